Source: an optimization exercise on an open RTL-to-GDS flow (aim: small area, a short achievable clock period and few clock cycles per item). Production flows keep margins and buffers that such runs may drop. RTL that was checked went through simulation tests only; none was proved equivalent to the original. Runs are listed by start time; runs that overlapped did not see each other's results, and the first one shown may already differ from the original design. Some runs may be left out. An edit can pass the tests and still lose a function that they never use. For runs 6 to 12, only the layout was checked, not whether the RTL still works. No driver is modelled on the clock port, so clocking that relies on it looks cheaper here than on a real chip.

==> design/flow/design.v <==
module factorial_core #(
    parameter int unsigned MAX_N = 20
) (
    input  logic             clk,
    input  logic             reset_n,
    input  logic             fifo_empty,
    input  logic [31:0]      fifo_dout,
    output logic             fifo_rd_en,
    output logic [63:0]      result,
    output logic             result_valid,
    input  logic             result_ready,
    output logic             overflow,
    output logic             busy
);
    logic        r_armed;    
    logic        r_pend;     
    logic        r_v0;       
    logic        r_v1;       
    logic [4:0]  r_c0;       
    logic [4:0]  r_c1;       
    logic [4:0]  w_code;
    logic        w_hs;
    logic        w_rd;
    logic [63:0] w_fact;
    assign w_code = fifo_dout[4:0] | {5{|fifo_dout[31:5]}};
    assign w_hs = r_v0 && result_ready;
    assign w_rd = r_armed && !fifo_empty &&
                  (({1'b0, r_v0} + {1'b0, r_v1} + {1'b0, r_pend}) <= (w_hs ? 2'd2 : 2'd1));
    always_comb begin
        case (r_c0)
            5'd0: w_fact = 64'h0000000000000001;
            5'd1: w_fact = 64'h0000000000000001;
            5'd2: w_fact = 64'h0000000000000002;
            5'd3: w_fact = 64'h0000000000000006;
            5'd4: w_fact = 64'h0000000000000018;
            5'd5: w_fact = 64'h0000000000000078;
            5'd6: w_fact = 64'h00000000000002d0;
            5'd7: w_fact = 64'h00000000000013b0;
            5'd8: w_fact = 64'h0000000000009d80;
            5'd9: w_fact = 64'h0000000000058980;
            5'd10: w_fact = 64'h0000000000375f00;
            5'd11: w_fact = 64'h0000000002611500;
            5'd12: w_fact = 64'h000000001c8cfc00;
            5'd13: w_fact = 64'h000000017328cc00;
            5'd14: w_fact = 64'h000000144c3b2800;
            5'd15: w_fact = 64'h0000013077775800;
            5'd16: w_fact = 64'h0000130777758000;
            5'd17: w_fact = 64'h0001437eeecd8000;
            5'd18: w_fact = 64'h0016beecca730000;
            5'd19: w_fact = 64'h01b02b9306890000;
            5'd20: w_fact = 64'h21c3677c82b40000;
            default: w_fact = 64'd0;
        endcase
    end
    assign fifo_rd_en   = w_rd;
    assign result       = w_fact;
    assign overflow     = r_c0 > 5'(MAX_N);
    assign result_valid = r_v0;
    assign busy         = r_v0 || r_pend;
    always_ff @(posedge clk or negedge reset_n) begin
        if (!reset_n) begin
            r_armed <= 1'b0;
            r_pend  <= 1'b0;
            r_v0    <= 1'b0;
            r_v1    <= 1'b0;
        end else begin
            r_armed <= 1'b1;
            r_pend  <= w_rd;
            if (w_hs || !r_v0) begin
                r_v0 <= r_v1 || r_pend;
                r_v1 <= r_v1 && r_pend;
            end else begin
                r_v1 <= r_v1 || r_pend;
            end
        end
    end
    always_ff @(posedge clk) begin
        if (w_hs || !r_v0) r_c0 <= r_v1 ? r_c1 : w_code;
        if (w_hs || !r_v1) r_c1 <= w_code;
    end
endmodule
==> design/flow/run.sh <==
#!/bin/bash
# synth_recipe.tcl (not shown) runs the flow's synth.tcl, then flattens the netlist and writes it again
# the make line also repeats each setting of config.mk as NAME=value (left out here)
make -C /OpenROAD-flow-scripts/flow DESIGN_CONFIG=/design/flow/config.mk WORK_HOME=/design/flow/orfs CLKGATE_MAP_FILE= SYNTH_SCRIPT=/design/flow/synth_recipe.tcl finish
==> design/flow/config.mk <==
export PLATFORM = sky130hd
export DESIGN_NAME = factorial_core
export DESIGN_NICKNAME = factorial_core
export VERILOG_FILES = /design/flow/design.v
export SDC_FILE = /design/flow/constraint.sdc
export NUM_CORES = 4
export LEC_CHECK = 0
export CAP_MARGIN = 20
export CORE_MARGIN = 2
export CORE_UTILIZATION = 40
export SLEW_MARGIN = 20
==> design/flow/constraint.sdc <==
create_clock -name core_clock -period 10.0 [get_ports {clk}]
set_input_delay 2.0000 -clock core_clock [delete_from_list [all_inputs] [get_ports {clk}]]
set_output_delay 2.0000 -clock core_clock [all_outputs]
set_load 0.01 [all_outputs]
==> impl_metrics.py, run 1 <==
metrics = {
    "status": {
        "status": "no timing/DRC/antenna violations",
    },
    "floorplanning": {
        "fp-row-count": 30,
        "initial_utilization": 0.415,
        "ios": 104,
        "dieArea_um2": 7740,
        "die_y_um": 88.0,
        "core_um2": 6790,
        "die_w_um": 88.0,
    },
    "global_route": {
        "grt_pass1_vias": 2149,
        "globalRouteOverflowTotal": 0,
        "antenna_found_initial": 0,
        "grt_use_total": 0.174,
        "grt_pass1_wl_um": 10300,
        "grt_max_degree": 20,
    },
    "timing": {
        "slew_headroom": 0.488,
        "slew_viol_final": 0,
        "post-route-period-util": 0.591,
        "holdWs_ns": 0.547,
        "fmax_mhz": 169,
        "rsz0062_at_grt": "false",
        "fin_crit_ns": 5.91,
        "setup_tns_ns": 0,
        "setup_slack_ns": 4.09,
        "setup_viol": 0,
        "skew_ns": 0.00625,
        "worst_pin_slew_ns": 0.768,
        "hold_violations": 0,
    },
    "worst_setup_path": {
        "timing.rr.start": "r_v0",
        "rrSetupSlack_ns": 7.22,
        "cp-end-kind": "output pin",
        "path_buf_inv": 2,
        "slowest_stage": "clkdlybuf4s50_1",
        "ff2ff_path_depth": 11,
        "crit_fanout": 3,
        "path_class": "in2out",
        "r2r-end": "result[25]",
        "crit_family": "buffers and inverters",
        "arrival_ns": 3.91,
        "worstPathRequired_ns": 8.00,
        "max_stage_delay_ns": 0.59,
        "startpoint_type": "input port",
        "cp_cell_sequence": "clkdlybuf4s50_1, nand2_1, ha_1, a21oi_1, a21oi_1, nor3b_1, clkdlybuf4s50_1",
    },
    "yosys": {
        "netlist_top_cells_area": "dfxtp_1 34%, edfxtp_1 11%, nor4_4 5.3%, ha_1 4.9%, buf_4 4.5%",
        "synth_simple_gate_area_share": 0.197,
        "synth_edf_count": 10,
        "synth_mux_area_frac": 0.0151,
        "yosys_warnings": 1,
        "synth_cells": 262,
        "synth_top_area_cell": "dfxtp_1",
        "synth_comb_area_leader": "simple AND/OR/NAND/NOR gates",
        "synth_cell_types": 57,
        "synthAdderAreaFrac": 0.0559,
        "synthFlopType": "dfxtp_1",
        "async_flop_share": 0.0645,
        "synth_compound_area_frac": 0.152,
        "synth_area_per_cell_um2": 10.8,
        "synth-seq-cells": 62,
        "synth_top_area_share": 0.341,
        "ys_seq_area_frac": 0.483,
        "synth_xor_area_frac": 0,
        "synth_area_um2": 2820,
    },
    "cells_and_area": {
        "drive_above_1_share": 0.136,
        "fin_nets": 398,
        "post-route-cell-area_um2": 3910,
        "antenna_cells": 0,
        "synthToLayoutAreaGrowth_pct": 38.7,
    },
    "job": {
        "cap_violations": 0,
    },
    "clock_network": {
        "clock-root-buffer": "clkbuf_8",
        "clk_latency_ns": 0.33,
        "post_cts_resized": 0,
        "cts_tree": "built",
        "ctsHoldBuffers": 0,
        "clock-sinks": 62,
        "htreeDepth": 3,
        "post_cts_buffers": 0,
        "cts_made_buffers": 9,
        "clock_path_buffers": 2,
        "clk_pin_slew_ns": 0.07,
    },
    "worst_hold_path": {
        "hold_class": "reg2reg",
        "hold_end": "r_pend",
        "hold_depth": 1,
        "min_from": "r_armed",
    },
    "detailed_routing": {
        "wl_um": 6500,
        "wl_per_cell_um": 14.4,
        "dr.pass1.iters": 4,
        "drtAntennaViolNets": 0,
        "drc_errors": 0,
        "drtIter0Drc": 110,
        "vias": 2225,
        "via_per_inst": 4.94,
    },
    "place": {
        "pre_cts_ws_ns": 4.07,
        "placed_area_um2": 3710,
        "place_hpwl_um": 4990,
        "portBuffers": 96,
        "gp_congestion": 0.776,
    },
}
==> flip-flops by register name (all words and copies together) (netlist names) <==
name / count
result: 48
r_c0: 5
r_c1: 5
r_armed: 1
r_pend: 1
r_v0: 1
r_v1: 1
==> cells in the final DEF, fill, tap and decap left out, drive strengths merged, types with 4 or more instances in the layout <==
cell / n
ha: 11
a21oi: 16
clkdlybuf4s50: 96
conb: 8
nand4: 4
o21ai: 9
inv: 16
o22ai: 11
or3: 4
nand2: 16
o21a: 4
nor4: 9
dfxtp: 48
o221ai: 4
clkbuf: 13
dfrtp: 4
edfxtp: 10
nor2: 21
nand3: 8
nor2b: 4
==> layout make-up <==
cell class | instances | area, um^2
Sequential cell | 62 | 1360
Timing Repair Buffer | 96 | 961
Inverter | 16 | 60.1
Tap cell | 96 | 120
Clock buffer | 13 | 180
Clock inverter | 2 | 13.8
Multi-Input combinational cell | 165 | 1210
Fill cell | 629 | 2890
==> how the worst max path moves through the flow <==
stage,cells after the start,slack (ns),to,from
finish,7,4.09,fifo_rd_en,result_ready
global placement,7,4.14,fifo_rd_en,result_ready
floorplan,5,5.09,fifo_rd_en,result_ready
detailed placement,7,4.07,fifo_rd_en,result_ready
global route,7,3.88,fifo_rd_en,result_ready
CTS,7,4.05,fifo_rd_en,result_ready
==> cells in the mapped netlist (all sizes together) (2+ instances only) <==
master   n
ha      11
nand2b   2
o211ai   3
dfrtp    4
nor2    21
or2      3
mux2i    2
o21a     4
dfxtp   48
a221oi   2
o221ai   4
nand4    4
nand2   16
mux2     2
conb     2
a31o     2
and2     3
buf     24
or3      4
nor4     9
edfxtp  10
o21ai    9
inv     16
nor3b    2
nor3     3
nor2b    4
a21oi   16
o22ai   11
nand3    8
==> worst register-to-register path, cell delays in order, from the launching register on <==
cell and delay [ns]:
dfrtp_1 0.45, and2b_4 0.23, inv_1 0.41, nand2_1 0.08, o21ai_0 0.09, a31o_2 0.36
inv_2 0.22, ha_1 0.27, inv_1 0.24, nand3_1 0.11, o21ai_0 0.09, o21ai_0 0.09
==> kinds of logic after synthesis <==
group           count (synthesis)
fa+ha+maj                      12
flops                          62
compound gates                 59
simple gates                   82
mux                             4
buf+inv                        41
other cells                     2
==> per-stage QoR <==
step,utilization,instances
after global placement,0.547,435
after detailed placement,0.547,435
after floorplan,-,268
after CTS,0.575,450
final,0.575,450
after global routing,0.575,450
==> metal layers <==
metal / vias up / routed length (um) / global-route usage
met1: 1060 / 2810 / 0.223
li1: 1082 / - / -
met2: 76 / 3280 / 0.291
met3: 7 / 351 / 0.0386
met4: 0 / 59 / 0.0587
met5: - / 0 / 0
Testbench counts, summed over its fixed seeds: cycles 1,048, items 1,024.
Power of run 1 is not shown: the default activity estimate is doubtful for this run.
==> inputs of run 2 (changes only) <==
--- a/design/flow/design.v
+++ b/design/flow/design.v
@@ -26,32 +26,74 @@
     assign w_hs = r_v0 && result_ready;
     assign w_rd = r_armed && !fifo_empty &&
                   (({1'b0, r_v0} + {1'b0, r_v1} + {1'b0, r_pend}) <= (w_hs ? 2'd2 : 2'd1));
+    logic [20:0] w_dec;
     always_comb begin
-        case (r_c0)
-            5'd0: w_fact = 64'h0000000000000001;
-            5'd1: w_fact = 64'h0000000000000001;
-            5'd2: w_fact = 64'h0000000000000002;
-            5'd3: w_fact = 64'h0000000000000006;
-            5'd4: w_fact = 64'h0000000000000018;
-            5'd5: w_fact = 64'h0000000000000078;
-            5'd6: w_fact = 64'h00000000000002d0;
-            5'd7: w_fact = 64'h00000000000013b0;
-            5'd8: w_fact = 64'h0000000000009d80;
-            5'd9: w_fact = 64'h0000000000058980;
-            5'd10: w_fact = 64'h0000000000375f00;
-            5'd11: w_fact = 64'h0000000002611500;
-            5'd12: w_fact = 64'h000000001c8cfc00;
-            5'd13: w_fact = 64'h000000017328cc00;
-            5'd14: w_fact = 64'h000000144c3b2800;
-            5'd15: w_fact = 64'h0000013077775800;
-            5'd16: w_fact = 64'h0000130777758000;
-            5'd17: w_fact = 64'h0001437eeecd8000;
-            5'd18: w_fact = 64'h0016beecca730000;
-            5'd19: w_fact = 64'h01b02b9306890000;
-            5'd20: w_fact = 64'h21c3677c82b40000;
-            default: w_fact = 64'd0;
-        endcase
+        for (int k = 0; k <= 20; k++) w_dec[k] = (r_c0 == 5'(k));
     end
+    assign w_fact[0] = w_dec[0] | w_dec[1];
+    assign w_fact[1] = w_dec[2] | w_dec[3];
+    assign w_fact[2] = w_dec[3];
+    assign w_fact[3] = w_dec[4] | w_dec[5];
+    assign w_fact[4] = w_dec[4] | w_dec[5] | w_dec[6] | w_dec[7];
+    assign w_fact[5] = w_dec[5] | w_dec[7];
+    assign w_fact[6] = w_dec[5] | w_dec[6];
+    assign w_fact[7] = w_dec[6] | w_dec[7] | w_dec[8] | w_dec[9];
+    assign w_fact[8] = w_dec[7] | w_dec[8] | w_dec[9] | w_dec[10] | w_dec[11];
+    assign w_fact[9] = w_dec[6] | w_dec[7] | w_dec[10];
+    assign w_fact[10] = w_dec[8] | w_dec[10] | w_dec[11] | w_dec[12] | w_dec[13];
+    assign w_fact[11] = w_dec[8] | w_dec[9] | w_dec[10] | w_dec[12] | w_dec[13] | w_dec[14] | w_dec[15];
+    assign w_fact[12] = w_dec[7] | w_dec[8] | w_dec[10] | w_dec[11] | w_dec[12] | w_dec[15];
+    assign w_fact[13] = w_dec[12] | w_dec[14];
+    assign w_fact[14] = w_dec[10] | w_dec[12] | w_dec[13] | w_dec[15];
+    assign w_fact[15] = w_dec[8] | w_dec[9] | w_dec[12] | w_dec[13] | w_dec[16] | w_dec[17];
+    assign w_fact[16] = w_dec[9] | w_dec[10] | w_dec[11] | w_dec[14] | w_dec[15] | w_dec[16] | w_dec[17] | w_dec[18] | w_dec[19];
+    assign w_fact[17] = w_dec[10] | w_dec[14] | w_dec[15] | w_dec[18];
+    assign w_fact[18] = w_dec[9] | w_dec[10] | w_dec[12] | w_dec[15] | w_dec[16] | w_dec[17] | w_dec[20];
+    assign w_fact[19] = w_dec[12] | w_dec[13] | w_dec[14] | w_dec[17] | w_dec[19];
+    assign w_fact[20] = w_dec[10] | w_dec[14] | w_dec[15] | w_dec[16] | w_dec[18] | w_dec[20];
+    assign w_fact[21] = w_dec[10] | w_dec[11] | w_dec[13] | w_dec[14] | w_dec[15] | w_dec[16] | w_dec[18] | w_dec[20];
+    assign w_fact[22] = w_dec[11] | w_dec[15] | w_dec[16] | w_dec[17] | w_dec[18];
+    assign w_fact[23] = w_dec[12] | w_dec[17] | w_dec[19] | w_dec[20];
+    assign w_fact[24] = w_dec[13] | w_dec[15] | w_dec[16];
+    assign w_fact[25] = w_dec[11] | w_dec[13] | w_dec[15] | w_dec[16] | w_dec[17] | w_dec[18] | w_dec[19] | w_dec[20];
+    assign w_fact[26] = w_dec[12] | w_dec[14] | w_dec[15] | w_dec[16] | w_dec[17] | w_dec[19];
+    assign w_fact[27] = w_dec[12] | w_dec[14] | w_dec[17] | w_dec[18];
+    assign w_fact[28] = w_dec[12] | w_dec[13] | w_dec[15] | w_dec[16];
+    assign w_fact[29] = w_dec[13] | w_dec[15] | w_dec[16] | w_dec[17];
+    assign w_fact[30] = w_dec[13] | w_dec[14] | w_dec[15] | w_dec[16] | w_dec[17] | w_dec[18];
+    assign w_fact[31] = w_dec[17] | w_dec[18] | w_dec[20];
+    assign w_fact[32] = w_dec[13] | w_dec[16] | w_dec[19];
+    assign w_fact[33] = w_dec[16] | w_dec[17] | w_dec[19];
+    assign w_fact[34] = w_dec[14] | w_dec[16] | w_dec[17] | w_dec[18] | w_dec[20];
+    assign w_fact[35] = w_dec[17] | w_dec[18] | w_dec[20];
+    assign w_fact[36] = w_dec[14] | w_dec[15] | w_dec[17] | w_dec[19] | w_dec[20];
+    assign w_fact[37] = w_dec[15] | w_dec[17] | w_dec[18] | w_dec[20];
+    assign w_fact[38] = w_dec[17] | w_dec[18] | w_dec[20];
+    assign w_fact[39] = w_dec[18] | w_dec[19];
+    assign w_fact[40] = w_dec[15] | w_dec[16] | w_dec[17] | w_dec[19] | w_dec[20];
+    assign w_fact[41] = w_dec[16] | w_dec[17] | w_dec[18] | w_dec[19] | w_dec[20];
+    assign w_fact[42] = w_dec[18] | w_dec[20];
+    assign w_fact[43] = w_dec[18] | w_dec[19];
+    assign w_fact[44] = w_dec[16] | w_dec[18];
+    assign w_fact[45] = w_dec[18] | w_dec[19] | w_dec[20];
+    assign w_fact[46] = w_dec[17] | w_dec[20];
+    assign w_fact[47] = w_dec[18];
+    assign w_fact[48] = w_dec[17] | w_dec[20];
+    assign w_fact[49] = w_dec[18] | w_dec[20];
+    assign w_fact[50] = w_dec[18];
+    assign w_fact[51] = 1'b0;
+    assign w_fact[52] = w_dec[18] | w_dec[19];
+    assign w_fact[53] = w_dec[19];
+    assign w_fact[54] = w_dec[20];
+    assign w_fact[55] = w_dec[19] | w_dec[20];
+    assign w_fact[56] = w_dec[19] | w_dec[20];
+    assign w_fact[57] = 1'b0;
+    assign w_fact[58] = 1'b0;
+    assign w_fact[59] = 1'b0;
+    assign w_fact[60] = 1'b0;
+    assign w_fact[61] = w_dec[20];
+    assign w_fact[62] = 1'b0;
+    assign w_fact[63] = 1'b0;
     assign fifo_rd_en   = w_rd;
     assign result       = w_fact;
     assign overflow     = r_c0 > 5'(MAX_N);
==> impl_metrics.py, run 2 <==
metrics = {
    "status": {
        "status": "no timing/DRC/antenna violations",
    },
    "floorplanning": {
        "fp-row-count": 22,
        "initial_utilization": 0.415,
        "die_y_um": 65.7,
        "die_w_um": 65.7,
        "core_um2": 3660,
        "ios": 104,
        "dieArea_um2": 4310,
    },
    "timing": {
        "fin_crit_ns": 5.94,
        "hold_violations": 0,
        "worst_pin_slew_ns": 0.785,
        "setup_slack_ns": 4.06,
        "slew_viol_final": 0,
        "fmax_mhz": 168,
        "post-route-period-util": 0.594,
        "rsz0062_at_grt": "false",
        "slew_headroom": 0.477,
        "skew_ns": 0.00358,
        "setup_viol": 0,
        "setup_tns_ns": 0,
    },
    "worst_setup_path": {
        "arrival_ns": 3.94,
        "cp_cell_sequence": "clkdlybuf4s50_1, nand2_1, ha_1, nor2b_1, a2bb2oi_1, nor3b_1, clkdlybuf4s50_1",
        "startpoint_type": "input port",
        "path_buf_inv": 2,
        "slowest_stage": "clkdlybuf4s50_1",
        "crit_family": "buffers and inverters",
        "worstPathRequired_ns": 8.00,
        "path_class": "in2out",
        "cp_common_cell": "clkdlybuf4s50_1",
        "rrSetupSlack_ns": 8.18,
        "cp-end-kind": "output pin",
        "crit_fanout": 3,
        "max_stage_delay_ns": 0.58,
    },
    "yosys": {
        "async_flop_share": 0.286,
        "synthFlopType": "edfxtp_1",
        "synth_area_per_cell_um2": 7.60,
        "synth_top_area_share": 0.198,
        "yosysMostFrequentCell": "buf_4",
        "synth_area_um2": 1520,
        "synth_edf_count": 10,
        "ys_seq_area_frac": 0.263,
        "synth_cells": 200,
        "yosys_warnings": 1,
        "synth-seq-cells": 14,
        "synth_top_cells_by_count": "18 x buf_4, 17 x nand2_1, 17 x nor2_1, 17 x o21ai_1, 14 x inv_1",
        "synth_top_area_cell": "edfxtp_1",
        "synth_cell_types": 48,
        "netlist_top_cells_area": "edfxtp_1 20%, buf_4 8.9%, dfrtp_1 6.6%, o21ai_1 5.6%, nand2_1 4.2%",
    },
    "cells_and_area": {
        "mostFrequentLayoutCells": "96 x clkdlybuf4s50_1, 17 x nor2_1, 17 x nand2_1, 17 x o21ai_1, 14 x inv_1",
        "synthToLayoutAreaGrowth_pct": 59.1,
        "layout_commonest_cell": "clkdlybuf4s50_1",
        "antenna_cells": 0,
        "fin_nets": 316,
        "drive_above_1_share": 0.0473,
        "layout.cells.non_filler": 323,
    },
    "clock_network": {
        "cts_tree": "built",
        "ctsHoldBuffers": 0,
        "post_cts_buffers": 0,
        "htreeDepth": 1,
        "clock-sinks": 14,
        "cts_made_buffers": 3,
        "clk_latency_ns": 0.25,
        "post_cts_resized": 0,
        "clock-root-buffer": "clkbuf_8",
        "clock_path_buffers": 2,
        "clk_pin_slew_ns": 0.05,
    },
    "detailed_routing": {
        "drc_errors": 0,
        "wl_per_cell_um": 12.6,
        "dr.pass1.iters": 4,
        "via_per_inst": 5.08,
        "vias": 1641,
        "drtIter0Drc": 173,
        "drtAntennaViolNets": 0,
        "wl_um": 4070,
    },
    "job": {
        "cap_violations": 0,
    },
    "global_route": {
        "grt_use_total": 0.190,
        "grt_max_degree": 25,
        "globalRouteOverflowTotal": 0,
        "grt_pass1_vias": 1449,
        "antenna_found_initial": 0,
        "grt_pass1_wl_um": 6640,
    },
    "place": {
        "dp.cells": 319,
        "portBuffers": 96,
        "place_hpwl_um": 3240,
        "pre_cts_ws_ns": 4.07,
        "gp_congestion": 0.824,
    },
    "worst_hold_path": {
        "hold_class": "reg2reg",
    },
}
==> run 2: cell count changes after synthesis, sizes merged, moves of 5 or more <==
| cell | before | now |
|---|---|---|
| nand3b | 0 | 6 |
| nand3 | 8 | 1 |
| a21oi | 16 | 11 |
| nor3 | 3 | 8 |
| o21ai | 9 | 19 |
| ha | 11 | 3 |
| dfxtp | 48 | 0 |
| o22ai | 11 | 2 |
| a32oi | 0 | 5 |
==> run 2: per-stage QoR <==
step           hold WS [ns]  instance area [um^2]  utilization
6_report              0.531                  2420        0.661
5_1_grt               0.559                  2420        0.661
4_1_cts               0.538                  2420        0.661
3_5_place_dp          0.528                  2360        0.646
3_3_place_gp          0.526                  2360        0.646
2_1_floorplan         0.512                  1540            -
==> run 2: cell families (layout without fill, tap and decap cells) <==
| family | Yosys count | after routing | share of synthesized area |
|---|---|---|---|
| simple gates | 83 | 83 | 0.315 |
| other cells | 2 | 8 | 0.00494 |
| mux | 1 | 1 | 0.00658 |
| flops | 14 | 14 | 0.263 |
| compound gates | 46 | 46 | 0.184 |
| buf+inv | 47 | 116 | 0.171 |
| fa+ha+maj | 4 | 4 | 0.0379 |
| xor+xnor | 3 | 3 | 0.0173 |
==> run 2: cell type report <==
cell class	count	area, um^2
clock buffers	4	55.1
fillers	317	1240
inverters	16	60.1
multi-input cells	145	882
flip-flops and latches	14	400
well taps	48	60.1
repair buffers	96	961
==> run 2: worst paths after layout <==
kind / depth (start not counted) / to / start
max in group asynchronous: 1 / r_v1 / reset_n
min reg2reg: 1 / r_pend / r_armed
min in group asynchronous: 1 / r_armed / reset_n
max: 7 / fifo_rd_en / result_ready
min: 1 / r_pend / r_armed
max reg2reg: 5 / r_pend / r_v1
==> run 2: layer usage <==
metal | share of wire | up-vias | track usage
li1 | - | 825 | -
met1 | 0.42 | 741 | 0.247
met2 | 0.50 | 73 | 0.346
met3 | 0.069 | 2 | 0.0137
met4 | 0.0027 | 0 | 0.0313
met5 | 0 | - | 0
Testbench counts for the RTL of run 2, summed over its fixed seeds: cycles 1,048, items 1,024.
Power of run 2 is not shown: the default activity estimate is doubtful for this run.
==> inputs of run 3 (changes only) <==
--- a/design/flow/design.v
+++ b/design/flow/design.v
@@ -12,7 +12,8 @@
     output logic             overflow,
     output logic             busy
 );
-    logic        r_armed;    
+    logic        r_rdok;     
+    logic        r_rdhs;     
     logic        r_pend;     
     logic        r_v0;       
     logic        r_v1;       
@@ -24,8 +25,7 @@
     logic [63:0] w_fact;
     assign w_code = fifo_dout[4:0] | {5{|fifo_dout[31:5]}};
     assign w_hs = r_v0 && result_ready;
-    assign w_rd = r_armed && !fifo_empty &&
-                  (({1'b0, r_v0} + {1'b0, r_v1} + {1'b0, r_pend}) <= (w_hs ? 2'd2 : 2'd1));
+    assign w_rd = !fifo_empty && (r_rdok || (r_rdhs && result_ready));
     logic [20:0] w_dec;
     always_comb begin
         for (int k = 0; k <= 20; k++) w_dec[k] = (r_c0 == 5'(k));
@@ -99,21 +99,30 @@
     assign overflow     = r_c0 > 5'(MAX_N);
     assign result_valid = r_v0;
     assign busy         = r_v0 || r_pend;
+    logic w_v0;
+    logic w_v1;
+    always_comb begin
+        if (w_hs || !r_v0) begin
+            w_v0 = r_v1 || r_pend;
+            w_v1 = r_v1 && r_pend;
+        end else begin
+            w_v0 = 1'b1;
+            w_v1 = r_v1 || r_pend;
+        end
+    end
     always_ff @(posedge clk or negedge reset_n) begin
         if (!reset_n) begin
-            r_armed <= 1'b0;
-            r_pend  <= 1'b0;
-            r_v0    <= 1'b0;
-            r_v1    <= 1'b0;
+            r_rdok <= 1'b0;
+            r_rdhs <= 1'b0;
+            r_pend <= 1'b0;
+            r_v0   <= 1'b0;
+            r_v1   <= 1'b0;
         end else begin
-            r_armed <= 1'b1;
-            r_pend  <= w_rd;
-            if (w_hs || !r_v0) begin
-                r_v0 <= r_v1 || r_pend;
-                r_v1 <= r_v1 && r_pend;
-            end else begin
-                r_v1 <= r_v1 || r_pend;
-            end
+            r_rdok <= !w_v1 && !(w_v0 && w_rd);
+            r_rdhs <= (w_v1 && !w_rd) || (!w_v1 && w_v0 && w_rd);
+            r_pend <= w_rd;
+            r_v0   <= w_v0;
+            r_v1   <= w_v1;
         end
     end
     always_ff @(posedge clk) begin
==> design/flow/flow/run.sh (new file) <==
#!/bin/bash
# The standard ORFS layout, step by step, with the port buffers made of the
# smallest plain buffer (buffer_ports otherwise picks a delay cell) so repair
# can size them up where timing needs it. Each step's output goes to its own log.
set -euo pipefail
export BUFFER_PORTS_ARGS="-buffer_cell sky130_fd_sc_hd__buf_1"
for step in synth floorplan place cts route finish; do
  bash standard.sh "$step" > "log_$step.txt" 2>&1
done
==> design/flow/standard.sh (new file) <==
#!/bin/bash
# synth_recipe.tcl (not shown) runs the flow's synth.tcl, then flattens the netlist and writes it again
# the make line also repeats each setting of config.mk as NAME=value (left out here)
make -C /OpenROAD-flow-scripts/flow DESIGN_CONFIG=/design/flow/config.mk WORK_HOME=/design/flow/orfs CLKGATE_MAP_FILE= SYNTH_SCRIPT=/design/flow/synth_recipe.tcl "${@:-finish}"
removed: design/flow/run.sh
==> impl_metrics.py, run 3 <==
metrics = {
    "cells_and_area": {
        "antenna_cells": 0,
        "final-seq-area_um2": 425,
        "synthToLayoutAreaGrowth_pct": 18.4,
        "fillers": 391,
        "layout_commonest_cell": "buf_1",
        "mostFrequentLayoutCells": "96 x buf_1, 17 x nand2_1, 17 x o21ai_0",
        "multi_input_area_um2": 872,
        "fin_nets": 308,
        "drive_above_1_share": 0.0369,
    },
    "clock_network": {
        "htreeDepth": 1,
        "clock-sinks": 15,
        "clk_pin_slew_ns": 0.05,
        "ctsHoldBuffers": 0,
        "clock_path_buffers": 2,
        "clk_latency_ns": 0.25,
        "post_cts_resized": 0,
        "post_cts_buffers": 0,
        "clock-root-buffer": "clkbuf_8",
        "cts_made_buffers": 3,
        "cts_tree": "built",
    },
    "global_route": {
        "grt_use_total": 0.174,
        "globalRouteOverflowTotal": 0,
        "antenna_found_initial": 0,
        "grt_pass1_vias": 1368,
        "grt_pass1_wl_um": 5960,
        "grt_max_degree": 30,
    },
    "worst_setup_path": {
        "crit_fanout": 4,
        "arrival_ns": 2.59,
        "worstPathRequired_ns": 8.00,
        "startpoint_type": "input port",
        "path_class": "in2out",
        "cp-end-kind": "output pin",
    },
    "timing": {
        "slew_headroom": 0.380,
        "holdWs_ns": 0.571,
        "worst_pin_slew_ns": 0.930,
        "skew_ns": 0.00129,
        "hold_violations": 0,
        "rsz0062_at_grt": "false",
        "post-route-period-util": 0.459,
        "fin_crit_ns": 4.59,
        "setup_viol": 0,
        "fmax_mhz": 218,
        "slew_viol_final": 0,
        "setup_tns_ns": 0,
    },
    "yosys": {
        "synth_top_area_cell": "edfxtp_1",
        "ys_seq_area_frac": 0.279,
        "synth_area_um2": 1520,
        "synth_area_per_cell_um2": 7.70,
        "yosys_warnings": 1,
        "netlist_top_cells_area": "edfxtp_1 20%, dfrtp_1 8.2%, buf_4 7.9%, o21ai_0 5.6%, a21oi_1 4.3%",
        "synth_top_cells_by_count": "17 x nand2_1, 17 x o21ai_0, 16 x buf_4, 15 x nor2_1, 13 x a21oi_1",
        "synthFlopType": "edfxtp_1",
        "async_flop_share": 0.333,
        "synth_edf_count": 10,
        "synth_cell_types": 47,
        "synth_cells": 198,
        "synth-seq-cells": 15,
        "synth_top_area_share": 0.197,
    },
    "detailed_routing": {
        "drtAntennaViolNets": 0,
        "vias": 1623,
        "dr.pass1.iters": 6,
        "drtIter0Drc": 107,
        "wl_um": 3690,
        "via_per_inst": 5.09,
        "wl_per_cell_um": 11.6,
        "drc_errors": 0,
    },
    "status": {
        "status": "no timing/DRC/antenna violations",
    },
    "job": {
        "cap_violations": 0,
    },
    "floorplanning": {
        "initial_utilization": 0.416,
        "dieArea_um2": 4320,
        "die_y_um": 65.7,
        "ios": 104,
        "core_um2": 3660,
        "die_w_um": 65.7,
        "fp-row-count": 22,
    },
    "place": {
        "place_hpwl_um": 2810,
        "gp_congestion": 0.742,
        "portBuffers": 96,
    },
    "worst_hold_path": {
        "hold_class": "reg2reg",
    },
}
-- run 3: cell count changes after synthesis, sizes merged, moves of 3 or more --
cell	delta
inv	-5
buf	-3
ha	-3
nor2	-3
clkbuf	+5
-- run 3: area by class of cell --
cell class | count | area share
tap | 48 | 0.0333
multi-input combinational | 145 | 0.483
sequential | 15 | 0.236
clock buffer | 4 | 0.0250
timing repair buffer | 96 | 0.200
inverter | 11 | 0.0229
-- run 3: stage by stage --
| stage | std cells | instance area (um^2) | worst slack (ns) | util |
|---|---|---|---|---|
| after floorplan | 204 | 1550 | 5.70 | - |
| after global placement | 315 | 1760 | 5.45 | 0.481 |
| after detailed placement | 315 | 1760 | 5.41 | 0.481 |
| after CTS | 319 | 1800 | 5.41 | 0.493 |
| after global routing | 319 | 1800 | 5.33 | 0.493 |
| final | 319 | 1800 | 5.41 | 0.493 |
-- run 3: worst max-delay path, stage by stage --
cell and delay [ns]:
buf_1 0.12, a21oi_1 0.10, nor2_1 0.19, buf_1 0.18
-- run 3: logic make-up (layout without fill, tap and decap cells) --
logic type                 Yosys count  count (layout)  share of synthesized area
muxes                                2               2                     0.0131
buffers and inverters               44             111                      0.163
other                                1               7                    0.00246
xor gates and xnor gates             4               4                     0.0230
and+or+nand+nor                     85              85                      0.327
adders and majority gates            1               1                    0.00657
DFF                                 15              15                      0.279
AOI/OAI and AO/OA                   46              46                      0.186
-- run 3: path summary, 6_finish.rpt --
path / from / depth (start not counted) / endpoint / slack (ns)
worst max register to register: r_v0 / 4 / r_rdhs / 8.69
worst min-delay path: r_pend / 2 / r_v0 / 0.57
worst min register to register: r_pend / 2 / r_v0 / 0.57
min in group asynchronous: reset_n / 1 / r_pend / 1.59
worst max-delay path: result_ready / 4 / fifo_rd_en / 5.41
max in group asynchronous: reset_n / 1 / r_v1 / 8.21
-- run 3: layer usage --
layer  global-route usage  wire [um]  vias to the layer above
met4               0.0703         57                        0
met2                0.307       1820                       49
li1                     -          -                      822
met5                    0          0                        -
met3               0.0274        238                        5
met1                0.209       1570                      747
Testbench counts for the RTL of run 3, summed over its fixed seeds: cycles 1,048, items 1,024.
Power of run 3 is not shown: the default activity estimate is doubtful for this run.
==> inputs of run 4 (changes only) <==
==> design/flow/run.sh (new file) <==
#!/bin/bash
# synth_recipe.tcl (not shown) runs the flow's synth.tcl, then flattens the netlist and writes it again
# the make line also repeats each setting of config.mk as NAME=value (left out here)
make -C /OpenROAD-flow-scripts/flow DESIGN_CONFIG=/design/flow/config.mk WORK_HOME=/design/flow/orfs CLKGATE_MAP_FILE= SYNTH_SCRIPT=/design/flow/synth_recipe.tcl finish
--- a/design/flow/config.mk
+++ b/design/flow/config.mk
@@ -8,4 +8,5 @@
 export CAP_MARGIN = 20
 export CORE_MARGIN = 2
 export CORE_UTILIZATION = 40
+export SETUP_SLACK_MARGIN = 5
 export SLEW_MARGIN = 20
removed: design/flow/flow/run.sh
removed: design/flow/standard.sh
==> impl_metrics.py, run 4 <==
metrics = {
    "cells_and_area": {
        "mostFrequentLayoutCells": "95 x clkdlybuf4s50_1, 17 x nand2_1, 17 x o21ai_0",
        "fillers": 337,
        "drive_above_1_share": 0.0551,
        "antenna_cells": 0,
        "layout_commonest_cell": "clkdlybuf4s50_1",
        "synthToLayoutAreaGrowth_pct": 58.5,
        "fin_nets": 309,
    },
    "worst_setup_path": {
        "cp-end-kind": "output pin",
        "worstPathRequired_ns": 8.00,
        "cp.depth": 4,
        "path_buf_inv": 2,
        "timing.rr.start": "r_v0",
        "rrSetupSlack_ns": 8.69,
        "arrival_ns": 2.89,
        "startpoint_type": "input port",
        "crit_end": "fifo_rd_en",
        "ff2ff_path_depth": 4,
        "crit_family": "buffers and inverters",
        "max_stage_delay_ns": 0.52,
        "crit_fanout": 3,
        "cp_cell_sequence": "clkdlybuf4s50_1, a21oi_2, nor2_2, clkbuf_2",
        "r2r-end": "r_rdhs",
        "slowest_stage": "clkdlybuf4s50_1",
        "critPathLaunch": "result_ready",
        "path_class": "in2out",
    },
    "timing": {
        "slew_headroom": 0.402,
        "worst_pin_slew_ns": 0.897,
        "fmax_mhz": 204,
        "holdWs_ns": 0.544,
        "fin_crit_ns": 4.89,
        "hold_violations": 0,
        "setup_tns_ns": 0,
        "slew_viol_final": 0,
        "post-route-period-util": 0.489,
        "setup_viol": 0,
        "skew_ns": 0.00459,
        "rsz0062_at_grt": "false",
        "setup_slack_ns": 5.11,
    },
    "place": {
        "gp_congestion": 0.744,
        "portBuffers": 96,
        "pre_cts_ws_ns": 4.58,
        "place_hpwl_um": 3250,
    },
    "detailed_routing": {
        "dr.pass1.iters": 4,
        "vias": 1631,
        "via_per_inst": 5.10,
        "drtIter0Drc": 72,
        "wl_um": 4100,
        "drc_errors": 0,
        "drtAntennaViolNets": 0,
        "wl_per_cell_um": 12.8,
    },
    "floorplanning": {
        "die_y_um": 65.7,
        "dieArea_um2": 4320,
        "die_w_um": 65.7,
        "core_um2": 3660,
        "ios": 104,
        "initial_utilization": 0.416,
        "fp-row-count": 22,
    },
    "yosys": {
        "synth_cells": 198,
        "synth_edf_count": 10,
        "synth_area_um2": 1520,
        "synth_top_area_cell": "edfxtp_1",
        "synth_area_per_cell_um2": 7.70,
        "synth_top_cells_by_count": "17 x nand2_1, 17 x o21ai_0, 16 x buf_4, 15 x nor2_1, 13 x a21oi_1",
        "async_flop_share": 0.333,
        "yosys_warnings": 1,
        "synth_cell_types": 47,
        "synth-seq-cells": 15,
        "ys_seq_area_frac": 0.279,
        "synth_top_area_share": 0.197,
        "netlist_top_cells_area": "edfxtp_1 20%, dfrtp_1 8.2%, buf_4 7.9%, o21ai_0 5.6%, a21oi_1 4.3%",
        "synthFlopType": "edfxtp_1",
    },
    "clock_network": {
        "clock-sinks": 15,
        "htreeDepth": 1,
        "clk_latency_ns": 0.25,
        "clock_path_buffers": 2,
        "clk_pin_slew_ns": 0.06,
        "cts_tree": "built",
        "clock-root-buffer": "clkbuf_8",
        "cts_made_buffers": 3,
    },
    "global_route": {
        "antenna_found_initial": 0,
        "grt_pass1_wl_um": 6800,
        "grt_use_total": 0.195,
        "grt_pass1_vias": 1528,
        "grt_max_degree": 30,
        "globalRouteOverflowTotal": 0,
    },
    "worst_hold_path": {
        "hold_class": "reg2reg",
    },
    "job": {
        "cap_violations": 0,
    },
    "status": {
        "status": "no timing/DRC/antenna violations",
    },
}
-- run 4: cell counts after synthesis --
No cell type changed its count.
-- run 4: cells by family after synthesis --
| kind of cell | Yosys count | share of synthesized area |
|---|---|---|
| simple gates | 85 | 0.327 |
| mux | 2 | 0.0131 |
| compound gates | 46 | 0.186 |
| fa+ha+maj | 1 | 0.00657 |
| xor+xnor | 4 | 0.0230 |
| other cells | 1 | 0.00246 |
| flops | 15 | 0.279 |
| buf+inv | 44 | 0.163 |
-- run 4: worst min-delay path by stage --
| stage | cells after the start | to | start |
|---|---|---|---|
| global route | 2 | r_v0 | r_pend |
| global placement | 2 | r_v0 | r_pend |
| detailed placement | 2 | r_v0 | r_pend |
| finish | 2 | r_v0 | r_pend |
| CTS | 2 | r_v0 | r_pend |
| floorplan | 2 | r_v0 | r_pend |
-- run 4: metrics by stage --
step / util / area (um^2) / cells
floorplan: - / 1550 / 204
global placement: 0.645 / 2360 / 315
detailed placement: 0.645 / 2360 / 315
CTS: 0.661 / 2420 / 320
global route: 0.660 / 2410 / 320
finish: 0.660 / 2410 / 320
-- run 4: what timing repair did --
action / in CTS / in global routing
hold buffers: 0 / 0
endpoints found under the hold margin: 0 / 0
pin swaps: 1 / 0
gates resized for setup: 3 / 2
setup endpoints to repair: 1 / 1
setup buffers: 1 / 0
-- run 4: cell type report --
type	count	area (um^2)	share of cell area
clock inverter	1	5.00	0.00207
multi-input combinational	145	878	0.364
sequential	15	425	0.176
timing repair buffer	97	963	0.399
clock buffer	3	41.3	0.0171
inverter	11	41.3	0.0171
tap	48	60.1	0.0249
-- run 4: routing by layer --
layer	up-vias	global-route usage	wire length (um)
li1	828	-	-
met1	749	0.232	1720
met2	49	0.362	2160
met3	5	0.0291	182
met4	0	0.0495	31
met5	-	0	0
-- run 4: worst reg2reg max path, stage by stage (launching register included) --
cell	delay, ns
dfrtp_1	0.37
nor2b_1	0.18
inv_1	0.15
a311o_1	0.39
mux2i_1	0.13
Power of run 4 is not shown: the default activity estimate is doubtful for this run.
==> inputs of run 5 (changes only) <==
==> design/flow/flow/run.sh (new file) <==
#!/bin/bash
set -euo pipefail
export BUFFER_PORTS_ARGS="-buffer_cell sky130_fd_sc_hd__buf_1"
export SETUP_SLACK_MARGIN=5.8
for step in synth floorplan place cts route finish; do
  bash standard.sh "$step" > "log_$step.txt" 2>&1
done
==> design/flow/standard.sh (new file) <==
#!/bin/bash
# synth_recipe.tcl (not shown) runs the flow's synth.tcl, then flattens the netlist and writes it again
# the make line also repeats each setting of config.mk as NAME=value (left out here)
make -C /OpenROAD-flow-scripts/flow DESIGN_CONFIG=/design/flow/config.mk WORK_HOME=/design/flow/orfs CLKGATE_MAP_FILE= SYNTH_SCRIPT=/design/flow/synth_recipe.tcl "${@:-finish}"
--- a/design/flow/config.mk
+++ b/design/flow/config.mk
@@ -8,5 +8,4 @@
 export CAP_MARGIN = 20
 export CORE_MARGIN = 2
 export CORE_UTILIZATION = 40
-export SETUP_SLACK_MARGIN = 5
 export SLEW_MARGIN = 20
removed: design/flow/run.sh
==> impl_metrics.py, run 5 <==
metrics = {
    "place": {
        "placed_area_um2": 1780,
        "portBuffers": 96,
        "gp_congestion": 0.817,
        "place_hpwl_um": 2880,
    },
    "timing": {
        "fmax_mhz": 226,
        "hold_violations": 0,
        "slew_headroom": 0.402,
        "rsz0062_at_grt": "true",
        "slew_viol_final": 0,
        "post-route-period-util": 0.442,
        "worst_pin_slew_ns": 0.897,
        "fin_crit_ns": 4.42,
        "setup_viol": 0,
        "skew_ns": 0.00455,
        "setup_tns_ns": 0,
    },
    "detailed_routing": {
        "drtAntennaViolNets": 0,
        "wl_per_cell_um": 12.3,
        "wl_um": 3960,
        "dr.pass1.iters": 4,
        "via_per_inst": 5.06,
        "drc_errors": 0,
        "vias": 1628,
        "drtIter0Drc": 108,
    },
    "worst_setup_path": {
        "path_class": "in2out",
        "r2r-end": "r_rdhs",
        "ff2ff_path_depth": 4,
        "cp-end-kind": "output pin",
        "crit_fanout": 2,
        "arrival_ns": 2.42,
        "worstPathRequired_ns": 8.00,
        "timing.rr.start": "r_v0",
        "startpoint_type": "input port",
        "rrSetupSlack_ns": 8.67,
    },
    "cells_and_area": {
        "fillers": 405,
        "post-route-cell-area_um2": 1870,
        "mostFrequentLayoutCells": "94 x buf_1, 17 x nand2_1, 17 x o21ai_0",
        "fin_nets": 311,
        "synthToLayoutAreaGrowth_pct": 22.4,
        "drive_above_1_share": 0.0657,
        "antenna_cells": 0,
        "layout_commonest_cell": "buf_1",
    },
    "clock_network": {
        "cts_tree": "built",
        "ctsHoldBuffers": 0,
        "clk_pin_slew_ns": 0.06,
        "htreeDepth": 1,
        "clock-root-buffer": "clkbuf_8",
        "cts_made_buffers": 3,
        "clk_latency_ns": 0.25,
        "clock_path_buffers": 2,
        "clock-sinks": 15,
    },
    "floorplanning": {
        "die_y_um": 65.7,
        "core_um2": 3660,
        "die_w_um": 65.7,
        "fp-row-count": 22,
        "initial_utilization": 0.416,
        "ios": 104,
        "dieArea_um2": 4320,
    },
    "worst_hold_path": {
        "min_from": "r_pend",
        "hold_depth": 2,
        "hold_class": "reg2reg",
        "hold_end": "r_v0",
    },
    "global_route": {
        "antenna_found_initial": 0,
        "globalRouteOverflowTotal": 0,
        "grt_use_total": 0.176,
        "grt_max_degree": 30,
        "grt_pass1_wl_um": 6040,
        "grt_pass1_vias": 1329,
    },
    "status": {
        "status": "no timing/DRC/antenna violations",
    },
    "yosys": {
        "ys_seq_area_frac": 0.279,
        "yosys_warnings": 1,
        "synthFlopType": "edfxtp_1",
        "synth_edf_count": 10,
        "synth_area_per_cell_um2": 7.70,
        "synth_top_area_share": 0.197,
        "synth-seq-cells": 15,
        "synth_top_cells_by_count": "17 x nand2_1, 17 x o21ai_0, 16 x buf_4, 15 x nor2_1, 13 x a21oi_1",
        "async_flop_share": 0.333,
        "synth_cell_types": 47,
        "netlist_top_cells_area": "edfxtp_1 20%, dfrtp_1 8.2%, buf_4 7.9%, o21ai_0 5.6%, a21oi_1 4.3%",
        "synth_top_area_cell": "edfxtp_1",
        "synth_cells": 198,
        "synth_area_um2": 1520,
    },
    "job": {
        "cap_violations": 0,
    },
}
-- run 5: how the worst max path moves through the flow --
stage / startpoint / to / cells past startpoint
after floorplan: result_ready / fifo_rd_en / 2
after global placement: result_ready / fifo_rd_en / 4
after detailed placement: result_ready / fifo_rd_en / 4
after CTS: result_ready / fifo_rd_en / 4
after global routing: result_ready / fifo_rd_en / 4
final: result_ready / fifo_rd_en / 4
-- run 5: stage by stage --
stage / hold slack (ns) / cells / utilization / worst slack [ns]
after floorplan: 0.495 / 204 / - / 5.80
after global placement: 0.559 / 315 / 0.486 / 5.47
after detailed placement: 0.567 / 315 / 0.486 / 5.43
after CTS: 0.596 / 321 / 0.508 / 5.57
after global routing: 0.642 / 322 / 0.510 / 5.56
final: 0.592 / 322 / 0.510 / 5.58
-- run 5: cell families (layout without fill, tap and decap cells) --
kind of cell | Yosys count | count (layout) | synth area share
adders and majority gates | 1 | 1 | 0.00657
xor gates and xnor gates | 4 | 4 | 0.0230
and+or+nand+nor | 85 | 85 | 0.327
buffers and inverters | 44 | 114 | 0.163
AOI/OAI and AO/OA | 46 | 46 | 0.186
other | 1 | 7 | 0.00246
DFF | 15 | 15 | 0.279
muxes | 2 | 2 | 0.0131
-- run 5: cell type report --
type / instances / area, um^2 / area share
clock buffer: 3 / 41.3 / 0.0221
sequential: 15 / 425 / 0.228
timing repair buffer: 99 / 402 / 0.215
clock inverter: 1 / 5.00 / 0.00268
multi-input combinational: 145 / 891 / 0.478
inverter: 11 / 41.3 / 0.0221
tap: 48 / 60.1 / 0.0322
-- run 5: worst max-delay path, stage by stage --
cell and delay [ns]:
buf_8 0.10, a21oi_4 0.15, nor2_4 0.05, buf_6 0.12
-- run 5: repair_timing --
action | in CTS | in global routing
endpoints found under the hold margin | 0 | 0
endpoints found under the setup margin | 1 | 11
resized for setup | 6 | 0
pin swaps | 2 | 1
setup buffers | 2 | 1
-- run 5: metal layers --
| metal | global-route usage | share of wire | up-vias |
|---|---|---|---|
| met5 | 0 | 0 | - |
| met4 | 0.0625 | 0.015 | 0 |
| met3 | 0.0274 | 0.054 | 6 |
| met2 | 0.298 | 0.48 | 55 |
| met1 | 0.225 | 0.45 | 734 |
| li1 | - | - | 833 |
Power of run 5 is not shown: the default activity estimate is doubtful for this run.
==> inputs of run 6 (changes only) <==
==> design/flow/design.v (replaced) <==
module factorial_core #(
    parameter int unsigned MAX_N = 20
) (
    input  logic             clk,
    input  logic             reset_n,
    input  logic             fifo_empty,
    input  logic [31:0]      fifo_dout,
    output logic             fifo_rd_en,
    output logic [63:0]      result,
    output logic             result_valid,
    input  logic             result_ready,
    output logic             overflow,
    output logic             busy
);
    logic        r_pend;     
    logic        r_v0;       
    logic        r_v1;       
    logic [4:0]  r_c0;       
    logic [4:0]  r_c1;       
    logic [4:0]  w_code;
    logic        w_hs;
    logic        w_rd;
    logic        w_rdok;
    logic        w_rdhs;
    logic [63:0] w_fact;
    assign w_code = fifo_dout[4:0] | {5{|fifo_dout[31:5]}};
    assign w_hs = r_v0 && result_ready;
    assign w_rdok = !r_v1 && !(r_v0 && r_pend);
    assign w_rdhs = r_v0 && (r_v1 != r_pend);
    assign w_rd   = !fifo_empty && (w_rdok || (w_rdhs && result_ready));
    logic w_l000;
    logic w_l001;
    logic w_l002;
    logic w_l003;
    logic w_l004;
    logic w_l005;
    logic w_l006;
    logic w_l007;
    logic w_l008;
    logic w_l009;
    logic w_l010;
    logic w_l011;
    logic w_l012;
    logic w_l013;
    logic w_l014;
    logic w_l015;
    logic w_l016;
    logic w_l017;
    logic w_l018;
    logic w_l019;
    logic w_l020;
    logic w_l021;
    logic w_l022;
    logic w_l023;
    logic w_l024;
    logic w_l025;
    logic w_l026;
    logic w_l027;
    logic w_l028;
    logic w_l029;
    logic w_l030;
    logic w_l031;
    logic w_l032;
    logic w_l033;
    logic w_l034;
    logic w_l035;
    logic w_l036;
    logic w_l037;
    logic w_l038;
    logic w_l039;
    logic w_l040;
    logic w_l041;
  wire [20:0] d;
    assign w_l014 = 4'h4 >> r_c0[4:3];
    assign w_l015 = 4'h4 >> { w_l014, r_c0[2] };
    assign w_fact[39] = 4'h8 >> { w_l015, r_c0[1] };
    assign w_fact[47] = 4'h4 >> { w_fact[39], r_c0[0] };
    assign w_l016 = 4'h1 >> r_c0[1:0];
    assign w_l017 = 4'h8 >> { w_l016, w_l014 };
    assign w_fact[54] = 4'h8 >> { w_l017, r_c0[2] };
    assign w_l018 = 4'h8 >> r_c0[1:0];
    assign w_fact[53] = 4'h8 >> { w_l018, w_l015 };
    assign w_fact[55] = 4'he >> { w_fact[53], w_fact[54] };
    assign w_l019 = 4'h2 >> r_c0[4:3];
    assign w_l020 = 4'h8 >> { w_l019, r_c0[2] };
    assign w_fact[13] = 4'h4 >> { w_l020, r_c0[0] };
    assign w_l021 = 4'h1 >> { w_l018, w_l016 };
    assign w_l022 = 4'h8 >> { w_l021, w_l015 };
    assign w_fact[27] = 4'he >> { w_l022, w_fact[13] };
    assign w_l023 = 4'h4 >> { w_fact[27], r_c0[1] };
    assign w_fact[23] = 4'he >> { w_l023, w_fact[55] };
    assign w_l024 = 4'h1 >> { w_l021, r_c0[2] };
    assign w_l025 = 4'h8 >> { w_l021, r_c0[2] };
    assign w_l026 = 4'h1 >> { w_l025, w_l024 };
    assign w_l027 = 4'h4 >> { w_l018, r_c0[2] };
    assign w_fact[11] = 4'h2 >> { w_l027, w_l019 };
    assign w_l028 = 4'h1 >> { w_l019, w_l015 };
    assign w_l029 = 4'h2 >> { w_l028, r_c0[1] };
    assign w_l030 = 4'h4 >> { w_l015, r_c0[1] };
    assign w_l031 = 4'h1 >> { w_l030, w_l017 };
    assign w_l032 = 4'h8 >> { w_l026, w_l019 };
    assign w_fact[18] = 4'hd >> { w_l032, w_l031 };
    assign w_l033 = 4'h4 >> { w_fact[18], r_c0[2] };
    assign w_fact[16] = 4'he >> { w_l033, w_l029 };
    assign w_l034 = 4'h2 >> { w_fact[16], w_fact[11] };
    assign w_l035 = 4'h4 >> { w_l019, r_c0[2] };
    assign w_l036 = 4'h8 >> { w_l035, r_c0[1] };
    assign w_fact[10] = 4'he >> { w_l036, w_l034 };
    assign w_l037 = 4'h8 >> { w_fact[10], r_c0[0] };
    assign w_l038 = 4'h8 >> { w_l020, r_c0[0] };
    assign w_fact[41] = 4'he >> { w_l017, w_l015 };
    assign w_l039 = 4'h1 >> { w_fact[41], w_l038 };
    assign w_fact[25] = 4'hb >> { w_l039, w_l037 };
    assign w_fact[37] = 4'h8 >> { w_fact[25], w_l026 };
    assign w_fact[46] = 4'h8 >> { w_fact[37], w_fact[23] };
    assign w_fact[42] = 4'he >> { w_fact[54], w_fact[47] };
    assign w_l040 = 4'h1 >> { w_l039, w_fact[10] };
    assign w_l041 = 4'h1 >> { w_l040, w_fact[27] };
    assign w_fact[26] = 4'h1 >> { w_l041, w_fact[42] };
    assign w_l000 = 4'h8 >> { w_fact[26], r_c0[1] };
    assign w_fact[36] = 4'he >> { w_l000, w_fact[46] };
    assign w_fact[45] = 4'he >> { w_fact[54], w_fact[39] };
    assign w_fact[17] = 4'h4 >> { w_l029, w_l027 };
    assign w_fact[20] = 4'he >> { w_fact[17], w_l017 };
    assign w_l001 = 4'h8 >> { w_fact[20], w_fact[27] };
    assign w_fact[34] = 4'hd >> { w_l001, w_l031 };
    assign w_l002 = 4'h4 >> r_c0[1:0];
    assign w_fact[33] = 4'h2 >> { w_l002, w_l015 };
    assign w_fact[32] = 4'h1 >> { w_l039, w_l026 };
    assign w_fact[31] = 4'he >> { w_fact[46], w_fact[47] };
    assign w_fact[44] = 4'h4 >> { w_l015, r_c0[0] };
    assign w_fact[29] = 4'he >> { w_l038, w_l030 };
    assign w_fact[30] = 4'he >> { w_fact[29], w_l001 };
    assign w_fact[24] = 4'h4 >> { w_fact[29], w_fact[27] };
    assign w_l003 = 4'h2 >> { w_l002, w_l020 };
    assign w_fact[28] = 4'he >> { w_l003, w_fact[24] };
    assign w_l004 = 4'h4 >> { w_fact[16], w_fact[53] };
    assign w_fact[22] = 4'h8 >> { w_l004, w_fact[25] };
    assign w_fact[21] = 4'he >> { w_fact[20], w_l037 };
    assign w_l005 = 4'h1 >> { w_fact[32], w_fact[27] };
    assign w_fact[19] = 4'h1 >> { w_l005, w_fact[44] };
    assign w_fact[15] = 4'h1 >> { w_l028, r_c0[1] };
    assign w_l006 = 4'h8 >> { w_l002, w_l035 };
    assign w_fact[14] = 4'he >> { w_l006, w_l003 };
    assign w_l007 = 4'h1 >> r_c0[4:3];
    assign w_fact[4] = 4'h8 >> { w_l007, r_c0[2] };
    assign w_l008 = 4'h8 >> { w_fact[4], r_c0[1] };
    assign w_l009 = 4'h4 >> { w_l035, r_c0[1] };
    assign w_fact[7] = 4'he >> { w_l009, w_l008 };
    assign w_l010 = 4'h1 >> { w_fact[7], w_l020 };
    assign w_l011 = 4'h1 >> { w_l010, w_l021 };
    assign w_fact[12] = 4'he >> { w_l011, w_l036 };
    assign w_fact[40] = 4'h4 >> { w_l040, w_fact[47] };
    assign w_fact[9] = 4'he >> { w_l008, w_l006 };
    assign w_l012 = 4'h8 >> { w_fact[4], w_l018 };
    assign w_fact[8] = 4'he >> { w_l012, w_l035 };
    assign w_fact[6] = 4'h8 >> { w_l007, w_l025 };
    assign w_fact[5] = 4'h8 >> { w_fact[4], r_c0[0] };
    assign w_fact[3] = 4'h4 >> { w_fact[4], r_c0[1] };
    assign w_fact[2] = 4'h8 >> { w_l007, w_l027 };
    assign w_l013 = 4'h4 >> { w_l007, r_c0[2] };
    assign w_fact[1] = 4'h8 >> { w_l013, r_c0[1] };
    assign w_fact[0] = 4'h4 >> { w_l013, r_c0[1] };
    assign { d[20:18], d[3] } = { w_fact[54:53], w_fact[47], w_fact[2] };
    assign { w_fact[63:56], w_fact[52:48], w_fact[43], w_fact[38], w_fact[35] } = { 2'h0, w_fact[54], 4'h0, w_fact[55], w_fact[39], 1'h0, w_fact[47], w_fact[42], w_fact[46], w_fact[39], w_fact[31], w_fact[31] };
    assign fifo_rd_en   = w_rd;
    assign result       = w_fact;
    assign overflow     = r_c0 > 5'(MAX_N);
    assign result_valid = r_v0;
    assign busy         = r_v0 || r_pend;
    logic w_v0;
    logic w_v1;
    always_comb begin
        if (r_v0) begin
            w_v0 = !w_hs || r_v1 || r_pend;
            w_v1 = w_hs ? (r_v1 && r_pend) : (r_v1 || r_pend);
        end else begin
            w_v0 = r_pend;
            w_v1 = 1'b0;
        end
    end
    always_ff @(posedge clk or negedge reset_n) begin
        if (!reset_n) begin
            r_pend <= 1'b0;
            r_v0   <= 1'b0;
            r_v1   <= 1'b1;
        end else begin
            r_pend <= w_rd;
            r_v0   <= w_v0;
            r_v1   <= w_v1;
        end
    end
    always_ff @(posedge clk) begin
        if (w_hs || !r_v0) r_c0 <= r_v1 ? r_c1 : w_code;
        if (w_hs || !r_v1) r_c1 <= w_code;
    end
endmodule
==> design/flow/flow/run.sh (replaced) <==
#!/bin/bash
# The standard ORFS layout, step by step, with the port buffers made of the
# smallest plain buffer (buffer_ports otherwise picks a delay cell) so repair
# can size them up where timing needs it. Each step's output goes to its own log.
set -euo pipefail
export BUFFER_PORTS_ARGS="-buffer_cell sky130_fd_sc_hd__buf_1"
for step in synth floorplan place cts route finish; do
  bash standard.sh "$step" > "log_$step.txt" 2>&1
done
==> impl_metrics.py, run 6 <==
metrics = {
    "detailed_routing": {
        "dr.pass1.iters": 4,
        "vias": 1446,
        "wl_um": 3210,
        "drtAntennaViolNets": 0,
        "wl_per_cell_um": 10.6,
        "drc_errors": 0,
        "via_per_inst": 4.77,
        "drtIter0Drc": 54,
    },
    "floorplanning": {
        "fp-row-count": 21,
        "core_um2": 3280,
        "die_w_um": 62.2,
        "die_y_um": 62.2,
        "dieArea_um2": 3870,
        "initial_utilization": 0.413,
        "ios": 104,
    },
    "timing": {
        "fin_crit_ns": 4.64,
        "rsz0062_at_grt": "false",
        "setup_viol": 0,
        "worst_pin_slew_ns": 0.562,
        "skew_ns": 0.00220,
        "slew_headroom": 0.625,
        "hold_violations": 0,
        "post-route-period-util": 0.464,
        "fmax_mhz": 216,
        "setup_tns_ns": 0,
        "slew_viol_final": 0,
    },
    "place": {
        "portBuffers": 96,
        "gp_congestion": 0.880,
        "place_hpwl_um": 2710,
    },
    "clock_network": {
        "clk_latency_ns": 0.27,
        "clock_path_buffers": 2,
        "clock-sinks": 13,
        "clk_pin_slew_ns": 0.07,
        "cts_made_buffers": 3,
        "ctsHoldBuffers": 0,
        "post_cts_resized": 0,
        "post_cts_buffers": 0,
        "htreeDepth": 1,
        "cts_tree": "built",
        "clock-root-buffer": "clkbuf_4",
    },
    "global_route": {
        "grt_pass1_wl_um": 5400,
        "grt_use_total": 0.167,
        "grt_pass1_vias": 1283,
        "antenna_found_initial": 0,
        "globalRouteOverflowTotal": 0,
        "grt_max_degree": 21,
    },
    "yosys": {
        "synth_cells": 172,
        "ys_seq_area_frac": 0.278,
        "synth_top_area_share": 0.222,
        "synth_edf_count": 10,
        "netlist_top_cells_area": "edfxtp_1 22%, buf_4 9.4%, nor2_1 5.8%, ha_1 5.5%, nand2_1 4.4%",
        "synth_top_area_cell": "edfxtp_1",
        "async_flop_share": 0.231,
        "synth_area_um2": 1360,
        "yosys_warnings": 1,
        "synth_top_cells_by_count": "21 x nor2_1, 17 x buf_4, 16 x nand2_1, 11 x inv_1",
        "synth_area_per_cell_um2": 7.88,
        "synth-seq-cells": 13,
        "yosysMostFrequentCell": "nor2_1",
        "synthFlopType": "edfxtp_1",
        "synth_cell_types": 46,
    },
    "worst_setup_path": {
        "slowest_stage": "edfxtp_1",
        "path_class": "reg2out",
        "cp_cell_sequence": "inv_1, ha_1, ha_1, nor2_1, o211a_1, or2_2, and3_1, buf_1",
        "critPathLaunch": "r_c0[0]",
        "arrival_ns": 2.64,
        "max_stage_delay_ns": 0.55,
        "worstPathRequired_ns": 8.00,
        "cp-end-kind": "output pin",
        "crit_fanout": 8,
        "cp_common_cell": "ha_1",
        "startpoint_type": "register",
        "timing.rr.start": "r_v1",
    },
    "status": {
        "status": "no timing/DRC/antenna violations",
    },
    "cells_and_area": {
        "layout_commonest_cell": "buf_1",
        "antenna_cells": 0,
        "mostFrequentLayoutCells": "96 x buf_1, 21 x nor2_1, 16 x nand2_1",
        "drive_above_1_share": 0.0700,
        "synthToLayoutAreaGrowth_pct": 23.9,
        "fin_nets": 300,
        "utilization": 0.511,
    },
    "worst_hold_path": {
        "hold_class": "reg2reg",
        "min_from": "r_c1[1]",
    },
    "job": {
        "cap_violations": 0,
    },
}
## run 6: path summary, 6_finish.rpt
| path | end | slack [ns] | depth (start not counted) |
|---|---|---|---|
| max in group asynchronous | r_v1 | 8.24 | 1 |
| worst max register to register | r_pend | 8.57 | 4 |
| worst min-delay path | r_c0[1] | 0.55 | 1 |
| min in group asynchronous | r_pend | 1.53 | 1 |
| worst max-delay path | result[22] | 5.36 | 8 |
| worst min register to register | r_c0[1] | 0.55 | 1 |
## run 6: cells by family after synthesis
| group | Yosys count | synth area share |
|---|---|---|
| AO/OA/AOI/OAI | 33 | 0.154 |
| XOR/XNOR | 1 | 0.00646 |
| multiplexers | 5 | 0.0415 |
| AND/OR/NAND/NOR | 79 | 0.319 |
| flip-flops | 13 | 0.278 |
| adder cells (fa/ha/maj) | 6 | 0.0554 |
| buffers and inverters | 34 | 0.142 |
| other | 1 | 0.00277 |
## run 6: area by class of cell
| class | instances | area [um^2] |
|---|---|---|
| fillers | 373 | 1610 |
| multi-input cells | 131 | 808 |
| flip-flops and latches | 13 | 377 |
| repair buffers | 96 | 360 |
| well taps | 46 | 57.6 |
| inverters | 13 | 48.8 |
| clock buffers | 3 | 22.5 |
| clock inverters | 1 | 5.00 |
## run 6: routing by layer
metal	up-vias	track usage	wire [um]	share of wire
li1	747	-	-	-
met1	634	0.183	1320	0.41
met2	61	0.327	1660	0.52
met3	4	0.0181	196	0.061
met4	0	0.0583	30	0.0094
met5	-	0	0	0
## run 6: metrics by stage
| stage | cell area, um^2 | setup WS (ns) | instances | hold slack [ns] |
|---|---|---|---|---|
| finish | 1680 | 5.36 | 303 | 0.550 |
| CTS | 1680 | 5.34 | 303 | 0.551 |
| detailed placement | 1650 | 5.46 | 299 | 0.532 |
| global placement | 1650 | 5.47 | 299 | 0.527 |
| global route | 1680 | 5.17 | 303 | 0.581 |
| floorplan | 1380 | 5.74 | 178 | 0.488 |
## run 6: critical path, delay by kind of cell (launching register included)
kind,cells,cell delay (ns)
compound gates,1,0.23
fa+ha+maj,2,0.75
buf+inv,2,0.31
flops,1,0.55
simple gates,3,0.52
Power of run 6 is not shown: the default activity estimate is doubtful for this run.
==> inputs of run 7 (changes only) <==
--- a/design/flow/config.mk
+++ b/design/flow/config.mk
@@ -5,6 +5,7 @@
 export SDC_FILE = /design/flow/constraint.sdc
 export NUM_CORES = 4
 export LEC_CHECK = 0
+export ABC_AREA = 1
 export CAP_MARGIN = 20
 export CORE_MARGIN = 2
 export CORE_UTILIZATION = 40
==> impl_metrics.py, run 7 <==
metrics = {
    "status": {
        "status": "no timing/DRC/antenna violations",
    },
    "worst_hold_path": {
        "hold_class": "reg2reg",
    },
    "clock_network": {
        "clk_latency_ns": 0.27,
        "clock_path_buffers": 2,
        "post_cts_resized": 0,
        "cts_made_buffers": 3,
        "clk_pin_slew_ns": 0.08,
        "ctsHoldBuffers": 0,
        "post_cts_buffers": 0,
        "htreeDepth": 1,
        "clock-sinks": 13,
        "clock-root-buffer": "clkbuf_4",
        "cts_tree": "built",
    },
    "yosys": {
        "synthAdderAreaFrac": 0.0609,
        "synth_simple_gate_area_share": 0.342,
        "yosys_warnings": 1,
        "synth_area_per_cell_um2": 6.63,
        "synth_cells": 186,
        "synth-seq-cells": 13,
        "async_flop_share": 0.231,
        "netlist_top_cells_area": "edfxtp_1 24%, nand2_1 11%, nor2_1 11%, buf_4 9.7%, inv_1 8.5%",
        "synth_top_area_share": 0.243,
        "synth_xor_area_frac": 0,
        "synth_top_area_cell": "edfxtp_1",
        "synth_area_um2": 1230,
        "synth_edf_count": 10,
        "ys_seq_area_frac": 0.305,
        "synth_compound_area_frac": 0.0943,
        "synthFlopType": "edfxtp_1",
        "synth_comb_area_leader": "simple AND/OR/NAND/NOR gates",
        "synth_top_cells_by_count": "37 x nand2_1, 37 x nor2_1, 28 x inv_1, 16 x buf_4, 13 x o21ai_0",
        "synth_mux_area_frac": 0,
        "synth_cell_types": 26,
    },
    "worst_setup_path": {
        "path_class": "reg2out",
        "crit_fanout": 13,
        "worstPathRequired_ns": 8.00,
        "startpoint_type": "register",
        "arrival_ns": 2.83,
        "cp-end-kind": "output pin",
    },
    "floorplanning": {
        "ios": 104,
        "core_um2": 3000,
        "fp-row-count": 20,
        "die_y_um": 59.5,
        "dieArea_um2": 3540,
        "initial_utilization": 0.411,
        "die_w_um": 59.5,
    },
    "cells_and_area": {
        "antenna_cells": 0,
        "fin_nets": 317,
        "drive_above_1_share": 0.0547,
        "mostFrequentLayoutCells": "96 x buf_1, 37 x nor2_1, 37 x nand2_1",
        "synthToLayoutAreaGrowth_pct": 26.3,
        "layout_commonest_cell": "buf_1",
    },
    "timing": {
        "setup_tns_ns": 0,
        "hold_violations": 0,
        "fmax_mhz": 207,
        "rsz0062_at_grt": "false",
        "post-route-period-util": 0.483,
        "skew_ns": 0.000948,
        "fin_crit_ns": 4.83,
        "setup_viol": 0,
        "slew_viol_final": 0,
    },
    "detailed_routing": {
        "wl_per_cell_um": 9.64,
        "drtAntennaViolNets": 0,
        "wl_um": 2960,
        "via_per_inst": 4.50,
        "vias": 1380,
        "drc_errors": 0,
        "drtIter0Drc": 28,
        "dr.pass1.iters": 4,
    },
    "global_route": {
        "grt_max_degree": 15,
        "grt_use_total": 0.168,
        "globalRouteOverflowTotal": 0,
        "grt_pass1_vias": 1175,
        "antenna_found_initial": 0,
        "grt_pass1_wl_um": 4710,
    },
    "place": {
        "gp_congestion": 0.852,
        "place_hpwl_um": 2550,
        "portBuffers": 96,
    },
    "job": {
        "cap_violations": 0,
    },
}
-- run 7: logic make-up (layout without fill, tap and decap cells) --
logic type      count (synthesis)  count (layout)
simple gates                   97              97
fa+ha+maj                       6               6
flops                          13              13
other cells                     1               7
buf+inv                        48             130
compound gates                 21              21
-- run 7: critical path: stages (launching register included) --
cell and delay [ns]:
edfxtp_1 0.63, inv_1 0.18, ha_1 0.36, ha_1 0.36
nand3b_1 0.11, nand3_1 0.10, nand2_1 0.09, nand3_1 0.09
nand2_1 0.09, nand2_1 0.08, nand2_2 0.11, nand3_2 0.08
nand2_1 0.10, buf_1 0.16
-- run 7: stage by stage --
stage          cell area, um^2  hold slack [ns]  instances  worst slack [ns]  utilization
3_5_place_dp              1530            0.513        303              5.43        0.510
4_1_cts                   1560            0.532        307              5.15        0.519
2_1_floorplan             1260            0.484        192              5.67            -
3_3_place_gp              1530            0.504        303              5.45        0.510
5_1_grt                   1560            0.554        307              4.88        0.519
6_report                  1560            0.533        307              5.17        0.519
-- run 7: layout make-up --
cell class / count / area, um^2
sequential: 13 / 377
tap: 33 / 41.3
timing repair buffer: 96 / 360
inverter: 30 / 113
clock buffer: 3 / 22.5
multi-input combinational: 131 / 639
fill: 355 / 1450
clock inverter: 1 / 5.00
-- run 7: metal layers --
layer	routed length, um	share of wire	global-route usage	up-vias
li1	-	-	-	743
met3	200	0.068	0.0197	3
met2	1480	0.50	0.303	54
met1	1250	0.42	0.206	580
met4	28	0.0095	0.0540	0
met5	0	0	0	-
-- run 7: final timing paths --
kind | slack [ns] | cells after the start | end | start
max in group asynchronous | 8.26 | 1 | r_v1 | reset_n
min in group asynchronous | 1.51 | 1 | r_v0 | reset_n
worst min register to register | 0.53 | 2 | r_c0[2] | r_c1[2]
worst max-delay path | 5.17 | 13 | result[38] | r_c0[1]
worst min-delay path | 0.53 | 2 | r_c0[2] | r_c1[2]
worst max register to register | 8.67 | 4 | r_pend | r_v1
Power of run 7 is not shown: the default activity estimate is doubtful for this run.
==> inputs of run 8 (changes only) <==
==> design/flow/flow/run.sh (replaced) <==
#!/bin/bash
set -euo pipefail
export BUFFER_PORTS_ARGS="-buffer_cell sky130_fd_sc_hd__buf_1"
export SETUP_SLACK_MARGIN=5.6
for step in synth floorplan place cts route finish; do
  bash standard.sh "$step" > "log_$step.txt" 2>&1
done
==> impl_metrics.py, run 8 <==
metrics = {
    "cells_and_area": {
        "drive_above_1_share": 0.129,
        "layout_commonest_cell": "buf_1",
        "antenna_cells": 0,
        "fin_nets": 323,
        "mostFrequentLayoutCells": "89 x buf_1, 37 x nor2_1, 35 x nand2_1",
        "fillers": 343,
        "synthToLayoutAreaGrowth_pct": 36.2,
    },
    "detailed_routing": {
        "drtAntennaViolNets": 0,
        "wl_per_cell_um": 10.1,
        "wl_um": 3170,
        "vias": 1422,
        "dr.pass1.iters": 4,
        "drc_errors": 0,
        "drtIter0Drc": 42,
        "via_per_inst": 4.54,
    },
    "clock_network": {
        "clock-sinks": 13,
        "clk_latency_ns": 0.27,
        "clock-root-buffer": "clkbuf_4",
        "clk_pin_slew_ns": 0.08,
        "cts_tree": "built",
        "clock_path_buffers": 2,
        "ctsHoldBuffers": 0,
        "cts_made_buffers": 3,
        "htreeDepth": 1,
    },
    "floorplanning": {
        "initial_utilization": 0.411,
        "fp-row-count": 20,
        "die_w_um": 59.5,
        "die_y_um": 59.5,
        "dieArea_um2": 3540,
        "core_um2": 3000,
        "ios": 104,
    },
    "global_route": {
        "antenna_found_initial": 0,
        "grt_use_total": 0.174,
        "globalRouteOverflowTotal": 0,
        "grt_max_degree": 15,
        "grt_pass1_wl_um": 4880,
        "grt_pass1_vias": 1223,
    },
    "timing": {
        "rsz0062_at_grt": "true",
        "hold_violations": 0,
        "setup_tns_ns": 0,
        "slew_viol_final": 0,
        "fmax_mhz": 228,
        "skew_ns": 0.00109,
        "setup_viol": 0,
        "fin_crit_ns": 4.39,
        "post-route-period-util": 0.439,
    },
    "yosys": {
        "yosys_warnings": 1,
        "synthFlopType": "edfxtp_1",
        "synth_area_per_cell_um2": 6.63,
        "synth_edf_count": 10,
        "async_flop_share": 0.231,
        "synth-seq-cells": 13,
        "synth_cell_types": 26,
        "netlist_top_cells_area": "edfxtp_1 24%, nand2_1 11%, nor2_1 11%, buf_4 9.7%, inv_1 8.5%",
        "synth_cells": 186,
        "synth_top_area_share": 0.243,
        "synth_top_cells_by_count": "37 x nand2_1, 37 x nor2_1, 28 x inv_1, 16 x buf_4, 13 x o21ai_0",
        "ys_seq_area_frac": 0.305,
        "synth_area_um2": 1230,
        "synth_top_area_cell": "edfxtp_1",
    },
    "worst_setup_path": {
        "critPathLaunch": "result_ready",
        "path_class": "in2out",
        "slowest_stage": "buf_2",
        "startpoint_type": "input port",
        "worstPathRequired_ns": 8.00,
        "arrival_ns": 2.39,
        "timing.rr.start": "r_v1",
        "cp-end-kind": "output pin",
        "cp_cell_sequence": "buf_8, nand3_4, a21oi_2, buf_2",
        "crit_fanout": 2,
        "max_stage_delay_ns": 0.14,
    },
    "place": {
        "portBuffers": 96,
        "gp_congestion": 0.852,
        "place_hpwl_um": 2550,
    },
    "worst_hold_path": {
        "min_from": "r_c1[2]",
        "hold_class": "reg2reg",
    },
    "job": {
        "cap_violations": 0,
    },
    "status": {
        "status": "no timing/DRC/antenna violations",
    },
}
==> run 8: cell counts after synthesis <==
Identical to the previous run, type by type.
==> run 8: worst paths after layout <==
check	cells past startpoint	endpoint	slack [ns]
max	4	fifo_rd_en	5.61
min	2	r_c0[2]	0.53
max reg2reg	4	r_pend	8.64
min reg2reg	2	r_c0[2]	0.53
max in group asynchronous	1	r_v1	8.26
min in group asynchronous	1	r_v0	1.51
==> run 8: cell families after synthesis <==
| group | synth area share |
|---|---|
| simple gates | 0.342 |
| buf+inv | 0.195 |
| compound gates | 0.0943 |
| flops | 0.305 |
| fa+ha+maj | 0.0609 |
| other cells | 0.00304 |
==> run 8: layout make-up <==
class	count	area, um^2	area share
clock buffers	3	22.5	0.0134
clock inverters	1	5.00	0.00298
inverters	30	113	0.0670
multi-input cells	131	698	0.415
flip-flops and latches	13	377	0.224
well taps	33	41.3	0.0246
repair buffers	102	424	0.252
==> run 8: critical path, delay by kind of cell <==
family          cells  cell delay (ns)
compound gates      1             0.13
buf+inv             2             0.22
simple gates        1             0.05
==> run 8: timing repair <==
| item | 4_1_cts | 5_1_grt |
|---|---|---|
| hold endpoints to repair | 0 | 0 |
| gates resized for setup | 9 | 14 |
| setup buffers | 3 | 3 |
| setup endpoints to repair | 14 | 9 |
| pin swaps | 2 | 2 |
==> run 8: per-layer routing <==
| layer | part of all wire | track usage | up-vias |
|---|---|---|---|
| met4 | 0.012 | 0.0603 | 0 |
| met5 | 0 | 0 | - |
| met3 | 0.068 | 0.0218 | 4 |
| met1 | 0.41 | 0.209 | 603 |
| met2 | 0.51 | 0.317 | 58 |
| li1 | - | - | 757 |
==> run 8: through the flow <==
step / instance area [um^2] / util / std cells / hold slack [ns] / setup WS [ns]
4_1_cts: 1610 / 0.538 / 310 / 0.532 / 5.61
3_3_place_gp: 1530 / 0.510 / 303 / 0.504 / 5.45
5_1_grt: 1680 / 0.560 / 313 / 0.554 / 5.56
3_5_place_dp: 1530 / 0.510 / 303 / 0.513 / 5.43
6_report: 1680 / 0.560 / 313 / 0.533 / 5.61
2_1_floorplan: 1260 / - / 192 / 0.484 / 5.67
Power of run 8 is not shown: the default activity estimate is doubtful for this run.
==> inputs of run 9 (changes only) <==
--- a/design/flow/design.v
+++ b/design/flow/design.v
@@ -23,7 +23,7 @@
     logic        w_rdok;
     logic        w_rdhs;
     logic [63:0] w_fact;
-    assign w_code = fifo_dout[4:0] | {5{|fifo_dout[31:5]}};
+    assign w_code = {fifo_dout[4:3] | {2{|fifo_dout[31:5]}}, fifo_dout[2:0]};
     assign w_hs = r_v0 && result_ready;
     assign w_rdok = !r_v1 && !(r_v0 && r_pend);
     assign w_rdhs = r_v0 && (r_v1 != r_pend);
==> design/flow/flow/run.sh (replaced) <==
#!/bin/bash
set -euo pipefail
export BUFFER_PORTS_ARGS="-buffer_cell sky130_fd_sc_hd__buf_1"
export SETUP_SLACK_MARGIN=5.6
export SKIP_REPAIR_TIE_FANOUT=1
for step in synth floorplan place cts route finish; do
  bash standard.sh "$step" > "log_$step.txt" 2>&1
done
==> impl_metrics.py, run 9 <==
metrics = {
    "status": {
        "status": "no timing/DRC/antenna violations",
    },
    "timing": {
        "skew_ns": 0.00479,
        "slew_viol_final": 0,
        "rsz0062_at_grt": "true",
        "fmax_mhz": 225,
        "fin_crit_ns": 4.45,
        "hold_violations": 0,
        "setup_tns_ns": 0,
        "setup_viol": 0,
        "post-route-period-util": 0.445,
    },
    "floorplanning": {
        "die_w_um": 59.0,
        "die_y_um": 59.0,
        "core_um2": 2810,
        "initial_utilization": 0.432,
        "ios": 104,
        "dieArea_um2": 3480,
        "fp-row-count": 19,
    },
    "yosys": {
        "synth_cells": 180,
        "synth_cell_types": 27,
        "synth_edf_count": 10,
        "yosys_warnings": 1,
        "netlist_top_cells_area": "edfxtp_1 25%, nand2_1 14%, buf_4 9.9%, nor2_1 9.0%, inv_1 7.7%",
        "synth-seq-cells": 13,
        "ys_seq_area_frac": 0.311,
        "yosysMostFrequentCell": "nand2_1",
        "synth_top_area_cell": "edfxtp_1",
        "synth_top_area_share": 0.248,
        "synth_area_um2": 1210,
        "synth_area_per_cell_um2": 6.73,
        "synthFlopType": "edfxtp_1",
        "async_flop_share": 0.231,
        "synth_top_cells_by_count": "44 x nand2_1, 29 x nor2_1, 25 x inv_1, 16 x buf_4, 11 x nand3_1",
    },
    "worst_setup_path": {
        "cp-end-kind": "output pin",
        "path_class": "in2out",
        "crit_family": "buffers and inverters",
        "worstPathRequired_ns": 8.00,
        "path_buf_inv": 2,
        "startpoint_type": "input port",
        "crit_fanout": 2,
        "max_stage_delay_ns": 0.17,
        "slowest_stage": "a21oi_2",
        "arrival_ns": 2.45,
        "cp_cell_sequence": "buf_8, nand3_4, a21oi_2, buf_2",
    },
    "place": {
        "portBuffers": 96,
        "gp_congestion": 0.818,
        "place_hpwl_um": 2670,
    },
    "cells_and_area": {
        "synthToLayoutAreaGrowth_pct": 36.1,
        "antenna_cells": 0,
        "multi_input_area_um2": 649,
        "mostFrequentLayoutCells": "88 x buf_1, 43 x nand2_1, 29 x nor2_1",
        "final-seq-area_um2": 377,
        "fillers": 287,
        "fin_nets": 315,
        "drive_above_1_share": 0.147,
        "layout_commonest_cell": "buf_1",
    },
    "global_route": {
        "grt_max_degree": 13,
        "grt_pass1_wl_um": 5220,
        "globalRouteOverflowTotal": 0,
        "antenna_found_initial": 0,
        "grt_pass1_vias": 1250,
        "grt_use_total": 0.188,
    },
    "detailed_routing": {
        "vias": 1439,
        "wl_per_cell_um": 11.3,
        "via_per_inst": 4.75,
        "dr.pass1.iters": 4,
        "drc_errors": 0,
        "wl_um": 3410,
        "drtIter0Drc": 63,
        "drtAntennaViolNets": 0,
    },
    "clock_network": {
        "cts_made_buffers": 3,
        "clock_path_buffers": 2,
        "htreeDepth": 1,
        "clk_pin_slew_ns": 0.07,
        "clk_latency_ns": 0.27,
        "cts_tree": "built",
        "ctsHoldBuffers": 0,
        "clock-root-buffer": "clkbuf_4",
        "clock-sinks": 13,
    },
    "worst_hold_path": {
        "hold_class": "reg2reg",
    },
    "job": {
        "cap_violations": 0,
    },
}
## run 9: metrics by stage
| stage | cell area, um^2 | instances | hold slack, ns | setup WS [ns] | util |
|---|---|---|---|---|---|
| floorplan | 1210 | 180 | 0.484 | 5.67 | - |
| global placement | 1480 | 289 | 0.503 | 5.43 | 0.529 |
| detailed placement | 1480 | 289 | 0.504 | 5.42 | 0.529 |
| CTS | 1590 | 299 | 0.521 | 5.60 | 0.566 |
| global route | 1650 | 303 | 0.537 | 5.52 | 0.587 |
| finish | 1650 | 303 | 0.518 | 5.55 | 0.587 |
## run 9: worst paths after layout
path,from,end,slack [ns],cells after the start
setup / recovery,result_ready,fifo_rd_en,5.55,4
min in group asynchronous,reset_n,r_pend,1.52,1
hold reg to reg,r_c1[4],r_c0[4],0.52,2
max in group asynchronous,reset_n,r_v1,8.25,1
hold / removal,r_c1[4],r_c0[4],0.52,2
setup reg to reg,r_v1,r_pend,8.26,7
## run 9: area by class of cell
cell class              instances  area share
repair buffers                106       0.276
clock buffers                   4      0.0159
well taps                      31      0.0235
multi-input cells             122       0.394
inverters                      27      0.0615
flip-flops and latches         13       0.229
## run 9: worst min-delay path: cells and delay by family (launching register included)
family	cells	cell delay [ns]
AND/OR/NAND/NOR	2	0.10
flip-flops	1	0.32
## run 9: cells by family after synthesis
kind of cell    Yosys count  share of synthesized area
fa+ha+maj                 6                     0.0620
simple gates             99                      0.360
other cells               1                    0.00310
flops                    13                      0.311
compound gates           16                     0.0754
buf+inv                  45                      0.189
## run 9: per-layer routing
layer	GRT usage	part of all wire	up-vias
met5	0	0	-
met4	0.0617	0.011	0
met3	0.0131	0.060	5
met2	0.348	0.52	61
met1	0.231	0.41	629
li1	-	-	744
## run 9: what timing repair did
item	CTS	global route
endpoints found under the setup margin	14	10
gates cloned	0	0
resized for setup	9	12
pin swaps	2	4
endpoints found under the hold margin	0	0
setup buffers	6	4
Power of run 9 is not shown: the default activity estimate is doubtful for this run.
==> inputs of run 10 (changes only) <==
--- a/design/flow/design.v
+++ b/design/flow/design.v
@@ -26,7 +26,7 @@
     assign w_code = {fifo_dout[4:3] | {2{|fifo_dout[31:5]}}, fifo_dout[2:0]};
     assign w_hs = r_v0 && result_ready;
     assign w_rdok = !r_v1 && !(r_v0 && r_pend);
-    assign w_rdhs = r_v0 && (r_v1 != r_pend);
+    assign w_rdhs = r_v0 && (r_v1 || r_pend);
     assign w_rd   = !fifo_empty && (w_rdok || (w_rdhs && result_ready));
     logic w_l000;
     logic w_l001;
@@ -173,7 +173,7 @@
     always_comb begin
         if (r_v0) begin
             w_v0 = !w_hs || r_v1 || r_pend;
-            w_v1 = w_hs ? (r_v1 && r_pend) : (r_v1 || r_pend);
+            w_v1 = !w_hs && (r_v1 || r_pend);
         end else begin
             w_v0 = r_pend;
             w_v1 = 1'b0;
==> impl_metrics.py, run 10 <==
metrics = {
    "cells_and_area": {
        "layout_commonest_cell": "buf_1",
        "layout.cells.non_filler": 295,
        "synthToLayoutAreaGrowth_pct": 29.4,
        "fin_nets": 303,
        "mostFrequentLayoutCells": "93 x buf_1, 39 x nand2_1, 26 x nor2_1",
        "drive_above_1_share": 0.172,
        "antenna_cells": 0,
        "post-route-cell-area_um2": 1620,
    },
    "place": {
        "gp_congestion": 0.894,
        "place_hpwl_um": 2610,
        "portBuffers": 96,
        "dp.cells": 287,
        "placed_area_um2": 1540,
    },
    "worst_setup_path": {
        "path_class": "in2out",
        "worstPathRequired_ns": 8.00,
        "startpoint_type": "input port",
        "crit_fanout": 3,
        "arrival_ns": 2.61,
        "cp-end-kind": "output pin",
        "cp_cell_sequence": "buf_6, or2_4, nor2_4, nor3b_4, buf_2",
        "max_stage_delay_ns": 0.23,
        "slowest_stage": "or2_4",
    },
    "yosys": {
        "synth_cells": 176,
        "synth_edf_count": 10,
        "synth_mux_area_frac": 0,
        "async_flop_share": 0.231,
        "netlist_top_cells_area": "edfxtp_1 24%, nand2_1 12%, buf_4 9.6%, nor2_1 8.1%, inv_1 6.0%",
        "synth_top_area_share": 0.240,
        "synth_area_per_cell_um2": 7.10,
        "synth_top_area_cell": "edfxtp_1",
        "yosys_warnings": 1,
        "synthAdderAreaFrac": 0.0400,
        "synthFlopType": "edfxtp_1",
        "yosysMostFrequentCell": "nand2_1",
        "synth_compound_area_frac": 0.0721,
        "synth_cell_types": 33,
        "synth_comb_area_leader": "simple AND/OR/NAND/NOR gates",
        "ys_seq_area_frac": 0.301,
        "synth-seq-cells": 13,
        "synth_xor_area_frac": 0,
        "synth_top_cells_by_count": "40 x nand2_1, 27 x nor2_1, 20 x inv_1, 16 x buf_4, 10 x edfxtp_1",
        "synth_simple_gate_area_share": 0.392,
        "synth_area_um2": 1250,
    },
    "timing": {
        "fmax_mhz": 217,
        "post-route-period-util": 0.461,
        "slew_viol_final": 0,
        "rsz0062_at_grt": "true",
        "setup_viol": 0,
        "fin_crit_ns": 4.61,
        "skew_ns": 0.00188,
        "setup_tns_ns": 0,
        "hold_violations": 0,
    },
    "clock_network": {
        "cts_tree": "built",
        "clk_pin_slew_ns": 0.07,
        "clk_latency_ns": 0.27,
        "htreeDepth": 1,
        "clock_path_buffers": 2,
        "clock-sinks": 13,
        "cts_made_buffers": 3,
        "clock-root-buffer": "clkbuf_4",
    },
    "detailed_routing": {
        "wl_um": 3030,
        "drtIter0Drc": 35,
        "via_per_inst": 4.57,
        "dr.pass1.iters": 4,
        "wl_per_cell_um": 10.3,
        "drtAntennaViolNets": 0,
        "vias": 1347,
        "drc_errors": 0,
    },
    "global_route": {
        "grt_max_degree": 13,
        "grt_use_total": 0.165,
        "grt_pass1_vias": 1153,
        "globalRouteOverflowTotal": 0,
        "antenna_found_initial": 0,
        "grt_pass1_wl_um": 4690,
    },
    "worst_hold_path": {
        "hold_class": "reg2reg",
    },
    "job": {
        "cap_violations": 0,
    },
    "floorplanning": {
        "ios": 104,
        "die_y_um": 59.9,
        "initial_utilization": 0.416,
        "dieArea_um2": 3590,
        "die_w_um": 59.9,
        "core_um2": 3000,
        "fp-row-count": 20,
    },
    "status": {
        "status": "no timing/DRC/antenna violations",
    },
}
run 10: cell types whose count changed after synthesis, moves of 4 or more:
cell     before  now
nand3_1      11    5
inv_2         2    6
nand2_1      44   40
nand3_2       2    6
inv_1        25   20
run 10: final cells by class:
type,instances,area (um^2)
Clock buffer,3,22.5
Clock inverter,1,5.00
Fill cell,320,1390
Inverter,27,101
Multi-Input combinational cell,118,671
Sequential cell,13,377
Tap cell,33,41.3
Timing Repair Buffer,100,400
run 10: worst paths after layout:
kind | start | end | slack (ns) | cells past startpoint
max in group asynchronous | reset_n | r_v1 | 8.24 | 1
min in group asynchronous | reset_n | r_pend | 1.53 | 1
worst min register to register | r_c1[4] | r_c0[4] | 0.52 | 2
worst min-delay path | r_c1[4] | r_c0[4] | 0.52 | 2
worst max-delay path | result_ready | fifo_rd_en | 5.39 | 5
worst max register to register | r_v1 | r_c0[3] | 8.90 | 3
run 10: per-stage QoR:
stage	setup WS (ns)	util	hold WS (ns)
2_1_floorplan	5.57	-	0.494
3_3_place_gp	5.31	0.512	0.512
6_report	5.39	0.539	0.519
5_1_grt	5.38	0.539	0.553
3_5_place_dp	5.31	0.512	0.506
4_1_cts	5.39	0.538	0.524
run 10: logic make-up after synthesis:
group | Yosys count
other cells | 1
buf+inv | 45
fa+ha+maj | 4
compound gates | 13
flops | 13
simple gates | 100
run 10: metal layers:
layer | vias to the layer above | wire length [um] | global-route usage
met5 | - | 0 | 0
met2 | 52 | 1520 | 0.315
met4 | 0 | 29 | 0.0476
li1 | 714 | - | -
met1 | 579 | 1310 | 0.194
met3 | 2 | 177 | 0.0130
run 10: critical path: cells and delay by family:
family	cells	cell delay, ns
buffers and inverters	2	0.22
and+or+nand+nor	3	0.38
run 10: what timing repair did:
| item | CTS | global route |
|---|---|---|
| endpoints found under the setup margin | 15 | 7 |
| setup buffers | 4 | 0 |
| resized for setup | 4 | 3 |
| hold buffers | 0 | 0 |
| pin swaps | 1 | 0 |
Power of run 10 is not shown: the default activity estimate is doubtful for this run.
==> inputs of run 11 (changes only) <==
--- a/design/flow/config.mk
+++ b/design/flow/config.mk
@@ -9,4 +9,6 @@
 export CAP_MARGIN = 20
 export CORE_MARGIN = 2
 export CORE_UTILIZATION = 40
+export CTS_CLUSTER_DIAMETER = 300
+export CTS_CLUSTER_SIZE = 30
 export SLEW_MARGIN = 20
==> impl_metrics.py, run 11 <==
metrics = {
    "floorplanning": {
        "fp-row-count": 20,
        "dieArea_um2": 3590,
        "die_w_um": 59.9,
        "die_y_um": 59.9,
        "initial_utilization": 0.416,
        "ios": 104,
        "core_um2": 3000,
    },
    "worst_hold_path": {
        "hold_class": "reg2reg",
        "hold_depth": 2,
    },
    "detailed_routing": {
        "vias": 1347,
        "drtIter0Drc": 35,
        "wl_per_cell_um": 10.3,
        "wl_um": 3030,
        "via_per_inst": 4.57,
        "drc_errors": 0,
        "dr.pass1.iters": 4,
        "drtAntennaViolNets": 0,
    },
    "clock_network": {
        "clk_pin_slew_ns": 0.07,
        "clock-root-buffer": "clkbuf_4",
        "ctsHoldBuffers": 0,
        "cts_tree": "built",
        "clk_latency_ns": 0.27,
        "clock-sinks": 13,
        "htreeDepth": 1,
        "cts_made_buffers": 3,
        "clock_path_buffers": 2,
    },
    "global_route": {
        "antenna_found_initial": 0,
        "grt_pass1_vias": 1153,
        "grt_max_degree": 13,
        "globalRouteOverflowTotal": 0,
        "grt_use_total": 0.165,
        "grt_pass1_wl_um": 4690,
    },
    "yosys": {
        "yosys_warnings": 1,
        "synth_cells": 176,
        "yosysMostFrequentCell": "nand2_1",
        "synth_edf_count": 10,
        "synth_top_cells_by_count": "40 x nand2_1, 27 x nor2_1, 20 x inv_1, 16 x buf_4, 10 x edfxtp_1",
        "synth_area_um2": 1250,
        "synth_cell_types": 33,
        "synth-seq-cells": 13,
        "netlist_top_cells_area": "edfxtp_1 24%, nand2_1 12%, buf_4 9.6%, nor2_1 8.1%, inv_1 6.0%",
        "async_flop_share": 0.231,
        "synth_top_area_share": 0.240,
        "synth_top_area_cell": "edfxtp_1",
        "ys_seq_area_frac": 0.301,
        "synth_area_per_cell_um2": 7.10,
        "synthFlopType": "edfxtp_1",
    },
    "timing": {
        "setup_tns_ns": 0,
        "fmax_mhz": 217,
        "post-route-period-util": 0.461,
        "holdWs_ns": 0.519,
        "rsz0062_at_grt": "true",
        "fin_crit_ns": 4.61,
        "slew_viol_final": 0,
        "skew_ns": 0.00188,
        "hold_violations": 0,
        "setup_viol": 0,
    },
    "place": {
        "portBuffers": 96,
        "gp_congestion": 0.894,
        "place_hpwl_um": 2610,
    },
    "worst_setup_path": {
        "worstPathRequired_ns": 8.00,
        "arrival_ns": 2.61,
        "rrSetupSlack_ns": 8.90,
        "startpoint_type": "input port",
        "crit_fanout": 3,
        "cp-end-kind": "output pin",
        "ff2ff_path_depth": 3,
        "path_class": "in2out",
    },
    "cells_and_area": {
        "antenna_cells": 0,
        "synthToLayoutAreaGrowth_pct": 29.4,
        "mostFrequentLayoutCells": "93 x buf_1, 39 x nand2_1, 26 x nor2_1",
        "multi_input_area_um2": 671,
        "final-seq-area_um2": 377,
        "layout_commonest_cell": "buf_1",
        "fin_nets": 303,
        "fillers": 320,
        "drive_above_1_share": 0.172,
    },
    "job": {
        "cap_violations": 0,
    },
    "status": {
        "status": "no timing/DRC/antenna violations",
    },
}
==> run 11: per-stage QoR <==
step                      instance area [um^2]  worst slack [ns]  std cells   util
after floorplan                           1270              5.57        176      -
final                                     1620              5.39        295  0.539
after global routing                      1620              5.38        295  0.539
after global placement                    1540              5.31        287  0.512
after detailed placement                  1540              5.31        287  0.512
after CTS                                 1620              5.39        295  0.538
==> run 11: layout make-up <==
class | instances | area share
multi-input cells | 118 | 0.415
repair buffers | 100 | 0.247
flip-flops and latches | 13 | 0.233
inverters | 27 | 0.0626
well taps | 33 | 0.0255
clock buffers | 3 | 0.0139
clock inverters | 1 | 0.00309
==> run 11: cell families after synthesis <==
kind of cell | share of synthesized area
buf+inv | 0.191
other cells | 0.00300
fa+ha+maj | 0.0400
flops | 0.301
simple gates | 0.392
compound gates | 0.0721
==> run 11: routing by layer <==
layer | track usage | up-vias | part of all wire
met1 | 0.194 | 579 | 0.43
met3 | 0.0130 | 2 | 0.058
met2 | 0.315 | 52 | 0.50
met4 | 0.0476 | 0 | 0.0096
met5 | 0 | - | 0
li1 | - | 714 | -
==> run 11: critical path, stage by stage <==
cell,delay [ns]
buf_6,0.09
or2_4,0.23
nor2_4,0.10
nor3b_4,0.05
buf_2,0.13
==> run 11: timing repair <==
item / in CTS / in global routing
gates resized for setup: 4 / 3
setup endpoints to repair: 15 / 7
pin swaps: 1 / 0
setup buffers: 4 / 0
==> run 11: final timing paths <==
check | endpoint | from
hold / removal | r_c0[4] | r_c1[4]
setup reg to reg | r_c0[3] | r_v1
setup / recovery | fifo_rd_en | result_ready
min in group asynchronous | r_pend | reset_n
hold reg to reg | r_c0[4] | r_c1[4]
max in group asynchronous | r_v1 | reset_n
Power of run 11 is not shown: the default activity estimate is doubtful for this run.
==> inputs of run 12 (changes only) <==
==> design/flow/design.v (replaced) <==
module factorial_core #(
    parameter int unsigned MAX_N = 20
) (
    input  logic             clk,
    input  logic             reset_n,
    input  logic             fifo_empty,
    input  logic [31:0]      fifo_dout,
    output logic             fifo_rd_en,
    output logic [63:0]      result,
    output logic             result_valid,
    input  logic             result_ready,
    output logic             overflow,
    output logic             busy
);
    logic        r_pend;     
    logic        r_v0;       
    logic        r_v1;       
    logic [4:0]  r_c0;       
    logic [4:0]  r_c1;       
    logic [4:0]  w_code;
    logic        w_hs;
    logic        w_rd;
    logic        w_rdok;
    logic        w_rdhs;
    logic [63:0] w_fact;
    assign w_code = {fifo_dout[4:3] | {2{|fifo_dout[31:5]}}, fifo_dout[2:0]};
    assign w_hs = r_v0 && result_ready;
    assign w_rdok = !r_v1 && !(r_v0 && r_pend);
    assign w_rdhs = r_v0 && (r_v1 || r_pend);
    assign w_rd   = !fifo_empty && (w_rdok || (w_rdhs && result_ready));
    logic w_l000;
    logic w_l001;
    logic w_l002;
    logic w_l003;
    logic w_l004;
    logic w_l005;
    logic w_l006;
    logic w_l007;
    logic w_l008;
    logic w_l009;
    logic w_l010;
    logic w_l011;
    logic w_l012;
    logic w_l013;
    logic w_l014;
    logic w_l015;
    logic w_l016;
    logic w_l017;
    logic w_l018;
    logic w_l019;
    logic w_l020;
    logic w_l021;
    logic w_l022;
    logic w_l023;
    logic w_l024;
    logic w_l025;
    logic w_l026;
    logic w_l027;
    logic w_l028;
    logic w_l029;
    logic w_l030;
    logic w_l031;
    logic w_l032;
    logic w_l033;
    logic w_l034;
    logic w_l035;
    logic w_l036;
    logic w_l037;
    logic w_l038;
    logic w_l039;
    logic w_l040;
    logic w_l041;
    assign w_l014 = r_c0[4] & ~r_c0[3];
    assign w_l015 = w_l014 & ~r_c0[2];
    assign w_fact[39] = w_l015 & r_c0[1];
    assign w_fact[47] = w_fact[39] & ~r_c0[0];
    assign w_l016 = ~(r_c0[1] | r_c0[0]);
    assign w_l017 = w_l016 & w_l014;
    assign w_fact[54] = w_l017 & r_c0[2];
    assign w_l018 = r_c0[1] & r_c0[0];
    assign w_fact[53] = w_l018 & w_l015;
    assign w_fact[55] = w_fact[53] | w_fact[54];
    assign w_l019 = ~r_c0[4] & r_c0[3];
    assign w_l020 = w_l019 & r_c0[2];
    assign w_fact[13] = w_l020 & ~r_c0[0];
    assign w_l021 = ~(w_l018 | w_l016);
    assign w_l022 = w_l021 & w_l015;
    assign w_fact[27] = w_l022 | w_fact[13];
    assign w_l023 = w_fact[27] & ~r_c0[1];
    assign w_fact[23] = w_l023 | w_fact[55];
    assign w_l024 = ~(w_l021 | r_c0[2]);
    assign w_l025 = w_l021 & r_c0[2];
    assign w_l026 = ~(w_l025 | w_l024);
    assign w_l027 = w_l018 & ~r_c0[2];
    assign w_fact[11] = ~w_l027 & w_l019;
    assign w_l028 = ~(w_l019 | w_l015);
    assign w_l029 = ~w_l028 & r_c0[1];
    assign w_l030 = w_l015 & ~r_c0[1];
    assign w_l031 = ~(w_l030 | w_l017);
    assign w_l032 = w_l026 & w_l019;
    assign w_fact[18] = w_l032 | ~w_l031;
    assign w_l033 = w_fact[18] & ~r_c0[2];
    assign w_fact[16] = w_l033 | w_l029;
    assign w_l034 = ~w_fact[16] & w_fact[11];
    assign w_l035 = w_l019 & ~r_c0[2];
    assign w_l036 = w_l035 & r_c0[1];
    assign w_fact[10] = w_l036 | w_l034;
    assign w_l037 = w_fact[10] & r_c0[0];
    assign w_l038 = w_l020 & r_c0[0];
    assign w_fact[41] = w_l017 | w_l015;
    assign w_l039 = ~(w_fact[41] | w_l038);
    assign w_fact[25] = ~w_l039 | w_l037;
    assign w_fact[37] = w_fact[25] & w_l026;
    assign w_fact[46] = w_fact[37] & w_fact[23];
    assign w_fact[42] = w_fact[54] | w_fact[47];
    assign w_l040 = ~(w_l039 | w_fact[10]);
    assign w_l041 = ~(w_l040 | w_fact[27]);
    assign w_fact[26] = ~(w_l041 | w_fact[42]);
    assign w_l000 = w_fact[26] & r_c0[1];
    assign w_fact[36] = w_l000 | w_fact[46];
    assign w_fact[45] = w_fact[54] | w_fact[39];
    assign w_fact[17] = w_l029 & ~w_l027;
    assign w_fact[20] = w_fact[17] | w_l017;
    assign w_l001 = w_fact[20] & w_fact[27];
    assign w_fact[34] = w_l001 | ~w_l031;
    assign w_l002 = r_c0[1] & ~r_c0[0];
    assign w_fact[33] = ~w_l002 & w_l015;
    assign w_fact[32] = ~(w_l039 | w_l026);
    assign w_fact[31] = w_fact[46] | w_fact[47];
    assign w_fact[44] = w_l015 & ~r_c0[0];
    assign w_fact[29] = w_l038 | w_l030;
    assign w_fact[30] = w_fact[29] | w_l001;
    assign w_fact[24] = w_fact[29] & ~w_fact[27];
    assign w_l003 = ~w_l002 & w_l020;
    assign w_fact[28] = w_l003 | w_fact[24];
    assign w_l004 = w_fact[16] & ~w_fact[53];
    assign w_fact[22] = w_l004 & w_fact[25];
    assign w_fact[21] = w_fact[20] | w_l037;
    assign w_l005 = ~(w_fact[32] | w_fact[27]);
    assign w_fact[19] = ~(w_l005 | w_fact[44]);
    assign w_fact[15] = ~(w_l028 | r_c0[1]);
    assign w_l006 = w_l002 & w_l035;
    assign w_fact[14] = w_l006 | w_l003;
    assign w_l007 = ~(r_c0[4] | r_c0[3]);
    assign w_fact[4] = w_l007 & r_c0[2];
    assign w_l008 = w_fact[4] & r_c0[1];
    assign w_l009 = w_l035 & ~r_c0[1];
    assign w_fact[7] = w_l009 | w_l008;
    assign w_l010 = ~(w_fact[7] | w_l020);
    assign w_l011 = ~(w_l010 | w_l021);
    assign w_fact[12] = w_l011 | w_l036;
    assign w_fact[40] = w_l040 & ~w_fact[47];
    assign w_fact[9] = w_l008 | w_l006;
    assign w_l012 = w_fact[4] & w_l018;
    assign w_fact[8] = w_l012 | w_l035;
    assign w_fact[6] = w_l007 & w_l025;
    assign w_fact[5] = w_fact[4] & r_c0[0];
    assign w_fact[3] = w_fact[4] & ~r_c0[1];
    assign w_fact[2] = w_l007 & w_l027;
    assign w_l013 = w_l007 & ~r_c0[2];
    assign w_fact[1] = w_l013 & r_c0[1];
    assign w_fact[0] = w_l013 & ~r_c0[1];
    assign { w_fact[63:56], w_fact[52:48], w_fact[43], w_fact[38], w_fact[35] } = { 2'h0, w_fact[54], 4'h0, w_fact[55], w_fact[39], 1'h0, w_fact[47], w_fact[42], w_fact[46], w_fact[39], w_fact[31], w_fact[31] };
    assign fifo_rd_en   = w_rd;
    assign result       = w_fact;
    assign overflow     = r_c0 > 5'(MAX_N);
    assign result_valid = r_v0;
    assign busy         = r_v0 || r_pend;
    logic w_v0;
    logic w_v1;
    always_comb begin
        if (r_v0) begin
            w_v0 = !w_hs || r_v1 || r_pend;
            w_v1 = !w_hs && (r_v1 || r_pend);
        end else begin
            w_v0 = r_pend;
            w_v1 = 1'b0;
        end
    end
    always_ff @(posedge clk or negedge reset_n) begin
        if (!reset_n) begin
            r_pend <= 1'b0;
            r_v0   <= 1'b0;
            r_v1   <= 1'b1;
        end else begin
            r_pend <= w_rd;
            r_v0   <= w_v0;
            r_v1   <= w_v1;
        end
    end
    always_ff @(posedge clk) begin
        if (w_hs || !r_v0) r_c0 <= r_v1 ? r_c1 : w_code;
        if (w_hs || !r_v1) r_c1 <= w_code;
    end
endmodule
--- a/design/flow/config.mk
+++ b/design/flow/config.mk
@@ -9,6 +9,4 @@
 export CAP_MARGIN = 20
 export CORE_MARGIN = 2
 export CORE_UTILIZATION = 40
-export CTS_CLUSTER_DIAMETER = 300
-export CTS_CLUSTER_SIZE = 30
 export SLEW_MARGIN = 20
==> impl_metrics.py, run 12 <==
metrics = {
    "worst_setup_path": {
        "critPathLaunch": "result_ready",
        "worstPathRequired_ns": 8.00,
        "max_stage_delay_ns": 0.24,
        "arrival_ns": 2.61,
        "slowest_stage": "or2_4",
        "path_class": "in2out",
        "timing.rr.start": "r_v1",
        "crit_fanout": 3,
        "cp_cell_sequence": "buf_6, or2_4, nor2_4, nor3b_4, buf_2",
        "cp-end-kind": "output pin",
        "startpoint_type": "input port",
    },
    "timing": {
        "slew_viol_final": 0,
        "setup_slack_ns": 5.39,
        "rsz0062_at_grt": "true",
        "holdWs_ns": 0.518,
        "fmax_mhz": 217,
        "skew_ns": 0.00273,
        "setup_viol": 0,
        "hold_violations": 0,
        "setup_tns_ns": 0,
        "post-route-period-util": 0.461,
        "fin_crit_ns": 4.61,
    },
    "global_route": {
        "antenna_found_initial": 0,
        "grt_pass1_vias": 1092,
        "grt_use_total": 0.157,
        "grt_max_degree": 13,
        "globalRouteOverflowTotal": 0,
        "grt_pass1_wl_um": 4370,
    },
    "detailed_routing": {
        "wl_per_cell_um": 9.81,
        "drtIter0Drc": 63,
        "vias": 1370,
        "drc_errors": 0,
        "dr.pass1.iters": 4,
        "via_per_inst": 4.42,
        "wl_um": 3040,
        "drtAntennaViolNets": 0,
    },
    "yosys": {
        "async_flop_share": 0.231,
        "netlist_top_cells_area": "edfxtp_1 24%, nand2_1 13%, buf_4 9.5%, nor2_1 7.1%, inv_1 6.0%",
        "ys_seq_area_frac": 0.299,
        "synth_top_cells_by_count": "42 x nand2_1, 24 x nor2_1, 20 x inv_1, 16 x buf_4, 10 x edfxtp_1",
        "synth_top_area_cell": "edfxtp_1",
        "synth_edf_count": 10,
        "synth_cells": 177,
        "synth_cell_types": 32,
        "yosys_warnings": 1,
        "yosysMostFrequentCell": "nand2_1",
        "synth_area_um2": 1260,
        "synth_area_per_cell_um2": 7.13,
        "synth_top_area_share": 0.238,
        "synth-seq-cells": 13,
        "synthFlopType": "edfxtp_1",
    },
    "status": {
        "status": "no timing/DRC/antenna violations",
    },
    "place": {
        "place_hpwl_um": 2470,
        "gp_congestion": 0.823,
        "pre_cts_ws_ns": 5.28,
        "portBuffers": 96,
        "placed_area_um2": 1570,
    },
    "clock_network": {
        "clk_pin_slew_ns": 0.07,
        "cts_made_buffers": 3,
        "htreeDepth": 1,
        "clock-root-buffer": "clkbuf_4",
        "clock_path_buffers": 2,
        "cts_tree": "built",
        "clock-sinks": 13,
        "ctsHoldBuffers": 0,
        "clk_latency_ns": 0.27,
    },
    "cells_and_area": {
        "layout_commonest_cell": "buf_1",
        "synthToLayoutAreaGrowth_pct": 35.2,
        "fin_nets": 307,
        "drive_above_1_share": 0.207,
        "post-route-cell-area_um2": 1710,
        "antenna_cells": 0,
        "mostFrequentLayoutCells": "90 x buf_1, 39 x nand2_1, 23 x nor2_1",
    },
    "floorplanning": {
        "die_y_um": 60.2,
        "dieArea_um2": 3620,
        "ios": 104,
        "die_w_um": 60.2,
        "initial_utilization": 0.417,
        "fp-row-count": 20,
        "core_um2": 3030,
    },
    "worst_hold_path": {
        "hold_class": "reg2reg",
        "min_from": "r_c1[2]",
    },
    "job": {
        "cap_violations": 0,
    },
}
-- run 12: cell types whose count changed in the layout (fill, tap and decap cells not counted), sizes merged --
cell    previous run  this run
inv               26        27
nand4              1         0
nand2             45        46
nand3             11        10
clkbuf             4         8
clkinv             2         0
nand3b             1         2
and3               0         1
-- run 12: metal layers --
metal,vias to the layer above,GRT usage,routed length (um)
met5,-,0,0
met4,0,0.0381,5
met3,2,0.0195,200
met2,54,0.293,1530
met1,588,0.188,1300
li1,726,-,-
-- run 12: through the flow --
stage	util	cells
after global placement	0.519	299
after detailed placement	0.519	299
after CTS	0.547	307
final	0.563	310
after floorplan	-	177
after global routing	0.563	310
-- run 12: worst paths after layout --
kind | endpoint | cells after the start | slack, ns
max | fifo_rd_en | 5 | 5.39
min | r_c0[2] | 2 | 0.52
max reg2reg | r_c0[3] | 3 | 8.86
min reg2reg | r_c0[2] | 2 | 0.52
max in group asynchronous | r_v1 | 1 | 8.25
min in group asynchronous | r_pend | 1 | 1.52
-- run 12: critical path: cells and delay by family --
kind	cells	cell delay, ns
buffers and inverters	2	0.22
and+or+nand+nor	3	0.39
-- run 12: timing repair --
item | CTS | global route
gates resized for setup | 5 | 10
pin swaps | 1 | 0
setup endpoints to repair | 15 | 11
setup buffers | 4 | 3
-- run 12: cell type report --
| cell class | count | area [um^2] |
|---|---|---|
| inverters | 27 | 104 |
| multi-input cells | 119 | 717 |
| flip-flops and latches | 13 | 377 |
| fillers | 315 | 1320 |
| well taps | 44 | 55.1 |
| repair buffers | 103 | 427 |
| clock buffers | 4 | 26.3 |
-- run 12: kinds of logic after synthesis --
| family | after synthesis | share of synthesized area |
|---|---|---|
| simple gates | 101 | 0.398 |
| fa+ha+maj | 4 | 0.0397 |
| flops | 13 | 0.299 |
| compound gates | 13 | 0.0774 |
| other cells | 1 | 0.00297 |
| buf+inv | 45 | 0.184 |
Power of run 12 is not shown: the default activity estimate is doubtful for this run.
==> inputs of run 13 (changes only) <==
--- a/design/flow/design.v
+++ b/design/flow/design.v
@@ -12,22 +12,24 @@
     output logic             overflow,
     output logic             busy
 );
-    logic        r_pend;     
-    logic        r_v0;       
-    logic        r_v1;       
+    logic        r_ok;
+    logic        r_hs;
+    logic        r_z;
+    logic        w_pend;     
+    logic        w_v0;       
+    logic        w_v1;       
     logic [4:0]  r_c0;       
     logic [4:0]  r_c1;       
     logic [4:0]  w_code;
     logic        w_hs;
     logic        w_rd;
-    logic        w_rdok;
-    logic        w_rdhs;
     logic [63:0] w_fact;
     assign w_code = {fifo_dout[4:3] | {2{|fifo_dout[31:5]}}, fifo_dout[2:0]};
-    assign w_hs = r_v0 && result_ready;
-    assign w_rdok = !r_v1 && !(r_v0 && r_pend);
-    assign w_rdhs = r_v0 && (r_v1 || r_pend);
-    assign w_rd   = !fifo_empty && (w_rdok || (w_rdhs && result_ready));
+    assign w_pend = r_hs && !r_z;
+    assign w_v0   = r_ok ? r_z : r_hs;
+    assign w_v1   = !r_ok && r_hs && r_z;
+    assign w_hs   = w_v0 && result_ready;
+    assign w_rd   = !fifo_empty && (r_ok || (r_hs && result_ready));
     logic w_l000;
     logic w_l001;
     logic w_l002;
@@ -164,32 +166,34 @@
     assign fifo_rd_en   = w_rd;
     assign result       = w_fact;
     assign overflow     = r_c0 > 5'(MAX_N);
-    assign result_valid = r_v0;
-    assign busy         = r_v0 || r_pend;
-    logic w_v0;
-    logic w_v1;
+    assign result_valid = w_v0;
+    assign busy         = w_v0 || w_pend;
+    logic w_nv0;
+    logic w_nv1;
+    logic w_nok;
     always_comb begin
-        if (r_v0) begin
-            w_v0 = !w_hs || r_v1 || r_pend;
-            w_v1 = !w_hs && (r_v1 || r_pend);
+        if (w_v0) begin
+            w_nv0 = !w_hs || w_v1 || w_pend;
+            w_nv1 = !w_hs && (w_v1 || w_pend);
         end else begin
-            w_v0 = r_pend;
-            w_v1 = 1'b0;
+            w_nv0 = w_pend;
+            w_nv1 = 1'b0;
         end
+        w_nok = !w_nv1 && !(w_nv0 && w_rd);
     end
     always_ff @(posedge clk or negedge reset_n) begin
         if (!reset_n) begin
-            r_pend <= 1'b0;
-            r_v0   <= 1'b0;
-            r_v1   <= 1'b1;
+            r_ok <= 1'b0;
+            r_hs <= 1'b0;
+            r_z  <= 1'b0;
         end else begin
-            r_pend <= w_rd;
-            r_v0   <= w_v0;
-            r_v1   <= w_v1;
+            r_ok <= w_nok;
+            r_hs <= w_nok ? (w_rd && !w_nv0) : 1'b1;
+            r_z  <= w_nok ? w_nv0 : w_nv1;
         end
     end
     always_ff @(posedge clk) begin
-        if (w_hs || !r_v0) r_c0 <= r_v1 ? r_c1 : w_code;
-        if (w_hs || !r_v1) r_c1 <= w_code;
+        if (w_hs || !w_v0) r_c0 <= w_v1 ? r_c1 : w_code;
+        if (w_hs || !w_v1) r_c1 <= w_code;
     end
 endmodule
==> impl_metrics.py, run 13 <==
metrics = {
    "global_route": {
        "globalRouteOverflowTotal": 0,
        "grt_pass1_vias": 1251,
        "grt_use_total": 0.179,
        "grt_max_degree": 13,
        "antenna_found_initial": 0,
        "grt_pass1_wl_um": 5140,
    },
    "floorplanning": {
        "initial_utilization": 0.419,
        "ios": 104,
        "fp-row-count": 20,
        "die_y_um": 60.5,
        "die_w_um": 60.5,
        "core_um2": 3050,
        "dieArea_um2": 3670,
    },
    "place": {
        "placed_area_um2": 1570,
        "pre_cts_ws_ns": 5.45,
        "portBuffers": 96,
        "gp_congestion": 0.868,
        "place_hpwl_um": 2680,
    },
    "worst_setup_path": {
        "crit_family": "buffers and inverters",
        "path_buf_inv": 2,
        "cp_cell_sequence": "buf_8, nand2_4, a21oi_4, buf_2",
        "worstPathRequired_ns": 8.00,
        "max_stage_delay_ns": 0.15,
        "startpoint_type": "input port",
        "critPathLaunch": "result_ready",
        "timing.rr.start": "r_ok",
        "slowest_stage": "buf_2",
        "arrival_ns": 2.42,
        "crit_fanout": 3,
        "path_class": "in2out",
        "cp-end-kind": "output pin",
    },
    "yosys": {
        "synth-seq-cells": 13,
        "synth_top_cells_by_count": "47 x nand2_1, 23 x nor2_1, 22 x inv_1, 16 x buf_4, 10 x edfxtp_1",
        "synth_edf_count": 10,
        "synth_area_per_cell_um2": 6.99,
        "netlist_top_cells_area": "edfxtp_1 23%, nand2_1 14%, buf_4 9.4%, nor2_1 6.8%, inv_1 6.5%",
        "synth_top_area_share": 0.235,
        "synth_top_area_cell": "edfxtp_1",
        "synthFlopType": "edfxtp_1",
        "synth_cell_types": 29,
        "synth_cells": 183,
        "async_flop_share": 0.231,
        "synth_area_um2": 1280,
        "ys_seq_area_frac": 0.294,
        "yosysMostFrequentCell": "nand2_1",
        "yosys_warnings": 1,
    },
    "detailed_routing": {
        "drc_errors": 0,
        "drtIter0Drc": 44,
        "vias": 1410,
        "dr.pass1.iters": 4,
        "wl_um": 3180,
        "drtAntennaViolNets": 0,
        "via_per_inst": 4.48,
        "wl_per_cell_um": 10.1,
    },
    "timing": {
        "post-route-period-util": 0.442,
        "fin_crit_ns": 4.42,
        "holdWs_ns": 0.516,
        "slew_viol_final": 0,
        "hold_violations": 0,
        "skew_ns": 0.00101,
        "setup_viol": 0,
        "setup_slack_ns": 5.58,
        "setup_tns_ns": 0,
        "rsz0062_at_grt": "true",
        "fmax_mhz": 226,
    },
    "cells_and_area": {
        "layout_commonest_cell": "buf_1",
        "mostFrequentLayoutCells": "89 x buf_1, 44 x nand2_1, 23 x nor2_1",
        "fillers": 331,
        "synthToLayoutAreaGrowth_pct": 33.1,
        "antenna_cells": 0,
        "fin_nets": 312,
        "drive_above_1_share": 0.196,
        "post-route-cell-area_um2": 1700,
    },
    "clock_network": {
        "cts_tree": "built",
        "htreeDepth": 1,
        "ctsHoldBuffers": 0,
        "clk_latency_ns": 0.26,
        "cts_made_buffers": 3,
        "clock-root-buffer": "clkbuf_4",
        "clk_pin_slew_ns": 0.07,
        "clock-sinks": 13,
        "clock_path_buffers": 2,
    },
    "worst_hold_path": {
        "hold_class": "reg2reg",
        "min_from": "r_c1[4]",
    },
    "status": {
        "status": "no timing/DRC/antenna violations",
    },
    "job": {
        "cap_violations": 0,
    },
}
-- run 13: metrics by stage --
step	utilization	instances
after global routing	0.557	315
final	0.557	315
after global placement	0.514	306
after detailed placement	0.514	306
after floorplan	-	183
after CTS	0.542	314
-- run 13: path summary, 6_finish.rpt --
| path | to | slack (ns) | cells past startpoint |
|---|---|---|---|
| worst max-delay path | fifo_rd_en | 5.58 | 4 |
| worst min-delay path | r_c0[4] | 0.52 | 2 |
| worst max register to register | r_c1[4] | 8.81 | 4 |
| worst min register to register | r_c0[4] | 0.52 | 2 |
| max in group asynchronous | r_hs | 8.32 | 1 |
| min in group asynchronous | r_z | 1.53 | 1 |
-- run 13: area by class of cell --
| class | instances | area (um^2) | share of cell area |
|---|---|---|---|
| multi-input combinational | 124 | 717 | 0.421 |
| timing repair buffer | 101 | 417 | 0.245 |
| sequential | 13 | 375 | 0.221 |
| inverter | 29 | 111 | 0.0654 |
| tap | 44 | 55.1 | 0.0324 |
| clock buffer | 4 | 26.3 | 0.0154 |
-- run 13: timing repair --
item | in CTS | in global routing
resized for setup | 6 | 15
gates cloned | 0 | 0
pin swaps | 1 | 1
setup endpoints to repair | 15 | 10
endpoints found under the hold margin | 0 | 0
setup buffers | 4 | 1
-- run 13: metal layers --
layer | GRT usage | up-vias | routed length [um]
met2 | 0.359 | 50 | 1730
met4 | 0.0497 | 0 | 21
met1 | 0.205 | 620 | 1280
met5 | 0 | - | 0
met3 | 0.00853 | 2 | 148
li1 | - | 738 | -
-- run 13: worst register-to-register path: stages, from the launching register on --
cell	delay (ns)
dfrtp_1	0.38
inv_1	0.13
nand2_1	0.09
nor2_1	0.13
nand2_1	0.17
-- run 13: logic make-up after synthesis --
kind of cell / synth area share
AND/OR/NAND/NOR: 0.402
buffers and inverters: 0.184
AO/OA/AOI/OAI: 0.0783
flip-flops: 0.294
adder cells (fa/ha/maj): 0.0391
other: 0.00293
Testbench counts for the RTL of run 13, summed over its fixed seeds: cycles 1,048, items 1,024.
Power of run 13 is not shown: the default activity estimate is doubtful for this run.
==> inputs of run 14 (changes only) <==
==> design/flow/flow/run.sh (replaced) <==
#!/bin/bash
set -euo pipefail
export BUFFER_PORTS_ARGS="-buffer_cell sky130_fd_sc_hd__buf_1"
export SETUP_SLACK_MARGIN=5.3
export SKIP_REPAIR_TIE_FANOUT=1
for step in synth floorplan place cts route finish; do
  bash standard.sh "$step" > "log_$step.txt" 2>&1
done
==> impl_metrics.py, run 14 <==
metrics = {
    "cells_and_area": {
        "synthToLayoutAreaGrowth_pct": 26.6,
        "drive_above_1_share": 0.130,
        "fin_nets": 310,
        "layout_commonest_cell": "buf_1",
        "fillers": 340,
        "antenna_cells": 0,
        "mostFrequentLayoutCells": "96 x buf_1, 47 x nand2_1, 23 x nor2_1",
    },
    "yosys": {
        "synth_top_cells_by_count": "47 x nand2_1, 23 x nor2_1, 22 x inv_1, 16 x buf_4, 10 x edfxtp_1",
        "yosysMostFrequentCell": "nand2_1",
        "synth-seq-cells": 13,
        "synth_cell_types": 29,
        "netlist_top_cells_area": "edfxtp_1 23%, nand2_1 14%, buf_4 9.4%, nor2_1 6.8%, inv_1 6.5%",
        "synth_top_area_cell": "edfxtp_1",
        "synth_area_um2": 1280,
        "async_flop_share": 0.231,
        "synth_edf_count": 10,
        "synthFlopType": "edfxtp_1",
        "ys_seq_area_frac": 0.294,
        "yosys_warnings": 1,
        "synth_top_area_share": 0.235,
        "synth_cells": 183,
        "synth_area_per_cell_um2": 6.99,
    },
    "detailed_routing": {
        "vias": 1387,
        "drtIter0Drc": 31,
        "dr.pass1.iters": 4,
        "via_per_inst": 4.43,
        "drc_errors": 0,
        "wl_um": 3070,
        "drtAntennaViolNets": 0,
        "wl_per_cell_um": 9.80,
    },
    "job": {
        "cap_violations": 0,
    },
    "timing": {
        "fin_crit_ns": 4.54,
        "setup_viol": 0,
        "holdWs_ns": 0.516,
        "post-route-period-util": 0.454,
        "hold_violations": 0,
        "slew_viol_final": 0,
        "rsz0062_at_grt": "false",
        "setup_tns_ns": 0,
        "skew_ns": 0.000214,
        "fmax_mhz": 220,
    },
    "global_route": {
        "antenna_found_initial": 0,
        "grt_pass1_wl_um": 4920,
        "grt_pass1_vias": 1215,
        "grt_use_total": 0.170,
        "grt_max_degree": 13,
        "globalRouteOverflowTotal": 0,
    },
    "place": {
        "portBuffers": 96,
        "place_hpwl_um": 2680,
        "gp_congestion": 0.868,
    },
    "worst_setup_path": {
        "ff2ff_path_depth": 4,
        "cp-end-kind": "output pin",
        "startpoint_type": "input port",
        "arrival_ns": 2.54,
        "crit_fanout": 3,
        "path_class": "in2out",
        "worstPathRequired_ns": 8.00,
    },
    "clock_network": {
        "clock-root-buffer": "clkbuf_4",
        "clk_pin_slew_ns": 0.07,
        "cts_tree": "built",
        "clock-sinks": 13,
        "ctsHoldBuffers": 0,
        "cts_made_buffers": 3,
        "clk_latency_ns": 0.26,
        "clock_path_buffers": 2,
        "htreeDepth": 1,
    },
    "worst_hold_path": {
        "hold_depth": 2,
        "hold_class": "reg2reg",
    },
    "floorplanning": {
        "dieArea_um2": 3670,
        "fp-row-count": 20,
        "die_w_um": 60.5,
        "initial_utilization": 0.419,
        "ios": 104,
        "core_um2": 3050,
        "die_y_um": 60.5,
    },
    "status": {
        "status": "no timing/DRC/antenna violations",
    },
}
run 14: changes by cell type in the layout (fill, tap and decap cells not counted), moves of 2 or more:
cell      delta
buf_1        +7
buf_4        -2
clkbuf_2     -5
ha_1         +2
ha_4         -2
inv_1        +3
inv_2        -3
nand2_1      +3
nand2_2      -2
run 14: timing repair:
| item | 4_1_cts | 5_1_grt |
|---|---|---|
| setup buffers | 1 | 2 |
| endpoints found under the setup margin | 8 | 9 |
| gates resized for setup | 0 | 0 |
run 14: path summary, 6_finish.rpt:
path | startpoint | endpoint | slack [ns]
max reg2reg | r_hs | r_c0[1] | 8.88
min in group asynchronous | reset_n | r_z | 1.53
min | r_c1[4] | r_c0[4] | 0.52
min reg2reg | r_c1[4] | r_c0[4] | 0.52
max in group asynchronous | reset_n | r_hs | 8.33
max | result_ready | fifo_rd_en | 5.46
run 14: cell families after synthesis:
kind of cell / count (synthesis) / share of synthesized area
AND/OR/NAND/NOR: 105 / 0.402
buffers and inverters: 46 / 0.184
AO/OA/AOI/OAI: 14 / 0.0783
flip-flops: 13 / 0.294
adder cells (fa/ha/maj): 4 / 0.0391
other: 1 / 0.00293
run 14: per-stage QoR:
step	cell area, um^2	utilization	instances	setup slack (ns)
5_1_grt	1620	0.530	313	5.30
3_5_place_dp	1570	0.514	306	5.45
6_report	1620	0.530	313	5.46
4_1_cts	1600	0.525	311	5.34
2_1_floorplan	1280	-	183	5.70
3_3_place_gp	1570	0.514	306	5.49
run 14: final cells by class:
class                           count  area [um^2]  share of cell area
Timing Repair Buffer               99          383               0.236
Multi-Input combinational cell    124          668               0.413
Inverter                           29          111              0.0688
Tap cell                           44         55.1              0.0340
Clock buffer                        4         26.3              0.0162
Sequential cell                    13          375               0.232
run 14: metal layers:
metal | vias to the layer above | track usage | share of wire
met1 | 606 | 0.201 | 0.42
met2 | 49 | 0.337 | 0.53
met3 | 0 | 0.00853 | 0.051
li1 | 732 | - | -
met4 | 0 | 0.0373 | 0
met5 | - | 0 | 0
run 14: worst max-delay path: stages:
cell and delay, ns:
buf_1 0.11, nand2_1 0.06, a21oi_1 0.19, buf_1 0.17
Power of run 14 is not shown: the default activity estimate is doubtful for this run.
==> inputs of run 15 (changes only) <==
==> design/flow/flow/run.sh (replaced) <==
#!/bin/bash
set -euo pipefail
export BUFFER_PORTS_ARGS="-buffer_cell sky130_fd_sc_hd__buf_1"
export SETUP_SLACK_MARGIN=5.45
export SKIP_REPAIR_TIE_FANOUT=1
for step in synth floorplan place cts route finish; do
  bash standard.sh "$step" > "log_$step.txt" 2>&1
done
==> impl_metrics.py, run 15 <==
metrics = {
    "detailed_routing": {
        "wl_per_cell_um": 9.94,
        "wl_um": 3100,
        "dr.pass1.iters": 4,
        "drc_errors": 0,
        "via_per_inst": 4.47,
        "drtIter0Drc": 47,
        "vias": 1396,
        "drtAntennaViolNets": 0,
    },
    "yosys": {
        "async_flop_share": 0.231,
        "synth_top_area_share": 0.235,
        "synthFlopType": "edfxtp_1",
        "synth_cells": 183,
        "yosysMostFrequentCell": "nand2_1",
        "netlist_top_cells_area": "edfxtp_1 23%, nand2_1 14%, buf_4 9.4%, nor2_1 6.8%, inv_1 6.5%",
        "synth_cell_types": 29,
        "synth-seq-cells": 13,
        "yosys_warnings": 1,
        "synth_top_cells_by_count": "47 x nand2_1, 23 x nor2_1, 22 x inv_1, 16 x buf_4, 10 x edfxtp_1",
        "synth_area_per_cell_um2": 6.99,
        "ys_seq_area_frac": 0.294,
        "synth_edf_count": 10,
        "synth_top_area_cell": "edfxtp_1",
        "synth_area_um2": 1280,
    },
    "worst_setup_path": {
        "critPathLaunch": "result_ready",
        "max_stage_delay_ns": 0.18,
        "cp_cell_sequence": "clkbuf_2, nand2_2, a21oi_2, buf_2",
        "crit_fanout": 3,
        "worstPathRequired_ns": 8.00,
        "arrival_ns": 2.50,
        "cp-end-kind": "output pin",
        "rrSetupSlack_ns": 8.87,
        "crit_end": "fifo_rd_en",
        "startpoint_type": "input port",
        "path_class": "in2out",
        "slowest_stage": "a21oi_2",
        "timing.rr.start": "r_ok",
        "ff2ff_path_depth": 4,
        "r2r-end": "r_c1[4]",
    },
    "timing": {
        "post-route-period-util": 0.450,
        "fin_crit_ns": 4.50,
        "hold_violations": 0,
        "rsz0062_at_grt": "false",
        "setup_viol": 0,
        "slew_viol_final": 0,
        "setup_tns_ns": 0,
        "setup_slack_ns": 5.50,
        "fmax_mhz": 222,
        "skew_ns": 0.00233,
    },
    "cells_and_area": {
        "final-seq-area_um2": 375,
        "antenna_cells": 0,
        "synthToLayoutAreaGrowth_pct": 27.7,
        "fillers": 339,
        "mostFrequentLayoutCells": "94 x buf_1, 46 x nand2_1, 23 x nor2_1",
        "fin_nets": 309,
        "layout_commonest_cell": "buf_1",
        "drive_above_1_share": 0.146,
        "multi_input_area_um2": 687,
    },
    "clock_network": {
        "clk_latency_ns": 0.26,
        "clock-sinks": 13,
        "clk_pin_slew_ns": 0.07,
        "ctsHoldBuffers": 0,
        "cts_made_buffers": 3,
        "clock_path_buffers": 2,
        "cts_tree": "built",
        "htreeDepth": 1,
        "clock-root-buffer": "clkbuf_4",
    },
    "floorplanning": {
        "ios": 104,
        "fp-row-count": 20,
        "initial_utilization": 0.419,
        "core_um2": 3050,
        "die_y_um": 60.5,
        "dieArea_um2": 3670,
        "die_w_um": 60.5,
    },
    "job": {
        "cap_violations": 0,
    },
    "global_route": {
        "grt_pass1_wl_um": 4950,
        "grt_pass1_vias": 1223,
        "globalRouteOverflowTotal": 0,
        "grt_max_degree": 13,
        "antenna_found_initial": 0,
        "grt_use_total": 0.172,
    },
    "worst_hold_path": {
        "hold_class": "reg2reg",
    },
    "place": {
        "pre_cts_ws_ns": 5.45,
        "place_hpwl_um": 2680,
        "gp_congestion": 0.868,
        "portBuffers": 96,
    },
    "status": {
        "status": "no timing/DRC/antenna violations",
    },
}
## run 15: per-stage QoR
stage	utilization	hold WS [ns]	instances	area (um^2)
6_report	0.535	0.516	312	1630
5_1_grt	0.535	0.544	312	1630
4_1_cts	0.528	0.520	312	1610
3_5_place_dp	0.514	0.502	306	1570
3_3_place_gp	0.514	0.498	306	1570
2_1_floorplan	-	0.487	183	1280
## run 15: worst min-delay path by stage
stage / end / depth (start not counted) / start
after floorplan: r_c0[0] / 2 / r_c1[0]
after global placement: r_c0[2] / 2 / r_c1[2]
after detailed placement: r_c0[4] / 2 / r_c1[4]
after CTS: r_c0[4] / 2 / r_c1[4]
after global routing: r_c0[4] / 2 / r_c1[4]
final: r_c0[4] / 2 / r_c1[4]
## run 15: layout make-up
type	count	share of cell area
clock buffers	4	0.0161
inverters	29	0.0682
multi-input cells	124	0.421
flip-flops and latches	13	0.230
well taps	44	0.0337
repair buffers	98	0.231
## run 15: cell families (layout without fill, tap and decap cells)
kind of cell             after synthesis  in the layout  share of synthesized area
AO/OA/AOI/OAI                         14             14                     0.0783
adder cells (fa/ha/maj)                4              4                     0.0391
buffers and inverters                 46            131                      0.184
flip-flops                            13             13                      0.294
AND/OR/NAND/NOR                      105            105                      0.402
other                                  1              1                    0.00293
## run 15: layer usage
| metal | vias up | share of wire | global-route usage |
|---|---|---|---|
| met3 | 2 | 0.052 | 0.00853 |
| met1 | 611 | 0.41 | 0.201 |
| met2 | 52 | 0.53 | 0.337 |
| met5 | - | 0 | 0 |
| met4 | 0 | 0.0068 | 0.0497 |
| li1 | 731 | - | - |
## run 15: timing repair
action / 4_1_cts / 5_1_grt
setup endpoints to repair: 12 / 8
hold endpoints to repair: 0 / 0
gates resized for setup: 0 / 6
pin swaps: 0 / 1
setup buffers: 2 / 0
## run 15: critical path, delay by kind of cell
kind / cells / cell delay (ns)
compound gates: 1 / 0.18
buf+inv: 2 / 0.27
simple gates: 1 / 0.06
Power of run 15 is not shown: the default activity estimate is doubtful for this run.
==> inputs of run 16 (changes only) <==
--- a/design/flow/config.mk
+++ b/design/flow/config.mk
@@ -5,7 +5,6 @@
 export SDC_FILE = /design/flow/constraint.sdc
 export NUM_CORES = 4
 export LEC_CHECK = 0
-export ABC_AREA = 1
 export CAP_MARGIN = 20
 export CORE_MARGIN = 2
 export CORE_UTILIZATION = 40
==> impl_metrics.py, run 16 <==
metrics = {
    "status": {
        "status": "no timing/DRC/antenna violations",
    },
    "yosys": {
        "synth_cell_types": 45,
        "synth_cells": 174,
        "synth_area_um2": 1350,
        "synth_top_area_share": 0.223,
        "synth_top_cells_by_count": "20 x nor2_1, 16 x buf_4, 14 x inv_1, 13 x a21oi_1, 13 x nand2_1",
        "netlist_top_cells_area": "edfxtp_1 22%, buf_4 8.9%, dfrtp_1 5.6%, nor2_1 5.6%, a21oi_1 4.8%",
        "async_flop_share": 0.231,
        "synth_top_area_cell": "edfxtp_1",
        "synth-seq-cells": 13,
        "ys_seq_area_frac": 0.279,
        "synth_edf_count": 10,
        "yosys_warnings": 1,
        "yosysMostFrequentCell": "nor2_1",
        "synth_area_per_cell_um2": 7.73,
        "synthFlopType": "edfxtp_1",
    },
    "worst_setup_path": {
        "path_buf_inv": 2,
        "timing.rr.start": "r_ok",
        "path_class": "in2out",
        "arrival_ns": 2.46,
        "ff2ff_path_depth": 2,
        "crit_fanout": 8,
        "rrSetupSlack_ns": 8.53,
        "max_stage_delay_ns": 0.15,
        "crit_family": "buffers and inverters",
        "startpoint_type": "input port",
        "cp_cell_sequence": "buf_2, a21oi_1, nor2_1, buf_1",
        "cp-end-kind": "output pin",
        "slowest_stage": "buf_2",
        "worstPathRequired_ns": 8.00,
        "r2r-end": "r_c1[1]",
    },
    "timing": {
        "rsz0062_at_grt": "false",
        "skew_ns": 0.00219,
        "slew_viol_final": 0,
        "setup_tns_ns": 0,
        "hold_violations": 0,
        "worst_pin_slew_ns": 0.636,
        "post-route-period-util": 0.446,
        "fin_crit_ns": 4.46,
        "fmax_mhz": 224,
        "slew_headroom": 0.576,
        "setup_viol": 0,
    },
    "cells_and_area": {
        "drive_above_1_share": 0.101,
        "antenna_cells": 0,
        "mostFrequentLayoutCells": "95 x buf_1, 20 x nor2_1, 13 x nand2_1, 13 x a21oi_1, 12 x inv_1",
        "fillers": 333,
        "layout_commonest_cell": "buf_1",
        "utilization": 0.518,
        "synthToLayoutAreaGrowth_pct": 26.4,
        "fin_nets": 298,
    },
    "global_route": {
        "grt_max_degree": 20,
        "grt_use_total": 0.168,
        "antenna_found_initial": 0,
        "globalRouteOverflowTotal": 0,
        "grt_pass1_vias": 1174,
        "grt_pass1_wl_um": 4860,
    },
    "detailed_routing": {
        "via_per_inst": 4.98,
        "vias": 1510,
        "wl_per_cell_um": 11.1,
        "drc_errors": 0,
        "drtAntennaViolNets": 0,
        "drtIter0Drc": 81,
        "wl_um": 3380,
        "dr.pass1.iters": 4,
    },
    "clock_network": {
        "clk_pin_slew_ns": 0.08,
        "clock-root-buffer": "clkbuf_4",
        "clk_latency_ns": 0.28,
        "htreeDepth": 1,
        "clock_path_buffers": 2,
        "clock-sinks": 13,
        "cts_tree": "built",
        "ctsHoldBuffers": 0,
        "cts_made_buffers": 3,
    },
    "floorplanning": {
        "dieArea_um2": 3840,
        "fp-row-count": 21,
        "die_y_um": 62.0,
        "die_w_um": 62.0,
        "ios": 104,
        "initial_utilization": 0.410,
        "core_um2": 3280,
    },
    "place": {
        "place_hpwl_um": 2680,
        "gp_congestion": 0.847,
        "portBuffers": 96,
    },
    "job": {
        "cap_violations": 0,
    },
    "worst_hold_path": {
        "hold_depth": 1,
        "min_from": "r_c1[4]",
        "hold_end": "r_c0[4]",
        "hold_class": "reg2reg",
    },
}
==> run 16: changes by cell type after synthesis, moves of 3 or more <==
| cell | delta |
|---|---|
| nand3_1 | -4 |
| o21ai_0 | +6 |
| nand2b_1 | +6 |
| nand3_2 | -5 |
| a21oi_1 | +10 |
| o21a_1 | +3 |
| nor2_2 | -7 |
| inv_1 | -8 |
| nand2_1 | -34 |
| inv_2 | -5 |
| nor3_1 | +7 |
| mux2_2 | +3 |
| nor2_1 | -3 |
==> run 16: cell type report <==
cell class / instances / area (um^2) / area share
Sequential cell: 13 / 375 / 0.221
Timing Repair Buffer: 101 / 399 / 0.235
Tap cell: 46 / 57.6 / 0.0338
Multi-Input combinational cell: 124 / 786 / 0.462
Clock buffer: 4 / 26.3 / 0.0155
Inverter: 15 / 56.3 / 0.0331
==> run 16: cell families (layout without fill, tap and decap cells) <==
family | count (synthesis) | after routing | synth area share
AO/OA/AOI/OAI | 41 | 41 | 0.197
buffers and inverters | 37 | 120 | 0.151
XOR/XNOR | 1 | 1 | 0.00651
other | 1 | 1 | 0.00279
flip-flops | 13 | 13 | 0.279
multiplexers | 5 | 5 | 0.0474
AND/OR/NAND/NOR | 72 | 72 | 0.279
adder cells (fa/ha/maj) | 4 | 4 | 0.0372
==> run 16: stage by stage <==
step	std cells	area (um^2)	setup WS, ns	hold slack (ns)
finish	303	1700	5.54	0.553
global route	303	1700	5.48	0.571
CTS	300	1670	5.49	0.557
detailed placement	294	1620	5.37	0.535
global placement	294	1620	5.45	0.531
floorplan	174	1350	5.50	0.521
==> run 16: worst reg2reg max path, cell delays in order (launching register included) <==
cell and delay, ns:
dfrtp_1 0.44, nand3b_1 0.35, or2_2 0.43
==> run 16: how the worst max path moves through the flow <==
stage / from / to / slack, ns / depth (start not counted)
after floorplan: r_c0[1] / result[35] / 5.50 / 9
after global placement: result_ready / fifo_rd_en / 5.45 / 4
after detailed placement: r_c0[1] / result[35] / 5.37 / 8
after CTS: r_c0[1] / result[22] / 5.49 / 9
after global routing: r_c0[1] / result[22] / 5.48 / 9
final: result_ready / fifo_rd_en / 5.54 / 4
==> run 16: routing by layer <==
metal,vias up,track usage,routed length (um)
li1,760,-,-
met1,676,0.206,1460
met2,72,0.302,1660
met3,2,0.0207,232
met4,0,0.0578,22
met5,-,0,0
==> run 16: timing repair <==
action / in CTS / in global routing
resized for setup: 4 / 2
endpoints found under the hold margin: 0 / 0
setup endpoints to repair: 13 / 6
pin swaps: 0 / 1
setup buffers: 2 / 3
gates cloned: 0 / 0
Power of run 16 is not shown: the default activity estimate is doubtful for this run.
==> inputs of run 17 (changes only) <==
--- a/design/flow/config.mk
+++ b/design/flow/config.mk
@@ -5,7 +5,8 @@
 export SDC_FILE = /design/flow/constraint.sdc
 export NUM_CORES = 4
 export LEC_CHECK = 0
+export ABC_AREA = 1
 export CAP_MARGIN = 20
 export CORE_MARGIN = 2
-export CORE_UTILIZATION = 40
+export CORE_UTILIZATION = 62
 export SLEW_MARGIN = 20
==> impl_metrics.py, run 17 <==
metrics = {
    "clock_network": {
        "cts_tree": "built",
        "clk_latency_ns": 0.27,
        "clk_pin_slew_ns": 0.07,
        "htreeDepth": 1,
        "clock-root-buffer": "clkbuf_4",
        "cts_made_buffers": 3,
        "clock-sinks": 13,
        "clock_path_buffers": 2,
    },
    "cells_and_area": {
        "mostFrequentLayoutCells": "95 x buf_1, 47 x nand2_1, 23 x nor2_1",
        "drive_above_1_share": 0.138,
        "antenna_cells": 0,
        "synthToLayoutAreaGrowth_pct": 25.7,
        "fin_nets": 309,
        "fillers": 160,
        "layout_commonest_cell": "buf_1",
    },
    "detailed_routing": {
        "drc_errors": 0,
        "vias": 1436,
        "dr.pass1.iters": 4,
        "drtAntennaViolNets": 0,
        "wl_um": 3180,
        "via_per_inst": 4.87,
        "wl_per_cell_um": 10.8,
        "drtIter0Drc": 28,
    },
    "worst_setup_path": {
        "max_stage_delay_ns": 0.18,
        "arrival_ns": 2.54,
        "startpoint_type": "input port",
        "slowest_stage": "a21oi_2",
        "cp-end-kind": "output pin",
        "cp_cell_sequence": "buf_1, nand2_1, a21oi_2, clkbuf_2",
        "crit_family": "buffers and inverters",
        "crit_fanout": 3,
        "path_buf_inv": 2,
        "path_class": "in2out",
        "worstPathRequired_ns": 8.00,
    },
    "timing": {
        "setup_viol": 0,
        "setup_tns_ns": 0,
        "rsz0062_at_grt": "false",
        "fin_crit_ns": 4.54,
        "fmax_mhz": 220,
        "post-route-period-util": 0.454,
        "slew_viol_final": 0,
        "hold_violations": 0,
        "skew_ns": 0.000310,
    },
    "yosys": {
        "synth-seq-cells": 13,
        "synth_area_um2": 1280,
        "async_flop_share": 0.231,
        "ys_seq_area_frac": 0.294,
        "synth_top_cells_by_count": "47 x nand2_1, 23 x nor2_1, 22 x inv_1, 16 x buf_4, 10 x edfxtp_1",
        "netlist_top_cells_area": "edfxtp_1 23%, nand2_1 14%, buf_4 9.4%, nor2_1 6.8%, inv_1 6.5%",
        "synth_area_per_cell_um2": 6.99,
        "synth_edf_count": 10,
        "synthFlopType": "edfxtp_1",
        "synth_cells": 183,
        "synth_top_area_cell": "edfxtp_1",
        "yosysMostFrequentCell": "nand2_1",
        "yosys_warnings": 1,
        "synth_top_area_share": 0.235,
        "synth_cell_types": 29,
    },
    "global_route": {
        "grt_use_total": 0.261,
        "grt_max_degree": 13,
        "grt_pass1_vias": 1335,
        "grt_pass1_wl_um": 5120,
        "globalRouteOverflowTotal": 0,
        "antenna_found_initial": 0,
    },
    "worst_hold_path": {
        "hold_class": "reg2reg",
    },
    "place": {
        "portBuffers": 96,
        "gp_congestion": 0.933,
        "place_hpwl_um": 2480,
    },
    "job": {
        "cap_violations": 0,
    },
    "floorplanning": {
        "fp-row-count": 16,
        "ios": 104,
        "die_w_um": 49.4,
        "initial_utilization": 0.652,
        "core_um2": 1960,
        "dieArea_um2": 2440,
        "die_y_um": 49.4,
    },
    "status": {
        "status": "no timing/DRC/antenna violations",
    },
}
-- run 17: cell types whose count changed after synthesis, sizes merged, moves of 5 or more --
cell,previous run,this run
nand2,13,51
inv,15,29
nor2,20,32
a21oi,14,4
nand3,2,11
nor3,8,1
nand2b,6,0
mux2,5,0
-- run 17: per-layer routing --
| metal | routed length (um) | part of all wire | up-vias | global-route usage |
|---|---|---|---|---|
| met3 | 150 | 0.047 | 11 | 0.0307 |
| met5 | 0 | 0 | - | 0 |
| met1 | 1220 | 0.38 | 633 | 0.270 |
| li1 | - | - | 737 | - |
| met4 | 82 | 0.026 | 0 | 0.106 |
| met2 | 1730 | 0.54 | 55 | 0.520 |
-- run 17: final timing paths --
kind | from | depth (start not counted) | endpoint | slack [ns]
min | r_c1[1] | 2 | r_c0[1] | 0.52
min in group asynchronous | reset_n | 1 | r_ok | 1.51
max reg2reg | r_ok | 4 | r_c1[3] | 8.87
min reg2reg | r_c1[1] | 2 | r_c0[1] | 0.52
max | result_ready | 4 | fifo_rd_en | 5.46
max in group asynchronous | reset_n | 1 | r_z | 8.34
-- run 17: cells by family after synthesis --
family / after synthesis / share of synthesized area
buffers and inverters: 46 / 0.184
adder cells (fa/ha/maj): 4 / 0.0391
other: 1 / 0.00293
AO/OA/AOI/OAI: 14 / 0.0783
flip-flops: 13 / 0.294
AND/OR/NAND/NOR: 105 / 0.402
-- run 17: tightest hold or removal path, stage by stage, from the launching register on --
cell	delay [ns]
edfxtp_1	0.33
nand2_1	0.05
nand2_1	0.05
-- run 17: timing repair --
item                       4_1_cts  5_1_grt
gates resized for setup          0        3
setup endpoints to repair       12        7
hold buffers                     0        0
setup buffers                    2        0
gates cloned                     0        0
-- run 17: stage by stage --
step,hold slack [ns],area [um^2],cells,setup slack [ns],utilization
final,0.524,1610,295,5.46,0.820
after detailed placement,0.506,1550,289,5.47,0.790
after floorplan,0.487,1280,183,5.70,-
after global placement,0.496,1550,289,5.48,0.790
after CTS,0.526,1590,295,5.46,0.811
after global routing,0.549,1610,295,5.41,0.820
-- run 17: area by class of cell --
class | count | area, um^2 | area share
flip-flops and latches | 13 | 375 | 0.233
multi-input cells | 124 | 684 | 0.426
inverters | 29 | 111 | 0.0693
repair buffers | 98 | 377 | 0.234
clock buffers | 4 | 26.3 | 0.0163
well taps | 27 | 33.8 | 0.0210
Power of run 17 is not shown: the default activity estimate is doubtful for this run.
==> inputs of run 18 (changes only) <==
==> design/flow/flow/run.sh (replaced) <==
#!/bin/bash
set -euo pipefail
export BUFFER_PORTS_ARGS="-buffer_cell sky130_fd_sc_hd__buf_1"
export SETUP_SLACK_MARGIN=5.45
export SKIP_REPAIR_TIE_FANOUT=1
export CTS_ARGS="-repair_clock_nets -root_buf sky130_fd_sc_hd__clkbuf_4 -buf_list sky130_fd_sc_hd__clkbuf_4 -sink_clustering_enable -sink_clustering_size 20 -sink_clustering_max_diameter 500"
for step in synth floorplan place cts route finish; do
  bash standard.sh "$step" > "log_$step.txt" 2>&1
done
--- a/design/flow/config.mk
+++ b/design/flow/config.mk
@@ -8,5 +8,5 @@
 export ABC_AREA = 1
 export CAP_MARGIN = 20
 export CORE_MARGIN = 2
-export CORE_UTILIZATION = 62
+export CORE_UTILIZATION = 55
 export SLEW_MARGIN = 20
==> impl_metrics.py, run 18 <==
metrics = {
    "yosys": {
        "synth_mux_area_frac": 0,
        "async_flop_share": 0.231,
        "synthAdderAreaFrac": 0.0391,
        "synth_area_um2": 1280,
        "synth_cell_types": 29,
        "netlist_top_cells_area": "edfxtp_1 23%, nand2_1 14%, buf_4 9.4%, nor2_1 6.8%, inv_1 6.5%",
        "yosys_warnings": 1,
        "synth_edf_count": 10,
        "synth_top_cells_by_count": "47 x nand2_1, 23 x nor2_1, 22 x inv_1, 16 x buf_4, 10 x edfxtp_1",
        "yosysMostFrequentCell": "nand2_1",
        "synth_simple_gate_area_share": 0.402,
        "ys_seq_area_frac": 0.294,
        "synth_top_area_cell": "edfxtp_1",
        "synth_area_per_cell_um2": 6.99,
        "synth-seq-cells": 13,
        "synth_comb_area_leader": "simple AND/OR/NAND/NOR gates",
        "synth_compound_area_frac": 0.0783,
        "synth_top_area_share": 0.235,
        "synth_xor_area_frac": 0,
        "synth_cells": 183,
        "synthFlopType": "edfxtp_1",
    },
    "global_route": {
        "antenna_found_initial": 0,
        "grt_pass1_wl_um": 4700,
        "grt_use_total": 0.221,
        "globalRouteOverflowTotal": 0,
        "grt_max_degree": 13,
        "grt_pass1_vias": 1137,
    },
    "floorplanning": {
        "core_um2": 2210,
        "die_w_um": 52.2,
        "die_y_um": 52.2,
        "dieArea_um2": 2730,
        "fp-row-count": 17,
        "ios": 104,
        "initial_utilization": 0.578,
    },
    "clock_network": {
        "clock-root-buffer": "clkbuf_4",
        "cts_tree": "built",
        "ctsHoldBuffers": 0,
        "clk_pin_slew_ns": 0.07,
        "cts_made_buffers": 3,
        "clock-sinks": 13,
        "clk_latency_ns": 0.26,
        "htreeDepth": 1,
        "clock_path_buffers": 2,
    },
    "worst_setup_path": {
        "ff2ff_path_depth": 4,
        "timing.rr.start": "r_hs",
        "worstPathRequired_ns": 8.00,
        "path_class": "in2out",
        "cp-end-kind": "output pin",
        "r2r-end": "r_c0[4]",
        "rrSetupSlack_ns": 8.87,
        "crit_fanout": 3,
        "arrival_ns": 2.53,
        "startpoint_type": "input port",
    },
    "worst_hold_path": {
        "hold_depth": 2,
        "hold_end": "r_c0[2]",
        "hold_class": "reg2reg",
        "min_from": "r_c1[2]",
    },
    "timing": {
        "fmax_mhz": 221,
        "holdWs_ns": 0.512,
        "slew_viol_final": 0,
        "post-route-period-util": 0.453,
        "setup_tns_ns": 0,
        "fin_crit_ns": 4.53,
        "hold_violations": 0,
        "setup_viol": 0,
        "rsz0062_at_grt": "true",
        "skew_ns": 0.000507,
    },
    "place": {
        "portBuffers": 96,
        "gp_congestion": 0.955,
        "place_hpwl_um": 2440,
    },
    "detailed_routing": {
        "drtAntennaViolNets": 0,
        "vias": 1407,
        "wl_per_cell_um": 9.76,
        "drtIter0Drc": 16,
        "drc_errors": 0,
        "dr.pass1.iters": 4,
        "via_per_inst": 4.75,
        "wl_um": 2890,
    },
    "job": {
        "cap_violations": 0,
    },
    "cells_and_area": {
        "antenna_cells": 0,
        "synthToLayoutAreaGrowth_pct": 25.0,
        "layout_commonest_cell": "buf_1",
        "utilization": 0.723,
        "fin_nets": 309,
        "mostFrequentLayoutCells": "95 x buf_1, 47 x nand2_1, 23 x nor2_1",
        "drive_above_1_share": 0.138,
    },
    "status": {
        "status": "no timing/DRC/antenna violations",
    },
}
[run 18: changes by cell type in the layout (fill, tap and decap cells not counted)]
cell	delta
a21oi_2	-1
ha_2	+1
clkbuf_1	-1
clkbuf_4	+1
ha_4	-1
a21oi_1	+1
[run 18: worst max-delay path by stage]
stage / from / end / slack (ns) / cells after the start
global placement: result_ready / fifo_rd_en / 5.48 / 4
finish: result_ready / fifo_rd_en / 5.47 / 4
CTS: result_ready / fifo_rd_en / 5.46 / 4
floorplan: result_ready / fifo_rd_en / 5.70 / 2
detailed placement: result_ready / fifo_rd_en / 5.46 / 4
global route: result_ready / fifo_rd_en / 5.40 / 4
[run 18: layout make-up]
type / count / area [um^2]
fillers: 232 / 613
clock buffers: 4 / 30.0
flip-flops and latches: 13 / 375
multi-input cells: 124 / 671
well taps: 28 / 35.0
inverters: 29 / 111
repair buffers: 98 / 377
[run 18: kinds of logic (layout without fill, tap and decap cells)]
kind of cell             count (synthesis)  count (layout)
AO/OA/AOI/OAI                           14              14
adder cells (fa/ha/maj)                  4               4
buffers and inverters                   46             131
flip-flops                              13              13
other                                    1               1
AND/OR/NAND/NOR                        105             105
[run 18: per-stage QoR]
step                instances  cell area, um^2  setup WS (ns)
floorplan                 183             1280           5.70
global placement          290             1550           5.48
detailed placement        290             1550           5.46
CTS                       296             1600           5.46
global route              296             1600           5.40
finish                    296             1600           5.47
[run 18: routing by layer]
metal,share of wire,up-vias,routed length [um],global-route usage
met3,0.066,6,191,0.0257
met1,0.41,610,1180,0.283
met5,0,-,0,0
met2,0.51,55,1470,0.397
li1,-,736,-,-
met4,0.018,0,52,0.0556
[run 18: critical path: stages]
cell and delay [ns]:
buf_1 0.11, nand2_1 0.07, a21oi_1 0.19, clkbuf_2 0.17
[run 18: timing repair]
action / in CTS / in global routing
setup endpoints to repair: 12 / 9
setup buffers: 2 / 0
gates resized for setup: 0 / 2
Power of run 18 is not shown: the default activity estimate is doubtful for this run.
==> inputs of run 19 (changes only) <==
==> design/flow/flow/run.sh (replaced) <==
#!/bin/bash
set -euo pipefail
here=$(pwd)
{
  cat <<'EOT'
proc use_flow_abc_script {name1 name2 op} {
  upvar #0 abc_args a
  set i [lsearch -exact $a -script]
  if {$i >= 0 && [lindex $a [expr {$i + 1}]] ne $::env(FLOW_ABC_SCRIPT)} {
    lset a [expr {$i + 1}] $::env(FLOW_ABC_SCRIPT)
  }
}
trace add variable ::abc_args write use_flow_abc_script
EOT
  cat synth_recipe.tcl
} > flow_synth.tcl
export FLOW_ABC_SCRIPT="$here/flow/area.abc"
sed "s#SYNTH_SCRIPT=[^ ]*#SYNTH_SCRIPT=$here/flow_synth.tcl#" standard.sh > flow_standard.sh
export BUFFER_PORTS_ARGS="-buffer_cell sky130_fd_sc_hd__buf_1"
export SETUP_SLACK_MARGIN=5.45
export SKIP_REPAIR_TIE_FANOUT=1
for step in synth floorplan place cts route finish; do
  bash flow_standard.sh "$step" > "log_$step.txt" 2>&1
done
==> design/flow/flow/area.abc (new file) <==
strash; dch -f; amap; mfs2; strash; dch -f; amap; topo
--- a/design/flow/config.mk
+++ b/design/flow/config.mk
@@ -8,5 +8,5 @@
 export ABC_AREA = 1
 export CAP_MARGIN = 20
 export CORE_MARGIN = 2
-export CORE_UTILIZATION = 55
+export CORE_UTILIZATION = 40
 export SLEW_MARGIN = 20
==> impl_metrics.py, run 19 <==
metrics = {
    "cells_and_area": {
        "synthToLayoutAreaGrowth_pct": 49.4,
        "fin_nets": 292,
        "layout.cells.non_filler": 282,
        "fillers": 261,
        "drive_above_1_share": 0.183,
        "layout_commonest_cell": "buf_1",
        "antenna_cells": 0,
        "mostFrequentLayoutCells": "89 x buf_1, 25 x nor2_1, 22 x clkinv_1",
    },
    "worst_setup_path": {
        "path_class": "reg2out",
        "path_buf_inv": 5,
        "timing.rr.start": "r_hs",
        "critPathLaunch": "r_c0[1]",
        "cp_cell_sequence": "clkinv_4, ha_4, ha_4, a21oi_4, o21ai_2, inv_2, nand2_2, o21ai_4, clkinv_2, o21ai_4, inv_4, nor2b_4, nand2_4, o21ai_1, buf_2",
        "crit_family": "compound AO/OA/AOI/OAI gates",
        "cp.depth": 15,
        "cp-end-kind": "output pin",
        "arrival_ns": 2.54,
        "ff2ff_path_depth": 5,
        "slowest_stage": "edfxtp_1",
        "max_stage_delay_ns": 0.42,
        "startpoint_type": "register",
        "rrSetupSlack_ns": 8.59,
        "crit_end": "result[36]",
        "crit_fanout": 3,
        "worstPathRequired_ns": 8.00,
        "r2r-end": "r_c1[4]",
    },
    "yosys": {
        "synth_simple_gate_area_share": 0.248,
        "yosys_warnings": 1,
        "async_flop_share": 0.231,
        "synth_compound_area_frac": 0.167,
        "synthAdderAreaFrac": 0.0449,
        "synth_cell_types": 20,
        "synth_top_area_share": 0.270,
        "yosysMostFrequentCell": "nor2_1",
        "synth_area_per_cell_um2": 7.23,
        "ys_seq_area_frac": 0.337,
        "netlist_top_cells_area": "edfxtp_1 27%, buf_4 11%, nor2_1 9.4%, clkinv_1 9.1%, dfrtp_1 6.7%",
        "synth_area_um2": 1110,
        "synth_comb_area_leader": "simple AND/OR/NAND/NOR gates",
        "synth_top_cells_by_count": "28 x nor2_1, 27 x clkinv_1, 16 x buf_4, 15 x o21ai_0, 12 x nand2_1",
        "synth_xor_area_frac": 0,
        "synth_top_area_cell": "edfxtp_1",
        "synth_edf_count": 10,
        "synth-seq-cells": 13,
        "synthFlopType": "edfxtp_1",
        "synth_mux_area_frac": 0,
        "synth_cells": 154,
    },
    "place": {
        "portBuffers": 96,
        "gp_congestion": 0.871,
        "place_hpwl_um": 2620,
        "dp.cells": 265,
    },
    "clock_network": {
        "clock-sinks": 13,
        "cts_tree": "built",
        "clock-root-buffer": "clkbuf_4",
        "ctsHoldBuffers": 0,
        "cts_made_buffers": 3,
        "clk_latency_ns": 0.27,
        "clk_pin_slew_ns": 0.08,
        "clock_path_buffers": 2,
        "htreeDepth": 1,
    },
    "global_route": {
        "globalRouteOverflowTotal": 0,
        "grt_use_total": 0.183,
        "grt_pass1_wl_um": 4860,
        "antenna_found_initial": 0,
        "grt_max_degree": 11,
        "grt_pass1_vias": 1217,
    },
    "detailed_routing": {
        "wl_um": 3400,
        "drc_errors": 0,
        "vias": 1415,
        "dr.pass1.iters": 4,
        "wl_per_cell_um": 12.0,
        "via_per_inst": 5.02,
        "drtAntennaViolNets": 0,
        "drtIter0Drc": 59,
    },
    "floorplanning": {
        "initial_utilization": 0.411,
        "fp-row-count": 19,
        "die_y_um": 56.8,
        "dieArea_um2": 3220,
        "core_um2": 2710,
        "ios": 104,
        "die_w_um": 56.8,
    },
    "status": {
        "status": "no timing/DRC/antenna violations",
    },
    "timing": {
        "fin_crit_ns": 4.54,
        "rsz0062_at_grt": "true",
        "slew_viol_final": 0,
        "post-route-period-util": 0.454,
        "setup_tns_ns": 0,
        "holdWs_ns": 0.549,
        "skew_ns": 0.000181,
        "hold_violations": 0,
        "setup_viol": 0,
        "fmax_mhz": 220,
    },
    "job": {
        "cap_violations": 0,
    },
    "worst_hold_path": {
        "hold_class": "reg2reg",
    },
}
-- run 19: cell types whose count changed after synthesis, sizes merged, moves of 4 or more --
cell / before / now
clkinv: 0 / 27
inv: 29 / 0
nand2: 51 / 12
nand3: 11 / 1
nor2: 32 / 28
nor3: 1 / 5
o21ai: 8 / 15
o22a: 0 / 5
o22ai: 1 / 6
or2: 1 / 5
-- run 19: final cells by class --
| type | instances | area [um^2] | area share |
|---|---|---|---|
| multi-input cells | 98 | 641 | 0.385 |
| well taps | 31 | 38.8 | 0.0233 |
| flip-flops and latches | 13 | 375 | 0.226 |
| repair buffers | 109 | 467 | 0.280 |
| inverters | 27 | 115 | 0.0692 |
| clock inverters | 1 | 5.00 | 0.00301 |
| clock buffers | 3 | 22.5 | 0.0135 |
-- run 19: through the flow --
stage               utilization  cell area [um^2]  worst slack [ns]
floorplan                     -              1200              5.42
global placement          0.542              1470              5.35
detailed placement        0.542              1470              5.29
CTS                       0.577              1560              5.46
global route              0.614              1660              5.33
finish                    0.614              1660              5.46
-- run 19: worst min path at each step --
stage,end,start,slack [ns],cells after the start
global route,r_c0[4],r_c1[4],0.56,1
global placement,r_c0[3],r_c1[3],0.53,1
floorplan,r_c0[4],r_c1[4],0.52,1
detailed placement,r_c0[4],r_c1[4],0.53,1
finish,r_c0[2],r_c1[2],0.55,1
CTS,r_c0[2],r_c1[2],0.55,1
-- run 19: what timing repair did --
action,CTS,global route
setup buffers,6,7
pin swaps,1,5
setup endpoints to repair,12,11
resized for setup,10,19
gates cloned,0,0
-- run 19: kinds of logic (layout without fill, tap and decap cells) --
group	after synthesis	in the layout
compound gates	32	32
fa+ha+maj	4	4
buf+inv	43	140
flops	13	13
other cells	1	1
simple gates	61	61
-- run 19: routing by layer --
layer	track usage	share of wire	vias to the layer above
li1	-	-	700
met1	0.203	0.39	644
met2	0.357	0.53	69
met3	0.0207	0.073	2
met4	0.0532	0.0024	0
met5	0	0	-
Power of run 19 is not shown: the default activity estimate is doubtful for this run.
==> inputs of run 20 (changes only) <==
==> design/flow/flow/area.abc (replaced) <==
strash; dch -f; map -a; mfs2; strash; dch -f; map -a; topo; stime -c; buffer -c; dnsize -c
==> impl_metrics.py, run 20 <==
metrics = {
    "yosys": {
        "synth_edf_count": 10,
        "async_flop_share": 0.231,
        "synth_area_um2": 1170,
        "ys_seq_area_frac": 0.321,
        "synth_cell_types": 19,
        "synth_cells": 181,
        "synthFlopType": "edfxtp_1",
        "synth_top_area_cell": "edfxtp_1",
        "synth-seq-cells": 13,
        "yosys_warnings": 1,
        "yosysMostFrequentCell": "nor2_1",
        "synth_top_area_share": 0.257,
        "synth_top_cells_by_count": "41 x nor2_1, 35 x nand2_1, 34 x inv_1, 16 x buf_4, 12 x o21ai_0",
        "netlist_top_cells_area": "edfxtp_1 26%, nor2_1 13%, nand2_1 11%, inv_1 11%, buf_4 10%",
        "synth_area_per_cell_um2": 6.46,
    },
    "clock_network": {
        "htreeDepth": 1,
        "clock-root-buffer": "clkbuf_4",
        "ctsHoldBuffers": 0,
        "clock-sinks": 13,
        "cts_tree": "built",
        "clk_pin_slew_ns": 0.08,
        "clock_path_buffers": 2,
        "clk_latency_ns": 0.27,
        "cts_made_buffers": 3,
    },
    "detailed_routing": {
        "drtAntennaViolNets": 0,
        "dr.pass1.iters": 4,
        "wl_per_cell_um": 10.8,
        "via_per_inst": 4.73,
        "vias": 1456,
        "drtIter0Drc": 44,
        "drc_errors": 0,
        "wl_um": 3330,
    },
    "global_route": {
        "busiest_layer": "met2",
        "grt_max_degree": 12,
        "antenna_found_initial": 0,
        "grt_use_total": 0.178,
        "use_met1": 0.213,
        "met3_usage": 0.0156,
        "grt_pass1_wl_um": 4840,
        "grt_pass1_vias": 1190,
        "globalRouteOverflowTotal": 0,
        "met2_usage": 0.331,
    },
    "status": {
        "status": "no timing/DRC/antenna violations",
    },
    "cells_and_area": {
        "mostFrequentLayoutCells": "89 x buf_1, 37 x nor2_1, 33 x nand2_1",
        "antenna_cells": 0,
        "drive_above_1_share": 0.141,
        "synthToLayoutAreaGrowth_pct": 39.0,
        "fillers": 274,
        "fin_nets": 318,
        "final-seq-area_um2": 375,
        "multi_input_area_um2": 583,
        "layout_commonest_cell": "buf_1",
    },
    "floorplanning": {
        "fp-row-count": 19,
        "ios": 104,
        "die_y_um": 58.1,
        "core_um2": 2760,
        "initial_utilization": 0.424,
        "dieArea_um2": 3370,
        "die_w_um": 58.1,
    },
    "timing": {
        "setup_viol": 0,
        "slew_viol_final": 0,
        "post-route-period-util": 0.447,
        "fmax_mhz": 224,
        "skew_ns": 0.000480,
        "hold_violations": 0,
        "rsz0062_at_grt": "false",
        "fin_crit_ns": 4.47,
        "setup_tns_ns": 0,
    },
    "worst_setup_path": {
        "path_buf_inv": 2,
        "cp-end-kind": "output pin",
        "timing.rr.start": "r_ok",
        "worstPathRequired_ns": 8.00,
        "rrSetupSlack_ns": 8.47,
        "max_stage_delay_ns": 0.15,
        "r2r-end": "r_c1[0]",
        "startpoint_type": "input port",
        "crit_family": "buffers and inverters",
        "ff2ff_path_depth": 4,
        "path_class": "in2out",
        "crit_fanout": 3,
        "cp_cell_sequence": "clkbuf_2, a21oi_2, nor2_1, buf_2",
        "arrival_ns": 2.47,
        "slowest_stage": "a21oi_2",
    },
    "job": {
        "cap_violations": 0,
    },
    "worst_hold_path": {
        "hold_end": "r_c0[2]",
        "min_from": "r_c1[2]",
        "hold_class": "reg2reg",
        "hold_depth": 2,
    },
    "place": {
        "portBuffers": 96,
        "place_hpwl_um": 2630,
        "gp_congestion": 0.871,
    },
}
run 20: changes by cell type after synthesis, moves of 2 or more:
cell      delta
inv_1       +34
nor2_1      +13
or2_0        -5
o22a_1       -5
a21oi_1      +2
o21ai_0      -3
nor3_1       -2
nand2_1     +23
o22ai_1      -4
clkinv_1    -26
run 20: final cells by class:
class | instances | area share
timing repair buffer | 109 | 0.287
sequential | 13 | 0.231
clock buffer | 3 | 0.0139
tap | 31 | 0.0239
multi-input combinational | 116 | 0.359
clock inverter | 1 | 0.00308
inverter | 35 | 0.0817
run 20: worst max-delay path by stage:
stage                       from          to  slack, ns  cells past startpoint
finish              result_ready  fifo_rd_en       5.53                      4
global route             r_c0[0]  result[38]       5.41                     15
CTS                      r_c0[2]  result[35]       5.45                     15
detailed placement       r_c0[1]  result[35]       5.41                     15
global placement         r_c0[1]  result[35]       5.50                     15
floorplan                r_c0[1]  result[35]       5.45                     16
run 20: logic make-up (layout without fill, tap and decap cells):
group	after synthesis	count (layout)	share of synthesized area
flip-flops	13	13	0.321
adder cells (fa/ha/maj)	4	4	0.0428
buffers and inverters	52	148	0.225
AO/OA/AOI/OAI	24	24	0.109
other	1	1	0.00321
AND/OR/NAND/NOR	87	87	0.299
run 20: worst reg2reg max path: stages (launching register included):
cell and delay (ns):
dfrtp_1 0.42, nor2_1 0.11, inv_1 0.07, nor2_1 0.38
nand2_1 0.26
run 20: timing repair:
action / in CTS / in global routing
gates resized for setup: 6 / 15
setup buffers: 4 / 9
setup endpoints to repair: 11 / 14
pin swaps: 1 / 1
run 20: metal layers:
layer	routed length (um)	vias up
met5	0	-
met4	52	0
met3	235	4
met2	1700	69
met1	1350	636
li1	-	747
run 20: metrics by stage:
step                      setup slack [ns]  area, um^2  hold slack, ns  instances  utilization
after floorplan                       5.45        1170           0.494        181            -
after global placement                5.50        1440           0.502        291        0.523
after detailed placement              5.41        1440           0.502        291        0.523
after CTS                             5.45        1510           0.522        299        0.546
after global routing                  5.41        1620           0.551        308        0.589
final                                 5.53        1620           0.520        308        0.589
Power of run 20 is not shown: the default activity estimate is doubtful for this run.
==> inputs of run 21 (changes only) <==
==> design/flow/flow/area.abc (replaced) <==
strash; dch -f; map -D 1200; mfs2; strash; dch -f; map -D 1200; topo; stime -c; buffer -c; dnsize -c
==> impl_metrics.py, run 21 <==
metrics = {
    "floorplanning": {
        "initial_utilization": 0.421,
        "core_um2": 2760,
        "die_y_um": 57.9,
        "fp-row-count": 19,
        "dieArea_um2": 3350,
        "ios": 104,
        "die_w_um": 57.9,
    },
    "worst_setup_path": {
        "crit_fanout": 3,
        "path_class": "in2out",
        "timing.rr.start": "r_ok",
        "r2r-end": "r_c1[4]",
        "rrSetupSlack_ns": 8.51,
        "path_buf_inv": 2,
        "slowest_stage": "nor2_1",
        "arrival_ns": 2.51,
        "crit_family": "buffers and inverters",
        "ff2ff_path_depth": 4,
        "cp.depth": 4,
        "startpoint_type": "input port",
        "cp-end-kind": "output pin",
        "max_stage_delay_ns": 0.15,
        "cp_cell_sequence": "buf_1, a21oi_1, nor2_1, clkbuf_2",
        "worstPathRequired_ns": 8.00,
    },
    "place": {
        "dp.cells": 288,
        "portBuffers": 96,
        "gp_congestion": 0.819,
        "pre_cts_ws_ns": 5.43,
        "place_hpwl_um": 2520,
    },
    "yosys": {
        "synth_top_area_cell": "edfxtp_1",
        "synth_compound_area_frac": 0.0992,
        "synth_mux_area_frac": 0,
        "synth_top_area_share": 0.259,
        "synth_simple_gate_area_share": 0.311,
        "synth_edf_count": 10,
        "synthFlopType": "edfxtp_1",
        "yosys_warnings": 1,
        "ys_seq_area_frac": 0.324,
        "synth_cells": 178,
        "yosysMostFrequentCell": "nand2_1",
        "synth_top_cells_by_count": "40 x nand2_1, 36 x nor2_1, 32 x inv_1, 16 x buf_4",
        "synth_area_per_cell_um2": 6.52,
        "synth_comb_area_leader": "simple AND/OR/NAND/NOR gates",
        "synth_xor_area_frac": 0,
        "synth_cell_types": 21,
        "netlist_top_cells_area": "edfxtp_1 26%, nand2_1 13%, nor2_1 12%, buf_4 10%, inv_1 10%",
        "async_flop_share": 0.231,
        "synth-seq-cells": 13,
        "synthAdderAreaFrac": 0.0431,
        "synth_area_um2": 1160,
    },
    "detailed_routing": {
        "wl_um": 3110,
        "dr.pass1.iters": 4,
        "drtIter0Drc": 44,
        "drc_errors": 0,
        "drtAntennaViolNets": 0,
        "wl_per_cell_um": 10.2,
        "vias": 1411,
        "via_per_inst": 4.64,
    },
    "clock_network": {
        "cts_made_buffers": 3,
        "clk_latency_ns": 0.26,
        "clock-root-buffer": "clkbuf_4",
        "clock-sinks": 13,
        "htreeDepth": 1,
        "clock_path_buffers": 2,
        "ctsHoldBuffers": 0,
        "clk_pin_slew_ns": 0.08,
        "cts_tree": "built",
    },
    "timing": {
        "slew_viol_final": 0,
        "post-route-period-util": 0.451,
        "fin_crit_ns": 4.51,
        "skew_ns": 0.000263,
        "setup_tns_ns": 0,
        "setup_viol": 0,
        "setup_slack_ns": 5.49,
        "hold_violations": 0,
        "fmax_mhz": 222,
        "rsz0062_at_grt": "false",
    },
    "cells_and_area": {
        "utilization": 0.585,
        "layout_commonest_cell": "buf_1",
        "antenna_cells": 0,
        "drive_above_1_share": 0.125,
        "final-seq-area_um2": 375,
        "fillers": 283,
        "fin_nets": 314,
        "multi_input_area_um2": 593,
        "layout.cells.non_filler": 304,
        "mostFrequentLayoutCells": "94 x buf_1, 36 x nand2_1, 35 x nor2_1",
        "synthToLayoutAreaGrowth_pct": 39.1,
    },
    "global_route": {
        "globalRouteOverflowTotal": 0,
        "grt_pass1_vias": 1182,
        "grt_pass1_wl_um": 4740,
        "antenna_found_initial": 0,
        "grt_use_total": 0.175,
        "grt_max_degree": 11,
    },
    "worst_hold_path": {
        "min_from": "r_c1[2]",
        "hold_end": "r_c0[2]",
        "hold_depth": 2,
        "hold_class": "reg2reg",
    },
    "job": {
        "cap_violations": 0,
    },
    "status": {
        "status": "no timing/DRC/antenna violations",
    },
}
[run 21: cell count changes in the layout (fill, tap and decap cells not counted), sizes merged, moves of 2 or more]
cell and delta:
o21ai -2, nand2 +5, inv -2, a21oi -2
clkbuf -2, nor2 -5
[run 21: stage by stage]
step                      hold WS [ns]  area, um^2
after detailed placement         0.507        1450
after floorplan                  0.494        1180
after CTS                        0.526        1550
final                            0.522        1610
after global placement           0.503        1450
after global routing             0.562        1610
[run 21: final cells by class]
cell class	instances	area share
multi-input combinational	115	0.368
timing repair buffer	108	0.281
sequential	13	0.233
inverter	33	0.0776
tap	31	0.0240
clock buffer	3	0.0140
clock inverter	1	0.00310
[run 21: worst max path at each step]
stage / startpoint / endpoint
2_1_floorplan: r_c0[1] / result[35]
3_3_place_gp: r_c0[1] / result[31]
3_5_place_dp: r_c0[1] / result[31]
4_1_cts: r_c0[1] / result[36]
5_1_grt: r_c0[0] / result[36]
6_report: result_ready / fifo_rd_en
[run 21: worst reg2reg max path: cells and delay by family (launching register included)]
| family | cells | cell delay (ns) |
|---|---|---|
| AND/OR/NAND/NOR | 3 | 0.72 |
| flip-flops | 1 | 0.40 |
| buffers and inverters | 1 | 0.07 |
[run 21: repair_timing]
item	4_1_cts	5_1_grt
setup endpoints to repair	10	14
pin swaps	2	4
gates resized for setup	4	6
setup buffers	9	3
gates cloned	0	0
[run 21: kinds of logic after synthesis]
family	after synthesis
buf+inv	50
fa+ha+maj	4
flops	13
compound gates	21
other cells	1
simple gates	89
[run 21: routing by layer]
layer	track usage	vias up	share of wire
li1	-	732	-
met1	0.201	615	0.40
met2	0.330	62	0.52
met3	0.0201	2	0.076
met4	0.0631	0	0.0064
met5	0	-	0
Power of run 21 is not shown: the default activity estimate is doubtful for this run.
==> inputs of run 22 (changes only) <==
==> design/flow/flow/area.abc (replaced) <==
strash; dch -f; map -D 1800; mfs2; strash; dch -f; map -D 1800; topo; stime -c; buffer -c; dnsize -c
==> impl_metrics.py, run 22 <==
metrics = {
    "yosys": {
        "synth-seq-cells": 13,
        "async_flop_share": 0.231,
        "synth_area_per_cell_um2": 6.46,
        "synth_cell_types": 19,
        "synth_edf_count": 10,
        "synth_area_um2": 1170,
        "synthFlopType": "edfxtp_1",
        "yosys_warnings": 1,
        "synth_top_cells_by_count": "41 x nor2_1, 35 x nand2_1, 34 x inv_1, 16 x buf_4, 12 x o21ai_0",
        "yosysMostFrequentCell": "nor2_1",
        "netlist_top_cells_area": "edfxtp_1 26%, nor2_1 13%, nand2_1 11%, inv_1 11%, buf_4 10%",
        "ys_seq_area_frac": 0.321,
        "synth_cells": 181,
        "synth_top_area_cell": "edfxtp_1",
        "synth_top_area_share": 0.257,
    },
    "place": {
        "pre_cts_ws_ns": 5.41,
        "dp.cells": 291,
        "portBuffers": 96,
        "place_hpwl_um": 2630,
        "gp_congestion": 0.871,
    },
    "cells_and_area": {
        "mostFrequentLayoutCells": "89 x buf_1, 37 x nor2_1, 33 x nand2_1",
        "drive_above_1_share": 0.141,
        "layout_commonest_cell": "buf_1",
        "layout.cells.non_filler": 308,
        "synthToLayoutAreaGrowth_pct": 39.0,
        "antenna_cells": 0,
        "fin_nets": 318,
        "fillers": 274,
    },
    "worst_setup_path": {
        "worstPathRequired_ns": 8.00,
        "cp-end-kind": "output pin",
        "startpoint_type": "input port",
        "path_class": "in2out",
        "arrival_ns": 2.47,
        "crit_fanout": 3,
    },
    "timing": {
        "fmax_mhz": 224,
        "setup_tns_ns": 0,
        "skew_ns": 0.000480,
        "slew_viol_final": 0,
        "post-route-period-util": 0.447,
        "setup_viol": 0,
        "rsz0062_at_grt": "false",
        "hold_violations": 0,
        "fin_crit_ns": 4.47,
        "setup_slack_ns": 5.53,
    },
    "clock_network": {
        "cts_made_buffers": 3,
        "clk_latency_ns": 0.27,
        "clock_path_buffers": 2,
        "clk_pin_slew_ns": 0.08,
        "cts_tree": "built",
        "htreeDepth": 1,
        "clock-sinks": 13,
        "clock-root-buffer": "clkbuf_4",
    },
    "detailed_routing": {
        "wl_per_cell_um": 10.8,
        "drc_errors": 0,
        "vias": 1456,
        "wl_um": 3330,
        "via_per_inst": 4.73,
        "drtAntennaViolNets": 0,
        "drtIter0Drc": 44,
        "dr.pass1.iters": 4,
    },
    "global_route": {
        "antenna_found_initial": 0,
        "grt_pass1_vias": 1190,
        "grt_max_degree": 12,
        "grt_pass1_wl_um": 4840,
        "globalRouteOverflowTotal": 0,
        "grt_use_total": 0.178,
    },
    "floorplanning": {
        "die_w_um": 58.1,
        "initial_utilization": 0.424,
        "core_um2": 2760,
        "fp-row-count": 19,
        "die_y_um": 58.1,
        "dieArea_um2": 3370,
        "ios": 104,
    },
    "status": {
        "status": "no timing/DRC/antenna violations",
    },
    "job": {
        "cap_violations": 0,
    },
    "worst_hold_path": {
        "hold_class": "reg2reg",
    },
}
## run 22: critical path: stages
cell and delay [ns]:
clkbuf_2 0.11, a21oi_2 0.15, nor2_1 0.07, buf_2 0.14
## run 22: metal layers
| metal | track usage | wire length (um) | vias to the layer above | share of wire |
|---|---|---|---|---|
| met3 | 0.0156 | 235 | 4 | 0.071 |
| met1 | 0.213 | 1350 | 636 | 0.40 |
| met5 | 0 | 0 | - | 0 |
| met2 | 0.331 | 1700 | 69 | 0.51 |
| li1 | - | - | 747 | - |
| met4 | 0.0598 | 52 | 0 | 0.016 |
## run 22: worst paths after layout
kind	startpoint	endpoint	slack [ns]	cells past startpoint
hold reg to reg	r_c1[2]	r_c0[2]	0.52	2
max in group asynchronous	reset_n	r_z	8.32	1
hold / removal	r_c1[2]	r_c0[2]	0.52	2
min in group asynchronous	reset_n	r_hs	1.52	1
setup / recovery	result_ready	fifo_rd_en	5.53	4
setup reg to reg	r_ok	r_c1[0]	8.47	4
## run 22: kinds of logic after synthesis
| group | synth area share |
|---|---|
| and+or+nand+nor | 0.299 |
| buffers and inverters | 0.225 |
| AOI/OAI and AO/OA | 0.109 |
| DFF | 0.321 |
| adders and majority gates | 0.0428 |
| other | 0.00321 |
## run 22: metrics by stage
stage | utilization | hold WS [ns] | cell area (um^2)
CTS | 0.546 | 0.522 | 1510
finish | 0.589 | 0.520 | 1620
global placement | 0.523 | 0.502 | 1440
detailed placement | 0.523 | 0.502 | 1440
global route | 0.589 | 0.551 | 1620
floorplan | - | 0.494 | 1170
## run 22: repair_timing
| action | in CTS | in global routing |
|---|---|---|
| hold endpoints to repair | 0 | 0 |
| pin swaps | 1 | 1 |
| resized for setup | 6 | 15 |
| hold buffers | 0 | 0 |
| setup endpoints to repair | 11 | 14 |
| setup buffers | 4 | 9 |
## run 22: layout make-up
type,instances,area (um^2),share of cell area
Clock buffer,3,22.5,0.0139
Tap cell,31,38.8,0.0239
Timing Repair Buffer,109,467,0.287
Sequential cell,13,375,0.231
Multi-Input combinational cell,116,583,0.359
Clock inverter,1,5.00,0.00308
Inverter,35,133,0.0817
Power of run 22 is not shown: the default activity estimate is doubtful for this run.
==> inputs of run 23 (changes only) <==
==> design/flow/flow/run.sh (replaced) <==
#!/bin/bash
# The standard ORFS layout, step by step, with two changes: the port buffers
# are the smallest plain buffer (buffer_ports otherwise picks a delay cell), and
# the constant outputs share one tie cell. Each step's output goes to its own log.
set -euo pipefail
export BUFFER_PORTS_ARGS="-buffer_cell sky130_fd_sc_hd__buf_1"
export SKIP_REPAIR_TIE_FANOUT=1
for step in synth floorplan place cts route finish; do
  bash standard.sh "$step" > "log_$step.txt" 2>&1
done
removed: design/flow/flow/area.abc
==> impl_metrics.py, run 23 <==
metrics = {
    "place": {
        "placed_area_um2": 1570,
        "gp_congestion": 0.868,
        "dp.cells": 306,
        "portBuffers": 96,
        "pre_cts_ws_ns": 5.45,
        "place_hpwl_um": 2680,
    },
    "yosys": {
        "synthFlopType": "edfxtp_1",
        "synth_top_area_cell": "edfxtp_1",
        "synth-seq-cells": 13,
        "ys_seq_area_frac": 0.294,
        "netlist_top_cells_area": "edfxtp_1 23%, nand2_1 14%, buf_4 9.4%, nor2_1 6.8%, inv_1 6.5%",
        "synth_top_cells_by_count": "47 x nand2_1, 23 x nor2_1, 22 x inv_1, 16 x buf_4, 10 x edfxtp_1",
        "synth_cells": 183,
        "synth_edf_count": 10,
        "synth_cell_types": 29,
        "yosys_warnings": 1,
        "synth_top_area_share": 0.235,
        "synth_area_um2": 1280,
        "yosysMostFrequentCell": "nand2_1",
        "synth_area_per_cell_um2": 6.99,
        "async_flop_share": 0.231,
    },
    "clock_network": {
        "clock_path_buffers": 2,
        "cts_made_buffers": 3,
        "clk_pin_slew_ns": 0.07,
        "clk_latency_ns": 0.26,
        "ctsHoldBuffers": 0,
        "htreeDepth": 1,
        "clock-sinks": 13,
        "cts_tree": "built",
        "post_cts_resized": 0,
        "post_cts_buffers": 0,
        "clock-root-buffer": "clkbuf_4",
    },
    "floorplanning": {
        "die_w_um": 60.5,
        "fp-row-count": 20,
        "core_um2": 3050,
        "dieArea_um2": 3670,
        "die_y_um": 60.5,
        "initial_utilization": 0.419,
        "ios": 104,
    },
    "cells_and_area": {
        "antenna_cells": 0,
        "fin_nets": 307,
        "layout_commonest_cell": "buf_1",
        "mostFrequentLayoutCells": "96 x buf_1, 47 x nand2_1, 23 x nor2_1",
        "drive_above_1_share": 0.120,
        "post-route-cell-area_um2": 1600,
        "synthToLayoutAreaGrowth_pct": 24.9,
        "layout.cells.non_filler": 310,
    },
    "timing": {
        "fin_crit_ns": 4.81,
        "rsz0062_at_grt": "false",
        "hold_violations": 0,
        "fmax_mhz": 208,
        "skew_ns": 0.00134,
        "post-route-period-util": 0.481,
        "setup_slack_ns": 5.19,
        "setup_tns_ns": 0,
        "setup_viol": 0,
        "slew_viol_final": 0,
    },
    "worst_setup_path": {
        "worstPathRequired_ns": 8.00,
        "rrSetupSlack_ns": 8.88,
        "arrival_ns": 2.81,
        "path_class": "reg2out",
        "startpoint_type": "register",
        "crit_fanout": 13,
        "cp-end-kind": "output pin",
    },
    "detailed_routing": {
        "drtAntennaViolNets": 0,
        "via_per_inst": 4.46,
        "drc_errors": 0,
        "wl_per_cell_um": 9.81,
        "vias": 1383,
        "dr.pass1.iters": 4,
        "drtIter0Drc": 38,
        "wl_um": 3040,
    },
    "worst_hold_path": {
        "hold_class": "reg2reg",
    },
    "global_route": {
        "grt_pass1_vias": 1215,
        "grt_use_total": 0.170,
        "grt_pass1_wl_um": 4920,
        "grt_max_degree": 14,
        "antenna_found_initial": 0,
        "globalRouteOverflowTotal": 0,
    },
    "status": {
        "status": "no timing/DRC/antenna violations",
    },
    "job": {
        "cap_violations": 0,
    },
}
## run 23: path summary, 6_finish.rpt
kind | start | endpoint | depth (start not counted)
max in group asynchronous | reset_n | r_hs | 1
worst max register to register | r_hs | r_c0[1] | 4
min in group asynchronous | reset_n | r_z | 1
worst min-delay path | r_c1[4] | r_c0[4] | 2
worst min register to register | r_c1[4] | r_c0[4] | 2
worst max-delay path | r_c0[1] | result[35] | 13
## run 23: logic make-up (layout without fill, tap and decap cells)
logic type | count (synthesis) | count (layout) | synth area share
AO/OA/AOI/OAI | 14 | 14 | 0.0783
other | 1 | 1 | 0.00293
buffers and inverters | 46 | 129 | 0.184
flip-flops | 13 | 13 | 0.294
adder cells (fa/ha/maj) | 4 | 4 | 0.0391
AND/OR/NAND/NOR | 105 | 105 | 0.402
## run 23: layer usage
layer | vias to the layer above | GRT usage | share of wire
met5 | - | 0 | 0
met1 | 603 | 0.201 | 0.42
met4 | 0 | 0.0373 | 0.0085
met3 | 2 | 0.00853 | 0.053
met2 | 51 | 0.337 | 0.52
li1 | 727 | - | -
## run 23: stage by stage
stage,utilization,hold WS [ns]
global placement,0.514,0.498
detailed placement,0.514,0.502
finish,0.523,0.516
global route,0.523,0.544
CTS,0.523,0.520
floorplan,-,0.487
## run 23: critical path, cell delays in order, from the launching register on
cell and delay (ns):
edfxtp_1 0.66, inv_1 0.18, ha_1 0.38, ha_1 0.36
nand3_1 0.12, nand3_2 0.09, nand2_1 0.10, nand3_2 0.08
nand2_2 0.08, nand2_2 0.07, nand2_4 0.09, nand3_2 0.08
nand2_1 0.10, buf_1 0.16
## run 23: cell type report
class,instances,area (um^2)
Fill cell,343,1460
Sequential cell,13,375
Inverter,29,111
Timing Repair Buffer,96,360
Clock buffer,4,26.3
Tap cell,44,55.1
Multi-Input combinational cell,124,668
Power of run 23 is not shown: the default activity estimate is doubtful for this run.
==> inputs of run 24 (changes only) <==
==> design/flow/flow/run.sh (replaced) <==
#!/bin/bash
set -euo pipefail
export BUFFER_PORTS_ARGS="-buffer_cell sky130_fd_sc_hd__buf_1"
export SETUP_SLACK_MARGIN=5.45
export SKIP_REPAIR_TIE_FANOUT=1
export CTS_ARGS="-repair_clock_nets -root_buf sky130_fd_sc_hd__clkbuf_8 -buf_list sky130_fd_sc_hd__clkbuf_8 -sink_clustering_enable -sink_clustering_size 50 -sink_clustering_max_diameter 1000 -sink_clustering_levels 1"
for step in synth floorplan place cts route finish; do
  bash standard.sh "$step" > "log_$step.txt" 2>&1
done
==> impl_metrics.py, run 24 <==
metrics = {
    "cells_and_area": {
        "multi_input_area_um2": 684,
        "layout_commonest_cell": "buf_1",
        "fillers": 336,
        "mostFrequentLayoutCells": "96 x buf_1, 47 x nand2_1, 23 x nor2_1, 23 x inv_1, 10 x edfxtp_1",
        "layout.cells.non_filler": 312,
        "final-seq-area_um2": 375,
        "drive_above_1_share": 0.134,
        "fin_nets": 309,
        "post-route-cell-area_um2": 1650,
        "antenna_cells": 0,
        "synthToLayoutAreaGrowth_pct": 28.8,
    },
    "timing": {
        "post-route-period-util": 0.452,
        "fin_crit_ns": 4.52,
        "hold_violations": 0,
        "slew_viol_final": 0,
        "fmax_mhz": 221,
        "rsz0062_at_grt": "true",
        "holdWs_ns": 0.512,
        "setup_viol": 0,
        "skew_ns": 0.00218,
        "setup_tns_ns": 0,
    },
    "worst_setup_path": {
        "slowest_stage": "buf_1",
        "startpoint_type": "input port",
        "r2r-end": "r_c1[2]",
        "arrival_ns": 2.52,
        "ff2ff_path_depth": 4,
        "cp_cell_sequence": "buf_1, nand2_1, a21oi_2, buf_1",
        "crit_fanout": 3,
        "path_class": "in2out",
        "max_stage_delay_ns": 0.17,
        "cp_common_cell": "buf_1",
        "rrSetupSlack_ns": 8.88,
        "timing.rr.start": "r_ok",
        "worstPathRequired_ns": 8.00,
        "cp-end-kind": "output pin",
    },
    "yosys": {
        "synth_cell_types": 29,
        "synth_area_um2": 1280,
        "ys_seq_area_frac": 0.294,
        "netlist_top_cells_area": "edfxtp_1 23%, nand2_1 14%, buf_4 9.4%, nor2_1 6.8%, inv_1 6.5%",
        "synth_area_per_cell_um2": 6.99,
        "synth_edf_count": 10,
        "synth-seq-cells": 13,
        "synthFlopType": "edfxtp_1",
        "synth_top_area_share": 0.235,
        "async_flop_share": 0.231,
        "synth_top_area_cell": "edfxtp_1",
        "synth_top_cells_by_count": "47 x nand2_1, 23 x nor2_1, 22 x inv_1, 16 x buf_4, 10 x edfxtp_1",
        "yosys_warnings": 1,
        "synth_cells": 183,
        "yosysMostFrequentCell": "nand2_1",
    },
    "clock_network": {
        "clk_pin_slew_ns": 0.05,
        "clock_path_buffers": 2,
        "clock-sinks": 13,
        "clk_latency_ns": 0.24,
        "cts_made_buffers": 3,
        "clock-root-buffer": "clkbuf_8",
        "htreeDepth": 1,
        "cts_tree": "built",
        "ctsHoldBuffers": 0,
    },
    "floorplanning": {
        "fp-row-count": 20,
        "ios": 104,
        "die_w_um": 60.5,
        "core_um2": 3050,
        "initial_utilization": 0.419,
        "die_y_um": 60.5,
        "dieArea_um2": 3670,
    },
    "global_route": {
        "grt_pass1_wl_um": 4980,
        "busiest_layer": "met2",
        "met2_usage": 0.334,
        "grt_use_total": 0.175,
        "antenna_found_initial": 0,
        "met3_usage": 0.0149,
        "grt_pass1_vias": 1219,
        "globalRouteOverflowTotal": 0,
        "use_met1": 0.205,
        "grt_max_degree": 13,
    },
    "detailed_routing": {
        "vias": 1403,
        "drtIter0Drc": 52,
        "drtAntennaViolNets": 0,
        "dr.pass1.iters": 4,
        "via_per_inst": 4.50,
        "wl_per_cell_um": 9.93,
        "wl_um": 3100,
        "drc_errors": 0,
    },
    "place": {
        "gp_congestion": 0.868,
        "placed_area_um2": 1570,
        "dp.cells": 306,
        "place_hpwl_um": 2680,
        "portBuffers": 96,
    },
    "worst_hold_path": {
        "hold_end": "r_c0[4]",
        "min_from": "r_c1[4]",
        "hold_class": "reg2reg",
        "hold_depth": 2,
    },
    "status": {
        "status": "no timing/DRC/antenna violations",
    },
    "job": {
        "cap_violations": 0,
    },
}
-- run 24: timing repair --
| action | 4_1_cts | 5_1_grt |
|---|---|---|
| setup buffers | 2 | 0 |
| setup endpoints to repair | 12 | 7 |
| gates resized for setup | 0 | 2 |
-- run 24: through the flow --
| stage | setup WS (ns) | utilization |
|---|---|---|
| 2_1_floorplan | 5.70 | - |
| 3_3_place_gp | 5.49 | 0.514 |
| 3_5_place_dp | 5.45 | 0.514 |
| 4_1_cts | 5.45 | 0.534 |
| 5_1_grt | 5.40 | 0.539 |
| 6_report | 5.48 | 0.539 |
-- run 24: area by class of cell --
cell class	count	share of cell area
multi-input cells	124	0.416
flip-flops and latches	13	0.228
repair buffers	98	0.228
inverters	29	0.0676
well taps	44	0.0334
clock buffers	3	0.0251
clock inverters	1	0.00228
-- run 24: how the worst max path moves through the flow --
stage | start | endpoint | slack, ns | cells after the start
after CTS | result_ready | fifo_rd_en | 5.45 | 4
after global routing | result_ready | fifo_rd_en | 5.40 | 4
after global placement | result_ready | fifo_rd_en | 5.49 | 4
after floorplan | result_ready | fifo_rd_en | 5.70 | 2
after detailed placement | result_ready | fifo_rd_en | 5.45 | 4
final | result_ready | fifo_rd_en | 5.48 | 4
-- run 24: layer usage --
layer | wire length, um | share of wire | up-vias
li1 | - | - | 731
met5 | 0 | 0 | -
met2 | 1640 | 0.53 | 56
met4 | 21 | 0.0068 | 0
met3 | 171 | 0.055 | 2
met1 | 1260 | 0.41 | 614
-- run 24: cells by family after synthesis --
family,synth area share
AOI/OAI and AO/OA,0.0783
adders and majority gates,0.0391
buffers and inverters,0.184
DFF,0.294
other,0.00293
and+or+nand+nor,0.402
-- run 24: worst max-delay path, delay by kind of cell --
| family | cells | cell delay [ns] |
|---|---|---|
| buffers and inverters | 2 | 0.29 |
| AO/OA/AOI/OAI | 1 | 0.16 |
| AND/OR/NAND/NOR | 1 | 0.08 |
Power of run 24 is not shown: the default activity estimate is doubtful for this run.
==> inputs of run 25 (changes only) <==
==> design/flow/flow/run.sh (replaced) <==
#!/bin/bash
set -euo pipefail
here=$(pwd)
{
  cat <<'EOT'
proc use_flow_abc_script {name1 name2 op} {
  upvar #0 abc_args a
  set i [lsearch -exact $a -script]
  if {$i >= 0 && [lindex $a [expr {$i + 1}]] ne $::env(FLOW_ABC_SCRIPT)} {
    lset a [expr {$i + 1}] $::env(FLOW_ABC_SCRIPT)
  }
}
trace add variable ::abc_args write use_flow_abc_script
EOT
  cat synth_recipe.tcl
} > flow_synth.tcl
export FLOW_ABC_SCRIPT="$here/flow/area.abc"
sed "s#SYNTH_SCRIPT=[^ ]*#SYNTH_SCRIPT=$here/flow_synth.tcl#" standard.sh > flow_standard.sh
export BUFFER_PORTS_ARGS="-buffer_cell sky130_fd_sc_hd__buf_1"
export SETUP_SLACK_MARGIN=5.55
export SKIP_REPAIR_TIE_FANOUT=1
for step in synth floorplan place cts route finish; do
  bash flow_standard.sh "$step" > "log_$step.txt" 2>&1
done
==> design/flow/flow/area.abc (new file) <==
strash; dch -f; map -a; mfs2; strash; dch -f; map -a; topo; stime -c; buffer -c; dnsize -c
==> impl_metrics.py, run 25 <==
metrics = {
    "status": {
        "status": "no timing/DRC/antenna violations",
    },
    "yosys": {
        "synth_comb_area_leader": "simple AND/OR/NAND/NOR gates",
        "synth_compound_area_frac": 0.109,
        "synth-seq-cells": 13,
        "synth_area_per_cell_um2": 6.46,
        "synth_edf_count": 10,
        "async_flop_share": 0.231,
        "yosysMostFrequentCell": "nor2_1",
        "synth_simple_gate_area_share": 0.299,
        "yosys_warnings": 1,
        "netlist_top_cells_area": "edfxtp_1 26%, nor2_1 13%, nand2_1 11%, inv_1 11%, buf_4 10%",
        "synth_cells": 181,
        "synthFlopType": "edfxtp_1",
        "synth_top_area_share": 0.257,
        "synth_top_area_cell": "edfxtp_1",
        "synth_top_cells_by_count": "41 x nor2_1, 35 x nand2_1, 34 x inv_1, 16 x buf_4, 12 x o21ai_0",
        "synth_mux_area_frac": 0,
        "synthAdderAreaFrac": 0.0428,
        "ys_seq_area_frac": 0.321,
        "synth_cell_types": 19,
        "synth_xor_area_frac": 0,
        "synth_area_um2": 1170,
    },
    "place": {
        "place_hpwl_um": 2550,
        "gp_congestion": 0.897,
        "pre_cts_ws_ns": 5.47,
        "portBuffers": 96,
    },
    "timing": {
        "post-route-period-util": 0.444,
        "slew_viol_final": 0,
        "rsz0062_at_grt": "true",
        "setup_viol": 0,
        "hold_violations": 0,
        "fin_crit_ns": 4.44,
        "fmax_mhz": 225,
        "setup_tns_ns": 0,
        "setup_slack_ns": 5.56,
        "skew_ns": 0.00463,
    },
    "floorplanning": {
        "ios": 104,
        "initial_utilization": 0.424,
        "die_y_um": 58.1,
        "die_w_um": 58.1,
        "core_um2": 2760,
        "fp-row-count": 19,
        "dieArea_um2": 3370,
    },
    "detailed_routing": {
        "drtAntennaViolNets": 0,
        "wl_met3_um": 233,
        "met2_length_um": 1690,
        "drtIter0Drc": 55,
        "drc_errors": 0,
        "vias": 1448,
        "wl_per_cell_um": 10.5,
        "dr.pass1.iters": 4,
        "wl_um": 3270,
        "top_layer": "met4",
        "met1Wirelength_um": 1280,
        "via_per_inst": 4.67,
    },
    "clock_network": {
        "cts_tree": "built",
        "clk_latency_ns": 0.26,
        "clock-sinks": 13,
        "clock-root-buffer": "clkbuf_4",
        "clk_pin_slew_ns": 0.07,
        "clock_path_buffers": 2,
        "cts_made_buffers": 3,
        "htreeDepth": 1,
        "ctsHoldBuffers": 0,
    },
    "cells_and_area": {
        "synthToLayoutAreaGrowth_pct": 44.3,
        "final-seq-area_um2": 375,
        "mostFrequentLayoutCells": "88 x buf_1, 37 x nor2_1, 32 x nand2_1",
        "antenna_cells": 0,
        "multi_input_area_um2": 602,
        "fin_nets": 320,
        "layout_commonest_cell": "buf_1",
        "drive_above_1_share": 0.158,
        "fillers": 270,
    },
    "worst_setup_path": {
        "r2r-end": "r_c1[0]",
        "rrSetupSlack_ns": 8.45,
        "timing.rr.start": "r_ok",
        "critPathLaunch": "result_ready",
        "ff2ff_path_depth": 4,
        "arrival_ns": 2.44,
        "cp-end-kind": "output pin",
        "crit_fanout": 3,
        "worstPathRequired_ns": 8.00,
        "path_class": "in2out",
        "startpoint_type": "input port",
    },
    "worst_hold_path": {
        "hold_depth": 2,
        "hold_class": "reg2reg",
        "hold_end": "r_c0[0]",
        "min_from": "r_c1[0]",
    },
    "job": {
        "cap_violations": 0,
    },
    "global_route": {
        "grt_use_total": 0.179,
        "antenna_found_initial": 0,
        "grt_pass1_vias": 1194,
        "grt_pass1_wl_um": 4820,
        "globalRouteOverflowTotal": 0,
        "grt_max_degree": 12,
    },
}
run 25: changes by cell type in the layout (fill, tap and decap cells not counted), sizes merged, moves of 3 or more:
cell	previous run	this run
clkbuf	3	6
o21ai	8	12
nand3	11	1
a21oi	4	8
inv	30	34
nand2	51	35
buf	98	109
nor2	32	41
run 25: critical path, stage by stage:
cell,delay [ns]
buf_8,0.10
a21oi_4,0.14
nor2_2,0.06
buf_2,0.13
run 25: final cells by class:
class | count | area share
clock buffer | 4 | 0.0156
sequential | 13 | 0.223
timing repair buffer | 111 | 0.303
tap | 31 | 0.0230
inverter | 35 | 0.0786
multi-input combinational | 116 | 0.357
run 25: cells by family (layout without fill, tap and decap cells):
family / count (synthesis) / count (layout)
flops: 13 / 13
compound gates: 24 / 24
fa+ha+maj: 4 / 4
simple gates: 87 / 87
other cells: 1 / 1
buf+inv: 52 / 150
run 25: metal layers:
| metal | vias up | GRT usage |
|---|---|---|
| met4 | 0 | 0.0664 |
| met1 | 630 | 0.206 |
| met2 | 62 | 0.334 |
| met5 | - | 0 |
| met3 | 6 | 0.0246 |
| li1 | 750 | - |
run 25: worst max-delay path by stage:
stage | endpoint | depth (start not counted)
2_1_floorplan | result[35] | 16
3_3_place_gp | fifo_rd_en | 4
3_5_place_dp | result[38] | 15
4_1_cts | fifo_rd_en | 4
5_1_grt | result[31] | 15
6_report | fifo_rd_en | 4
run 25: stage by stage:
stage / hold WS [ns] / cell area [um^2] / std cells / util
2_1_floorplan: 0.494 / 1190 / 181 / -
3_3_place_gp: 0.504 / 1460 / 291 / 0.530
3_5_place_dp: 0.505 / 1460 / 291 / 0.530
4_1_cts: 0.518 / 1550 / 301 / 0.563
5_1_grt: 0.551 / 1690 / 310 / 0.612
6_report: 0.515 / 1690 / 310 / 0.612
run 25: timing repair:
action / in CTS / in global routing
setup buffers: 6 / 9
setup endpoints to repair: 14 / 8
resized for setup: 10 / 16
pin swaps: 2 / 6
Power of run 25 is not shown: the default activity estimate is doubtful for this run.
==> inputs of run 26 (changes only) <==
--- a/design/flow/flow/run.sh
+++ b/design/flow/flow/run.sh
@@ -17,7 +17,7 @@
 export FLOW_ABC_SCRIPT="$here/flow/area.abc"
 sed "s#SYNTH_SCRIPT=[^ ]*#SYNTH_SCRIPT=$here/flow_synth.tcl#" standard.sh > flow_standard.sh
 export BUFFER_PORTS_ARGS="-buffer_cell sky130_fd_sc_hd__buf_1"
-export SETUP_SLACK_MARGIN=5.55
+export SETUP_SLACK_MARGIN=5.2
 export SKIP_REPAIR_TIE_FANOUT=1
 for step in synth floorplan place cts route finish; do
   bash flow_standard.sh "$step" > "log_$step.txt" 2>&1
==> impl_metrics.py, run 26 <==
metrics = {
    "status": {
        "status": "no timing/DRC/antenna violations",
    },
    "clock_network": {
        "clk_pin_slew_ns": 0.08,
        "clock-sinks": 13,
        "htreeDepth": 1,
        "clock-root-buffer": "clkbuf_4",
        "cts_made_buffers": 3,
        "clk_latency_ns": 0.27,
        "clock_path_buffers": 2,
        "ctsHoldBuffers": 0,
        "cts_tree": "built",
    },
    "detailed_routing": {
        "via_per_inst": 4.70,
        "vias": 1414,
        "dr.pass1.iters": 4,
        "drc_errors": 0,
        "drtAntennaViolNets": 0,
        "wl_per_cell_um": 10.8,
        "wl_um": 3260,
        "drtIter0Drc": 81,
    },
    "yosys": {
        "synth_cell_types": 19,
        "synth_top_cells_by_count": "41 x nor2_1, 35 x nand2_1, 34 x inv_1, 16 x buf_4, 12 x o21ai_0",
        "synth_edf_count": 10,
        "synth_area_um2": 1170,
        "synth_mux_area_frac": 0,
        "async_flop_share": 0.231,
        "synth_top_area_cell": "edfxtp_1",
        "synth_top_area_share": 0.257,
        "synth_comb_area_leader": "simple AND/OR/NAND/NOR gates",
        "yosys_warnings": 1,
        "synth_compound_area_frac": 0.109,
        "synthAdderAreaFrac": 0.0428,
        "yosysMostFrequentCell": "nor2_1",
        "netlist_top_cells_area": "edfxtp_1 26%, nor2_1 13%, nand2_1 11%, inv_1 11%, buf_4 10%",
        "synth_xor_area_frac": 0,
        "synthFlopType": "edfxtp_1",
        "synth-seq-cells": 13,
        "ys_seq_area_frac": 0.321,
        "synth_simple_gate_area_share": 0.299,
        "synth_area_per_cell_um2": 6.46,
        "synth_cells": 181,
    },
    "floorplanning": {
        "fp-row-count": 19,
        "dieArea_um2": 3370,
        "initial_utilization": 0.424,
        "core_um2": 2760,
        "ios": 104,
        "die_w_um": 58.1,
        "die_y_um": 58.1,
    },
    "cells_and_area": {
        "drive_above_1_share": 0.0815,
        "mostFrequentLayoutCells": "90 x buf_1, 41 x nor2_1, 34 x nand2_1",
        "layout_commonest_cell": "buf_1",
        "post-route-cell-area_um2": 1540,
        "synthToLayoutAreaGrowth_pct": 31.6,
        "final-seq-area_um2": 375,
        "fin_nets": 311,
        "fillers": 298,
        "antenna_cells": 0,
        "multi_input_area_um2": 549,
    },
    "worst_setup_path": {
        "worstPathRequired_ns": 8.00,
        "critPathLaunch": "r_c0[0]",
        "cp-end-kind": "output pin",
        "ff2ff_path_depth": 4,
        "path_buf_inv": 3,
        "crit_family": "simple AND/OR/NAND/NOR gates",
        "max_stage_delay_ns": 0.43,
        "rrSetupSlack_ns": 8.53,
        "path_class": "reg2out",
        "crit_fanout": 4,
        "startpoint_type": "register",
        "arrival_ns": 2.65,
        "cp.depth": 15,
        "cp_common_cell": "nand2_1",
        "timing.rr.start": "r_ok",
        "slowest_stage": "edfxtp_1",
        "cp_cell_sequence": "inv_4, ha_1, ha_4, a21oi_1, nand2_1, a21oi_2, nand2_1, nand2_1, inv_1, nor2_1, nor2_1, nor2_1, nand2_1, nand2_2, clkbuf_2",
    },
    "timing": {
        "rsz0062_at_grt": "false",
        "hold_violations": 0,
        "setup_viol": 0,
        "setup_tns_ns": 0,
        "skew_ns": 0.00361,
        "fmax_mhz": 215,
        "fin_crit_ns": 4.65,
        "setup_slack_ns": 5.35,
        "slew_viol_final": 0,
        "holdWs_ns": 0.520,
        "post-route-period-util": 0.465,
    },
    "worst_hold_path": {
        "hold_depth": 2,
        "hold_class": "reg2reg",
        "min_from": "r_c1[1]",
    },
    "place": {
        "placed_area_um2": 1440,
        "place_hpwl_um": 2700,
        "gp_congestion": 0.879,
        "portBuffers": 96,
        "pre_cts_ws_ns": 5.35,
    },
    "global_route": {
        "grt_use_total": 0.181,
        "antenna_found_initial": 0,
        "grt_pass1_wl_um": 4890,
        "globalRouteOverflowTotal": 0,
        "grt_max_degree": 12,
        "grt_pass1_vias": 1180,
    },
    "job": {
        "cap_violations": 0,
    },
}
[run 26: cell counts after synthesis]
No cell type changed its count.
[run 26: stage by stage]
| stage | instances | util |
|---|---|---|
| after CTS | 296 | 0.534 |
| after detailed placement | 291 | 0.521 |
| final | 301 | 0.558 |
| after global routing | 301 | 0.558 |
| after global placement | 291 | 0.521 |
| after floorplan | 181 | - |
[run 26: tightest hold or removal path, cell delays in order, from the launching register on]
cell	delay [ns]
edfxtp_1	0.32
nand2_1	0.05
nand2_1	0.05
[run 26: path summary, 6_finish.rpt]
path / end
worst max-delay path: result[35]
worst min-delay path: r_c0[1]
worst max register to register: r_c1[3]
worst min register to register: r_c0[1]
max in group asynchronous: r_ok
min in group asynchronous: r_hs
[run 26: timing repair]
item                                    in CTS  in global routing
pin swaps                                    0                  2
gates resized for setup                      1                 12
setup buffers                                1                  5
endpoints found under the setup margin       6                  6
[run 26: area by class of cell]
class                           count  area share
Tap cell                           31      0.0252
Clock buffer                        3      0.0146
Multi-Input combinational cell    116       0.357
Clock inverter                      1     0.00325
Timing Repair Buffer              102       0.269
Sequential cell                    13       0.244
Inverter                           35      0.0871
[run 26: layer usage]
metal,global-route usage,share of wire
met1,0.205,0.40
met5,0,0
met3,0.0179,0.076
met2,0.362,0.52
met4,0.0365,0.0080
[run 26: kinds of logic (layout without fill, tap and decap cells)]
family / after synthesis / after routing
DFF: 13 / 13
adders and majority gates: 4 / 4
AOI/OAI and AO/OA: 24 / 24
buffers and inverters: 52 / 141
and+or+nand+nor: 87 / 87
other: 1 / 1
Power of run 26 is not shown: the default activity estimate is doubtful for this run.
==> inputs of run 27 (changes only) <==
--- a/design/flow/flow/run.sh
+++ b/design/flow/flow/run.sh
@@ -17,7 +17,7 @@
 export FLOW_ABC_SCRIPT="$here/flow/area.abc"
 sed "s#SYNTH_SCRIPT=[^ ]*#SYNTH_SCRIPT=$here/flow_synth.tcl#" standard.sh > flow_standard.sh
 export BUFFER_PORTS_ARGS="-buffer_cell sky130_fd_sc_hd__buf_1"
-export SETUP_SLACK_MARGIN=5.2
+export SETUP_SLACK_MARGIN=5.38
 export SKIP_REPAIR_TIE_FANOUT=1
 for step in synth floorplan place cts route finish; do
   bash flow_standard.sh "$step" > "log_$step.txt" 2>&1
==> impl_metrics.py, run 27 <==
metrics = {
    "status": {
        "status": "no timing/DRC/antenna violations",
    },
    "detailed_routing": {
        "via_per_inst": 4.72,
        "wl_per_cell_um": 11.4,
        "dr.pass1.iters": 5,
        "drtIter0Drc": 66,
        "top_layer": "met4",
        "wl_um": 3480,
        "wl_met3_um": 239,
        "met2_length_um": 1830,
        "met1Wirelength_um": 1400,
        "drtAntennaViolNets": 0,
        "drc_errors": 0,
        "vias": 1440,
    },
    "place": {
        "placed_area_um2": 1440,
        "dp.cells": 291,
        "gp_congestion": 0.917,
        "portBuffers": 96,
        "place_hpwl_um": 2720,
    },
    "worst_setup_path": {
        "cp_common_cell": "buf_1",
        "r2r-end": "r_c1[4]",
        "crit_family": "buffers and inverters",
        "rrSetupSlack_ns": 8.52,
        "ff2ff_path_depth": 4,
        "cp_cell_sequence": "buf_1, a21oi_1, nor2_1, buf_1",
        "cp-end-kind": "output pin",
        "startpoint_type": "input port",
        "worstPathRequired_ns": 8.00,
        "path_class": "in2out",
        "crit_fanout": 3,
        "path_buf_inv": 2,
        "slowest_stage": "buf_1",
        "arrival_ns": 2.51,
        "max_stage_delay_ns": 0.17,
        "timing.rr.start": "r_ok",
    },
    "cells_and_area": {
        "post-route-cell-area_um2": 1590,
        "layout.cells.non_filler": 305,
        "synthToLayoutAreaGrowth_pct": 36.0,
        "mostFrequentLayoutCells": "92 x buf_1, 38 x nor2_1, 34 x nand2_1",
        "layout_commonest_cell": "buf_1",
        "antenna_cells": 0,
        "fin_nets": 315,
        "drive_above_1_share": 0.109,
    },
    "clock_network": {
        "clk_latency_ns": 0.27,
        "cts_made_buffers": 3,
        "clock-sinks": 13,
        "cts_tree": "built",
        "clk_pin_slew_ns": 0.08,
        "clock_path_buffers": 2,
        "clock-root-buffer": "clkbuf_4",
        "ctsHoldBuffers": 0,
        "htreeDepth": 1,
    },
    "yosys": {
        "synth_area_per_cell_um2": 6.46,
        "netlist_top_cells_area": "edfxtp_1 26%, nor2_1 13%, nand2_1 11%, inv_1 11%, buf_4 10%",
        "synthFlopType": "edfxtp_1",
        "yosysMostFrequentCell": "nor2_1",
        "synth_area_um2": 1170,
        "synth_top_area_share": 0.257,
        "async_flop_share": 0.231,
        "ys_seq_area_frac": 0.321,
        "synth_edf_count": 10,
        "synth_cell_types": 19,
        "synth_top_area_cell": "edfxtp_1",
        "synth-seq-cells": 13,
        "synth_top_cells_by_count": "41 x nor2_1, 35 x nand2_1, 34 x inv_1, 16 x buf_4, 12 x o21ai_0",
        "synth_cells": 181,
        "yosys_warnings": 1,
    },
    "timing": {
        "post-route-period-util": 0.451,
        "fmax_mhz": 222,
        "rsz0062_at_grt": "false",
        "setup_tns_ns": 0,
        "holdWs_ns": 0.525,
        "skew_ns": 0.00109,
        "fin_crit_ns": 4.51,
        "setup_viol": 0,
        "hold_violations": 0,
        "slew_viol_final": 0,
    },
    "floorplanning": {
        "fp-row-count": 19,
        "initial_utilization": 0.424,
        "dieArea_um2": 3370,
        "die_y_um": 58.1,
        "ios": 104,
        "core_um2": 2760,
        "die_w_um": 58.1,
    },
    "global_route": {
        "antenna_found_initial": 0,
        "globalRouteOverflowTotal": 0,
        "grt_use_total": 0.185,
        "grt_pass1_vias": 1201,
        "grt_max_degree": 12,
        "grt_pass1_wl_um": 4910,
    },
    "worst_hold_path": {
        "min_from": "r_c1[0]",
        "hold_end": "r_c0[0]",
        "hold_class": "reg2reg",
        "hold_depth": 2,
    },
    "job": {
        "cap_violations": 0,
    },
}
[run 27: kinds of logic after synthesis]
family / Yosys count / share of synthesized area
AND/OR/NAND/NOR: 87 / 0.299
buffers and inverters: 52 / 0.225
AO/OA/AOI/OAI: 24 / 0.109
flip-flops: 13 / 0.321
adder cells (fa/ha/maj): 4 / 0.0428
other: 1 / 0.00321
[run 27: layout make-up]
| type | instances | area (um^2) |
|---|---|---|
| Clock buffer | 3 | 22.5 |
| Clock inverter | 1 | 5.00 |
| Fill cell | 305 | 1170 |
| Inverter | 35 | 133 |
| Multi-Input combinational cell | 116 | 574 |
| Sequential cell | 13 | 375 |
| Tap cell | 31 | 38.8 |
| Timing Repair Buffer | 106 | 440 |
[run 27: through the flow]
step	worst slack (ns)	utilization
after floorplan	5.42	-
after global placement	5.46	0.522
after detailed placement	5.33	0.522
after CTS	5.39	0.542
after global routing	5.37	0.576
final	5.49	0.576
[run 27: what timing repair did]
item | in CTS | in global routing
setup buffers | 3 | 7
pin swaps | 0 | 1
setup endpoints to repair | 11 | 9
gates resized for setup | 4 | 11
[run 27: worst max path at each step]
stage	from	cells after the start	end	slack, ns
2_1_floorplan	r_c0[1]	16	result[35]	5.42
3_3_place_gp	r_c0[1]	15	result[31]	5.46
3_5_place_dp	r_c0[1]	15	result[31]	5.33
4_1_cts	r_c0[1]	15	result[31]	5.39
5_1_grt	r_c0[2]	15	result[35]	5.37
6_report	result_ready	4	fifo_rd_en	5.49
[run 27: worst reg2reg max path, cell delays in order, from the launching register on]
cell and delay, ns:
dfrtp_1 0.41, nor2_1 0.11, inv_1 0.07, nor2_1 0.36
nand2_1 0.25
[run 27: layer usage]
metal  vias up  global-route usage
li1        743                   -
met2        56               0.356
met1       639               0.210
met3         2              0.0246
met4         0              0.0498
met5         -                   0
Power of run 27 is not shown: the default activity estimate is doubtful for this run.
==> inputs of run 28 (changes only) <==
--- a/design/flow/flow/run.sh
+++ b/design/flow/flow/run.sh
@@ -11,13 +11,15 @@
   }
 }
 trace add variable ::abc_args write use_flow_abc_script
+# no half/full adder cells: they would only come from XORs in the table
+set ::env(ADDER_MAP_FILE) ""
 EOT
   cat synth_recipe.tcl
 } > flow_synth.tcl
 export FLOW_ABC_SCRIPT="$here/flow/area.abc"
 sed "s#SYNTH_SCRIPT=[^ ]*#SYNTH_SCRIPT=$here/flow_synth.tcl#" standard.sh > flow_standard.sh
 export BUFFER_PORTS_ARGS="-buffer_cell sky130_fd_sc_hd__buf_1"
-export SETUP_SLACK_MARGIN=5.38
+export SETUP_SLACK_MARGIN=5.3
 export SKIP_REPAIR_TIE_FANOUT=1
 for step in synth floorplan place cts route finish; do
   bash flow_standard.sh "$step" > "log_$step.txt" 2>&1
==> impl_metrics.py, run 28 <==
metrics = {
    "cells_and_area": {
        "mostFrequentLayoutCells": "96 x buf_1, 45 x nor2_1, 41 x nand2_1",
        "antenna_cells": 0,
        "drive_above_1_share": 0.0403,
        "layout_commonest_cell": "buf_1",
        "fin_nets": 310,
        "synthToLayoutAreaGrowth_pct": 29.6,
        "layout.cells.non_filler": 304,
    },
    "timing": {
        "setup_tns_ns": 0,
        "post-route-period-util": 0.451,
        "slew_viol_final": 0,
        "skew_ns": 0.000314,
        "rsz0062_at_grt": "false",
        "hold_violations": 0,
        "holdWs_ns": 0.521,
        "fin_crit_ns": 4.51,
        "setup_viol": 0,
        "fmax_mhz": 222,
    },
    "worst_setup_path": {
        "startpoint_type": "input port",
        "arrival_ns": 2.51,
        "max_stage_delay_ns": 0.16,
        "path_class": "in2out",
        "cp_cell_sequence": "buf_1, a21oi_1, nor2_1, buf_1",
        "slowest_stage": "buf_1",
        "timing.rr.start": "r_ok",
        "crit_family": "buffers and inverters",
        "cp-end-kind": "output pin",
        "path_buf_inv": 2,
        "worstPathRequired_ns": 8.00,
        "cp_common_cell": "buf_1",
        "crit_fanout": 3,
        "critPathLaunch": "result_ready",
    },
    "floorplanning": {
        "die_w_um": 57.4,
        "dieArea_um2": 3300,
        "initial_utilization": 0.417,
        "ios": 104,
        "core_um2": 2730,
        "fp-row-count": 19,
        "die_y_um": 57.4,
    },
    "detailed_routing": {
        "drtAntennaViolNets": 0,
        "dr.pass1.iters": 4,
        "wl_per_cell_um": 9.79,
        "drc_errors": 0,
        "drtIter0Drc": 77,
        "via_per_inst": 4.49,
        "vias": 1366,
        "wl_um": 2980,
    },
    "yosys": {
        "synth_area_um2": 1140,
        "synth_cell_types": 18,
        "yosysMostFrequentCell": "nor2_1",
        "synth_edf_count": 10,
        "synth_top_area_share": 0.263,
        "synth_cells": 186,
        "yosys_warnings": 1,
        "synth_top_cells_by_count": "47 x nor2_1, 41 x nand2_1, 35 x inv_1, 16 x buf_4, 12 x o21ai_0",
        "synthFlopType": "edfxtp_1",
        "synth_top_area_cell": "edfxtp_1",
        "synth_area_per_cell_um2": 6.13,
        "ys_seq_area_frac": 0.329,
        "synth-seq-cells": 13,
        "netlist_top_cells_area": "edfxtp_1 26%, nor2_1 15%, nand2_1 13%, inv_1 12%, buf_4 11%",
        "async_flop_share": 0.231,
    },
    "global_route": {
        "grt_use_total": 0.171,
        "grt_pass1_wl_um": 4690,
        "globalRouteOverflowTotal": 0,
        "antenna_found_initial": 0,
        "grt_pass1_vias": 1181,
        "grt_max_degree": 11,
    },
    "clock_network": {
        "clock-sinks": 13,
        "clock_path_buffers": 2,
        "cts_made_buffers": 3,
        "clock-root-buffer": "clkbuf_4",
        "htreeDepth": 1,
        "cts_tree": "built",
        "clk_pin_slew_ns": 0.08,
        "ctsHoldBuffers": 0,
        "clk_latency_ns": 0.26,
    },
    "place": {
        "dp.cells": 296,
        "place_hpwl_um": 2580,
        "portBuffers": 96,
        "gp_congestion": 0.899,
    },
    "worst_hold_path": {
        "min_from": "r_c1[1]",
        "hold_class": "reg2reg",
    },
    "job": {
        "cap_violations": 0,
    },
    "status": {
        "status": "no timing/DRC/antenna violations",
    },
}
## run 28: cell count changes after synthesis, sizes merged
cell / previous run / this run
nand2: 35 / 41
nor2: 41 / 47
ha: 4 / 0
a21oi: 8 / 6
a211oi: 1 / 0
inv: 34 / 35
nor3: 3 / 2
o22ai: 2 / 1
xor2: 0 / 1
## run 28: per-stage QoR
step	util	cell area, um^2	setup WS [ns]
global route	0.541	1480	5.32
floorplan	-	1140	5.55
detailed placement	0.518	1420	5.49
CTS	0.528	1440	5.41
finish	0.541	1480	5.49
global placement	0.518	1420	5.52
## run 28: area by class of cell
| cell class | instances | area (um^2) |
|---|---|---|
| inverters | 36 | 136 |
| well taps | 31 | 38.8 |
| clock inverters | 1 | 5.00 |
| repair buffers | 100 | 390 |
| multi-input cells | 120 | 510 |
| fillers | 300 | 1250 |
| flip-flops and latches | 13 | 375 |
| clock buffers | 3 | 22.5 |
## run 28: repair_timing
item / CTS / global route
setup buffers: 0 / 4
resized for setup: 2 / 3
pin swaps: 0 / 0
endpoints found under the setup margin: 2 / 3
## run 28: final timing paths
| path | to | slack, ns | cells after the start |
|---|---|---|---|
| hold / removal | r_c0[1] | 0.52 | 2 |
| setup reg to reg | r_c1[0] | 8.50 | 4 |
| hold reg to reg | r_c0[1] | 0.52 | 2 |
| setup / recovery | fifo_rd_en | 5.49 | 4 |
| min in group asynchronous | r_z | 1.52 | 1 |
| max in group asynchronous | r_ok | 8.33 | 1 |
## run 28: metal layers
metal | track usage | routed length [um]
met1 | 0.220 | 1250
met2 | 0.300 | 1490
met3 | 0.0204 | 215
met5 | 0 | 0
met4 | 0.0498 | 26
## run 28: cell families (layout without fill, tap and decap cells)
group,Yosys count,in the layout,synth area share
compound gates,20,20,0.0910
xor+xnor,1,1,0.00768
buf+inv,53,140,0.228
flops,13,13,0.329
other cells,1,1,0.00329
simple gates,98,98,0.341
## run 28: worst min-delay path: cells and delay by family, from the launching register on
family           cells  cell delay [ns]
AND/OR/NAND/NOR      2             0.10
flip-flops           1             0.32
Power of run 28 is not shown: the default activity estimate is doubtful for this run.
==> inputs of run 29 (changes only) <==
--- a/design/flow/flow/run.sh
+++ b/design/flow/flow/run.sh
@@ -19,7 +19,7 @@
 export FLOW_ABC_SCRIPT="$here/flow/area.abc"
 sed "s#SYNTH_SCRIPT=[^ ]*#SYNTH_SCRIPT=$here/flow_synth.tcl#" standard.sh > flow_standard.sh
 export BUFFER_PORTS_ARGS="-buffer_cell sky130_fd_sc_hd__buf_1"
-export SETUP_SLACK_MARGIN=5.3
+export SETUP_SLACK_MARGIN=5.4
 export SKIP_REPAIR_TIE_FANOUT=1
 for step in synth floorplan place cts route finish; do
   bash flow_standard.sh "$step" > "log_$step.txt" 2>&1
--- a/design/flow/config.mk
+++ b/design/flow/config.mk
@@ -7,6 +7,6 @@
 export LEC_CHECK = 0
 export ABC_AREA = 1
 export CAP_MARGIN = 20
-export CORE_MARGIN = 2
-export CORE_UTILIZATION = 40
+export CORE_AREA = 2 2 60 60
+export DIE_AREA = 0 0 62 62
 export SLEW_MARGIN = 20
==> impl_metrics.py, run 29 <==
metrics = {
    "cells_and_area": {
        "mostFrequentLayoutCells": "95 x buf_1, 46 x nor2_1, 41 x nand2_1",
        "fin_nets": 311,
        "synthToLayoutAreaGrowth_pct": 32.0,
        "drive_above_1_share": 0.0438,
        "antenna_cells": 0,
        "layout_commonest_cell": "buf_1",
    },
    "yosys": {
        "ys_seq_area_frac": 0.329,
        "yosys_warnings": 1,
        "synth_cell_types": 18,
        "synthAdderAreaFrac": 0,
        "synth_edf_count": 10,
        "async_flop_share": 0.231,
        "synth_top_area_share": 0.263,
        "synth-seq-cells": 13,
        "yosysMostFrequentCell": "nor2_1",
        "synth_simple_gate_area_share": 0.341,
        "synth_area_per_cell_um2": 6.13,
        "synthFlopType": "edfxtp_1",
        "synth_comb_area_leader": "simple AND/OR/NAND/NOR gates",
        "synth_xor_area_frac": 0.00768,
        "netlist_top_cells_area": "edfxtp_1 26%, nor2_1 15%, nand2_1 13%, inv_1 12%, buf_4 11%",
        "synth_compound_area_frac": 0.0910,
        "synth_mux_area_frac": 0,
        "synth_cells": 186,
        "synth_top_cells_by_count": "47 x nor2_1, 41 x nand2_1, 35 x inv_1, 16 x buf_4, 12 x o21ai_0",
        "synth_top_area_cell": "edfxtp_1",
        "synth_area_um2": 1140,
    },
    "place": {
        "place_hpwl_um": 2720,
        "gp_congestion": 0.875,
        "portBuffers": 96,
    },
    "clock_network": {
        "cts_tree": "built",
        "clk_pin_slew_ns": 0.08,
        "clock_path_buffers": 2,
        "htreeDepth": 1,
        "clock-root-buffer": "clkbuf_4",
        "clock-sinks": 13,
        "clk_latency_ns": 0.26,
        "cts_made_buffers": 3,
    },
    "status": {
        "status": "no timing/DRC/antenna violations",
    },
    "worst_setup_path": {
        "ff2ff_path_depth": 4,
        "startpoint_type": "input port",
        "cp-end-kind": "output pin",
        "path_class": "in2out",
        "arrival_ns": 2.53,
        "crit_fanout": 3,
        "worstPathRequired_ns": 8.00,
    },
    "detailed_routing": {
        "wl_per_cell_um": 9.91,
        "drtIter0Drc": 103,
        "drc_errors": 0,
        "wl_um": 3170,
        "drtAntennaViolNets": 0,
        "via_per_inst": 4.37,
        "dr.pass1.iters": 4,
        "vias": 1397,
    },
    "floorplanning": {
        "ios": 104,
        "die_y_um": 62,
        "dieArea_um2": 3840,
        "fp-row-count": 21,
        "core_um2": 3280,
        "die_w_um": 62,
        "initial_utilization": 0.347,
    },
    "timing": {
        "slew_viol_final": 0,
        "rsz0062_at_grt": "false",
        "fmax_mhz": 221,
        "hold_violations": 0,
        "skew_ns": 0.00142,
        "fin_crit_ns": 4.53,
        "post-route-period-util": 0.453,
        "setup_viol": 0,
        "setup_tns_ns": 0,
    },
    "global_route": {
        "grt_max_degree": 11,
        "globalRouteOverflowTotal": 0,
        "grt_use_total": 0.162,
        "grt_pass1_vias": 1161,
        "antenna_found_initial": 0,
        "grt_pass1_wl_um": 4810,
    },
    "job": {
        "cap_violations": 0,
    },
    "worst_hold_path": {
        "hold_depth": 2,
        "hold_class": "reg2reg",
    },
}
## run 29: cell type report
cell class / instances / area [um^2]
fillers: 396 / 1780
multi-input cells: 120 / 512
repair buffers: 101 / 399
flip-flops and latches: 13 / 375
inverters: 36 / 136
well taps: 46 / 57.6
clock buffers: 4 / 26.3
## run 29: cell families after synthesis
logic type	Yosys count
simple gates	98
buf+inv	53
compound gates	20
flops	13
xor+xnor	1
other cells	1
## run 29: final timing paths
path,slack (ns),start,to
worst max-delay path,5.47,result_ready,fifo_rd_en
worst min-delay path,0.52,r_c1[2],r_c0[2]
worst max register to register,8.49,r_ok,r_c1[0]
worst min register to register,0.52,r_c1[2],r_c0[2]
max in group asynchronous,8.32,reset_n,r_hs
min in group asynchronous,1.53,reset_n,r_z
## run 29: metrics by stage
step	cells	setup slack (ns)	instance area (um^2)	utilization	hold slack, ns
finish	320	5.47	1510	0.459	0.524
CTS	318	5.46	1480	0.452	0.526
global route	320	5.39	1510	0.459	0.567
detailed placement	311	5.46	1430	0.437	0.508
floorplan	186	5.55	1140	-	0.494
global placement	311	5.52	1430	0.437	0.509
## run 29: repair_timing
| action | 4_1_cts | 5_1_grt |
|---|---|---|
| resized for setup | 1 | 5 |
| hold buffers | 0 | 0 |
| endpoints found under the setup margin | 5 | 6 |
| setup buffers | 3 | 2 |
## run 29: routing by layer
layer  up-vias  routed length, um  GRT usage  part of all wire
li1        730                  -          -                 -
met4         0                 23     0.0578            0.0073
met5         -                  0          0                 0
met2        54               1630      0.290              0.51
met3         4                209     0.0186             0.066
met1       609               1310      0.199              0.41
## run 29: worst max-delay path: stages
cell and delay (ns):
buf_1 0.10, a21oi_1 0.21, nor2_1 0.08, clkbuf_2 0.13
Power of run 29 is not shown: the default activity estimate is doubtful for this run.
==> inputs of run 30 (changes only) <==
--- a/design/flow/flow/run.sh
+++ b/design/flow/flow/run.sh
@@ -19,7 +19,7 @@
 export FLOW_ABC_SCRIPT="$here/flow/area.abc"
 sed "s#SYNTH_SCRIPT=[^ ]*#SYNTH_SCRIPT=$here/flow_synth.tcl#" standard.sh > flow_standard.sh
 export BUFFER_PORTS_ARGS="-buffer_cell sky130_fd_sc_hd__buf_1"
-export SETUP_SLACK_MARGIN=5.4
+export SETUP_SLACK_MARGIN=5.3
 export SKIP_REPAIR_TIE_FANOUT=1
 for step in synth floorplan place cts route finish; do
   bash flow_standard.sh "$step" > "log_$step.txt" 2>&1
==> impl_metrics.py, run 30 <==
metrics = {
    "status": {
        "status": "no timing/DRC/antenna violations",
    },
    "detailed_routing": {
        "wl_per_cell_um": 9.94,
        "drtIter0Drc": 78,
        "vias": 1393,
        "wl_um": 3150,
        "drc_errors": 0,
        "via_per_inst": 4.39,
        "drtAntennaViolNets": 0,
        "dr.pass1.iters": 4,
    },
    "floorplanning": {
        "initial_utilization": 0.347,
        "core_um2": 3280,
        "ios": 104,
        "die_y_um": 62,
        "dieArea_um2": 3840,
        "die_w_um": 62,
        "fp-row-count": 21,
    },
    "cells_and_area": {
        "post-route-cell-area_um2": 1480,
        "drive_above_1_share": 0.0221,
        "fin_nets": 308,
        "layout_commonest_cell": "buf_1",
        "synthToLayoutAreaGrowth_pct": 29.4,
        "fillers": 401,
        "mostFrequentLayoutCells": "96 x buf_1, 47 x nor2_1, 41 x nand2_1",
        "antenna_cells": 0,
    },
    "clock_network": {
        "htreeDepth": 1,
        "clk_latency_ns": 0.26,
        "cts_made_buffers": 3,
        "cts_tree": "built",
        "clock-sinks": 13,
        "clk_pin_slew_ns": 0.08,
        "ctsHoldBuffers": 0,
        "clock_path_buffers": 2,
        "clock-root-buffer": "clkbuf_4",
    },
    "worst_hold_path": {
        "hold_depth": 2,
        "min_from": "r_c1[2]",
        "hold_end": "r_c0[2]",
        "hold_class": "reg2reg",
    },
    "worst_setup_path": {
        "cp_cell_sequence": "buf_1, a21oi_1, nor2_1, buf_1",
        "max_stage_delay_ns": 0.17,
        "cp_common_cell": "buf_1",
        "crit_family": "buffers and inverters",
        "rrSetupSlack_ns": 8.49,
        "arrival_ns": 2.54,
        "cp-end-kind": "output pin",
        "slowest_stage": "buf_1",
        "path_buf_inv": 2,
        "path_class": "in2out",
        "startpoint_type": "input port",
        "crit_fanout": 3,
        "worstPathRequired_ns": 8.00,
        "timing.rr.start": "r_ok",
        "r2r-end": "r_c1[0]",
        "ff2ff_path_depth": 4,
    },
    "yosys": {
        "yosys_warnings": 1,
        "synth_comb_area_leader": "simple AND/OR/NAND/NOR gates",
        "synth_top_area_share": 0.263,
        "synth_cell_types": 18,
        "async_flop_share": 0.231,
        "synthFlopType": "edfxtp_1",
        "synth_area_per_cell_um2": 6.13,
        "ys_seq_area_frac": 0.329,
        "synth_top_area_cell": "edfxtp_1",
        "synth_top_cells_by_count": "47 x nor2_1, 41 x nand2_1, 35 x inv_1, 16 x buf_4, 12 x o21ai_0",
        "synth_xor_area_frac": 0.00768,
        "synth_simple_gate_area_share": 0.341,
        "synth_compound_area_frac": 0.0910,
        "synth-seq-cells": 13,
        "synth_edf_count": 10,
        "yosysMostFrequentCell": "nor2_1",
        "synth_mux_area_frac": 0,
        "synth_area_um2": 1140,
        "netlist_top_cells_area": "edfxtp_1 26%, nor2_1 15%, nand2_1 13%, inv_1 12%, buf_4 11%",
        "synthAdderAreaFrac": 0,
        "synth_cells": 186,
    },
    "timing": {
        "slew_viol_final": 0,
        "setup_tns_ns": 0,
        "fmax_mhz": 220,
        "rsz0062_at_grt": "false",
        "fin_crit_ns": 4.54,
        "hold_violations": 0,
        "setup_viol": 0,
        "skew_ns": 0.00131,
        "post-route-period-util": 0.454,
    },
    "global_route": {
        "grt_pass1_wl_um": 4750,
        "antenna_found_initial": 0,
        "grt_max_degree": 11,
        "globalRouteOverflowTotal": 0,
        "grt_pass1_vias": 1137,
        "grt_use_total": 0.160,
    },
    "place": {
        "portBuffers": 96,
        "placed_area_um2": 1430,
        "gp_congestion": 0.875,
        "place_hpwl_um": 2720,
    },
    "job": {
        "cap_violations": 0,
    },
}
==> run 30: cell type report <==
class / instances / area [um^2] / area share
multi-input cells: 120 / 505 / 0.342
clock buffers: 4 / 26.3 / 0.0178
inverters: 36 / 136 / 0.0924
flip-flops and latches: 13 / 375 / 0.254
repair buffers: 98 / 375 / 0.254
well taps: 46 / 57.6 / 0.0390
==> run 30: tightest hold or removal path, cell delays in order, from the launching register on <==
cell and delay [ns]:
edfxtp_1 0.32, nand2_1 0.05, nand2_1 0.05
==> run 30: kinds of logic (layout without fill, tap and decap cells) <==
family	count (synthesis)	in the layout
AND/OR/NAND/NOR	98	98
buffers and inverters	53	138
AO/OA/AOI/OAI	20	20
flip-flops	13	13
other	1	1
XOR/XNOR	1	1
==> run 30: what timing repair did <==
item | CTS | global route
setup buffers | 0 | 2
pin swaps | 0 | 0
setup endpoints to repair | 2 | 6
resized for setup | 1 | 2
==> run 30: worst max path at each step <==
stage                 start    endpoint  slack (ns)  cells past startpoint
2_1_floorplan       r_c0[1]  result[36]        5.55                     14
5_1_grt             r_c0[0]  result[22]        5.36                     13
3_3_place_gp   result_ready  fifo_rd_en        5.52                      4
6_report       result_ready  fifo_rd_en        5.46                      4
4_1_cts             r_c0[1]  result[22]        5.36                     13
3_5_place_dp   result_ready  fifo_rd_en        5.46                      4
==> run 30: layer usage <==
metal | vias to the layer above | part of all wire | GRT usage
li1 | 725 | - | -
met1 | 614 | 0.42 | 0.199
met2 | 52 | 0.51 | 0.289
met3 | 2 | 0.061 | 0.0166
met4 | 0 | 0.0025 | 0.0517
met5 | - | 0 | 0
==> run 30: metrics by stage <==
| stage | hold slack (ns) | utilization | std cells | setup WS [ns] |
|---|---|---|---|---|
| 2_1_floorplan | 0.494 | - | 186 | 5.55 |
| 3_3_place_gp | 0.509 | 0.437 | 311 | 5.52 |
| 3_5_place_dp | 0.508 | 0.437 | 311 | 5.46 |
| 4_1_cts | 0.526 | 0.445 | 315 | 5.36 |
| 5_1_grt | 0.567 | 0.450 | 317 | 5.36 |
| 6_report | 0.524 | 0.450 | 317 | 5.46 |
Power of run 30 is not shown: the default activity estimate is doubtful for this run.
==> inputs of run 31 (changes only) <==
==> design/flow/flow/area.abc (replaced) <==
strash; dch -f; map -a; mfs2; strash; dch -f; map -a; mfs2; strash; dch -f; amap; topo; stime -c; buffer -c; dnsize -c
==> impl_metrics.py, run 31 <==
metrics = {
    "yosys": {
        "synth_edf_count": 10,
        "netlist_top_cells_area": "edfxtp_1 27%, nor2_1 12%, buf_4 11%, inv_1 7.2%, dfrtp_1 6.8%",
        "yosysMostFrequentCell": "nor2_1",
        "synth_cells": 157,
        "synth_area_per_cell_um2": 7.02,
        "synth_area_um2": 1100,
        "synth-seq-cells": 13,
        "synth_top_area_share": 0.272,
        "yosys_warnings": 1,
        "synthFlopType": "edfxtp_1",
        "async_flop_share": 0.231,
        "synth_top_area_cell": "edfxtp_1",
        "synth_top_cells_by_count": "34 x nor2_1, 21 x inv_1, 16 x buf_4, 15 x o21ai_0, 14 x nand2_1",
        "synth_cell_types": 21,
        "ys_seq_area_frac": 0.341,
    },
    "clock_network": {
        "ctsHoldBuffers": 0,
        "clock-sinks": 13,
        "clk_latency_ns": 0.28,
        "clock_path_buffers": 2,
        "clock-root-buffer": "clkbuf_4",
        "cts_made_buffers": 3,
        "cts_tree": "built",
        "clk_pin_slew_ns": 0.08,
        "htreeDepth": 1,
    },
    "floorplanning": {
        "core_um2": 3280,
        "die_y_um": 62,
        "fp-row-count": 21,
        "ios": 104,
        "die_w_um": 62,
        "initial_utilization": 0.336,
        "dieArea_um2": 3840,
    },
    "global_route": {
        "antenna_found_initial": 0,
        "grt_pass1_wl_um": 4350,
        "globalRouteOverflowTotal": 0,
        "use_met1": 0.173,
        "grt_use_total": 0.152,
        "met3_usage": 0.0186,
        "grt_pass1_vias": 1032,
        "met2_usage": 0.290,
        "busiest_layer": "met2",
        "grt_max_degree": 9,
    },
    "timing": {
        "post-route-period-util": 0.463,
        "hold_violations": 0,
        "skew_ns": 0.00507,
        "fin_crit_ns": 4.63,
        "rsz0062_at_grt": "true",
        "slew_headroom": 0.650,
        "worst_pin_slew_ns": 0.520,
        "setup_tns_ns": 0,
        "setup_viol": 0,
        "fmax_mhz": 216,
        "slew_viol_final": 0,
    },
    "cells_and_area": {
        "antenna_cells": 0,
        "drive_above_1_share": 0.118,
        "mostFrequentLayoutCells": "95 x buf_1, 33 x nor2_1, 20 x inv_1",
        "layout_commonest_cell": "buf_1",
        "synthToLayoutAreaGrowth_pct": 38.4,
        "fillers": 363,
        "final-seq-area_um2": 375,
        "fin_nets": 283,
        "multi_input_area_um2": 566,
    },
    "worst_setup_path": {
        "path_buf_inv": 3,
        "crit_family": "buffers and inverters",
        "startpoint_type": "input port",
        "worstPathRequired_ns": 8.00,
        "path_class": "in2out",
        "arrival_ns": 2.63,
        "cp_cell_sequence": "buf_1, inv_1, o21bai_1, nor2b_4, buf_6",
        "crit_fanout": 4,
        "cp-end-kind": "output pin",
        "slowest_stage": "nor2b_4",
        "max_stage_delay_ns": 0.20,
    },
    "detailed_routing": {
        "wl_per_cell_um": 11.3,
        "drtIter0Drc": 50,
        "drc_errors": 0,
        "dr.pass1.iters": 4,
        "wl_um": 3310,
        "drtAntennaViolNets": 0,
        "via_per_inst": 4.57,
        "vias": 1335,
    },
    "place": {
        "portBuffers": 96,
        "place_hpwl_um": 2650,
        "gp_congestion": 0.819,
    },
    "worst_hold_path": {
        "hold_class": "reg2reg",
    },
    "status": {
        "status": "no timing/DRC/antenna violations",
    },
    "job": {
        "cap_violations": 0,
    },
}
[run 31: cell count changes after synthesis, moves of 3 or more]
cell	change
inv_1	-14
nor2_1	-13
nor2b_1	+4
o21ai_0	+3
o22a_1	+5
a21oi_1	-3
or2_2	+7
nand2_1	-27
[run 31: kinds of logic after synthesis]
kind of cell           share of synthesized area
other                                    0.00340
buffers and inverters                      0.190
and+or+nand+nor                            0.320
AOI/OAI and AO/OA                          0.146
DFF                                        0.341
[run 31: stage by stage]
| stage | instance area [um^2] | worst slack, ns | instances | utilization | hold slack (ns) |
|---|---|---|---|---|---|
| 6_report | 1530 | 5.37 | 292 | 0.464 | 0.547 |
| 5_1_grt | 1530 | 5.20 | 292 | 0.464 | 0.575 |
| 4_1_cts | 1460 | 5.32 | 290 | 0.445 | 0.551 |
| 3_5_place_dp | 1390 | 5.33 | 281 | 0.423 | 0.529 |
| 3_3_place_gp | 1390 | 5.35 | 281 | 0.423 | 0.532 |
| 2_1_floorplan | 1100 | 5.53 | 157 | - | 0.518 |
[run 31: area by class of cell]
class | instances | area share
clock buffers | 3 | 0.0148
clock inverters | 1 | 0.00328
inverters | 21 | 0.0517
multi-input cells | 105 | 0.371
flip-flops and latches | 13 | 0.246
well taps | 46 | 0.0377
repair buffers | 103 | 0.276
[run 31: layer usage]
layer,share of wire,wire [um],up-vias
li1,-,-,683
met1,0.40,1320,573
met2,0.50,1650,70
met3,0.081,268,9
met4,0.020,67,0
met5,0,0,-
[run 31: what timing repair did]
item                       CTS  global route
resized for setup            2            16
pin swaps                    0             1
setup buffers                5             2
setup endpoints to repair    8             9
[run 31: worst paths after layout]
check | startpoint | end | slack [ns] | cells past startpoint
hold reg to reg | r_c1[0] | r_c0[0] | 0.55 | 1
max in group asynchronous | reset_n | r_z | 8.33 | 1
setup / recovery | result_ready | fifo_rd_en | 5.37 | 5
hold / removal | r_c1[0] | r_c0[0] | 0.55 | 1
setup reg to reg | r_hs | r_c1[0] | 8.66 | 5
min in group asynchronous | reset_n | r_hs | 1.51 | 1
Power of run 31 is not shown: the default activity estimate is doubtful for this run.
==> inputs of run 32 (changes only) <==
--- a/design/flow/flow/run.sh
+++ b/design/flow/flow/run.sh
@@ -19,7 +19,7 @@
 export FLOW_ABC_SCRIPT="$here/flow/area.abc"
 sed "s#SYNTH_SCRIPT=[^ ]*#SYNTH_SCRIPT=$here/flow_synth.tcl#" standard.sh > flow_standard.sh
 export BUFFER_PORTS_ARGS="-buffer_cell sky130_fd_sc_hd__buf_1"
-export SETUP_SLACK_MARGIN=5.3
+export SETUP_SLACK_MARGIN=5.4
 export SKIP_REPAIR_TIE_FANOUT=1
 for step in synth floorplan place cts route finish; do
   bash flow_standard.sh "$step" > "log_$step.txt" 2>&1
==> impl_metrics.py, run 32 <==
metrics = {
    "cells_and_area": {
        "fin_nets": 291,
        "layout.cells.non_filler": 300,
        "mostFrequentLayoutCells": "95 x buf_1, 31 x nor2_1, 19 x inv_1",
        "synthToLayoutAreaGrowth_pct": 45.5,
        "antenna_cells": 0,
        "layout_commonest_cell": "buf_1",
        "fillers": 353,
        "drive_above_1_share": 0.169,
    },
    "global_route": {
        "grt_pass1_wl_um": 4420,
        "globalRouteOverflowTotal": 0,
        "grt_use_total": 0.154,
        "grt_pass1_vias": 1050,
        "antenna_found_initial": 0,
        "grt_max_degree": 9,
    },
    "timing": {
        "setup_tns_ns": 0,
        "worst_pin_slew_ns": 0.531,
        "fmax_mhz": 218,
        "rsz0062_at_grt": "true",
        "hold_violations": 0,
        "post-route-period-util": 0.458,
        "setup_slack_ns": 5.42,
        "skew_ns": 0.00241,
        "slew_headroom": 0.643,
        "slew_viol_final": 0,
        "setup_viol": 0,
        "fin_crit_ns": 4.58,
    },
    "worst_setup_path": {
        "worstPathRequired_ns": 8.00,
        "slowest_stage": "nor2b_4",
        "path_class": "in2out",
        "cp_cell_sequence": "buf_1, inv_2, o21bai_2, nor2b_4, buf_6",
        "startpoint_type": "input port",
        "path_buf_inv": 3,
        "cp-end-kind": "output pin",
        "max_stage_delay_ns": 0.19,
        "arrival_ns": 2.58,
        "crit_fanout": 4,
        "crit_family": "buffers and inverters",
    },
    "clock_network": {
        "cts_tree": "built",
        "htreeDepth": 1,
        "cts_made_buffers": 3,
        "clock-sinks": 13,
        "clock-root-buffer": "clkbuf_4",
        "ctsHoldBuffers": 0,
        "clk_latency_ns": 0.28,
        "clock_path_buffers": 2,
        "clk_pin_slew_ns": 0.08,
    },
    "yosys": {
        "netlist_top_cells_area": "edfxtp_1 27%, nor2_1 12%, buf_4 11%, inv_1 7.2%, dfrtp_1 6.8%",
        "synth_area_um2": 1100,
        "yosys_warnings": 1,
        "synth_top_area_cell": "edfxtp_1",
        "yosysMostFrequentCell": "nor2_1",
        "ys_seq_area_frac": 0.341,
        "async_flop_share": 0.231,
        "synth_cells": 157,
        "synth-seq-cells": 13,
        "synth_edf_count": 10,
        "synth_top_cells_by_count": "34 x nor2_1, 21 x inv_1, 16 x buf_4, 15 x o21ai_0, 14 x nand2_1",
        "synth_area_per_cell_um2": 7.02,
        "synthFlopType": "edfxtp_1",
        "synth_cell_types": 21,
        "synth_top_area_share": 0.272,
    },
    "detailed_routing": {
        "drtAntennaViolNets": 0,
        "drc_errors": 0,
        "wl_um": 3390,
        "dr.pass1.iters": 4,
        "met2_length_um": 1730,
        "drtIter0Drc": 52,
        "via_per_inst": 4.56,
        "vias": 1369,
        "top_layer": "met4",
        "wl_per_cell_um": 11.3,
        "met1Wirelength_um": 1340,
        "wl_met3_um": 289,
    },
    "place": {
        "gp_congestion": 0.819,
        "pre_cts_ws_ns": 5.33,
        "place_hpwl_um": 2650,
        "portBuffers": 96,
        "dp.cells": 281,
    },
    "floorplanning": {
        "ios": 104,
        "die_y_um": 62,
        "fp-row-count": 21,
        "core_um2": 3280,
        "dieArea_um2": 3840,
        "initial_utilization": 0.336,
        "die_w_um": 62,
    },
    "job": {
        "cap_violations": 0,
    },
    "worst_hold_path": {
        "hold_class": "reg2reg",
    },
    "status": {
        "status": "no timing/DRC/antenna violations",
    },
}
==> run 32: final cells by class <==
type / count / area [um^2] / area share
clock inverter: 1 / 5.00 / 0.00312
inverter: 21 / 78.8 / 0.0491
multi-input combinational: 105 / 584 / 0.364
sequential: 13 / 375 / 0.234
clock buffer: 3 / 22.5 / 0.0140
tap: 46 / 57.6 / 0.0359
timing repair buffer: 111 / 480 / 0.300
==> run 32: worst paths after layout <==
kind	start	endpoint	slack, ns	cells past startpoint
min	r_c1[0]	r_c0[0]	0.55	1
max	result_ready	fifo_rd_en	5.42	5
max in group asynchronous	reset_n	r_ok	8.33	1
min in group asynchronous	reset_n	r_hs	1.51	1
max reg2reg	r_hs	r_ok	8.64	7
min reg2reg	r_c1[0]	r_c0[0]	0.55	1
==> run 32: layer usage <==
| layer | up-vias | GRT usage |
|---|---|---|
| met4 | 0 | 0.0426 |
| li1 | 699 | - |
| met2 | 70 | 0.302 |
| met5 | - | 0 |
| met3 | 3 | 0.0207 |
| met1 | 597 | 0.171 |
==> run 32: cell families (layout without fill, tap and decap cells) <==
group / Yosys count / after routing / share of synthesized area
flops: 13 / 13 / 0.341
other cells: 1 / 1 / 0.00340
compound gates: 27 / 27 / 0.146
buf+inv: 39 / 136 / 0.190
simple gates: 77 / 77 / 0.320
==> run 32: per-stage QoR <==
step	hold WS [ns]	instance area (um^2)	util
floorplan	0.518	1100	-
global route	0.575	1600	0.488
global placement	0.532	1390	0.423
detailed placement	0.529	1390	0.423
CTS	0.551	1480	0.451
finish	0.547	1600	0.488
==> run 32: repair_timing <==
item	4_1_cts	5_1_grt
setup endpoints to repair	9	9
setup buffers	6	9
pin swaps	0	7
resized for setup	7	17
Power of run 32 is not shown: the default activity estimate is doubtful for this run.
==> inputs of run 33 (changes only) <==
--- a/design/flow/flow/run.sh
+++ b/design/flow/flow/run.sh
@@ -19,7 +19,7 @@
 export FLOW_ABC_SCRIPT="$here/flow/area.abc"
 sed "s#SYNTH_SCRIPT=[^ ]*#SYNTH_SCRIPT=$here/flow_synth.tcl#" standard.sh > flow_standard.sh
 export BUFFER_PORTS_ARGS="-buffer_cell sky130_fd_sc_hd__buf_1"
-export SETUP_SLACK_MARGIN=5.4
+export SETUP_SLACK_MARGIN=5.35
 export SKIP_REPAIR_TIE_FANOUT=1
 for step in synth floorplan place cts route finish; do
   bash flow_standard.sh "$step" > "log_$step.txt" 2>&1
==> design/flow/flow/area.abc (replaced) <==
strash; dch -f; map -a; mfs2; strash; dch -f; map -a; topo; stime -c; buffer -c; dnsize -c
==> impl_metrics.py, run 33 <==
metrics = {
    "timing": {
        "rsz0062_at_grt": "false",
        "hold_violations": 0,
        "slew_viol_final": 0,
        "holdWs_ns": 0.524,
        "fin_crit_ns": 4.54,
        "setup_tns_ns": 0,
        "setup_viol": 0,
        "skew_ns": 0.00131,
        "fmax_mhz": 220,
        "post-route-period-util": 0.454,
    },
    "clock_network": {
        "clock-root-buffer": "clkbuf_4",
        "clk_pin_slew_ns": 0.08,
        "htreeDepth": 1,
        "ctsHoldBuffers": 0,
        "clock-sinks": 13,
        "clk_latency_ns": 0.26,
        "clock_path_buffers": 2,
        "cts_made_buffers": 3,
        "cts_tree": "built",
    },
    "detailed_routing": {
        "via_per_inst": 4.39,
        "vias": 1393,
        "wl_per_cell_um": 9.94,
        "drtIter0Drc": 78,
        "dr.pass1.iters": 4,
        "drtAntennaViolNets": 0,
        "wl_um": 3150,
        "drc_errors": 0,
    },
    "cells_and_area": {
        "drive_above_1_share": 0.0221,
        "fillers": 401,
        "post-route-cell-area_um2": 1480,
        "fin_nets": 308,
        "utilization": 0.450,
        "synthToLayoutAreaGrowth_pct": 29.4,
        "mostFrequentLayoutCells": "96 x buf_1, 47 x nor2_1, 41 x nand2_1",
        "layout_commonest_cell": "buf_1",
        "antenna_cells": 0,
    },
    "worst_hold_path": {
        "hold_class": "reg2reg",
    },
    "yosys": {
        "synth_area_um2": 1140,
        "yosys_warnings": 1,
        "synth_top_area_cell": "edfxtp_1",
        "ys_seq_area_frac": 0.329,
        "synth_edf_count": 10,
        "async_flop_share": 0.231,
        "synth_top_cells_by_count": "47 x nor2_1, 41 x nand2_1, 35 x inv_1, 16 x buf_4, 12 x o21ai_0",
        "synthFlopType": "edfxtp_1",
        "synth_top_area_share": 0.263,
        "synth_area_per_cell_um2": 6.13,
        "synth_cell_types": 18,
        "yosysMostFrequentCell": "nor2_1",
        "synth-seq-cells": 13,
        "synth_cells": 186,
        "netlist_top_cells_area": "edfxtp_1 26%, nor2_1 15%, nand2_1 13%, inv_1 12%, buf_4 11%",
    },
    "worst_setup_path": {
        "cp-end-kind": "output pin",
        "arrival_ns": 2.54,
        "worstPathRequired_ns": 8.00,
        "crit_fanout": 3,
        "startpoint_type": "input port",
        "path_class": "in2out",
    },
    "global_route": {
        "antenna_found_initial": 0,
        "grt_use_total": 0.160,
        "grt_max_degree": 11,
        "globalRouteOverflowTotal": 0,
        "grt_pass1_wl_um": 4750,
        "grt_pass1_vias": 1137,
    },
    "place": {
        "gp_congestion": 0.875,
        "placed_area_um2": 1430,
        "place_hpwl_um": 2720,
        "portBuffers": 96,
    },
    "floorplanning": {
        "fp-row-count": 21,
        "ios": 104,
        "initial_utilization": 0.347,
        "die_w_um": 62,
        "dieArea_um2": 3840,
        "core_um2": 3280,
        "die_y_um": 62,
    },
    "job": {
        "cap_violations": 0,
    },
    "status": {
        "status": "no timing/DRC/antenna violations",
    },
}
[run 33: cell types whose count changed after synthesis, sizes merged, moves of 4 or more]
cell / delta
inv: +14
nand2: +27
nor2: +13
nor2b: -4
o22a: -5
or2: -7
[run 33: metal layers]
layer / global-route usage / share of wire / wire length, um
met5: 0 / 0 / 0
met4: 0.0517 / 0.0025 / 8
met3: 0.0166 / 0.061 / 191
met2: 0.289 / 0.51 / 1610
met1: 0.199 / 0.42 / 1340
[run 33: worst max-delay path, stage by stage]
cell and delay (ns):
buf_1 0.13, a21oi_1 0.11, nor2_1 0.14, buf_1 0.17
[run 33: final cells by class]
type / count / area [um^2] / share of cell area
inverters: 36 / 136 / 0.0924
clock buffers: 4 / 26.3 / 0.0178
flip-flops and latches: 13 / 375 / 0.254
multi-input cells: 120 / 505 / 0.342
repair buffers: 98 / 375 / 0.254
well taps: 46 / 57.6 / 0.0390
[run 33: cells by family (layout without fill, tap and decap cells)]
group,count (synthesis),in the layout,synth area share
AND/OR/NAND/NOR,98,98,0.341
buffers and inverters,53,138,0.228
XOR/XNOR,1,1,0.00768
other,1,1,0.00329
AO/OA/AOI/OAI,20,20,0.0910
flip-flops,13,13,0.329
[run 33: path summary, 6_finish.rpt]
kind / cells after the start / slack, ns / startpoint / endpoint
max: 4 / 5.46 / result_ready / fifo_rd_en
min: 2 / 0.52 / r_c1[2] / r_c0[2]
max reg2reg: 4 / 8.49 / r_ok / r_c1[0]
min reg2reg: 2 / 0.52 / r_c1[2] / r_c0[2]
max in group asynchronous: 1 / 8.32 / reset_n / r_hs
min in group asynchronous: 1 / 1.53 / reset_n / r_z
[run 33: what timing repair did]
item / 4_1_cts / 5_1_grt
endpoints found under the hold margin: 0 / 0
setup buffers: 0 / 2
endpoints found under the setup margin: 3 / 6
gates cloned: 0 / 0
resized for setup: 1 / 2
[run 33: through the flow]
| step | worst slack [ns] | cells |
|---|---|---|
| 2_1_floorplan | 5.55 | 186 |
| 3_3_place_gp | 5.52 | 311 |
| 3_5_place_dp | 5.46 | 311 |
| 4_1_cts | 5.36 | 315 |
| 5_1_grt | 5.36 | 317 |
| 6_report | 5.46 | 317 |
Power of run 33 is not shown: the default activity estimate is doubtful for this run.
==> inputs of run 34 (changes only) <==
--- a/design/flow/flow/run.sh
+++ b/design/flow/flow/run.sh
@@ -19,7 +19,7 @@
 export FLOW_ABC_SCRIPT="$here/flow/area.abc"
 sed "s#SYNTH_SCRIPT=[^ ]*#SYNTH_SCRIPT=$here/flow_synth.tcl#" standard.sh > flow_standard.sh
 export BUFFER_PORTS_ARGS="-buffer_cell sky130_fd_sc_hd__buf_1"
-export SETUP_SLACK_MARGIN=5.35
+export SETUP_SLACK_MARGIN=5.2
 export SKIP_REPAIR_TIE_FANOUT=1
 for step in synth floorplan place cts route finish; do
   bash flow_standard.sh "$step" > "log_$step.txt" 2>&1
==> impl_metrics.py, run 34 <==
metrics = {
    "global_route": {
        "grt_max_degree": 11,
        "globalRouteOverflowTotal": 0,
        "use_met1": 0.199,
        "grt_pass1_wl_um": 4750,
        "met3_usage": 0.0166,
        "antenna_found_initial": 0,
        "met2_usage": 0.289,
        "grt_use_total": 0.160,
        "busiest_layer": "met2",
        "grt_pass1_vias": 1137,
    },
    "worst_setup_path": {
        "cp-end-kind": "output pin",
        "slowest_stage": "buf_1",
        "path_class": "in2out",
        "crit_fanout": 3,
        "startpoint_type": "input port",
        "arrival_ns": 2.54,
        "cp_cell_sequence": "buf_1, a21oi_1, nor2_1, buf_1",
        "worstPathRequired_ns": 8.00,
        "max_stage_delay_ns": 0.17,
        "cp_common_cell": "buf_1",
    },
    "timing": {
        "hold_violations": 0,
        "skew_ns": 0.00131,
        "rsz0062_at_grt": "false",
        "post-route-period-util": 0.454,
        "setup_tns_ns": 0,
        "slew_viol_final": 0,
        "setup_viol": 0,
        "fmax_mhz": 220,
        "fin_crit_ns": 4.54,
    },
    "clock_network": {
        "htreeDepth": 1,
        "clock_path_buffers": 2,
        "cts_made_buffers": 3,
        "cts_tree": "built",
        "clock-sinks": 13,
        "clk_latency_ns": 0.26,
        "clk_pin_slew_ns": 0.08,
        "clock-root-buffer": "clkbuf_4",
    },
    "floorplanning": {
        "dieArea_um2": 3840,
        "fp-row-count": 21,
        "core_um2": 3280,
        "die_y_um": 62,
        "die_w_um": 62,
        "ios": 104,
        "initial_utilization": 0.347,
    },
    "detailed_routing": {
        "drtAntennaViolNets": 0,
        "wl_per_cell_um": 9.92,
        "via_per_inst": 4.39,
        "vias": 1391,
        "wl_um": 3150,
        "dr.pass1.iters": 4,
        "drtIter0Drc": 73,
        "drc_errors": 0,
    },
    "yosys": {
        "netlist_top_cells_area": "edfxtp_1 26%, nor2_1 15%, nand2_1 13%, inv_1 12%, buf_4 11%",
        "async_flop_share": 0.231,
        "synth_area_um2": 1140,
        "synth_cells": 186,
        "synth_top_area_share": 0.263,
        "yosysMostFrequentCell": "nor2_1",
        "synth_edf_count": 10,
        "synth_top_cells_by_count": "47 x nor2_1, 41 x nand2_1, 35 x inv_1, 16 x buf_4, 12 x o21ai_0",
        "synth-seq-cells": 13,
        "yosys_warnings": 1,
        "synthFlopType": "edfxtp_1",
        "synth_cell_types": 18,
        "ys_seq_area_frac": 0.329,
        "synth_area_per_cell_um2": 6.13,
        "synth_top_area_cell": "edfxtp_1",
    },
    "cells_and_area": {
        "synthToLayoutAreaGrowth_pct": 29.6,
        "fin_nets": 308,
        "drive_above_1_share": 0.0221,
        "layout_commonest_cell": "buf_1",
        "utilization": 0.450,
        "mostFrequentLayoutCells": "96 x buf_1, 47 x nor2_1, 41 x nand2_1",
        "antenna_cells": 0,
    },
    "worst_hold_path": {
        "hold_class": "reg2reg",
    },
    "job": {
        "cap_violations": 0,
    },
    "status": {
        "status": "no timing/DRC/antenna violations",
    },
    "place": {
        "gp_congestion": 0.875,
        "portBuffers": 96,
        "place_hpwl_um": 2720,
    },
}
==> run 34: cell counts after synthesis <==
No cell type changed its count.
==> run 34: final timing paths <==
kind | start | to | slack [ns] | cells after the start
worst max register to register | r_ok | r_c1[0] | 8.49 | 4
max in group asynchronous | reset_n | r_hs | 8.32 | 1
worst min-delay path | r_c1[2] | r_c0[2] | 0.52 | 2
worst min register to register | r_c1[2] | r_c0[2] | 0.52 | 2
min in group asynchronous | reset_n | r_z | 1.53 | 1
worst max-delay path | result_ready | fifo_rd_en | 5.46 | 4
==> run 34: cells by family after synthesis <==
group                  share of synthesized area
other                                    0.00329
AND/OR/NAND/NOR                            0.341
AO/OA/AOI/OAI                             0.0910
buffers and inverters                      0.228
XOR/XNOR                                 0.00768
flip-flops                                 0.329
==> run 34: layer usage <==
metal  wire length [um]  part of all wire  up-vias
met1               1330              0.42      607
li1                   -                 -      726
met2               1600              0.51       56
met4                  8            0.0025        0
met5                  0                 0        -
met3                199             0.063        2
==> run 34: critical path: cells and delay by family <==
| kind | cells | cell delay [ns] |
|---|---|---|
| buf+inv | 2 | 0.30 |
| compound gates | 1 | 0.11 |
| simple gates | 1 | 0.14 |
==> run 34: what timing repair did <==
item                       in CTS  in global routing
hold buffers                    0                  0
setup buffers                   0                  2
setup endpoints to repair       0                  6
gates resized for setup         0                  2
==> run 34: final cells by class <==
class / instances / area (um^2)
fillers: 402 / 1810
repair buffers: 98 / 375
well taps: 46 / 57.6
multi-input cells: 120 / 505
clock buffers: 4 / 26.3
flip-flops and latches: 13 / 375
inverters: 36 / 139
==> run 34: through the flow <==
stage / setup slack, ns / std cells / area (um^2) / hold slack [ns]
3_5_place_dp: 5.46 / 311 / 1430 / 0.508
5_1_grt: 5.22 / 317 / 1480 / 0.567
6_report: 5.46 / 317 / 1480 / 0.524
3_3_place_gp: 5.52 / 311 / 1430 / 0.509
4_1_cts: 5.23 / 315 / 1460 / 0.526
2_1_floorplan: 5.55 / 186 / 1140 / 0.494
Power of run 34 is not shown: the default activity estimate is doubtful for this run.
==> inputs of run 35 (changes only) <==
--- a/design/flow/flow/run.sh
+++ b/design/flow/flow/run.sh
@@ -19,7 +19,7 @@
 export FLOW_ABC_SCRIPT="$here/flow/area.abc"
 sed "s#SYNTH_SCRIPT=[^ ]*#SYNTH_SCRIPT=$here/flow_synth.tcl#" standard.sh > flow_standard.sh
 export BUFFER_PORTS_ARGS="-buffer_cell sky130_fd_sc_hd__buf_1"
-export SETUP_SLACK_MARGIN=5.2
+export SETUP_SLACK_MARGIN=4.8
 export SKIP_REPAIR_TIE_FANOUT=1
 for step in synth floorplan place cts route finish; do
   bash flow_standard.sh "$step" > "log_$step.txt" 2>&1
==> impl_metrics.py, run 35 <==
metrics = {
    "floorplanning": {
        "dieArea_um2": 3840,
        "fp-row-count": 21,
        "core_um2": 3280,
        "ios": 104,
        "die_y_um": 62,
        "die_w_um": 62,
        "initial_utilization": 0.347,
    },
    "timing": {
        "rsz0062_at_grt": "false",
        "fmax_mhz": 209,
        "fin_crit_ns": 4.77,
        "slew_viol_final": 0,
        "hold_violations": 0,
        "skew_ns": 0.00131,
        "setup_tns_ns": 0,
        "post-route-period-util": 0.477,
        "setup_viol": 0,
    },
    "global_route": {
        "antenna_found_initial": 0,
        "grt_pass1_vias": 1137,
        "grt_use_total": 0.160,
        "grt_pass1_wl_um": 4750,
        "grt_max_degree": 11,
        "globalRouteOverflowTotal": 0,
    },
    "worst_setup_path": {
        "ff2ff_path_depth": 4,
        "cp_cell_sequence": "clkinv_1, nor2_1, nor2_1, xor2_1, o21ai_0, nand2_1, nand2_1, o21ai_0, nand2_1, nand2_1, nand2_1, nor2_1, buf_1",
        "startpoint_type": "register",
        "max_stage_delay_ns": 0.53,
        "slowest_stage": "edfxtp_1",
        "crit_fanout": 10,
        "timing.rr.start": "r_ok",
        "worstPathRequired_ns": 8.00,
        "r2r-end": "r_c1[0]",
        "arrival_ns": 2.77,
        "cp_common_cell": "nand2_1",
        "rrSetupSlack_ns": 8.49,
        "path_class": "reg2out",
        "cp-end-kind": "output pin",
    },
    "status": {
        "status": "no timing/DRC/antenna violations",
    },
    "detailed_routing": {
        "drtIter0Drc": 61,
        "drtAntennaViolNets": 0,
        "wl_um": 3140,
        "wl_per_cell_um": 9.96,
        "vias": 1377,
        "via_per_inst": 4.37,
        "dr.pass1.iters": 4,
        "drc_errors": 0,
    },
    "yosys": {
        "synth-seq-cells": 13,
        "synth_comb_area_leader": "simple AND/OR/NAND/NOR gates",
        "synth_edf_count": 10,
        "synth_xor_area_frac": 0.00768,
        "synth_area_um2": 1140,
        "synthAdderAreaFrac": 0,
        "synth_area_per_cell_um2": 6.13,
        "synth_top_cells_by_count": "47 x nor2_1, 41 x nand2_1, 35 x inv_1, 16 x buf_4, 12 x o21ai_0",
        "yosysMostFrequentCell": "nor2_1",
        "yosys_warnings": 1,
        "synth_cells": 186,
        "synth_mux_area_frac": 0,
        "synth_simple_gate_area_share": 0.341,
        "netlist_top_cells_area": "edfxtp_1 26%, nor2_1 15%, nand2_1 13%, inv_1 12%, buf_4 11%",
        "synth_compound_area_frac": 0.0910,
        "synth_top_area_share": 0.263,
        "synth_top_area_cell": "edfxtp_1",
        "synth_cell_types": 18,
        "async_flop_share": 0.231,
        "ys_seq_area_frac": 0.329,
        "synthFlopType": "edfxtp_1",
    },
    "cells_and_area": {
        "antenna_cells": 0,
        "mostFrequentLayoutCells": "96 x buf_1, 47 x nor2_1, 41 x nand2_1",
        "multi_input_area_um2": 505,
        "fillers": 402,
        "layout_commonest_cell": "buf_1",
        "final-seq-area_um2": 375,
        "fin_nets": 306,
        "drive_above_1_share": 0.0112,
        "synthToLayoutAreaGrowth_pct": 28.0,
    },
    "clock_network": {
        "post_cts_buffers": 0,
        "cts_tree": "built",
        "clock_path_buffers": 2,
        "clk_latency_ns": 0.26,
        "cts_made_buffers": 3,
        "clock-sinks": 13,
        "clk_pin_slew_ns": 0.08,
        "htreeDepth": 1,
        "clock-root-buffer": "clkbuf_4",
        "ctsHoldBuffers": 0,
        "post_cts_resized": 0,
    },
    "worst_hold_path": {
        "hold_class": "reg2reg",
        "hold_depth": 2,
        "min_from": "r_c1[2]",
        "hold_end": "r_c0[2]",
    },
    "job": {
        "cap_violations": 0,
    },
    "place": {
        "place_hpwl_um": 2720,
        "portBuffers": 96,
        "gp_congestion": 0.875,
    },
}
run 35: cell counts after synthesis:
Identical to the previous run, type by type.
run 35: kinds of logic after synthesis:
kind of cell / Yosys count
flip-flops: 13
other: 1
buffers and inverters: 53
AND/OR/NAND/NOR: 98
AO/OA/AOI/OAI: 20
XOR/XNOR: 1
run 35: metrics by stage:
step	std cells	worst slack (ns)	area, um^2	util	hold slack, ns
floorplan	186	5.55	1140	-	0.494
global placement	311	5.52	1430	0.437	0.509
detailed placement	311	5.46	1430	0.437	0.508
CTS	315	5.23	1460	0.445	0.526
global route	315	4.88	1460	0.445	0.567
finish	315	5.23	1460	0.445	0.524
run 35: layer usage:
metal  global-route usage  wire length, um  vias to the layer above
met2                0.289             1600                       49
met3               0.0166              189                        2
met5                    0                0                        -
met1                0.199             1340                      604
met4               0.0517                8                        0
li1                     -                -                      722
run 35: how the worst max path moves through the flow:
stage / start / endpoint / slack (ns)
2_1_floorplan: r_c0[1] / result[36] / 5.55
3_3_place_gp: result_ready / fifo_rd_en / 5.52
3_5_place_dp: result_ready / fifo_rd_en / 5.46
4_1_cts: r_c0[1] / result[22] / 5.23
5_1_grt: r_c0[1] / result[22] / 4.88
6_report: r_c0[1] / result[22] / 5.23
run 35: cell type report:
cell class / instances / area share
clock buffers: 4 / 0.0180
inverters: 36 / 0.0925
multi-input cells: 120 / 0.346
flip-flops and latches: 13 / 0.257
well taps: 46 / 0.0394
repair buffers: 96 / 0.247
run 35: critical path, delay by kind of cell, from the launching register on:
kind                      cells  cell delay, ns
and+or+nand+nor               8            0.88
AOI/OAI and AO/OA             2            0.41
DFF                           1            0.53
buffers and inverters         2            0.49
xor gates and xnor gates      1            0.21
Power of run 35 is not shown: the default activity estimate is doubtful for this run.
==> inputs of run 36 (changes only) <==
--- a/design/flow/flow/run.sh
+++ b/design/flow/flow/run.sh
@@ -19,7 +19,7 @@
 export FLOW_ABC_SCRIPT="$here/flow/area.abc"
 sed "s#SYNTH_SCRIPT=[^ ]*#SYNTH_SCRIPT=$here/flow_synth.tcl#" standard.sh > flow_standard.sh
 export BUFFER_PORTS_ARGS="-buffer_cell sky130_fd_sc_hd__buf_1"
-export SETUP_SLACK_MARGIN=4.8
+export SETUP_SLACK_MARGIN=5.0
 export SKIP_REPAIR_TIE_FANOUT=1
 for step in synth floorplan place cts route finish; do
   bash flow_standard.sh "$step" > "log_$step.txt" 2>&1
==> impl_metrics.py, run 36 <==
metrics = {
    "status": {
        "status": "no timing/DRC/antenna violations",
    },
    "detailed_routing": {
        "drtIter0Drc": 84,
        "vias": 1391,
        "dr.pass1.iters": 4,
        "drc_errors": 0,
        "wl_per_cell_um": 9.92,
        "wl_um": 3150,
        "via_per_inst": 4.39,
        "drtAntennaViolNets": 0,
    },
    "yosys": {
        "synth_edf_count": 10,
        "synth_area_per_cell_um2": 6.13,
        "synth_cells": 186,
        "netlist_top_cells_area": "edfxtp_1 26%, nor2_1 15%, nand2_1 13%, inv_1 12%, buf_4 11%",
        "synth_top_area_share": 0.263,
        "yosysMostFrequentCell": "nor2_1",
        "async_flop_share": 0.231,
        "synth_compound_area_frac": 0.0910,
        "synth_cell_types": 18,
        "yosys_warnings": 1,
        "synth_simple_gate_area_share": 0.341,
        "synth_comb_area_leader": "simple AND/OR/NAND/NOR gates",
        "synth_mux_area_frac": 0,
        "synth_area_um2": 1140,
        "synth_top_area_cell": "edfxtp_1",
        "synth_top_cells_by_count": "47 x nor2_1, 41 x nand2_1, 35 x inv_1, 16 x buf_4, 12 x o21ai_0",
        "synth-seq-cells": 13,
        "synthAdderAreaFrac": 0,
        "ys_seq_area_frac": 0.329,
        "synth_xor_area_frac": 0.00768,
        "synthFlopType": "edfxtp_1",
    },
    "timing": {
        "setup_tns_ns": 0,
        "post-route-period-util": 0.454,
        "fmax_mhz": 220,
        "setup_viol": 0,
        "skew_ns": 0.00131,
        "rsz0062_at_grt": "false",
        "hold_violations": 0,
        "fin_crit_ns": 4.54,
        "slew_viol_final": 0,
    },
    "job": {
        "cap_violations": 0,
    },
    "clock_network": {
        "cts_made_buffers": 3,
        "clock-root-buffer": "clkbuf_4",
        "clk_latency_ns": 0.26,
        "htreeDepth": 1,
        "ctsHoldBuffers": 0,
        "clock_path_buffers": 2,
        "cts_tree": "built",
        "clk_pin_slew_ns": 0.08,
        "clock-sinks": 13,
    },
    "cells_and_area": {
        "layout_commonest_cell": "buf_1",
        "synthToLayoutAreaGrowth_pct": 29.6,
        "antenna_cells": 0,
        "fin_nets": 308,
        "mostFrequentLayoutCells": "96 x buf_1, 47 x nor2_1, 41 x nand2_1",
        "utilization": 0.450,
        "fillers": 402,
        "drive_above_1_share": 0.0221,
    },
    "global_route": {
        "grt_pass1_vias": 1137,
        "antenna_found_initial": 0,
        "grt_use_total": 0.160,
        "globalRouteOverflowTotal": 0,
        "grt_pass1_wl_um": 4750,
        "grt_max_degree": 11,
    },
    "worst_setup_path": {
        "cp_common_cell": "buf_1",
        "path_buf_inv": 2,
        "max_stage_delay_ns": 0.17,
        "crit_family": "buffers and inverters",
        "cp-end-kind": "output pin",
        "arrival_ns": 2.54,
        "startpoint_type": "input port",
        "crit_fanout": 3,
        "path_class": "in2out",
        "cp_cell_sequence": "buf_1, a21oi_1, nor2_1, buf_1",
        "slowest_stage": "buf_1",
        "worstPathRequired_ns": 8.00,
    },
    "floorplanning": {
        "dieArea_um2": 3840,
        "die_w_um": 62,
        "core_um2": 3280,
        "ios": 104,
        "initial_utilization": 0.347,
        "die_y_um": 62,
        "fp-row-count": 21,
    },
    "place": {
        "portBuffers": 96,
        "gp_congestion": 0.875,
        "place_hpwl_um": 2720,
    },
    "worst_hold_path": {
        "hold_class": "reg2reg",
    },
}
## run 36: cell count changes in the layout (fill, tap and decap cells not counted)
| cell | change |
|---|---|
| clkinv_1 | -1 |
| clkinvlp_4 | +1 |
| buf_4 | +2 |
## run 36: final cells by class
cell class | count | area [um^2] | area share
well taps | 46 | 57.6 | 0.0389
multi-input cells | 120 | 505 | 0.342
flip-flops and latches | 13 | 375 | 0.254
repair buffers | 98 | 375 | 0.254
inverters | 36 | 139 | 0.0939
clock buffers | 4 | 26.3 | 0.0178
## run 36: metal layers
metal | global-route usage | wire (um) | part of all wire | vias up
met4 | 0.0517 | 8 | 0.0025 | 0
met1 | 0.199 | 1330 | 0.42 | 607
met3 | 0.0166 | 199 | 0.063 | 2
met2 | 0.289 | 1600 | 0.51 | 56
met5 | 0 | 0 | 0 | -
li1 | - | - | - | 726
## run 36: through the flow
| step | cell area [um^2] | setup slack [ns] | cells | hold slack (ns) |
|---|---|---|---|---|
| after CTS | 1460 | 5.23 | 315 | 0.526 |
| after global placement | 1430 | 5.52 | 311 | 0.509 |
| final | 1480 | 5.46 | 317 | 0.524 |
| after detailed placement | 1430 | 5.46 | 311 | 0.508 |
| after floorplan | 1140 | 5.55 | 186 | 0.494 |
| after global routing | 1480 | 5.14 | 317 | 0.567 |
## run 36: cell families (layout without fill, tap and decap cells)
kind of cell | count (synthesis) | after routing
DFF | 13 | 13
xor gates and xnor gates | 1 | 1
buffers and inverters | 53 | 138
AOI/OAI and AO/OA | 20 | 20
and+or+nand+nor | 98 | 98
other | 1 | 1
## run 36: worst reg2reg max path: stages (launching register included)
cell	delay [ns]
dfrtp_1	0.41
nor2_1	0.11
inv_1	0.07
nor2_1	0.36
nand2_1	0.26
## run 36: final timing paths
kind                                   start         end  slack, ns  cells past startpoint
min in group asynchronous            reset_n         r_z       1.53                      1
worst max register to register          r_ok     r_c1[0]       8.49                      4
max in group asynchronous            reset_n        r_hs       8.32                      1
worst min-delay path                 r_c1[2]     r_c0[2]       0.52                      2
worst max-delay path            result_ready  fifo_rd_en       5.46                      4
worst min register to register       r_c1[2]     r_c0[2]       0.52                      2
## run 36: what timing repair did
item	in CTS	in global routing
endpoints found under the setup margin	0	2
setup buffers	0	2
gates resized for setup	0	1
Power of run 36 is not shown: the default activity estimate is doubtful for this run.
==> inputs of run 37 (changes only) <==
--- a/design/flow/flow/run.sh
+++ b/design/flow/flow/run.sh
@@ -19,8 +19,14 @@
 export FLOW_ABC_SCRIPT="$here/flow/area.abc"
 sed "s#SYNTH_SCRIPT=[^ ]*#SYNTH_SCRIPT=$here/flow_synth.tcl#" standard.sh > flow_standard.sh
 export BUFFER_PORTS_ARGS="-buffer_cell sky130_fd_sc_hd__buf_1"
-export SETUP_SLACK_MARGIN=5.0
+export SETUP_SLACK_MARGIN=5.3
 export SKIP_REPAIR_TIE_FANOUT=1
-for step in synth floorplan place cts route finish; do
+for step in synth floorplan place; do
   bash flow_standard.sh "$step" > "log_$step.txt" 2>&1
 done
+# after placement, aim the repair a little further: by then only the read
+# enable's short path is left below the margin
+export SETUP_SLACK_MARGIN=5.5
+for step in cts route finish; do
+  bash flow_standard.sh "$step" > "log_$step.txt" 2>&1
+done
==> impl_metrics.py, run 37 <==
metrics = {
    "global_route": {
        "globalRouteOverflowTotal": 0,
        "grt_pass1_vias": 1164,
        "grt_use_total": 0.163,
        "grt_pass1_wl_um": 4830,
        "grt_max_degree": 11,
        "antenna_found_initial": 0,
    },
    "yosys": {
        "synth_area_um2": 1140,
        "synth_simple_gate_area_share": 0.341,
        "synth_mux_area_frac": 0,
        "synth_cells": 186,
        "ys_seq_area_frac": 0.329,
        "netlist_top_cells_area": "edfxtp_1 26%, nor2_1 15%, nand2_1 13%, inv_1 12%, buf_4 11%",
        "synth_top_cells_by_count": "47 x nor2_1, 41 x nand2_1, 35 x inv_1, 16 x buf_4, 12 x o21ai_0",
        "synthFlopType": "edfxtp_1",
        "synth_top_area_share": 0.263,
        "synth_xor_area_frac": 0.00768,
        "synth_comb_area_leader": "simple AND/OR/NAND/NOR gates",
        "synthAdderAreaFrac": 0,
        "synth_cell_types": 18,
        "async_flop_share": 0.231,
        "synth_top_area_cell": "edfxtp_1",
        "yosys_warnings": 1,
        "synth_edf_count": 10,
        "synth_compound_area_frac": 0.0910,
        "synth-seq-cells": 13,
        "synth_area_per_cell_um2": 6.13,
        "yosysMostFrequentCell": "nor2_1",
    },
    "place": {
        "place_hpwl_um": 2720,
        "dp.cells": 311,
        "gp_congestion": 0.875,
        "portBuffers": 96,
    },
    "clock_network": {
        "cts_tree": "built",
        "htreeDepth": 1,
        "ctsHoldBuffers": 0,
        "clk_latency_ns": 0.27,
        "clock_path_buffers": 2,
        "clk_pin_slew_ns": 0.08,
        "cts_made_buffers": 3,
        "clock-root-buffer": "clkbuf_4",
        "clock-sinks": 13,
    },
    "detailed_routing": {
        "met2_length_um": 1650,
        "met1Wirelength_um": 1310,
        "top_layer": "met4",
        "vias": 1397,
        "drc_errors": 0,
        "wl_um": 3200,
        "drtAntennaViolNets": 0,
        "drtIter0Drc": 92,
        "via_per_inst": 4.37,
        "wl_per_cell_um": 9.98,
        "dr.pass1.iters": 4,
        "wl_met3_um": 212,
    },
    "worst_hold_path": {
        "hold_class": "reg2reg",
    },
    "job": {
        "cap_violations": 0,
    },
    "worst_setup_path": {
        "cp_common_cell": "buf_2",
        "crit_fanout": 3,
        "cp_cell_sequence": "buf_2, a21oi_4, nor2_2, buf_2",
        "startpoint_type": "input port",
        "path_class": "in2out",
        "worstPathRequired_ns": 8.00,
        "cp-end-kind": "output pin",
        "path_buf_inv": 2,
        "arrival_ns": 2.45,
        "crit_family": "buffers and inverters",
        "max_stage_delay_ns": 0.14,
        "slowest_stage": "a21oi_4",
    },
    "cells_and_area": {
        "drive_above_1_share": 0.0693,
        "mostFrequentLayoutCells": "94 x buf_1, 41 x nand2_1, 41 x nor2_1",
        "layout.cells.non_filler": 320,
        "synthToLayoutAreaGrowth_pct": 34.2,
        "antenna_cells": 0,
        "fin_nets": 311,
        "fillers": 393,
        "utilization": 0.466,
        "layout_commonest_cell": "buf_1",
    },
    "timing": {
        "skew_ns": 0.000419,
        "fmax_mhz": 225,
        "hold_violations": 0,
        "fin_crit_ns": 4.45,
        "holdWs_ns": 0.524,
        "setup_tns_ns": 0,
        "rsz0062_at_grt": "false",
        "setup_viol": 0,
        "post-route-period-util": 0.445,
        "slew_viol_final": 0,
    },
    "status": {
        "status": "no timing/DRC/antenna violations",
    },
    "floorplanning": {
        "ios": 104,
        "die_w_um": 62,
        "fp-row-count": 21,
        "initial_utilization": 0.347,
        "core_um2": 3280,
        "die_y_um": 62,
        "dieArea_um2": 3840,
    },
}
-- run 37: area by class of cell --
class	count	area [um^2]	area share
Tap cell	46	57.6	0.0376
Multi-Input combinational cell	120	536	0.350
Inverter	36	136	0.0891
Timing Repair Buffer	101	400	0.261
Sequential cell	13	375	0.245
Clock buffer	4	26.3	0.0172
-- run 37: path summary, 6_finish.rpt --
path                              start          to  slack [ns]  cells after the start
setup / recovery           result_ready  fifo_rd_en        5.55                      4
hold / removal                  r_c1[2]     r_c0[2]        0.52                      2
setup reg to reg                   r_hs     r_c1[0]        8.44                      5
hold reg to reg                 r_c1[2]     r_c0[2]        0.52                      2
max in group asynchronous       reset_n        r_hs        8.32                      1
min in group asynchronous       reset_n         r_z        1.52                      1
-- run 37: metal layers --
metal | track usage | vias to the layer above
li1 | - | 732
met1 | 0.198 | 606
met2 | 0.293 | 55
met3 | 0.0186 | 4
met4 | 0.0578 | 0
met5 | 0 | -
-- run 37: per-stage QoR --
stage | worst slack, ns | instance area (um^2)
2_1_floorplan | 5.55 | 1140
5_1_grt | 5.46 | 1530
3_5_place_dp | 5.46 | 1430
3_3_place_gp | 5.52 | 1430
6_report | 5.55 | 1530
4_1_cts | 5.52 | 1490
-- run 37: worst reg2reg max path, delay by kind of cell (launching register included) --
kind / cells / cell delay, ns
buffers and inverters: 2 / 0.14
DFF: 1 / 0.40
and+or+nand+nor: 3 / 0.72
-- run 37: repair_timing --
item / in CTS / in global routing
cloned: 0 / 0
pin swaps: 0 / 1
endpoints found under the setup margin: 7 / 7
setup buffers: 3 / 2
endpoints found under the hold margin: 0 / 0
gates resized for setup: 4 / 10
-- run 37: kinds of logic (layout without fill, tap and decap cells) --
logic type                Yosys count  in the layout
buffers and inverters              53            141
xor gates and xnor gates            1              1
AOI/OAI and AO/OA                  20             20
and+or+nand+nor                    98             98
DFF                                13             13
other                               1              1
Power of run 37 is not shown: the default activity estimate is doubtful for this run.
==> inputs of run 38 (changes only) <==
--- a/design/flow/flow/run.sh
+++ b/design/flow/flow/run.sh
@@ -26,7 +26,7 @@
 done
 # after placement, aim the repair a little further: by then only the read
 # enable's short path is left below the margin
-export SETUP_SLACK_MARGIN=5.5
+export SETUP_SLACK_MARGIN=5.6
 for step in cts route finish; do
   bash flow_standard.sh "$step" > "log_$step.txt" 2>&1
 done
==> impl_metrics.py, run 38 <==
metrics = {
    "global_route": {
        "antenna_found_initial": 0,
        "grt_max_degree": 11,
        "globalRouteOverflowTotal": 0,
        "grt_pass1_wl_um": 5330,
        "grt_pass1_vias": 1277,
        "grt_use_total": 0.182,
    },
    "worst_setup_path": {
        "crit_family": "buffers and inverters",
        "crit_fanout": 2,
        "cp.depth": 4,
        "path_buf_inv": 2,
        "startpoint_type": "input port",
        "arrival_ns": 2.44,
        "max_stage_delay_ns": 0.15,
        "slowest_stage": "a21oi_4",
        "cp-end-kind": "output pin",
        "cp_cell_sequence": "buf_8, a21oi_4, nor2_2, buf_2",
        "ff2ff_path_depth": 22,
        "path_class": "in2out",
        "worstPathRequired_ns": 8.00,
    },
    "clock_network": {
        "clk_pin_slew_ns": 0.08,
        "clock_path_buffers": 2,
        "htreeDepth": 1,
        "clk_latency_ns": 0.27,
        "cts_tree": "built",
        "cts_made_buffers": 3,
        "clock-root-buffer": "clkbuf_4",
        "clock-sinks": 13,
        "ctsHoldBuffers": 0,
    },
    "floorplanning": {
        "core_um2": 3280,
        "die_w_um": 62,
        "initial_utilization": 0.347,
        "fp-row-count": 21,
        "dieArea_um2": 3840,
        "ios": 104,
        "die_y_um": 62,
    },
    "yosys": {
        "synthFlopType": "edfxtp_1",
        "synth_top_area_share": 0.263,
        "synth_edf_count": 10,
        "synth_comb_area_leader": "simple AND/OR/NAND/NOR gates",
        "async_flop_share": 0.231,
        "synth_top_area_cell": "edfxtp_1",
        "synth_top_cells_by_count": "47 x nor2_1, 41 x nand2_1, 35 x inv_1, 16 x buf_4, 12 x o21ai_0",
        "synth_xor_area_frac": 0.00768,
        "synth_area_per_cell_um2": 6.13,
        "yosysMostFrequentCell": "nor2_1",
        "yosys_warnings": 1,
        "synth_area_um2": 1140,
        "synth_cells": 186,
        "ys_seq_area_frac": 0.329,
        "synth_simple_gate_area_share": 0.341,
        "netlist_top_cells_area": "edfxtp_1 26%, nor2_1 15%, nand2_1 13%, inv_1 12%, buf_4 11%",
        "synth_mux_area_frac": 0,
        "synth-seq-cells": 13,
        "synthAdderAreaFrac": 0,
        "synth_cell_types": 18,
        "synth_compound_area_frac": 0.0910,
    },
    "cells_and_area": {
        "fillers": 362,
        "layout.cells.non_filler": 343,
        "multi_input_area_um2": 553,
        "synthToLayoutAreaGrowth_pct": 53.8,
        "final-seq-area_um2": 375,
        "drive_above_1_share": 0.162,
        "utilization": 0.534,
        "antenna_cells": 0,
        "fin_nets": 334,
        "layout_commonest_cell": "buf_1",
        "mostFrequentLayoutCells": "93 x buf_1, 41 x nand2_1, 40 x nor2_1",
    },
    "place": {
        "place_hpwl_um": 2720,
        "portBuffers": 96,
        "dp.cells": 311,
        "gp_congestion": 0.875,
    },
    "detailed_routing": {
        "drtAntennaViolNets": 0,
        "wl_um": 3630,
        "drc_errors": 0,
        "via_per_inst": 4.36,
        "wl_per_cell_um": 10.6,
        "drtIter0Drc": 109,
        "vias": 1496,
        "dr.pass1.iters": 4,
    },
    "timing": {
        "slew_viol_final": 0,
        "setup_tns_ns": 0,
        "skew_ns": 0.00393,
        "fmax_mhz": 225,
        "fin_crit_ns": 4.44,
        "setup_viol": 0,
        "post-route-period-util": 0.444,
        "hold_violations": 0,
        "rsz0062_at_grt": "true",
    },
    "worst_hold_path": {
        "hold_class": "reg2reg",
        "hold_depth": 2,
    },
    "status": {
        "status": "no timing/DRC/antenna violations",
    },
    "job": {
        "cap_violations": 0,
    },
}
-- run 38: metrics by stage --
step / cell area (um^2) / worst slack [ns] / hold slack, ns
floorplan: 1140 / 5.55 / 0.494
global placement: 1430 / 5.52 / 0.509
finish: 1760 / 5.56 / 0.524
global route: 1760 / 5.47 / 0.567
detailed placement: 1430 / 5.46 / 0.508
CTS: 1660 / 5.58 / 0.526
-- run 38: path summary, 6_finish.rpt --
path | from | endpoint | slack, ns
setup / recovery | result_ready | fifo_rd_en | 5.56
hold / removal | r_c1[2] | r_c0[2] | 0.52
setup reg to reg | r_ok | r_z | 7.05
hold reg to reg | r_c1[2] | r_c0[2] | 0.52
max in group asynchronous | reset_n | r_hs | 8.29
min in group asynchronous | reset_n | r_ok | 1.54
-- run 38: logic make-up after synthesis --
family / after synthesis
xor+xnor: 1
simple gates: 98
compound gates: 20
flops: 13
buf+inv: 53
other cells: 1
-- run 38: metal layers --
metal	wire [um]	global-route usage	share of wire	up-vias
li1	-	-	-	778
met1	1460	0.217	0.40	651
met2	1940	0.336	0.53	63
met3	221	0.0186	0.061	4
met4	16	0.0578	0.0044	0
met5	0	0	0	-
-- run 38: area by class of cell --
class	instances	share of cell area
timing repair buffer	124	0.346
multi-input combinational	120	0.315
clock buffer	4	0.0150
tap	46	0.0328
inverter	36	0.0777
sequential	13	0.214
-- run 38: tightest hold or removal path, cell delays in order, from the launching register on --
cell	delay [ns]
edfxtp_1	0.32
nand2_1	0.05
nand2_1	0.05
-- run 38: repair_timing --
item                       CTS  global route
setup buffers               23             5
pin swaps                    2             3
setup endpoints to repair   11            13
resized for setup           10            18
Power of run 38 is not shown: the default activity estimate is doubtful for this run.
==> inputs of run 39 (changes only) <==
--- a/design/flow/flow/run.sh
+++ b/design/flow/flow/run.sh
@@ -21,12 +21,7 @@
 export BUFFER_PORTS_ARGS="-buffer_cell sky130_fd_sc_hd__buf_1"
 export SETUP_SLACK_MARGIN=5.3
 export SKIP_REPAIR_TIE_FANOUT=1
-for step in synth floorplan place; do
+export PRE_CTS_TCL="$here/flow/upsize_rd.tcl"
+for step in synth floorplan place cts route finish; do
   bash flow_standard.sh "$step" > "log_$step.txt" 2>&1
 done
-# after placement, aim the repair a little further: by then only the read
-# enable's short path is left below the margin
-export SETUP_SLACK_MARGIN=5.6
-for step in cts route finish; do
-  bash flow_standard.sh "$step" > "log_$step.txt" 2>&1
-done
==> design/flow/flow/upsize_rd.tcl (new file) <==
# Sourced before CTS: give the cells of fifo_rd_en's short path (the output
# buffer, the gates before it and the input buffers of fifo_empty and
# result_ready) the next drive strength. Flip-flops are left as they are.
proc rd_next_size {ref} {
  if {![regexp {^(sky130_fd_sc_hd__\w+)_(\d+)$} $ref -> base n]} { return "" }
  foreach m {2 4} {
    if {$m > $n && [llength [get_lib_cells -quiet */${base}_$m]] > 0} { return ${base}_$m }
  }
  return ""
}
proc rd_drivers {inst} {
  set out {}
  foreach pin [get_pins -of_objects $inst -filter "direction==input"] {
    set net [get_nets -quiet -of_objects $pin]
    if {$net eq ""} { continue }
    foreach drv [get_pins -quiet -of_objects $net -filter "direction==output"] {
      lappend out [get_cells -of_objects $drv]
    }
  }
  return $out
}
set level {}
foreach drv [get_pins -of_objects [get_nets fifo_rd_en] -filter "direction==output"] {
  lappend level [get_cells -of_objects $drv]
}
set seen {}
for {set depth 0} {$depth < 4 && [llength $level] > 0} {incr depth} {
  set next {}
  foreach inst $level {
    set name [get_full_name $inst]
    if {[lsearch -exact $seen $name] >= 0} { continue }
    lappend seen $name
    set ref [get_property $inst ref_name]
    if {[string match "*df*" $ref]} { continue }
    set new [rd_next_size $ref]
    if {$new ne ""} {
      puts "upsize_rd: $name $ref -> $new"
      replace_cell $inst [lindex [get_lib_cells */$new] 0]
    }
    lappend next {*}[rd_drivers $inst]
  }
  set level $next
}
==> impl_metrics.py, run 39 <==
metrics = {
    "job": {
        "cap_violations": 0,
    },
    "place": {
        "gp_congestion": 0.875,
        "place_hpwl_um": 2720,
        "portBuffers": 96,
        "placed_area_um2": 1430,
    },
    "cells_and_area": {
        "mostFrequentLayoutCells": "93 x buf_1, 46 x nor2_1, 41 x nand2_1",
        "synthToLayoutAreaGrowth_pct": 30.3,
        "layout_commonest_cell": "buf_1",
        "drive_above_1_share": 0.0406,
        "post-route-cell-area_um2": 1490,
        "antenna_cells": 0,
        "fin_nets": 308,
    },
    "yosys": {
        "synth_top_cells_by_count": "47 x nor2_1, 41 x nand2_1, 35 x inv_1, 16 x buf_4, 12 x o21ai_0",
        "synth_area_per_cell_um2": 6.13,
        "yosys_warnings": 1,
        "synth_top_area_share": 0.263,
        "synth_cell_types": 18,
        "synthFlopType": "edfxtp_1",
        "synth_edf_count": 10,
        "synth_cells": 186,
        "ys_seq_area_frac": 0.329,
        "yosysMostFrequentCell": "nor2_1",
        "async_flop_share": 0.231,
        "synth-seq-cells": 13,
        "synth_area_um2": 1140,
        "netlist_top_cells_area": "edfxtp_1 26%, nor2_1 15%, nand2_1 13%, inv_1 12%, buf_4 11%",
        "synth_top_area_cell": "edfxtp_1",
    },
    "worst_hold_path": {
        "hold_end": "r_c0[2]",
        "hold_depth": 2,
        "min_from": "r_c1[2]",
        "hold_class": "reg2reg",
    },
    "worst_setup_path": {
        "worstPathRequired_ns": 8.00,
        "path_class": "in2out",
        "crit_fanout": 3,
        "r2r-end": "r_c1[0]",
        "startpoint_type": "input port",
        "cp-end-kind": "output pin",
        "rrSetupSlack_ns": 8.49,
        "arrival_ns": 2.49,
        "ff2ff_path_depth": 4,
        "timing.rr.start": "r_ok",
    },
    "global_route": {
        "antenna_found_initial": 0,
        "grt_pass1_wl_um": 4810,
        "globalRouteOverflowTotal": 0,
        "grt_use_total": 0.162,
        "grt_pass1_vias": 1151,
        "grt_max_degree": 11,
    },
    "floorplanning": {
        "ios": 104,
        "dieArea_um2": 3840,
        "die_y_um": 62,
        "initial_utilization": 0.347,
        "fp-row-count": 21,
        "die_w_um": 62,
        "core_um2": 3280,
    },
    "detailed_routing": {
        "dr.pass1.iters": 4,
        "drc_errors": 0,
        "vias": 1384,
        "drtIter0Drc": 75,
        "wl_um": 3200,
        "drtAntennaViolNets": 0,
        "via_per_inst": 4.37,
        "wl_per_cell_um": 10.1,
    },
    "clock_network": {
        "clock-sinks": 13,
        "cts_tree": "built",
        "clk_latency_ns": 0.27,
        "clk_pin_slew_ns": 0.08,
        "ctsHoldBuffers": 0,
        "cts_made_buffers": 3,
    },
    "timing": {
        "hold_violations": 0,
        "skew_ns": 0.000721,
        "post-route-period-util": 0.449,
        "fin_crit_ns": 4.49,
        "rsz0062_at_grt": "false",
        "setup_tns_ns": 0,
        "setup_viol": 0,
        "fmax_mhz": 223,
        "slew_viol_final": 0,
    },
    "status": {
        "status": "no timing/DRC/antenna violations",
    },
}
-- run 39: cell counts after synthesis --
Identical to the previous run, type by type.
-- run 39: how the worst max path moves through the flow --
stage,start,endpoint,slack (ns)
2_1_floorplan,r_c0[1],result[36],5.55
3_5_place_dp,result_ready,fifo_rd_en,5.46
4_1_cts,r_c0[1],result[22],5.36
3_3_place_gp,result_ready,fifo_rd_en,5.52
5_1_grt,r_c0[0],result[22],5.36
6_report,result_ready,fifo_rd_en,5.51
-- run 39: timing repair --
action / in CTS / in global routing
setup buffers: 0 / 2
gates resized for setup: 1 / 2
cloned: 0 / 0
endpoints found under the setup margin: 2 / 6
-- run 39: cells by family after synthesis --
| group | Yosys count | share of synthesized area |
|---|---|---|
| simple gates | 98 | 0.341 |
| buf+inv | 53 | 0.228 |
| compound gates | 20 | 0.0910 |
| flops | 13 | 0.329 |
| xor+xnor | 1 | 0.00768 |
| other cells | 1 | 0.00329 |
-- run 39: layout make-up --
| cell class | count | area, um^2 |
|---|---|---|
| Clock buffer | 4 | 26.3 |
| Fill cell | 400 | 1800 |
| Inverter | 36 | 136 |
| Multi-Input combinational cell | 120 | 512 |
| Sequential cell | 13 | 375 |
| Tap cell | 46 | 57.6 |
| Timing Repair Buffer | 98 | 379 |
-- run 39: critical path: stages --
cell and delay [ns]:
buf_2 0.12, a21oi_2 0.17, nor2_2 0.06, buf_2 0.13
-- run 39: through the flow --
step,std cells,hold slack [ns],util,setup WS (ns)
2_1_floorplan,186,0.494,-,5.55
3_3_place_gp,311,0.509,0.437,5.52
3_5_place_dp,311,0.508,0.437,5.46
4_1_cts,315,0.526,0.448,5.36
5_1_grt,317,0.567,0.453,5.36
6_report,317,0.524,0.453,5.51
-- run 39: routing by layer --
layer  track usage  vias to the layer above  share of wire
met1         0.198                      603           0.42
met4        0.0517                        0         0.0031
li1              -                      727              -
met3        0.0166                        2          0.064
met5             0                        -              0
met2         0.296                       52           0.51
Power of run 39 is not shown: the default activity estimate is doubtful for this run.
==> inputs of run 40 (changes only) <==
--- a/design/flow/flow/upsize_rd.tcl
+++ b/design/flow/flow/upsize_rd.tcl
@@ -41,3 +41,5 @@
   }
   set level $next
 }
+estimate_parasitics -placement
+repair_timing -setup -setup_margin 5.55 -sequence "sizeup,swap" -skip_buffering -skip_pin_swap
==> impl_metrics.py, run 40 <==
metrics = {
    "status": {
        "status": "no timing/DRC/antenna violations",
    },
    "worst_setup_path": {
        "rrSetupSlack_ns": 8.49,
        "r2r-end": "r_c1[1]",
        "startpoint_type": "input port",
        "worstPathRequired_ns": 8.00,
        "crit_fanout": 3,
        "cp-end-kind": "output pin",
        "ff2ff_path_depth": 4,
        "arrival_ns": 2.45,
        "path_class": "in2out",
        "timing.rr.start": "r_ok",
        "critPathLaunch": "result_ready",
        "crit_end": "fifo_rd_en",
    },
    "yosys": {
        "synth-seq-cells": 13,
        "ys_seq_area_frac": 0.329,
        "synth_edf_count": 10,
        "synthFlopType": "edfxtp_1",
        "netlist_top_cells_area": "edfxtp_1 26%, nor2_1 15%, nand2_1 13%, inv_1 12%, buf_4 11%",
        "yosys_warnings": 1,
        "async_flop_share": 0.231,
        "synth_area_per_cell_um2": 6.13,
        "synth_top_cells_by_count": "47 x nor2_1, 41 x nand2_1, 35 x inv_1, 16 x buf_4, 12 x o21ai_0",
        "synth_top_area_cell": "edfxtp_1",
        "yosysMostFrequentCell": "nor2_1",
        "synth_top_area_share": 0.263,
        "synth_area_um2": 1140,
        "synth_cell_types": 18,
        "synth_cells": 186,
    },
    "floorplanning": {
        "fp-row-count": 21,
        "initial_utilization": 0.347,
        "ios": 104,
        "die_w_um": 62,
        "die_y_um": 62,
        "core_um2": 3280,
        "dieArea_um2": 3840,
    },
    "global_route": {
        "antenna_found_initial": 0,
        "globalRouteOverflowTotal": 0,
        "grt_pass1_vias": 1153,
        "grt_use_total": 0.162,
        "grt_max_degree": 11,
        "grt_pass1_wl_um": 4800,
    },
    "detailed_routing": {
        "via_per_inst": 4.40,
        "dr.pass1.iters": 4,
        "wl_per_cell_um": 10.0,
        "wl_um": 3170,
        "drc_errors": 0,
        "drtAntennaViolNets": 0,
        "vias": 1390,
        "drtIter0Drc": 96,
    },
    "cells_and_area": {
        "layout.cells.non_filler": 316,
        "layout_commonest_cell": "buf_1",
        "fin_nets": 307,
        "synthToLayoutAreaGrowth_pct": 30.4,
        "mostFrequentLayoutCells": "93 x buf_1, 46 x nor2_1, 41 x nand2_1",
        "utilization": 0.453,
        "drive_above_1_share": 0.0370,
        "antenna_cells": 0,
    },
    "timing": {
        "setup_viol": 0,
        "fin_crit_ns": 4.45,
        "rsz0062_at_grt": "false",
        "hold_violations": 0,
        "fmax_mhz": 225,
        "holdWs_ns": 0.524,
        "post-route-period-util": 0.445,
        "slew_viol_final": 0,
        "setup_tns_ns": 0,
        "skew_ns": 0.000243,
    },
    "job": {
        "cap_violations": 0,
    },
    "clock_network": {
        "cts_made_buffers": 3,
        "ctsHoldBuffers": 0,
        "clk_pin_slew_ns": 0.08,
        "clk_latency_ns": 0.27,
        "clock-sinks": 13,
        "cts_tree": "built",
    },
    "place": {
        "dp.cells": 311,
        "portBuffers": 96,
        "gp_congestion": 0.875,
        "place_hpwl_um": 2720,
    },
    "worst_hold_path": {
        "min_from": "r_c1[2]",
        "hold_class": "reg2reg",
    },
}
-- run 40: cell types whose count changed in the layout (fill, tap and decap cells not counted) --
cell,delta
buf_2,-1
buf_4,-1
buf_6,+1
clkinv_2,-1
clkinvlp_4,+1
-- run 40: final cells by class --
class,instances,area (um^2)
Inverter,36,139
Tap cell,46,57.6
Timing Repair Buffer,97,378
Multi-Input combinational cell,120,512
Fill cell,398,1800
Clock buffer,4,26.3
Sequential cell,13,375
-- run 40: cells by family (layout without fill, tap and decap cells) --
kind of cell | after synthesis | count (layout) | synth area share
AOI/OAI and AO/OA | 20 | 20 | 0.0910
other | 1 | 1 | 0.00329
DFF | 13 | 13 | 0.329
buffers and inverters | 53 | 137 | 0.228
xor gates and xnor gates | 1 | 1 | 0.00768
and+or+nand+nor | 98 | 98 | 0.341
-- run 40: worst min path at each step --
stage,end,cells past startpoint,slack (ns)
after CTS,r_c0[2],2,0.53
after global placement,r_c0[2],2,0.51
after global routing,r_c0[2],2,0.57
after detailed placement,r_c0[2],2,0.51
final,r_c0[2],2,0.52
after floorplan,r_c0[0],2,0.49
-- run 40: timing repair --
action	CTS	global route
setup endpoints to repair	3	2
setup buffers	1	0
gates resized for setup	2	2
-- run 40: per-stage QoR --
| stage | setup WS [ns] | cell area [um^2] |
|---|---|---|
| floorplan | 5.55 | 1140 |
| global placement | 5.52 | 1430 |
| detailed placement | 5.46 | 1430 |
| CTS | 5.51 | 1490 |
| global route | 5.33 | 1490 |
| finish | 5.55 | 1490 |
-- run 40: worst max-delay path, cell delays in order --
cell and delay, ns:
buf_6 0.10, a21oi_2 0.16, nor2_2 0.06, buf_2 0.13
-- run 40: per-layer routing --
layer  wire length, um  global-route usage  up-vias
met1              1350               0.199      609
li1                  -                   -      723
met3               188              0.0145        4
met5                 0                   0        -
met2              1610               0.293       54
met4                24              0.0578        0
Power of run 40 is not shown: the default activity estimate is doubtful for this run.
==> inputs of run 41 (changes only) <==
--- a/design/flow/flow/upsize_rd.tcl
+++ b/design/flow/flow/upsize_rd.tcl
@@ -42,4 +42,4 @@
   set level $next
 }
 estimate_parasitics -placement
-repair_timing -setup -setup_margin 5.55 -sequence "sizeup,swap" -skip_buffering -skip_pin_swap
+repair_timing -setup -setup_margin 5.65 -sequence "sizeup,swap" -skip_buffering -skip_pin_swap
==> impl_metrics.py, run 41 <==
metrics = {
    "global_route": {
        "grt_use_total": 0.164,
        "globalRouteOverflowTotal": 0,
        "grt_max_degree": 11,
        "antenna_found_initial": 0,
        "grt_pass1_vias": 1159,
        "grt_pass1_wl_um": 4860,
    },
    "worst_setup_path": {
        "path_class": "in2out",
        "crit_fanout": 3,
        "worstPathRequired_ns": 8.00,
        "startpoint_type": "input port",
        "max_stage_delay_ns": 0.15,
        "crit_family": "buffers and inverters",
        "cp-end-kind": "output pin",
        "slowest_stage": "a21oi_4",
        "cp_cell_sequence": "buf_8, a21oi_4, nor2_2, buf_2",
        "path_buf_inv": 2,
        "arrival_ns": 2.45,
    },
    "timing": {
        "skew_ns": 0.000636,
        "post-route-period-util": 0.445,
        "fmax_mhz": 225,
        "hold_violations": 0,
        "rsz0062_at_grt": "false",
        "slew_viol_final": 0,
        "setup_tns_ns": 0,
        "fin_crit_ns": 4.45,
        "setup_viol": 0,
    },
    "yosys": {
        "synth_top_area_share": 0.263,
        "synth_cell_types": 18,
        "synth_area_per_cell_um2": 6.13,
        "ys_seq_area_frac": 0.329,
        "synthFlopType": "edfxtp_1",
        "synth_top_cells_by_count": "47 x nor2_1, 41 x nand2_1, 35 x inv_1, 16 x buf_4, 12 x o21ai_0",
        "async_flop_share": 0.231,
        "synth-seq-cells": 13,
        "synth_edf_count": 10,
        "yosys_warnings": 1,
        "yosysMostFrequentCell": "nor2_1",
        "netlist_top_cells_area": "edfxtp_1 26%, nor2_1 15%, nand2_1 13%, inv_1 12%, buf_4 11%",
        "synth_area_um2": 1140,
        "synth_cells": 186,
        "synth_top_area_cell": "edfxtp_1",
    },
    "detailed_routing": {
        "wl_per_cell_um": 10.1,
        "drtAntennaViolNets": 0,
        "dr.pass1.iters": 4,
        "wl_um": 3190,
        "vias": 1375,
        "drtIter0Drc": 70,
        "drc_errors": 0,
        "via_per_inst": 4.34,
    },
    "clock_network": {
        "clock-sinks": 13,
        "clk_pin_slew_ns": 0.08,
        "cts_tree": "built",
        "ctsHoldBuffers": 0,
        "clk_latency_ns": 0.27,
        "cts_made_buffers": 3,
    },
    "status": {
        "status": "no timing/DRC/antenna violations",
    },
    "floorplanning": {
        "initial_utilization": 0.347,
        "dieArea_um2": 3840,
        "fp-row-count": 21,
        "core_um2": 3280,
        "die_w_um": 62,
        "ios": 104,
        "die_y_um": 62,
    },
    "cells_and_area": {
        "multi_input_area_um2": 522,
        "drive_above_1_share": 0.0443,
        "antenna_cells": 0,
        "mostFrequentLayoutCells": "93 x buf_1, 45 x nor2_1, 41 x nand2_1",
        "fillers": 400,
        "fin_nets": 308,
        "synthToLayoutAreaGrowth_pct": 32.2,
        "layout_commonest_cell": "buf_1",
        "final-seq-area_um2": 375,
    },
    "place": {
        "gp_congestion": 0.875,
        "place_hpwl_um": 2720,
        "portBuffers": 96,
    },
    "worst_hold_path": {
        "hold_class": "reg2reg",
    },
    "job": {
        "cap_violations": 0,
    },
}
==> run 41: cell type report <==
class	instances	share of cell area
multi-input cells	120	0.346
repair buffers	98	0.258
flip-flops and latches	13	0.249
inverters	36	0.0920
well taps	46	0.0381
clock buffers	4	0.0174
==> run 41: cells by family after synthesis <==
family / count (synthesis) / share of synthesized area
XOR/XNOR: 1 / 0.00768
buffers and inverters: 53 / 0.228
AND/OR/NAND/NOR: 98 / 0.341
other: 1 / 0.00329
flip-flops: 13 / 0.329
AO/OA/AOI/OAI: 20 / 0.0910
==> run 41: per-stage QoR <==
| stage | hold WS [ns] | setup slack, ns | cells | area [um^2] | utilization |
|---|---|---|---|---|---|
| final | 0.524 | 5.55 | 317 | 1510 | 0.459 |
| after global routing | 0.567 | 5.34 | 317 | 1510 | 0.459 |
| after CTS | 0.526 | 5.39 | 315 | 1490 | 0.455 |
| after detailed placement | 0.508 | 5.46 | 311 | 1430 | 0.437 |
| after global placement | 0.509 | 5.52 | 311 | 1430 | 0.437 |
| after floorplan | 0.494 | 5.55 | 186 | 1140 | - |
==> run 41: tightest hold or removal path, stage by stage, from the launching register on <==
cell	delay (ns)
edfxtp_1	0.32
nand2_1	0.05
nand2_1	0.05
==> run 41: path summary, 6_finish.rpt <==
| check | endpoint | from | slack [ns] | depth (start not counted) |
|---|---|---|---|---|
| hold reg to reg | r_c0[2] | r_c1[2] | 0.52 | 2 |
| setup / recovery | fifo_rd_en | result_ready | 5.55 | 4 |
| min in group asynchronous | r_z | reset_n | 1.52 | 1 |
| hold / removal | r_c0[2] | r_c1[2] | 0.52 | 2 |
| max in group asynchronous | r_hs | reset_n | 8.33 | 1 |
| setup reg to reg | r_c1[1] | r_hs | 8.48 | 5 |
==> run 41: repair_timing <==
item                                    CTS  global route
setup buffers                             0             2
gates resized for setup                   7             0
pin swaps                                 0             0
endpoints found under the setup margin    4             3
==> run 41: metal layers <==
| metal | track usage | share of wire | up-vias |
|---|---|---|---|
| met5 | 0 | 0 | - |
| met3 | 0.0166 | 0.061 | 2 |
| met4 | 0.0517 | 0.0034 | 0 |
| met2 | 0.302 | 0.52 | 50 |
| met1 | 0.199 | 0.42 | 597 |
| li1 | - | - | 726 |
Power of run 41 is not shown: the default activity estimate is doubtful for this run.
==> inputs of run 42 (changes only) <==
--- a/design/flow/flow/upsize_rd.tcl
+++ b/design/flow/flow/upsize_rd.tcl
@@ -1,6 +1,8 @@
 # Sourced before CTS: give the cells of fifo_rd_en's short path (the output
 # buffer, the gates before it and the input buffers of fifo_empty and
-# result_ready) the next drive strength. Flip-flops are left as they are.
+# result_ready) the next drive strength, then let repair size up (no new
+# buffers) whatever is still below a 5.55 ns setup margin. Flip-flops are left
+# as they are.
 proc rd_next_size {ref} {
   if {![regexp {^(sky130_fd_sc_hd__\w+)_(\d+)$} $ref -> base n]} { return "" }
   foreach m {2 4} {
@@ -42,4 +44,4 @@
   set level $next
 }
 estimate_parasitics -placement
-repair_timing -setup -setup_margin 5.65 -sequence "sizeup,swap" -skip_buffering -skip_pin_swap
+repair_timing -setup -setup_margin 5.55 -sequence "sizeup,swap" -skip_buffering -skip_pin_swap
==> impl_metrics.py, run 42 <==
metrics = {
    "detailed_routing": {
        "drtAntennaViolNets": 0,
        "via_per_inst": 4.40,
        "drtIter0Drc": 96,
        "dr.pass1.iters": 4,
        "wl_per_cell_um": 10.0,
        "wl_um": 3170,
        "vias": 1390,
        "drc_errors": 0,
    },
    "cells_and_area": {
        "drive_above_1_share": 0.0370,
        "multi_input_area_um2": 512,
        "fin_nets": 307,
        "synthToLayoutAreaGrowth_pct": 30.4,
        "mostFrequentLayoutCells": "93 x buf_1, 46 x nor2_1, 41 x nand2_1",
        "layout_commonest_cell": "buf_1",
        "antenna_cells": 0,
        "final-seq-area_um2": 375,
        "fillers": 398,
    },
    "yosys": {
        "synth_top_cells_by_count": "47 x nor2_1, 41 x nand2_1, 35 x inv_1, 16 x buf_4, 12 x o21ai_0",
        "synth-seq-cells": 13,
        "synth_area_um2": 1140,
        "synth_mux_area_frac": 0,
        "synth_top_area_share": 0.263,
        "synth_comb_area_leader": "simple AND/OR/NAND/NOR gates",
        "synth_cells": 186,
        "async_flop_share": 0.231,
        "ys_seq_area_frac": 0.329,
        "synth_cell_types": 18,
        "netlist_top_cells_area": "edfxtp_1 26%, nor2_1 15%, nand2_1 13%, inv_1 12%, buf_4 11%",
        "synth_area_per_cell_um2": 6.13,
        "yosys_warnings": 1,
        "synth_simple_gate_area_share": 0.341,
        "synth_xor_area_frac": 0.00768,
        "synth_compound_area_frac": 0.0910,
        "synthFlopType": "edfxtp_1",
        "synthAdderAreaFrac": 0,
        "synth_top_area_cell": "edfxtp_1",
        "synth_edf_count": 10,
        "yosysMostFrequentCell": "nor2_1",
    },
    "floorplanning": {
        "ios": 104,
        "dieArea_um2": 3840,
        "core_um2": 3280,
        "fp-row-count": 21,
        "initial_utilization": 0.347,
        "die_y_um": 62,
        "die_w_um": 62,
    },
    "global_route": {
        "grt_pass1_wl_um": 4800,
        "globalRouteOverflowTotal": 0,
        "grt_use_total": 0.162,
        "antenna_found_initial": 0,
        "grt_pass1_vias": 1153,
        "grt_max_degree": 11,
    },
    "place": {
        "gp_congestion": 0.875,
        "portBuffers": 96,
        "place_hpwl_um": 2720,
    },
    "status": {
        "status": "no timing/DRC/antenna violations",
    },
    "worst_setup_path": {
        "worstPathRequired_ns": 8.00,
        "crit_fanout": 3,
        "path_class": "in2out",
        "cp-end-kind": "output pin",
        "arrival_ns": 2.45,
        "startpoint_type": "input port",
    },
    "clock_network": {
        "cts_made_buffers": 3,
        "clk_pin_slew_ns": 0.08,
        "clock-sinks": 13,
        "cts_tree": "built",
        "clk_latency_ns": 0.27,
    },
    "timing": {
        "hold_violations": 0,
        "slew_viol_final": 0,
        "fin_crit_ns": 4.45,
        "rsz0062_at_grt": "false",
        "setup_viol": 0,
        "skew_ns": 0.000243,
        "setup_tns_ns": 0,
        "fmax_mhz": 225,
        "post-route-period-util": 0.445,
    },
    "worst_hold_path": {
        "hold_class": "reg2reg",
    },
    "job": {
        "cap_violations": 0,
    },
}
## run 42: cell counts after synthesis
Identical to the previous run, type by type.
## run 42: worst paths after layout
kind                       cells after the start          from  slack (ns)    endpoint
min in group asynchronous                      1       reset_n        1.52         r_z
max in group asynchronous                      1       reset_n        8.33        r_hs
setup reg to reg                               4          r_ok        8.49     r_c1[1]
hold / removal                                 2       r_c1[2]        0.52     r_c0[2]
hold reg to reg                                2       r_c1[2]        0.52     r_c0[2]
setup / recovery                               4  result_ready        5.55  fifo_rd_en
## run 42: layout make-up
cell class,instances,share of cell area
multi-input cells,120,0.344
clock buffers,4,0.0177
inverters,36,0.0934
well taps,46,0.0387
flip-flops and latches,13,0.252
repair buffers,97,0.254
## run 42: per-stage QoR
| stage | hold WS (ns) | cell area (um^2) | util | setup slack, ns | std cells |
|---|---|---|---|---|---|
| global placement | 0.509 | 1430 | 0.437 | 5.52 | 311 |
| floorplan | 0.494 | 1140 | - | 5.55 | 186 |
| detailed placement | 0.508 | 1430 | 0.437 | 5.46 | 311 |
| CTS | 0.526 | 1490 | 0.453 | 5.51 | 316 |
| finish | 0.524 | 1490 | 0.453 | 5.55 | 316 |
| global route | 0.567 | 1490 | 0.453 | 5.33 | 316 |
## run 42: kinds of logic after synthesis
logic type | count (synthesis)
other | 1
AOI/OAI and AO/OA | 20
and+or+nand+nor | 98
DFF | 13
xor gates and xnor gates | 1
buffers and inverters | 53
## run 42: timing repair
item	CTS	global route
setup buffers	1	0
setup endpoints to repair	3	2
hold buffers	0	0
gates resized for setup	2	2
## run 42: critical path, stage by stage
cell and delay (ns):
buf_6 0.10, a21oi_2 0.16, nor2_2 0.06, buf_2 0.13
## run 42: routing by layer
metal / vias up / track usage / part of all wire
met4: 0 / 0.0578 / 0.0076
met2: 54 / 0.293 / 0.51
met1: 609 / 0.199 / 0.42
li1: 723 / - / -
met3: 4 / 0.0145 / 0.059
met5: - / 0 / 0
Power of run 42 is not shown: the default activity estimate is doubtful for this run.

## what the ideal ports hide
Ports are ideal in the flow. The routed layouts listed here were re-timed in OpenROAD.
Step 1 sets driving cells, clkbuf_16 on the clock port and buf_2 on the other inputs (assumed; they add their load-dependent delay and slew).
Step 2, shift: input delay + t, output delay - t, t = (earliest + latest rising clock arrival at the registers) / 2. This alone moves slack from input paths to output paths.
a / b / c = ideal / step 1 / step 2; a / b = the first two.
run	t, ns	setup WS [ns]	worst data-port slew with drivers (ns)
run 1	0.355	4.088 / 4.066 / 4.066	0.04
run 2	0.261	4.065 / 4.042 / 4.042	0.04
run 3	0.274	5.413 / 5.391 / 5.391	0.03
run 4	0.271	5.108 / 5.086 / 5.086	0.04
run 5	0.271	5.577 / 5.532 / 5.532	0.06
run 6	0.286	5.364 / 5.346 / 5.435	0.03
run 7	0.288	5.175 / 5.159 / 5.415	0.03
run 8	0.289	5.605 / 5.553 / 5.553	0.05
run 9	0.286	5.546 / 5.494 / 5.494	0.05
run 10	0.280	5.393 / 5.357 / 5.357	0.04
run 11	0.280	5.393 / 5.357 / 5.357	0.04
run 12	0.285	5.388 / 5.356 / 5.356	0.04
run 13	0.279	5.582 / 5.527 / 5.527	0.05
run 14	0.278	5.458 / 5.435 / 5.435	0.03
run 15	0.280	5.501 / 5.477 / 5.477	0.03
run 16	0.291	5.537 / 5.517 / 5.517	0.03
run 17	0.290	5.456 / 5.433 / 5.433	0.04
run 18	0.272	5.471 / 5.447 / 5.447	0.03
run 19	0.280	5.461 / 5.446 / 5.495	0.03
run 20	0.283	5.533 / 5.510 / 5.510	0.03
run 21	0.281	5.490 / 5.467 / 5.467	0.03
run 22	0.283	5.533 / 5.510 / 5.510	0.03
run 23	0.279	5.191 / 5.175 / 5.434	0.03
run 24	0.254	5.478 / 5.455 / 5.455	0.03
run 25	0.278	5.565 / 5.524 / 5.524	0.05
run 26	0.283	5.348 / 5.333 / 5.455	0.03
run 27	0.284	5.494 / 5.472 / 5.472	0.03
run 28	0.280	5.486 / 5.464 / 5.464	0.03
run 29	0.281	5.469 / 5.449 / 5.449	0.03
run 30	0.281	5.457 / 5.436 / 5.436	0.03
run 31	0.295	5.373 / 5.352 / 5.352	0.03
run 32	0.296	5.418 / 5.397 / 5.397	0.03
run 33	0.281	5.457 / 5.436 / 5.436	0.03
run 34	0.281	5.457 / 5.436 / 5.436	0.03
run 35	0.281	5.226 / 5.208 / 5.436	0.03
run 36	0.281	5.457 / 5.436 / 5.436	0.03
run 37	0.282	5.550 / 5.530 / 5.530	0.03
run 38	0.281	5.559 / 5.521 / 5.335	0.05
run 39	0.284	5.512 / 5.492 / 5.492	0.03
run 40	0.284	5.546 / 5.513 / 5.513	0.04
run 41	0.284	5.553 / 5.509 / 5.509	0.06
run 42	0.284	5.546 / 5.513 / 5.513	0.04
After both steps setup and hold are still met in every run listed. The setup slack of run 38, which loses most, moves by -0.038 ns with the drivers and by -0.224 ns with both steps.
